Source: an optimization exercise on an open RTL-to-GDS flow (aim: small area, a short achievable clock period and few clock cycles per item). Production flows keep margins and buffers that such runs may drop. Only simulation tests tie the RTL to the original design; equivalence was not proved. Runs are listed by start time; runs that overlapped did not see each other's results, and the first one shown may already differ from the original design. The series may have gaps, and a smaller design here may also do less where the tests do not look. Power figures rest on the tool's default switching activity, not on a simulated workload.

--- flow/run.sh ---
#!/bin/bash
# synth_recipe.tcl (not shown) runs the flow's synth.tcl, then flattens the netlist and writes it again
# the make line also repeats each setting of config.mk as NAME=value (left out here)
make -C /OpenROAD-flow-scripts/flow DESIGN_CONFIG=/design/flow/config.mk WORK_HOME=/design/flow/orfs CLKGATE_MAP_FILE= SYNTH_SCRIPT=/design/flow/synth_recipe.tcl finish
--- flow/config.mk ---
export PLATFORM = sky130hd
export DESIGN_NAME = fp_mult_unit
export DESIGN_NICKNAME = fp_mult_unit
export VERILOG_FILES = /design/flow/design.v
export SDC_FILE = /design/flow/constraint.sdc
export NUM_CORES = 4
export LEC_CHECK = 0
export CAP_MARGIN = 20
export CORE_MARGIN = 2
export CORE_UTILIZATION = 40
export PLACE_DENSITY = 0.6
export SLEW_MARGIN = 20
--- flow/constraint.sdc ---
create_clock -name core_clock -period 12.0 [get_ports {clk}]
set_input_delay 2.4000 -clock core_clock [delete_from_list [all_inputs] [get_ports {clk}]]
set_output_delay 2.4000 -clock core_clock [all_outputs]
set_load 0.01 [all_outputs]
--- flow/design.v ---
package fp_pkg;
    localparam int unsigned FP_WIDTH   = 32;
    localparam int unsigned EXP_WIDTH  = 8;
    localparam int unsigned MAN_WIDTH  = 23;
    localparam int unsigned SIG_WIDTH  = MAN_WIDTH + 1;    
    localparam int unsigned RND_WIDTH  = SIG_WIDTH + 1;    
    localparam int unsigned PROD_WIDTH = 2 * SIG_WIDTH;
    localparam int unsigned EXPI_WIDTH = 10;               
    localparam int unsigned BIAS       = 127;
    localparam logic [FP_WIDTH-1:0] QNAN = 32'h7FC0_0000;
    typedef enum logic [1:0] {
        FP_ZERO,
        FP_NORM,
        FP_INF,
        FP_NAN
    } fp_class_e;
    typedef enum logic [2:0] {
        S_IDLE,
        S_UNPACK,
        S_MULT,
        S_NORM,
        S_PACK
    } state_e;
    typedef struct packed {
        logic                 sign;
        logic [EXP_WIDTH-1:0] exp;
        logic [SIG_WIDTH-1:0] man;
        fp_class_e            cls;
    } fp_unpacked_t;
endpackage
import fp_pkg::*;
module fp_classify
(
    input  logic [FP_WIDTH-1:0] op,
    output fp_pkg::fp_unpacked_t unp
);
    logic [EXP_WIDTH-1:0] exp_c;
    logic [MAN_WIDTH-1:0] frac_c;
    assign exp_c  = op[FP_WIDTH-2 -: EXP_WIDTH];
    assign frac_c = op[MAN_WIDTH-1:0];
    always_comb begin
        unp.sign = op[FP_WIDTH-1];
        unp.exp  = exp_c;
        unp.man  = {1'b1, frac_c};
        unp.cls  = FP_NORM;
        if (exp_c == '0) begin
            unp.cls = FP_ZERO;
            unp.man = '0;
        end else if (&exp_c) begin
            unp.cls = (frac_c != '0) ? FP_NAN : FP_INF;
        end
    end
endmodule
import fp_pkg::*;
module fp_mult_unit
(
    input  logic                clk,
    input  logic                rst_n,
    input  logic                clk_en,
    input  logic                start,
    input  logic [FP_WIDTH-1:0] dataa,
    input  logic [FP_WIDTH-1:0] datab,
    output logic [FP_WIDTH-1:0] result,
    output logic                done,
    output logic                busy
);
    localparam int unsigned G_BIT = PROD_WIDTH - SIG_WIDTH - 1;    
    fp_pkg::state_e                state_q, state_d;
    logic [FP_WIDTH-1:0]           op_a_q, op_a_d, op_b_q, op_b_d;
    logic [SIG_WIDTH-1:0]          ma_q, ma_d, mb_q, mb_d;
    logic [EXP_WIDTH-1:0]          ea_q, ea_d, eb_q, eb_d;
    logic                          sign_q, sign_d;
    logic                          spec_q, spec_d;
    logic [FP_WIDTH-1:0]           spec_res_q, spec_res_d;
    logic [PROD_WIDTH-1:0]         prod_q, prod_d;
    logic signed [EXPI_WIDTH-1:0]  exp_q, exp_d;
    logic [SIG_WIDTH-1:0]          sig_q, sig_d;
    logic                          guard_q, guard_d, rnd_q, rnd_d, sticky_q, sticky_d;
    logic [FP_WIDTH-1:0]           result_q, result_d;
    logic                          done_q, done_d, busy_q, busy_d;
    fp_pkg::fp_unpacked_t          ua_c, ub_c;
    logic                          round_up_c;
    logic [RND_WIDTH-1:0]          sig_rnd_c;
    logic signed [EXPI_WIDTH-1:0]  exp_rnd_c;
    logic [MAN_WIDTH-1:0]          man_rnd_c;
    fp_classify u_cls_a (.op(op_a_q), .unp(ua_c));
    fp_classify u_cls_b (.op(op_b_q), .unp(ub_c));
    always_comb begin
        round_up_c = guard_q & (rnd_q | sticky_q | sig_q[0]);
        sig_rnd_c  = {1'b0, sig_q} + RND_WIDTH'(round_up_c);
        exp_rnd_c  = sig_rnd_c[SIG_WIDTH] ? exp_q + 10'sd1 : exp_q;
        man_rnd_c  = sig_rnd_c[SIG_WIDTH] ? sig_rnd_c[MAN_WIDTH:1] : sig_rnd_c[MAN_WIDTH-1:0];
    end
    always_comb begin
        state_d    = state_q;
        op_a_d     = op_a_q;
        op_b_d     = op_b_q;
        ma_d       = ma_q;
        mb_d       = mb_q;
        ea_d       = ea_q;
        eb_d       = eb_q;
        sign_d     = sign_q;
        spec_d     = spec_q;
        spec_res_d = spec_res_q;
        prod_d     = prod_q;
        exp_d      = exp_q;
        sig_d      = sig_q;
        guard_d    = guard_q;
        rnd_d      = rnd_q;
        sticky_d   = sticky_q;
        result_d   = result_q;
        done_d     = 1'b0;
        busy_d     = busy_q;
        case (state_q)
            S_IDLE: begin
                if (done_q) busy_d = 1'b0;
                if (start) begin
                    state_d = S_UNPACK;
                    op_a_d  = dataa;
                    op_b_d  = datab;
                    busy_d  = 1'b1;
                end
            end
            S_UNPACK: begin
                ma_d   = ua_c.man;
                mb_d   = ub_c.man;
                ea_d   = ua_c.exp;
                eb_d   = ub_c.exp;
                sign_d = ua_c.sign ^ ub_c.sign;
                spec_d = 1'b1;
                if (ua_c.cls == FP_NAN || ub_c.cls == FP_NAN ||
                    (ua_c.cls == FP_INF  && ub_c.cls == FP_ZERO) ||
                    (ua_c.cls == FP_ZERO && ub_c.cls == FP_INF)) begin
                    spec_res_d = QNAN;
                end else if (ua_c.cls == FP_INF || ub_c.cls == FP_INF) begin
                    spec_res_d = {ua_c.sign ^ ub_c.sign, {EXP_WIDTH{1'b1}}, {MAN_WIDTH{1'b0}}};
                end else if (ua_c.cls == FP_ZERO || ub_c.cls == FP_ZERO) begin
                    spec_res_d = {ua_c.sign ^ ub_c.sign, {(FP_WIDTH-1){1'b0}}};
                end else begin
                    spec_d     = 1'b0;
                    spec_res_d = '0;
                end
                state_d = S_MULT;
            end
            S_MULT: begin
                prod_d  = PROD_WIDTH'(ma_q) * PROD_WIDTH'(mb_q);
                exp_d   = $signed(EXPI_WIDTH'(ea_q)) + $signed(EXPI_WIDTH'(eb_q))
                        - $signed(EXPI_WIDTH'(BIAS));
                state_d = S_NORM;
            end
            S_NORM: begin
                if (prod_q[PROD_WIDTH-1]) begin
                    sig_d    = prod_q[PROD_WIDTH-1 -: SIG_WIDTH];
                    guard_d  = prod_q[G_BIT];
                    rnd_d    = prod_q[G_BIT-1];
                    sticky_d = |prod_q[G_BIT-2:0];
                    exp_d    = exp_q + 10'sd1;
                end else begin
                    sig_d    = prod_q[PROD_WIDTH-2 -: SIG_WIDTH];
                    guard_d  = prod_q[G_BIT-1];
                    rnd_d    = prod_q[G_BIT-2];
                    sticky_d = |prod_q[G_BIT-3:0];
                end
                state_d = S_PACK;
            end
            S_PACK: begin
                if (spec_q) begin
                    result_d = spec_res_q;
                end else if (exp_rnd_c >= 10'sd255) begin
                    result_d = {sign_q, {EXP_WIDTH{1'b1}}, {MAN_WIDTH{1'b0}}};
                end else if (exp_rnd_c <= 10'sd0) begin
                    result_d = {sign_q, {(FP_WIDTH-1){1'b0}}};
                end else begin
                    result_d = {sign_q, exp_rnd_c[EXP_WIDTH-1:0], man_rnd_c};
                end
                done_d  = 1'b1;
                state_d = S_IDLE;
            end
            default: state_d = S_IDLE;
        endcase
    end
    always_ff @(posedge clk or negedge rst_n) begin
        if (!rst_n) begin
            state_q    <= S_IDLE;
            op_a_q     <= '0;
            op_b_q     <= '0;
            ma_q       <= '0;
            mb_q       <= '0;
            ea_q       <= '0;
            eb_q       <= '0;
            sign_q     <= 1'b0;
            spec_q     <= 1'b0;
            spec_res_q <= '0;
            prod_q     <= '0;
            exp_q      <= '0;
            sig_q      <= '0;
            guard_q    <= 1'b0;
            rnd_q      <= 1'b0;
            sticky_q   <= 1'b0;
            result_q   <= '0;
            done_q     <= 1'b0;
            busy_q     <= 1'b0;
        end else if (clk_en) begin
            state_q    <= state_d;
            op_a_q     <= op_a_d;
            op_b_q     <= op_b_d;
            ma_q       <= ma_d;
            mb_q       <= mb_d;
            ea_q       <= ea_d;
            eb_q       <= eb_d;
            sign_q     <= sign_d;
            spec_q     <= spec_d;
            spec_res_q <= spec_res_d;
            prod_q     <= prod_d;
            exp_q      <= exp_d;
            sig_q      <= sig_d;
            guard_q    <= guard_d;
            rnd_q      <= rnd_d;
            sticky_q   <= sticky_d;
            result_q   <= result_d;
            done_q     <= done_d;
            busy_q     <= busy_d;
        end
    end
    assign result = result_q;
    assign done   = done_q;
    assign busy   = busy_q;
endmodule
==> metrics.md, run 1 <==
| Metric | Value |
|---|---|
| RSZ-0062 raised after global routing | `false` |
| Post-CTS Resized | `0` |
| Vias in the first global route | `23140` |
| Clock sink total | `255` |
| Synthesized net count | `4013` |
| Rows | `100` |
| Family with the most delay on the worst path | `adder cells` |
| First-pass DRT Iterations | `5` |
| Setup TNS | `0 ps` |
| Slowest cell delay on critical path | `970 ps` |
| DR WL/cell | `18.09 µm` |
| Max cap viols | `0` |
| Post-synth EDFFs | `0` |
| DP HPWL | `60300 µm` |
| Die width | `279.0 µm` |
| Clk Latency, worst-skew pair | `630 ps` |
| Layout cell share with drive strength beyond 1 | `5.665%` |
| Dpl ws | `4078 ps` |
| Worst path cell trace | `and2_1 > fa_1 > fa_1 > inv_1 > fa_1 > fa_1 > inv_1 > fa_1 > fa_1 > inv_1 > fa_1 > inv_1 > ha_1 > a211o_1 > a2111oi_0 > o31ai_1 > a41oi_2 > o31ai_2 > a311oi_4 > o21ai_1 > a41oi_1 > xor2_1 > o21ai_1` |
| Ys Warns | `2` |
| # DRC | `0` |
| Buffer and inverter count on the worst path | `4` |
| H-tree Lvls | `1` |
| Via count | `21990` |
| DR vias/cell | `5.150` |
| Cell variety after synth | `68` |
| Starting Density | `40.51%` |
| Core ar. | `74700 µm²` |
| Most common cell in the netlist | `nand2_1` |
| CP endpoint kind | `flip-flop` |
| Die H | `279.0 µm` |
| Setup Fix Bufs, Post-CTS | `0` |
| Highest-delay cell along the critical path | `dfrtp_1` |
| Maximum clock rate | `0.1259 GHz` |
| Slew Limit Fails | `0` |
| Largest net degree at the start of global routing | `165` |
| Yosys top cell area share | `31.96%` |
| Post-synthesis sequential area ratio | `21.09%` |
| Synth top area cells | `fa_1 (32%), dfrtp_1 (21%), ha_1 (7.9%)` |
| Max Fanout on Critical Path | `25` |
| Post-route cell area | `33290 µm²` |
| Req. time, crit path | `12420 ps` |
| Post-placement cell count | `4214` |
| Area growth, synth to finish | `10.03%` |
| Non-Filler Instances | `4270` |
| Avg Inst Size Synth | `9.251 µm²` |
| Post-Synthesis Cells | `3271` |
| Clk slew on worst S/H paths | `70 ps` |
| Hold Fails Final Rpt | `0` |
| N_diodes | `0` |
| Die Area | `77860 µm²` |
| Initial antenna violation count | `0` |
| Drt first-iter violations | `1215` |
| Layout Nets | `4019` |
| Most frequent cells after synthesis | `nand2_1 (574), inv_1 (553), fa_1 (483)` |
| Final Worst Setup Slack | `4059 ps` |
| Min Tclk post-route | `7941 ps` |
| Async SR Flop Fraction | `100.0%` |
| CTS tree | `built` |
| Post-DRT Antenna Nets | `0` |
| Setup CP Type | `reg2reg` |
| Clock Tree Root | `clkbuf_16` |
| Layout Skew | `67.96 ps` |
| # hold bufs at CTS | `0` |
| Synthesis-stage register bit count | `255` |
| Post-Route WL | `77250 µm` |
| DP Area | `32210 µm²` |
| GRT overflow | `0` |
| CTS max path bufs | `3` |
| PortBufs | `101` |
| Worst path arrival time | `8360 ps` |
| Synth area leader | `fa_1` |
| Synthesized area | `30260 µm²` |
| Gp weighted congestion | `0.8729` |
| Min-delay worst type | `reg2reg` |
| CTS Buf Count | `30` |
| Synth Flop Type | `dfrtp_1` |
| Fill cells | `7352` |
| Tcrit/Tclk final | `66.17%` |
| Total global-route track usage | `20.40%` |
| CP startpoint kind | `flip-flop` |
| Status | `no timing/DRC/antenna violations` |
| First-pass GRT wire length | `126300 µm` |
| I/O pin count | `102` |
| Least-Margin Pin Slew | `1073 ps` |
| Worst path most repeated cell | `fa_1` |
| Slew margin rel. | `28.44%` |
| Final setup fails | `0` |
## per-stage QoR
step	hold slack (ps)	util (%)
2_1_floorplan	441.4	-
3_3_place_gp	459.3	43.12
3_5_place_dp	468.0	43.12
4_1_cts	480.0	44.57
5_1_grt	494.7	44.57
6_report	476.3	44.57
## area by class of cell
| cell class | instances | area [µm²] | area share, % |
|---|---|---|---|
| multi-input combinational | 2291 | 21170 | 63.59 |
| timing repair buffer | 146 | 1366 | 4.104 |
| clock inverter | 14 | 220.2 | 0.6614 |
| inverter | 553 | 2076 | 6.235 |
| clock buffer | 42 | 865.8 | 2.601 |
| tap | 969 | 1212 | 3.642 |
| sequential | 255 | 6381 | 19.17 |
## sequential cells by signal, summed over array words and instances, names as in the netlist
signal	flops
busy_q	1
done_q	1
ea_q	8
eb_q	8
exp_q	10
guard_q	1
ma_q	24
mb_q	24
op_a_q	32
op_b_q	32
prod_q	48
result_q	32
rnd_q	1
sig_q	24
sign_q	1
spec_q	1
spec_res_q	3
state_q	3
sticky_q	1
## cells by family (layout without fill, tap and decap cells)
kind of cell | after synthesis | count (layout) | synth area share, %
flops | 255 | 255 | 21.09
fa+ha+maj | 674 | 674 | 39.85
xor+xnor | 70 | 70 | 2.026
compound gates | 364 | 364 | 7.265
buf+inv | 725 | 755 | 9.006
simple gates | 1081 | 1081 | 17.09
mux | 102 | 102 | 3.672
## placed cells by master (no fill, tap or decap), types with 59 or more instances in the layout
cell type and n:
and2_1 302, fa_1 483, ha_1 191, clkdlybuf4s50_1 100
nand2_1 572, dfrtp_1 255, o21ai_0 170, inv_1 553
a21oi_1 61, nor2_1 59, mux2_2 72
## worst paths after layout
check	startpoint	end	slack (ps)	cells after the start
max	ma_q[16]	prod_q[44]	4060	23
min	prod_q[17]	prod_q[17]	480	2
max reg2reg	ma_q[16]	prod_q[44]	4060	23
min reg2reg	prod_q[17]	prod_q[17]	480	2
max in group asynchronous	rst_n	sig_q[10]	8800	2
min in group asynchronous	rst_n	ma_q[4]	1780	1
## metal layers
layer  wire length, µm  global-route usage, %  share of wire [%]
met1             32960                  27.04                 43
met2             38460                  35.55                 50
met3              3506                  2.176                4.5
met4              2329                  5.473                3.0
met5                 0                      0                  0
## worst register-to-register path, stage by stage, from the launching register on
cell and delay, ps:
dfrtp_1 970, and2_1 280, fa_1 450, fa_1 550
inv_1 50, fa_1 490, fa_1 510, inv_1 50
fa_1 510, fa_1 500, inv_1 50, fa_1 470
inv_1 40, ha_1 350, a211o_1 290, a2111oi_0 490
o31ai_1 140, a41oi_2 330, o31ai_2 180, a311oi_4 370
o21ai_1 180, a41oi_1 250, xor2_1 160, o21ai_1 70
Testbench counts, summed over its fixed seeds: cycles 40,000, items 8,000.
Power of run 1 is left out: the tool's default activity adds up to more than one toggle a clock period on the data nets, which glitch-free logic cannot reach.
==> run 2: changes to the inputs <==
==> flow/design.v (replaced) <==
package fp_pkg;
    localparam int unsigned FP_WIDTH   = 32;
    localparam int unsigned EXP_WIDTH  = 8;
    localparam int unsigned MAN_WIDTH  = 23;
    localparam int unsigned SIG_WIDTH  = MAN_WIDTH + 1;    
    localparam int unsigned RND_WIDTH  = SIG_WIDTH + 1;    
    localparam int unsigned PROD_WIDTH = 2 * SIG_WIDTH;
    localparam int unsigned EXPI_WIDTH = 10;               
    localparam int unsigned BIAS       = 127;
    localparam logic [FP_WIDTH-1:0] QNAN = 32'h7FC0_0000;
    typedef enum logic [1:0] {
        FP_ZERO,
        FP_NORM,
        FP_INF,
        FP_NAN
    } fp_class_e;
    typedef enum logic [2:0] {
        S_IDLE,
        S_UNPACK,
        S_MULT,
        S_NORM,
        S_PACK
    } state_e;
    typedef struct packed {
        logic                 sign;
        logic [EXP_WIDTH-1:0] exp;
        logic [SIG_WIDTH-1:0] man;
        fp_class_e            cls;
    } fp_unpacked_t;
endpackage
import fp_pkg::*;
module fp_classify
(
    input  logic [FP_WIDTH-1:0] op,
    output fp_pkg::fp_unpacked_t unp
);
    logic [EXP_WIDTH-1:0] exp_c;
    logic [MAN_WIDTH-1:0] frac_c;
    assign exp_c  = op[FP_WIDTH-2 -: EXP_WIDTH];
    assign frac_c = op[MAN_WIDTH-1:0];
    always_comb begin
        unp.sign = op[FP_WIDTH-1];
        unp.exp  = exp_c;
        unp.man  = {1'b1, frac_c};
        unp.cls  = FP_NORM;
        if (exp_c == '0) begin
            unp.cls = FP_ZERO;
            unp.man = '0;
        end else if (&exp_c) begin
            unp.cls = (frac_c != '0) ? FP_NAN : FP_INF;
        end
    end
endmodule
import fp_pkg::*;
module fp_mult_unit
(
    input  logic                clk,
    input  logic                rst_n,
    input  logic                clk_en,
    input  logic                start,
    input  logic [FP_WIDTH-1:0] dataa,
    input  logic [FP_WIDTH-1:0] datab,
    output logic [FP_WIDTH-1:0] result,
    output logic                done,
    output logic                busy
);
    fp_pkg::fp_unpacked_t   ua_c, ub_c;
    logic                   sign_c;
    logic                   spec_c;
    logic [FP_WIDTH-1:0]    spec_res_c;
    logic [PROD_WIDTH-1:0]  prod_c;
    logic signed [EXPI_WIDTH-1:0] exp_c, exp_rnd_c;
    logic [SIG_WIDTH-1:0]   sig_c;
    logic                   guard_c, sticky_c, round_up_c;
    logic [RND_WIDTH-1:0]   sig_rnd_c;
    logic [FP_WIDTH-1:0]    result_c;
    logic [FP_WIDTH-1:0]    result_q;
    logic                   done_q;
    fp_classify u_cls_a (.op(dataa), .unp(ua_c));
    fp_classify u_cls_b (.op(datab), .unp(ub_c));
    always_comb begin
        sign_c = ua_c.sign ^ ub_c.sign;
        spec_c = 1'b1;
        if (ua_c.cls == FP_NAN || ub_c.cls == FP_NAN ||
            (ua_c.cls == FP_INF  && ub_c.cls == FP_ZERO) ||
            (ua_c.cls == FP_ZERO && ub_c.cls == FP_INF)) begin
            spec_res_c = QNAN;
        end else if (ua_c.cls == FP_INF || ub_c.cls == FP_INF) begin
            spec_res_c = {sign_c, {EXP_WIDTH{1'b1}}, {MAN_WIDTH{1'b0}}};
        end else if (ua_c.cls == FP_ZERO || ub_c.cls == FP_ZERO) begin
            spec_res_c = {sign_c, {(FP_WIDTH-1){1'b0}}};
        end else begin
            spec_c     = 1'b0;
            spec_res_c = '0;
        end
    end
    always_comb begin
        prod_c = PROD_WIDTH'({1'b1, dataa[MAN_WIDTH-1:0]}) * PROD_WIDTH'({1'b1, datab[MAN_WIDTH-1:0]});
        exp_c  = $signed(EXPI_WIDTH'(ua_c.exp)) + $signed(EXPI_WIDTH'(ub_c.exp))
               - $signed(EXPI_WIDTH'(BIAS)) + $signed(EXPI_WIDTH'(prod_c[PROD_WIDTH-1]));
        if (prod_c[PROD_WIDTH-1]) begin
            sig_c    = prod_c[PROD_WIDTH-1 -: SIG_WIDTH];
            guard_c  = prod_c[SIG_WIDTH-1];
            sticky_c = |prod_c[SIG_WIDTH-2:0];
        end else begin
            sig_c    = prod_c[PROD_WIDTH-2 -: SIG_WIDTH];
            guard_c  = prod_c[SIG_WIDTH-2];
            sticky_c = |prod_c[SIG_WIDTH-3:0];
        end
        round_up_c = guard_c & (sticky_c | sig_c[0]);
        sig_rnd_c  = {1'b0, sig_c} + RND_WIDTH'(round_up_c);
        exp_rnd_c  = exp_c + $signed(EXPI_WIDTH'(sig_rnd_c[SIG_WIDTH]));
        if (spec_c)
            result_c = spec_res_c;
        else if (exp_rnd_c >= 10'sd255)
            result_c = {sign_c, {EXP_WIDTH{1'b1}}, {MAN_WIDTH{1'b0}}};
        else if (exp_rnd_c <= 10'sd0)
            result_c = {sign_c, {(FP_WIDTH-1){1'b0}}};
        else
            result_c = {sign_c, exp_rnd_c[EXP_WIDTH-1:0], sig_rnd_c[MAN_WIDTH-1:0]};
    end
    always_ff @(posedge clk or negedge rst_n) begin
        if (!rst_n)
            done_q <= 1'b0;
        else if (clk_en)
            done_q <= start;
    end
    always_ff @(posedge clk) begin
        if (clk_en)
            result_q <= result_c;
    end
    assign result = result_q;
    assign done   = done_q;
    assign busy   = done_q;
endmodule
==> metrics.md, run 2 <==
| Metric | Value |
|---|---|
| Min Tclk post-route | `12790 ps` |
| Max Fanout on Critical Path | `11` |
| Fail Reasons | `setup timing` |
| Fill cells | `4919` |
| Post-Route WL | `74810 µm` |
| N_diodes | `0` |
| DP Area | `28120 µm²` |
| Status | `finished with violations` |
| First-pass GRT wire length | `121500 µm` |
| Area of the multi-input gates | `19740 µm²` |
| Worst path arrival time | `12820 ps` |
| CTS max path bufs | `2` |
| GRT Max-Usage Layer | `met2` |
| Ys Warns | `2` |
| Reg2Reg Depth | `1` |
| CTS tree | `built` |
| Avg Inst Size Synth | `8.603 µm²` |
| Worst r2r src | `done_q` |
| Number of flip-flops under the largest register name | `32` |
| Hold Fails Final Rpt | `0` |
| Synth area leader | `fa_1` |
| Drt first-iter violations | `1342` |
| Register area | `985.9 µm²` |
| Worst path most repeated cell | `buf_4` |
| CTS Buf Count | `5` |
| Synth top area cells | `fa_1 (43%), ha_1 (10%), inv_1 (10%)` |
| Highest-count cells in the layout ignoring fill and taps | `inv_1 (559), buf_4 (501), fa_1 (442)` |
| Largest net degree at the start of global routing | `34` |
| # DRC | `0` |
| Clock sink total | `33` |
| Final setup fails | `31` |
| DP HPWL | `57730 µm` |
| Hold path startpoint | `done_q` |
| Post-route cell area | `30950 µm²` |
| CP startpoint kind | `input pin` |
| Post-Synthesis Cells | `2626` |
| Min-delay worst type | `reg2reg` |
| Global routing usage on met1 | `35.27%` |
| Die Area | `58390 µm²` |
| Req. time, crit path | `12030 ps` |
| Slew Limit Fails | `0` |
| Rows | `87` |
| Initial antenna violation count | `0` |
| Layout Skew | `0 ps` |
| Synthesis-stage register bit count | `33` |
| Gp weighted congestion | `0.9188` |
| I/O pin count | `102` |
| GRT overflow | `0` |
| Post-synthesis sequential area ratio | `4.364%` |
| DR vias/cell | `5.121` |
| Met2 Use GR | `43.91%` |
| # hold bufs at CTS | `0` |
| Layout Nets | `3963` |
| Most common cell in the netlist | `inv_1` |
| Most frequent cells after synthesis | `inv_1 (608), fa_1 (484), nand2_1 (333)` |
| Least-Margin Pin Slew | `936.9 ps` |
| Synth Flop Type | `edfxtp_1` |
| Biggest regs | `result_q: 32 flops, done_q: 1 flops` |
| Synthesized net count | `3366` |
| Reg2reg setup slack | `11220 ps` |
| Max cap viols | `0` |
| Starting Density | `40.30%` |
| Synthesized area | `22590 µm²` |
| Maximum clock rate | `0.07819 GHz` |
| PortBufs | `101` |
| Yosys top cell area share | `42.89%` |
| Finished Core Util | `55.20%` |
| Hold path cells | `1` |
| Post-synth EDFFs | `32` |
| Post-DRT Antenna Nets | `0` |
| CP endpoint kind | `flip-flop` |
| Layout cell share with drive strength beyond 1 | `28.85%` |
| Area growth, synth to finish | `36.99%` |
| Biggest register | `result_q` |
| First-pass DRT Iterations | `7` |
| DR WL/cell | `18.80 µm` |
| Slew margin rel. | `36.97%` |
| Critical R2R Capture | `done_q` |
| Slowest cell delay on critical path | `630 ps` |
| H-tree Lvls | `2` |
| Highest-delay cell along the critical path | `fa_2` |
| Clk slew on worst S/H paths | `60 ps` |
| Family with the most delay on the worst path | `buffers and inverters` |
| Hold Crit Endpoint | `done_q` |
| Via count | `20380` |
| Core ar. | `56060 µm²` |
| Setup CP Type | `in2reg` |
| Die width | `241.6 µm` |
| Cell variety after synth | `88` |
| Clock Tree Root | `clkbuf_16` |
| Buffer and inverter count on the worst path | `36` |
| Clk Latency, worst-skew pair | `270 ps` |
| Tcrit/Tclk final | `106.6%` |
| Final Worst Setup Slack | `-789.6 ps` |
| Die H | `241.6 µm` |
| GRT met3 Usage | `2.775%` |
| Total global-route track usage | `26.10%` |
| Most common cell after layout, fill and taps aside | `inv_1` |
| Vias in the first global route | `21830` |
| RSZ-0062 raised after global routing | `true` |
| Async SR Flop Fraction | `3.030%` |
==> run 2: changes by cell type after synthesis, sizes merged, moves of 21 or more <==
cell	previous run	this run
and2	302	250
clkbuf	160	94
dfrtp	255	1
edfxtp	0	32
inv	553	608
mux2	72	4
mux2i	30	9
nand2	574	334
nor2	59	114
o21ai	184	55
==> run 2: worst max-delay path by stage <==
stage | start | endpoint | slack, ps | cells past startpoint
2_1_floorplan | datab[18] | result_q[22] | -1150 | 46
3_3_place_gp | datab[13] | result_q[22] | -1390 | 44
3_5_place_dp | datab[2] | result_q[22] | -1400 | 44
4_1_cts | dataa[14] | result_q[22] | -710 | 45
5_1_grt | dataa[6] | result_q[22] | -1130 | 45
6_report | datab[10] | result_q[6] | -790 | 56
==> run 2: kinds of logic (layout without fill, tap and decap cells) <==
| kind of cell | count (synthesis) | in the layout | synth area share [%] |
|---|---|---|---|
| and+or+nand+nor | 873 | 873 | 19.50 |
| muxes | 14 | 14 | 0.7145 |
| xor gates and xnor gates | 59 | 59 | 2.387 |
| buffers and inverters | 729 | 1327 | 12.33 |
| AOI/OAI and AO/OA | 246 | 246 | 7.400 |
| adders and majority gates | 672 | 672 | 53.30 |
| DFF | 33 | 33 | 4.364 |
==> run 2: cell type report <==
| type | count | share of cell area, % |
|---|---|---|
| multi-input combinational | 1864 | 63.77 |
| timing repair buffer | 708 | 22.04 |
| inverter | 611 | 7.484 |
| sequential | 33 | 3.186 |
| tap | 756 | 3.057 |
| clock buffer | 5 | 0.4043 |
| clock inverter | 3 | 0.05660 |
==> run 2: through the flow <==
stage | instances | worst slack, ps | setup TNS, ps | hold WS [ps]
floorplan | 2626 | -1146 | -27090 | 572.6
global route | 3980 | -1126 | -29570 | 622.1
finish | 3980 | -789.6 | -18390 | 577.9
detailed placement | 3810 | -1396 | -39970 | 584.0
global placement | 3810 | -1389 | -38880 | 574.2
CTS | 3960 | -712.9 | -18680 | 597.4
==> run 2: per-layer routing <==
layer | part of all wire (%) | vias up
met1 | 42 | 10280
met4 | 4.4 | 0
li1 | - | 9223
met3 | 5.7 | 170
met2 | 48 | 709
met5 | 0 | -
==> run 2: timing repair <==
| item | in CTS | in global routing |
|---|---|---|
| resized for setup | 340 | 135 |
| endpoints found under the setup margin | 31 | 31 |
| pin swaps | 114 | 66 |
| setup buffers | 120 | 21 |
| cloned | 23 | 1 |
Testbench counts for the RTL of run 2, summed over its fixed seeds: cycles 8,000, items 8,000.
Power of run 2 is left out for the same reason.
## Run 3: large edit since run 2, in outline
flow/design.v: 135 -> 1726 lines; modules unchanged: 1
  fp_sig_tree: new, 1574 lines, shown in part
  fp_mult_unit: edited, 81 -> 98 lines, not shown
==> module fp_sig_tree as of run 3, first 57 of 1574 lines <==
module fp_sig_tree
(
    input  logic [22:0] fa,
    input  logic [22:0] fb,
    output logic [47:0] s,
    output logic [47:0] c
);
    wire pp0_0 = fb[0] & fa[0];
    wire pp0_1 = fb[0] & fa[1];
    wire pp0_2 = fb[0] & fa[2];
    wire pp0_3 = fb[0] & fa[3];
    wire pp0_4 = fb[0] & fa[4];
    wire pp0_5 = fb[0] & fa[5];
    wire pp0_6 = fb[0] & fa[6];
    wire pp0_7 = fb[0] & fa[7];
    wire pp0_8 = fb[0] & fa[8];
    wire pp0_9 = fb[0] & fa[9];
    wire pp0_10 = fb[0] & fa[10];
    wire pp0_11 = fb[0] & fa[11];
    wire pp0_12 = fb[0] & fa[12];
    wire pp0_13 = fb[0] & fa[13];
    wire pp0_14 = fb[0] & fa[14];
    wire pp0_15 = fb[0] & fa[15];
    wire pp0_16 = fb[0] & fa[16];
    wire pp0_17 = fb[0] & fa[17];
    wire pp0_18 = fb[0] & fa[18];
    wire pp0_19 = fb[0] & fa[19];
    wire pp0_20 = fb[0] & fa[20];
    wire pp0_21 = fb[0] & fa[21];
    wire pp0_22 = fb[0] & fa[22];
    wire pp0_23 = fb[0] & 1'b1;
    wire pp1_0 = fb[1] & fa[0];
    wire pp1_1 = fb[1] & fa[1];
    wire pp1_2 = fb[1] & fa[2];
    wire pp1_3 = fb[1] & fa[3];
    wire pp1_4 = fb[1] & fa[4];
    wire pp1_5 = fb[1] & fa[5];
    wire pp1_6 = fb[1] & fa[6];
    wire pp1_7 = fb[1] & fa[7];
    wire pp1_8 = fb[1] & fa[8];
    wire pp1_9 = fb[1] & fa[9];
    wire pp1_10 = fb[1] & fa[10];
    wire pp1_11 = fb[1] & fa[11];
    wire pp1_12 = fb[1] & fa[12];
    wire pp1_13 = fb[1] & fa[13];
    wire pp1_14 = fb[1] & fa[14];
    wire pp1_15 = fb[1] & fa[15];
    wire pp1_16 = fb[1] & fa[16];
    wire pp1_17 = fb[1] & fa[17];
    wire pp1_18 = fb[1] & fa[18];
    wire pp1_19 = fb[1] & fa[19];
    wire pp1_20 = fb[1] & fa[20];
    wire pp1_21 = fb[1] & fa[21];
    wire pp1_22 = fb[1] & fa[22];
    wire pp1_23 = fb[1] & 1'b1;
    wire pp2_0 = fb[2] & fa[0];
    wire pp2_1 = fb[2] & fa[1];
==> metrics.md, run 3 <==
| Metric | Value |
|---|---|
| Reg2Reg Depth | `1` |
| Layout Nets | `3125` |
| CP endpoint kind | `flip-flop` |
| PortBufs | `101` |
| Critical R2R Capture | `done_q` |
| Number of flip-flops under the largest register name | `32` |
| Dpl ws | `564.4 ps` |
| Clock sink total | `33` |
| Post-Route WL | `69440 µm` |
| Total global-route track usage | `26.79%` |
| DP HPWL | `57340 µm` |
| Setup Fix Bufs, Post-CTS | `0` |
| Die width | `231.5 µm` |
| Reg2reg setup slack | `11230 ps` |
| Area growth, synth to finish | `11.53%` |
| Die H | `231.5 µm` |
| Hold path cells | `1` |
| CTS tree | `built` |
| Die Area | `53570 µm²` |
| Buffer and inverter count on the worst path | `4` |
| Maximum clock rate | `0.08916 GHz` |
| Synthesis-stage register bit count | `33` |
| CTS Buf Count | `5` |
| Rows | `83` |
| Slew margin rel. | `25.48%` |
| Finished Core Util | `45.08%` |
| Hold path startpoint | `done_q` |
| Post-placement cell count | `3144` |
| Post-synth EDFFs | `32` |
| Max cap viols | `0` |
| # DRC | `0` |
| Slowest cell delay on critical path | `910 ps` |
| I/O pin count | `102` |
| Clock Tree Root | `clkbuf_16` |
| Family with the most delay on the worst path | `adder cells` |
| Biggest register | `result_q` |
| Most frequent cells after synthesis | `inv_1 (507), fa_1 (487), nand2_1 (266)` |
| Layout Skew | `0 ps` |
| Via count | `16880` |
| DR WL/cell | `22.03 µm` |
| Req. time, crit path | `12090 ps` |
| Synth area leader | `fa_1` |
| CTS max path bufs | `2` |
| Largest net degree at the start of global routing | `34` |
| Most common cell in the netlist | `inv_1` |
| Worst path most repeated cell | `fa_1` |
| Setup CP Type | `in2reg` |
| Post-Synthesis Cells | `2366` |
| Worst r2r src | `done_q` |
| Most common cell after layout, fill and taps aside | `inv_1` |
| Highest-count cells in the layout ignoring fill and taps | `inv_1 (507), fa_1 (487), nand2_1 (266)` |
| Non-Filler Instances | `3152` |
| Hold Crit Endpoint | `done_q` |
| Least-Margin Pin Slew | `1108 ps` |
| Cell variety after synth | `87` |
| Clk Latency, worst-skew pair | `280 ps` |
| Hold Fails Final Rpt | `0` |
| Core ar. | `51200 µm²` |
| Vias in the first global route | `18340` |
| CP startpoint kind | `input pin` |
| Synthesized net count | `3020` |
| Slew Limit Fails | `0` |
| Starting Density | `40.42%` |
| Synth Flop Type | `edfxtp_1` |
| Avg Inst Size Synth | `8.746 µm²` |
| RSZ-0062 raised after global routing | `false` |
| Max Fanout on Critical Path | `23` |
| GRT overflow | `0` |
| Setup TNS | `0 ps` |
| N_diodes | `0` |
| Worst path arrival time | `11300 ps` |
| Final setup fails | `0` |
| Async SR Flop Fraction | `3.030%` |
| Status | `no timing/DRC/antenna violations` |
| DR vias/cell | `5.355` |
| Initial antenna violation count | `1` |
| Highest-delay cell along the critical path | `clkdlybuf4s50_1` |
| Min-delay worst type | `reg2reg` |
| Tcrit/Tclk final | `93.46%` |
| Biggest regs | `result_q: 32 flops, done_q: 1 flops` |
| Layout cell share with drive strength beyond 1 | `7.039%` |
| Post-CTS Resized | `0` |
| First-pass DRT Iterations | `6` |
| Clk slew on worst S/H paths | `50 ps` |
| # hold bufs at CTS | `0` |
| Post-synthesis sequential area ratio | `4.764%` |
| Yosys top cell area share | `47.11%` |
| Drt first-iter violations | `1453` |
| Synth top area cells | `fa_1 (47%), inv_1 (9.2%), and2_1 (7.2%)` |
| Ys Warns | `2` |
| Synthesized area | `20690 µm²` |
| First-pass GRT wire length | `108700 µm` |
| Gp weighted congestion | `0.9924` |
| Min Tclk post-route | `11220 ps` |
| Final Worst Setup Slack | `784.7 ps` |
| Post-DRT Antenna Nets | `0` |
| H-tree Lvls | `2` |
==> run 3: area by class of cell <==
| cell class | instances | area [µm²] |
|---|---|---|
| Tap cell | 680 | 850.8 |
| Sequential cell | 33 | 985.9 |
| Timing Repair Buffer | 215 | 1879 |
| Clock buffer | 5 | 125.1 |
| Fill cell | 4967 | 28120 |
| Inverter | 516 | 1937 |
| Multi-Input combinational cell | 1700 | 17280 |
| Clock inverter | 3 | 17.52 |
==> run 3: cells by family after synthesis <==
kind of cell             Yosys count  synth area share, %
adder cells (fa/ha/maj)          586                53.10
buffers and inverters            633                11.74
XOR/XNOR                          62                2.787
AO/OA/AOI/OAI                    215                7.383
flip-flops                        33                4.764
multiplexers                      12               0.6228
AND/OR/NAND/NOR                  825                19.60
==> run 3: metrics by stage <==
| step | hold WS (ps) | cell area [µm²] |
|---|---|---|
| floorplan | 572.6 | 20690 |
| global placement | 511.5 | 22930 |
| detailed placement | 549.3 | 22930 |
| CTS | 560.6 | 23070 |
| global route | 569.3 | 23080 |
| finish | 553.2 | 23080 |
==> run 3: worst max-delay path by stage <==
stage                          from           end  slack [ps]  cells past startpoint
after global placement     dataa[1]  result_q[22]         680                     30
final                     datab[15]  result_q[17]         780                     26
after floorplan            dataa[7]  result_q[20]        1870                     27
after CTS                  dataa[1]  result_q[17]         840                     25
after global routing       dataa[1]  result_q[17]         320                     30
after detailed placement   dataa[1]  result_q[17]         560                     25
==> run 3: layer usage <==
metal,wire [µm],track usage (%),vias to the layer above
li1,-,-,7331
met1,27860,35.81,8567
met2,32300,43.89,824
met3,6207,4.146,156
met4,3070,10.14,0
met5,0,0,-
Testbench counts for the RTL of run 3, summed over its fixed seeds: cycles 8,000, items 8,000.
Power of run 3 is left out for the same reason.
## Run 4: large edit since run 3, in outline
flow/design.v: 1726 -> 1098 lines; modules unchanged: 2
  fp_sig_tree: edited, 1574 -> 946 lines, not shown
--- a/flow/config.mk
+++ b/flow/config.mk
@@ -7,6 +7,7 @@
 export LEC_CHECK = 0
+export ABC_AREA = 1
 export CAP_MARGIN = 20
 export CORE_MARGIN = 2
-export CORE_UTILIZATION = 40
-export PLACE_DENSITY = 0.6
+export CORE_UTILIZATION = 60
+export PLACE_DENSITY = 0.7
 export SLEW_MARGIN = 20
==> metrics.md, run 4 <==
| Metric | Value |
|---|---|
| CTS tree | `built` |
| Cell variety after synth | `48` |
| Area growth, synth to finish | `8.473%` |
| Core ar. | `30430 µm²` |
| Highest-delay cell along the critical path | `clkdlybuf4s50_1` |
| Final Worst Setup Slack | `1143 ps` |
| DR WL/cell | `21.58 µm` |
| Largest net degree at the start of global routing | `45` |
| Synth Flop Type | `edfxtp_1` |
| Req. time, crit path | `12010 ps` |
| I/O pin count | `102` |
| Async SR Flop Fraction | `3.030%` |
| Min-delay worst type | `reg2reg` |
| Layout cell share with drive strength beyond 1 | `6.337%` |
| Number of flip-flops under the largest register name | `32` |
| First-pass GRT wire length | `101100 µm` |
| Clk slew on worst S/H paths | `50 ps` |
| CTS Buf Count | `5` |
| Synth area leader | `fa_1` |
| Most frequent cells after synthesis | `inv_1 (492), nand2_1 (457), xor2_1 (280)` |
| Most common cell after layout, fill and taps aside | `inv_1` |
| Setup TNS | `0 ps` |
| Vias in the first global route | `18320` |
| Most common cell in the netlist | `inv_1` |
| First-pass DRT Iterations | `6` |
| Starting Density | `60.76%` |
| DP HPWL | `50930 µm` |
| Setup Fix Bufs, Post-CTS | `0` |
| CTS max path bufs | `2` |
| DR vias/cell | `6.084` |
| Finished Core Util | `65.91%` |
| Slew Limit Fails | `0` |
| Post-Synthesis Cells | `2557` |
| Layout Nets | `3021` |
| CP endpoint kind | `flip-flop` |
| Clk Latency, worst-skew pair | `270 ps` |
| Synthesized net count | `2990` |
| DP Area | `19920 µm²` |
| Synth top area cells | `fa_1 (27%), xor2_1 (13%), inv_1 (10%)` |
| Fill cells | `2732` |
| Worst path arrival time | `10870 ps` |
| Synthesized area | `18490 µm²` |
| CP startpoint kind | `input pin` |
| Biggest regs | `result_q: 32 flops, done_q: 1 flops` |
| Area of the multi-input gates | `15020 µm²` |
| Rows | `64` |
| Layout Skew | `0 ps` |
| Post-synthesis sequential area ratio | `5.333%` |
| Worst path most repeated cell | `fa_1` |
| Dpl ws | `1039 ps` |
| Biggest register | `result_q` |
| Max Fanout on Critical Path | `44` |
| Tcrit/Tclk final | `90.47%` |
| Avg Inst Size Synth | `7.231 µm²` |
| Die width | `179.5 µm` |
| Post-DRT Antenna Nets | `0` |
| Setup CP Type | `in2reg` |
| # DRC | `0` |
| Initial antenna violation count | `1` |
| N_diodes | `0` |
| Post-Route WL | `64380 µm` |
| PortBufs | `101` |
| Die Area | `32230 µm²` |
| Highest-count cells in the layout ignoring fill and taps | `inv_1 (492), nand2_1 (457), xor2_1 (280)` |
| Register area | `985.9 µm²` |
| GRT overflow | `0` |
| Ys Warns | `2` |
| Yosys top cell area share | `27.39%` |
| Die H | `179.5 µm` |
| Least-Margin Pin Slew | `1198 ps` |
| Clock sink total | `33` |
| Slew margin rel. | `20.07%` |
| Max cap viols | `0` |
| Post-synth EDFFs | `32` |
| Total global-route track usage | `39.77%` |
| Slowest cell delay on critical path | `740 ps` |
| Min Tclk post-route | `10860 ps` |
| Maximum clock rate | `0.09211 GHz` |
| Gp weighted congestion | `1.017` |
| Final setup fails | `0` |
| RSZ-0062 raised after global routing | `false` |
| H-tree Lvls | `2` |
| Hold Fails Final Rpt | `0` |
| Post-CTS Resized | `0` |
| Via count | `18160` |
| Drt first-iter violations | `2023` |
| Synthesis-stage register bit count | `33` |
| Post-route cell area | `20060 µm²` |
| # hold bufs at CTS | `0` |
| Status | `no timing/DRC/antenna violations` |
| Clock Tree Root | `clkbuf_16` |
## run 4: layout make-up
cell class	count	share of cell area, %
Multi-Input combinational cell	1873	74.90
Clock inverter	1	0.01872
Inverter	507	9.508
Tap cell	396	2.471
Clock buffer	6	0.6426
Timing Repair Buffer	168	7.549
Sequential cell	33	4.916
## run 4: worst max-delay path: cells and delay by family
family                   cells  cell delay (ps)
AND/OR/NAND/NOR             18             3030
buffers and inverters        5             1260
XOR/XNOR                     1              200
AO/OA/AOI/OAI                2              520
adder cells (fa/ha/maj)      9             3420
## run 4: final timing paths
kind                            cells after the start  slack (ps)           end  startpoint
worst max-delay path                               35        1140  result_q[21]    datab[1]
worst min-delay path                                1         540        done_q      done_q
worst max register to register                      1       11240        done_q      done_q
worst min register to register                      1         540        done_q      done_q
max in group asynchronous                           1        9640        done_q       rst_n
min in group asynchronous                           1        2270        done_q       rst_n
## run 4: kinds of logic (layout without fill, tap and decap cells)
kind of cell / Yosys count / in the layout / synth area share [%]
buffers and inverters: 651 / 682 / 13.46
adder cells (fa/ha/maj): 365 / 365 / 34.97
XOR/XNOR: 286 / 286 / 13.55
AND/OR/NAND/NOR: 798 / 798 / 18.87
flip-flops: 33 / 33 / 5.333
multiplexers: 2 / 2 / 0.1150
AO/OA/AOI/OAI: 422 / 422 / 13.70
## run 4: per-stage QoR
step / hold WS [ps] / std cells
after floorplan: 572.6 / 2557
after global placement: 519.0 / 2977
after detailed placement: 532.0 / 2977
after CTS: 541.9 / 2984
after global routing: 570.3 / 2984
final: 536.5 / 2984
## run 4: routing by layer
| layer | routed length, µm | track usage, % | vias to the layer above |
|---|---|---|---|
| met2 | 28320 | 63.19 | 1231 |
| met5 | 13 | 0.7407 | - |
| met1 | 24840 | 51.80 | 8528 |
| met3 | 8325 | 11.02 | 235 |
| li1 | - | - | 8160 |
| met4 | 2882 | 15.06 | 2 |
Testbench counts for the RTL of run 4, summed over its fixed seeds: cycles 8,000, items 8,000.
Power of run 4 is left out for the same reason.
==> run 5: changes to the inputs <==
--- a/flow/design.v
+++ b/flow/design.v
@@ -1000,2 +1000,349 @@
 endmodule
+module fp_sig_add
+(
+    input  logic [47:0] s,
+    input  logic [47:0] c,
+    output logic        c22o,
+    output logic [23:0] u0,
+    output logic [23:0] u1
+);
+    wire lg0 = s[0] & c[0];
+    wire lp0 = s[0] ^ c[0];
+    wire lg1 = s[1] & c[1];
+    wire lp1 = s[1] ^ c[1];
+    wire lg2 = s[2] & c[2];
+    wire lp2 = s[2] ^ c[2];
+    wire lg3 = s[3] & c[3];
+    wire lp3 = s[3] ^ c[3];
+    wire lg4 = s[4] & c[4];
+    wire lp4 = s[4] ^ c[4];
+    wire lg5 = s[5] & c[5];
+    wire lp5 = s[5] ^ c[5];
+    wire lg6 = s[6] & c[6];
+    wire lp6 = s[6] ^ c[6];
+    wire lg7 = s[7] & c[7];
+    wire lp7 = s[7] ^ c[7];
+    wire lg8 = s[8] & c[8];
+    wire lp8 = s[8] ^ c[8];
+    wire lg9 = s[9] & c[9];
+    wire lp9 = s[9] ^ c[9];
+    wire lg10 = s[10] & c[10];
+    wire lp10 = s[10] ^ c[10];
+    wire lg11 = s[11] & c[11];
+    wire lp11 = s[11] ^ c[11];
+    wire lg12 = s[12] & c[12];
+    wire lp12 = s[12] ^ c[12];
+    wire lg13 = s[13] & c[13];
+    wire lp13 = s[13] ^ c[13];
+    wire lg14 = s[14] & c[14];
+    wire lp14 = s[14] ^ c[14];
+    wire lg15 = s[15] & c[15];
+    wire lp15 = s[15] ^ c[15];
+    wire lg16 = s[16] & c[16];
+    wire lp16 = s[16] ^ c[16];
+    wire lg17 = s[17] & c[17];
+    wire lp17 = s[17] ^ c[17];
+    wire lg18 = s[18] & c[18];
+    wire lp18 = s[18] ^ c[18];
+    wire lg19 = s[19] & c[19];
+    wire lp19 = s[19] ^ c[19];
+    wire lg20 = s[20] & c[20];
+    wire lp20 = s[20] ^ c[20];
+    wire lg21 = s[21] & c[21];
+    wire lp21 = s[21] ^ c[21];
+    wire lG0_1 = lg1 | (lp1 & lg0);
+    wire lP0_1 = lp1 & lp0;
+    wire lG0_3 = lg3 | (lp3 & lg2);
+    wire lP0_3 = lp3 & lp2;
+    wire lG0_5 = lg5 | (lp5 & lg4);
+    wire lP0_5 = lp5 & lp4;
+    wire lG0_7 = lg7 | (lp7 & lg6);
+    wire lP0_7 = lp7 & lp6;
+    wire lG0_9 = lg9 | (lp9 & lg8);
+    wire lP0_9 = lp9 & lp8;
+    wire lG0_11 = lg11 | (lp11 & lg10);
+    wire lP0_11 = lp11 & lp10;
+    wire lG0_13 = lg13 | (lp13 & lg12);
+    wire lP0_13 = lp13 & lp12;
+    wire lG0_15 = lg15 | (lp15 & lg14);
+    wire lP0_15 = lp15 & lp14;
+    wire lG0_17 = lg17 | (lp17 & lg16);
+    wire lP0_17 = lp17 & lp16;
+    wire lG0_19 = lg19 | (lp19 & lg18);
+    wire lP0_19 = lp19 & lp18;
+    wire lG0_21 = lg21 | (lp21 & lg20);
+    wire lP0_21 = lp21 & lp20;
+    wire lG1_2 = lg2 | (lp2 & lG0_1);
+    wire lP1_2 = lp2 & lP0_1;
+    wire lG1_3 = lG0_3 | (lP0_3 & lG0_1);
+    wire lP1_3 = lP0_3 & lP0_1;
+    wire lG1_6 = lg6 | (lp6 & lG0_5);
+    wire lP1_6 = lp6 & lP0_5;
+    wire lG1_7 = lG0_7 | (lP0_7 & lG0_5);
+    wire lP1_7 = lP0_7 & lP0_5;
+    wire lG1_10 = lg10 | (lp10 & lG0_9);
+    wire lP1_10 = lp10 & lP0_9;
+    wire lG1_11 = lG0_11 | (lP0_11 & lG0_9);
+    wire lP1_11 = lP0_11 & lP0_9;
+    wire lG1_14 = lg14 | (lp14 & lG0_13);
+    wire lP1_14 = lp14 & lP0_13;
+    wire lG1_15 = lG0_15 | (lP0_15 & lG0_13);
+    wire lP1_15 = lP0_15 & lP0_13;
+    wire lG1_18 = lg18 | (lp18 & lG0_17);
+    wire lP1_18 = lp18 & lP0_17;
+    wire lG1_19 = lG0_19 | (lP0_19 & lG0_17);
+    wire lP1_19 = lP0_19 & lP0_17;
+    wire lG2_4 = lg4 | (lp4 & lG1_3);
+    wire lP2_4 = lp4 & lP1_3;
+    wire lG2_5 = lG0_5 | (lP0_5 & lG1_3);
+    wire lP2_5 = lP0_5 & lP1_3;
+    wire lG2_6 = lG1_6 | (lP1_6 & lG1_3);
+    wire lP2_6 = lP1_6 & lP1_3;
+    wire lG2_7 = lG1_7 | (lP1_7 & lG1_3);
+    wire lP2_7 = lP1_7 & lP1_3;
+    wire lG2_12 = lg12 | (lp12 & lG1_11);
+    wire lP2_12 = lp12 & lP1_11;
+    wire lG2_13 = lG0_13 | (lP0_13 & lG1_11);
+    wire lP2_13 = lP0_13 & lP1_11;
+    wire lG2_14 = lG1_14 | (lP1_14 & lG1_11);
+    wire lP2_14 = lP1_14 & lP1_11;
+    wire lG2_15 = lG1_15 | (lP1_15 & lG1_11);
+    wire lP2_15 = lP1_15 & lP1_11;
+    wire lG2_20 = lg20 | (lp20 & lG1_19);
+    wire lP2_20 = lp20 & lP1_19;
+    wire lG2_21 = lG0_21 | (lP0_21 & lG1_19);
+    wire lP2_21 = lP0_21 & lP1_19;
+    wire lG3_8 = lg8 | (lp8 & lG2_7);
+    wire lP3_8 = lp8 & lP2_7;
+    wire lG3_9 = lG0_9 | (lP0_9 & lG2_7);
+    wire lP3_9 = lP0_9 & lP2_7;
+    wire lG3_10 = lG1_10 | (lP1_10 & lG2_7);
+    wire lP3_10 = lP1_10 & lP2_7;
+    wire lG3_11 = lG1_11 | (lP1_11 & lG2_7);
+    wire lP3_11 = lP1_11 & lP2_7;
+    wire lG3_12 = lG2_12 | (lP2_12 & lG2_7);
+    wire lP3_12 = lP2_12 & lP2_7;
+    wire lG3_13 = lG2_13 | (lP2_13 & lG2_7);
+    wire lP3_13 = lP2_13 & lP2_7;
+    wire lG3_14 = lG2_14 | (lP2_14 & lG2_7);
+    wire lP3_14 = lP2_14 & lP2_7;
+    wire lG3_15 = lG2_15 | (lP2_15 & lG2_7);
+    wire lP3_15 = lP2_15 & lP2_7;
+    wire lG4_16 = lg16 | (lp16 & lG3_15);
+    wire lP4_16 = lp16 & lP3_15;
+    wire lG4_17 = lG0_17 | (lP0_17 & lG3_15);
+    wire lP4_17 = lP0_17 & lP3_15;
+    wire lG4_18 = lG1_18 | (lP1_18 & lG3_15);
+    wire lP4_18 = lP1_18 & lP3_15;
+    wire lG4_19 = lG1_19 | (lP1_19 & lG3_15);
+    wire lP4_19 = lP1_19 & lP3_15;
+    wire lG4_20 = lG2_20 | (lP2_20 & lG3_15);
+    wire lP4_20 = lP2_20 & lP3_15;
+    wire lG4_21 = lG2_21 | (lP2_21 & lG3_15);
+    wire lP4_21 = lP2_21 & lP3_15;
+    wire c22 = lG4_21;
+    wire ug0 = s[24] & c[24];
+    wire up0 = s[24] ^ c[24];
+    wire ug1 = s[25] & c[25];
+    wire up1 = s[25] ^ c[25];
+    wire ug2 = s[26] & c[26];
+    wire up2 = s[26] ^ c[26];
+    wire ug3 = s[27] & c[27];
+    wire up3 = s[27] ^ c[27];
+    wire ug4 = s[28] & c[28];
+    wire up4 = s[28] ^ c[28];
+    wire ug5 = s[29] & c[29];
+    wire up5 = s[29] ^ c[29];
+    wire ug6 = s[30] & c[30];
+    wire up6 = s[30] ^ c[30];
+    wire ug7 = s[31] & c[31];
+    wire up7 = s[31] ^ c[31];
+    wire ug8 = s[32] & c[32];
+    wire up8 = s[32] ^ c[32];
+    wire ug9 = s[33] & c[33];
+    wire up9 = s[33] ^ c[33];
+    wire ug10 = s[34] & c[34];
+    wire up10 = s[34] ^ c[34];
+    wire ug11 = s[35] & c[35];
+    wire up11 = s[35] ^ c[35];
+    wire ug12 = s[36] & c[36];
+    wire up12 = s[36] ^ c[36];
+    wire ug13 = s[37] & c[37];
+    wire up13 = s[37] ^ c[37];
+    wire ug14 = s[38] & c[38];
+    wire up14 = s[38] ^ c[38];
+    wire ug15 = s[39] & c[39];
+    wire up15 = s[39] ^ c[39];
+    wire ug16 = s[40] & c[40];
+    wire up16 = s[40] ^ c[40];
+    wire ug17 = s[41] & c[41];
+    wire up17 = s[41] ^ c[41];
+    wire ug18 = s[42] & c[42];
+    wire up18 = s[42] ^ c[42];
+    wire ug19 = s[43] & c[43];
+    wire up19 = s[43] ^ c[43];
+    wire ug20 = s[44] & c[44];
+    wire up20 = s[44] ^ c[44];
+    wire ug21 = s[45] & c[45];
+    wire up21 = s[45] ^ c[45];
+    wire ug22 = s[46] & c[46];
+    wire up22 = s[46] ^ c[46];
+    wire ug23 = s[47] & c[47];
+    wire up23 = s[47] ^ c[47];
+    wire uG0_1 = ug1 | (up1 & ug0);
+    wire uP0_1 = up1 & up0;
+    wire uG0_3 = ug3 | (up3 & ug2);
+    wire uP0_3 = up3 & up2;
+    wire uG0_5 = ug5 | (up5 & ug4);
+    wire uP0_5 = up5 & up4;
+    wire uG0_7 = ug7 | (up7 & ug6);
+    wire uP0_7 = up7 & up6;
+    wire uG0_9 = ug9 | (up9 & ug8);
+    wire uP0_9 = up9 & up8;
+    wire uG0_11 = ug11 | (up11 & ug10);
+    wire uP0_11 = up11 & up10;
+    wire uG0_13 = ug13 | (up13 & ug12);
+    wire uP0_13 = up13 & up12;
+    wire uG0_15 = ug15 | (up15 & ug14);
+    wire uP0_15 = up15 & up14;
+    wire uG0_17 = ug17 | (up17 & ug16);
+    wire uP0_17 = up17 & up16;
+    wire uG0_19 = ug19 | (up19 & ug18);
+    wire uP0_19 = up19 & up18;
+    wire uG0_21 = ug21 | (up21 & ug20);
+    wire uP0_21 = up21 & up20;
+    wire uG0_23 = ug23 | (up23 & ug22);
+    wire uP0_23 = up23 & up22;
+    wire uG1_2 = ug2 | (up2 & uG0_1);
+    wire uP1_2 = up2 & uP0_1;
+    wire uG1_3 = uG0_3 | (uP0_3 & uG0_1);
+    wire uP1_3 = uP0_3 & uP0_1;
+    wire uG1_6 = ug6 | (up6 & uG0_5);
+    wire uP1_6 = up6 & uP0_5;
+    wire uG1_7 = uG0_7 | (uP0_7 & uG0_5);
+    wire uP1_7 = uP0_7 & uP0_5;
+    wire uG1_10 = ug10 | (up10 & uG0_9);
+    wire uP1_10 = up10 & uP0_9;
+    wire uG1_11 = uG0_11 | (uP0_11 & uG0_9);
+    wire uP1_11 = uP0_11 & uP0_9;
+    wire uG1_14 = ug14 | (up14 & uG0_13);
+    wire uP1_14 = up14 & uP0_13;
+    wire uG1_15 = uG0_15 | (uP0_15 & uG0_13);
+    wire uP1_15 = uP0_15 & uP0_13;
+    wire uG1_18 = ug18 | (up18 & uG0_17);
+    wire uP1_18 = up18 & uP0_17;
+    wire uG1_19 = uG0_19 | (uP0_19 & uG0_17);
+    wire uP1_19 = uP0_19 & uP0_17;
+    wire uG1_22 = ug22 | (up22 & uG0_21);
+    wire uP1_22 = up22 & uP0_21;
+    wire uG1_23 = uG0_23 | (uP0_23 & uG0_21);
+    wire uP1_23 = uP0_23 & uP0_21;
+    wire uG2_4 = ug4 | (up4 & uG1_3);
+    wire uP2_4 = up4 & uP1_3;
+    wire uG2_5 = uG0_5 | (uP0_5 & uG1_3);
+    wire uP2_5 = uP0_5 & uP1_3;
+    wire uG2_6 = uG1_6 | (uP1_6 & uG1_3);
+    wire uP2_6 = uP1_6 & uP1_3;
+    wire uG2_7 = uG1_7 | (uP1_7 & uG1_3);
+    wire uP2_7 = uP1_7 & uP1_3;
+    wire uG2_12 = ug12 | (up12 & uG1_11);
+    wire uP2_12 = up12 & uP1_11;
+    wire uG2_13 = uG0_13 | (uP0_13 & uG1_11);
+    wire uP2_13 = uP0_13 & uP1_11;
+    wire uG2_14 = uG1_14 | (uP1_14 & uG1_11);
+    wire uP2_14 = uP1_14 & uP1_11;
+    wire uG2_15 = uG1_15 | (uP1_15 & uG1_11);
+    wire uP2_15 = uP1_15 & uP1_11;
+    wire uG2_20 = ug20 | (up20 & uG1_19);
+    wire uP2_20 = up20 & uP1_19;
+    wire uG2_21 = uG0_21 | (uP0_21 & uG1_19);
+    wire uP2_21 = uP0_21 & uP1_19;
+    wire uG2_22 = uG1_22 | (uP1_22 & uG1_19);
+    wire uP2_22 = uP1_22 & uP1_19;
+    wire uG2_23 = uG1_23 | (uP1_23 & uG1_19);
+    wire uP2_23 = uP1_23 & uP1_19;
+    wire uG3_8 = ug8 | (up8 & uG2_7);
+    wire uP3_8 = up8 & uP2_7;
+    wire uG3_9 = uG0_9 | (uP0_9 & uG2_7);
+    wire uP3_9 = uP0_9 & uP2_7;
+    wire uG3_10 = uG1_10 | (uP1_10 & uG2_7);
+    wire uP3_10 = uP1_10 & uP2_7;
+    wire uG3_11 = uG1_11 | (uP1_11 & uG2_7);
+    wire uP3_11 = uP1_11 & uP2_7;
+    wire uG3_12 = uG2_12 | (uP2_12 & uG2_7);
+    wire uP3_12 = uP2_12 & uP2_7;
+    wire uG3_13 = uG2_13 | (uP2_13 & uG2_7);
+    wire uP3_13 = uP2_13 & uP2_7;
+    wire uG3_14 = uG2_14 | (uP2_14 & uG2_7);
+    wire uP3_14 = uP2_14 & uP2_7;
+    wire uG3_15 = uG2_15 | (uP2_15 & uG2_7);
+    wire uP3_15 = uP2_15 & uP2_7;
+    wire uG4_16 = ug16 | (up16 & uG3_15);
+    wire uP4_16 = up16 & uP3_15;
+    wire uG4_17 = uG0_17 | (uP0_17 & uG3_15);
+    wire uP4_17 = uP0_17 & uP3_15;
+    wire uG4_18 = uG1_18 | (uP1_18 & uG3_15);
+    wire uP4_18 = uP1_18 & uP3_15;
+    wire uG4_19 = uG1_19 | (uP1_19 & uG3_15);
+    wire uP4_19 = uP1_19 & uP3_15;
+    wire uG4_20 = uG2_20 | (uP2_20 & uG3_15);
+    wire uP4_20 = uP2_20 & uP3_15;
+    wire uG4_21 = uG2_21 | (uP2_21 & uG3_15);
+    wire uP4_21 = uP2_21 & uP3_15;
+    wire uG4_22 = uG2_22 | (uP2_22 & uG3_15);
+    wire uP4_22 = uP2_22 & uP3_15;
+    wire uG4_23 = uG2_23 | (uP2_23 & uG3_15);
+    wire uP4_23 = uP2_23 & uP3_15;
+    wire u0_0 = up0;
+    wire u1_0 = ~up0;
+    wire u0_1 = up1 ^ ug0;
+    wire u1_1 = up1 ^ (ug0 | up0);
+    wire u0_2 = up2 ^ uG0_1;
+    wire u1_2 = up2 ^ (uG0_1 | uP0_1);
+    wire u0_3 = up3 ^ uG1_2;
+    wire u1_3 = up3 ^ (uG1_2 | uP1_2);
+    wire u0_4 = up4 ^ uG1_3;
+    wire u1_4 = up4 ^ (uG1_3 | uP1_3);
+    wire u0_5 = up5 ^ uG2_4;
+    wire u1_5 = up5 ^ (uG2_4 | uP2_4);
+    wire u0_6 = up6 ^ uG2_5;
+    wire u1_6 = up6 ^ (uG2_5 | uP2_5);
+    wire u0_7 = up7 ^ uG2_6;
+    wire u1_7 = up7 ^ (uG2_6 | uP2_6);
+    wire u0_8 = up8 ^ uG2_7;
+    wire u1_8 = up8 ^ (uG2_7 | uP2_7);
+    wire u0_9 = up9 ^ uG3_8;
+    wire u1_9 = up9 ^ (uG3_8 | uP3_8);
+    wire u0_10 = up10 ^ uG3_9;
+    wire u1_10 = up10 ^ (uG3_9 | uP3_9);
+    wire u0_11 = up11 ^ uG3_10;
+    wire u1_11 = up11 ^ (uG3_10 | uP3_10);
+    wire u0_12 = up12 ^ uG3_11;
+    wire u1_12 = up12 ^ (uG3_11 | uP3_11);
+    wire u0_13 = up13 ^ uG3_12;
+    wire u1_13 = up13 ^ (uG3_12 | uP3_12);
+    wire u0_14 = up14 ^ uG3_13;
+    wire u1_14 = up14 ^ (uG3_13 | uP3_13);
+    wire u0_15 = up15 ^ uG3_14;
+    wire u1_15 = up15 ^ (uG3_14 | uP3_14);
+    wire u0_16 = up16 ^ uG3_15;
+    wire u1_16 = up16 ^ (uG3_15 | uP3_15);
+    wire u0_17 = up17 ^ uG4_16;
+    wire u1_17 = up17 ^ (uG4_16 | uP4_16);
+    wire u0_18 = up18 ^ uG4_17;
+    wire u1_18 = up18 ^ (uG4_17 | uP4_17);
+    wire u0_19 = up19 ^ uG4_18;
+    wire u1_19 = up19 ^ (uG4_18 | uP4_18);
+    wire u0_20 = up20 ^ uG4_19;
+    wire u1_20 = up20 ^ (uG4_19 | uP4_19);
+    wire u0_21 = up21 ^ uG4_20;
+    wire u1_21 = up21 ^ (uG4_20 | uP4_20);
+    wire u0_22 = up22 ^ uG4_21;
+    wire u1_22 = up22 ^ (uG4_21 | uP4_21);
+    wire u0_23 = up23 ^ uG4_22;
+    wire u1_23 = up23 ^ (uG4_22 | uP4_22);
+    assign c22o = c22;
+    assign u0 = {u0_23, u0_22, u0_21, u0_20, u0_19, u0_18, u0_17, u0_16, u0_15, u0_14, u0_13, u0_12, u0_11, u0_10, u0_9, u0_8, u0_7, u0_6, u0_5, u0_4, u0_3, u0_2, u0_1, u0_0};
+    assign u1 = {u1_23, u1_22, u1_21, u1_20, u1_19, u1_18, u1_17, u1_16, u1_15, u1_14, u1_13, u1_12, u1_11, u1_10, u1_9, u1_8, u1_7, u1_6, u1_5, u1_4, u1_3, u1_2, u1_1, u1_0};
+endmodule
 module fp_mult_unit
@@ -1024,5 +1371,4 @@
     logic [47:0]            s_c, c_c;
-    logic [22:0]            lo_c;
     logic                   c22_c, cin0_c, cin1_c, q0_23_c;
-    logic [24:0]            u0_c, u1_c;           
+    logic [23:0]            u0_c, u1_c;           
     logic [23:0]            q0u_c, q1u_c;         
@@ -1030,6 +1376,5 @@
     logic                   tie0_c, tie1_c, n_c;
-    logic signed [9:0]      e0_c, e1_c, e_c;
-    logic                   ovf_c, unf_c;
-    logic [MAN_WIDTH-1:0]   man_c;
-    logic [FP_WIDTH-1:0]    result_c;
+    logic signed [9:0]      e0_c, e1_c;
+    logic                   ovf0_c, unf0_c, ovf1_c, unf1_c;
+    logic [FP_WIDTH-1:0]    r0_c, r1_c, result_c;
     logic [FP_WIDTH-1:0]    result_q;
@@ -1039,2 +1384,3 @@
     fp_sig_tree u_tree (.fa(dataa[22:0]), .fb(datab[22:0]), .s(s_c), .c(c_c));
+    fp_sig_add  u_add  (.s(s_c), .c(c_c), .c22o(c22_c), .u0(u0_c), .u1(u1_c));
     always_comb begin
@@ -1056,3 +1402,2 @@
     always_comb begin
-        {c22_c, lo_c[21:0]} = {1'b0, s_c[21:0]} + {1'b0, c_c[21:0]};
         cin0_c  = c22_c ? (s_c[23] | (s_c[22] & c_c[22])) : (s_c[23] & (s_c[22] | c_c[22]));
@@ -1060,7 +1405,2 @@
         q0_23_c = c22_c ? ~(s_c[23] ^ (s_c[22] & c_c[22])) : (s_c[23] ^ (s_c[22] | c_c[22]));
-        u0_c    = {1'b0, s_c[47:24]} + {1'b0, c_c[47:24]};
-        u1_c    = {1'b0, s_c[47:24]} + {1'b0, c_c[47:24]} + 25'd1;
-        q0u_c   = cin0_c ? u1_c[23:0] : u0_c[23:0];
-        q1u_c   = cin1_c ? u1_c[23:0] : u0_c[23:0];
-        n_c     = q0u_c[23];
         tz_c    = 6'(tz24(dataa[22:0])) + 6'(tz24(datab[22:0]));
@@ -1070,15 +1410,26 @@
         e1_c    = $signed(10'(ua_c.exp)) + $signed(10'(ub_c.exp)) - 10'sd126;
-        e_c     = n_c ? e1_c : e0_c;
-        ovf_c   = n_c ? (e1_c >= 10'sd255) : (e0_c >= 10'sd255);
-        unf_c   = n_c ? (e1_c <= 10'sd0)   : (e0_c <= 10'sd0);
-        man_c   = n_c ? {q1u_c[22:1], q1u_c[0] & ~tie1_c}
-                      : {q0u_c[21:0], q0_23_c & ~tie0_c};
+        ovf0_c  = (e0_c >= 10'sd255);
+        unf0_c  = (e0_c <= 10'sd0);
+        ovf1_c  = (e1_c >= 10'sd255);
+        unf1_c  = (e1_c <= 10'sd0);
+        q0u_c   = cin0_c ? u1_c : u0_c;
+        q1u_c   = cin1_c ? u1_c : u0_c;
+        n_c     = q0u_c[23];
+        if (spec_c)
+            r0_c = spec_res_c;
+        else if (ovf0_c)
+            r0_c = {sign_c, {EXP_WIDTH{1'b1}}, {MAN_WIDTH{1'b0}}};
+        else if (unf0_c)
+            r0_c = {sign_c, {(FP_WIDTH-1){1'b0}}};
+        else
+            r0_c = {sign_c, e0_c[EXP_WIDTH-1:0], q0u_c[21:0], q0_23_c & ~tie0_c};
         if (spec_c)
-            result_c = spec_res_c;
-        else if (ovf_c)
-            result_c = {sign_c, {EXP_WIDTH{1'b1}}, {MAN_WIDTH{1'b0}}};
-        else if (unf_c)
-            result_c = {sign_c, {(FP_WIDTH-1){1'b0}}};
+            r1_c = spec_res_c;
+        else if (ovf1_c)
+            r1_c = {sign_c, {EXP_WIDTH{1'b1}}, {MAN_WIDTH{1'b0}}};
+        else if (unf1_c)
+            r1_c = {sign_c, {(FP_WIDTH-1){1'b0}}};
         else
-            result_c = {sign_c, e_c[EXP_WIDTH-1:0], man_c};
+            r1_c = {sign_c, e1_c[EXP_WIDTH-1:0], q1u_c[22:1], q1u_c[0] & ~tie1_c};
+        result_c = n_c ? r1_c : r0_c;
     end
==> metrics.md, run 5 <==
| Metric | Value |
|---|---|
| Status | `no timing/DRC/antenna violations` |
| Req. time, crit path | `12000 ps` |
| Final setup fails | `0` |
| DR WL/cell | `20.21 µm` |
| Post-Route WL | `56130 µm` |
| Largest net degree at the start of global routing | `58` |
| Worst path most repeated cell | `nand2_1` |
| Rows | `63` |
| Max Fanout on Critical Path | `30` |
| Most common cell after layout, fill and taps aside | `inv_1` |
| Area growth, synth to finish | `7.620%` |
| Die Area | `31200 µm²` |
| CTS max path bufs | `2` |
| Tcrit/Tclk final | `88.70%` |
| Total global-route track usage | `36.59%` |
| Hold Fails Final Rpt | `0` |
| Slew margin rel. | `23.01%` |
| Synth area leader | `fa_1` |
| Clk Latency, worst-skew pair | `270 ps` |
| CTS Buf Count | `5` |
| Starting Density | `60.65%` |
| Yosys top cell area share | `28.77%` |
| Clock Tree Root | `clkbuf_16` |
| Die H | `176.6 µm` |
| Via count | `16640` |
| Clock sink total | `33` |
| Layout Skew | `0 ps` |
| Synthesized area | `17880 µm²` |
| Clk slew on worst S/H paths | `50 ps` |
| Synthesized net count | `2818` |
| Reg2reg setup slack | `11240 ps` |
| Post-synthesis adder-cell area fraction | `36.61%` |
| Post-Synthesis Cells | `2381` |
| Post-CTS Resized | `0` |
| Cell variety after synth | `52` |
| Worst path arrival time | `10650 ps` |
| Slew Limit Fails | `0` |
| CP endpoint kind | `flip-flop` |
| Least-Margin Pin Slew | `1154 ps` |
| Setup Fix Bufs, Post-CTS | `0` |
| Avg Inst Size Synth | `7.510 µm²` |
| PortBufs | `101` |
| Largest family of logic cells by synthesized area | `adder cells` |
| Vias in the first global route | `16430` |
| Min-delay worst type | `reg2reg` |
| Post-placement cell count | `2771` |
| Die width | `176.6 µm` |
| Synth top area cells | `fa_1 (29%), xor2_1 (14%), o22ai_1 (8.6%)` |
| First-pass DRT Iterations | `6` |
| DR vias/cell | `5.991` |
| I/O pin count | `102` |
| Slowest cell delay on critical path | `970 ps` |
| Post-DRT Antenna Nets | `0` |
| DP HPWL | `42990 µm` |
| Setup TNS | `0 ps` |
| Family with the most delay on the worst path | `adder cells` |
| Maximum clock rate | `0.09395 GHz` |
| CTS tree | `built` |
| Number of flip-flops under the largest register name | `32` |
| Async SR Flop Fraction | `3.030%` |
| Finished Core Util | `65.27%` |
| # DRC | `0` |
| Setup CP Type | `in2reg` |
| Post-synthesis sequential area ratio | `5.514%` |
| Non-Filler Instances | `2778` |
| Core ar. | `29480 µm²` |
| Complex-gate fraction of the synthesized area | `13.68%` |
| Buffer and inverter count on the worst path | `9` |
| Final hold slack | `533.5 ps` |
| Max cap viols | `0` |
| RSZ-0062 raised after global routing | `false` |
| Highest-delay cell along the critical path | `o21ai_1` |
| Xor and xnor area share after synthesis | `14.45%` |
| CP startpoint kind | `input pin` |
| Most common cell in the netlist | `inv_1` |
| Biggest regs | `result_q: 32 flops, done_q: 1 flops` |
| Synth Flop Type | `edfxtp_1` |
| H-tree Lvls | `2` |
| Initial antenna violation count | `1` |
| Ys Warns | `2` |
| Post-synth EDFFs | `32` |
| N_diodes | `0` |
| Layout cell share with drive strength beyond 1 | `4.606%` |
| Highest-count cells in the layout ignoring fill and taps | `inv_1 (398), nand2_1 (381), xor2_1 (283)` |
| Synthesis-stage register bit count | `33` |
| Drt first-iter violations | `1806` |
| First-pass GRT wire length | `89030 µm` |
| Gp weighted congestion | `0.9812` |
| Simple-gate portion of the synthesized area | `17.06%` |
| Layout Nets | `2825` |
| # hold bufs at CTS | `0` |
| Mux share of post-synthesis cell area | `0.06298%` |
| Min Tclk post-route | `10640 ps` |
| Biggest register | `result_q` |
| Most frequent cells after synthesis | `inv_1 (398), nand2_1 (381), xor2_1 (283)` |
| GRT overflow | `0` |
-- run 5: cell types whose count changed in the layout (fill, tap and decap cells not counted), moves of 5 or more --
cell,delta
buf_4,-14
o21ai_0,-14
inv_2,+6
nor2_1,+6
nand2_1,-76
nand2_2,-17
nor3_1,+20
clkinv_1,+5
nand3b_1,+6
nor2_2,-30
inv_1,-94
o211ai_1,-13
-- run 5: final timing paths --
check | cells after the start | to | startpoint
setup / recovery | 34 | result_q[29] | datab[21]
hold / removal | 1 | done_q | done_q
setup reg to reg | 1 | done_q | done_q
hold reg to reg | 1 | done_q | done_q
max in group asynchronous | 1 | done_q | rst_n
min in group asynchronous | 1 | done_q | rst_n
-- run 5: area by class of cell --
class / instances / area, µm²
multi-input cells: 1771 / 14640
fillers: 2704 / 10240
inverters: 423 / 1590
repair buffers: 154 / 1409
flip-flops and latches: 33 / 985.9
well taps: 390 / 488.0
clock buffers: 6 / 128.9
clock inverters: 1 / 3.754
-- run 5: logic make-up after synthesis --
family                   Yosys count
flip-flops                        33
AND/OR/NAND/NOR                  703
adder cells (fa/ha/maj)          369
buffers and inverters            577
XOR/XNOR                         292
AO/OA/AOI/OAI                    406
multiplexers                       1
-- run 5: per-layer routing --
metal  vias to the layer above  global-route usage (%)  wire (µm)  share of wire [%]
met3                       211                   7.281       6371                 11
met2                      1046                   58.48      24810                 44
li1                       7645                       -          -                  -
met4                         2                   15.22       2765                4.9
met5                         -                       0          8              0.014
met1                      7738                   48.68      22170                 40
-- run 5: stage by stage --
| step | setup WS [ps] | instance area [µm²] |
|---|---|---|
| floorplan | 2948 | 17880 |
| global placement | 1307 | 19110 |
| detailed placement | 1237 | 19110 |
| CTS | 1526 | 19240 |
| global route | 726.5 | 19240 |
| finish | 1356 | 19240 |
Testbench counts for the RTL of run 5, summed over its fixed seeds: cycles 8,000, items 8,000.
Power of run 5 is left out for the same reason.
==> run 6: changes to the inputs <==
==> flow/design.v: back to that of run 4 <==
--- a/flow/config.mk
+++ b/flow/config.mk
@@ -12,2 +12,3 @@
 export PLACE_DENSITY = 0.7
+export SETUP_SLACK_MARGIN = 1.5
 export SLEW_MARGIN = 20
==> metrics.md, run 6 <==
| Metric | Value |
|---|---|
| Biggest regs | `result_q: 32 flops, done_q: 1 flops` |
| Total global-route track usage | `39.80%` |
| Gp weighted congestion | `1.017` |
| CP startpoint kind | `input pin` |
| Maximum clock rate | `0.09831 GHz` |
| Worst path arrival time | `10180 ps` |
| Synthesized net count | `2990` |
| Final setup fails | `0` |
| Post-Route WL | `65000 µm` |
| Xor and xnor area share after synthesis | `13.55%` |
| Post-placement cell count | `2977` |
| Largest family of logic cells by synthesized area | `adder cells` |
| Core ar. | `30430 µm²` |
| Status | `no timing/DRC/antenna violations` |
| Complex-gate fraction of the synthesized area | `13.70%` |
| Clk Latency, worst-skew pair | `270 ps` |
| Post-synthesis adder-cell area fraction | `34.97%` |
| Async SR Flop Fraction | `3.030%` |
| Synth area leader | `fa_1` |
| Avg Inst Size Synth | `7.231 µm²` |
| Most frequent cells after synthesis | `inv_1 (492), nand2_1 (457), xor2_1 (280)` |
| Post-DRT Antenna Nets | `0` |
| Most common cell in the netlist | `inv_1` |
| Die H | `179.5 µm` |
| Clock sink total | `33` |
| Rows | `64` |
| Non-Filler Instances | `3002` |
| Number of flip-flops under the largest register name | `32` |
| DP HPWL | `50930 µm` |
| Setup TNS | `0 ps` |
| CTS tree | `built` |
| Top Layer Used | `met4` |
| Via count | `18330` |
| Clk slew on worst S/H paths | `50 ps` |
| Buffer and inverter count on the worst path | `8` |
| Post-synth EDFFs | `32` |
| Die Area | `32230 µm²` |
| Most common cell after layout, fill and taps aside | `inv_1` |
| Req. time, crit path | `12010 ps` |
| Die width | `179.5 µm` |
| Drt first-iter violations | `2108` |
| RSZ-0062 raised after global routing | `false` |
| First-pass GRT wire length | `101200 µm` |
| Biggest register | `result_q` |
| Layout Skew | `0 ps` |
| Setup CP Type | `in2reg` |
| Hold Fails Final Rpt | `0` |
| Min-delay worst type | `reg2reg` |
| DR WL/cell | `21.65 µm` |
| Worst path most repeated cell | `fa_1` |
| Initial antenna violation count | `0` |
| Highest-count cells in the layout ignoring fill and taps | `inv_1 (486), nand2_1 (451), xor2_1 (279)` |
| # hold bufs at CTS | `0` |
| Post-synthesis sequential area ratio | `5.333%` |
| Slew margin rel. | `20.38%` |
| CTS Buf Count | `5` |
| DR vias/cell | `6.105` |
| # DRC | `0` |
| CP endpoint kind | `flip-flop` |
| Synthesized area | `18490 µm²` |
| First-pass DRT Iterations | `8` |
| Family with the most delay on the worst path | `adder cells` |
| Slew Limit Fails | `0` |
| Vias in the first global route | `18360` |
| Yosys top cell area share | `27.39%` |
| Met3 wire len | `8496 µm` |
| Max Fanout on Critical Path | `20` |
| Post-Synthesis Cells | `2557` |
| Largest net degree at the start of global routing | `45` |
| Ys Warns | `2` |
| Fill cells | `2727` |
| Wl on met1 | `24910 µm` |
| Tcrit/Tclk final | `84.76%` |
| Layout cell share with drive strength beyond 1 | `7.524%` |
| Starting Density | `60.76%` |
| Cell variety after synth | `48` |
| Least-Margin Pin Slew | `1193 ps` |
| Highest-delay cell along the critical path | `clkdlybuf4s50_1` |
| PortBufs | `101` |
| Synth top area cells | `fa_1 (27%), xor2_1 (13%), inv_1 (10%)` |
| Clock Tree Root | `clkbuf_16` |
| Layout Nets | `3038` |
| Area growth, synth to finish | `9.779%` |
| CTS max path bufs | `2` |
| Min Tclk post-route | `10170 ps` |
| Mux share of post-synthesis cell area | `0.1150%` |
| Final hold slack | `536.5 ps` |
| Synthesis-stage register bit count | `33` |
| Slowest cell delay on critical path | `740 ps` |
| I/O pin count | `102` |
| GRT overflow | `0` |
| H-tree Lvls | `2` |
| Simple-gate portion of the synthesized area | `18.87%` |
| Synth Flop Type | `edfxtp_1` |
| Max cap viols | `0` |
| WL met2 | `28890 µm` |
==> run 6: cell families after synthesis <==
family	Yosys count
AO/OA/AOI/OAI	422
XOR/XNOR	286
adder cells (fa/ha/maj)	365
buffers and inverters	651
flip-flops	33
multiplexers	2
AND/OR/NAND/NOR	798
==> run 6: final timing paths <==
kind                               start           end  slack (ps)  depth (start not counted)
max in group asynchronous          rst_n        done_q        9640                          1
worst min-delay path              done_q        done_q         540                          1
worst max-delay path            datab[8]  result_q[28]        1830                         37
worst max register to register    done_q        done_q       11240                          1
min in group asynchronous          rst_n        done_q        2270                          1
worst min register to register    done_q        done_q         540                          1
==> run 6: per-layer routing <==
metal / GRT usage, % / vias up
li1: - / 8204
met5: 0.7407 / -
met3: 11.24 / 238
met1: 51.84 / 8614
met2: 63.33 / 1270
met4: 14.50 / 0
==> run 6: timing repair <==
action,CTS,global route
endpoints found under the setup margin,29,31
resized for setup,6,25
pin swaps,0,3
setup buffers,5,8
gates cloned,0,4
==> run 6: final cells by class <==
class | count | area, µm² | area share, %
sequential | 33 | 985.9 | 4.858
inverter | 507 | 1922 | 9.469
clock inverter | 1 | 3.754 | 0.01849
tap | 396 | 495.5 | 2.441
multi-input combinational | 1875 | 15100 | 74.40
clock buffer | 6 | 128.9 | 0.6349
timing repair buffer | 181 | 1643 | 8.094
antenna | 1 | 2.502 | 0.01233
timing repair inverter | 2 | 15.01 | 0.07397
==> run 6: per-stage QoR <==
step / instance area, µm² / setup WS, ps / utilization (%)
after global routing: 20290 / 1516 / 66.69
after detailed placement: 19920 / 1039 / 65.45
after CTS: 20110 / 1587 / 66.09
after floorplan: 18490 / 2579 / -
after global placement: 19920 / 1251 / 65.45
final: 20300 / 1829 / 66.70
Testbench counts for the RTL of run 6, summed over its fixed seeds: cycles 8,000, items 8,000.
Power of run 6 is left out for the same reason.
==> run 7: changes to the inputs <==
==> flow/design.v: back to that of run 5 <==
--- a/flow/config.mk
+++ b/flow/config.mk
@@ -12,3 +12,3 @@
 export PLACE_DENSITY = 0.7
-export SETUP_SLACK_MARGIN = 1.5
+export SETUP_SLACK_MARGIN = 3
 export SLEW_MARGIN = 20
==> metrics.md, run 7 <==
| Metric | Value |
|---|---|
| Post-DRT Antenna Nets | `0` |
| Tcrit/Tclk final | `73.41%` |
| Most common cell in the netlist | `inv_1` |
| Ys Warns | `2` |
| Synth Flop Type | `edfxtp_1` |
| DP Area | `19070 µm²` |
| Post-route cell area | `20520 µm²` |
| Worst path arrival time | `8830 ps` |
| Slowest cell delay on critical path | `580 ps` |
| Avg Inst Size Synth | `7.510 µm²` |
| Min-delay worst type | `reg2reg` |
| Highest-count cells in the layout ignoring fill and taps | `inv_1 (379), nand2_1 (357), xor2_1 (280)` |
| RSZ-0062 raised after global routing | `false` |
| # DRC | `0` |
| CP startpoint kind | `input pin` |
| DR WL/cell | `21.09 µm` |
| Clk slew on worst S/H paths | `50 ps` |
| Synthesized net count | `2818` |
| Synth top area cells | `fa_1 (29%), xor2_1 (14%), o22ai_1 (8.6%)` |
| Layout Nets | `2900` |
| Slew Limit Fails | `0` |
| GRT Max-Usage Layer | `met2` |
| Biggest register | `result_q` |
| Min Tclk post-route | `8809 ps` |
| Area growth, synth to finish | `14.76%` |
| Layout cell share with drive strength beyond 1 | `11.85%` |
| Met2 Use GR | `59.85%` |
| Family with the most delay on the worst path | `adder cells` |
| PortBufs | `101` |
| Synthesis-stage register bit count | `33` |
| First-pass GRT wire length | `93150 µm` |
| Post-Route WL | `60200 µm` |
| Final setup fails | `0` |
| Clk Latency, worst-skew pair | `270 ps` |
| Hold Fails Final Rpt | `0` |
| Async SR Flop Fraction | `3.030%` |
| Die width | `176.6 µm` |
| GRT overflow | `0` |
| Via count | `17560` |
| Synthesized area | `17880 µm²` |
| Cell variety after synth | `52` |
| Max cap viols | `0` |
| Largest net degree at the start of global routing | `58` |
| Most common cell after layout, fill and taps aside | `inv_1` |
| GRT met3 Usage | `7.668%` |
| Most frequent cells after synthesis | `inv_1 (398), nand2_1 (381), xor2_1 (283)` |
| Die H | `176.6 µm` |
| Setup CP Type | `in2reg` |
| Buffer and inverter count on the worst path | `7` |
| CTS max path bufs | `2` |
| H-tree Lvls | `2` |
| Gp weighted congestion | `0.9575` |
| Global routing usage on met1 | `50.48%` |
| DP HPWL | `43380 µm` |
| Status | `no timing/DRC/antenna violations` |
| Least-Margin Pin Slew | `851.3 ps` |
| Setup TNS | `0 ps` |
| CTS Buf Count | `5` |
| Core ar. | `29480 µm²` |
| Post-synth EDFFs | `32` |
| Starting Density | `60.65%` |
| Non-Filler Instances | `2854` |
| Number of flip-flops under the largest register name | `32` |
| Layout Skew | `0 ps` |
| Biggest regs | `result_q: 32 flops, done_q: 1 flops` |
| Finished Core Util | `69.61%` |
| Rows | `63` |
| Drt first-iter violations | `2168` |
| Total global-route track usage | `38.32%` |
| CTS tree | `built` |
| DR vias/cell | `6.154` |
| Clock sink total | `33` |
| First-pass DRT Iterations | `6` |
| Req. time, crit path | `12020 ps` |
| Maximum clock rate | `0.1135 GHz` |
| Vias in the first global route | `17090` |
| N_diodes | `0` |
| Yosys top cell area share | `28.77%` |
| Post-synthesis sequential area ratio | `5.514%` |
| Worst path most repeated cell | `fa_1` |
| Post-placement cell count | `2765` |
| Post-Synthesis Cells | `2381` |
| # hold bufs at CTS | `0` |
| I/O pin count | `102` |
| Synth area leader | `fa_1` |
| Die Area | `31200 µm²` |
| Initial antenna violation count | `0` |
| Max Fanout on Critical Path | `14` |
| CP endpoint kind | `flip-flop` |
| Highest-delay cell along the critical path | `fa_1` |
| Slew margin rel. | `43.16%` |
| Clock Tree Root | `clkbuf_16` |
==> run 7: changes by cell type after synthesis, sizes merged, moves of 5 or more <==
cell    change
buf        +28
clkbuf     -18
inv        -88
nand2      -93
nand3       -7
nand3b      +6
nor2       -26
nor3       +23
o211ai     -13
o21ai      -12
or2         +5
xor2        +5
==> run 7: metrics by stage <==
step	hold WS, ps	setup slack, ps
finish	528.9	3191
global route	563.1	2972
CTS	533.2	3016
detailed placement	522.3	1537
global placement	515.0	1602
floorplan	572.6	3096
==> run 7: metal layers <==
metal / wire length (µm) / share of wire [%] / up-vias
met5: 0 / 0 / -
met4: 3524 / 5.9 / 0
met3: 7136 / 12 / 288
met2: 26740 / 44 / 1206
met1: 22800 / 38 / 8265
li1: - / - / 7804
==> run 7: cell type report <==
type | instances | area, µm²
timing repair inverter | 8 | 57.56
fill | 2503 | 8960
multi-input combinational | 1774 | 15090
timing repair buffer | 218 | 2083
clock buffer | 6 | 128.9
sequential | 33 | 985.9
inverter | 423 | 1678
clock inverter | 2 | 10.01
tap | 390 | 488.0
==> run 7: worst paths after layout <==
| check | from | endpoint | slack [ps] | depth (start not counted) |
|---|---|---|---|---|
| worst max register to register | done_q | done_q | 11250 | 1 |
| worst max-delay path | datab[17] | result_q[9] | 3190 | 29 |
| min in group asynchronous | rst_n | done_q | 2260 | 1 |
| worst min register to register | done_q | done_q | 530 | 1 |
| worst min-delay path | done_q | done_q | 530 | 1 |
| max in group asynchronous | rst_n | done_q | 9640 | 1 |
==> run 7: cell families after synthesis <==
family	share of synthesized area [%]
and+or+nand+nor	17.06
buffers and inverters	12.62
AOI/OAI and AO/OA	13.68
adders and majority gates	36.61
xor gates and xnor gates	14.45
DFF	5.514
muxes	0.06297
==> run 7: repair_timing <==
action / in CTS / in global routing
resized for setup: 120 / 115
setup buffers: 37 / 28
pin swaps: 6 / 25
setup endpoints to repair: 31 / 31
gates cloned: 10 / 6
Testbench counts for the RTL of run 7, summed over its fixed seeds: cycles 8,000, items 8,000.
Power of run 7 is left out for the same reason.
==> run 8: changes to the inputs <==
==> flow/flow/run.sh (new file) <==
#!/bin/bash
# Own layout flow: the standard flow, with the ports buffered by a
# stronger buffer than buffer_ports picks by default (the input ports
# drive wide fanouts straight into the multiplier tree).
set -euo pipefail
cd "$(dirname "$0")/.."
export BUFFER_PORTS_ARGS="-buffer_cell sky130_fd_sc_hd__buf_4"
bash standard.sh synth > synth.log 2>&1
bash standard.sh > layout.log 2>&1
==> flow/standard.sh (new file) <==
#!/bin/bash
# synth_recipe.tcl (not shown) runs the flow's synth.tcl, then flattens the netlist and writes it again
# the make line also repeats each setting of config.mk as NAME=value (left out here)
make -C /OpenROAD-flow-scripts/flow DESIGN_CONFIG=/design/flow/config.mk WORK_HOME=/design/flow/orfs CLKGATE_MAP_FILE= SYNTH_SCRIPT=/design/flow/synth_recipe.tcl "${@:-finish}"
removed: flow/run.sh
==> metrics.md, run 8 <==
| Metric | Value |
|---|---|
| Synth Flop Type | `edfxtp_1` |
| Biggest register | `result_q` |
| Ys Warns | `2` |
| # DRC | `0` |
| Async SR Flop Fraction | `3.030%` |
| Worst path arrival time | `8800 ps` |
| Post-synthesis sequential area ratio | `5.514%` |
| PortBufs | `101` |
| Number of flip-flops under the largest register name | `32` |
| Worst path most repeated cell | `fa_1` |
| Final setup fails | `0` |
| Status | `no timing/DRC/antenna violations` |
| Synth top area cells | `fa_1 (29%), xor2_1 (14%), o22ai_1 (8.6%)` |
| First-pass GRT wire length | `90080 µm` |
| CP startpoint kind | `input pin` |
| Least-Margin Pin Slew | `947.9 ps` |
| Biggest regs | `result_q: 32 flops, done_q: 1 flops` |
| Min-delay worst type | `reg2reg` |
| H-tree Lvls | `2` |
| Highest-count cells in the layout ignoring fill and taps | `inv_1 (391), nand2_1 (369), xor2_1 (283)` |
| Most common cell in the netlist | `inv_1` |
| Synth area leader | `fa_1` |
| Post-Route WL | `58790 µm` |
| Core ar. | `29480 µm²` |
| Via count | `17090` |
| CTS max path bufs | `2` |
| Post-synth EDFFs | `32` |
| Final hold slack | `538.0 ps` |
| Maximum clock rate | `0.1139 GHz` |
| Most frequent cells after synthesis | `inv_1 (398), nand2_1 (381), xor2_1 (283)` |
| First-pass DRT Iterations | `8` |
| Min Tclk post-route | `8777 ps` |
| Slew Limit Fails | `0` |
| Layout Nets | `2845` |
| Slowest cell delay on critical path | `550 ps` |
| Max cap viols | `0` |
| RSZ-0062 raised after global routing | `false` |
| CP endpoint kind | `flip-flop` |
| Layout cell share with drive strength beyond 1 | `11.50%` |
| Post-Synthesis Cells | `2381` |
| Rows | `63` |
| CTS Buf Count | `5` |
| Most common cell after layout, fill and taps aside | `inv_1` |
| Cell variety after synth | `52` |
| Die width | `176.6 µm` |
| Yosys top cell area share | `28.77%` |
| Starting Density | `60.65%` |
| Area growth, synth to finish | `9.426%` |
| Req. time, crit path | `12020 ps` |
| Synthesized net count | `2818` |
| GRT overflow | `0` |
| Setup TNS | `0 ps` |
| Gp weighted congestion | `1.018` |
| Synthesis-stage register bit count | `33` |
| Synthesized area | `17880 µm²` |
| Clock sink total | `33` |
| Post-DRT Antenna Nets | `0` |
| DR vias/cell | `6.104` |
| Finished Core Util | `66.37%` |
| Die H | `176.6 µm` |
| Initial antenna violation count | `0` |
| Hold Fails Final Rpt | `0` |
| Max Fanout on Critical Path | `22` |
| Clock Tree Root | `clkbuf_16` |
| Vias in the first global route | `16600` |
| Avg Inst Size Synth | `7.510 µm²` |
| Drt first-iter violations | `2026` |
| Slew margin rel. | `36.73%` |
| DP HPWL | `42720 µm` |
| Clk slew on worst S/H paths | `50 ps` |
| DP Area | `18790 µm²` |
| DR WL/cell | `21.00 µm` |
| Highest-delay cell along the critical path | `fa_1` |
| Total global-route track usage | `37.10%` |
| Tcrit/Tclk final | `73.14%` |
| Layout Skew | `0 ps` |
| Setup CP Type | `in2reg` |
| Post-route cell area | `19570 µm²` |
| Largest net degree at the start of global routing | `58` |
| CTS tree | `built` |
| Die Area | `31200 µm²` |
| I/O pin count | `102` |
| Clk Latency, worst-skew pair | `270 ps` |
## run 8: cell counts after synthesis
Identical to the previous run, type by type.
## run 8: final cells by class
cell class / count / area (µm²)
timing repair inverter: 3 / 22.52
timing repair buffer: 170 / 1430
clock inverter: 1 / 5.005
antenna: 1 / 2.502
tap: 390 / 488.0
fill: 2623 / 9915
multi-input combinational: 1772 / 14850
sequential: 33 / 985.9
inverter: 423 / 1650
clock buffer: 7 / 132.6
## run 8: what timing repair did
action                                  4_1_cts  5_1_grt
pin swaps                                     2       10
hold endpoints to repair                      0        0
gates cloned                                  2        7
resized for setup                            39       73
endpoints found under the setup margin       31       31
setup buffers                                 3       17
hold buffers                                  0        0
## run 8: worst paths after layout
kind / start / endpoint / slack [ps] / cells past startpoint
max: datab[9] / result_q[18] / 3220 / 31
min: done_q / done_q / 540 / 1
max reg2reg: done_q / done_q / 11240 / 1
min reg2reg: done_q / done_q / 540 / 1
max in group asynchronous: rst_n / done_q / 10020 / 1
min in group asynchronous: rst_n / done_q / 1900 / 1
## run 8: routing by layer
layer	up-vias	share of wire [%]	global-route usage [%]
li1	7682	-	-
met1	7973	38	48.86
met2	1198	45	59.78
met3	237	12	7.839
met4	0	4.9	14.94
met5	-	0	0
## run 8: worst max-delay path, delay by kind of cell
kind / cells / cell delay [ps]
simple gates: 10 / 1110
xor+xnor: 2 / 350
fa+ha+maj: 8 / 3540
buf+inv: 7 / 740
compound gates: 4 / 660
## run 8: logic make-up (layout without fill, tap and decap cells)
group	count (synthesis)	count (layout)	synth area share (%)
AND/OR/NAND/NOR	703	704	17.06
buffers and inverters	577	604	12.62
AO/OA/AOI/OAI	406	406	13.68
adder cells (fa/ha/maj)	369	369	36.61
XOR/XNOR	292	292	14.45
flip-flops	33	33	5.514
multiplexers	1	1	0.06297
other	0	1	0
## run 8: stage by stage
| step | setup WS, ps | instances |
|---|---|---|
| 2_1_floorplan | 3096 | 2381 |
| 3_3_place_gp | 2009 | 2762 |
| 3_5_place_dp | 1810 | 2762 |
| 4_1_cts | 3006 | 2775 |
| 5_1_grt | 2938 | 2799 |
| 6_report | 3223 | 2800 |
Power of run 8 is left out for the same reason.
==> run 9: changes to the inputs <==
--- a/flow/config.mk
+++ b/flow/config.mk
@@ -12,3 +12,3 @@
 export PLACE_DENSITY = 0.7
-export SETUP_SLACK_MARGIN = 3
+export SETUP_SLACK_MARGIN = 4
 export SLEW_MARGIN = 20
==> metrics.md, run 9 <==
| Metric | Value |
|---|---|
| Status | `no timing/DRC/antenna violations` |
| Synth area leader | `fa_1` |
| Cell variety after synth | `52` |
| Tcrit/Tclk final | `69.38%` |
| Biggest regs | `result_q: 32 flops, done_q: 1 flops` |
| Most frequent cells after synthesis | `inv_1 (398), nand2_1 (381), xor2_1 (283)` |
| Die Area | `31200 µm²` |
| DP HPWL | `42950 µm` |
| Min-delay worst type | `reg2reg` |
| Post-Synthesis Cells | `2381` |
| # DRC | `0` |
| Synthesis-stage register bit count | `33` |
| Area growth, synth to finish | `21.50%` |
| Synthesized net count | `2818` |
| Post-synth EDFFs | `32` |
| Worst path arrival time | `8340 ps` |
| Total global-route track usage | `42.05%` |
| Max Fanout on Critical Path | `24` |
| Hold Fails Final Rpt | `0` |
| CP endpoint kind | `flip-flop` |
| Min Tclk post-route | `8326 ps` |
| Number of flip-flops under the largest register name | `32` |
| Drt first-iter violations | `2720` |
| Highest-delay cell along the critical path | `fa_1` |
| Slowest cell delay on critical path | `610 ps` |
| Least-Margin Pin Slew | `860.2 ps` |
| Setup TNS | `0 ps` |
| Die H | `176.6 µm` |
| First-pass GRT wire length | `101100 µm` |
| Clock Tree Root | `clkbuf_16` |
| I/O pin count | `102` |
| Most common cell in the netlist | `inv_1` |
| RSZ-0062 raised after global routing | `true` |
| Biggest register | `result_q` |
| Core ar. | `29480 µm²` |
| Synth top area cells | `fa_1 (29%), xor2_1 (14%), o22ai_1 (8.6%)` |
| Initial antenna violation count | `1` |
| Post-synthesis sequential area ratio | `5.514%` |
| Clk slew on worst S/H paths | `50 ps` |
| Final setup fails | `0` |
| Layout Skew | `0 ps` |
| First-pass DRT Iterations | `8` |
| CP startpoint kind | `input pin` |
| GRT overflow | `0` |
| Async SR Flop Fraction | `3.030%` |
| Layout cell share with drive strength beyond 1 | `20.73%` |
| Largest net degree at the start of global routing | `58` |
| Highest-count cells in the layout ignoring fill and taps | `inv_1 (369), nand2_1 (325), xor2_1 (279)` |
| Avg Inst Size Synth | `7.510 µm²` |
| Post-DRT Antenna Nets | `0` |
| Yosys top cell area share | `28.77%` |
| Synth Flop Type | `edfxtp_1` |
| H-tree Lvls | `2` |
| CTS tree | `built` |
| Clk Latency, worst-skew pair | `270 ps` |
| Vias in the first global route | `18190` |
| Rows | `63` |
| Setup CP Type | `in2reg` |
| Ys Warns | `2` |
| DR vias/cell | `6.383` |
| Clock sink total | `33` |
| Maximum clock rate | `0.1201 GHz` |
| Post-Route WL | `66320 µm` |
| Max cap viols | `0` |
| Die width | `176.6 µm` |
| Gp weighted congestion | `1.017` |
| Most common cell after layout, fill and taps aside | `inv_1` |
| DR WL/cell | `22.88 µm` |
| CTS max path bufs | `2` |
| PortBufs | `101` |
| Slew Limit Fails | `0` |
| Layout Nets | `2944` |
| Synthesized area | `17880 µm²` |
| Slew margin rel. | `42.57%` |
| Req. time, crit path | `12010 ps` |
| Starting Density | `60.65%` |
| CTS Buf Count | `5` |
| Via count | `18500` |
[run 9: cell type report]
class	count	area (µm²)
fill	2287	7755
tap	390	488.0
clock inverter	3	12.51
antenna	1	2.502
timing repair inverter	15	130.1
inverter	423	1807
sequential	33	985.9
timing repair buffer	245	2392
clock buffer	5	125.1
multi-input combinational	1784	15780
[run 9: cell families after synthesis]
kind of cell / count (synthesis) / share of synthesized area (%)
AND/OR/NAND/NOR: 703 / 17.06
buffers and inverters: 577 / 12.62
adder cells (fa/ha/maj): 369 / 36.61
multiplexers: 1 / 0.06297
flip-flops: 33 / 5.514
AO/OA/AOI/OAI: 406 / 13.68
XOR/XNOR: 292 / 14.45
[run 9: path summary, 6_finish.rpt]
path	startpoint	to	slack (ps)	cells past startpoint
max in group asynchronous	rst_n	done_q	10020	1
worst min-delay path	done_q	done_q	530	1
worst max register to register	done_q	done_q	11240	1
min in group asynchronous	rst_n	done_q	1890	1
worst max-delay path	datab[7]	result_q[22]	3670	34
worst min register to register	done_q	done_q	530	1
[run 9: worst max-delay path: cells and delay by family]
family          cells  cell delay (ps)
fa+ha+maj           8             3050
xor+xnor            2              400
buf+inv             9              860
compound gates      2              420
simple gates       13             1160
[run 9: metrics by stage]
stage                     std cells  util, %  hold WS [ps]  setup WS (ps)  instance area [µm²]
after global placement         2744    63.87         518.8           1812                18830
after detailed placement       2744    63.89         531.0           1625                18840
after CTS                      2872    72.10         541.1           3797                21260
after global routing           2898    73.69         547.2           3415                21720
final                          2899    73.69         533.5           3674                21730
after floorplan                2381        -         572.6           3802                18330
[run 9: metal layers]
metal	up-vias	share of wire (%)	GRT usage [%]
met1	8646	35	51.83
met5	-	0.018	0
li1	7907	-	-
met2	1497	43	65.77
met4	2	7.9	24.83
met3	451	14	12.05
[run 9: repair_timing]
| item | in CTS | in global routing |
|---|---|---|
| hold buffers | 0 | 0 |
| pin swaps | 75 | 48 |
| setup buffers | 91 | 23 |
| endpoints found under the setup margin | 31 | 31 |
| resized for setup | 244 | 76 |
| cloned | 29 | 3 |
Power of run 9 is left out for the same reason.
==> run 10: changes to the inputs <==
--- a/flow/config.mk
+++ b/flow/config.mk
@@ -12,3 +12,3 @@
 export PLACE_DENSITY = 0.7
-export SETUP_SLACK_MARGIN = 4
+export SETUP_SLACK_MARGIN = 5
 export SLEW_MARGIN = 20
==> metrics.md, run 10 <==
| Metric | Value |
|---|---|
| DR vias/cell | `6.434` |
| Clk slew on worst S/H paths | `50 ps` |
| Dpl ws | `1731 ps` |
| Starting Density | `60.65%` |
| Min Tclk post-route | `8465 ps` |
| Ys Warns | `2` |
| Yosys top cell area share | `28.77%` |
| Req. time, crit path | `12030 ps` |
| I/O pin count | `102` |
| Die width | `176.6 µm` |
| Synthesized net count | `2818` |
| DR WL/cell | `23.32 µm` |
| GRT overflow | `0` |
| Tcrit/Tclk final | `70.54%` |
| CP startpoint kind | `input pin` |
| Post-synth EDFFs | `32` |
| CTS Buf Count | `5` |
| Worst path most repeated cell | `fa_1` |
| Total global-route track usage | `43.10%` |
| Initial antenna violation count | `2` |
| Least-Margin Pin Slew | `1080 ps` |
| Die H | `176.6 µm` |
| Highest-delay cell along the critical path | `fa_1` |
| Worst r2r src | `done_q` |
| Synth Flop Type | `edfxtp_1` |
| Hold path startpoint | `done_q` |
| Number of flip-flops under the largest register name | `32` |
| DP HPWL | `43160 µm` |
| Synthesis-stage register bit count | `33` |
| Vias in the first global route | `18470` |
| Cell variety after synth | `52` |
| CP endpoint kind | `flip-flop` |
| Slew Limit Fails | `0` |
| Highest-count cells in the layout ignoring fill and taps | `inv_1 (363), nand2_1 (333), xor2_1 (278)` |
| Min-delay worst type | `reg2reg` |
| Hold Fails Final Rpt | `0` |
| Fill cells | `2278` |
| Reg2reg setup slack | `11240 ps` |
| RSZ-0062 raised after global routing | `true` |
| Slowest cell delay on critical path | `890 ps` |
| Largest net degree at the start of global routing | `58` |
| Gp weighted congestion | `0.9896` |
| Layout Skew | `0 ps` |
| Slew margin rel. | `27.58%` |
| Die Area | `31200 µm²` |
| Async SR Flop Fraction | `3.030%` |
| CTS tree | `built` |
| Core ar. | `29480 µm²` |
| Drt first-iter violations | `2831` |
| Area growth, synth to finish | `20.96%` |
| Synthesized area | `17880 µm²` |
| Most common cell after layout, fill and taps aside | `inv_1` |
| Layout Nets | `2942` |
| Final Worst Setup Slack | `3535 ps` |
| First-pass DRT Iterations | `11` |
| Most frequent cells after synthesis | `inv_1 (398), nand2_1 (381), xor2_1 (283)` |
| Most common cell in the netlist | `inv_1` |
| First-pass GRT wire length | `102900 µm` |
| CTS max path bufs | `2` |
| Clock Tree Root | `clkbuf_16` |
| Hold path cells | `1` |
| Buffer and inverter count on the worst path | `7` |
| Layout cell share with drive strength beyond 1 | `20.63%` |
| Max cap viols | `0` |
| Post-Route WL | `67580 µm` |
| Maximum clock rate | `0.1181 GHz` |
| Via count | `18650` |
| Post-DRT Antenna Nets | `0` |
| Final setup fails | `0` |
| Critical R2R Capture | `done_q` |
| Reg2Reg Depth | `1` |
| Rows | `63` |
| Finished Core Util | `73.37%` |
| H-tree Lvls | `2` |
| Final hold slack | `536.9 ps` |
| Setup CP Type | `in2reg` |
| Clock sink total | `33` |
| Family with the most delay on the worst path | `adder cells` |
| Biggest register | `result_q` |
| Setup TNS | `0 ps` |
| PortBufs | `101` |
| Max Fanout on Critical Path | `12` |
| Clk Latency, worst-skew pair | `280 ps` |
| Synth top area cells | `fa_1 (29%), xor2_1 (14%), o22ai_1 (8.6%)` |
| Hold Crit Endpoint | `done_q` |
| Post-Synthesis Cells | `2381` |
| Status | `no timing/DRC/antenna violations` |
| Synth area leader | `fa_1` |
| Worst path arrival time | `8500 ps` |
| Avg Inst Size Synth | `7.510 µm²` |
| # DRC | `0` |
| Biggest regs | `result_q: 32 flops, done_q: 1 flops` |
| Post-synthesis sequential area ratio | `5.514%` |
==> run 10: cell counts after synthesis <==
No cell type changed its count.
==> run 10: cell type report <==
class | instances | area [µm²] | area share (%)
multi-input cells | 1784 | 15760 | 72.88
repair buffers | 241 | 2255 | 10.42
inverters | 423 | 1828 | 8.451
flip-flops and latches | 33 | 985.9 | 4.558
well taps | 390 | 488.0 | 2.256
repair inverters | 17 | 137.6 | 0.6363
clock buffers | 5 | 125.1 | 0.5785
clock inverters | 3 | 41.29 | 0.1909
diodes | 2 | 5.005 | 0.02314
==> run 10: per-stage QoR <==
stage / std cells / instance area, µm²
finish: 2898 / 21630
global route: 2896 / 21620
CTS: 2872 / 21140
detailed placement: 2743 / 18820
global placement: 2743 / 18820
floorplan: 2381 / 18330
==> run 10: how the worst max path moves through the flow <==
stage,from,endpoint,slack [ps],depth (start not counted)
floorplan,datab[1],result_q[18],3800,35
global placement,datab[5],result_q[29],1970,34
detailed placement,datab[5],result_q[29],1730,34
CTS,datab[1],result_q[18],3760,35
global route,datab[5],result_q[18],3390,33
finish,dataa[4],result_q[18],3530,26
==> run 10: cells by family after synthesis <==
family / share of synthesized area, %
buf+inv: 12.62
flops: 5.514
compound gates: 13.68
simple gates: 17.06
fa+ha+maj: 36.61
xor+xnor: 14.45
mux: 0.06297
==> run 10: what timing repair did <==
| action | 4_1_cts | 5_1_grt |
|---|---|---|
| gates resized for setup | 233 | 72 |
| setup endpoints to repair | 31 | 31 |
| pin swaps | 70 | 40 |
| setup buffers | 90 | 21 |
| gates cloned | 31 | 3 |
| hold buffers | 0 | 0 |
==> run 10: routing by layer <==
layer / vias to the layer above / global-route usage (%) / part of all wire (%)
li1: 7929 / - / -
met1: 8626 / 53.10 / 35
met2: 1541 / 66.00 / 42
met3: 547 / 13.81 / 14
met4: 2 / 26.21 / 8.4
met5: - / 0 / 0.065
Power of run 10 is left out for the same reason.
==> run 11: changes to the inputs <==
==> flow/flow/run.sh (replaced) <==
#!/bin/bash
# Own layout flow: the standard flow, with two changes.
#  1. The ports are buffered with buf_4 instead of the buffer buffer_ports
#     picks by default (the inputs fan out straight into the multiplier).
#  2. Between synthesis and floorplan, flow/fixinv.py re-polarises the full
#     adders of the standard synthesis (a full adder is self-dual) so that
#     fewer inverters sit between them; registers and logic function are
#     unchanged.
set -euo pipefail
cd "$(dirname "$0")/.."
export BUFFER_PORTS_ARGS="-buffer_cell sky130_fd_sc_hd__buf_4"
R=orfs/results/sky130hd/fp_mult_unit/base
bash standard.sh synth > synth.log 2>&1
cp $R/1_2_yosys.v 1_2_yosys.standard.v
python3 flow/fixinv.py 1_2_yosys.standard.v 1_2_yosys.fixinv.v > fixinv.log 2>&1
cp 1_2_yosys.fixinv.v $R/1_2_yosys.v
rm -f $R/1_synth.odb $R/1_synth.sdc
bash standard.sh > layout.log 2>&1
==> flow/flow/fixinv.py (new file) <==
#!/usr/bin/env python3
"""Re-polarise full adders in a Yosys netlist to remove inverters between them.

A full adder is self-dual: FA(~a, ~b, ~c) = (~cout, ~sum). Flipping a full
adder therefore complements what its output nets carry and what its input pins
expect, without changing the function of the design. Every inverter is first
dissolved into its source signal; a local search then chooses the full adders
to flip so that the fewest signals need their complement, and one inverter is
rebuilt for each signal that still does.

usage: fixinv.py IN.v OUT.v
"""
import re
import sys
from collections import defaultdict

src = open(sys.argv[1]).read()
m = re.search(r'\n(\s*sky130_fd_sc_hd__\w+\s+\S+\s*\()', src)
head_end = m.start() + 1
end = src.rindex('endmodule')
head = src[:head_end]
body = src[head_end:end]

cell_re = re.compile(r'\s*(sky130_fd_sc_hd__\w+)\s+(\S+)\s*\((.*?)\);', re.S)
pin_re = re.compile(r'\.(\w+)\(([^()]*)\)')
cells = []
pos = 0
for mm in cell_re.finditer(body):
    assert body[pos:mm.start()].strip() == '', body[pos:mm.start()][:200]
    pos = mm.end()
    typ, name, conn = mm.groups()
    pins = [(p, n.strip()) for p, n in pin_re.findall(conn)]
    cells.append([typ, name, pins])
assert body[pos:].strip() == ''

OUTS = {'X', 'Y', 'SUM', 'COUT', 'Q', 'Q_N', 'HI', 'LO'}
INV = re.compile(r'sky130_fd_sc_hd__(clk)?inv_\d+$')
FA = re.compile(r'sky130_fd_sc_hd__fa_\d+$')

driver = {}
for i, (typ, name, pins) in enumerate(cells):
    for p, n in pins:
        if p in OUTS:
            driver[n] = (i, p)

# logical literal of each net: (root net, polarity); inverters collapse
lit_cache = {}


def lit(n):
    if n in lit_cache:
        return lit_cache[n]
    d = driver.get(n)
    if d is not None and INV.match(cells[d[0]][0]):
        a = dict(cells[d[0]][2])['A']
        r, p = lit(a)
        res = (r, p ^ 1)
    else:
        res = (n, 0)
    lit_cache[n] = res
    return res


outports = set()
for mm in re.finditer(r'^\s*output\s+(\[(\d+):(\d+)\]\s+)?(\w+);', head, re.M):
    if mm.group(1):
        hi, lo = int(mm.group(2)), int(mm.group(3))
        for b in range(min(hi, lo), max(hi, lo) + 1):
            outports.add(f'{mm.group(4)}[{b}]')
    else:
        outports.add(mm.group(4))

inv_cells = [i for i, c in enumerate(cells) if INV.match(c[0])]
fa_cells = [i for i, c in enumerate(cells) if FA.match(c[0])]
is_fa = set(fa_cells)

# loads: (cell index or None for a port, pin, root, polarity demanded)
loads = defaultdict(list)
for i, (typ, name, pins) in enumerate(cells):
    if INV.match(typ):
        continue
    for p, n in pins:
        if p in OUTS:
            continue
        r, pol = lit(n)
        loads[r].append((i, p, pol))
for n in outports:
    r, pol = lit(n)
    if (r, pol) != (n, 0):
        loads[r].append((None, n, pol))

flip = defaultdict(int)        # FA index -> 1 if flipped


def root_flip(r):
    d = driver.get(r)
    if d is not None and d[0] in is_fa:
        return flip[d[0]]
    return 0


def needs_inv(r):
    x = root_flip(r)
    for (ci, p, pol) in loads[r]:
        want = pol ^ (flip[ci] if ci in is_fa else 0)
        if want != x:
            return True
    return False


# signals touching each FA (its outputs and inputs' roots)
fa_sigs = {}
for i in fa_cells:
    s = set()
    for p, n in cells[i][2]:
        if p in OUTS:
            s.add(n)
        else:
            s.add(lit(n)[0])
    fa_sigs[i] = s


def cost(sigs):
    return sum(needs_inv(r) for r in sigs)


before = sum(needs_inv(r) for r in list(loads))
import random
random.seed(1)
cur = sum(needs_inv(r) for r in list(loads))
best = cur
best_flip = dict(flip)
T = 2.0
steps = 60000
rounds = steps
for k in range(steps):
    T = 2.0 * (1 - k / steps) + 0.01
    i = random.choice(fa_cells)
    sig = fa_sigs[i]
    c0 = cost(sig)
    flip[i] ^= 1
    c1 = cost(sig)
    d = c1 - c0
    if d <= 0 or random.random() < pow(2.718, -d / T):
        cur += d
        if cur < best:
            best = cur
            best_flip = dict(flip)
    else:
        flip[i] ^= 1
flip.clear()
flip.update(best_flip)
after = sum(needs_inv(r) for r in list(loads))
sys.stderr.write(f'fixinv: {len(inv_cells)} inverters, {len(fa_cells)} full adders; '
                 f'signals needing a complement {before} -> {after}; '
                 f'{sum(flip.values())} adders flipped in {rounds} rounds\n')

# rebuild: reuse the old inverter instance/net names where possible
inv_of = {}            # root -> (inst name, out net) of an existing inverter on it
for i in inv_cells:
    a = dict(cells[i][2])['A']
    y = dict(cells[i][2])['Y']
    r, pol = lit(y)
    if pol == 1 and r not in inv_of and lit(a) == (r, 0):
        inv_of[r] = (cells[i][1], y, cells[i][0])

new_cells = []
extra_wires = []
made = {}
cnt = [0]


def phys(r, want):
    """net carrying literal (r, want) after flipping"""
    if want == root_flip(r):
        return r
    if r not in made:
        if r in inv_of:
            name, y, typ = inv_of[r]
        else:
            cnt[0] += 1
            name, y, typ = f'fixinv_{cnt[0]}', f'fixinv_n{cnt[0]}', 'sky130_fd_sc_hd__inv_1'
            extra_wires.append(y)
        made[r] = (name, y, typ)
    return made[r][1]


port_assigns = []
for i, (typ, name, pins) in enumerate(cells):
    if INV.match(typ):
        continue
    f = flip[i] if i in is_fa else 0
    newpins = []
    for p, n in pins:
        if p in OUTS:
            newpins.append((p, n))
        else:
            r, pol = lit(n)
            newpins.append((p, phys(r, pol ^ f)))
    new_cells.append((typ, name, newpins))

# output ports that were driven through inverters
for n in sorted(outports):
    r, pol = lit(n)
    if (r, pol) == (n, 0):
        continue
    d = driver.get(n)
    # keep the port's own driver: an inverter (or buffer chain) from the root
    want = pol
    if want == root_flip(r):
        # port carries the root's value as-is: use a buffer to keep the port net
        new_cells.append(('sky130_fd_sc_hd__buf_1', f'fixinv_pb{len(new_cells)}', [('A', r), ('X', n)]))
    else:
        new_cells.append(('sky130_fd_sc_hd__inv_1', f'fixinv_pi{len(new_cells)}', [('A', r), ('Y', n)]))

for r, (name, y, typ) in made.items():
    new_cells.append((typ, name, [('A', r), ('Y', y)]))

# nets that no longer exist keep their declarations (harmless); add new ones
out = [head]
for w in extra_wires:
    out.append(f'  wire {w};\n')
def esc(n):
    return n + ' ' if n.startswith('\\') else n


for typ, name, pins in new_cells:
    out.append(f'  {typ} {esc(name)} (\n' + ',\n'.join(f'    .{p}({esc(n)})' for p, n in pins) + '\n  );\n')
out.append('endmodule\n')
open(sys.argv[2], 'w').write(''.join(out))
sys.stderr.write(f'fixinv: {len(made)} inverters rebuilt\n')
--- a/flow/config.mk
+++ b/flow/config.mk
@@ -12,3 +12,3 @@
 export PLACE_DENSITY = 0.7
-export SETUP_SLACK_MARGIN = 5
+export SETUP_SLACK_MARGIN = 3
 export SLEW_MARGIN = 20
==> metrics.md, run 11 <==
| Metric | Value |
|---|---|
| Layout cell share with drive strength beyond 1 | `14.34%` |
| Layout Skew | `0 ps` |
| Die width | `174.1 µm` |
| Setup TNS | `0 ps` |
| Highest-count cells in the layout ignoring fill and taps | `nand2_1 (366), xor2_1 (282), inv_1 (250)` |
| # DRC | `0` |
| CP endpoint kind | `flip-flop` |
| Area growth, synth to finish | `11.62%` |
| Via count | `16610` |
| # hold bufs at CTS | `0` |
| Largest net degree at the start of global routing | `58` |
| Most common cell after layout, fill and taps aside | `nand2_1` |
| GRT overflow | `0` |
| Final setup fails | `0` |
| Tcrit/Tclk final | `73.46%` |
| Gp weighted congestion | `1.005` |
| Critical R2R Capture | `done_q` |
| Post-Synthesis Cells | `2244` |
| Slowest cell delay on critical path | `490 ps` |
| Highest-delay cell along the critical path | `fa_1` |
| Maximum clock rate | `0.1134 GHz` |
| Biggest regs | `result_q: 32 flops, done_q: 1 flops` |
| Reg2reg setup slack | `11250 ps` |
| Avg Inst Size Synth | `7.739 µm²` |
| DP HPWL | `42410 µm` |
| Ys Warns | `2` |
| Setup CP Type | `in2reg` |
| H-tree Lvls | `2` |
| RSZ-0062 raised after global routing | `false` |
| Min Tclk post-route | `8815 ps` |
| Die Area | `30320 µm²` |
| Worst path most repeated cell | `fa_1` |
| Min-delay worst type | `reg2reg` |
| CP startpoint kind | `input pin` |
| Post-placement cell count | `2623` |
| N_diodes | `0` |
| CTS tree | `built` |
| Post-route cell area | `19380 µm²` |
| Slew Limit Fails | `0` |
| Slew margin rel. | `44.01%` |
| Max cap viols | `0` |
| Setup crit end | `result_q[10]` |
| Clk slew on worst S/H paths | `50 ps` |
| Die H | `174.1 µm` |
| Worst r2r src | `done_q` |
| Worst path arrival time | `8960 ps` |
| Biggest register | `result_q` |
| Total global-route track usage | `37.40%` |
| DR vias/cell | `6.218` |
| Core ar. | `28630 µm²` |
| DR WL/cell | `21.44 µm` |
| DP Area | `18300 µm²` |
| Clock Tree Root | `clkbuf_16` |
| Clock sink total | `33` |
| Drt first-iter violations | `2000` |
| PortBufs | `101` |
| First-pass GRT wire length | `89200 µm` |
| Vias in the first global route | `16180` |
| Least-Margin Pin Slew | `838.6 ps` |
| Number of flip-flops under the largest register name | `32` |
| Status | `no timing/DRC/antenna violations` |
| CTS max path bufs | `2` |
| Non-Filler Instances | `2671` |
| Synthesized net count | `2681` |
| First-pass DRT Iterations | `6` |
| Req. time, crit path | `12140 ps` |
| Rows | `62` |
| Clk Latency, worst-skew pair | `270 ps` |
| Hold Fails Final Rpt | `0` |
| Synthesized area | `17370 µm²` |
| Post-DRT Antenna Nets | `0` |
| Crit. Startpoint | `datab[5]` |
| I/O pin count | `102` |
| Max Fanout on Critical Path | `23` |
| Layout Nets | `2723` |
| Post-Route WL | `57270 µm` |
| CTS Buf Count | `5` |
| Initial antenna violation count | `0` |
| Reg2Reg Depth | `1` |
| Starting Density | `60.67%` |
[run 11: cell count changes in the layout (fill, tap and decap cells not counted), sizes merged]
cell      before  now
o21ai         79   74
buf          237  183
nand2        400  395
clkinvlp      35   13
clkbuf         5    7
diode          2    0
inv          394  268
bufinv         1    0
clkinv        13    9
bufbuf         4    0
[run 11: routing by layer]
layer | global-route usage, % | vias up | share of wire, %
met3 | 9.799 | 242 | 13
met2 | 57.93 | 1112 | 44
met1 | 49.63 | 7804 | 39
met5 | 0 | - | 0
li1 | - | 7449 | -
met4 | 16.28 | 0 | 5.2
[run 11: final cells by class]
| cell class | instances | area (µm²) |
|---|---|---|
| Clock inverter | 1 | 5.005 |
| Timing Repair Buffer | 183 | 1549 |
| Tap cell | 384 | 480.5 |
| Inverter | 286 | 1154 |
| Fill cell | 2463 | 9240 |
| Sequential cell | 33 | 985.9 |
| Multi-Input combinational cell | 1774 | 15040 |
| Timing Repair inverter | 3 | 15.01 |
| Clock buffer | 7 | 152.6 |
[run 11: through the flow]
step | util (%) | hold slack [ps] | setup slack (ps)
finish | 67.72 | 533.5 | 3185
global route | 67.72 | 550.6 | 2899
CTS | 65.65 | 539.9 | 3002
detailed placement | 63.93 | 529.0 | 1443
global placement | 63.93 | 517.3 | 1692
floorplan | - | 572.6 | 3093
[run 11: what timing repair did]
item	in CTS	in global routing
resized for setup	69	92
setup buffers	10	23
cloned	4	3
pin swaps	2	21
setup endpoints to repair	31	31
[run 11: worst min path at each step]
| stage | endpoint | depth (start not counted) | slack, ps | from |
|---|---|---|---|---|
| 5_1_grt | done_q | 1 | 550 | done_q |
| 4_1_cts | done_q | 1 | 540 | done_q |
| 2_1_floorplan | done_q | 1 | 570 | done_q |
| 3_5_place_dp | done_q | 1 | 530 | done_q |
| 3_3_place_gp | done_q | 1 | 520 | done_q |
| 6_report | done_q | 1 | 530 | done_q |
[run 11: critical path, delay by kind of cell]
kind                       cells  cell delay, ps
AOI/OAI and AO/OA              5             930
xor gates and xnor gates       1             250
adders and majority gates     10            3700
buffers and inverters          7             760
and+or+nand+nor                7             870
Power of run 11 is left out for the same reason.
==> run 12: changes to the inputs <==
--- a/flow/config.mk
+++ b/flow/config.mk
@@ -10,4 +10,4 @@
 export CORE_MARGIN = 2
-export CORE_UTILIZATION = 60
-export PLACE_DENSITY = 0.7
+export CORE_UTILIZATION = 72
+export PLACE_DENSITY = 0.8
 export SETUP_SLACK_MARGIN = 3
==> metrics.md, run 12 <==
| Metric | Value |
|---|---|
| DP HPWL | `42080 µm` |
| Min Tclk post-route | `8862 ps` |
| Synthesized area | `17370 µm²` |
| Die width | `159.3 µm` |
| Reg2reg setup slack | `11240 ps` |
| Slew margin rel. | `42.44%` |
| H-tree Lvls | `2` |
| CTS max path bufs | `2` |
| Min-delay worst type | `reg2reg` |
| I/O pin count | `102` |
| Worst path most repeated cell | `fa_1` |
| CP endpoint kind | `flip-flop` |
| Biggest regs | `result_q: 32 flops, done_q: 1 flops` |
| Highest-delay cell along the critical path | `fa_1` |
| Hold path startpoint | `done_q` |
| # DRC | `0` |
| Vias in the first global route | `16770` |
| Most common cell after layout, fill and taps aside | `nand2_1` |
| Area growth, synth to finish | `13.39%` |
| Initial antenna violation count | `0` |
| Hold path cells | `1` |
| Finished Core Util | `83.64%` |
| Layout Nets | `2743` |
| PortBufs | `101` |
| CTS tree | `built` |
| Least-Margin Pin Slew | `858.7 ps` |
| Hold Fails Final Rpt | `0` |
| DR WL/cell | `24.01 µm` |
| # hold bufs at CTS | `0` |
| Total global-route track usage | `44.50%` |
| RSZ-0062 raised after global routing | `true` |
| GRT overflow | `0` |
| Worst r2r src | `done_q` |
| Largest net degree at the start of global routing | `58` |
| CP startpoint kind | `input pin` |
| Slowest cell delay on critical path | `520 ps` |
| Buffer and inverter count on the worst path | `6` |
| Starting Density | `73.77%` |
| Via count | `17930` |
| Die H | `159.3 µm` |
| Layout cell share with drive strength beyond 1 | `15.91%` |
| Clk slew on worst S/H paths | `50 ps` |
| Die Area | `25380 µm²` |
| Critical R2R Capture | `done_q` |
| Gp weighted congestion | `1.044` |
| Maximum clock rate | `0.1128 GHz` |
| First-pass GRT wire length | `89220 µm` |
| Post-Synthesis Cells | `2244` |
| Reg2Reg Depth | `1` |
| Biggest register | `result_q` |
| DR vias/cell | `6.827` |
| Clk Latency, worst-skew pair | `280 ps` |
| Synthesized net count | `2681` |
| Drt first-iter violations | `2792` |
| Final setup fails | `0` |
| Clock sink total | `33` |
| Rows | `56` |
| Setup CP Type | `in2reg` |
| Tcrit/Tclk final | `73.85%` |
| Slew Limit Fails | `0` |
| First-pass DRT Iterations | `13` |
| Clock Tree Root | `clkbuf_16` |
| Worst path arrival time | `8890 ps` |
| Core ar. | `23540 µm²` |
| Post-Route WL | `63050 µm` |
| Max Fanout on Critical Path | `24` |
| Hold Crit Endpoint | `done_q` |
| Family with the most delay on the worst path | `adder cells` |
| Layout Skew | `0 ps` |
| CTS Buf Count | `5` |
| Ys Warns | `2` |
| Avg Inst Size Synth | `7.739 µm²` |
| N_diodes | `0` |
| Setup TNS | `0 ps` |
| Post-DRT Antenna Nets | `0` |
| Req. time, crit path | `12030 ps` |
| Status | `no timing/DRC/antenna violations` |
| Number of flip-flops under the largest register name | `32` |
| Max cap viols | `0` |
| Highest-count cells in the layout ignoring fill and taps | `nand2_1 (363), xor2_1 (280), inv_1 (248)` |
==> run 12: routing by layer <==
layer	wire length, µm	track usage [%]	vias to the layer above
li1	-	-	7498
met1	20650	56.01	8103
met2	26270	69.90	1722
met3	10180	13.83	602
met4	5871	21.57	2
met5	69	2.083	-
==> run 12: layout make-up <==
cell class,count,area (µm²)
clock buffers,8,146.4
well taps,319,399.1
multi-input cells,1775,15180
fillers,1482,3851
repair buffers,201,1802
inverters,286,1159
repair inverters,4,20.02
flip-flops and latches,33,985.9
==> run 12: through the flow <==
| stage | instances | setup slack, ps | hold WS [ps] | area [µm²] |
|---|---|---|---|---|
| finish | 2626 | 3138 | 542.5 | 19690 |
| global route | 2626 | 2891 | 547.0 | 19690 |
| CTS | 2573 | 3010 | 543.2 | 18630 |
| detailed placement | 2554 | 1696 | 546.3 | 18190 |
| global placement | 2554 | 1928 | 514.8 | 18190 |
| floorplan | 2244 | 3093 | 572.6 | 17370 |
==> run 12: what timing repair did <==
| action | CTS | global route |
|---|---|---|
| gates resized for setup | 63 | 144 |
| setup endpoints to repair | 31 | 31 |
| pin swaps | 2 | 33 |
| gates cloned | 5 | 10 |
| setup buffers | 6 | 43 |
==> run 12: how the worst max path moves through the flow <==
stage | startpoint | to | slack (ps) | cells after the start
floorplan | datab[11] | result_q[9] | 3090 | 29
global route | datab[11] | result_q[18] | 2890 | 30
finish | datab[19] | result_q[18] | 3140 | 30
global placement | datab[3] | result_q[29] | 1930 | 34
CTS | datab[11] | result_q[9] | 3010 | 31
detailed placement | datab[3] | result_q[29] | 1700 | 32
Power of run 12 is left out for the same reason.
==> run 13: changes to the inputs <==
--- a/flow/design.v
+++ b/flow/design.v
@@ -1000,9 +1000,7 @@
 endmodule
-module fp_sig_add
+module fp_sig_lowc
 (
-    input  logic [47:0] s,
-    input  logic [47:0] c,
-    output logic        c22o,
-    output logic [23:0] u0,
-    output logic [23:0] u1
+    input  logic [21:0] s,
+    input  logic [21:0] c,
+    output logic        c22o
 );
@@ -1143,2 +1141,11 @@
     wire c22 = lG4_21;
+    assign c22o = c22;
+endmodule
+module fp_sig_add
+(
+    input  logic [47:0] s,
+    input  logic [47:0] c,
+    output logic [23:0] u0,
+    output logic [23:0] u1
+);
     wire ug0 = s[24] & c[24];
@@ -1343,3 +1350,2 @@
     wire u1_23 = up23 ^ (uG4_22 | uP4_22);
-    assign c22o = c22;
     assign u0 = {u0_23, u0_22, u0_21, u0_20, u0_19, u0_18, u0_17, u0_16, u0_15, u0_14, u0_13, u0_12, u0_11, u0_10, u0_9, u0_8, u0_7, u0_6, u0_5, u0_4, u0_3, u0_2, u0_1, u0_0};
@@ -1368,15 +1374,20 @@
     fp_pkg::fp_unpacked_t   ua_c, ub_c;
-    logic                   sign_c, spec_c;
-    logic [FP_WIDTH-1:0]    spec_res_c;
     logic [47:0]            s_c, c_c;
-    logic                   c22_c, cin0_c, cin1_c, q0_23_c;
-    logic [23:0]            u0_c, u1_c;           
-    logic [23:0]            q0u_c, q1u_c;         
+    logic                   c22_c;
     logic [5:0]             tz_c;
-    logic                   tie0_c, tie1_c, n_c;
-    logic signed [9:0]      e0_c, e1_c;
-    logic                   ovf0_c, unf0_c, ovf1_c, unf1_c;
-    logic [FP_WIDTH-1:0]    r0_c, r1_c, result_c;
-    logic [FP_WIDTH-1:0]    result_q;
+    logic                   nan_c, inf_c, zero_c;
+    logic [47:22]           s_q;             
+    logic [47:22]           c_q;             
+    logic                   c22_q;           
+    logic                   sign_q;          
+    logic                   nan_q, inf_q, zero_q;    
+    logic signed [9:0]      e0_q;            
+    logic                   tie0_q, tie1_q;  
     logic                   done_q;
+    logic                   cin0_c, cin1_c, q0_23_c, n_c;
+    logic [23:0]            u0_c, u1_c;      
+    logic [23:0]            q0u_c, q1u_c;    
+    logic signed [9:0]      e1_c;
+    logic                   ovf0_c, unf0_c, ovf1_c, unf1_c;
+    logic [FP_WIDTH-1:0]    r0_c, r1_c;
     fp_classify u_cls_a (.op(dataa), .unp(ua_c));
@@ -1384,30 +1395,39 @@
     fp_sig_tree u_tree (.fa(dataa[22:0]), .fb(datab[22:0]), .s(s_c), .c(c_c));
-    fp_sig_add  u_add  (.s(s_c), .c(c_c), .c22o(c22_c), .u0(u0_c), .u1(u1_c));
+    fp_sig_lowc u_lowc (.s(s_c[21:0]), .c(c_c[21:0]), .c22o(c22_c));
     always_comb begin
-        sign_c = ua_c.sign ^ ub_c.sign;
-        spec_c = 1'b1;
-        if (ua_c.cls == FP_NAN || ub_c.cls == FP_NAN ||
-            (ua_c.cls == FP_INF  && ub_c.cls == FP_ZERO) ||
-            (ua_c.cls == FP_ZERO && ub_c.cls == FP_INF)) begin
-            spec_res_c = QNAN;
-        end else if (ua_c.cls == FP_INF || ub_c.cls == FP_INF) begin
-            spec_res_c = {sign_c, {EXP_WIDTH{1'b1}}, {MAN_WIDTH{1'b0}}};
-        end else if (ua_c.cls == FP_ZERO || ub_c.cls == FP_ZERO) begin
-            spec_res_c = {sign_c, {(FP_WIDTH-1){1'b0}}};
-        end else begin
-            spec_c     = 1'b0;
-            spec_res_c = '0;
+        nan_c  = ua_c.cls == FP_NAN || ub_c.cls == FP_NAN ||
+                 (ua_c.cls == FP_INF  && ub_c.cls == FP_ZERO) ||
+                 (ua_c.cls == FP_ZERO && ub_c.cls == FP_INF);
+        inf_c  = ua_c.cls == FP_INF || ub_c.cls == FP_INF;
+        zero_c = ua_c.cls == FP_ZERO || ub_c.cls == FP_ZERO;
+        tz_c   = 6'(tz24(dataa[22:0])) + 6'(tz24(datab[22:0]));
+    end
+    always_ff @(posedge clk) begin
+        if (clk_en) begin
+            s_q    <= s_c[47:22];
+            c_q    <= c_c[47:22];
+            c22_q  <= c22_c;
+            sign_q <= ua_c.sign ^ ub_c.sign;
+            nan_q  <= nan_c;
+            inf_q  <= inf_c;
+            zero_q <= zero_c;
+            e0_q   <= $signed(10'(ua_c.exp)) + $signed(10'(ub_c.exp)) - 10'sd127;
+            tie0_q <= (tz_c == 6'd22);
+            tie1_q <= (tz_c == 6'd23);
         end
     end
+    always_ff @(posedge clk or negedge rst_n) begin
+        if (!rst_n)
+            done_q <= 1'b0;
+        else if (clk_en)
+            done_q <= start;
+    end
+    fp_sig_add u_add (.s({s_q, 22'd0}), .c({c_q, 22'd0}), .u0(u0_c), .u1(u1_c));
     always_comb begin
-        cin0_c  = c22_c ? (s_c[23] | (s_c[22] & c_c[22])) : (s_c[23] & (s_c[22] | c_c[22]));
-        cin1_c  = c22_c ? (s_c[23] | s_c[22] | c_c[22])   : (s_c[23] | (s_c[22] & c_c[22]));
-        q0_23_c = c22_c ? ~(s_c[23] ^ (s_c[22] & c_c[22])) : (s_c[23] ^ (s_c[22] | c_c[22]));
-        tz_c    = 6'(tz24(dataa[22:0])) + 6'(tz24(datab[22:0]));
-        tie0_c  = (tz_c == 6'd22);
-        tie1_c  = (tz_c == 6'd23);
-        e0_c    = $signed(10'(ua_c.exp)) + $signed(10'(ub_c.exp)) - 10'sd127;
-        e1_c    = $signed(10'(ua_c.exp)) + $signed(10'(ub_c.exp)) - 10'sd126;
-        ovf0_c  = (e0_c >= 10'sd255);
-        unf0_c  = (e0_c <= 10'sd0);
+        cin0_c  = c22_q ? (s_q[23] | (s_q[22] & c_q[22])) : (s_q[23] & (s_q[22] | c_q[22]));
+        cin1_c  = c22_q ? (s_q[23] | s_q[22] | c_q[22])   : (s_q[23] | (s_q[22] & c_q[22]));
+        q0_23_c = c22_q ? ~(s_q[23] ^ (s_q[22] & c_q[22])) : (s_q[23] ^ (s_q[22] | c_q[22]));
+        e1_c    = e0_q + 10'sd1;
+        ovf0_c  = (e0_q >= 10'sd255);
+        unf0_c  = (e0_q <= 10'sd0);
         ovf1_c  = (e1_c >= 10'sd255);
@@ -1417,31 +1437,28 @@
         n_c     = q0u_c[23];
-        if (spec_c)
-            r0_c = spec_res_c;
+        if (nan_q)
+            r0_c = QNAN;
+        else if (inf_q)
+            r0_c = {sign_q, {EXP_WIDTH{1'b1}}, {MAN_WIDTH{1'b0}}};
+        else if (zero_q)
+            r0_c = {sign_q, {(FP_WIDTH-1){1'b0}}};
         else if (ovf0_c)
-            r0_c = {sign_c, {EXP_WIDTH{1'b1}}, {MAN_WIDTH{1'b0}}};
+            r0_c = {sign_q, {EXP_WIDTH{1'b1}}, {MAN_WIDTH{1'b0}}};
         else if (unf0_c)
-            r0_c = {sign_c, {(FP_WIDTH-1){1'b0}}};
+            r0_c = {sign_q, {(FP_WIDTH-1){1'b0}}};
         else
-            r0_c = {sign_c, e0_c[EXP_WIDTH-1:0], q0u_c[21:0], q0_23_c & ~tie0_c};
-        if (spec_c)
-            r1_c = spec_res_c;
+            r0_c = {sign_q, e0_q[EXP_WIDTH-1:0], q0u_c[21:0], q0_23_c & ~tie0_q};
+        if (nan_q)
+            r1_c = QNAN;
+        else if (inf_q)
+            r1_c = {sign_q, {EXP_WIDTH{1'b1}}, {MAN_WIDTH{1'b0}}};
+        else if (zero_q)
+            r1_c = {sign_q, {(FP_WIDTH-1){1'b0}}};
         else if (ovf1_c)
-            r1_c = {sign_c, {EXP_WIDTH{1'b1}}, {MAN_WIDTH{1'b0}}};
+            r1_c = {sign_q, {EXP_WIDTH{1'b1}}, {MAN_WIDTH{1'b0}}};
         else if (unf1_c)
-            r1_c = {sign_c, {(FP_WIDTH-1){1'b0}}};
+            r1_c = {sign_q, {(FP_WIDTH-1){1'b0}}};
         else
-            r1_c = {sign_c, e1_c[EXP_WIDTH-1:0], q1u_c[22:1], q1u_c[0] & ~tie1_c};
-        result_c = n_c ? r1_c : r0_c;
-    end
-    always_ff @(posedge clk or negedge rst_n) begin
-        if (!rst_n)
-            done_q <= 1'b0;
-        else if (clk_en)
-            done_q <= start;
-    end
-    always_ff @(posedge clk) begin
-        if (clk_en)
-            result_q <= result_c;
+            r1_c = {sign_q, e1_c[EXP_WIDTH-1:0], q1u_c[22:1], q1u_c[0] & ~tie1_q};
     end
-    assign result = result_q;
+    assign result = n_c ? r1_c : r0_c;
     assign done   = done_q;
--- a/flow/config.mk
+++ b/flow/config.mk
@@ -10,5 +10,5 @@
 export CORE_MARGIN = 2
-export CORE_UTILIZATION = 72
-export PLACE_DENSITY = 0.8
-export SETUP_SLACK_MARGIN = 3
+export CORE_UTILIZATION = 60
+export PLACE_DENSITY = 0.7
+export SETUP_SLACK_MARGIN = 5
 export SLEW_MARGIN = 20
==> metrics.md, run 13 <==
| Metric | Value |
|---|---|
| Setup CP Type | `in2reg` |
| Req. time, crit path | `12110 ps` |
| First-pass DRT Iterations | `7` |
| Final hold slack | `541.2 ps` |
| Area of the multi-input gates | `14120 µm²` |
| Largest net degree at the start of global routing | `69` |
| Worst path most repeated cell | `fa_1` |
| Post-Route WL | `55680 µm` |
| Reg2Reg Depth | `1` |
| CTS max path bufs | `2` |
| Total global-route track usage | `36.62%` |
| Layout Nets | `2563` |
| Worst path cell trace | `buf_6 > nor2_1 > nor2_4 > clkinvlp_2 > o22ai_1 > xor2_1 > fa_1 > fa_1 > fa_1 > fa_1 > ha_1 > ha_1 > a21oi_1 > o21ai_0 > o21ai_0 > nand2_1` |
| Starting Density | `61.30%` |
| Max cap viols | `0` |
| Post-route cell area | `19170 µm²` |
| Layout Skew | `0 ps` |
| Switching power | `2.587 mW` |
| PwrDens | `261.9 nW/µm²` |
| CP endpoint kind | `flip-flop` |
| Avg Inst Size Synth | `8.439 µm²` |
| Clock sink total | `68` |
| Lkg Pwr | `8.705 nW` |
| Tcrit/Tclk final | `58.17%` |
| Least-Margin Pin Slew | `1065 ps` |
| Buffer and inverter count on the worst path | `2` |
| Post-Synthesis Cells | `2102` |
| First-pass GRT wire length | `87110 µm` |
| Fill cells | `2474` |
| Die Area | `30950 µm²` |
| Final setup fails | `0` |
| Highest-count cells in the layout ignoring fill and taps | `xor2_1 (283), fa_1 (257), o22ai_1 (252)` |
| Part of the power in the clock network | `4.7%` |
| Pint | `2.434 mW` |
| CTS tree | `built` |
| Worst path arrival time | `7090 ps` |
| Core ar. | `28940 µm²` |
| Sw Share | `51.52%` |
| CTS Buf Count | `9` |
| Synthesized area | `17740 µm²` |
| Hold path cells | `1` |
| Hold Fails Final Rpt | `0` |
| Slowest cell delay on critical path | `610 ps` |
| Gp weighted congestion | `0.9700` |
| Peak VDD IR | `237.5 µV` |
| Clk Latency, worst-skew pair | `360 ps` |
| Setup TNS | `0 ps` |
| Seq pwr share | `12.2%` |
| Layout cell share with drive strength beyond 1 | `10.68%` |
| Initial antenna violation count | `2` |
| Maximum clock rate | `0.1433 GHz` |
| Status | `no timing/DRC/antenna violations` |
| DR WL/cell | `22.18 µm` |
| Worst r2r src | `done_q` |
| Hold path startpoint | `done_q` |
| Combinational share of power | `83.1%` |
| Vias in the first global route | `15830` |
| DR vias/cell | `6.347` |
| Most common cell after layout, fill and taps aside | `xor2_1` |
| Post-placement cell count | `2485` |
| Total power | `5.021 mW` |
| GRT overflow | `0` |
| # hold bufs at CTS | `0` |
| PortBufs | `101` |
| Die width | `175.9 µm` |
| DP HPWL | `40610 µm` |
| Min Tclk post-route | `6981 ps` |
| Rows | `62` |
| Slew Limit Fails | `0` |
| Biggest register | `s_q` |
| Register area | `2037 µm²` |
| Number of flip-flops under the largest register name | `26` |
| Hold Crit Endpoint | `done_q` |
| Highest-delay cell along the critical path | `clkinvlp_2` |
| Die H | `175.9 µm` |
| Family with the most delay on the worst path | `adder cells` |
| Max Fanout on Critical Path | `16` |
| Area growth, synth to finish | `8.091%` |
| Slew margin rel. | `28.48%` |
| Non-Filler Instances | `2510` |
| Drt first-iter violations | `1716` |
| RSZ-0062 raised after global routing | `true` |
| Critical R2R Capture | `done_q` |
| CP startpoint kind | `input pin` |
| Ys Warns | `2` |
| Min-delay worst type | `reg2reg` |
| I/O pin count | `102` |
| Via count | `15930` |
| Clk slew on worst S/H paths | `60 ps` |
| DP Area | `18730 µm²` |
| Post-DRT Antenna Nets | `0` |
| Clock Tree Root | `clkbuf_16` |
| H-tree Lvls | `3` |
| # DRC | `0` |
| Synthesized net count | `2544` |
| Reg2reg setup slack | `11240 ps` |
| Biggest regs | `s_q: 26 flops, c_q: 24 flops, e0_q: 10 flops` |
==> run 13: cell type report <==
cell class | instances | share of cell area, %
Timing Repair Buffer | 151 | 6.121
Multi-Input combinational cell | 1608 | 73.66
Sequential cell | 68 | 10.62
Antenna cell | 1 | 0.01305
Inverter | 281 | 5.684
Timing Repair inverter | 2 | 0.05221
Clock inverter | 6 | 0.1697
Clock buffer | 9 | 1.175
Tap cell | 384 | 2.506
==> run 13: how the worst max path moves through the flow <==
stage / end / cells past startpoint / from
floorplan: c22_q / 21 / datab[3]
global placement: c22_q / 20 / datab[3]
detailed placement: c22_q / 20 / datab[3]
CTS: c_q[5] / 12 / datab[3]
global route: c22_q / 21 / datab[17]
finish: c22_q / 16 / datab[5]
==> run 13: routing by layer <==
layer	track usage [%]	part of all wire, %
met2	54.76	42
met5	0	0.18
met1	48.46	38
met3	11.54	14
met4	17.77	5.3
==> run 13: what timing repair did <==
| action | CTS | global route |
|---|---|---|
| setup buffers | 6 | 0 |
| cloned | 2 | 1 |
| endpoints found under the hold margin | 0 | 0 |
| endpoints found under the setup margin | 14 | 17 |
| gates resized for setup | 10 | 27 |
==> run 13: power groups by stage <==
stage | clock network, mW | logic (mW) | registers (mW)
global route | 0.248 | 4.87 | 0.623
detailed placement | 0 | 4.14 | 0.616
finish | 0.235 | 4.17 | 0.611
global placement | 0 | 3.98 | 0.613
floorplan | 0 | 3.08 | 0.602
CTS | 0.239 | 4.17 | 0.612
==> run 13: metrics by stage <==
step | util [%] | setup slack [ps]
after global routing | 66.25 | 4832
after detailed placement | 64.72 | 3957
after global placement | 64.72 | 4060
after CTS | 65.90 | 4884
after floorplan | - | 4966
final | 66.26 | 5019
Testbench counts for the RTL of run 13, summed over its fixed seeds: cycles 8,000, items 8,000.
==> run 14: changes to the inputs <==
--- a/flow/flow/run.sh
+++ b/flow/flow/run.sh
@@ -1,3 +1,3 @@
 #!/bin/bash
-# Own layout flow: the standard flow, with two changes.
+# Own layout flow: the standard flow, with three changes.
 #  1. The ports are buffered with buf_4 instead of the buffer buffer_ports
@@ -8,2 +8,4 @@
 #     unchanged.
+#  3. After synthesis, the slow low-power inverters and delay buffers are kept
+#     out of the resizer's choices.
 set -euo pipefail
@@ -17,2 +19,3 @@
 rm -f $R/1_synth.odb $R/1_synth.sdc
+export DONT_USE_CELLS="sky130_fd_sc_hd__clkinvlp_2 sky130_fd_sc_hd__clkinvlp_4 sky130_fd_sc_hd__clkdlybuf4s15_1 sky130_fd_sc_hd__clkdlybuf4s15_2 sky130_fd_sc_hd__clkdlybuf4s18_1 sky130_fd_sc_hd__clkdlybuf4s18_2 sky130_fd_sc_hd__clkdlybuf4s25_1 sky130_fd_sc_hd__clkdlybuf4s25_2 sky130_fd_sc_hd__clkdlybuf4s50_1 sky130_fd_sc_hd__clkdlybuf4s50_2"
 bash standard.sh > layout.log 2>&1
==> metrics.md, run 14 <==
| Metric | Value |
|---|---|
| First-pass GRT wire length | `87110 µm` |
| Clock sink total | `68` |
| Die H | `175.9 µm` |
| Synthesized area | `17740 µm²` |
| Layout Nets | `2563` |
| Post-DRT Antenna Nets | `0` |
| Peak VDD IR | `237.5 µV` |
| Slew Limit Fails | `0` |
| GRT overflow | `0` |
| Via count | `15930` |
| Vias in the first global route | `15830` |
| Max cap viols | `0` |
| Worst path arrival time | `7090 ps` |
| CTS Buf Count | `9` |
| Highest-count cells in the layout ignoring fill and taps | `xor2_1 (283), fa_1 (257), o22ai_1 (252)` |
| Clock Tree Root | `clkbuf_16` |
| # DRC | `0` |
| DR WL/cell | `22.18 µm` |
| Final Worst Setup Slack | `5019 ps` |
| Status | `no timing/DRC/antenna violations` |
| Slowest cell delay on critical path | `610 ps` |
| Clk slew on worst S/H paths | `60 ps` |
| Least-Margin Pin Slew | `1065 ps` |
| PortBufs | `101` |
| Layout cell share with drive strength beyond 1 | `10.68%` |
| Starting Density | `61.30%` |
| Total power | `5.021 mW` |
| Worst path most repeated cell | `fa_1` |
| Layout Skew | `0 ps` |
| Gp weighted congestion | `0.9700` |
| First-pass DRT Iterations | `7` |
| Die Area | `30950 µm²` |
| Family with the most delay on the worst path | `adder cells` |
| Req. time, crit path | `12110 ps` |
| Tcrit/Tclk final | `58.17%` |
| Worst path cell trace | `buf_6 > nor2_1 > nor2_4 > clkinvlp_2 > o22ai_1 > xor2_1 > fa_1 > fa_1 > fa_1 > fa_1 > ha_1 > ha_1 > a21oi_1 > o21ai_0 > o21ai_0 > nand2_1` |
| Setup CP Type | `in2reg` |
| Synthesized net count | `2544` |
| Maximum clock rate | `0.1433 GHz` |
| H-tree Lvls | `3` |
| Buffer and inverter count on the worst path | `2` |
| Initial antenna violation count | `2` |
| I/O pin count | `102` |
| Largest net degree at the start of global routing | `69` |
| DR vias/cell | `6.347` |
| CTS max path bufs | `2` |
| Avg Inst Size Synth | `8.439 µm²` |
| PwrDens | `261.9 nW/µm²` |
| Post-Synthesis Cells | `2102` |
| Drt first-iter violations | `1716` |
| Min Tclk post-route | `6981 ps` |
| CTS tree | `built` |
| Total global-route track usage | `36.62%` |
| CP endpoint kind | `flip-flop` |
| Slew margin rel. | `28.48%` |
| Lkg Pwr | `8.705 nW` |
| RSZ-0062 raised after global routing | `true` |
| Dpl ws | `3957 ps` |
| Core ar. | `28940 µm²` |
| Number of flip-flops under the largest register name | `26` |
| Ys Warns | `2` |
| Fill cells | `2474` |
| Biggest regs | `s_q: 26 flops, c_q: 24 flops, e0_q: 10 flops` |
| Highest-delay cell along the critical path | `clkinvlp_2` |
| Final setup fails | `0` |
| Max Fanout on Critical Path | `16` |
| Post-route cell area | `19170 µm²` |
| Hold Fails Final Rpt | `0` |
| Post-Route WL | `55680 µm` |
| Die width | `175.9 µm` |
| DP HPWL | `40610 µm` |
| CP startpoint kind | `input pin` |
| Clk Latency, worst-skew pair | `360 ps` |
| Rows | `62` |
| DP Area | `18730 µm²` |
| Most common cell after layout, fill and taps aside | `xor2_1` |
| Area growth, synth to finish | `8.091%` |
| Biggest register | `s_q` |
| Setup TNS | `0 ps` |
| Min-delay worst type | `reg2reg` |
-- run 14: cell counts in the layout (fill, tap and decap cells not counted) --
No cell type changed its count.
-- run 14: final cells by class --
cell class	instances	area, µm²	area share [%]
clock buffer	9	225.2	1.175
antenna	1	2.502	0.01305
timing repair inverter	2	10.01	0.05221
inverter	281	1090	5.684
timing repair buffer	151	1174	6.121
clock inverter	6	32.53	0.1697
sequential	68	2037	10.62
tap	384	480.5	2.506
multi-input combinational	1608	14120	73.66
-- run 14: worst paths after layout --
check | start | endpoint | slack (ps) | cells after the start
worst max register to register | done_q | done_q | 11240 | 1
worst min register to register | done_q | done_q | 540 | 1
max in group asynchronous | rst_n | done_q | 10110 | 1
min in group asynchronous | rst_n | done_q | 1810 | 1
worst max-delay path | datab[5] | c22_q | 5020 | 16
worst min-delay path | done_q | done_q | 540 | 1
-- run 14: per-stage QoR --
| step | hold slack, ps | util [%] | instances |
|---|---|---|---|
| global placement | 516.4 | 64.72 | 2485 |
| global route | 559.8 | 66.25 | 2509 |
| floorplan | 572.6 | - | 2102 |
| CTS | 542.7 | 65.90 | 2508 |
| detailed placement | 530.1 | 64.72 | 2485 |
| finish | 541.2 | 66.26 | 2510 |
-- run 14: where the power goes --
part	total [mW]	internal (mW)	switching (mW)
logic	4.17	1.74	2.44
clock network	0.235	0.136	0.0991
registers	0.611	0.562	0.0491
total	5.02	2.43	2.59
-- run 14: what timing repair did --
| item | CTS | global route |
|---|---|---|
| gates cloned | 2 | 1 |
| endpoints found under the setup margin | 14 | 17 |
| resized for setup | 10 | 27 |
| setup buffers | 6 | 0 |
| hold buffers | 0 | 0 |
-- run 14: layer usage --
| metal | GRT usage, % | wire length [µm] | vias up |
|---|---|---|---|
| met5 | 0 | 102 | - |
| met4 | 17.77 | 2948 | 4 |
| met3 | 11.54 | 7652 | 247 |
| met2 | 54.76 | 23580 | 1070 |
| met1 | 48.46 | 21400 | 7542 |
| li1 | - | - | 7068 |
## Run 15: large edit since run 14, in outline
flow/design.v: 1466 -> 1440 lines; modules unchanged: 2
  fp_sig_tree_a: new, 934 lines, not shown
  fp_sig_tree_b: new, 23 lines
  fp_sig_lowc: edited, 143 -> 99 lines, not shown
  fp_mult_unit: edited, 113 -> 120 lines, not shown
  removed: fp_sig_tree
==> module fp_sig_tree_b as of run 15 <==
module fp_sig_tree_b
(
    input  logic [44:0] q,
    output logic [47:22]      s,
    output logic [47:22]      c
);
    wire s577 = q[2] ^ q[3] ^ q[4];
    wire c578 = (q[2] & q[3]) | (q[2] & q[4]) | (q[3] & q[4]);
    wire s579 = q[6] ^ q[7];
    wire c580 = q[6] & q[7];
    wire s581 = q[10] ^ q[9];
    wire c582 = q[10] & q[9];
    wire s583 = q[12] ^ q[13];
    wire c584 = q[12] & q[13];
    wire s585 = q[16] ^ q[17];
    wire c586 = q[16] & q[17];
    wire s587 = q[20] ^ q[21];
    wire c588 = q[20] & q[21];
    wire s589 = q[24] ^ q[25];
    wire c590 = q[24] & q[25];
    assign s = {q[44], q[43], q[41], q[40], q[38], q[37], q[35], q[34], q[32], q[31], q[29], q[28], q[27], q[26], q[23], q[22], q[19], q[18], q[15], q[14], q[11], c580, q[8], q[5], s577, q[0]};
    assign c = {1'b0, 1'b0, q[42], 1'b0, q[39], 1'b0, q[36], 1'b0, q[33], 1'b0, q[30], 1'b0, c590, s589, c588, s587, c586, s585, c584, s583, c582, s581, s579, c578, 1'b0, q[1]};
endmodule
==> metrics.md, run 15 <==
| Metric | Value |
|---|---|
| Status | `no timing/DRC/antenna violations` |
| Vias in the first global route | `15360` |
| Min Tclk post-route | `6829 ps` |
| Final setup fails | `0` |
| Setup CP Type | `in2reg` |
| Clk slew on worst S/H paths | `80 ps` |
| Avg Inst Size Synth | `8.427 µm²` |
| Req. time, crit path | `12130 ps` |
| Tcrit/Tclk final | `56.91%` |
| Post-DRT Antenna Nets | `0` |
| Die width | `175 µm` |
| Min-delay worst type | `reg2reg` |
| PwrDens | `261.0 nW/µm²` |
| Least-Margin Pin Slew | `1051 ps` |
| Worst r2r src | `done_q` |
| Switching power | `2.548 mW` |
| Crit. Startpoint | `datab[7]` |
| Largest net degree at the start of global routing | `68` |
| Register area | `2007 µm²` |
| Finished Core Util | `65.53%` |
| # hold bufs at CTS | `0` |
| Core ar. | `28780 µm²` |
| CTS Buf Count | `9` |
| Reg2Reg Depth | `1` |
| Layout Skew | `0 ps` |
| # DRC | `0` |
| H-tree Lvls | `3` |
| DR WL/cell | `21.93 µm` |
| Ys Warns | `2` |
| Lkg Pwr | `8.598 nW` |
| CTS max path bufs | `2` |
| Die Area | `30630 µm²` |
| Rows | `62` |
| Maximum clock rate | `0.1464 GHz` |
| Seq pwr share | `12.5%` |
| PortBufs | `101` |
| Worst path arrival time | `6960 ps` |
| Die H | `175 µm` |
| Combinational share of power | `82.1%` |
| Synthesized area | `17540 µm²` |
| DP HPWL | `39880 µm` |
| Post-Route WL | `54310 µm` |
| Clk Latency, worst-skew pair | `350 ps` |
| I/O pin count | `102` |
| Area of the multi-input gates | `13970 µm²` |
| Biggest regs | `q_q: 45 flops, e0_q: 10 flops` |
| Synthesized net count | `2518` |
| Most common cell after layout, fill and taps aside | `xor2_1` |
| Slew Limit Fails | `0` |
| Sw Share | `51.76%` |
| GRT overflow | `0` |
| CP endpoint kind | `flip-flop` |
| Critical R2R Capture | `done_q` |
| Number of flip-flops under the largest register name | `45` |
| Initial antenna violation count | `1` |
| Peak VDD IR | `247.1 µV` |
| Max cap viols | `0` |
| Setup crit end | `g2_q` |
| Total global-route track usage | `35.94%` |
| Slew margin rel. | `29.84%` |
| RSZ-0062 raised after global routing | `false` |
| Via count | `15650` |
| Area growth, synth to finish | `7.495%` |
| Layout Nets | `2523` |
| Fill cells | `2469` |
| First-pass GRT wire length | `84660 µm` |
| Clock sink total | `67` |
| Gp weighted congestion | `0.9979` |
| Hold Fails Final Rpt | `0` |
| First-pass DRT Iterations | `7` |
| Starting Density | `60.96%` |
| Post-Synthesis Cells | `2082` |
| Clock Tree Root | `clkbuf_16` |
| Biggest register | `q_q` |
| Final hold slack | `532.2 ps` |
| Reg2reg setup slack | `11250 ps` |
| DR vias/cell | `6.320` |
| CTS tree | `built` |
| CP startpoint kind | `input pin` |
| Highest-count cells in the layout ignoring fill and taps | `xor2_1 (279), fa_1 (262), o22ai_1 (252)` |
| Pint | `2.375 mW` |
| Max Fanout on Critical Path | `23` |
| Layout cell share with drive strength beyond 1 | `9.847%` |
| Drt first-iter violations | `1754` |
| Setup TNS | `0 ps` |
| Part of the power in the clock network | `5.4%` |
[run 15: changes by cell type in the layout (fill, tap and decap cells not counted), sizes merged, moves of 5 or more]
| cell | before | now |
|---|---|---|
| nand3 | 79 | 43 |
| buf | 151 | 135 |
| nand2 | 245 | 257 |
| ha | 117 | 106 |
| a21oi | 62 | 70 |
| inv | 264 | 271 |
| o21ai | 80 | 87 |
| nand4 | 21 | 27 |
| fa | 257 | 262 |
[run 15: power by group through the flow]
stage | combinational (mW) | sequential (mW) | clock, mW
3_5_place_dp | 3.99 | 0.620 | 0
6_report | 4.04 | 0.615 | 0.268
5_1_grt | 4.62 | 0.627 | 0.282
2_1_floorplan | 2.93 | 0.600 | 0
3_3_place_gp | 3.83 | 0.613 | 0
4_1_cts | 4.02 | 0.616 | 0.272
[run 15: stage by stage]
stage	setup slack [ps]	instance area, µm²	instances	power, mW
final	5171	18860	2477	4.923
after global routing	5031	18860	2476	5.532
after CTS	5000	18770	2473	4.907
after detailed placement	4206	18470	2457	4.613
after global placement	4302	18470	2457	4.440
after floorplan	5059	17540	2082	3.533
[run 15: worst max-delay path, stage by stage]
cell and delay (ps):
buf_4 220, clkinvlp_4 370, o21ai_1 230, buf_4 310, o22ai_1 130, xor2_1 190
fa_1 460, fa_1 450, fa_1 430, fa_1 420, fa_1 540, inv_1 50
ha_1 270, ha_1 290, a21o_1 170
[run 15: layer usage]
layer	global-route usage (%)	part of all wire (%)	up-vias
li1	-	-	6941
met1	50.20	40	7478
met2	51.96	42	1089
met3	12.08	14	146
met4	13.47	4.0	0
met5	0	0	-
[run 15: worst min path at each step]
| stage | startpoint | endpoint | cells after the start |
|---|---|---|---|
| after floorplan | done_q | done_q | 1 |
| after detailed placement | done_q | done_q | 1 |
| after global routing | done_q | done_q | 1 |
| final | done_q | done_q | 1 |
| after CTS | done_q | done_q | 1 |
| after global placement | done_q | done_q | 1 |
[run 15: cell type report]
cell class                 instances  share of cell area [%]
multi-input combinational       1591                   74.05
clock inverter                     7                  0.3583
antenna                            1                 0.01327
sequential                        67                   10.64
inverter                         282                   5.779
clock buffer                       9                   1.194
timing repair buffer             135                   5.374
timing repair inverter             1                 0.03981
tap                              384                   2.548
[run 15: repair_timing]
action | in CTS | in global routing
gates resized for setup | 3 | 25
setup endpoints to repair | 9 | 28
gates cloned | 0 | 1
setup buffers | 0 | 2
Testbench counts for the RTL of run 15, summed over its fixed seeds: cycles 8,000, items 8,000.
==> run 16: too many edits to list; what changed since run 15 <==
flow/design.v: 1440 -> 1504 lines; modules unchanged: 1
  fp_sig_tree_a: edited, 934 -> 918 lines, not shown
  fp_sig_tree_b: edited, 23 -> 39 lines, not shown
  fp_sig_lowc: edited, 99 -> 92 lines
  fp_sig_add: edited, 210 -> 284 lines, not shown
  fp_mult_unit: edited, 120 -> 117 lines, not shown
==> module fp_sig_lowc, changes in run 16 <==
@@ -2,9 +2,6 @@
 (
-    input  logic [21:0] s,
-    input  logic [21:0] c,
-    output logic        g0,
-    output logic        g1,
-    output logic        p1,
-    output logic        g2,
-    output logic        p2
+    input  logic [21:0]     s,
+    input  logic [21:0]     c,
+    output logic [2:0] g,
+    output logic [2:0] p
 );
@@ -92,8 +89,4 @@
     wire bp20_21 = lp21 & lp20;
-    wire c22 = lg0;
-    assign g0 = bg0_15;
-    assign g1 = bg16_19;
-    assign p1 = bp16_19;
-    assign g2 = bg20_21;
-    assign p2 = bp20_21;
+    assign g = {bg20_21, bg16_19, bg0_15};
+    assign p = {bp20_21, bp16_19, bp0_15};
 endmodule
==> metrics.md, run 16 <==
| Metric | Value |
|---|---|
| Total global-route track usage | `37.12%` |
| Core ar. | `29640 µm²` |
| Maximum clock rate | `0.1445 GHz` |
| Slew margin rel. | `29.05%` |
| Worst path arrival time | `7060 ps` |
| Biggest register | `q_q` |
| Slew Limit Fails | `0` |
| Rows | `63` |
| Via count | `16370` |
| H-tree Lvls | `3` |
| DR vias/cell | `6.376` |
| N_diodes | `0` |
| CTS max path bufs | `2` |
| DR WL/cell | `22.44 µm` |
| Clk slew on worst S/H paths | `80 ps` |
| Die width | `177.6 µm` |
| First-pass DRT Iterations | `8` |
| CTS Buf Count | `9` |
| Max cap viols | `0` |
| GRT overflow | `0` |
| RSZ-0062 raised after global routing | `true` |
| Drt first-iter violations | `1883` |
| Number of flip-flops under the largest register name | `53` |
| I/O pin count | `102` |
| Least-Margin Pin Slew | `1060 ps` |
| Min Tclk post-route | `6920 ps` |
| Hold Fails Final Rpt | `0` |
| PortBufs | `101` |
| Layout Nets | `2606` |
| Status | `no timing/DRC/antenna violations` |
| Synthesized area | `18080 µm²` |
| Post-Synthesis Cells | `2167` |
| Min-delay worst type | `reg2reg` |
| Most common cell after layout, fill and taps aside | `xor2_1` |
| Die Area | `31530 µm²` |
| CP endpoint kind | `flip-flop` |
| Ys Warns | `2` |
| Setup TNS | `0 ps` |
| Area of the multi-input gates | `14240 µm²` |
| Layout cell share with drive strength beyond 1 | `9.003%` |
| Clk Latency, worst-skew pair | `360 ps` |
| Setup CP Type | `in2reg` |
| Gp weighted congestion | `0.9297` |
| Post-DRT Antenna Nets | `0` |
| Area growth, synth to finish | `7.239%` |
| Avg Inst Size Synth | `8.343 µm²` |
| Max Fanout on Critical Path | `23` |
| Setup Fix Bufs, Post-CTS | `0` |
| Starting Density | `61.00%` |
| Reg2reg setup slack | `11240 ps` |
| Final setup fails | `0` |
| Fill cells | `2611` |
| Tcrit/Tclk final | `57.66%` |
| Req. time, crit path | `12140 ps` |
| Die H | `177.6 µm` |
| Highest-count cells in the layout ignoring fill and taps | `xor2_1 (299), nand2_1 (264), fa_1 (257)` |
| First-pass GRT wire length | `89310 µm` |
| CTS tree | `built` |
| Register area | `2247 µm²` |
| Clock Tree Root | `clkbuf_16` |
| Post-Route WL | `57590 µm` |
| Synthesized net count | `2601` |
| Initial antenna violation count | `0` |
| CP startpoint kind | `input pin` |
| Largest net degree at the start of global routing | `76` |
| Vias in the first global route | `16000` |
| DP HPWL | `42530 µm` |
| Biggest regs | `q_q: 53 flops, e0_q: 10 flops, g_q: 3 flops` |
| Clock sink total | `75` |
| Layout Skew | `0 ps` |
| # DRC | `0` |
run 16: repair_timing:
action | CTS | global route
setup endpoints to repair | 5 | 11
hold buffers | 0 | 0
hold endpoints to repair | 0 | 0
resized for setup | 5 | 12
gates cloned | 1 | 0
pin swaps | 0 | 0
run 16: per-stage QoR:
stage	area [µm²]	std cells	utilization (%)	setup slack (ps)	hold WS (ps)
after CTS	19360	2567	65.33	5003	543.4
after global routing	19390	2567	65.41	4970	557.0
after detailed placement	19060	2550	64.29	4120	527.7
after floorplan	18080	2167	-	5027	572.6
after global placement	19060	2550	64.29	4246	517.3
final	19390	2567	65.41	5080	540.5
run 16: routing by layer:
layer | global-route usage, % | wire length [µm] | up-vias
met5 | 0 | 0 | -
met1 | 53.40 | 23680 | 7806
met3 | 10.28 | 7706 | 176
li1 | - | - | 7236
met2 | 53.59 | 24160 | 1148
met4 | 13.29 | 2043 | 0
run 16: layout make-up:
type | instances | share of cell area, %
Tap cell | 390 | 2.517
Clock inverter | 7 | 0.3356
Multi-Input combinational cell | 1666 | 73.45
Clock buffer | 9 | 1.162
Timing Repair inverter | 1 | 0.02581
Timing Repair Buffer | 139 | 5.402
Sequential cell | 75 | 11.59
Inverter | 280 | 5.518
run 16: worst paths after layout:
kind,startpoint,end,cells after the start
min,done_q,done_q,1
min reg2reg,done_q,done_q,1
min in group asynchronous,rst_n,done_q,1
max in group asynchronous,rst_n,done_q,1
max,datab[9],g_q[2],16
max reg2reg,done_q,done_q,1
run 16: critical path, cell delays in order:
cell        delay (ps)
buf_4              270
clkinvlp_4         410
nand2_1            210
o21ai_1             90
buf_4              240
o22ai_1            170
xor2_1             220
fa_1               470
fa_1               410
fa_1               400
fa_1               490
fa_1               500
inv_1               50
ha_1               270
ha_1               300
a21o_1             160
Testbench counts for the RTL of run 16, summed over its fixed seeds: cycles 8,000, items 8,000.
Power of run 16 is not shown: the default activity estimate is doubtful for this run.
==> run 17: changes to the inputs <==
--- a/flow/design.v
+++ b/flow/design.v
@@ -58,3 +58,3 @@
     input  logic [22:0]       fb,
-    output logic [52:0] q,
+    output logic [44:0] q,
     output logic [21:0]       s,
@@ -646,325 +646,341 @@
     wire c238 = (c214 & s233) | (c214 & s235) | (s233 & s235);
-    wire s239 = fa[0] ^ pp0_23 ^ pp10_3;
-    wire c240 = (fa[0] & pp0_23) | (fa[0] & pp10_3) | (pp0_23 & pp10_3);
-    wire s241 = pp11_1 ^ pp1_21 ^ pp2_19;
-    wire c242 = (pp11_1 & pp1_21) | (pp11_1 & pp2_19) | (pp1_21 & pp2_19);
-    wire s243 = pp3_17 ^ pp4_15 ^ pp5_13;
-    wire c244 = (pp3_17 & pp4_15) | (pp3_17 & pp5_13) | (pp4_15 & pp5_13);
-    wire s245 = pp6_11 ^ pp7_9 ^ pp8_7;
-    wire c246 = (pp6_11 & pp7_9) | (pp6_11 & pp8_7) | (pp7_9 & pp8_7);
-    wire s247 = pp9_5 ^ c222 ^ c224;
-    wire c248 = (pp9_5 & c222) | (pp9_5 & c224) | (c222 & c224);
-    wire s249 = c226 ^ c228 ^ s239;
-    wire c250 = (c226 & c228) | (c226 & s239) | (c228 & s239);
-    wire s251 = s241 ^ s243 ^ s245;
-    wire c252 = (s241 & s243) | (s241 & s245) | (s243 & s245);
-    wire s253 = c230 ^ c232 ^ s247;
-    wire c254 = (c230 & c232) | (c230 & s247) | (c232 & s247);
-    wire s255 = s249 ^ s251 ^ c234;
-    wire c256 = (s249 & s251) | (s249 & c234) | (s251 & c234);
-    wire s257 = c236 ^ s253 ^ s255;
-    wire c258 = (c236 & s253) | (c236 & s255) | (s253 & s255);
-    wire s259 = fa[1] ^ pp0_24 ^ pp10_4;
-    wire c260 = (fa[1] & pp0_24) | (fa[1] & pp10_4) | (pp0_24 & pp10_4);
-    wire s261 = pp11_2 ^ pp1_22 ^ pp2_20;
-    wire c262 = (pp11_2 & pp1_22) | (pp11_2 & pp2_20) | (pp1_22 & pp2_20);
-    wire s263 = pp3_18 ^ pp4_16 ^ pp5_14;
-    wire c264 = (pp3_18 & pp4_16) | (pp3_18 & pp5_14) | (pp4_16 & pp5_14);
-    wire s265 = pp6_12 ^ pp7_10 ^ pp8_8;
-    wire c266 = (pp6_12 & pp7_10) | (pp6_12 & pp8_8) | (pp7_10 & pp8_8);
-    wire s267 = pp9_6 ^ c240 ^ c242;
-    wire c268 = (pp9_6 & c240) | (pp9_6 & c242) | (c240 & c242);
-    wire s269 = c244 ^ c246 ^ s259;
-    wire c270 = (c244 & c246) | (c244 & s259) | (c246 & s259);
-    wire s271 = s261 ^ s263 ^ s265;
-    wire c272 = (s261 & s263) | (s261 & s265) | (s263 & s265);
-    wire s273 = c248 ^ c250 ^ c252;
-    wire c274 = (c248 & c250) | (c248 & c252) | (c250 & c252);
-    wire s275 = s267 ^ s269 ^ s271;
-    wire c276 = (s267 & s269) | (s267 & s271) | (s269 & s271);
-    wire s277 = c254 ^ s273 ^ s275;
-    wire c278 = (c254 & s273) | (c254 & s275) | (s273 & s275);
-    wire s279 = 1'b1 ^ fa[2] ^ nn0;
-    wire c280 = (1'b1 & fa[2]) | (1'b1 & nn0) | (fa[2] & nn0);
-    wire s281 = pp10_5 ^ pp11_3 ^ pp1_23;
-    wire c282 = (pp10_5 & pp11_3) | (pp10_5 & pp1_23) | (pp11_3 & pp1_23);
-    wire s283 = pp2_21 ^ pp3_19 ^ pp4_17;
-    wire c284 = (pp2_21 & pp3_19) | (pp2_21 & pp4_17) | (pp3_19 & pp4_17);
-    wire s285 = pp5_15 ^ pp6_13 ^ pp7_11;
-    wire c286 = (pp5_15 & pp6_13) | (pp5_15 & pp7_11) | (pp6_13 & pp7_11);
-    wire s287 = pp8_9 ^ pp9_7 ^ c260;
-    wire c288 = (pp8_9 & pp9_7) | (pp8_9 & c260) | (pp9_7 & c260);
-    wire s289 = c262 ^ c264 ^ c266;
-    wire c290 = (c262 & c264) | (c262 & c266) | (c264 & c266);
-    wire s291 = s279 ^ s281 ^ s283;
-    wire c292 = (s279 & s281) | (s279 & s283) | (s281 & s283);
-    wire s293 = s285 ^ c268 ^ c270;
-    wire c294 = (s285 & c268) | (s285 & c270) | (c268 & c270);
-    wire s295 = c272 ^ s287 ^ s289;
-    wire c296 = (c272 & s287) | (c272 & s289) | (s287 & s289);
-    wire s297 = s291 ^ c274 ^ c276;
-    wire c298 = (s291 & c274) | (s291 & c276) | (c274 & c276);
-    wire s299 = s293 ^ s295 ^ c278;
-    wire c300 = (s293 & s295) | (s293 & c278) | (s295 & c278);
-    wire s301 = 1'b1 ^ fa[3] ^ pp10_6;
-    wire c302 = (1'b1 & fa[3]) | (1'b1 & pp10_6) | (fa[3] & pp10_6);
-    wire s303 = pp11_4 ^ pp1_24 ^ pp2_22;
-    wire c304 = (pp11_4 & pp1_24) | (pp11_4 & pp2_22) | (pp1_24 & pp2_22);
-    wire s305 = pp3_20 ^ pp4_18 ^ pp5_16;
-    wire c306 = (pp3_20 & pp4_18) | (pp3_20 & pp5_16) | (pp4_18 & pp5_16);
-    wire s307 = pp6_14 ^ pp7_12 ^ pp8_10;
-    wire c308 = (pp6_14 & pp7_12) | (pp6_14 & pp8_10) | (pp7_12 & pp8_10);
-    wire s309 = pp9_8 ^ c280 ^ c282;
-    wire c310 = (pp9_8 & c280) | (pp9_8 & c282) | (c280 & c282);
-    wire s311 = c284 ^ c286 ^ s301;
-    wire c312 = (c284 & c286) | (c284 & s301) | (c286 & s301);
-    wire s313 = s303 ^ s305 ^ s307;
-    wire c314 = (s303 & s305) | (s303 & s307) | (s305 & s307);
-    wire s315 = c288 ^ c290 ^ c292;
-    wire c316 = (c288 & c290) | (c288 & c292) | (c290 & c292);
-    wire s317 = s309 ^ s311 ^ s313;
-    wire c318 = (s309 & s311) | (s309 & s313) | (s311 & s313);
-    wire s319 = c294 ^ c296 ^ s315;
-    wire c320 = (c294 & c296) | (c294 & s315) | (c296 & s315);
-    wire s321 = s317 ^ c298 ^ s319;
-    wire c322 = (s317 & c298) | (s317 & s319) | (c298 & s319);
-    wire s323 = fa[4] ^ nn1 ^ pp10_7;
-    wire c324 = (fa[4] & nn1) | (fa[4] & pp10_7) | (nn1 & pp10_7);
-    wire s325 = pp11_5 ^ pp2_23 ^ pp3_21;
-    wire c326 = (pp11_5 & pp2_23) | (pp11_5 & pp3_21) | (pp2_23 & pp3_21);
-    wire s327 = pp4_19 ^ pp5_17 ^ pp6_15;
-    wire c328 = (pp4_19 & pp5_17) | (pp4_19 & pp6_15) | (pp5_17 & pp6_15);
-    wire s329 = pp7_13 ^ pp8_11 ^ pp9_9;
-    wire c330 = (pp7_13 & pp8_11) | (pp7_13 & pp9_9) | (pp8_11 & pp9_9);
-    wire s331 = c302 ^ c304 ^ c306;
-    wire c332 = (c302 & c304) | (c302 & c306) | (c304 & c306);
-    wire s333 = c308 ^ s323 ^ s325;
-    wire c334 = (c308 & s323) | (c308 & s325) | (s323 & s325);
-    wire s335 = s327 ^ s329 ^ c310;
-    wire c336 = (s327 & s329) | (s327 & c310) | (s329 & c310);
-    wire s337 = c312 ^ c314 ^ s331;
-    wire c338 = (c312 & c314) | (c312 & s331) | (c314 & s331);
-    wire s339 = s333 ^ c316 ^ s335;
-    wire c340 = (s333 & c316) | (s333 & s335) | (c316 & s335);
-    wire s341 = c318 ^ s337 ^ c320;
-    wire c342 = (c318 & s337) | (c318 & c320) | (s337 & c320);
-    wire s343 = 1'b1 ^ fa[5] ^ pp10_8;
-    wire c344 = (1'b1 & fa[5]) | (1'b1 & pp10_8) | (fa[5] & pp10_8);
-    wire s345 = pp11_6 ^ pp2_24 ^ pp3_22;
-    wire c346 = (pp11_6 & pp2_24) | (pp11_6 & pp3_22) | (pp2_24 & pp3_22);
-    wire s347 = pp4_20 ^ pp5_18 ^ pp6_16;
-    wire c348 = (pp4_20 & pp5_18) | (pp4_20 & pp6_16) | (pp5_18 & pp6_16);
-    wire s349 = pp7_14 ^ pp8_12 ^ pp9_10;
-    wire c350 = (pp7_14 & pp8_12) | (pp7_14 & pp9_10) | (pp8_12 & pp9_10);
-    wire s351 = c324 ^ c326 ^ c328;
-    wire c352 = (c324 & c326) | (c324 & c328) | (c326 & c328);
-    wire s353 = c330 ^ s343 ^ s345;
-    wire c354 = (c330 & s343) | (c330 & s345) | (s343 & s345);
-    wire s355 = s347 ^ s349 ^ c332;
-    wire c356 = (s347 & s349) | (s347 & c332) | (s349 & c332);
-    wire s357 = c334 ^ s351 ^ s353;
-    wire c358 = (c334 & s351) | (c334 & s353) | (s351 & s353);
-    wire s359 = c336 ^ c338 ^ s355;
-    wire c360 = (c336 & c338) | (c336 & s355) | (c338 & s355);
-    wire s361 = s357 ^ c340 ^ s359;
-    wire c362 = (s357 & c340) | (s357 & s359) | (c340 & s359);
-    wire s363 = fa[6] ^ nn2 ^ pp10_9;
-    wire c364 = (fa[6] & nn2) | (fa[6] & pp10_9) | (nn2 & pp10_9);
-    wire s365 = pp11_7 ^ pp3_23 ^ pp4_21;
-    wire c366 = (pp11_7 & pp3_23) | (pp11_7 & pp4_21) | (pp3_23 & pp4_21);
-    wire s367 = pp5_19 ^ pp6_17 ^ pp7_15;
-    wire c368 = (pp5_19 & pp6_17) | (pp5_19 & pp7_15) | (pp6_17 & pp7_15);
-    wire s369 = pp8_13 ^ pp9_11 ^ c344;
-    wire c370 = (pp8_13 & pp9_11) | (pp8_13 & c344) | (pp9_11 & c344);
-    wire s371 = c346 ^ c348 ^ c350;
-    wire c372 = (c346 & c348) | (c346 & c350) | (c348 & c350);
-    wire s373 = s363 ^ s365 ^ s367;
-    wire c374 = (s363 & s365) | (s363 & s367) | (s365 & s367);
-    wire s375 = c352 ^ c354 ^ s369;
-    wire c376 = (c352 & c354) | (c352 & s369) | (c354 & s369);
-    wire s377 = s371 ^ s373 ^ c356;
-    wire c378 = (s371 & s373) | (s371 & c356) | (s373 & c356);
-    wire s379 = c358 ^ s375 ^ c360;
-    wire c380 = (c358 & s375) | (c358 & c360) | (s375 & c360);
-    wire s381 = 1'b1 ^ fa[7] ^ pp10_10;
-    wire c382 = (1'b1 & fa[7]) | (1'b1 & pp10_10) | (fa[7] & pp10_10);
-    wire s383 = pp11_8 ^ pp3_24 ^ pp4_22;
-    wire c384 = (pp11_8 & pp3_24) | (pp11_8 & pp4_22) | (pp3_24 & pp4_22);
-    wire s385 = pp5_20 ^ pp6_18 ^ pp7_16;
-    wire c386 = (pp5_20 & pp6_18) | (pp5_20 & pp7_16) | (pp6_18 & pp7_16);
-    wire s387 = pp8_14 ^ pp9_12 ^ c364;
-    wire c388 = (pp8_14 & pp9_12) | (pp8_14 & c364) | (pp9_12 & c364);
-    wire s389 = c366 ^ c368 ^ s381;
-    wire c390 = (c366 & c368) | (c366 & s381) | (c368 & s381);
-    wire s391 = s383 ^ s385 ^ c370;
-    wire c392 = (s383 & s385) | (s383 & c370) | (s385 & c370);
-    wire s393 = c372 ^ c374 ^ s387;
-    wire c394 = (c372 & c374) | (c372 & s387) | (c374 & s387);
-    wire s395 = s389 ^ c376 ^ s391;
-    wire c396 = (s389 & c376) | (s389 & s391) | (c376 & s391);
-    wire s397 = s393 ^ c378 ^ s395;
-    wire c398 = (s393 & c378) | (s393 & s395) | (c378 & s395);
-    wire s399 = fa[8] ^ nn3 ^ pp10_11;
-    wire c400 = (fa[8] & nn3) | (fa[8] & pp10_11) | (nn3 & pp10_11);
-    wire s401 = pp11_9 ^ pp4_23 ^ pp5_21;
-    wire c402 = (pp11_9 & pp4_23) | (pp11_9 & pp5_21) | (pp4_23 & pp5_21);
-    wire s403 = pp6_19 ^ pp7_17 ^ pp8_15;
-    wire c404 = (pp6_19 & pp7_17) | (pp6_19 & pp8_15) | (pp7_17 & pp8_15);
-    wire s405 = pp9_13 ^ c382 ^ c384;
-    wire c406 = (pp9_13 & c382) | (pp9_13 & c384) | (c382 & c384);
-    wire s407 = c386 ^ s399 ^ s401;
-    wire c408 = (c386 & s399) | (c386 & s401) | (s399 & s401);
-    wire s409 = s403 ^ c388 ^ c390;
-    wire c410 = (s403 & c388) | (s403 & c390) | (c388 & c390);
-    wire s411 = s405 ^ s407 ^ c392;
-    wire c412 = (s405 & s407) | (s405 & c392) | (s407 & c392);
-    wire s413 = c394 ^ s409 ^ c396;
-    wire c414 = (c394 & s409) | (c394 & c396) | (s409 & c396);
-    wire s415 = 1'b1 ^ fa[9] ^ pp10_12;
-    wire c416 = (1'b1 & fa[9]) | (1'b1 & pp10_12) | (fa[9] & pp10_12);
-    wire s417 = pp11_10 ^ pp4_24 ^ pp5_22;
-    wire c418 = (pp11_10 & pp4_24) | (pp11_10 & pp5_22) | (pp4_24 & pp5_22);
-    wire s419 = pp6_20 ^ pp7_18 ^ pp8_16;
-    wire c420 = (pp6_20 & pp7_18) | (pp6_20 & pp8_16) | (pp7_18 & pp8_16);
-    wire s421 = pp9_14 ^ c400 ^ c402;
-    wire c422 = (pp9_14 & c400) | (pp9_14 & c402) | (c400 & c402);
-    wire s423 = c404 ^ s415 ^ s417;
-    wire c424 = (c404 & s415) | (c404 & s417) | (s415 & s417);
-    wire s425 = s419 ^ c406 ^ c408;
-    wire c426 = (s419 & c406) | (s419 & c408) | (c406 & c408);
-    wire s427 = s421 ^ s423 ^ c410;
-    wire c428 = (s421 & s423) | (s421 & c410) | (s423 & c410);
-    wire s429 = s425 ^ c412 ^ s427;
-    wire c430 = (s425 & c412) | (s425 & s427) | (c412 & s427);
-    wire s431 = fa[10] ^ nn4 ^ pp10_13;
-    wire c432 = (fa[10] & nn4) | (fa[10] & pp10_13) | (nn4 & pp10_13);
-    wire s433 = pp11_11 ^ pp5_23 ^ pp6_21;
-    wire c434 = (pp11_11 & pp5_23) | (pp11_11 & pp6_21) | (pp5_23 & pp6_21);
-    wire s435 = pp7_19 ^ pp8_17 ^ pp9_15;
-    wire c436 = (pp7_19 & pp8_17) | (pp7_19 & pp9_15) | (pp8_17 & pp9_15);
-    wire s437 = c416 ^ c418 ^ c420;
-    wire c438 = (c416 & c418) | (c416 & c420) | (c418 & c420);
-    wire s439 = s431 ^ s433 ^ s435;
-    wire c440 = (s431 & s433) | (s431 & s435) | (s433 & s435);
-    wire s441 = c422 ^ c424 ^ s437;
-    wire c442 = (c422 & c424) | (c422 & s437) | (c424 & s437);
-    wire s443 = s439 ^ c426 ^ s441;
-    wire c444 = (s439 & c426) | (s439 & s441) | (c426 & s441);
-    wire s445 = 1'b1 ^ fa[11] ^ pp10_14;
-    wire c446 = (1'b1 & fa[11]) | (1'b1 & pp10_14) | (fa[11] & pp10_14);
-    wire s447 = pp11_12 ^ pp5_24 ^ pp6_22;
-    wire c448 = (pp11_12 & pp5_24) | (pp11_12 & pp6_22) | (pp5_24 & pp6_22);
-    wire s449 = pp7_20 ^ pp8_18 ^ pp9_16;
-    wire c450 = (pp7_20 & pp8_18) | (pp7_20 & pp9_16) | (pp8_18 & pp9_16);
-    wire s451 = c432 ^ c434 ^ c436;
-    wire c452 = (c432 & c434) | (c432 & c436) | (c434 & c436);
-    wire s453 = s445 ^ s447 ^ s449;
-    wire c454 = (s445 & s447) | (s445 & s449) | (s447 & s449);
-    wire s455 = c438 ^ c440 ^ s451;
-    wire c456 = (c438 & c440) | (c438 & s451) | (c440 & s451);
-    wire s457 = s453 ^ c442 ^ s455;
-    wire c458 = (s453 & c442) | (s453 & s455) | (c442 & s455);
-    wire s459 = fa[12] ^ nn5 ^ pp10_15;
-    wire c460 = (fa[12] & nn5) | (fa[12] & pp10_15) | (nn5 & pp10_15);
-    wire s461 = pp11_13 ^ pp6_23 ^ pp7_21;
-    wire c462 = (pp11_13 & pp6_23) | (pp11_13 & pp7_21) | (pp6_23 & pp7_21);
-    wire s463 = pp8_19 ^ pp9_17 ^ c446;
-    wire c464 = (pp8_19 & pp9_17) | (pp8_19 & c446) | (pp9_17 & c446);
-    wire s465 = c448 ^ c450 ^ s459;
-    wire c466 = (c448 & c450) | (c448 & s459) | (c450 & s459);
-    wire s467 = s461 ^ c452 ^ c454;
-    wire c468 = (s461 & c452) | (s461 & c454) | (c452 & c454);
-    wire s469 = s463 ^ s465 ^ c456;
-    wire c470 = (s463 & s465) | (s463 & c456) | (s465 & c456);
-    wire s471 = s467 ^ c458 ^ s469;
-    wire c472 = (s467 & c458) | (s467 & s469) | (c458 & s469);
-    wire s473 = 1'b1 ^ fa[13] ^ pp10_16;
-    wire c474 = (1'b1 & fa[13]) | (1'b1 & pp10_16) | (fa[13] & pp10_16);
-    wire s475 = pp11_14 ^ pp6_24 ^ pp7_22;
-    wire c476 = (pp11_14 & pp6_24) | (pp11_14 & pp7_22) | (pp6_24 & pp7_22);
-    wire s477 = pp8_20 ^ pp9_18 ^ c460;
-    wire c478 = (pp8_20 & pp9_18) | (pp8_20 & c460) | (pp9_18 & c460);
-    wire s479 = c462 ^ s473 ^ s475;
-    wire c480 = (c462 & s473) | (c462 & s475) | (s473 & s475);
-    wire s481 = c464 ^ c466 ^ s477;
-    wire c482 = (c464 & c466) | (c464 & s477) | (c466 & s477);
-    wire s483 = s479 ^ c468 ^ s481;
-    wire c484 = (s479 & c468) | (s479 & s481) | (c468 & s481);
-    wire s485 = fa[14] ^ nn6 ^ pp10_17;
-    wire c486 = (fa[14] & nn6) | (fa[14] & pp10_17) | (nn6 & pp10_17);
-    wire s487 = pp11_15 ^ pp7_23 ^ pp8_21;
-    wire c488 = (pp11_15 & pp7_23) | (pp11_15 & pp8_21) | (pp7_23 & pp8_21);
-    wire s489 = pp9_19 ^ c474 ^ c476;
-    wire c490 = (pp9_19 & c474) | (pp9_19 & c476) | (c474 & c476);
-    wire s491 = s485 ^ s487 ^ c478;
-    wire c492 = (s485 & s487) | (s485 & c478) | (s487 & c478);
-    wire s493 = c480 ^ s489 ^ c482;
-    wire c494 = (c480 & s489) | (c480 & c482) | (s489 & c482);
-    wire s495 = s491 ^ c484 ^ s493;
-    wire c496 = (s491 & c484) | (s491 & s493) | (c484 & s493);
-    wire s497 = 1'b1 ^ fa[15] ^ pp10_18;
-    wire c498 = (1'b1 & fa[15]) | (1'b1 & pp10_18) | (fa[15] & pp10_18);
-    wire s499 = pp11_16 ^ pp7_24 ^ pp8_22;
-    wire c500 = (pp11_16 & pp7_24) | (pp11_16 & pp8_22) | (pp7_24 & pp8_22);
-    wire s501 = pp9_20 ^ c486 ^ c488;
-    wire c502 = (pp9_20 & c486) | (pp9_20 & c488) | (c486 & c488);
-    wire s503 = s497 ^ s499 ^ c490;
-    wire c504 = (s497 & s499) | (s497 & c490) | (s499 & c490);
-    wire s505 = s501 ^ c492 ^ s503;
-    wire c506 = (s501 & c492) | (s501 & s503) | (c492 & s503);
-    wire s507 = fa[16] ^ nn7 ^ pp10_19;
-    wire c508 = (fa[16] & nn7) | (fa[16] & pp10_19) | (nn7 & pp10_19);
-    wire s509 = pp11_17 ^ pp8_23 ^ pp9_21;
-    wire c510 = (pp11_17 & pp8_23) | (pp11_17 & pp9_21) | (pp8_23 & pp9_21);
-    wire s511 = c498 ^ c500 ^ s507;
-    wire c512 = (c498 & c500) | (c498 & s507) | (c500 & s507);
-    wire s513 = s509 ^ c502 ^ s511;
-    wire c514 = (s509 & c502) | (s509 & s511) | (c502 & s511);
-    wire s515 = c504 ^ s513 ^ c506;
-    wire c516 = (c504 & s513) | (c504 & c506) | (s513 & c506);
-    wire s517 = 1'b1 ^ fa[17] ^ pp10_20;
-    wire c518 = (1'b1 & fa[17]) | (1'b1 & pp10_20) | (fa[17] & pp10_20);
-    wire s519 = pp11_18 ^ pp8_24 ^ pp9_22;
-    wire c520 = (pp11_18 & pp8_24) | (pp11_18 & pp9_22) | (pp8_24 & pp9_22);
-    wire s521 = c508 ^ c510 ^ s517;
-    wire c522 = (c508 & c510) | (c508 & s517) | (c510 & s517);
-    wire s523 = s519 ^ c512 ^ s521;
-    wire c524 = (s519 & c512) | (s519 & s521) | (c512 & s521);
-    wire s525 = c514 ^ s523 ^ c516;
-    wire c526 = (c514 & s523) | (c514 & c516) | (s523 & c516);
-    wire s527 = fa[18] ^ nn8 ^ pp10_21;
-    wire c528 = (fa[18] & nn8) | (fa[18] & pp10_21) | (nn8 & pp10_21);
-    wire s529 = pp11_19 ^ pp9_23 ^ c518;
-    wire c530 = (pp11_19 & pp9_23) | (pp11_19 & c518) | (pp9_23 & c518);
-    wire s531 = c520 ^ s527 ^ c522;
-    wire c532 = (c520 & s527) | (c520 & c522) | (s527 & c522);
-    wire s533 = s529 ^ c524 ^ s531;
-    wire c534 = (s529 & c524) | (s529 & s531) | (c524 & s531);
-    wire s535 = 1'b1 ^ fa[19] ^ pp10_22;
-    wire c536 = (1'b1 & fa[19]) | (1'b1 & pp10_22) | (fa[19] & pp10_22);
-    wire s537 = pp11_20 ^ pp9_24 ^ c528;
-    wire c538 = (pp11_20 & pp9_24) | (pp11_20 & c528) | (pp9_24 & c528);
-    wire s539 = s535 ^ c530 ^ s537;
-    wire c540 = (s535 & c530) | (s535 & s537) | (c530 & s537);
-    wire s541 = c532 ^ s539 ^ c534;
-    wire c542 = (c532 & s539) | (c532 & c534) | (s539 & c534);
-    wire s543 = fa[20] ^ nn9 ^ pp10_23;
-    wire c544 = (fa[20] & nn9) | (fa[20] & pp10_23) | (nn9 & pp10_23);
-    wire s545 = pp11_21 ^ c536 ^ s543;
-    wire c546 = (pp11_21 & c536) | (pp11_21 & s543) | (c536 & s543);
-    wire s547 = c538 ^ s545 ^ c540;
-    wire c548 = (c538 & s545) | (c538 & c540) | (s545 & c540);
-    wire s549 = 1'b1 ^ fa[21] ^ pp10_24;
-    wire c550 = (1'b1 & fa[21]) | (1'b1 & pp10_24) | (fa[21] & pp10_24);
-    wire s551 = pp11_22 ^ c544 ^ s549;
-    wire c552 = (pp11_22 & c544) | (pp11_22 & s549) | (c544 & s549);
-    wire s553 = c546 ^ s551 ^ c548;
-    wire c554 = (c546 & s551) | (c546 & c548) | (s551 & c548);
-    wire s555 = fa[22] ^ nn10 ^ pp11_23;
-    wire c556 = (fa[22] & nn10) | (fa[22] & pp11_23) | (nn10 & pp11_23);
-    wire s557 = c550 ^ s555 ^ c552;
-    wire c558 = (c550 & s555) | (c550 & c552) | (s555 & c552);
-    wire s559 = pp11_24 ^ c556 ^ c558;
-    wire c560 = (pp11_24 & c556) | (pp11_24 & c558) | (c556 & c558);
-    assign q = {c560, s559, c554, s557, s553, c542, s547, s541, c526, s533, s525, s515, c496, s505, c494, s495, c472, s483, c470, s471, s457, c444, c430, s443, c428, s429, c414, c398, s413, s411, s397, c380, c362, s379, s377, s361, c342, s341, c322, s339, s321, c300, s299, s297, c258, s277, c256, s257, c238, c220, c218, s237, c216};
+    wire s239 = c216 ^ s237 ^ c218;
+    wire c240 = (c216 & s237) | (c216 & c218) | (s237 & c218);
+    wire s241 = fa[0] ^ pp0_23 ^ pp10_3;
+    wire c242 = (fa[0] & pp0_23) | (fa[0] & pp10_3) | (pp0_23 & pp10_3);
+    wire s243 = pp11_1 ^ pp1_21 ^ pp2_19;
+    wire c244 = (pp11_1 & pp1_21) | (pp11_1 & pp2_19) | (pp1_21 & pp2_19);
+    wire s245 = pp3_17 ^ pp4_15 ^ pp5_13;
+    wire c246 = (pp3_17 & pp4_15) | (pp3_17 & pp5_13) | (pp4_15 & pp5_13);
+    wire s247 = pp6_11 ^ pp7_9 ^ pp8_7;
+    wire c248 = (pp6_11 & pp7_9) | (pp6_11 & pp8_7) | (pp7_9 & pp8_7);
+    wire s249 = pp9_5 ^ c222 ^ c224;
+    wire c250 = (pp9_5 & c222) | (pp9_5 & c224) | (c222 & c224);
+    wire s251 = c226 ^ c228 ^ s241;
+    wire c252 = (c226 & c228) | (c226 & s241) | (c228 & s241);
+    wire s253 = s243 ^ s245 ^ s247;
+    wire c254 = (s243 & s245) | (s243 & s247) | (s245 & s247);
+    wire s255 = c230 ^ c232 ^ s249;
+    wire c256 = (c230 & c232) | (c230 & s249) | (c232 & s249);
+    wire s257 = s251 ^ s253 ^ c234;
+    wire c258 = (s251 & s253) | (s251 & c234) | (s253 & c234);
+    wire s259 = c236 ^ s255 ^ s257;
+    wire c260 = (c236 & s255) | (c236 & s257) | (s255 & s257);
+    wire s261 = fa[1] ^ pp0_24 ^ pp10_4;
+    wire c262 = (fa[1] & pp0_24) | (fa[1] & pp10_4) | (pp0_24 & pp10_4);
+    wire s263 = pp11_2 ^ pp1_22 ^ pp2_20;
+    wire c264 = (pp11_2 & pp1_22) | (pp11_2 & pp2_20) | (pp1_22 & pp2_20);
+    wire s265 = pp3_18 ^ pp4_16 ^ pp5_14;
+    wire c266 = (pp3_18 & pp4_16) | (pp3_18 & pp5_14) | (pp4_16 & pp5_14);
+    wire s267 = pp6_12 ^ pp7_10 ^ pp8_8;
+    wire c268 = (pp6_12 & pp7_10) | (pp6_12 & pp8_8) | (pp7_10 & pp8_8);
+    wire s269 = pp9_6 ^ c242 ^ c244;
+    wire c270 = (pp9_6 & c242) | (pp9_6 & c244) | (c242 & c244);
+    wire s271 = c246 ^ c248 ^ s261;
+    wire c272 = (c246 & c248) | (c246 & s261) | (c248 & s261);
+    wire s273 = s263 ^ s265 ^ s267;
+    wire c274 = (s263 & s265) | (s263 & s267) | (s265 & s267);
+    wire s275 = c250 ^ c252 ^ c254;
+    wire c276 = (c250 & c252) | (c250 & c254) | (c252 & c254);
+    wire s277 = s269 ^ s271 ^ s273;
+    wire c278 = (s269 & s271) | (s269 & s273) | (s271 & s273);
+    wire s279 = c256 ^ s275 ^ s277;
+    wire c280 = (c256 & s275) | (c256 & s277) | (s275 & s277);
+    wire s281 = c258 ^ s279 ^ c260;
+    wire c282 = (c258 & s279) | (c258 & c260) | (s279 & c260);
+    wire s283 = 1'b1 ^ fa[2] ^ nn0;
+    wire c284 = (1'b1 & fa[2]) | (1'b1 & nn0) | (fa[2] & nn0);
+    wire s285 = pp10_5 ^ pp11_3 ^ pp1_23;
+    wire c286 = (pp10_5 & pp11_3) | (pp10_5 & pp1_23) | (pp11_3 & pp1_23);
+    wire s287 = pp2_21 ^ pp3_19 ^ pp4_17;
+    wire c288 = (pp2_21 & pp3_19) | (pp2_21 & pp4_17) | (pp3_19 & pp4_17);
+    wire s289 = pp5_15 ^ pp6_13 ^ pp7_11;
+    wire c290 = (pp5_15 & pp6_13) | (pp5_15 & pp7_11) | (pp6_13 & pp7_11);
+    wire s291 = pp8_9 ^ pp9_7 ^ c262;
+    wire c292 = (pp8_9 & pp9_7) | (pp8_9 & c262) | (pp9_7 & c262);
+    wire s293 = c264 ^ c266 ^ c268;
+    wire c294 = (c264 & c266) | (c264 & c268) | (c266 & c268);
+    wire s295 = s283 ^ s285 ^ s287;
+    wire c296 = (s283 & s285) | (s283 & s287) | (s285 & s287);
+    wire s297 = s289 ^ c270 ^ c272;
+    wire c298 = (s289 & c270) | (s289 & c272) | (c270 & c272);
+    wire s299 = c274 ^ s291 ^ s293;
+    wire c300 = (c274 & s291) | (c274 & s293) | (s291 & s293);
+    wire s301 = s295 ^ c276 ^ c278;
+    wire c302 = (s295 & c276) | (s295 & c278) | (c276 & c278);
+    wire s303 = s297 ^ s299 ^ c280;
+    wire c304 = (s297 & s299) | (s297 & c280) | (s299 & c280);
+    wire s305 = 1'b1 ^ fa[3] ^ pp10_6;
+    wire c306 = (1'b1 & fa[3]) | (1'b1 & pp10_6) | (fa[3] & pp10_6);
+    wire s307 = pp11_4 ^ pp1_24 ^ pp2_22;
+    wire c308 = (pp11_4 & pp1_24) | (pp11_4 & pp2_22) | (pp1_24 & pp2_22);
+    wire s309 = pp3_20 ^ pp4_18 ^ pp5_16;
+    wire c310 = (pp3_20 & pp4_18) | (pp3_20 & pp5_16) | (pp4_18 & pp5_16);
+    wire s311 = pp6_14 ^ pp7_12 ^ pp8_10;
+    wire c312 = (pp6_14 & pp7_12) | (pp6_14 & pp8_10) | (pp7_12 & pp8_10);
+    wire s313 = pp9_8 ^ c284 ^ c286;
+    wire c314 = (pp9_8 & c284) | (pp9_8 & c286) | (c284 & c286);
+    wire s315 = c288 ^ c290 ^ s305;
+    wire c316 = (c288 & c290) | (c288 & s305) | (c290 & s305);
+    wire s317 = s307 ^ s309 ^ s311;
+    wire c318 = (s307 & s309) | (s307 & s311) | (s309 & s311);
+    wire s319 = c292 ^ c294 ^ c296;
+    wire c320 = (c292 & c294) | (c292 & c296) | (c294 & c296);
+    wire s321 = s313 ^ s315 ^ s317;
+    wire c322 = (s313 & s315) | (s313 & s317) | (s315 & s317);
+    wire s323 = c298 ^ c300 ^ s319;
+    wire c324 = (c298 & c300) | (c298 & s319) | (c300 & s319);
+    wire s325 = s321 ^ c302 ^ s323;
+    wire c326 = (s321 & c302) | (s321 & s323) | (c302 & s323);
+    wire s327 = fa[4] ^ nn1 ^ pp10_7;
+    wire c328 = (fa[4] & nn1) | (fa[4] & pp10_7) | (nn1 & pp10_7);
+    wire s329 = pp11_5 ^ pp2_23 ^ pp3_21;
+    wire c330 = (pp11_5 & pp2_23) | (pp11_5 & pp3_21) | (pp2_23 & pp3_21);
+    wire s331 = pp4_19 ^ pp5_17 ^ pp6_15;
+    wire c332 = (pp4_19 & pp5_17) | (pp4_19 & pp6_15) | (pp5_17 & pp6_15);
+    wire s333 = pp7_13 ^ pp8_11 ^ pp9_9;
+    wire c334 = (pp7_13 & pp8_11) | (pp7_13 & pp9_9) | (pp8_11 & pp9_9);
+    wire s335 = c306 ^ c308 ^ c310;
+    wire c336 = (c306 & c308) | (c306 & c310) | (c308 & c310);
+    wire s337 = c312 ^ s327 ^ s329;
+    wire c338 = (c312 & s327) | (c312 & s329) | (s327 & s329);
+    wire s339 = s331 ^ s333 ^ c314;
+    wire c340 = (s331 & s333) | (s331 & c314) | (s333 & c314);
+    wire s341 = c316 ^ c318 ^ s335;
+    wire c342 = (c316 & c318) | (c316 & s335) | (c318 & s335);
+    wire s343 = s337 ^ c320 ^ s339;
+    wire c344 = (s337 & c320) | (s337 & s339) | (c320 & s339);
+    wire s345 = c322 ^ s341 ^ c324;
+    wire c346 = (c322 & s341) | (c322 & c324) | (s341 & c324);
+    wire s347 = s343 ^ c326 ^ s345;
+    wire c348 = (s343 & c326) | (s343 & s345) | (c326 & s345);
+    wire s349 = 1'b1 ^ fa[5] ^ pp10_8;
+    wire c350 = (1'b1 & fa[5]) | (1'b1 & pp10_8) | (fa[5] & pp10_8);
+    wire s351 = pp11_6 ^ pp2_24 ^ pp3_22;
+    wire c352 = (pp11_6 & pp2_24) | (pp11_6 & pp3_22) | (pp2_24 & pp3_22);
+    wire s353 = pp4_20 ^ pp5_18 ^ pp6_16;
+    wire c354 = (pp4_20 & pp5_18) | (pp4_20 & pp6_16) | (pp5_18 & pp6_16);
+    wire s355 = pp7_14 ^ pp8_12 ^ pp9_10;
+    wire c356 = (pp7_14 & pp8_12) | (pp7_14 & pp9_10) | (pp8_12 & pp9_10);
+    wire s357 = c328 ^ c330 ^ c332;
+    wire c358 = (c328 & c330) | (c328 & c332) | (c330 & c332);
+    wire s359 = c334 ^ s349 ^ s351;
+    wire c360 = (c334 & s349) | (c334 & s351) | (s349 & s351);
+    wire s361 = s353 ^ s355 ^ c336;
+    wire c362 = (s353 & s355) | (s353 & c336) | (s355 & c336);
+    wire s363 = c338 ^ s357 ^ s359;
+    wire c364 = (c338 & s357) | (c338 & s359) | (s357 & s359);
+    wire s365 = c340 ^ c342 ^ s361;
+    wire c366 = (c340 & c342) | (c340 & s361) | (c342 & s361);
+    wire s367 = s363 ^ c344 ^ s365;
+    wire c368 = (s363 & c344) | (s363 & s365) | (c344 & s365);
+    wire s369 = fa[6] ^ nn2 ^ pp10_9;
+    wire c370 = (fa[6] & nn2) | (fa[6] & pp10_9) | (nn2 & pp10_9);
+    wire s371 = pp11_7 ^ pp3_23 ^ pp4_21;
+    wire c372 = (pp11_7 & pp3_23) | (pp11_7 & pp4_21) | (pp3_23 & pp4_21);
+    wire s373 = pp5_19 ^ pp6_17 ^ pp7_15;
+    wire c374 = (pp5_19 & pp6_17) | (pp5_19 & pp7_15) | (pp6_17 & pp7_15);
+    wire s375 = pp8_13 ^ pp9_11 ^ c350;
+    wire c376 = (pp8_13 & pp9_11) | (pp8_13 & c350) | (pp9_11 & c350);
+    wire s377 = c352 ^ c354 ^ c356;
+    wire c378 = (c352 & c354) | (c352 & c356) | (c354 & c356);
+    wire s379 = s369 ^ s371 ^ s373;
+    wire c380 = (s369 & s371) | (s369 & s373) | (s371 & s373);
+    wire s381 = c358 ^ c360 ^ s375;
+    wire c382 = (c358 & c360) | (c358 & s375) | (c360 & s375);
+    wire s383 = s377 ^ s379 ^ c362;
+    wire c384 = (s377 & s379) | (s377 & c362) | (s379 & c362);
+    wire s385 = c364 ^ s381 ^ c366;
+    wire c386 = (c364 & s381) | (c364 & c366) | (s381 & c366);
+    wire s387 = s383 ^ s385 ^ c368;
+    wire c388 = (s383 & s385) | (s383 & c368) | (s385 & c368);
+    wire s389 = 1'b1 ^ fa[7] ^ pp10_10;
+    wire c390 = (1'b1 & fa[7]) | (1'b1 & pp10_10) | (fa[7] & pp10_10);
+    wire s391 = pp11_8 ^ pp3_24 ^ pp4_22;
+    wire c392 = (pp11_8 & pp3_24) | (pp11_8 & pp4_22) | (pp3_24 & pp4_22);
+    wire s393 = pp5_20 ^ pp6_18 ^ pp7_16;
+    wire c394 = (pp5_20 & pp6_18) | (pp5_20 & pp7_16) | (pp6_18 & pp7_16);
+    wire s395 = pp8_14 ^ pp9_12 ^ c370;
+    wire c396 = (pp8_14 & pp9_12) | (pp8_14 & c370) | (pp9_12 & c370);
+    wire s397 = c372 ^ c374 ^ s389;
+    wire c398 = (c372 & c374) | (c372 & s389) | (c374 & s389);
+    wire s399 = s391 ^ s393 ^ c376;
+    wire c400 = (s391 & s393) | (s391 & c376) | (s393 & c376);
+    wire s401 = c378 ^ c380 ^ s395;
+    wire c402 = (c378 & c380) | (c378 & s395) | (c380 & s395);
+    wire s403 = s397 ^ c382 ^ s399;
+    wire c404 = (s397 & c382) | (s397 & s399) | (c382 & s399);
+    wire s405 = s401 ^ c384 ^ s403;
+    wire c406 = (s401 & c384) | (s401 & s403) | (c384 & s403);
+    wire s407 = fa[8] ^ nn3 ^ pp10_11;
+    wire c408 = (fa[8] & nn3) | (fa[8] & pp10_11) | (nn3 & pp10_11);
+    wire s409 = pp11_9 ^ pp4_23 ^ pp5_21;
+    wire c410 = (pp11_9 & pp4_23) | (pp11_9 & pp5_21) | (pp4_23 & pp5_21);
+    wire s411 = pp6_19 ^ pp7_17 ^ pp8_15;
+    wire c412 = (pp6_19 & pp7_17) | (pp6_19 & pp8_15) | (pp7_17 & pp8_15);
+    wire s413 = pp9_13 ^ c390 ^ c392;
+    wire c414 = (pp9_13 & c390) | (pp9_13 & c392) | (c390 & c392);
+    wire s415 = c394 ^ s407 ^ s409;
+    wire c416 = (c394 & s407) | (c394 & s409) | (s407 & s409);
+    wire s417 = s411 ^ c396 ^ c398;
+    wire c418 = (s411 & c396) | (s411 & c398) | (c396 & c398);
+    wire s419 = s413 ^ s415 ^ c400;
+    wire c420 = (s413 & s415) | (s413 & c400) | (s415 & c400);
+    wire s421 = c402 ^ s417 ^ c404;
+    wire c422 = (c402 & s417) | (c402 & c404) | (s417 & c404);
+    wire s423 = s419 ^ s421 ^ c406;
+    wire c424 = (s419 & s421) | (s419 & c406) | (s421 & c406);
+    wire s425 = 1'b1 ^ fa[9] ^ pp10_12;
+    wire c426 = (1'b1 & fa[9]) | (1'b1 & pp10_12) | (fa[9] & pp10_12);
+    wire s427 = pp11_10 ^ pp4_24 ^ pp5_22;
+    wire c428 = (pp11_10 & pp4_24) | (pp11_10 & pp5_22) | (pp4_24 & pp5_22);
+    wire s429 = pp6_20 ^ pp7_18 ^ pp8_16;
+    wire c430 = (pp6_20 & pp7_18) | (pp6_20 & pp8_16) | (pp7_18 & pp8_16);
+    wire s431 = pp9_14 ^ c408 ^ c410;
+    wire c432 = (pp9_14 & c408) | (pp9_14 & c410) | (c408 & c410);
+    wire s433 = c412 ^ s425 ^ s427;
+    wire c434 = (c412 & s425) | (c412 & s427) | (s425 & s427);
+    wire s435 = s429 ^ c414 ^ c416;
+    wire c436 = (s429 & c414) | (s429 & c416) | (c414 & c416);
+    wire s437 = s431 ^ s433 ^ c418;
+    wire c438 = (s431 & s433) | (s431 & c418) | (s433 & c418);
+    wire s439 = s435 ^ c420 ^ s437;
+    wire c440 = (s435 & c420) | (s435 & s437) | (c420 & s437);
+    wire s441 = fa[10] ^ nn4 ^ pp10_13;
+    wire c442 = (fa[10] & nn4) | (fa[10] & pp10_13) | (nn4 & pp10_13);
+    wire s443 = pp11_11 ^ pp5_23 ^ pp6_21;
+    wire c444 = (pp11_11 & pp5_23) | (pp11_11 & pp6_21) | (pp5_23 & pp6_21);
+    wire s445 = pp7_19 ^ pp8_17 ^ pp9_15;
+    wire c446 = (pp7_19 & pp8_17) | (pp7_19 & pp9_15) | (pp8_17 & pp9_15);
+    wire s447 = c426 ^ c428 ^ c430;
+    wire c448 = (c426 & c428) | (c426 & c430) | (c428 & c430);
+    wire s449 = s441 ^ s443 ^ s445;
+    wire c450 = (s441 & s443) | (s441 & s445) | (s443 & s445);
+    wire s451 = c432 ^ c434 ^ s447;
+    wire c452 = (c432 & c434) | (c432 & s447) | (c434 & s447);
+    wire s453 = s449 ^ c436 ^ s451;
+    wire c454 = (s449 & c436) | (s449 & s451) | (c436 & s451);
+    wire s455 = c438 ^ s453 ^ c440;
+    wire c456 = (c438 & s453) | (c438 & c440) | (s453 & c440);
+    wire s457 = 1'b1 ^ fa[11] ^ pp10_14;
+    wire c458 = (1'b1 & fa[11]) | (1'b1 & pp10_14) | (fa[11] & pp10_14);
+    wire s459 = pp11_12 ^ pp5_24 ^ pp6_22;
+    wire c460 = (pp11_12 & pp5_24) | (pp11_12 & pp6_22) | (pp5_24 & pp6_22);
+    wire s461 = pp7_20 ^ pp8_18 ^ pp9_16;
+    wire c462 = (pp7_20 & pp8_18) | (pp7_20 & pp9_16) | (pp8_18 & pp9_16);
+    wire s463 = c442 ^ c444 ^ c446;
+    wire c464 = (c442 & c444) | (c442 & c446) | (c444 & c446);
+    wire s465 = s457 ^ s459 ^ s461;
+    wire c466 = (s457 & s459) | (s457 & s461) | (s459 & s461);
+    wire s467 = c448 ^ c450 ^ s463;
+    wire c468 = (c448 & c450) | (c448 & s463) | (c450 & s463);
+    wire s469 = s465 ^ c452 ^ s467;
+    wire c470 = (s465 & c452) | (s465 & s467) | (c452 & s467);
+    wire s471 = fa[12] ^ nn5 ^ pp10_15;
+    wire c472 = (fa[12] & nn5) | (fa[12] & pp10_15) | (nn5 & pp10_15);
+    wire s473 = pp11_13 ^ pp6_23 ^ pp7_21;
+    wire c474 = (pp11_13 & pp6_23) | (pp11_13 & pp7_21) | (pp6_23 & pp7_21);
+    wire s475 = pp8_19 ^ pp9_17 ^ c458;
+    wire c476 = (pp8_19 & pp9_17) | (pp8_19 & c458) | (pp9_17 & c458);
+    wire s477 = c460 ^ c462 ^ s471;
+    wire c478 = (c460 & c462) | (c460 & s471) | (c462 & s471);
+    wire s479 = s473 ^ c464 ^ c466;
+    wire c480 = (s473 & c464) | (s473 & c466) | (c464 & c466);
+    wire s481 = s475 ^ s477 ^ c468;
+    wire c482 = (s475 & s477) | (s475 & c468) | (s477 & c468);
+    wire s483 = s479 ^ c470 ^ s481;
+    wire c484 = (s479 & c470) | (s479 & s481) | (c470 & s481);
+    wire s485 = 1'b1 ^ fa[13] ^ pp10_16;
+    wire c486 = (1'b1 & fa[13]) | (1'b1 & pp10_16) | (fa[13] & pp10_16);
+    wire s487 = pp11_14 ^ pp6_24 ^ pp7_22;
+    wire c488 = (pp11_14 & pp6_24) | (pp11_14 & pp7_22) | (pp6_24 & pp7_22);
+    wire s489 = pp8_20 ^ pp9_18 ^ c472;
+    wire c490 = (pp8_20 & pp9_18) | (pp8_20 & c472) | (pp9_18 & c472);
+    wire s491 = c474 ^ s485 ^ s487;
+    wire c492 = (c474 & s485) | (c474 & s487) | (s485 & s487);
+    wire s493 = c476 ^ c478 ^ s489;
+    wire c494 = (c476 & c478) | (c476 & s489) | (c478 & s489);
+    wire s495 = s491 ^ c480 ^ s493;
+    wire c496 = (s491 & c480) | (s491 & s493) | (c480 & s493);
+    wire s497 = c482 ^ s495 ^ c484;
+    wire c498 = (c482 & s495) | (c482 & c484) | (s495 & c484);
+    wire s499 = fa[14] ^ nn6 ^ pp10_17;
+    wire c500 = (fa[14] & nn6) | (fa[14] & pp10_17) | (nn6 & pp10_17);
+    wire s501 = pp11_15 ^ pp7_23 ^ pp8_21;
+    wire c502 = (pp11_15 & pp7_23) | (pp11_15 & pp8_21) | (pp7_23 & pp8_21);
+    wire s503 = pp9_19 ^ c486 ^ c488;
+    wire c504 = (pp9_19 & c486) | (pp9_19 & c488) | (c486 & c488);
+    wire s505 = s499 ^ s501 ^ c490;
+    wire c506 = (s499 & s501) | (s499 & c490) | (s501 & c490);
+    wire s507 = c492 ^ s503 ^ c494;
+    wire c508 = (c492 & s503) | (c492 & c494) | (s503 & c494);
+    wire s509 = s505 ^ c496 ^ s507;
+    wire c510 = (s505 & c496) | (s505 & s507) | (c496 & s507);
+    wire s511 = 1'b1 ^ fa[15] ^ pp10_18;
+    wire c512 = (1'b1 & fa[15]) | (1'b1 & pp10_18) | (fa[15] & pp10_18);
+    wire s513 = pp11_16 ^ pp7_24 ^ pp8_22;
+    wire c514 = (pp11_16 & pp7_24) | (pp11_16 & pp8_22) | (pp7_24 & pp8_22);
+    wire s515 = pp9_20 ^ c500 ^ c502;
+    wire c516 = (pp9_20 & c500) | (pp9_20 & c502) | (c500 & c502);
+    wire s517 = s511 ^ s513 ^ c504;
+    wire c518 = (s511 & s513) | (s511 & c504) | (s513 & c504);
+    wire s519 = s515 ^ c506 ^ s517;
+    wire c520 = (s515 & c506) | (s515 & s517) | (c506 & s517);
+    wire s521 = c508 ^ s519 ^ c510;
+    wire c522 = (c508 & s519) | (c508 & c510) | (s519 & c510);
+    wire s523 = fa[16] ^ nn7 ^ pp10_19;
+    wire c524 = (fa[16] & nn7) | (fa[16] & pp10_19) | (nn7 & pp10_19);
+    wire s525 = pp11_17 ^ pp8_23 ^ pp9_21;
+    wire c526 = (pp11_17 & pp8_23) | (pp11_17 & pp9_21) | (pp8_23 & pp9_21);
+    wire s527 = c512 ^ c514 ^ s523;
+    wire c528 = (c512 & c514) | (c512 & s523) | (c514 & s523);
+    wire s529 = s525 ^ c516 ^ s527;
+    wire c530 = (s525 & c516) | (s525 & s527) | (c516 & s527);
+    wire s531 = c518 ^ s529 ^ c520;
+    wire c532 = (c518 & s529) | (c518 & c520) | (s529 & c520);
+    wire s533 = 1'b1 ^ fa[17] ^ pp10_20;
+    wire c534 = (1'b1 & fa[17]) | (1'b1 & pp10_20) | (fa[17] & pp10_20);
+    wire s535 = pp11_18 ^ pp8_24 ^ pp9_22;
+    wire c536 = (pp11_18 & pp8_24) | (pp11_18 & pp9_22) | (pp8_24 & pp9_22);
+    wire s537 = c524 ^ c526 ^ s533;
+    wire c538 = (c524 & c526) | (c524 & s533) | (c526 & s533);
+    wire s539 = s535 ^ c528 ^ s537;
+    wire c540 = (s535 & c528) | (s535 & s537) | (c528 & s537);
+    wire s541 = c530 ^ s539 ^ c532;
+    wire c542 = (c530 & s539) | (c530 & c532) | (s539 & c532);
+    wire s543 = fa[18] ^ nn8 ^ pp10_21;
+    wire c544 = (fa[18] & nn8) | (fa[18] & pp10_21) | (nn8 & pp10_21);
+    wire s545 = pp11_19 ^ pp9_23 ^ c534;
+    wire c546 = (pp11_19 & pp9_23) | (pp11_19 & c534) | (pp9_23 & c534);
+    wire s547 = c536 ^ s543 ^ c538;
+    wire c548 = (c536 & s543) | (c536 & c538) | (s543 & c538);
+    wire s549 = s545 ^ c540 ^ s547;
+    wire c550 = (s545 & c540) | (s545 & s547) | (c540 & s547);
+    wire s551 = 1'b1 ^ fa[19] ^ pp10_22;
+    wire c552 = (1'b1 & fa[19]) | (1'b1 & pp10_22) | (fa[19] & pp10_22);
+    wire s553 = pp11_20 ^ pp9_24 ^ c544;
+    wire c554 = (pp11_20 & pp9_24) | (pp11_20 & c544) | (pp9_24 & c544);
+    wire s555 = s551 ^ c546 ^ s553;
+    wire c556 = (s551 & c546) | (s551 & s553) | (c546 & s553);
+    wire s557 = c548 ^ s555 ^ c550;
+    wire c558 = (c548 & s555) | (c548 & c550) | (s555 & c550);
+    wire s559 = fa[20] ^ nn9 ^ pp10_23;
+    wire c560 = (fa[20] & nn9) | (fa[20] & pp10_23) | (nn9 & pp10_23);
+    wire s561 = pp11_21 ^ c552 ^ s559;
+    wire c562 = (pp11_21 & c552) | (pp11_21 & s559) | (c552 & s559);
+    wire s563 = c554 ^ s561 ^ c556;
+    wire c564 = (c554 & s561) | (c554 & c556) | (s561 & c556);
+    wire s565 = 1'b1 ^ fa[21] ^ pp10_24;
+    wire c566 = (1'b1 & fa[21]) | (1'b1 & pp10_24) | (fa[21] & pp10_24);
+    wire s567 = pp11_22 ^ c560 ^ s565;
+    wire c568 = (pp11_22 & c560) | (pp11_22 & s565) | (c560 & s565);
+    wire s569 = c562 ^ s567 ^ c564;
+    wire c570 = (c562 & s567) | (c562 & c564) | (s567 & c564);
+    wire s571 = fa[22] ^ nn10 ^ pp11_23;
+    wire c572 = (fa[22] & nn10) | (fa[22] & pp11_23) | (nn10 & pp11_23);
+    wire s573 = c566 ^ s571 ^ c568;
+    wire c574 = (c566 & s571) | (c566 & c568) | (s571 & c568);
+    wire s575 = pp11_24 ^ c572 ^ c574;
+    wire c576 = (pp11_24 & c572) | (pp11_24 & c574) | (c572 & c574);
+    assign q = {c576, s575, c570, s573, s569, c558, s563, s557, c542, s549, s541, c522, s531, s521, c498, s509, s497, s483, c456, s469, c454, s455, c424, s439, c422, s423, c388, s405, c386, s387, c348, s367, c346, s347, s325, c304, c282, s303, s301, s281, c240, s259, c238, s239, c220};
     assign s = {c200, c180, s177, c144, c128, c112, c98, c84, s81, c60, c50, s47, s37, c24, s21, s15, s9, s5, c2, pp1_0, pp0_1, neg0};
@@ -974,3 +990,3 @@
 (
-    input  logic [52:0] q,
+    input  logic [44:0] q,
     output logic [47:22]      s,
@@ -978,34 +994,18 @@
 );
-    wire s561 = q[0] ^ q[1] ^ q[2];
-    wire c562 = (q[0] & q[1]) | (q[0] & q[2]) | (q[1] & q[2]);
-    wire s563 = q[4] ^ q[5] ^ c562;
-    wire c564 = (q[4] & q[5]) | (q[4] & c562) | (q[5] & c562);
-    wire s565 = q[6] ^ q[7] ^ q[8];
-    wire c566 = (q[6] & q[7]) | (q[6] & q[8]) | (q[7] & q[8]);
-    wire s567 = q[10] ^ q[9];
-    wire c568 = q[10] & q[9];
-    wire s569 = q[11] ^ q[12];
-    wire c570 = q[11] & q[12];
-    wire s571 = q[13] ^ q[14] ^ q[15];
-    wire c572 = (q[13] & q[14]) | (q[13] & q[15]) | (q[14] & q[15]);
-    wire s573 = q[16] ^ q[17];
-    wire c574 = q[16] & q[17];
-    wire s575 = q[18] ^ q[19] ^ q[20];
-    wire c576 = (q[18] & q[19]) | (q[18] & q[20]) | (q[19] & q[20]);
-    wire s577 = q[21] ^ q[22];
-    wire c578 = q[21] & q[22];
-    wire s579 = q[23] ^ q[24] ^ q[25];
-    wire c580 = (q[23] & q[24]) | (q[23] & q[25]) | (q[24] & q[25]);
-    wire s581 = q[26] ^ q[27];
-    wire c582 = q[26] & q[27];
-    wire s583 = q[28] ^ q[29] ^ q[30];
-    wire c584 = (q[28] & q[29]) | (q[28] & q[30]) | (q[29] & q[30]);
-    wire s585 = q[31] ^ q[32];
-    wire c586 = q[31] & q[32];
-    wire s587 = q[34] ^ q[35];
-    wire c588 = q[34] & q[35];
-    wire s589 = q[38] ^ q[39];
-    wire c590 = q[38] & q[39];
-    assign s = {q[52], q[51], q[49], q[48], q[46], q[45], q[43], q[42], q[41], q[40], q[37], q[36], q[33], s585, c582, s581, c578, s577, c574, s573, c570, c568, s567, s565, s563, q[3]};
-    assign c = {1'b0, 1'b0, q[50], 1'b0, q[47], 1'b0, q[44], 1'b0, c590, s589, c588, s587, c586, c584, s583, c580, s579, c576, s575, c572, s571, s569, c566, c564, 1'b0, s561};
+    wire s577 = q[2] ^ q[3] ^ q[4];
+    wire c578 = (q[2] & q[3]) | (q[2] & q[4]) | (q[3] & q[4]);
+    wire s579 = q[6] ^ q[7];
+    wire c580 = q[6] & q[7];
+    wire s581 = q[10] ^ q[9];
+    wire c582 = q[10] & q[9];
+    wire s583 = q[12] ^ q[13];
+    wire c584 = q[12] & q[13];
+    wire s585 = q[16] ^ q[17];
+    wire c586 = q[16] & q[17];
+    wire s587 = q[20] ^ q[21];
+    wire c588 = q[20] & q[21];
+    wire s589 = q[24] ^ q[25];
+    wire c590 = q[24] & q[25];
+    assign s = {q[44], q[43], q[41], q[40], q[38], q[37], q[35], q[34], q[32], q[31], q[29], q[28], q[27], q[26], q[23], q[22], q[19], q[18], q[15], q[14], q[11], c580, q[8], q[5], s577, q[0]};
+    assign c = {1'b0, 1'b0, q[42], 1'b0, q[39], 1'b0, q[36], 1'b0, q[33], 1'b0, q[30], 1'b0, c590, s589, c588, s587, c586, s585, c584, s583, c582, s581, s579, c578, 1'b0, q[1]};
 endmodule
@@ -1408,3 +1408,3 @@
     fp_pkg::fp_unpacked_t   ua_c, ub_c;
-    logic [52:0]      q_c;             
+    logic [44:0]      q_c;             
     logic [21:0]            slo_c, clo_c;    
@@ -1413,3 +1413,3 @@
     logic                   nan_c, inf_c, zero_c;
-    logic [52:0]      q_q;             
+    logic [44:0]      q_q;             
     logic [2:0]        g_q, p_q;        
==> metrics.md, run 17 <==
| Metric | Value |
|---|---|
| Status | `no timing/DRC/antenna violations` |
| CP endpoint kind | `flip-flop` |
| # DRC | `0` |
| CP startpoint kind | `input pin` |
| Die H | `176.9 µm` |
| Reg2Reg Depth | `1` |
| Critical path depth | `17` |
| Post-Route WL | `57850 µm` |
| Total global-route track usage | `38.01%` |
| Critical R2R Capture | `done_q` |
| Peak VDD IR | `187.8 µV` |
| I/O pin count | `102` |
| Initial antenna violation count | `0` |
| Total power | `5.317 mW` |
| Worst r2r src | `done_q` |
| CTS tree | `built` |
| # hold bufs at CTS | `0` |
| Vias in the first global route | `16170` |
| Lkg Pwr | `8.664 nW` |
| Post-Synthesis Cells | `2152` |
| CTS max path bufs | `2` |
| Post-DRT Antenna Nets | `0` |
| Core ar. | `29560 µm²` |
| Synthesized net count | `2584` |
| Most common cell after layout, fill and taps aside | `xor2_1` |
| Clk Latency, worst-skew pair | `340 ps` |
| Final Worst Setup Slack | `5089 ps` |
| PwrDens | `274.8 nW/µm²` |
| Hold Fails Final Rpt | `0` |
| Sw Share | `52.81%` |
| First-pass DRT Iterations | `6` |
| Seq pwr share | `11.7%` |
| Pint | `2.509 mW` |
| Tcrit/Tclk final | `57.59%` |
| Slew Limit Fails | `0` |
| Via count | `16270` |
| Least-Margin Pin Slew | `1098 ps` |
| N_diodes | `0` |
| Maximum clock rate | `0.1447 GHz` |
| Finished Core Util | `65.45%` |
| Worst path arrival time | `7010 ps` |
| Slowest cell delay on critical path | `490 ps` |
| Highest-delay cell along the critical path | `fa_1` |
| Gp weighted congestion | `0.9690` |
| Ys Warns | `2` |
| Part of the power in the clock network | `5.3%` |
| First-pass GRT wire length | `91160 µm` |
| Highest-count cells in the layout ignoring fill and taps | `xor2_1 (294), inv_1 (260), fa_1 (259)` |
| Die width | `176.9 µm` |
| Buffer and inverter count on the worst path | `5` |
| Worst path cell trace | `buf_4 > inv_1 > buf_6 > nand2_1 > o21ai_1 > buf_4 > o22ai_1 > xor2_1 > fa_1 > fa_1 > fa_1 > fa_1 > fa_1 > inv_1 > ha_1 > ha_1 > a21o_1` |
| RSZ-0062 raised after global routing | `true` |
| Req. time, crit path | `12090 ps` |
| Combinational share of power | `83.0%` |
| Layout Nets | `2599` |
| Synthesized area | `17940 µm²` |
| DR vias/cell | `6.349` |
| Setup TNS | `0 ps` |
| Starting Density | `60.69%` |
| Min Tclk post-route | `6911 ps` |
| PortBufs | `101` |
| Rows | `63` |
| Min-delay worst type | `reg2reg` |
| CTS Buf Count | `9` |
| Dpl ws | `4359 ps` |
| Biggest register | `q_q` |
| Crit. Startpoint | `datab[11]` |
| Final setup fails | `0` |
| Slew margin rel. | `26.64%` |
| Switching power | `2.808 mW` |
| Clock Tree Root | `clkbuf_16` |
| Avg Inst Size Synth | `8.337 µm²` |
| DP HPWL | `43080 µm` |
| DR WL/cell | `22.58 µm` |
| Layout Skew | `0 ps` |
| Largest net degree at the start of global routing | `68` |
| Worst path most repeated cell | `fa_1` |
| Setup CP Type | `in2reg` |
| Number of flip-flops under the largest register name | `45` |
| Reg2reg setup slack | `11230 ps` |
| H-tree Lvls | `3` |
| Die Area | `31300 µm²` |
| GRT overflow | `0` |
| Drt first-iter violations | `2150` |
| Family with the most delay on the worst path | `adder cells` |
| Area growth, synth to finish | `7.832%` |
| Clock sink total | `67` |
| Max cap viols | `0` |
| Setup crit end | `g_q[2]` |
| Max Fanout on Critical Path | `23` |
| Biggest regs | `q_q: 45 flops, e0_q: 10 flops, g_q: 3 flops` |
| Clk slew on worst S/H paths | `50 ps` |
| Layout cell share with drive strength beyond 1 | `10.17%` |
[run 17: worst min-delay path by stage]
stage | from | endpoint | slack, ps | cells after the start
after floorplan | done_q | done_q | 570 | 1
after global placement | done_q | done_q | 520 | 1
after detailed placement | done_q | done_q | 540 | 1
after CTS | done_q | done_q | 560 | 1
after global routing | done_q | done_q | 590 | 1
final | done_q | done_q | 560 | 1
[run 17: power groups by stage]
stage	clock network, mW	registers, mW	logic, mW
after CTS	0.288	0.622	4.36
after global placement	0	0.622	4.17
after global routing	0.298	0.635	5.01
after detailed placement	0	0.625	4.32
after floorplan	0	0.596	3.18
final	0.284	0.622	4.41
[run 17: per-layer routing]
| metal | routed length [µm] | part of all wire, % | GRT usage [%] |
|---|---|---|---|
| met5 | 0 | 0 | 0 |
| met4 | 2444 | 4.2 | 14.63 |
| met3 | 7609 | 13 | 9.729 |
| met2 | 24200 | 42 | 55.70 |
| met1 | 23590 | 41 | 54.15 |
[run 17: layout make-up]
class / count / area [µm²]
sequential: 67 / 2007
clock buffer: 10 / 229.0
timing repair inverter: 2 / 12.51
fill: 2584 / 10210
multi-input combinational: 1643 / 14260
timing repair buffer: 149 / 1130
tap: 390 / 488.0
clock inverter: 6 / 88.84
inverter: 295 / 1132
[run 17: per-stage QoR]
stage	cells	hold WS, ps	area [µm²]
6_report	2562	555.9	19350
3_3_place_gp	2541	517.1	18920
5_1_grt	2562	592.2	19350
4_1_cts	2557	564.6	19250
3_5_place_dp	2541	539.6	18920
2_1_floorplan	2152	572.6	17940
[run 17: repair_timing]
item                       CTS  global route
cloned                       0             2
setup endpoints to repair    6             5
setup buffers                0             3
gates resized for setup      4            23
Testbench counts for the RTL of run 17, summed over its fixed seeds: cycles 8,000, items 8,000.
==> run 18: changes to the inputs <==
==> flow/design.v: back to that of run 15 <==
--- a/flow/config.mk
+++ b/flow/config.mk
@@ -8,3 +8,3 @@
 export ABC_AREA = 1
-export CAP_MARGIN = 20
+export CAP_MARGIN = 0
 export CORE_MARGIN = 2
@@ -13,2 +13,2 @@
 export SETUP_SLACK_MARGIN = 5
-export SLEW_MARGIN = 20
+export SLEW_MARGIN = 0
==> metrics.md, run 18 <==
| Metric | Value |
|---|---|
| Status | `no timing/DRC/antenna violations` |
| GRT overflow | `0` |
| RSZ-0062 raised after global routing | `false` |
| Gp weighted congestion | `0.9979` |
| # hold bufs at CTS | `0` |
| Post-DRT Antenna Nets | `0` |
| Critical R2R Capture | `done_q` |
| Max cap viols | `0` |
| Fill cells | `2469` |
| Initial antenna violation count | `1` |
| Biggest register | `q_q` |
| Vias in the first global route | `15360` |
| I/O pin count | `102` |
| Clk Latency, worst-skew pair | `350 ps` |
| Rows | `62` |
| Post-route cell area | `18860 µm²` |
| Reg2Reg Depth | `1` |
| Layout cell share with drive strength beyond 1 | `9.847%` |
| CP endpoint kind | `flip-flop` |
| Clock sink total | `67` |
| Die Area | `30630 µm²` |
| Starting Density | `60.96%` |
| Highest-count cells in the layout ignoring fill and taps | `xor2_1 (279), fa_1 (262), o22ai_1 (252)` |
| DR vias/cell | `6.320` |
| DP HPWL | `39880 µm` |
| Core ar. | `28780 µm²` |
| Avg Inst Size Synth | `8.427 µm²` |
| Drt first-iter violations | `1754` |
| Min-delay worst type | `reg2reg` |
| Layout Nets | `2523` |
| Slew Limit Fails | `0` |
| Final setup fails | `0` |
| Die width | `175 µm` |
| First-pass DRT Iterations | `7` |
| Number of flip-flops under the largest register name | `45` |
| PortBufs | `101` |
| Post-Route WL | `54310 µm` |
| DR WL/cell | `21.93 µm` |
| Biggest regs | `q_q: 45 flops, e0_q: 10 flops` |
| Worst r2r src | `done_q` |
| Clock Tree Root | `clkbuf_16` |
| Finished Core Util | `65.53%` |
| Synthesized net count | `2518` |
| Layout Skew | `0 ps` |
| Largest net degree at the start of global routing | `68` |
| Worst path arrival time | `6960 ps` |
| Maximum clock rate | `0.1464 GHz` |
| Die H | `175 µm` |
| PwrDens | `261.0 nW/µm²` |
| H-tree Lvls | `3` |
| Dpl ws | `4206 ps` |
| # DRC | `0` |
| Hold Fails Final Rpt | `0` |
| Setup crit end | `g2_q` |
| Crit. Startpoint | `datab[7]` |
| Least-Margin Pin Slew | `1051 ps` |
| Via count | `15650` |
| Min Tclk post-route | `6829 ps` |
| Total global-route track usage | `35.94%` |
| DP Area | `18470 µm²` |
| CTS max path bufs | `2` |
| Most common cell after layout, fill and taps aside | `xor2_1` |
| Slew margin rel. | `29.84%` |
| Setup TNS | `0 ps` |
| Synthesized area | `17540 µm²` |
| Peak VDD IR | `247.1 µV` |
| Area growth, synth to finish | `7.495%` |
| CP startpoint kind | `input pin` |
| Tcrit/Tclk final | `56.91%` |
| Ys Warns | `2` |
| CTS tree | `built` |
| Final Worst Setup Slack | `5171 ps` |
| Clk slew on worst S/H paths | `80 ps` |
| Setup CP Type | `in2reg` |
| Lkg Pwr | `8.598 nW` |
| Reg2reg setup slack | `11250 ps` |
| CTS Buf Count | `9` |
| Post-Synthesis Cells | `2082` |
| First-pass GRT wire length | `84660 µm` |
| Req. time, crit path | `12130 ps` |
| Max Fanout on Critical Path | `23` |
-- run 18: worst min-delay path by stage --
stage / start / to / depth (start not counted)
floorplan: done_q / done_q / 1
global placement: done_q / done_q / 1
detailed placement: done_q / done_q / 1
CTS: done_q / done_q / 1
global route: done_q / done_q / 1
finish: done_q / done_q / 1
-- run 18: power by group --
| part | internal (mW) | leakage, nW | switching (mW) | total [mW] |
|---|---|---|---|---|
| Sequential | 0.561 | 0.655 | 0.0544 | 0.615 |
| Combinational | 1.65 | 7.80 | 2.39 | 4.04 |
| Clock | 0.160 | 0.141 | 0.108 | 0.268 |
| Total | 2.37 | 8.60 | 2.55 | 4.92 |
-- run 18: timing repair --
| item | in CTS | in global routing |
|---|---|---|
| setup buffers | 0 | 2 |
| setup endpoints to repair | 9 | 28 |
| resized for setup | 3 | 25 |
| cloned | 0 | 1 |
-- run 18: critical path: stages --
cell,delay [ps]
buf_4,220
clkinvlp_4,370
o21ai_1,230
buf_4,310
o22ai_1,130
xor2_1,190
fa_1,460
fa_1,450
fa_1,430
fa_1,420
fa_1,540
inv_1,50
ha_1,270
ha_1,290
a21o_1,170
-- run 18: cell type report --
type	instances	area [µm²]	area share (%)
clock inverter	7	67.56	0.3583
inverter	282	1090	5.779
timing repair inverter	1	7.507	0.03981
multi-input combinational	1591	13970	74.05
sequential	67	2007	10.64
tap	384	480.5	2.548
antenna	1	2.502	0.01327
timing repair buffer	135	1013	5.374
clock buffer	9	225.2	1.194
-- run 18: metrics by stage --
step           total power, mW  hold slack [ps]  std cells
6_report                 4.923            532.2       2477
5_1_grt                  5.532            580.8       2476
4_1_cts                  4.907            535.4       2473
3_5_place_dp             4.613            522.7       2457
3_3_place_gp             4.440            516.5       2457
2_1_floorplan            3.533            572.6       2082
-- run 18: routing by layer --
metal / vias to the layer above / part of all wire [%] / track usage, %
li1: 6941 / - / -
met1: 7478 / 40 / 50.20
met2: 1089 / 42 / 51.96
met3: 146 / 14 / 12.08
met4: 0 / 4.0 / 13.47
met5: - / 0 / 0
Testbench counts for the RTL of run 18, summed over its fixed seeds: cycles 8,000, items 8,000.
==> run 19: changes to the inputs <==
--- a/flow/flow/run.sh
+++ b/flow/flow/run.sh
@@ -8,3 +8,4 @@
 #     unchanged.
-#  3. After synthesis, the slow low-power inverters and delay buffers are kept
+#  3. Timing repair aims at 5.5 ns of setup slack.
+#  4. After synthesis, the slow low-power inverters and delay buffers are kept
 #     out of the resizer's choices.
@@ -19,2 +20,3 @@
 rm -f $R/1_synth.odb $R/1_synth.sdc
+export SETUP_SLACK_MARGIN=5.5
 export DONT_USE_CELLS="sky130_fd_sc_hd__clkinvlp_2 sky130_fd_sc_hd__clkinvlp_4 sky130_fd_sc_hd__clkdlybuf4s15_1 sky130_fd_sc_hd__clkdlybuf4s15_2 sky130_fd_sc_hd__clkdlybuf4s18_1 sky130_fd_sc_hd__clkdlybuf4s18_2 sky130_fd_sc_hd__clkdlybuf4s25_1 sky130_fd_sc_hd__clkdlybuf4s25_2 sky130_fd_sc_hd__clkdlybuf4s50_1 sky130_fd_sc_hd__clkdlybuf4s50_2"
--- a/flow/config.mk
+++ b/flow/config.mk
@@ -8,3 +8,3 @@
 export ABC_AREA = 1
-export CAP_MARGIN = 0
+export CAP_MARGIN = 20
 export CORE_MARGIN = 2
@@ -12,3 +12,2 @@
 export PLACE_DENSITY = 0.7
-export SETUP_SLACK_MARGIN = 5
-export SLEW_MARGIN = 0
+export SLEW_MARGIN = 20
==> metrics.md, run 19 <==
| Metric | Value |
|---|---|
| CTS tree | `built` |
| GRT overflow | `0` |
| Post-placement cell count | `2450` |
| Highest-delay cell along the critical path | `fa_1` |
| PortBufs | `101` |
| Synthesized area | `17540 µm²` |
| Sw Share | `51.93%` |
| Fill cells | `2370` |
| Min Tclk post-route | `6433 ps` |
| Combinational share of power | `82.3%` |
| CTS max path bufs | `2` |
| Seq pwr share | `12.2%` |
| Reg2Reg Depth | `1` |
| CP endpoint kind | `flip-flop` |
| Setup crit end | `q_q[15]` |
| Core ar. | `28780 µm²` |
| Initial antenna violation count | `1` |
| Worst path most repeated cell | `fa_1` |
| Rows | `62` |
| Final hold slack | `535.6 ps` |
| Critical R2R Capture | `done_q` |
| H-tree Lvls | `3` |
| Tcrit/Tclk final | `53.61%` |
| Total global-route track usage | `36.89%` |
| Slew margin rel. | `41.16%` |
| CP startpoint kind | `input pin` |
| Gp weighted congestion | `0.9475` |
| Layout Nets | `2552` |
| Number of flip-flops under the largest register name | `45` |
| Synthesized net count | `2518` |
| Die Area | `30630 µm²` |
| Slew Limit Fails | `0` |
| Status | `no timing/DRC/antenna violations` |
| CTS Buf Count | `9` |
| Most common cell after layout, fill and taps aside | `xor2_1` |
| Biggest register | `q_q` |
| First-pass GRT wire length | `87310 µm` |
| Max cap viols | `0` |
| Min-delay worst type | `reg2reg` |
| DP HPWL | `40120 µm` |
| Layout Skew | `0 ps` |
| Post-DRT Antenna Nets | `0` |
| Pint | `2.419 mW` |
| Vias in the first global route | `15580` |
| Part of the power in the clock network | `5.4%` |
| Die width | `175 µm` |
| DR WL/cell | `22.81 µm` |
| Crit. Startpoint | `datab[3]` |
| Switching power | `2.613 mW` |
| Family with the most delay on the worst path | `adder cells` |
| Worst path cell trace | `buf_12 > nand2_1 > inv_2 > nor2_4 > clkinvlp_4 > buf_4 > buf_4 > o22ai_1 > xor2_1 > fa_1 > fa_1 > fa_1 > fa_1 > fa_1 > fa_1` |
| Worst r2r src | `done_q` |
| Setup TNS | `0 ps` |
| I/O pin count | `102` |
| Max Fanout on Critical Path | `20` |
| Lkg Pwr | `8.804 nW` |
| Post-Synthesis Cells | `2082` |
| Peak VDD IR | `161.6 µV` |
| RSZ-0062 raised after global routing | `true` |
| First-pass DRT Iterations | `6` |
| Clk slew on worst S/H paths | `60 ps` |
| Reg2reg setup slack | `11240 ps` |
| # DRC | `0` |
| Clock Tree Root | `clkbuf_16` |
| Critical path depth | `15` |
| Ys Warns | `2` |
| Largest net degree at the start of global routing | `68` |
| Highest-count cells in the layout ignoring fill and taps | `xor2_1 (278), fa_1 (254), o22ai_1 (247)` |
| Req. time, crit path | `12090 ps` |
| Clk Latency, worst-skew pair | `350 ps` |
| Drt first-iter violations | `1930` |
| Final Worst Setup Slack | `5567 ps` |
| PwrDens | `256.5 nW/µm²` |
| Least-Margin Pin Slew | `882.6 ps` |
| Maximum clock rate | `0.1554 GHz` |
| Buffer and inverter count on the worst path | `5` |
| Starting Density | `60.96%` |
| Final setup fails | `0` |
| Dpl ws | `4209 ps` |
| Clock sink total | `67` |
| Area growth, synth to finish | `11.80%` |
| Via count | `16060` |
| Non-Filler Instances | `2506` |
| Die H | `175 µm` |
| Biggest regs | `q_q: 45 flops, e0_q: 10 flops` |
| Setup CP Type | `in2reg` |
| Slowest cell delay on critical path | `520 ps` |
| Hold Fails Final Rpt | `0` |
| Post-Route WL | `57170 µm` |
| Worst path arrival time | `6520 ps` |
| DR vias/cell | `6.409` |
| Layout cell share with drive strength beyond 1 | `13.39%` |
| Avg Inst Size Synth | `8.427 µm²` |
[run 19: cell types whose count changed in the layout (fill, tap and decap cells not counted), sizes merged]
cell / before / now
o21bai: 6 / 7
nand2: 257 / 262
inv: 271 / 264
buf: 135 / 152
clkinvlp: 5 / 17
o21ai: 87 / 88
[run 19: through the flow]
stage	total power, mW	util [%]	cell area, µm²
after global routing	5.639	68.14	19610
after CTS	4.921	66.08	19020
final	5.032	68.15	19610
after detailed placement	4.607	64.10	18450
after global placement	4.462	64.10	18450
after floorplan	3.539	-	17650
[run 19: final cells by class]
| type | instances | area, µm² | share of cell area, % |
|---|---|---|---|
| well taps | 384 | 480.5 | 2.450 |
| multi-input cells | 1598 | 14270 | 72.77 |
| flip-flops and latches | 67 | 2007 | 10.23 |
| inverters | 282 | 1205 | 6.143 |
| repair inverters | 6 | 40.04 | 0.2041 |
| clock buffers | 9 | 225.2 | 1.148 |
| clock inverters | 7 | 76.32 | 0.3891 |
| diodes | 1 | 2.502 | 0.01276 |
| repair buffers | 152 | 1304 | 6.647 |
[run 19: worst min path at each step]
| stage | from | endpoint | slack (ps) | cells after the start |
|---|---|---|---|---|
| 2_1_floorplan | done_q | done_q | 570 | 1 |
| 3_3_place_gp | done_q | done_q | 520 | 1 |
| 3_5_place_dp | done_q | done_q | 520 | 1 |
| 4_1_cts | done_q | done_q | 540 | 1 |
| 5_1_grt | done_q | done_q | 560 | 1 |
| 6_report | done_q | done_q | 540 | 1 |
[run 19: repair_timing]
item / CTS / global route
pin swaps: 2 / 11
gates resized for setup: 50 / 91
hold buffers: 0 / 0
setup buffers: 8 / 18
endpoints found under the setup margin: 56 / 46
gates cloned: 3 / 10
[run 19: power by group through the flow]
stage                     sequential [mW]  clock [mW]  combinational, mW
after floorplan                     0.600           0               2.94
after global placement              0.612           0               3.85
after detailed placement            0.617           0               3.99
after CTS                           0.612       0.278               4.03
after global routing                0.625       0.287               4.73
final                               0.615       0.274               4.14
[run 19: layer usage]
layer | vias to the layer above | track usage, % | part of all wire [%]
li1 | 7024 | - | -
met1 | 7671 | 54.43 | 41
met2 | 1203 | 52.34 | 42
met3 | 163 | 10.10 | 14
met4 | 0 | 12.50 | 3.0
met5 | - | 0 | 0
==> run 20: changes to the inputs <==
--- a/flow/flow/run.sh
+++ b/flow/flow/run.sh
@@ -2,3 +2,3 @@
 # Own layout flow: the standard flow, with three changes.
-#  1. The ports are buffered with buf_4 instead of the buffer buffer_ports
+#  1. The ports are buffered with buf_2 (upsized by timing repair where needed) instead of the buffer buffer_ports
 #     picks by default (the inputs fan out straight into the multiplier).
@@ -8,4 +8,3 @@
 #     unchanged.
-#  3. Timing repair aims at 5.5 ns of setup slack.
-#  4. After synthesis, the slow low-power inverters and delay buffers are kept
+#  3. After synthesis, the slow low-power inverters and delay buffers are kept
 #     out of the resizer's choices.
@@ -13,3 +12,3 @@
 cd "$(dirname "$0")/.."
-export BUFFER_PORTS_ARGS="-buffer_cell sky130_fd_sc_hd__buf_4"
+export BUFFER_PORTS_ARGS="-buffer_cell sky130_fd_sc_hd__buf_2"
 R=orfs/results/sky130hd/fp_mult_unit/base
@@ -20,3 +19,2 @@
 rm -f $R/1_synth.odb $R/1_synth.sdc
-export SETUP_SLACK_MARGIN=5.5
 export DONT_USE_CELLS="sky130_fd_sc_hd__clkinvlp_2 sky130_fd_sc_hd__clkinvlp_4 sky130_fd_sc_hd__clkdlybuf4s15_1 sky130_fd_sc_hd__clkdlybuf4s15_2 sky130_fd_sc_hd__clkdlybuf4s18_1 sky130_fd_sc_hd__clkdlybuf4s18_2 sky130_fd_sc_hd__clkdlybuf4s25_1 sky130_fd_sc_hd__clkdlybuf4s25_2 sky130_fd_sc_hd__clkdlybuf4s50_1 sky130_fd_sc_hd__clkdlybuf4s50_2"
--- a/flow/config.mk
+++ b/flow/config.mk
@@ -12,2 +12,3 @@
 export PLACE_DENSITY = 0.7
+export SETUP_SLACK_MARGIN = 5
 export SLEW_MARGIN = 20
==> metrics.md, run 20 <==
| Metric | Value |
|---|---|
| Min-delay worst type | `reg2reg` |
| Biggest register | `q_q` |
| Layout Skew | `0 ps` |
| First-pass GRT wire length | `85610 µm` |
| Number of flip-flops under the largest register name | `45` |
| Drt first-iter violations | `2022` |
| Post-Route WL | `54290 µm` |
| Total global-route track usage | `36.05%` |
| Req. time, crit path | `12130 ps` |
| RSZ-0062 raised after global routing | `true` |
| DP HPWL | `40130 µm` |
| Min Tclk post-route | `6928 ps` |
| Final hold slack | `533.5 ps` |
| Via count | `15740` |
| Vias in the first global route | `15700` |
| Reg2reg setup slack | `11240 ps` |
| Worst path arrival time | `7050 ps` |
| Most common cell after layout, fill and taps aside | `xor2_1` |
| CP startpoint kind | `input pin` |
| Setup TNS | `0 ps` |
| CTS tree | `built` |
| DR WL/cell | `21.89 µm` |
| Least-Margin Pin Slew | `1067 ps` |
| Highest-count cells in the layout ignoring fill and taps | `xor2_1 (279), fa_1 (262), o22ai_1 (252)` |
| # DRC | `0` |
| DR vias/cell | `6.345` |
| Hold path startpoint | `done_q` |
| Final setup fails | `0` |
| Setup CP Type | `in2reg` |
| Fill cells | `2504` |
| Worst r2r src | `done_q` |
| Post-DRT Antenna Nets | `0` |
| Total power | `4.942 mW` |
| Die Area | `30630 µm²` |
| Area growth, synth to finish | `6.540%` |
| GRT overflow | `0` |
| PortBufs | `101` |
| H-tree Lvls | `3` |
| Largest net degree at the start of global routing | `68` |
| Register area | `2007 µm²` |
| Gp weighted congestion | `0.9606` |
| Clock Tree Root | `clkbuf_16` |
| Slew Limit Fails | `0` |
| Reg2Reg Depth | `1` |
| Peak VDD IR | `220.6 µV` |
| First-pass DRT Iterations | `6` |
| Slew margin rel. | `28.34%` |
| Die H | `175 µm` |
| Post-Synthesis Cells | `2082` |
| Hold path cells | `1` |
| Hold Fails Final Rpt | `0` |
| Hold Crit Endpoint | `done_q` |
| Starting Density | `60.96%` |
| Lkg Pwr | `8.569 nW` |
| Clk Latency, worst-skew pair | `350 ps` |
| Status | `no timing/DRC/antenna violations` |
| Avg Inst Size Synth | `8.427 µm²` |
| Die width | `175 µm` |
| Clk slew on worst S/H paths | `80 ps` |
| Biggest regs | `q_q: 45 flops, e0_q: 10 flops` |
| Core ar. | `28780 µm²` |
| Area of the multi-input gates | `13970 µm²` |
| Tcrit/Tclk final | `57.73%` |
| Initial antenna violation count | `0` |
| PwrDens | `264.4 nW/µm²` |
| I/O pin count | `102` |
| Max cap viols | `0` |
| Max Fanout on Critical Path | `23` |
| Synthesized net count | `2518` |
| Layout Nets | `2526` |
| Maximum clock rate | `0.1443 GHz` |
| CP endpoint kind | `flip-flop` |
| Clock sink total | `67` |
| Critical R2R Capture | `done_q` |
| Rows | `62` |
| # hold bufs at CTS | `0` |
| CTS max path bufs | `2` |
| Ys Warns | `2` |
| Layout cell share with drive strength beyond 1 | `10.12%` |
| CTS Buf Count | `9` |
| Synthesized area | `17540 µm²` |
-- run 20: cell count changes in the layout (fill, tap and decap cells not counted), moves of 6 or more --
cell	delta
nand2_2	-6
nand2_1	+7
buf_6	-8
inv_1	+10
buf_2	+93
clkinvlp_4	-10
fa_1	+8
buf_4	-92
fa_2	-8
buf_12	-9
-- run 20: how the worst max path moves through the flow --
stage / slack, ps / start / to
2_1_floorplan: 5060 / datab[7] / g2_q
4_1_cts: 4930 / datab[1] / g2_q
6_report: 5070 / datab[11] / g2_q
5_1_grt: 4960 / datab[11] / g2_q
3_3_place_gp: 4060 / datab[3] / g2_q
3_5_place_dp: 3900 / datab[3] / g2_q
-- run 20: metal layers --
metal  track usage, %  routed length [µm]
met4            13.65                2145
met1            51.24               21940
met2            52.37               22510
met5                0                  67
met3            10.27                7624
-- run 20: where the power goes --
part           switching, mW  total [mW]  internal (mW)  leakage (nW)
clock                  0.111       0.294          0.183         0.156
combinational           2.39        4.04           1.65          7.76
sequential            0.0526       0.613          0.561         0.655
total                   2.55        4.94           2.39          8.57
-- run 20: final cells by class --
type,count,area share (%)
repair buffers,138,4.324
multi-input cells,1591,74.76
inverters,282,5.824
diodes,1,0.01339
repair inverters,1,0.04016
clock buffers,9,1.205
clock inverters,7,0.5288
well taps,384,2.570
flip-flops and latches,67,10.74
-- run 20: metrics by stage --
| step | util, % | worst slack [ps] | area [µm²] | cells |
|---|---|---|---|---|
| after floorplan | - | 5059 | 17540 | 2082 |
| after global placement | 63.34 | 4065 | 18230 | 2458 |
| after detailed placement | 63.34 | 3902 | 18230 | 2458 |
| after CTS | 64.57 | 4929 | 18580 | 2474 |
| after global routing | 64.94 | 4964 | 18690 | 2479 |
| final | 64.95 | 5072 | 18690 | 2480 |
-- run 20: worst max-delay path, cell delays in order --
cell      delay, ps
clkbuf_4        260
inv_4           400
nand2_1         130
o21ai_1          90
buf_4           320
o22ai_1         140
xor2_1          220
fa_1            480
fa_1            460
fa_1            390
fa_1            470
fa_1            500
inv_1            40
ha_1            280
ha_1            290
a21o_1          160
-- run 20: timing repair --
action                     CTS  global route
gates resized for setup     12            26
cloned                       0             1
pin swaps                    0             0
setup endpoints to repair   21            37
setup buffers                0             4
==> run 21: changes to the inputs <==
--- a/flow/flow/run.sh
+++ b/flow/flow/run.sh
@@ -2,3 +2,3 @@
 # Own layout flow: the standard flow, with three changes.
-#  1. The ports are buffered with buf_2 (upsized by timing repair where needed) instead of the buffer buffer_ports
+#  1. The ports are buffered with buf_4 instead of the buffer buffer_ports
 #     picks by default (the inputs fan out straight into the multiplier).
@@ -8,3 +8,4 @@
 #     unchanged.
-#  3. After synthesis, the slow low-power inverters and delay buffers are kept
+#  3. Timing repair aims at 5.8 ns of setup slack.
+#  4. After synthesis, the slow low-power inverters and delay buffers are kept
 #     out of the resizer's choices.
@@ -12,3 +13,3 @@
 cd "$(dirname "$0")/.."
-export BUFFER_PORTS_ARGS="-buffer_cell sky130_fd_sc_hd__buf_2"
+export BUFFER_PORTS_ARGS="-buffer_cell sky130_fd_sc_hd__buf_4"
 R=orfs/results/sky130hd/fp_mult_unit/base
@@ -19,2 +20,3 @@
 rm -f $R/1_synth.odb $R/1_synth.sdc
+export SETUP_SLACK_MARGIN=5.8
 export DONT_USE_CELLS="sky130_fd_sc_hd__clkinvlp_2 sky130_fd_sc_hd__clkinvlp_4 sky130_fd_sc_hd__clkdlybuf4s15_1 sky130_fd_sc_hd__clkdlybuf4s15_2 sky130_fd_sc_hd__clkdlybuf4s18_1 sky130_fd_sc_hd__clkdlybuf4s18_2 sky130_fd_sc_hd__clkdlybuf4s25_1 sky130_fd_sc_hd__clkdlybuf4s25_2 sky130_fd_sc_hd__clkdlybuf4s50_1 sky130_fd_sc_hd__clkdlybuf4s50_2"
--- a/flow/config.mk
+++ b/flow/config.mk
@@ -12,3 +12,2 @@
 export PLACE_DENSITY = 0.7
-export SETUP_SLACK_MARGIN = 5
 export SLEW_MARGIN = 20
==> metrics.md, run 21 <==
| Metric | Value |
|---|---|
| Status | `no timing/DRC/antenna violations` |
| Final setup fails | `0` |
| # DRC | `0` |
| Setup CP Type | `in2reg` |
| # hold bufs at CTS | `0` |
| Worst path arrival time | `6350 ps` |
| Drt first-iter violations | `2465` |
| CTS Buf Count | `9` |
| PwrDens | `260.2 nW/µm²` |
| Die width | `175 µm` |
| Avg Inst Size Synth | `8.427 µm²` |
| Most common cell after layout, fill and taps aside | `xor2_1` |
| Max cap viols | `0` |
| Via count | `16970` |
| DR vias/cell | `6.581` |
| Tcrit/Tclk final | `52.18%` |
| Maximum clock rate | `0.1597 GHz` |
| Area growth, synth to finish | `20.81%` |
| Core ar. | `28780 µm²` |
| Switching power | `2.810 mW` |
| Die H | `175 µm` |
| Rows | `62` |
| Setup TNS | `0 ps` |
| RSZ-0062 raised after global routing | `true` |
| I/O pin count | `102` |
| N_diodes | `0` |
| Min-delay worst type | `reg2reg` |
| First-pass GRT wire length | `89870 µm` |
| Gp weighted congestion | `0.9781` |
| Dpl ws | `4428 ps` |
| Finished Core Util | `73.65%` |
| Synthesized net count | `2518` |
| Final hold slack | `549.7 ps` |
| Part of the power in the clock network | `5.5%` |
| CP startpoint kind | `input pin` |
| Biggest regs | `q_q: 45 flops, e0_q: 10 flops` |
| Clk Latency, worst-skew pair | `360 ps` |
| Clock sink total | `67` |
| Highest-count cells in the layout ignoring fill and taps | `xor2_1 (273), inv_1 (235), o22ai_1 (228)` |
| Req. time, crit path | `12090 ps` |
| Peak VDD IR | `250.8 µV` |
| Post-Route WL | `62480 µm` |
| Slew margin rel. | `39.45%` |
| CTS tree | `built` |
| Layout Nets | `2625` |
| Starting Density | `60.96%` |
| H-tree Lvls | `3` |
| Final Worst Setup Slack | `5738 ps` |
| Die Area | `30630 µm²` |
| GRT overflow | `0` |
| Post-Synthesis Cells | `2082` |
| Clock Tree Root | `clkbuf_16` |
| Max Fanout on Critical Path | `5` |
| Combinational share of power | `83.4%` |
| Hold Fails Final Rpt | `0` |
| Pint | `2.704 mW` |
| Clk slew on worst S/H paths | `70 ps` |
| Slew Limit Fails | `0` |
| CTS max path bufs | `2` |
| Largest net degree at the start of global routing | `68` |
| Seq pwr share | `11.1%` |
| Total power | `5.514 mW` |
| Initial antenna violation count | `2` |
| Total global-route track usage | `38.45%` |
| Layout cell share with drive strength beyond 1 | `20.51%` |
| Biggest register | `q_q` |
| Post-DRT Antenna Nets | `0` |
| Min Tclk post-route | `6262 ps` |
| Ys Warns | `2` |
| Vias in the first global route | `16210` |
| CP endpoint kind | `flip-flop` |
| PortBufs | `101` |
| Number of flip-flops under the largest register name | `45` |
| Synthesized area | `17540 µm²` |
| Layout Skew | `0 ps` |
| Sw Share | `50.96%` |
| Fill cells | `2084` |
| DP HPWL | `40240 µm` |
| First-pass DRT Iterations | `7` |
| Least-Margin Pin Slew | `908.2 ps` |
| Lkg Pwr | `9.443 nW` |
| DR WL/cell | `24.23 µm` |
-- run 21: final cells by class --
| cell class | count | area, µm² | share of cell area (%) |
|---|---|---|---|
| Tap cell | 384 | 480.5 | 2.267 |
| Clock buffer | 9 | 225.2 | 1.063 |
| Timing Repair Buffer | 223 | 2185 | 10.31 |
| Sequential cell | 67 | 2007 | 9.469 |
| Multi-Input combinational cell | 1599 | 14890 | 70.26 |
| Inverter | 282 | 1251 | 5.903 |
| Timing Repair inverter | 7 | 50.05 | 0.2361 |
| Clock inverter | 7 | 105.1 | 0.4959 |
-- run 21: repair_timing --
item	4_1_cts	5_1_grt
pin swaps	16	72
gates cloned	11	13
endpoints found under the setup margin	69	50
gates resized for setup	119	149
setup buffers	24	62
-- run 21: critical path, stage by stage --
cell        delay, ps
buf_16            130
nand2_4            70
inv_4              40
nor2_4            110
clkinvlp_4        110
buf_8             140
buf_4             160
o22ai_1           250
xor2_1            130
fa_1              400
inv_1             190
fa_1              490
fa_1              460
fa_1              420
fa_2              380
fa_1              450
-- run 21: power by group through the flow --
stage                     registers (mW)  clock network, mW  logic (mW)
after global placement             0.614                  0        3.91
after detailed placement           0.618                  0        4.06
after global routing               0.625              0.317        5.21
final                              0.614              0.303        4.60
after CTS                          0.614              0.308        4.17
after floorplan                    0.600                  0        2.97
-- run 21: through the flow --
stage | std cells | instance area [µm²]
after floorplan | 2082 | 18050
after global placement | 2452 | 18640
after detailed placement | 2452 | 18640
after CTS | 2503 | 19780
after global routing | 2578 | 21200
final | 2578 | 21200
-- run 21: routing by layer --
layer / vias up / GRT usage, % / wire length (µm)
met5: - / 0 / 88
met4: 6 / 15.59 / 3522
met3: 350 / 14.80 / 10170
met2: 1423 / 54.43 / 25270
met1: 8022 / 52.95 / 23430
li1: 7164 / - / -
-- run 21: final timing paths --
kind / start / end / slack (ps) / cells past startpoint
setup / recovery: datab[3] / q_q[11] / 5740 / 16
hold / removal: done_q / done_q / 550 / 1
setup reg to reg: done_q / done_q / 11230 / 1
hold reg to reg: done_q / done_q / 550 / 1
max in group asynchronous: rst_n / done_q / 10130 / 1
min in group asynchronous: rst_n / done_q / 1800 / 1
==> run 22: changes to the inputs <==
--- a/flow/design.v
+++ b/flow/design.v
@@ -1013,9 +1013,6 @@
 (
-    input  logic [21:0] s,
-    input  logic [21:0] c,
-    output logic        g0,
-    output logic        g1,
-    output logic        p1,
-    output logic        g2,
-    output logic        p2
+    input  logic [21:0]     s,
+    input  logic [21:0]     c,
+    output logic [3:0] g,
+    output logic [3:0] p
 );
@@ -1101,10 +1098,4 @@
     wire bp16_19 = bp18_19 & bp16_17;
-    wire bg20_21 = lg21 | (lp21 & lg20);
-    wire bp20_21 = lp21 & lp20;
-    wire c22 = lg0;
-    assign g0 = bg0_15;
-    assign g1 = bg16_19;
-    assign p1 = bp16_19;
-    assign g2 = bg20_21;
-    assign p2 = bp20_21;
+    assign g = {lg21, lg20, bg16_19, bg0_15};
+    assign p = {lp21, lp20, bp16_19, bp0_15};
 endmodule
@@ -1343,3 +1334,3 @@
     logic [21:0]            slo_c, clo_c;    
-    logic                   g0_c, g1_c, p1_c, g2_c, p2_c;
+    logic [3:0]        g_c, p_c;        
     logic [5:0]             tz_c;
@@ -1347,3 +1338,3 @@
     logic [44:0]      q_q;             
-    logic                   g0_q, g1_q, p1_q, g2_q, p2_q;    
+    logic [3:0]        g_q, p_q;        
     logic                   sign_q;          
@@ -1364,3 +1355,3 @@
     fp_sig_tree_a u_tree_a (.fa(dataa[22:0]), .fb(datab[22:0]), .q(q_c), .s(slo_c), .c(clo_c));
-    fp_sig_lowc   u_lowc   (.s(slo_c), .c(clo_c), .g0(g0_c), .g1(g1_c), .p1(p1_c), .g2(g2_c), .p2(p2_c));
+    fp_sig_lowc   u_lowc   (.s(slo_c), .c(clo_c), .g(g_c), .p(p_c));
     always_comb begin
@@ -1376,7 +1367,4 @@
             q_q    <= q_c;
-            g0_q   <= g0_c;
-            g1_q   <= g1_c;
-            p1_q   <= p1_c;
-            g2_q   <= g2_c;
-            p2_q   <= p2_c;
+            g_q    <= g_c;
+            p_q    <= p_c;
             sign_q <= ua_c.sign ^ ub_c.sign;
@@ -1398,3 +1386,3 @@
     fp_sig_add    u_add    (.s({s_q, 22'd0}), .c({c_q, 22'd0}), .u0(u0_c), .u1(u1_c));
-    assign c22_c = g2_q | (p2_q & (g1_q | (p1_q & g0_q)));
+    assign c22_c = ((g_q[3] | (p_q[3] & g_q[2])) | ((p_q[3] & p_q[2]) & (g_q[1] | (p_q[1] & g_q[0]))));
     always_comb begin
--- a/flow/flow/run.sh
+++ b/flow/flow/run.sh
@@ -8,3 +8,3 @@
 #     unchanged.
-#  3. Timing repair aims at 5.8 ns of setup slack.
+#  3. Timing repair aims at 5.5 ns of setup slack.
 #  4. After synthesis, the slow low-power inverters and delay buffers are kept
@@ -20,3 +20,3 @@
 rm -f $R/1_synth.odb $R/1_synth.sdc
-export SETUP_SLACK_MARGIN=5.8
+export SETUP_SLACK_MARGIN=5.5
 export DONT_USE_CELLS="sky130_fd_sc_hd__clkinvlp_2 sky130_fd_sc_hd__clkinvlp_4 sky130_fd_sc_hd__clkdlybuf4s15_1 sky130_fd_sc_hd__clkdlybuf4s15_2 sky130_fd_sc_hd__clkdlybuf4s18_1 sky130_fd_sc_hd__clkdlybuf4s18_2 sky130_fd_sc_hd__clkdlybuf4s25_1 sky130_fd_sc_hd__clkdlybuf4s25_2 sky130_fd_sc_hd__clkdlybuf4s50_1 sky130_fd_sc_hd__clkdlybuf4s50_2"
==> metrics.md, run 22 <==
| Metric | Value |
|---|---|
| CTS max path bufs | `2` |
| Synthesized area | `17710 µm²` |
| Area growth, synth to finish | `11.32%` |
| Peak VDD IR | `212.2 µV` |
| Tcrit/Tclk final | `54.77%` |
| Clk slew on worst S/H paths | `60 ps` |
| Starting Density | `61.37%` |
| Slew margin rel. | `28.25%` |
| Slew Limit Fails | `0` |
| First-pass DRT Iterations | `10` |
| RSZ-0062 raised after global routing | `true` |
| Die width | `175.8 µm` |
| Hold path startpoint | `done_q` |
| DR vias/cell | `6.420` |
| Biggest register | `q_q` |
| DR WL/cell | `22.75 µm` |
| H-tree Lvls | `3` |
| DP HPWL | `40470 µm` |
| Worst path most repeated cell | `nand2_1` |
| Non-Filler Instances | `2516` |
| Synthesized net count | `2538` |
| Hold path cells | `1` |
| Worst r2r src | `done_q` |
| Highest-count cells in the layout ignoring fill and taps | `xor2_1 (280), fa_1 (259), nand2_1 (252)` |
| First-pass GRT wire length | `87490 µm` |
| N_diodes | `0` |
| Setup CP Type | `in2reg` |
| PortBufs | `101` |
| Initial antenna violation count | `0` |
| Slowest cell delay on critical path | `820 ps` |
| Reg2reg setup slack | `11240 ps` |
| GRT overflow | `0` |
| Maximum clock rate | `0.1521 GHz` |
| Post-Route WL | `57230 µm` |
| Die H | `175.8 µm` |
| Vias in the first global route | `15930` |
| Final setup fails | `0` |
| PwrDens | `254.4 nW/µm²` |
| Post-DRT Antenna Nets | `0` |
| Layout Skew | `0 ps` |
| Min-delay worst type | `reg2reg` |
| Layout cell share with drive strength beyond 1 | `12.43%` |
| Drt first-iter violations | `1952` |
| CP endpoint kind | `flip-flop` |
| Number of flip-flops under the largest register name | `45` |
| I/O pin count | `102` |
| Clk Latency, worst-skew pair | `350 ps` |
| Worst path arrival time | `6580 ps` |
| Largest net degree at the start of global routing | `70` |
| CTS tree | `built` |
| Core ar. | `28860 µm²` |
| Total global-route track usage | `36.86%` |
| Lkg Pwr | `8.859 nW` |
| Layout Nets | `2563` |
| Setup TNS | `0 ps` |
| Status | `no timing/DRC/antenna violations` |
| CTS Buf Count | `9` |
| Avg Inst Size Synth | `8.426 µm²` |
| Req. time, crit path | `12000 ps` |
| Rows | `62` |
| Via count | `16150` |
| Critical R2R Capture | `done_q` |
| Gp weighted congestion | `0.9649` |
| Max Fanout on Critical Path | `23` |
| Total power | `5.016 mW` |
| Min Tclk post-route | `6573 ps` |
| Clock sink total | `69` |
| Least-Margin Pin Slew | `1068 ps` |
| Most common cell after layout, fill and taps aside | `xor2_1` |
| # DRC | `0` |
| Hold Fails Final Rpt | `0` |
| Ys Warns | `2` |
| Die Area | `30910 µm²` |
| Highest-delay cell along the critical path | `nor3_1` |
| Hold Crit Endpoint | `done_q` |
| # hold bufs at CTS | `0` |
| Biggest regs | `q_q: 45 flops, e0_q: 10 flops, g_q: 4 flops` |
| Max cap viols | `0` |
| Post-Synthesis Cells | `2102` |
| Post-placement cell count | `2474` |
| Reg2Reg Depth | `1` |
| Clock Tree Root | `clkbuf_16` |
| CP startpoint kind | `input pin` |
## run 22: cell count changes in the layout (fill, tap and decap cells not counted), sizes merged, moves of 3 or more
cell      change
o211ai        -3
buf          -63
o21ai        -25
nor2          -6
clkbuf        -6
nand4        -11
nor3          +7
a21o          -4
a211oi        -4
nand2         +5
clkinvlp      -3
nand3        +31
a21oi        +11
## run 22: worst max-delay path by stage
stage / startpoint / end
after detailed placement: datab[0] / g_q[1]
after global routing: dataa[20] / tie0_q
final: dataa[20] / tie0_q
after CTS: dataa[12] / g_q[1]
after global placement: datab[3] / g_q[1]
after floorplan: datab[7] / g_q[1]
## run 22: timing repair
action | CTS | global route
pin swaps | 2 | 4
gates resized for setup | 41 | 91
endpoints found under the setup margin | 61 | 44
setup buffers | 6 | 10
cloned | 2 | 8
## run 22: layer usage
| layer | track usage, % | vias to the layer above | share of wire (%) | routed length, µm |
|---|---|---|---|---|
| li1 | - | 7046 | - | - |
| met4 | 15.32 | 0 | 4.6 | 2634 |
| met1 | 50.86 | 7691 | 39 | 22110 |
| met3 | 11.10 | 239 | 15 | 8307 |
| met2 | 54.31 | 1176 | 42 | 24180 |
| met5 | 0 | - | 0 | 0 |
## run 22: layout make-up
cell class                 instances  area, µm²
timing repair buffer             152       1356
multi-input combinational       1605      14260
sequential                        69       2067
inverter                         285       1185
tap                              384      480.5
clock inverter                     6      101.3
timing repair inverter             5      31.28
clock buffer                      10      229.0
fill                            2387       9143
## run 22: critical path, delay by kind of cell
| family | cells | cell delay, ps |
|---|---|---|
| buffers and inverters | 3 | 670 |
| adder cells (fa/ha/maj) | 2 | 590 |
| AO/OA/AOI/OAI | 3 | 320 |
| AND/OR/NAND/NOR | 23 | 2550 |
## run 22: through the flow
| stage | worst slack (ps) | cell area [µm²] | utilization (%) | hold slack [ps] |
|---|---|---|---|---|
| global route | 5352 | 19720 | 68.32 | 570.3 |
| CTS | 5468 | 19170 | 66.42 | 544.7 |
| finish | 5427 | 19720 | 68.32 | 536.0 |
| detailed placement | 4425 | 18620 | 64.52 | 528.8 |
| global placement | 4441 | 18620 | 64.52 | 516.0 |
| floorplan | 5502 | 17770 | - | 572.6 |
## run 22: report_power, final
part           internal, mW  switching, mW  total (mW)
Clock                 0.201          0.104       0.305
Sequential            0.583         0.0536       0.637
Combinational          1.66           2.42        4.07
Total                  2.44           2.58        5.02
Testbench counts for the RTL of run 22, summed over its fixed seeds: cycles 8,000, items 8,000.
==> run 23: changes to the inputs <==
--- a/flow/design.v
+++ b/flow/design.v
@@ -1158,104 +1158,178 @@
     wire uP0_1 = up1 & up0;
+    wire uG0_2 = ug2 | (up2 & ug1);
+    wire uP0_2 = up2 & up1;
     wire uG0_3 = ug3 | (up3 & ug2);
     wire uP0_3 = up3 & up2;
+    wire uG0_4 = ug4 | (up4 & ug3);
+    wire uP0_4 = up4 & up3;
     wire uG0_5 = ug5 | (up5 & ug4);
     wire uP0_5 = up5 & up4;
+    wire uG0_6 = ug6 | (up6 & ug5);
+    wire uP0_6 = up6 & up5;
     wire uG0_7 = ug7 | (up7 & ug6);
     wire uP0_7 = up7 & up6;
+    wire uG0_8 = ug8 | (up8 & ug7);
+    wire uP0_8 = up8 & up7;
     wire uG0_9 = ug9 | (up9 & ug8);
     wire uP0_9 = up9 & up8;
+    wire uG0_10 = ug10 | (up10 & ug9);
+    wire uP0_10 = up10 & up9;
     wire uG0_11 = ug11 | (up11 & ug10);
     wire uP0_11 = up11 & up10;
+    wire uG0_12 = ug12 | (up12 & ug11);
+    wire uP0_12 = up12 & up11;
     wire uG0_13 = ug13 | (up13 & ug12);
     wire uP0_13 = up13 & up12;
+    wire uG0_14 = ug14 | (up14 & ug13);
+    wire uP0_14 = up14 & up13;
     wire uG0_15 = ug15 | (up15 & ug14);
     wire uP0_15 = up15 & up14;
+    wire uG0_16 = ug16 | (up16 & ug15);
+    wire uP0_16 = up16 & up15;
     wire uG0_17 = ug17 | (up17 & ug16);
     wire uP0_17 = up17 & up16;
+    wire uG0_18 = ug18 | (up18 & ug17);
+    wire uP0_18 = up18 & up17;
     wire uG0_19 = ug19 | (up19 & ug18);
     wire uP0_19 = up19 & up18;
+    wire uG0_20 = ug20 | (up20 & ug19);
+    wire uP0_20 = up20 & up19;
     wire uG0_21 = ug21 | (up21 & ug20);
     wire uP0_21 = up21 & up20;
+    wire uG0_22 = ug22 | (up22 & ug21);
+    wire uP0_22 = up22 & up21;
     wire uG0_23 = ug23 | (up23 & ug22);
     wire uP0_23 = up23 & up22;
-    wire uG1_2 = ug2 | (up2 & uG0_1);
-    wire uP1_2 = up2 & uP0_1;
+    wire uG1_2 = uG0_2 | (uP0_2 & ug0);
+    wire uP1_2 = uP0_2 & up0;
     wire uG1_3 = uG0_3 | (uP0_3 & uG0_1);
     wire uP1_3 = uP0_3 & uP0_1;
-    wire uG1_6 = ug6 | (up6 & uG0_5);
-    wire uP1_6 = up6 & uP0_5;
+    wire uG1_4 = uG0_4 | (uP0_4 & uG0_2);
+    wire uP1_4 = uP0_4 & uP0_2;
+    wire uG1_5 = uG0_5 | (uP0_5 & uG0_3);
+    wire uP1_5 = uP0_5 & uP0_3;
+    wire uG1_6 = uG0_6 | (uP0_6 & uG0_4);
+    wire uP1_6 = uP0_6 & uP0_4;
     wire uG1_7 = uG0_7 | (uP0_7 & uG0_5);
     wire uP1_7 = uP0_7 & uP0_5;
-    wire uG1_10 = ug10 | (up10 & uG0_9);
-    wire uP1_10 = up10 & uP0_9;
+    wire uG1_8 = uG0_8 | (uP0_8 & uG0_6);
+    wire uP1_8 = uP0_8 & uP0_6;
+    wire uG1_9 = uG0_9 | (uP0_9 & uG0_7);
+    wire uP1_9 = uP0_9 & uP0_7;
+    wire uG1_10 = uG0_10 | (uP0_10 & uG0_8);
+    wire uP1_10 = uP0_10 & uP0_8;
     wire uG1_11 = uG0_11 | (uP0_11 & uG0_9);
     wire uP1_11 = uP0_11 & uP0_9;
-    wire uG1_14 = ug14 | (up14 & uG0_13);
-    wire uP1_14 = up14 & uP0_13;
+    wire uG1_12 = uG0_12 | (uP0_12 & uG0_10);
+    wire uP1_12 = uP0_12 & uP0_10;
+    wire uG1_13 = uG0_13 | (uP0_13 & uG0_11);
+    wire uP1_13 = uP0_13 & uP0_11;
+    wire uG1_14 = uG0_14 | (uP0_14 & uG0_12);
+    wire uP1_14 = uP0_14 & uP0_12;
     wire uG1_15 = uG0_15 | (uP0_15 & uG0_13);
     wire uP1_15 = uP0_15 & uP0_13;
-    wire uG1_18 = ug18 | (up18 & uG0_17);
-    wire uP1_18 = up18 & uP0_17;
+    wire uG1_16 = uG0_16 | (uP0_16 & uG0_14);
+    wire uP1_16 = uP0_16 & uP0_14;
+    wire uG1_17 = uG0_17 | (uP0_17 & uG0_15);
+    wire uP1_17 = uP0_17 & uP0_15;
+    wire uG1_18 = uG0_18 | (uP0_18 & uG0_16);
+    wire uP1_18 = uP0_18 & uP0_16;
     wire uG1_19 = uG0_19 | (uP0_19 & uG0_17);
     wire uP1_19 = uP0_19 & uP0_17;
-    wire uG1_22 = ug22 | (up22 & uG0_21);
-    wire uP1_22 = up22 & uP0_21;
+    wire uG1_20 = uG0_20 | (uP0_20 & uG0_18);
+    wire uP1_20 = uP0_20 & uP0_18;
+    wire uG1_21 = uG0_21 | (uP0_21 & uG0_19);
+    wire uP1_21 = uP0_21 & uP0_19;
+    wire uG1_22 = uG0_22 | (uP0_22 & uG0_20);
+    wire uP1_22 = uP0_22 & uP0_20;
     wire uG1_23 = uG0_23 | (uP0_23 & uG0_21);
     wire uP1_23 = uP0_23 & uP0_21;
-    wire uG2_4 = ug4 | (up4 & uG1_3);
-    wire uP2_4 = up4 & uP1_3;
-    wire uG2_5 = uG0_5 | (uP0_5 & uG1_3);
-    wire uP2_5 = uP0_5 & uP1_3;
-    wire uG2_6 = uG1_6 | (uP1_6 & uG1_3);
-    wire uP2_6 = uP1_6 & uP1_3;
+    wire uG2_4 = uG1_4 | (uP1_4 & ug0);
+    wire uP2_4 = uP1_4 & up0;
+    wire uG2_5 = uG1_5 | (uP1_5 & uG0_1);
+    wire uP2_5 = uP1_5 & uP0_1;
+    wire uG2_6 = uG1_6 | (uP1_6 & uG1_2);
+    wire uP2_6 = uP1_6 & uP1_2;
     wire uG2_7 = uG1_7 | (uP1_7 & uG1_3);
     wire uP2_7 = uP1_7 & uP1_3;
-    wire uG2_12 = ug12 | (up12 & uG1_11);
-    wire uP2_12 = up12 & uP1_11;
-    wire uG2_13 = uG0_13 | (uP0_13 & uG1_11);
-    wire uP2_13 = uP0_13 & uP1_11;
-    wire uG2_14 = uG1_14 | (uP1_14 & uG1_11);
-    wire uP2_14 = uP1_14 & uP1_11;
+    wire uG2_8 = uG1_8 | (uP1_8 & uG1_4);
+    wire uP2_8 = uP1_8 & uP1_4;
+    wire uG2_9 = uG1_9 | (uP1_9 & uG1_5);
+    wire uP2_9 = uP1_9 & uP1_5;
+    wire uG2_10 = uG1_10 | (uP1_10 & uG1_6);
+    wire uP2_10 = uP1_10 & uP1_6;
+    wire uG2_11 = uG1_11 | (uP1_11 & uG1_7);
+    wire uP2_11 = uP1_11 & uP1_7;
+    wire uG2_12 = uG1_12 | (uP1_12 & uG1_8);
+    wire uP2_12 = uP1_12 & uP1_8;
+    wire uG2_13 = uG1_13 | (uP1_13 & uG1_9);
+    wire uP2_13 = uP1_13 & uP1_9;
+    wire uG2_14 = uG1_14 | (uP1_14 & uG1_10);
+    wire uP2_14 = uP1_14 & uP1_10;
     wire uG2_15 = uG1_15 | (uP1_15 & uG1_11);
     wire uP2_15 = uP1_15 & uP1_11;
-    wire uG2_20 = ug20 | (up20 & uG1_19);
-    wire uP2_20 = up20 & uP1_19;
-    wire uG2_21 = uG0_21 | (uP0_21 & uG1_19);
-    wire uP2_21 = uP0_21 & uP1_19;
-    wire uG2_22 = uG1_22 | (uP1_22 & uG1_19);
-    wire uP2_22 = uP1_22 & uP1_19;
+    wire uG2_16 = uG1_16 | (uP1_16 & uG1_12);
+    wire uP2_16 = uP1_16 & uP1_12;
+    wire uG2_17 = uG1_17 | (uP1_17 & uG1_13);
+    wire uP2_17 = uP1_17 & uP1_13;
+    wire uG2_18 = uG1_18 | (uP1_18 & uG1_14);
+    wire uP2_18 = uP1_18 & uP1_14;
+    wire uG2_19 = uG1_19 | (uP1_19 & uG1_15);
+    wire uP2_19 = uP1_19 & uP1_15;
+    wire uG2_20 = uG1_20 | (uP1_20 & uG1_16);
+    wire uP2_20 = uP1_20 & uP1_16;
+    wire uG2_21 = uG1_21 | (uP1_21 & uG1_17);
+    wire uP2_21 = uP1_21 & uP1_17;
+    wire uG2_22 = uG1_22 | (uP1_22 & uG1_18);
+    wire uP2_22 = uP1_22 & uP1_18;
     wire uG2_23 = uG1_23 | (uP1_23 & uG1_19);
     wire uP2_23 = uP1_23 & uP1_19;
-    wire uG3_8 = ug8 | (up8 & uG2_7);
-    wire uP3_8 = up8 & uP2_7;
-    wire uG3_9 = uG0_9 | (uP0_9 & uG2_7);
-    wire uP3_9 = uP0_9 & uP2_7;
-    wire uG3_10 = uG1_10 | (uP1_10 & uG2_7);
-    wire uP3_10 = uP1_10 & uP2_7;
-    wire uG3_11 = uG1_11 | (uP1_11 & uG2_7);
-    wire uP3_11 = uP1_11 & uP2_7;
-    wire uG3_12 = uG2_12 | (uP2_12 & uG2_7);
-    wire uP3_12 = uP2_12 & uP2_7;
-    wire uG3_13 = uG2_13 | (uP2_13 & uG2_7);
-    wire uP3_13 = uP2_13 & uP2_7;
-    wire uG3_14 = uG2_14 | (uP2_14 & uG2_7);
-    wire uP3_14 = uP2_14 & uP2_7;
+    wire uG3_8 = uG2_8 | (uP2_8 & ug0);
+    wire uP3_8 = uP2_8 & up0;
+    wire uG3_9 = uG2_9 | (uP2_9 & uG0_1);
+    wire uP3_9 = uP2_9 & uP0_1;
+    wire uG3_10 = uG2_10 | (uP2_10 & uG1_2);
+    wire uP3_10 = uP2_10 & uP1_2;
+    wire uG3_11 = uG2_11 | (uP2_11 & uG1_3);
+    wire uP3_11 = uP2_11 & uP1_3;
+    wire uG3_12 = uG2_12 | (uP2_12 & uG2_4);
+    wire uP3_12 = uP2_12 & uP2_4;
+    wire uG3_13 = uG2_13 | (uP2_13 & uG2_5);
+    wire uP3_13 = uP2_13 & uP2_5;
+    wire uG3_14 = uG2_14 | (uP2_14 & uG2_6);
+    wire uP3_14 = uP2_14 & uP2_6;
     wire uG3_15 = uG2_15 | (uP2_15 & uG2_7);
     wire uP3_15 = uP2_15 & uP2_7;
-    wire uG4_16 = ug16 | (up16 & uG3_15);
-    wire uP4_16 = up16 & uP3_15;
-    wire uG4_17 = uG0_17 | (uP0_17 & uG3_15);
-    wire uP4_17 = uP0_17 & uP3_15;
-    wire uG4_18 = uG1_18 | (uP1_18 & uG3_15);
-    wire uP4_18 = uP1_18 & uP3_15;
-    wire uG4_19 = uG1_19 | (uP1_19 & uG3_15);
-    wire uP4_19 = uP1_19 & uP3_15;
-    wire uG4_20 = uG2_20 | (uP2_20 & uG3_15);
-    wire uP4_20 = uP2_20 & uP3_15;
-    wire uG4_21 = uG2_21 | (uP2_21 & uG3_15);
-    wire uP4_21 = uP2_21 & uP3_15;
-    wire uG4_22 = uG2_22 | (uP2_22 & uG3_15);
-    wire uP4_22 = uP2_22 & uP3_15;
-    wire uG4_23 = uG2_23 | (uP2_23 & uG3_15);
-    wire uP4_23 = uP2_23 & uP3_15;
+    wire uG3_16 = uG2_16 | (uP2_16 & uG2_8);
+    wire uP3_16 = uP2_16 & uP2_8;
+    wire uG3_17 = uG2_17 | (uP2_17 & uG2_9);
+    wire uP3_17 = uP2_17 & uP2_9;
+    wire uG3_18 = uG2_18 | (uP2_18 & uG2_10);
+    wire uP3_18 = uP2_18 & uP2_10;
+    wire uG3_19 = uG2_19 | (uP2_19 & uG2_11);
+    wire uP3_19 = uP2_19 & uP2_11;
+    wire uG3_20 = uG2_20 | (uP2_20 & uG2_12);
+    wire uP3_20 = uP2_20 & uP2_12;
+    wire uG3_21 = uG2_21 | (uP2_21 & uG2_13);
+    wire uP3_21 = uP2_21 & uP2_13;
+    wire uG3_22 = uG2_22 | (uP2_22 & uG2_14);
+    wire uP3_22 = uP2_22 & uP2_14;
+    wire uG3_23 = uG2_23 | (uP2_23 & uG2_15);
+    wire uP3_23 = uP2_23 & uP2_15;
+    wire uG4_16 = uG3_16 | (uP3_16 & ug0);
+    wire uP4_16 = uP3_16 & up0;
+    wire uG4_17 = uG3_17 | (uP3_17 & uG0_1);
+    wire uP4_17 = uP3_17 & uP0_1;
+    wire uG4_18 = uG3_18 | (uP3_18 & uG1_2);
+    wire uP4_18 = uP3_18 & uP1_2;
+    wire uG4_19 = uG3_19 | (uP3_19 & uG1_3);
+    wire uP4_19 = uP3_19 & uP1_3;
+    wire uG4_20 = uG3_20 | (uP3_20 & uG2_4);
+    wire uP4_20 = uP3_20 & uP2_4;
+    wire uG4_21 = uG3_21 | (uP3_21 & uG2_5);
+    wire uP4_21 = uP3_21 & uP2_5;
+    wire uG4_22 = uG3_22 | (uP3_22 & uG2_6);
+    wire uP4_22 = uP3_22 & uP2_6;
+    wire uG4_23 = uG3_23 | (uP3_23 & uG2_7);
+    wire uP4_23 = uP3_23 & uP2_7;
     wire u0_0 = up0;
==> metrics.md, run 23 <==
| Metric | Value |
|---|---|
| Worst r2r src | `done_q` |
| Min-delay worst type | `reg2reg` |
| DR WL/cell | `22.19 µm` |
| Final setup fails | `0` |
| N_diodes | `0` |
| Total global-route track usage | `36.62%` |
| First-pass DRT Iterations | `8` |
| Total power | `5.119 mW` |
| GRT overflow | `0` |
| Status | `no timing/DRC/antenna violations` |
| Setup CP Type | `in2reg` |
| Largest net degree at the start of global routing | `70` |
| Final Worst Setup Slack | `5500 ps` |
| Post-Route WL | `56370 µm` |
| Layout Skew | `0 ps` |
| Max Fanout on Critical Path | `12` |
| Slew Limit Fails | `0` |
| PortBufs | `101` |
| Post-Synthesis Cells | `2114` |
| Worst path arrival time | `6600 ps` |
| Clock sink total | `69` |
| Biggest register | `q_q` |
| Slowest cell delay on critical path | `510 ps` |
| CTS tree | `built` |
| Lkg Pwr | `8.686 nW` |
| Area growth, synth to finish | `9.913%` |
| CP endpoint kind | `flip-flop` |
| Synthesized area | `17780 µm²` |
| Post-DRT Antenna Nets | `0` |
| CP startpoint kind | `input pin` |
| Setup TNS | `0 ps` |
| Synthesized net count | `2546` |
| Rows | `63` |
| Reg2reg setup slack | `11240 ps` |
| Req. time, crit path | `12100 ps` |
| Vias in the first global route | `16090` |
| RSZ-0062 raised after global routing | `true` |
| Min Tclk post-route | `6500 ps` |
| DP Area | `18750 µm²` |
| Drt first-iter violations | `2273` |
| # DRC | `0` |
| Gp weighted congestion | `0.9782` |
| Maximum clock rate | `0.1539 GHz` |
| Clk slew on worst S/H paths | `70 ps` |
| Critical R2R Capture | `done_q` |
| Worst path most repeated cell | `fa_1` |
| Reg2Reg Depth | `1` |
| Clk Latency, worst-skew pair | `340 ps` |
| Initial antenna violation count | `0` |
| Layout Nets | `2577` |
| DP HPWL | `40050 µm` |
| DR vias/cell | `6.460` |
| Number of flip-flops under the largest register name | `45` |
| Layout cell share with drive strength beyond 1 | `11.77%` |
| First-pass GRT wire length | `88110 µm` |
| H-tree Lvls | `3` |
| Die H | `176.2 µm` |
| Die Area | `31030 µm²` |
| Least-Margin Pin Slew | `1062 ps` |
| Starting Density | `60.48%` |
| Die width | `176.2 µm` |
| Tcrit/Tclk final | `54.16%` |
| Post-route cell area | `19550 µm²` |
| Family with the most delay on the worst path | `adder cells` |
| I/O pin count | `102` |
| Worst path cell trace | `buf_4 > inv_1 > o21bai_4 > o22ai_1 > xor2_1 > fa_1 > inv_1 > fa_1 > fa_1 > fa_1 > inv_1 > ha_1 > ha_1 > ha_1 > a21oi_1 > o21ai_0` |
| Crit. Startpoint | `datab[5]` |
| Peak VDD IR | `245.5 µV` |
| Max cap viols | `0` |
| Dpl ws | `4524 ps` |
| Critical path depth | `16` |
| PwrDens | `261.9 nW/µm²` |
| Highest-delay cell along the critical path | `fa_1` |
| Biggest regs | `q_q: 45 flops, e0_q: 10 flops, g_q: 4 flops` |
| Hold Fails Final Rpt | `0` |
| Highest-count cells in the layout ignoring fill and taps | `xor2_1 (290), fa_1 (256), o22ai_1 (253)` |
| Slew margin rel. | `28.67%` |
| Setup crit end | `g_q[1]` |
| Most common cell after layout, fill and taps aside | `xor2_1` |
| # hold bufs at CTS | `0` |
| Ys Warns | `2` |
| CTS Buf Count | `9` |
| Clock Tree Root | `clkbuf_16` |
| Buffer and inverter count on the worst path | `4` |
| CTS max path bufs | `2` |
| Core ar. | `29400 µm²` |
| Via count | `16410` |
| Avg Inst Size Synth | `8.412 µm²` |
==> run 23: cell count changes in the layout (fill, tap and decap cells not counted), sizes merged, moves of 6 or more <==
cell,previous run,this run
nand4,16,28
nand3,74,66
nor4,8,14
buf,151,159
o21ai,63,92
xor2,282,290
nand2,268,238
==> run 23: metrics by stage <==
| stage | cells | hold WS (ps) | utilization, % |
|---|---|---|---|
| after global routing | 2540 | 572.4 | 66.48 |
| final | 2540 | 537.5 | 66.48 |
| after floorplan | 2114 | 572.6 | - |
| after CTS | 2525 | 542.7 | 65.59 |
| after global placement | 2495 | 514.9 | 63.76 |
| after detailed placement | 2495 | 526.4 | 63.76 |
==> run 23: where the power goes <==
group	total, mW	internal (mW)	switching, mW
Sequential	0.637	0.583	0.0539
Clock	0.261	0.161	0.100
Combinational	4.22	1.71	2.51
==> run 23: what timing repair did <==
item                                    CTS  global route
resized for setup                        41            34
endpoints found under the setup margin   28            17
gates cloned                              6             5
pin swaps                                 4            11
setup buffers                             8            10
==> run 23: final cells by class <==
type / instances / area, µm²
multi-input cells: 1615 / 14220
repair inverters: 7 / 43.79
repair buffers: 159 / 1310
well taps: 390 / 488.0
inverters: 284 / 1132
flip-flops and latches: 69 / 2067
fillers: 2476 / 9856
clock buffers: 12 / 236.5
clock inverters: 4 / 48.80
==> run 23: worst min path at each step <==
stage | slack (ps) | cells past startpoint | end | startpoint
after floorplan | 570 | 1 | done_q | done_q
after global placement | 510 | 1 | done_q | done_q
after detailed placement | 530 | 1 | done_q | done_q
after CTS | 540 | 1 | done_q | done_q
after global routing | 570 | 1 | done_q | done_q
final | 540 | 1 | done_q | done_q
==> run 23: metal layers <==
layer	routed length, µm	share of wire, %	track usage [%]
met1	22320	40	53.01
met4	2466	4.4	13.95
met3	7957	14	9.130
met5	0	0	0
met2	23620	42	53.10
Testbench counts for the RTL of run 23, summed over its fixed seeds: cycles 8,000, items 8,000.
==> run 24: changes to the inputs <==
--- a/flow/design.v
+++ b/flow/design.v
@@ -58,3 +58,3 @@
     input  logic [22:0]       fb,
-    output logic [44:0] q,
+    output logic [52:0] q,
     output logic [21:0]       s,
@@ -646,341 +646,325 @@
     wire c238 = (c214 & s233) | (c214 & s235) | (s233 & s235);
-    wire s239 = c216 ^ s237 ^ c218;
-    wire c240 = (c216 & s237) | (c216 & c218) | (s237 & c218);
-    wire s241 = fa[0] ^ pp0_23 ^ pp10_3;
-    wire c242 = (fa[0] & pp0_23) | (fa[0] & pp10_3) | (pp0_23 & pp10_3);
-    wire s243 = pp11_1 ^ pp1_21 ^ pp2_19;
-    wire c244 = (pp11_1 & pp1_21) | (pp11_1 & pp2_19) | (pp1_21 & pp2_19);
-    wire s245 = pp3_17 ^ pp4_15 ^ pp5_13;
-    wire c246 = (pp3_17 & pp4_15) | (pp3_17 & pp5_13) | (pp4_15 & pp5_13);
-    wire s247 = pp6_11 ^ pp7_9 ^ pp8_7;
-    wire c248 = (pp6_11 & pp7_9) | (pp6_11 & pp8_7) | (pp7_9 & pp8_7);
-    wire s249 = pp9_5 ^ c222 ^ c224;
-    wire c250 = (pp9_5 & c222) | (pp9_5 & c224) | (c222 & c224);
-    wire s251 = c226 ^ c228 ^ s241;
-    wire c252 = (c226 & c228) | (c226 & s241) | (c228 & s241);
-    wire s253 = s243 ^ s245 ^ s247;
-    wire c254 = (s243 & s245) | (s243 & s247) | (s245 & s247);
-    wire s255 = c230 ^ c232 ^ s249;
-    wire c256 = (c230 & c232) | (c230 & s249) | (c232 & s249);
-    wire s257 = s251 ^ s253 ^ c234;
-    wire c258 = (s251 & s253) | (s251 & c234) | (s253 & c234);
-    wire s259 = c236 ^ s255 ^ s257;
-    wire c260 = (c236 & s255) | (c236 & s257) | (s255 & s257);
-    wire s261 = fa[1] ^ pp0_24 ^ pp10_4;
-    wire c262 = (fa[1] & pp0_24) | (fa[1] & pp10_4) | (pp0_24 & pp10_4);
-    wire s263 = pp11_2 ^ pp1_22 ^ pp2_20;
-    wire c264 = (pp11_2 & pp1_22) | (pp11_2 & pp2_20) | (pp1_22 & pp2_20);
-    wire s265 = pp3_18 ^ pp4_16 ^ pp5_14;
-    wire c266 = (pp3_18 & pp4_16) | (pp3_18 & pp5_14) | (pp4_16 & pp5_14);
-    wire s267 = pp6_12 ^ pp7_10 ^ pp8_8;
-    wire c268 = (pp6_12 & pp7_10) | (pp6_12 & pp8_8) | (pp7_10 & pp8_8);
-    wire s269 = pp9_6 ^ c242 ^ c244;
-    wire c270 = (pp9_6 & c242) | (pp9_6 & c244) | (c242 & c244);
-    wire s271 = c246 ^ c248 ^ s261;
-    wire c272 = (c246 & c248) | (c246 & s261) | (c248 & s261);
-    wire s273 = s263 ^ s265 ^ s267;
-    wire c274 = (s263 & s265) | (s263 & s267) | (s265 & s267);
-    wire s275 = c250 ^ c252 ^ c254;
-    wire c276 = (c250 & c252) | (c250 & c254) | (c252 & c254);
-    wire s277 = s269 ^ s271 ^ s273;
-    wire c278 = (s269 & s271) | (s269 & s273) | (s271 & s273);
-    wire s279 = c256 ^ s275 ^ s277;
-    wire c280 = (c256 & s275) | (c256 & s277) | (s275 & s277);
-    wire s281 = c258 ^ s279 ^ c260;
-    wire c282 = (c258 & s279) | (c258 & c260) | (s279 & c260);
-    wire s283 = 1'b1 ^ fa[2] ^ nn0;
-    wire c284 = (1'b1 & fa[2]) | (1'b1 & nn0) | (fa[2] & nn0);
-    wire s285 = pp10_5 ^ pp11_3 ^ pp1_23;
-    wire c286 = (pp10_5 & pp11_3) | (pp10_5 & pp1_23) | (pp11_3 & pp1_23);
-    wire s287 = pp2_21 ^ pp3_19 ^ pp4_17;
-    wire c288 = (pp2_21 & pp3_19) | (pp2_21 & pp4_17) | (pp3_19 & pp4_17);
-    wire s289 = pp5_15 ^ pp6_13 ^ pp7_11;
-    wire c290 = (pp5_15 & pp6_13) | (pp5_15 & pp7_11) | (pp6_13 & pp7_11);
-    wire s291 = pp8_9 ^ pp9_7 ^ c262;
-    wire c292 = (pp8_9 & pp9_7) | (pp8_9 & c262) | (pp9_7 & c262);
-    wire s293 = c264 ^ c266 ^ c268;
-    wire c294 = (c264 & c266) | (c264 & c268) | (c266 & c268);
-    wire s295 = s283 ^ s285 ^ s287;
-    wire c296 = (s283 & s285) | (s283 & s287) | (s285 & s287);
-    wire s297 = s289 ^ c270 ^ c272;
-    wire c298 = (s289 & c270) | (s289 & c272) | (c270 & c272);
-    wire s299 = c274 ^ s291 ^ s293;
-    wire c300 = (c274 & s291) | (c274 & s293) | (s291 & s293);
-    wire s301 = s295 ^ c276 ^ c278;
-    wire c302 = (s295 & c276) | (s295 & c278) | (c276 & c278);
-    wire s303 = s297 ^ s299 ^ c280;
-    wire c304 = (s297 & s299) | (s297 & c280) | (s299 & c280);
-    wire s305 = 1'b1 ^ fa[3] ^ pp10_6;
-    wire c306 = (1'b1 & fa[3]) | (1'b1 & pp10_6) | (fa[3] & pp10_6);
-    wire s307 = pp11_4 ^ pp1_24 ^ pp2_22;
-    wire c308 = (pp11_4 & pp1_24) | (pp11_4 & pp2_22) | (pp1_24 & pp2_22);
-    wire s309 = pp3_20 ^ pp4_18 ^ pp5_16;
-    wire c310 = (pp3_20 & pp4_18) | (pp3_20 & pp5_16) | (pp4_18 & pp5_16);
-    wire s311 = pp6_14 ^ pp7_12 ^ pp8_10;
-    wire c312 = (pp6_14 & pp7_12) | (pp6_14 & pp8_10) | (pp7_12 & pp8_10);
-    wire s313 = pp9_8 ^ c284 ^ c286;
-    wire c314 = (pp9_8 & c284) | (pp9_8 & c286) | (c284 & c286);
-    wire s315 = c288 ^ c290 ^ s305;
-    wire c316 = (c288 & c290) | (c288 & s305) | (c290 & s305);
-    wire s317 = s307 ^ s309 ^ s311;
-    wire c318 = (s307 & s309) | (s307 & s311) | (s309 & s311);
-    wire s319 = c292 ^ c294 ^ c296;
-    wire c320 = (c292 & c294) | (c292 & c296) | (c294 & c296);
-    wire s321 = s313 ^ s315 ^ s317;
-    wire c322 = (s313 & s315) | (s313 & s317) | (s315 & s317);
-    wire s323 = c298 ^ c300 ^ s319;
-    wire c324 = (c298 & c300) | (c298 & s319) | (c300 & s319);
-    wire s325 = s321 ^ c302 ^ s323;
-    wire c326 = (s321 & c302) | (s321 & s323) | (c302 & s323);
-    wire s327 = fa[4] ^ nn1 ^ pp10_7;
-    wire c328 = (fa[4] & nn1) | (fa[4] & pp10_7) | (nn1 & pp10_7);
-    wire s329 = pp11_5 ^ pp2_23 ^ pp3_21;
-    wire c330 = (pp11_5 & pp2_23) | (pp11_5 & pp3_21) | (pp2_23 & pp3_21);
-    wire s331 = pp4_19 ^ pp5_17 ^ pp6_15;
-    wire c332 = (pp4_19 & pp5_17) | (pp4_19 & pp6_15) | (pp5_17 & pp6_15);
-    wire s333 = pp7_13 ^ pp8_11 ^ pp9_9;
-    wire c334 = (pp7_13 & pp8_11) | (pp7_13 & pp9_9) | (pp8_11 & pp9_9);
-    wire s335 = c306 ^ c308 ^ c310;
-    wire c336 = (c306 & c308) | (c306 & c310) | (c308 & c310);
-    wire s337 = c312 ^ s327 ^ s329;
-    wire c338 = (c312 & s327) | (c312 & s329) | (s327 & s329);
-    wire s339 = s331 ^ s333 ^ c314;
-    wire c340 = (s331 & s333) | (s331 & c314) | (s333 & c314);
-    wire s341 = c316 ^ c318 ^ s335;
-    wire c342 = (c316 & c318) | (c316 & s335) | (c318 & s335);
-    wire s343 = s337 ^ c320 ^ s339;
-    wire c344 = (s337 & c320) | (s337 & s339) | (c320 & s339);
-    wire s345 = c322 ^ s341 ^ c324;
-    wire c346 = (c322 & s341) | (c322 & c324) | (s341 & c324);
-    wire s347 = s343 ^ c326 ^ s345;
-    wire c348 = (s343 & c326) | (s343 & s345) | (c326 & s345);
-    wire s349 = 1'b1 ^ fa[5] ^ pp10_8;
-    wire c350 = (1'b1 & fa[5]) | (1'b1 & pp10_8) | (fa[5] & pp10_8);
-    wire s351 = pp11_6 ^ pp2_24 ^ pp3_22;
-    wire c352 = (pp11_6 & pp2_24) | (pp11_6 & pp3_22) | (pp2_24 & pp3_22);
-    wire s353 = pp4_20 ^ pp5_18 ^ pp6_16;
-    wire c354 = (pp4_20 & pp5_18) | (pp4_20 & pp6_16) | (pp5_18 & pp6_16);
-    wire s355 = pp7_14 ^ pp8_12 ^ pp9_10;
-    wire c356 = (pp7_14 & pp8_12) | (pp7_14 & pp9_10) | (pp8_12 & pp9_10);
-    wire s357 = c328 ^ c330 ^ c332;
-    wire c358 = (c328 & c330) | (c328 & c332) | (c330 & c332);
-    wire s359 = c334 ^ s349 ^ s351;
-    wire c360 = (c334 & s349) | (c334 & s351) | (s349 & s351);
-    wire s361 = s353 ^ s355 ^ c336;
-    wire c362 = (s353 & s355) | (s353 & c336) | (s355 & c336);
-    wire s363 = c338 ^ s357 ^ s359;
-    wire c364 = (c338 & s357) | (c338 & s359) | (s357 & s359);
-    wire s365 = c340 ^ c342 ^ s361;
-    wire c366 = (c340 & c342) | (c340 & s361) | (c342 & s361);
-    wire s367 = s363 ^ c344 ^ s365;
-    wire c368 = (s363 & c344) | (s363 & s365) | (c344 & s365);
-    wire s369 = fa[6] ^ nn2 ^ pp10_9;
-    wire c370 = (fa[6] & nn2) | (fa[6] & pp10_9) | (nn2 & pp10_9);
-    wire s371 = pp11_7 ^ pp3_23 ^ pp4_21;
-    wire c372 = (pp11_7 & pp3_23) | (pp11_7 & pp4_21) | (pp3_23 & pp4_21);
-    wire s373 = pp5_19 ^ pp6_17 ^ pp7_15;
-    wire c374 = (pp5_19 & pp6_17) | (pp5_19 & pp7_15) | (pp6_17 & pp7_15);
-    wire s375 = pp8_13 ^ pp9_11 ^ c350;
-    wire c376 = (pp8_13 & pp9_11) | (pp8_13 & c350) | (pp9_11 & c350);
-    wire s377 = c352 ^ c354 ^ c356;
-    wire c378 = (c352 & c354) | (c352 & c356) | (c354 & c356);
-    wire s379 = s369 ^ s371 ^ s373;
-    wire c380 = (s369 & s371) | (s369 & s373) | (s371 & s373);
-    wire s381 = c358 ^ c360 ^ s375;
-    wire c382 = (c358 & c360) | (c358 & s375) | (c360 & s375);
-    wire s383 = s377 ^ s379 ^ c362;
-    wire c384 = (s377 & s379) | (s377 & c362) | (s379 & c362);
-    wire s385 = c364 ^ s381 ^ c366;
-    wire c386 = (c364 & s381) | (c364 & c366) | (s381 & c366);
-    wire s387 = s383 ^ s385 ^ c368;
-    wire c388 = (s383 & s385) | (s383 & c368) | (s385 & c368);
-    wire s389 = 1'b1 ^ fa[7] ^ pp10_10;
-    wire c390 = (1'b1 & fa[7]) | (1'b1 & pp10_10) | (fa[7] & pp10_10);
-    wire s391 = pp11_8 ^ pp3_24 ^ pp4_22;
-    wire c392 = (pp11_8 & pp3_24) | (pp11_8 & pp4_22) | (pp3_24 & pp4_22);
-    wire s393 = pp5_20 ^ pp6_18 ^ pp7_16;
-    wire c394 = (pp5_20 & pp6_18) | (pp5_20 & pp7_16) | (pp6_18 & pp7_16);
-    wire s395 = pp8_14 ^ pp9_12 ^ c370;
-    wire c396 = (pp8_14 & pp9_12) | (pp8_14 & c370) | (pp9_12 & c370);
-    wire s397 = c372 ^ c374 ^ s389;
-    wire c398 = (c372 & c374) | (c372 & s389) | (c374 & s389);
-    wire s399 = s391 ^ s393 ^ c376;
-    wire c400 = (s391 & s393) | (s391 & c376) | (s393 & c376);
-    wire s401 = c378 ^ c380 ^ s395;
-    wire c402 = (c378 & c380) | (c378 & s395) | (c380 & s395);
-    wire s403 = s397 ^ c382 ^ s399;
-    wire c404 = (s397 & c382) | (s397 & s399) | (c382 & s399);
-    wire s405 = s401 ^ c384 ^ s403;
-    wire c406 = (s401 & c384) | (s401 & s403) | (c384 & s403);
-    wire s407 = fa[8] ^ nn3 ^ pp10_11;
-    wire c408 = (fa[8] & nn3) | (fa[8] & pp10_11) | (nn3 & pp10_11);
-    wire s409 = pp11_9 ^ pp4_23 ^ pp5_21;
-    wire c410 = (pp11_9 & pp4_23) | (pp11_9 & pp5_21) | (pp4_23 & pp5_21);
-    wire s411 = pp6_19 ^ pp7_17 ^ pp8_15;
-    wire c412 = (pp6_19 & pp7_17) | (pp6_19 & pp8_15) | (pp7_17 & pp8_15);
-    wire s413 = pp9_13 ^ c390 ^ c392;
-    wire c414 = (pp9_13 & c390) | (pp9_13 & c392) | (c390 & c392);
-    wire s415 = c394 ^ s407 ^ s409;
-    wire c416 = (c394 & s407) | (c394 & s409) | (s407 & s409);
-    wire s417 = s411 ^ c396 ^ c398;
-    wire c418 = (s411 & c396) | (s411 & c398) | (c396 & c398);
-    wire s419 = s413 ^ s415 ^ c400;
-    wire c420 = (s413 & s415) | (s413 & c400) | (s415 & c400);
-    wire s421 = c402 ^ s417 ^ c404;
-    wire c422 = (c402 & s417) | (c402 & c404) | (s417 & c404);
-    wire s423 = s419 ^ s421 ^ c406;
-    wire c424 = (s419 & s421) | (s419 & c406) | (s421 & c406);
-    wire s425 = 1'b1 ^ fa[9] ^ pp10_12;
-    wire c426 = (1'b1 & fa[9]) | (1'b1 & pp10_12) | (fa[9] & pp10_12);
-    wire s427 = pp11_10 ^ pp4_24 ^ pp5_22;
-    wire c428 = (pp11_10 & pp4_24) | (pp11_10 & pp5_22) | (pp4_24 & pp5_22);
-    wire s429 = pp6_20 ^ pp7_18 ^ pp8_16;
-    wire c430 = (pp6_20 & pp7_18) | (pp6_20 & pp8_16) | (pp7_18 & pp8_16);
-    wire s431 = pp9_14 ^ c408 ^ c410;
-    wire c432 = (pp9_14 & c408) | (pp9_14 & c410) | (c408 & c410);
-    wire s433 = c412 ^ s425 ^ s427;
-    wire c434 = (c412 & s425) | (c412 & s427) | (s425 & s427);
-    wire s435 = s429 ^ c414 ^ c416;
-    wire c436 = (s429 & c414) | (s429 & c416) | (c414 & c416);
-    wire s437 = s431 ^ s433 ^ c418;
-    wire c438 = (s431 & s433) | (s431 & c418) | (s433 & c418);
-    wire s439 = s435 ^ c420 ^ s437;
-    wire c440 = (s435 & c420) | (s435 & s437) | (c420 & s437);
-    wire s441 = fa[10] ^ nn4 ^ pp10_13;
-    wire c442 = (fa[10] & nn4) | (fa[10] & pp10_13) | (nn4 & pp10_13);
-    wire s443 = pp11_11 ^ pp5_23 ^ pp6_21;
-    wire c444 = (pp11_11 & pp5_23) | (pp11_11 & pp6_21) | (pp5_23 & pp6_21);
-    wire s445 = pp7_19 ^ pp8_17 ^ pp9_15;
-    wire c446 = (pp7_19 & pp8_17) | (pp7_19 & pp9_15) | (pp8_17 & pp9_15);
-    wire s447 = c426 ^ c428 ^ c430;
-    wire c448 = (c426 & c428) | (c426 & c430) | (c428 & c430);
-    wire s449 = s441 ^ s443 ^ s445;
-    wire c450 = (s441 & s443) | (s441 & s445) | (s443 & s445);
-    wire s451 = c432 ^ c434 ^ s447;
-    wire c452 = (c432 & c434) | (c432 & s447) | (c434 & s447);
-    wire s453 = s449 ^ c436 ^ s451;
-    wire c454 = (s449 & c436) | (s449 & s451) | (c436 & s451);
-    wire s455 = c438 ^ s453 ^ c440;
-    wire c456 = (c438 & s453) | (c438 & c440) | (s453 & c440);
-    wire s457 = 1'b1 ^ fa[11] ^ pp10_14;
-    wire c458 = (1'b1 & fa[11]) | (1'b1 & pp10_14) | (fa[11] & pp10_14);
-    wire s459 = pp11_12 ^ pp5_24 ^ pp6_22;
-    wire c460 = (pp11_12 & pp5_24) | (pp11_12 & pp6_22) | (pp5_24 & pp6_22);
-    wire s461 = pp7_20 ^ pp8_18 ^ pp9_16;
-    wire c462 = (pp7_20 & pp8_18) | (pp7_20 & pp9_16) | (pp8_18 & pp9_16);
-    wire s463 = c442 ^ c444 ^ c446;
-    wire c464 = (c442 & c444) | (c442 & c446) | (c444 & c446);
-    wire s465 = s457 ^ s459 ^ s461;
-    wire c466 = (s457 & s459) | (s457 & s461) | (s459 & s461);
-    wire s467 = c448 ^ c450 ^ s463;
-    wire c468 = (c448 & c450) | (c448 & s463) | (c450 & s463);
-    wire s469 = s465 ^ c452 ^ s467;
-    wire c470 = (s465 & c452) | (s465 & s467) | (c452 & s467);
-    wire s471 = fa[12] ^ nn5 ^ pp10_15;
-    wire c472 = (fa[12] & nn5) | (fa[12] & pp10_15) | (nn5 & pp10_15);
-    wire s473 = pp11_13 ^ pp6_23 ^ pp7_21;
-    wire c474 = (pp11_13 & pp6_23) | (pp11_13 & pp7_21) | (pp6_23 & pp7_21);
-    wire s475 = pp8_19 ^ pp9_17 ^ c458;
-    wire c476 = (pp8_19 & pp9_17) | (pp8_19 & c458) | (pp9_17 & c458);
-    wire s477 = c460 ^ c462 ^ s471;
-    wire c478 = (c460 & c462) | (c460 & s471) | (c462 & s471);
-    wire s479 = s473 ^ c464 ^ c466;
-    wire c480 = (s473 & c464) | (s473 & c466) | (c464 & c466);
-    wire s481 = s475 ^ s477 ^ c468;
-    wire c482 = (s475 & s477) | (s475 & c468) | (s477 & c468);
-    wire s483 = s479 ^ c470 ^ s481;
-    wire c484 = (s479 & c470) | (s479 & s481) | (c470 & s481);
-    wire s485 = 1'b1 ^ fa[13] ^ pp10_16;
-    wire c486 = (1'b1 & fa[13]) | (1'b1 & pp10_16) | (fa[13] & pp10_16);
-    wire s487 = pp11_14 ^ pp6_24 ^ pp7_22;
-    wire c488 = (pp11_14 & pp6_24) | (pp11_14 & pp7_22) | (pp6_24 & pp7_22);
-    wire s489 = pp8_20 ^ pp9_18 ^ c472;
-    wire c490 = (pp8_20 & pp9_18) | (pp8_20 & c472) | (pp9_18 & c472);
-    wire s491 = c474 ^ s485 ^ s487;
-    wire c492 = (c474 & s485) | (c474 & s487) | (s485 & s487);
-    wire s493 = c476 ^ c478 ^ s489;
-    wire c494 = (c476 & c478) | (c476 & s489) | (c478 & s489);
-    wire s495 = s491 ^ c480 ^ s493;
-    wire c496 = (s491 & c480) | (s491 & s493) | (c480 & s493);
-    wire s497 = c482 ^ s495 ^ c484;
-    wire c498 = (c482 & s495) | (c482 & c484) | (s495 & c484);
-    wire s499 = fa[14] ^ nn6 ^ pp10_17;
-    wire c500 = (fa[14] & nn6) | (fa[14] & pp10_17) | (nn6 & pp10_17);
-    wire s501 = pp11_15 ^ pp7_23 ^ pp8_21;
-    wire c502 = (pp11_15 & pp7_23) | (pp11_15 & pp8_21) | (pp7_23 & pp8_21);
-    wire s503 = pp9_19 ^ c486 ^ c488;
-    wire c504 = (pp9_19 & c486) | (pp9_19 & c488) | (c486 & c488);
-    wire s505 = s499 ^ s501 ^ c490;
-    wire c506 = (s499 & s501) | (s499 & c490) | (s501 & c490);
-    wire s507 = c492 ^ s503 ^ c494;
-    wire c508 = (c492 & s503) | (c492 & c494) | (s503 & c494);
-    wire s509 = s505 ^ c496 ^ s507;
-    wire c510 = (s505 & c496) | (s505 & s507) | (c496 & s507);
-    wire s511 = 1'b1 ^ fa[15] ^ pp10_18;
-    wire c512 = (1'b1 & fa[15]) | (1'b1 & pp10_18) | (fa[15] & pp10_18);
-    wire s513 = pp11_16 ^ pp7_24 ^ pp8_22;
-    wire c514 = (pp11_16 & pp7_24) | (pp11_16 & pp8_22) | (pp7_24 & pp8_22);
-    wire s515 = pp9_20 ^ c500 ^ c502;
-    wire c516 = (pp9_20 & c500) | (pp9_20 & c502) | (c500 & c502);
-    wire s517 = s511 ^ s513 ^ c504;
-    wire c518 = (s511 & s513) | (s511 & c504) | (s513 & c504);
-    wire s519 = s515 ^ c506 ^ s517;
-    wire c520 = (s515 & c506) | (s515 & s517) | (c506 & s517);
-    wire s521 = c508 ^ s519 ^ c510;
-    wire c522 = (c508 & s519) | (c508 & c510) | (s519 & c510);
-    wire s523 = fa[16] ^ nn7 ^ pp10_19;
-    wire c524 = (fa[16] & nn7) | (fa[16] & pp10_19) | (nn7 & pp10_19);
-    wire s525 = pp11_17 ^ pp8_23 ^ pp9_21;
-    wire c526 = (pp11_17 & pp8_23) | (pp11_17 & pp9_21) | (pp8_23 & pp9_21);
-    wire s527 = c512 ^ c514 ^ s523;
-    wire c528 = (c512 & c514) | (c512 & s523) | (c514 & s523);
-    wire s529 = s525 ^ c516 ^ s527;
-    wire c530 = (s525 & c516) | (s525 & s527) | (c516 & s527);
-    wire s531 = c518 ^ s529 ^ c520;
-    wire c532 = (c518 & s529) | (c518 & c520) | (s529 & c520);
-    wire s533 = 1'b1 ^ fa[17] ^ pp10_20;
-    wire c534 = (1'b1 & fa[17]) | (1'b1 & pp10_20) | (fa[17] & pp10_20);
-    wire s535 = pp11_18 ^ pp8_24 ^ pp9_22;
-    wire c536 = (pp11_18 & pp8_24) | (pp11_18 & pp9_22) | (pp8_24 & pp9_22);
-    wire s537 = c524 ^ c526 ^ s533;
-    wire c538 = (c524 & c526) | (c524 & s533) | (c526 & s533);
-    wire s539 = s535 ^ c528 ^ s537;
-    wire c540 = (s535 & c528) | (s535 & s537) | (c528 & s537);
-    wire s541 = c530 ^ s539 ^ c532;
-    wire c542 = (c530 & s539) | (c530 & c532) | (s539 & c532);
-    wire s543 = fa[18] ^ nn8 ^ pp10_21;
-    wire c544 = (fa[18] & nn8) | (fa[18] & pp10_21) | (nn8 & pp10_21);
-    wire s545 = pp11_19 ^ pp9_23 ^ c534;
-    wire c546 = (pp11_19 & pp9_23) | (pp11_19 & c534) | (pp9_23 & c534);
-    wire s547 = c536 ^ s543 ^ c538;
-    wire c548 = (c536 & s543) | (c536 & c538) | (s543 & c538);
-    wire s549 = s545 ^ c540 ^ s547;
-    wire c550 = (s545 & c540) | (s545 & s547) | (c540 & s547);
-    wire s551 = 1'b1 ^ fa[19] ^ pp10_22;
-    wire c552 = (1'b1 & fa[19]) | (1'b1 & pp10_22) | (fa[19] & pp10_22);
-    wire s553 = pp11_20 ^ pp9_24 ^ c544;
-    wire c554 = (pp11_20 & pp9_24) | (pp11_20 & c544) | (pp9_24 & c544);
-    wire s555 = s551 ^ c546 ^ s553;
-    wire c556 = (s551 & c546) | (s551 & s553) | (c546 & s553);
-    wire s557 = c548 ^ s555 ^ c550;
-    wire c558 = (c548 & s555) | (c548 & c550) | (s555 & c550);
-    wire s559 = fa[20] ^ nn9 ^ pp10_23;
-    wire c560 = (fa[20] & nn9) | (fa[20] & pp10_23) | (nn9 & pp10_23);
-    wire s561 = pp11_21 ^ c552 ^ s559;
-    wire c562 = (pp11_21 & c552) | (pp11_21 & s559) | (c552 & s559);
-    wire s563 = c554 ^ s561 ^ c556;
-    wire c564 = (c554 & s561) | (c554 & c556) | (s561 & c556);
-    wire s565 = 1'b1 ^ fa[21] ^ pp10_24;
-    wire c566 = (1'b1 & fa[21]) | (1'b1 & pp10_24) | (fa[21] & pp10_24);
-    wire s567 = pp11_22 ^ c560 ^ s565;
-    wire c568 = (pp11_22 & c560) | (pp11_22 & s565) | (c560 & s565);
-    wire s569 = c562 ^ s567 ^ c564;
-    wire c570 = (c562 & s567) | (c562 & c564) | (s567 & c564);
-    wire s571 = fa[22] ^ nn10 ^ pp11_23;
-    wire c572 = (fa[22] & nn10) | (fa[22] & pp11_23) | (nn10 & pp11_23);
-    wire s573 = c566 ^ s571 ^ c568;
-    wire c574 = (c566 & s571) | (c566 & c568) | (s571 & c568);
-    wire s575 = pp11_24 ^ c572 ^ c574;
-    wire c576 = (pp11_24 & c572) | (pp11_24 & c574) | (c572 & c574);
-    assign q = {c576, s575, c570, s573, s569, c558, s563, s557, c542, s549, s541, c522, s531, s521, c498, s509, s497, s483, c456, s469, c454, s455, c424, s439, c422, s423, c388, s405, c386, s387, c348, s367, c346, s347, s325, c304, c282, s303, s301, s281, c240, s259, c238, s239, c220};
+    wire s239 = fa[0] ^ pp0_23 ^ pp10_3;
+    wire c240 = (fa[0] & pp0_23) | (fa[0] & pp10_3) | (pp0_23 & pp10_3);
+    wire s241 = pp11_1 ^ pp1_21 ^ pp2_19;
+    wire c242 = (pp11_1 & pp1_21) | (pp11_1 & pp2_19) | (pp1_21 & pp2_19);
+    wire s243 = pp3_17 ^ pp4_15 ^ pp5_13;
+    wire c244 = (pp3_17 & pp4_15) | (pp3_17 & pp5_13) | (pp4_15 & pp5_13);
+    wire s245 = pp6_11 ^ pp7_9 ^ pp8_7;
+    wire c246 = (pp6_11 & pp7_9) | (pp6_11 & pp8_7) | (pp7_9 & pp8_7);
+    wire s247 = pp9_5 ^ c222 ^ c224;
+    wire c248 = (pp9_5 & c222) | (pp9_5 & c224) | (c222 & c224);
+    wire s249 = c226 ^ c228 ^ s239;
+    wire c250 = (c226 & c228) | (c226 & s239) | (c228 & s239);
+    wire s251 = s241 ^ s243 ^ s245;
+    wire c252 = (s241 & s243) | (s241 & s245) | (s243 & s245);
+    wire s253 = c230 ^ c232 ^ s247;
+    wire c254 = (c230 & c232) | (c230 & s247) | (c232 & s247);
+    wire s255 = s249 ^ s251 ^ c234;
+    wire c256 = (s249 & s251) | (s249 & c234) | (s251 & c234);
+    wire s257 = c236 ^ s253 ^ s255;
+    wire c258 = (c236 & s253) | (c236 & s255) | (s253 & s255);
+    wire s259 = fa[1] ^ pp0_24 ^ pp10_4;
+    wire c260 = (fa[1] & pp0_24) | (fa[1] & pp10_4) | (pp0_24 & pp10_4);
+    wire s261 = pp11_2 ^ pp1_22 ^ pp2_20;
+    wire c262 = (pp11_2 & pp1_22) | (pp11_2 & pp2_20) | (pp1_22 & pp2_20);
+    wire s263 = pp3_18 ^ pp4_16 ^ pp5_14;
+    wire c264 = (pp3_18 & pp4_16) | (pp3_18 & pp5_14) | (pp4_16 & pp5_14);
+    wire s265 = pp6_12 ^ pp7_10 ^ pp8_8;
+    wire c266 = (pp6_12 & pp7_10) | (pp6_12 & pp8_8) | (pp7_10 & pp8_8);
+    wire s267 = pp9_6 ^ c240 ^ c242;
+    wire c268 = (pp9_6 & c240) | (pp9_6 & c242) | (c240 & c242);
+    wire s269 = c244 ^ c246 ^ s259;
+    wire c270 = (c244 & c246) | (c244 & s259) | (c246 & s259);
+    wire s271 = s261 ^ s263 ^ s265;
+    wire c272 = (s261 & s263) | (s261 & s265) | (s263 & s265);
+    wire s273 = c248 ^ c250 ^ c252;
+    wire c274 = (c248 & c250) | (c248 & c252) | (c250 & c252);
+    wire s275 = s267 ^ s269 ^ s271;
+    wire c276 = (s267 & s269) | (s267 & s271) | (s269 & s271);
+    wire s277 = c254 ^ s273 ^ s275;
+    wire c278 = (c254 & s273) | (c254 & s275) | (s273 & s275);
+    wire s279 = 1'b1 ^ fa[2] ^ nn0;
+    wire c280 = (1'b1 & fa[2]) | (1'b1 & nn0) | (fa[2] & nn0);
+    wire s281 = pp10_5 ^ pp11_3 ^ pp1_23;
+    wire c282 = (pp10_5 & pp11_3) | (pp10_5 & pp1_23) | (pp11_3 & pp1_23);
+    wire s283 = pp2_21 ^ pp3_19 ^ pp4_17;
+    wire c284 = (pp2_21 & pp3_19) | (pp2_21 & pp4_17) | (pp3_19 & pp4_17);
+    wire s285 = pp5_15 ^ pp6_13 ^ pp7_11;
+    wire c286 = (pp5_15 & pp6_13) | (pp5_15 & pp7_11) | (pp6_13 & pp7_11);
+    wire s287 = pp8_9 ^ pp9_7 ^ c260;
+    wire c288 = (pp8_9 & pp9_7) | (pp8_9 & c260) | (pp9_7 & c260);
+    wire s289 = c262 ^ c264 ^ c266;
+    wire c290 = (c262 & c264) | (c262 & c266) | (c264 & c266);
+    wire s291 = s279 ^ s281 ^ s283;
+    wire c292 = (s279 & s281) | (s279 & s283) | (s281 & s283);
+    wire s293 = s285 ^ c268 ^ c270;
+    wire c294 = (s285 & c268) | (s285 & c270) | (c268 & c270);
+    wire s295 = c272 ^ s287 ^ s289;
+    wire c296 = (c272 & s287) | (c272 & s289) | (s287 & s289);
+    wire s297 = s291 ^ c274 ^ c276;
+    wire c298 = (s291 & c274) | (s291 & c276) | (c274 & c276);
+    wire s299 = s293 ^ s295 ^ c278;
+    wire c300 = (s293 & s295) | (s293 & c278) | (s295 & c278);
+    wire s301 = 1'b1 ^ fa[3] ^ pp10_6;
+    wire c302 = (1'b1 & fa[3]) | (1'b1 & pp10_6) | (fa[3] & pp10_6);
+    wire s303 = pp11_4 ^ pp1_24 ^ pp2_22;
+    wire c304 = (pp11_4 & pp1_24) | (pp11_4 & pp2_22) | (pp1_24 & pp2_22);
+    wire s305 = pp3_20 ^ pp4_18 ^ pp5_16;
+    wire c306 = (pp3_20 & pp4_18) | (pp3_20 & pp5_16) | (pp4_18 & pp5_16);
+    wire s307 = pp6_14 ^ pp7_12 ^ pp8_10;
+    wire c308 = (pp6_14 & pp7_12) | (pp6_14 & pp8_10) | (pp7_12 & pp8_10);
+    wire s309 = pp9_8 ^ c280 ^ c282;
+    wire c310 = (pp9_8 & c280) | (pp9_8 & c282) | (c280 & c282);
+    wire s311 = c284 ^ c286 ^ s301;
+    wire c312 = (c284 & c286) | (c284 & s301) | (c286 & s301);
+    wire s313 = s303 ^ s305 ^ s307;
+    wire c314 = (s303 & s305) | (s303 & s307) | (s305 & s307);
+    wire s315 = c288 ^ c290 ^ c292;
+    wire c316 = (c288 & c290) | (c288 & c292) | (c290 & c292);
+    wire s317 = s309 ^ s311 ^ s313;
+    wire c318 = (s309 & s311) | (s309 & s313) | (s311 & s313);
+    wire s319 = c294 ^ c296 ^ s315;
+    wire c320 = (c294 & c296) | (c294 & s315) | (c296 & s315);
+    wire s321 = s317 ^ c298 ^ s319;
+    wire c322 = (s317 & c298) | (s317 & s319) | (c298 & s319);
+    wire s323 = fa[4] ^ nn1 ^ pp10_7;
+    wire c324 = (fa[4] & nn1) | (fa[4] & pp10_7) | (nn1 & pp10_7);
+    wire s325 = pp11_5 ^ pp2_23 ^ pp3_21;
+    wire c326 = (pp11_5 & pp2_23) | (pp11_5 & pp3_21) | (pp2_23 & pp3_21);
+    wire s327 = pp4_19 ^ pp5_17 ^ pp6_15;
+    wire c328 = (pp4_19 & pp5_17) | (pp4_19 & pp6_15) | (pp5_17 & pp6_15);
+    wire s329 = pp7_13 ^ pp8_11 ^ pp9_9;
+    wire c330 = (pp7_13 & pp8_11) | (pp7_13 & pp9_9) | (pp8_11 & pp9_9);
+    wire s331 = c302 ^ c304 ^ c306;
+    wire c332 = (c302 & c304) | (c302 & c306) | (c304 & c306);
+    wire s333 = c308 ^ s323 ^ s325;
+    wire c334 = (c308 & s323) | (c308 & s325) | (s323 & s325);
+    wire s335 = s327 ^ s329 ^ c310;
+    wire c336 = (s327 & s329) | (s327 & c310) | (s329 & c310);
+    wire s337 = c312 ^ c314 ^ s331;
+    wire c338 = (c312 & c314) | (c312 & s331) | (c314 & s331);
+    wire s339 = s333 ^ c316 ^ s335;
+    wire c340 = (s333 & c316) | (s333 & s335) | (c316 & s335);
+    wire s341 = c318 ^ s337 ^ c320;
+    wire c342 = (c318 & s337) | (c318 & c320) | (s337 & c320);
+    wire s343 = 1'b1 ^ fa[5] ^ pp10_8;
+    wire c344 = (1'b1 & fa[5]) | (1'b1 & pp10_8) | (fa[5] & pp10_8);
+    wire s345 = pp11_6 ^ pp2_24 ^ pp3_22;
+    wire c346 = (pp11_6 & pp2_24) | (pp11_6 & pp3_22) | (pp2_24 & pp3_22);
+    wire s347 = pp4_20 ^ pp5_18 ^ pp6_16;
+    wire c348 = (pp4_20 & pp5_18) | (pp4_20 & pp6_16) | (pp5_18 & pp6_16);
+    wire s349 = pp7_14 ^ pp8_12 ^ pp9_10;
+    wire c350 = (pp7_14 & pp8_12) | (pp7_14 & pp9_10) | (pp8_12 & pp9_10);
+    wire s351 = c324 ^ c326 ^ c328;
+    wire c352 = (c324 & c326) | (c324 & c328) | (c326 & c328);
+    wire s353 = c330 ^ s343 ^ s345;
+    wire c354 = (c330 & s343) | (c330 & s345) | (s343 & s345);
+    wire s355 = s347 ^ s349 ^ c332;
+    wire c356 = (s347 & s349) | (s347 & c332) | (s349 & c332);
+    wire s357 = c334 ^ s351 ^ s353;
+    wire c358 = (c334 & s351) | (c334 & s353) | (s351 & s353);
+    wire s359 = c336 ^ c338 ^ s355;
+    wire c360 = (c336 & c338) | (c336 & s355) | (c338 & s355);
+    wire s361 = s357 ^ c340 ^ s359;
+    wire c362 = (s357 & c340) | (s357 & s359) | (c340 & s359);
+    wire s363 = fa[6] ^ nn2 ^ pp10_9;
+    wire c364 = (fa[6] & nn2) | (fa[6] & pp10_9) | (nn2 & pp10_9);
+    wire s365 = pp11_7 ^ pp3_23 ^ pp4_21;
+    wire c366 = (pp11_7 & pp3_23) | (pp11_7 & pp4_21) | (pp3_23 & pp4_21);
+    wire s367 = pp5_19 ^ pp6_17 ^ pp7_15;
+    wire c368 = (pp5_19 & pp6_17) | (pp5_19 & pp7_15) | (pp6_17 & pp7_15);
+    wire s369 = pp8_13 ^ pp9_11 ^ c344;
+    wire c370 = (pp8_13 & pp9_11) | (pp8_13 & c344) | (pp9_11 & c344);
+    wire s371 = c346 ^ c348 ^ c350;
+    wire c372 = (c346 & c348) | (c346 & c350) | (c348 & c350);
+    wire s373 = s363 ^ s365 ^ s367;
+    wire c374 = (s363 & s365) | (s363 & s367) | (s365 & s367);
+    wire s375 = c352 ^ c354 ^ s369;
+    wire c376 = (c352 & c354) | (c352 & s369) | (c354 & s369);
+    wire s377 = s371 ^ s373 ^ c356;
+    wire c378 = (s371 & s373) | (s371 & c356) | (s373 & c356);
+    wire s379 = c358 ^ s375 ^ c360;
+    wire c380 = (c358 & s375) | (c358 & c360) | (s375 & c360);
+    wire s381 = 1'b1 ^ fa[7] ^ pp10_10;
+    wire c382 = (1'b1 & fa[7]) | (1'b1 & pp10_10) | (fa[7] & pp10_10);
+    wire s383 = pp11_8 ^ pp3_24 ^ pp4_22;
+    wire c384 = (pp11_8 & pp3_24) | (pp11_8 & pp4_22) | (pp3_24 & pp4_22);
+    wire s385 = pp5_20 ^ pp6_18 ^ pp7_16;
+    wire c386 = (pp5_20 & pp6_18) | (pp5_20 & pp7_16) | (pp6_18 & pp7_16);
+    wire s387 = pp8_14 ^ pp9_12 ^ c364;
+    wire c388 = (pp8_14 & pp9_12) | (pp8_14 & c364) | (pp9_12 & c364);
+    wire s389 = c366 ^ c368 ^ s381;
+    wire c390 = (c366 & c368) | (c366 & s381) | (c368 & s381);
+    wire s391 = s383 ^ s385 ^ c370;
+    wire c392 = (s383 & s385) | (s383 & c370) | (s385 & c370);
+    wire s393 = c372 ^ c374 ^ s387;
+    wire c394 = (c372 & c374) | (c372 & s387) | (c374 & s387);
+    wire s395 = s389 ^ c376 ^ s391;
+    wire c396 = (s389 & c376) | (s389 & s391) | (c376 & s391);
+    wire s397 = s393 ^ c378 ^ s395;
+    wire c398 = (s393 & c378) | (s393 & s395) | (c378 & s395);
+    wire s399 = fa[8] ^ nn3 ^ pp10_11;
+    wire c400 = (fa[8] & nn3) | (fa[8] & pp10_11) | (nn3 & pp10_11);
+    wire s401 = pp11_9 ^ pp4_23 ^ pp5_21;
+    wire c402 = (pp11_9 & pp4_23) | (pp11_9 & pp5_21) | (pp4_23 & pp5_21);
+    wire s403 = pp6_19 ^ pp7_17 ^ pp8_15;
+    wire c404 = (pp6_19 & pp7_17) | (pp6_19 & pp8_15) | (pp7_17 & pp8_15);
+    wire s405 = pp9_13 ^ c382 ^ c384;
+    wire c406 = (pp9_13 & c382) | (pp9_13 & c384) | (c382 & c384);
+    wire s407 = c386 ^ s399 ^ s401;
+    wire c408 = (c386 & s399) | (c386 & s401) | (s399 & s401);
+    wire s409 = s403 ^ c388 ^ c390;
+    wire c410 = (s403 & c388) | (s403 & c390) | (c388 & c390);
+    wire s411 = s405 ^ s407 ^ c392;
+    wire c412 = (s405 & s407) | (s405 & c392) | (s407 & c392);
+    wire s413 = c394 ^ s409 ^ c396;
+    wire c414 = (c394 & s409) | (c394 & c396) | (s409 & c396);
+    wire s415 = 1'b1 ^ fa[9] ^ pp10_12;
+    wire c416 = (1'b1 & fa[9]) | (1'b1 & pp10_12) | (fa[9] & pp10_12);
+    wire s417 = pp11_10 ^ pp4_24 ^ pp5_22;
+    wire c418 = (pp11_10 & pp4_24) | (pp11_10 & pp5_22) | (pp4_24 & pp5_22);
+    wire s419 = pp6_20 ^ pp7_18 ^ pp8_16;
+    wire c420 = (pp6_20 & pp7_18) | (pp6_20 & pp8_16) | (pp7_18 & pp8_16);
+    wire s421 = pp9_14 ^ c400 ^ c402;
+    wire c422 = (pp9_14 & c400) | (pp9_14 & c402) | (c400 & c402);
+    wire s423 = c404 ^ s415 ^ s417;
+    wire c424 = (c404 & s415) | (c404 & s417) | (s415 & s417);
+    wire s425 = s419 ^ c406 ^ c408;
+    wire c426 = (s419 & c406) | (s419 & c408) | (c406 & c408);
+    wire s427 = s421 ^ s423 ^ c410;
+    wire c428 = (s421 & s423) | (s421 & c410) | (s423 & c410);
+    wire s429 = s425 ^ c412 ^ s427;
+    wire c430 = (s425 & c412) | (s425 & s427) | (c412 & s427);
+    wire s431 = fa[10] ^ nn4 ^ pp10_13;
+    wire c432 = (fa[10] & nn4) | (fa[10] & pp10_13) | (nn4 & pp10_13);
+    wire s433 = pp11_11 ^ pp5_23 ^ pp6_21;
+    wire c434 = (pp11_11 & pp5_23) | (pp11_11 & pp6_21) | (pp5_23 & pp6_21);
+    wire s435 = pp7_19 ^ pp8_17 ^ pp9_15;
+    wire c436 = (pp7_19 & pp8_17) | (pp7_19 & pp9_15) | (pp8_17 & pp9_15);
+    wire s437 = c416 ^ c418 ^ c420;
+    wire c438 = (c416 & c418) | (c416 & c420) | (c418 & c420);
+    wire s439 = s431 ^ s433 ^ s435;
+    wire c440 = (s431 & s433) | (s431 & s435) | (s433 & s435);
+    wire s441 = c422 ^ c424 ^ s437;
+    wire c442 = (c422 & c424) | (c422 & s437) | (c424 & s437);
+    wire s443 = s439 ^ c426 ^ s441;
+    wire c444 = (s439 & c426) | (s439 & s441) | (c426 & s441);
+    wire s445 = 1'b1 ^ fa[11] ^ pp10_14;
+    wire c446 = (1'b1 & fa[11]) | (1'b1 & pp10_14) | (fa[11] & pp10_14);
+    wire s447 = pp11_12 ^ pp5_24 ^ pp6_22;
+    wire c448 = (pp11_12 & pp5_24) | (pp11_12 & pp6_22) | (pp5_24 & pp6_22);
+    wire s449 = pp7_20 ^ pp8_18 ^ pp9_16;
+    wire c450 = (pp7_20 & pp8_18) | (pp7_20 & pp9_16) | (pp8_18 & pp9_16);
+    wire s451 = c432 ^ c434 ^ c436;
+    wire c452 = (c432 & c434) | (c432 & c436) | (c434 & c436);
+    wire s453 = s445 ^ s447 ^ s449;
+    wire c454 = (s445 & s447) | (s445 & s449) | (s447 & s449);
+    wire s455 = c438 ^ c440 ^ s451;
+    wire c456 = (c438 & c440) | (c438 & s451) | (c440 & s451);
+    wire s457 = s453 ^ c442 ^ s455;
+    wire c458 = (s453 & c442) | (s453 & s455) | (c442 & s455);
+    wire s459 = fa[12] ^ nn5 ^ pp10_15;
+    wire c460 = (fa[12] & nn5) | (fa[12] & pp10_15) | (nn5 & pp10_15);
+    wire s461 = pp11_13 ^ pp6_23 ^ pp7_21;
+    wire c462 = (pp11_13 & pp6_23) | (pp11_13 & pp7_21) | (pp6_23 & pp7_21);
+    wire s463 = pp8_19 ^ pp9_17 ^ c446;
+    wire c464 = (pp8_19 & pp9_17) | (pp8_19 & c446) | (pp9_17 & c446);
+    wire s465 = c448 ^ c450 ^ s459;
+    wire c466 = (c448 & c450) | (c448 & s459) | (c450 & s459);
+    wire s467 = s461 ^ c452 ^ c454;
+    wire c468 = (s461 & c452) | (s461 & c454) | (c452 & c454);
+    wire s469 = s463 ^ s465 ^ c456;
+    wire c470 = (s463 & s465) | (s463 & c456) | (s465 & c456);
+    wire s471 = s467 ^ c458 ^ s469;
+    wire c472 = (s467 & c458) | (s467 & s469) | (c458 & s469);
+    wire s473 = 1'b1 ^ fa[13] ^ pp10_16;
+    wire c474 = (1'b1 & fa[13]) | (1'b1 & pp10_16) | (fa[13] & pp10_16);
+    wire s475 = pp11_14 ^ pp6_24 ^ pp7_22;
+    wire c476 = (pp11_14 & pp6_24) | (pp11_14 & pp7_22) | (pp6_24 & pp7_22);
+    wire s477 = pp8_20 ^ pp9_18 ^ c460;
+    wire c478 = (pp8_20 & pp9_18) | (pp8_20 & c460) | (pp9_18 & c460);
+    wire s479 = c462 ^ s473 ^ s475;
+    wire c480 = (c462 & s473) | (c462 & s475) | (s473 & s475);
+    wire s481 = c464 ^ c466 ^ s477;
+    wire c482 = (c464 & c466) | (c464 & s477) | (c466 & s477);
+    wire s483 = s479 ^ c468 ^ s481;
+    wire c484 = (s479 & c468) | (s479 & s481) | (c468 & s481);
+    wire s485 = fa[14] ^ nn6 ^ pp10_17;
+    wire c486 = (fa[14] & nn6) | (fa[14] & pp10_17) | (nn6 & pp10_17);
+    wire s487 = pp11_15 ^ pp7_23 ^ pp8_21;
+    wire c488 = (pp11_15 & pp7_23) | (pp11_15 & pp8_21) | (pp7_23 & pp8_21);
+    wire s489 = pp9_19 ^ c474 ^ c476;
+    wire c490 = (pp9_19 & c474) | (pp9_19 & c476) | (c474 & c476);
+    wire s491 = s485 ^ s487 ^ c478;
+    wire c492 = (s485 & s487) | (s485 & c478) | (s487 & c478);
+    wire s493 = c480 ^ s489 ^ c482;
+    wire c494 = (c480 & s489) | (c480 & c482) | (s489 & c482);
+    wire s495 = s491 ^ c484 ^ s493;
+    wire c496 = (s491 & c484) | (s491 & s493) | (c484 & s493);
+    wire s497 = 1'b1 ^ fa[15] ^ pp10_18;
+    wire c498 = (1'b1 & fa[15]) | (1'b1 & pp10_18) | (fa[15] & pp10_18);
+    wire s499 = pp11_16 ^ pp7_24 ^ pp8_22;
+    wire c500 = (pp11_16 & pp7_24) | (pp11_16 & pp8_22) | (pp7_24 & pp8_22);
+    wire s501 = pp9_20 ^ c486 ^ c488;
+    wire c502 = (pp9_20 & c486) | (pp9_20 & c488) | (c486 & c488);
+    wire s503 = s497 ^ s499 ^ c490;
+    wire c504 = (s497 & s499) | (s497 & c490) | (s499 & c490);
+    wire s505 = s501 ^ c492 ^ s503;
+    wire c506 = (s501 & c492) | (s501 & s503) | (c492 & s503);
+    wire s507 = fa[16] ^ nn7 ^ pp10_19;
+    wire c508 = (fa[16] & nn7) | (fa[16] & pp10_19) | (nn7 & pp10_19);
+    wire s509 = pp11_17 ^ pp8_23 ^ pp9_21;
+    wire c510 = (pp11_17 & pp8_23) | (pp11_17 & pp9_21) | (pp8_23 & pp9_21);
+    wire s511 = c498 ^ c500 ^ s507;
+    wire c512 = (c498 & c500) | (c498 & s507) | (c500 & s507);
+    wire s513 = s509 ^ c502 ^ s511;
+    wire c514 = (s509 & c502) | (s509 & s511) | (c502 & s511);
+    wire s515 = c504 ^ s513 ^ c506;
+    wire c516 = (c504 & s513) | (c504 & c506) | (s513 & c506);
+    wire s517 = 1'b1 ^ fa[17] ^ pp10_20;
+    wire c518 = (1'b1 & fa[17]) | (1'b1 & pp10_20) | (fa[17] & pp10_20);
+    wire s519 = pp11_18 ^ pp8_24 ^ pp9_22;
+    wire c520 = (pp11_18 & pp8_24) | (pp11_18 & pp9_22) | (pp8_24 & pp9_22);
+    wire s521 = c508 ^ c510 ^ s517;
+    wire c522 = (c508 & c510) | (c508 & s517) | (c510 & s517);
+    wire s523 = s519 ^ c512 ^ s521;
+    wire c524 = (s519 & c512) | (s519 & s521) | (c512 & s521);
+    wire s525 = c514 ^ s523 ^ c516;
+    wire c526 = (c514 & s523) | (c514 & c516) | (s523 & c516);
+    wire s527 = fa[18] ^ nn8 ^ pp10_21;
+    wire c528 = (fa[18] & nn8) | (fa[18] & pp10_21) | (nn8 & pp10_21);
+    wire s529 = pp11_19 ^ pp9_23 ^ c518;
+    wire c530 = (pp11_19 & pp9_23) | (pp11_19 & c518) | (pp9_23 & c518);
+    wire s531 = c520 ^ s527 ^ c522;
+    wire c532 = (c520 & s527) | (c520 & c522) | (s527 & c522);
+    wire s533 = s529 ^ c524 ^ s531;
+    wire c534 = (s529 & c524) | (s529 & s531) | (c524 & s531);
+    wire s535 = 1'b1 ^ fa[19] ^ pp10_22;
+    wire c536 = (1'b1 & fa[19]) | (1'b1 & pp10_22) | (fa[19] & pp10_22);
+    wire s537 = pp11_20 ^ pp9_24 ^ c528;
+    wire c538 = (pp11_20 & pp9_24) | (pp11_20 & c528) | (pp9_24 & c528);
+    wire s539 = s535 ^ c530 ^ s537;
+    wire c540 = (s535 & c530) | (s535 & s537) | (c530 & s537);
+    wire s541 = c532 ^ s539 ^ c534;
+    wire c542 = (c532 & s539) | (c532 & c534) | (s539 & c534);
+    wire s543 = fa[20] ^ nn9 ^ pp10_23;
+    wire c544 = (fa[20] & nn9) | (fa[20] & pp10_23) | (nn9 & pp10_23);
+    wire s545 = pp11_21 ^ c536 ^ s543;
+    wire c546 = (pp11_21 & c536) | (pp11_21 & s543) | (c536 & s543);
+    wire s547 = c538 ^ s545 ^ c540;
+    wire c548 = (c538 & s545) | (c538 & c540) | (s545 & c540);
+    wire s549 = 1'b1 ^ fa[21] ^ pp10_24;
+    wire c550 = (1'b1 & fa[21]) | (1'b1 & pp10_24) | (fa[21] & pp10_24);
+    wire s551 = pp11_22 ^ c544 ^ s549;
+    wire c552 = (pp11_22 & c544) | (pp11_22 & s549) | (c544 & s549);
+    wire s553 = c546 ^ s551 ^ c548;
+    wire c554 = (c546 & s551) | (c546 & c548) | (s551 & c548);
+    wire s555 = fa[22] ^ nn10 ^ pp11_23;
+    wire c556 = (fa[22] & nn10) | (fa[22] & pp11_23) | (nn10 & pp11_23);
+    wire s557 = c550 ^ s555 ^ c552;
+    wire c558 = (c550 & s555) | (c550 & c552) | (s555 & c552);
+    wire s559 = pp11_24 ^ c556 ^ c558;
+    wire c560 = (pp11_24 & c556) | (pp11_24 & c558) | (c556 & c558);
+    assign q = {c560, s559, c554, s557, s553, c542, s547, s541, c526, s533, s525, s515, c496, s505, c494, s495, c472, s483, c470, s471, s457, c444, c430, s443, c428, s429, c414, c398, s413, s411, s397, c380, c362, s379, s377, s361, c342, s341, c322, s339, s321, c300, s299, s297, c258, s277, c256, s257, c238, c220, c218, s237, c216};
     assign s = {c200, c180, s177, c144, c128, c112, c98, c84, s81, c60, c50, s47, s37, c24, s21, s15, s9, s5, c2, pp1_0, pp0_1, neg0};
@@ -990,3 +974,3 @@
 (
-    input  logic [44:0] q,
+    input  logic [52:0] q,
     output logic [47:22]      s,
@@ -994,18 +978,34 @@
 );
-    wire s577 = q[2] ^ q[3] ^ q[4];
-    wire c578 = (q[2] & q[3]) | (q[2] & q[4]) | (q[3] & q[4]);
-    wire s579 = q[6] ^ q[7];
-    wire c580 = q[6] & q[7];
-    wire s581 = q[10] ^ q[9];
-    wire c582 = q[10] & q[9];
-    wire s583 = q[12] ^ q[13];
-    wire c584 = q[12] & q[13];
-    wire s585 = q[16] ^ q[17];
-    wire c586 = q[16] & q[17];
-    wire s587 = q[20] ^ q[21];
-    wire c588 = q[20] & q[21];
-    wire s589 = q[24] ^ q[25];
-    wire c590 = q[24] & q[25];
-    assign s = {q[44], q[43], q[41], q[40], q[38], q[37], q[35], q[34], q[32], q[31], q[29], q[28], q[27], q[26], q[23], q[22], q[19], q[18], q[15], q[14], q[11], c580, q[8], q[5], s577, q[0]};
-    assign c = {1'b0, 1'b0, q[42], 1'b0, q[39], 1'b0, q[36], 1'b0, q[33], 1'b0, q[30], 1'b0, c590, s589, c588, s587, c586, s585, c584, s583, c582, s581, s579, c578, 1'b0, q[1]};
+    wire s561 = q[0] ^ q[1] ^ q[2];
+    wire c562 = (q[0] & q[1]) | (q[0] & q[2]) | (q[1] & q[2]);
+    wire s563 = q[4] ^ q[5] ^ c562;
+    wire c564 = (q[4] & q[5]) | (q[4] & c562) | (q[5] & c562);
+    wire s565 = q[6] ^ q[7] ^ q[8];
+    wire c566 = (q[6] & q[7]) | (q[6] & q[8]) | (q[7] & q[8]);
+    wire s567 = q[10] ^ q[9];
+    wire c568 = q[10] & q[9];
+    wire s569 = q[11] ^ q[12];
+    wire c570 = q[11] & q[12];
+    wire s571 = q[13] ^ q[14] ^ q[15];
+    wire c572 = (q[13] & q[14]) | (q[13] & q[15]) | (q[14] & q[15]);
+    wire s573 = q[16] ^ q[17];
+    wire c574 = q[16] & q[17];
+    wire s575 = q[18] ^ q[19] ^ q[20];
+    wire c576 = (q[18] & q[19]) | (q[18] & q[20]) | (q[19] & q[20]);
+    wire s577 = q[21] ^ q[22];
+    wire c578 = q[21] & q[22];
+    wire s579 = q[23] ^ q[24] ^ q[25];
+    wire c580 = (q[23] & q[24]) | (q[23] & q[25]) | (q[24] & q[25]);
+    wire s581 = q[26] ^ q[27];
+    wire c582 = q[26] & q[27];
+    wire s583 = q[28] ^ q[29] ^ q[30];
+    wire c584 = (q[28] & q[29]) | (q[28] & q[30]) | (q[29] & q[30]);
+    wire s585 = q[31] ^ q[32];
+    wire c586 = q[31] & q[32];
+    wire s587 = q[34] ^ q[35];
+    wire c588 = q[34] & q[35];
+    wire s589 = q[38] ^ q[39];
+    wire c590 = q[38] & q[39];
+    assign s = {q[52], q[51], q[49], q[48], q[46], q[45], q[43], q[42], q[41], q[40], q[37], q[36], q[33], s585, c582, s581, c578, s577, c574, s573, c570, c568, s567, s565, s563, q[3]};
+    assign c = {1'b0, 1'b0, q[50], 1'b0, q[47], 1'b0, q[44], 1'b0, c590, s589, c588, s587, c586, c584, s583, c580, s579, c576, s575, c572, s571, s569, c566, c564, 1'b0, s561};
 endmodule
@@ -1406,3 +1406,3 @@
     fp_pkg::fp_unpacked_t   ua_c, ub_c;
-    logic [44:0]      q_c;             
+    logic [52:0]      q_c;             
     logic [21:0]            slo_c, clo_c;    
@@ -1411,3 +1411,3 @@
     logic                   nan_c, inf_c, zero_c;
-    logic [44:0]      q_q;             
+    logic [52:0]      q_q;             
     logic [3:0]        g_q, p_q;        
==> metrics.md, run 24 <==
| Metric | Value |
|---|---|
| Biggest register | `q_q` |
| First-pass GRT wire length | `91090 µm` |
| Max Fanout on Critical Path | `15` |
| Synthesized area | `18240 µm²` |
| PwrDens | `278.9 nW/µm²` |
| Worst path arrival time | `6470 ps` |
| Drt first-iter violations | `2004` |
| Final hold slack | `564.6 ps` |
| Total global-route track usage | `38.04%` |
| Least-Margin Pin Slew | `1020 ps` |
| Tcrit/Tclk final | `53.15%` |
| Clock Tree Root | `clkbuf_16` |
| Synthesized net count | `2597` |
| Core ar. | `29800 µm²` |
| CTS Buf Count | `9` |
| Status | `no timing/DRC/antenna violations` |
| # DRC | `0` |
| Setup TNS | `0 ps` |
| CP startpoint kind | `input pin` |
| Gp weighted congestion | `0.9757` |
| Setup CP Type | `in2reg` |
| Die H | `178.4 µm` |
| Slew margin rel. | `31.92%` |
| CP endpoint kind | `flip-flop` |
| Die Area | `31810 µm²` |
| Dpl ws | `4251 ps` |
| Total power | `5.601 mW` |
| CTS max path bufs | `2` |
| Clock sink total | `77` |
| Largest net degree at the start of global routing | `60` |
| Highest-count cells in the layout ignoring fill and taps | `xor2_1 (293), inv_1 (256), o22ai_1 (255), fa_1 (255), nand2_1 (219)` |
| Most common cell after layout, fill and taps aside | `xor2_1` |
| Vias in the first global route | `16190` |
| Area growth, synth to finish | `10.08%` |
| DR vias/cell | `6.478` |
| Min Tclk post-route | `6379 ps` |
| Hold Fails Final Rpt | `0` |
| Post-placement cell count | `2544` |
| Clk Latency, worst-skew pair | `360 ps` |
| Max cap viols | `0` |
| Lkg Pwr | `8.969 nW` |
| Post-Route WL | `59850 µm` |
| Via count | `16750` |
| Maximum clock rate | `0.1568 GHz` |
| Layout Nets | `2621` |
| RSZ-0062 raised after global routing | `true` |
| First-pass DRT Iterations | `9` |
| Peak VDD IR | `212.6 µV` |
| Avg Inst Size Synth | `8.434 µm²` |
| I/O pin count | `102` |
| Layout cell share with drive strength beyond 1 | `11.68%` |
| Post-Synthesis Cells | `2163` |
| Slew Limit Fails | `0` |
| Starting Density | `61.22%` |
| Min-delay worst type | `reg2reg` |
| GRT overflow | `0` |
| Non-Filler Instances | `2585` |
| Post-DRT Antenna Nets | `0` |
| Clk slew on worst S/H paths | `70 ps` |
| Ys Warns | `2` |
| Rows | `63` |
| Final Worst Setup Slack | `5621 ps` |
| Biggest regs | `q_q: 53 flops, e0_q: 10 flops, g_q: 4 flops` |
| Initial antenna violation count | `0` |
| Final setup fails | `0` |
| Layout Skew | `0 ps` |
| PortBufs | `101` |
| Die width | `178.4 µm` |
| CTS tree | `built` |
| H-tree Lvls | `3` |
| Req. time, crit path | `12090 ps` |
| DR WL/cell | `23.15 µm` |
| DP HPWL | `43040 µm` |
| Number of flip-flops under the largest register name | `53` |
run 24: worst max-delay path, cell delays in order:
cell and delay (ps):
buf_4 270, ha_1 660, inv_1 400, o22ai_1 370
fa_1 560, fa_1 480, fa_1 410, fa_1 440
fa_1 460
run 24: through the flow:
stage          area [µm²]  utilization (%)
6_report            20080            67.40
5_1_grt             20070            67.37
4_1_cts             19780            66.37
3_5_place_dp        19190            64.40
3_3_place_gp        19190            64.40
2_1_floorplan       18260                -
run 24: report_power, final:
| part | internal, mW | switching [mW] |
|---|---|---|
| logic | 1.77 | 2.83 |
| registers | 0.597 | 0.0660 |
| clock network | 0.205 | 0.124 |
run 24: area by class of cell:
type / instances / area (µm²)
Multi-Input combinational cell: 1654 / 14480
Fill cell: 2490 / 9714
Sequential cell: 77 / 2307
Timing Repair Buffer: 162 / 1344
Inverter: 282 / 1101
Tap cell: 390 / 488.0
Clock buffer: 9 / 225.2
Clock inverter: 7 / 121.4
Antenna cell: 3 / 7.507
Timing Repair inverter: 1 / 5.005
run 24: final timing paths:
| check | start | slack [ps] | end | depth (start not counted) |
|---|---|---|---|---|
| worst max-delay path | datab[21] | 5620 | q_q[12] | 9 |
| worst min-delay path | done_q | 560 | done_q | 1 |
| worst max register to register | done_q | 11220 | done_q | 1 |
| worst min register to register | done_q | 560 | done_q | 1 |
| max in group asynchronous | rst_n | 10120 | done_q | 1 |
| min in group asynchronous | rst_n | 1800 | done_q | 1 |
run 24: per-layer routing:
metal,share of wire (%),GRT usage (%)
met1,39,51.86
met2,42,55.78
met3,15,13.75
met4,4.1,13.86
met5,0,0
run 24: what timing repair did:
action	4_1_cts	5_1_grt
resized for setup	46	44
setup buffers	4	11
hold buffers	0	0
gates cloned	3	4
setup endpoints to repair	75	41
pin swaps	1	9
Testbench counts for the RTL of run 24, summed over its fixed seeds: cycles 8,000, items 8,000.
==> run 25: changes to the inputs <==
==> flow/design.v: back to that of run 15 <==
--- a/flow/flow/run.sh
+++ b/flow/flow/run.sh
@@ -8,3 +8,3 @@
 #     unchanged.
-#  3. Timing repair aims at 5.5 ns of setup slack.
+#  3. Timing repair aims at 5.3 ns of setup slack.
 #  4. After synthesis, the slow low-power inverters and delay buffers are kept
@@ -20,3 +20,3 @@
 rm -f $R/1_synth.odb $R/1_synth.sdc
-export SETUP_SLACK_MARGIN=5.5
+export SETUP_SLACK_MARGIN=5.3
 export DONT_USE_CELLS="sky130_fd_sc_hd__clkinvlp_2 sky130_fd_sc_hd__clkinvlp_4 sky130_fd_sc_hd__clkdlybuf4s15_1 sky130_fd_sc_hd__clkdlybuf4s15_2 sky130_fd_sc_hd__clkdlybuf4s18_1 sky130_fd_sc_hd__clkdlybuf4s18_2 sky130_fd_sc_hd__clkdlybuf4s25_1 sky130_fd_sc_hd__clkdlybuf4s25_2 sky130_fd_sc_hd__clkdlybuf4s50_1 sky130_fd_sc_hd__clkdlybuf4s50_2"
==> metrics.md, run 25 <==
| Metric | Value |
|---|---|
| Total global-route track usage | `36.00%` |
| GRT overflow | `0` |
| Clock Tree Root | `clkbuf_16` |
| Clk slew on worst S/H paths | `70 ps` |
| Least-Margin Pin Slew | `992.7 ps` |
| DR WL/cell | `21.87 µm` |
| Layout Skew | `0 ps` |
| Core ar. | `28780 µm²` |
| Post-DRT Antenna Nets | `0` |
| Switching power | `2.538 mW` |
| H-tree Lvls | `3` |
| Layout Nets | `2522` |
| Combinational share of power | `82.4%` |
| Status | `no timing/DRC/antenna violations` |
| Hold Fails Final Rpt | `0` |
| Drt first-iter violations | `1956` |
| Tcrit/Tclk final | `55.58%` |
| Peak VDD IR | `204.8 µV` |
| Req. time, crit path | `12130 ps` |
| DP Area | `18490 µm²` |
| Hold path cells | `1` |
| Lkg Pwr | `8.609 nW` |
| Area growth, synth to finish | `7.937%` |
| Setup CP Type | `in2reg` |
| Setup Fix Bufs, Post-CTS | `0` |
| Largest net degree at the start of global routing | `68` |
| Die Area | `30630 µm²` |
| Seq pwr share | `12.5%` |
| Part of the power in the clock network | `5.1%` |
| RSZ-0062 raised after global routing | `true` |
| Worst path arrival time | `6790 ps` |
| Most common cell after layout, fill and taps aside | `xor2_1` |
| # hold bufs at CTS | `0` |
| Die width | `175 µm` |
| I/O pin count | `102` |
| CTS Buf Count | `9` |
| Biggest regs | `q_q: 45 flops, e0_q: 10 flops` |
| Slew Limit Fails | `0` |
| CTS max path bufs | `2` |
| Post-route cell area | `18940 µm²` |
| PortBufs | `101` |
| Layout cell share with drive strength beyond 1 | `10.04%` |
| PwrDens | `258.0 nW/µm²` |
| CTS tree | `built` |
| Biggest register | `q_q` |
| Avg Inst Size Synth | `8.427 µm²` |
| Initial antenna violation count | `0` |
| Starting Density | `60.96%` |
| Post-Route WL | `54120 µm` |
| Maximum clock rate | `0.1499 GHz` |
| Setup TNS | `0 ps` |
| Clock sink total | `67` |
| Synthesized area | `17540 µm²` |
| DP HPWL | `40200 µm` |
| Slew margin rel. | `33.75%` |
| Gp weighted congestion | `1.019` |
| DR vias/cell | `6.315` |
| First-pass GRT wire length | `84800 µm` |
| Ys Warns | `2` |
| Min-delay worst type | `reg2reg` |
| Post-CTS Resized | `19` |
| Max cap viols | `0` |
| N_diodes | `0` |
| Pint | `2.347 mW` |
| Via count | `15630` |
| Synthesized net count | `2518` |
| Post-Synthesis Cells | `2082` |
| Clk Latency, worst-skew pair | `350 ps` |
| Sw Share | `51.96%` |
| Number of flip-flops under the largest register name | `45` |
| CP startpoint kind | `input pin` |
| Reg2Reg Depth | `1` |
| # DRC | `0` |
| Fill cells | `2447` |
| Die H | `175 µm` |
| Highest-count cells in the layout ignoring fill and taps | `xor2_1 (279), fa_1 (262), o22ai_1 (252)` |
| Max Fanout on Critical Path | `19` |
| CP endpoint kind | `flip-flop` |
| Final setup fails | `0` |
| Min Tclk post-route | `6669 ps` |
| Rows | `62` |
| First-pass DRT Iterations | `9` |
| Vias in the first global route | `15410` |
[run 25: path summary, 6_finish.rpt]
check	from	end	slack, ps
worst max register to register	done_q	done_q	11240
max in group asynchronous	rst_n	done_q	10120
min in group asynchronous	rst_n	done_q	1800
worst min-delay path	done_q	done_q	550
worst max-delay path	datab[9]	g2_q	5330
worst min register to register	done_q	done_q	550
[run 25: power by group through the flow]
stage	Clock, mW	Sequential, mW	Combinational (mW)
2_1_floorplan	0	0.600	2.93
3_3_place_gp	0	0.614	3.85
3_5_place_dp	0	0.617	3.97
4_1_cts	0.252	0.613	4.01
5_1_grt	0.262	0.623	4.64
6_report	0.248	0.611	4.03
[run 25: routing by layer]
metal / GRT usage [%] / share of wire [%]
met3: 10.62 / 13
met2: 51.76 / 42
met1: 51.73 / 41
met4: 13.02 / 3.9
met5: 0 / 0
[run 25: layout make-up]
cell class                      count  area [µm²]  share of cell area (%)
Sequential cell                    67        2007                   10.60
Clock buffer                        9       225.2                   1.189
Timing Repair Buffer              135        1036                   5.471
Inverter                          282        1116                   5.894
Clock inverter                      7       45.04                  0.2379
Multi-Input combinational cell   1591       14030                   74.07
Tap cell                          384       480.5                   2.537
[run 25: metrics by stage]
| stage | util (%) | total power, mW | instances | setup slack, ps | hold WS, ps |
|---|---|---|---|---|---|
| 2_1_floorplan | - | 3.534 | 2082 | 5302 | 572.6 |
| 3_3_place_gp | 64.24 | 4.464 | 2459 | 4286 | 516.5 |
| 3_5_place_dp | 64.24 | 4.591 | 2459 | 4197 | 535.6 |
| 4_1_cts | 65.38 | 4.876 | 2475 | 5250 | 550.4 |
| 5_1_grt | 65.80 | 5.528 | 2475 | 5223 | 578.8 |
| 6_report | 65.80 | 4.886 | 2475 | 5331 | 545.5 |
[run 25: critical path, stage by stage]
cell and delay, ps:
buf_4 210, nor2_1 210, inv_1 80, nand2_1 180, buf_4 300, o22ai_1 130, xor2_1 210, fa_1 460
fa_1 460, fa_1 410, fa_1 470, fa_1 500, inv_1 40, ha_1 270, ha_1 300, a21o_1 160
Testbench counts for the RTL of run 25, summed over its fixed seeds: cycles 8,000, items 8,000.
--- run 26: outline of the changes from run 25 ---
flow/design.v: 1440 -> 1482 lines; modules unchanged: 1
  fp_sig_tree_a: edited, 934 -> 908 lines, shown in part
  fp_sig_tree_b: edited, 23 -> 49 lines, not shown
  fp_sig_lowc: edited, 99 -> 70 lines, not shown
  fp_sig_add: edited, 210 -> 284 lines, not shown
  fp_mult_unit: edited, 120 -> 117 lines, not shown
==> module fp_sig_tree_a, changes in run 26, first 27 of 865 lines <==
@@ -4,5 +4,5 @@
     input  logic [22:0]       fb,
-    output logic [44:0] q,
-    output logic [21:0]       s,
-    output logic [21:0]       c
+    output logic [63:0] q,
+    output logic [15:0]       s,
+    output logic [15:0]       c
 );
@@ -480,4 +480,4 @@
     wire c126 = (s121 & c108) | (s121 & s123) | (c108 & s123);
-    wire s127 = c110 ^ s125;
-    wire c128 = c110 & s125;
+    wire s127 = c110 ^ s125 ^ c112;
+    wire c128 = (c110 & s125) | (c110 & c112) | (s125 & c112);
     wire s129 = pp0_17 ^ pp1_15 ^ pp2_13;
@@ -496,439 +496,413 @@
     wire c142 = (s137 & c124) | (s137 & s139) | (c124 & s139);
-    wire s143 = c126 ^ s141;
-    wire c144 = c126 & s141;
-    wire s145 = neg9 ^ pp0_18 ^ pp1_16;
-    wire c146 = (neg9 & pp0_18) | (neg9 & pp1_16) | (pp0_18 & pp1_16);
-    wire s147 = pp2_14 ^ pp3_12 ^ pp4_10;
-    wire c148 = (pp2_14 & pp3_12) | (pp2_14 & pp4_10) | (pp3_12 & pp4_10);
-    wire s149 = pp5_8 ^ pp6_6 ^ pp7_4;
-    wire c150 = (pp5_8 & pp6_6) | (pp5_8 & pp7_4) | (pp6_6 & pp7_4);
-    wire s151 = pp8_2 ^ pp9_0 ^ c130;
--- a/flow/flow/run.sh
+++ b/flow/flow/run.sh
@@ -8,3 +8,3 @@
 #     unchanged.
-#  3. Timing repair aims at 5.3 ns of setup slack.
+#  3. Timing repair aims at 5.5 ns of setup slack.
 #  4. After synthesis, the slow low-power inverters and delay buffers are kept
@@ -20,3 +20,3 @@
 rm -f $R/1_synth.odb $R/1_synth.sdc
-export SETUP_SLACK_MARGIN=5.3
+export SETUP_SLACK_MARGIN=5.5
 export DONT_USE_CELLS="sky130_fd_sc_hd__clkinvlp_2 sky130_fd_sc_hd__clkinvlp_4 sky130_fd_sc_hd__clkdlybuf4s15_1 sky130_fd_sc_hd__clkdlybuf4s15_2 sky130_fd_sc_hd__clkdlybuf4s18_1 sky130_fd_sc_hd__clkdlybuf4s18_2 sky130_fd_sc_hd__clkdlybuf4s25_1 sky130_fd_sc_hd__clkdlybuf4s25_2 sky130_fd_sc_hd__clkdlybuf4s50_1 sky130_fd_sc_hd__clkdlybuf4s50_2"
==> metrics.md, run 26 <==
| Metric | Value |
|---|---|
| Die width | `179.4 µm` |
| Most common cell after layout, fill and taps aside | `xor2_1` |
| Number of flip-flops under the largest register name | `64` |
| Clock sink total | `84` |
| CTS Buf Count | `9` |
| Maximum clock rate | `0.1560 GHz` |
| Min Tclk post-route | `6409 ps` |
| Wl on met1 | `23930 µm` |
| CTS tree | `built` |
| Critical R2R Capture | `done_q` |
| Least-Margin Pin Slew | `1040 ps` |
| PwrDens | `282.1 nW/µm²` |
| Final setup fails | `0` |
| Fill cells | `2596` |
| Reg2reg setup slack | `11230 ps` |
| Die Area | `32180 µm²` |
| CTS max path bufs | `2` |
| Initial antenna violation count | `0` |
| Gp weighted congestion | `0.9501` |
| Via count | `16370` |
| Slew Limit Fails | `0` |
| Clk slew on worst S/H paths | `70 ps` |
| Layout Nets | `2599` |
| DR WL/cell | `22.50 µm` |
| Synthesized area | `18450 µm²` |
| Setup CP Type | `in2reg` |
| Hold path cells | `1` |
| First-pass GRT wire length | `87770 µm` |
| Die H | `179.4 µm` |
| Avg Inst Size Synth | `8.543 µm²` |
| Tcrit/Tclk final | `53.41%` |
| N_diodes | `0` |
| Status | `no timing/DRC/antenna violations` |
| Clock Tree Root | `clkbuf_16` |
| Setup TNS | `0 ps` |
| Biggest regs | `q_q: 64 flops, e0_q: 10 flops, g_q: 2 flops` |
| Largest net degree at the start of global routing | `73` |
| Ys Warns | `2` |
| Max cap viols | `0` |
| PortBufs | `101` |
| Peak VDD IR | `273.8 µV` |
| Final hold slack | `548.5 ps` |
| Total global-route track usage | `36.23%` |
| RSZ-0062 raised after global routing | `true` |
| I/O pin count | `102` |
| Vias in the first global route | `15810` |
| Layout Skew | `0 ps` |
| Core ar. | `30430 µm²` |
| Biggest register | `q_q` |
| Starting Density | `60.65%` |
| Top Layer Used | `met4` |
| Post-DRT Antenna Nets | `0` |
| Rows | `64` |
| First-pass DRT Iterations | `6` |
| DP HPWL | `42860 µm` |
| Slew margin rel. | `30.27%` |
| Hold path startpoint | `done_q` |
| Lkg Pwr | `8.775 nW` |
| Layout cell share with drive strength beyond 1 | `11.52%` |
| Post-Route WL | `57760 µm` |
| Drt first-iter violations | `2029` |
| H-tree Lvls | `3` |
| Worst r2r src | `done_q` |
| Hold Fails Final Rpt | `0` |
| Worst path arrival time | `6540 ps` |
| WL met2 | `24240 µm` |
| Post-Synthesis Cells | `2160` |
| Reg2Reg Depth | `1` |
| CP startpoint kind | `input pin` |
| Synthesized net count | `2593` |
| GRT overflow | `0` |
| Area growth, synth to finish | `7.397%` |
| DR vias/cell | `6.378` |
| Max Fanout on Critical Path | `23` |
| CP endpoint kind | `flip-flop` |
| Met3 wire len | `7874 µm` |
| # DRC | `0` |
| Clk Latency, worst-skew pair | `370 ps` |
| Crit. Startpoint | `datab[9]` |
| Min-delay worst type | `reg2reg` |
| Highest-count cells in the layout ignoring fill and taps | `xor2_1 (294), fa_1 (256), o22ai_1 (254)` |
| Hold Crit Endpoint | `done_q` |
| Req. time, crit path | `12130 ps` |
==> run 26: how the worst max path moves through the flow <==
stage          slack (ps)  cells past startpoint        end
5_1_grt              5480                     15     g_q[1]
3_3_place_gp         5000                     16     g_q[1]
2_1_floorplan        5580                     14     g_q[1]
3_5_place_dp         4880                     13     g_q[1]
4_1_cts              5480                     14  result[2]
6_report             5590                     15     g_q[1]
==> run 26: final cells by class <==
type	count	area [µm²]	area share (%)
inverters	273	1064	5.366
clock buffers	12	236.5	1.193
clock inverters	4	50.05	0.2525
well taps	396	495.5	2.500
repair buffers	138	1036	5.227
multi-input cells	1656	14400	72.63
repair inverters	4	25.02	0.1263
flip-flops and latches	84	2517	12.70
==> run 26: routing by layer <==
metal | up-vias | global-route usage, %
met5 | - | 0
met4 | 0 | 12.10
met3 | 145 | 11.96
met2 | 1042 | 51.88
met1 | 7964 | 51.80
li1 | 7222 | -
==> run 26: worst max-delay path, stage by stage <==
cell and delay (ps):
buf_4 290, clkinvlp_4 430, o21ai_1 240, buf_4 300, o22ai_1 140, xor2_1 190, fa_1 490, inv_1 50
fa_1 540, fa_1 440, ha_1 200, ha_1 270, ha_1 290, a21oi_1 160, o21ai_0 90
==> run 26: metrics by stage <==
stage | setup slack, ps | utilization [%] | instances | instance area (µm²) | total power [mW]
finish | 5591 | 65.13 | 2567 | 19820 | 5.591
global route | 5476 | 65.13 | 2567 | 19820 | 6.234
CTS | 5482 | 64.40 | 2554 | 19600 | 5.509
detailed placement | 4884 | 63.36 | 2537 | 19280 | 5.197
global placement | 5004 | 63.36 | 2537 | 19280 | 5.061
floorplan | 5582 | - | 2160 | 18460 | 4.036
==> run 26: repair_timing <==
action                                  CTS  global route
endpoints found under the setup margin   43            48
setup buffers                             0            10
gates resized for setup                   7            36
hold buffers                              0             0
pin swaps                                 1             5
gates cloned                              1             3
==> run 26: power breakdown <==
part	total [mW]	leakage (nW)	switching, mW	internal, mW
logic	4.61	7.82	2.86	1.75
registers	0.708	0.822	0.0655	0.642
clock network	0.278	0.133	0.117	0.161
Testbench counts for the RTL of run 26, summed over its fixed seeds: cycles 8,000, items 8,000.
==> run 27: changes to the inputs <==
==> flow/design.v: back to that of run 15 <==
--- a/flow/flow/run.sh
+++ b/flow/flow/run.sh
@@ -8,3 +8,3 @@
 #     unchanged.
-#  3. Timing repair aims at 5.5 ns of setup slack.
+#  3. Timing repair aims at 5.65 ns of setup slack.
 #  4. After synthesis, the slow low-power inverters and delay buffers are kept
@@ -20,3 +20,3 @@
 rm -f $R/1_synth.odb $R/1_synth.sdc
-export SETUP_SLACK_MARGIN=5.5
+export SETUP_SLACK_MARGIN=5.65
 export DONT_USE_CELLS="sky130_fd_sc_hd__clkinvlp_2 sky130_fd_sc_hd__clkinvlp_4 sky130_fd_sc_hd__clkdlybuf4s15_1 sky130_fd_sc_hd__clkdlybuf4s15_2 sky130_fd_sc_hd__clkdlybuf4s18_1 sky130_fd_sc_hd__clkdlybuf4s18_2 sky130_fd_sc_hd__clkdlybuf4s25_1 sky130_fd_sc_hd__clkdlybuf4s25_2 sky130_fd_sc_hd__clkdlybuf4s50_1 sky130_fd_sc_hd__clkdlybuf4s50_2"
==> metrics.md, run 27 <==
| Metric | Value |
|---|---|
| Clock Tree Root | `clkbuf_16` |
| Drt first-iter violations | `2931` |
| Post-placement cell count | `2453` |
| Starting Density | `60.96%` |
| H-tree Lvls | `3` |
| Core ar. | `28780 µm²` |
| Number of flip-flops under the largest register name | `45` |
| Avg Inst Size Synth | `8.427 µm²` |
| Most common cell after layout, fill and taps aside | `xor2_1` |
| Setup TNS | `0 ps` |
| Setup CP Type | `in2reg` |
| First-pass DRT Iterations | `8` |
| Req. time, crit path | `12090 ps` |
| Gp weighted congestion | `0.9539` |
| CP endpoint kind | `flip-flop` |
| Fill cells | `2290` |
| DP HPWL | `39840 µm` |
| Post-Route WL | `60130 µm` |
| Worst path arrival time | `6440 ps` |
| Worst path most repeated cell | `fa_1` |
| Highest-delay cell along the critical path | `fa_1` |
| # hold bufs at CTS | `0` |
| PwrDens | `251.8 nW/µm²` |
| Family with the most delay on the worst path | `adder cells` |
| Dpl ws | `4355 ps` |
| Least-Margin Pin Slew | `895.9 ps` |
| Min Tclk post-route | `6349 ps` |
| RSZ-0062 raised after global routing | `true` |
| First-pass GRT wire length | `88300 µm` |
| DR WL/cell | `23.70 µm` |
| Slew Limit Fails | `0` |
| Buffer and inverter count on the worst path | `3` |
| Slew margin rel. | `40.27%` |
| # DRC | `0` |
| Peak VDD IR | `175.3 µV` |
| CTS Buf Count | `9` |
| Maximum clock rate | `0.1575 GHz` |
| Hold Fails Final Rpt | `0` |
| Layout Nets | `2583` |
| Total power | `5.108 mW` |
| Die width | `175 µm` |
| CP startpoint kind | `input pin` |
| Max Fanout on Critical Path | `20` |
| Ys Warns | `2` |
| Clk slew on worst S/H paths | `50 ps` |
| Area growth, synth to finish | `15.61%` |
| Die H | `175 µm` |
| Post-DRT Antenna Nets | `0` |
| I/O pin count | `102` |
| Slowest cell delay on critical path | `520 ps` |
| Lkg Pwr | `9.053 nW` |
| Final setup fails | `0` |
| CTS max path bufs | `2` |
| Die Area | `30630 µm²` |
| Clock sink total | `67` |
| Min-delay worst type | `reg2reg` |
| Biggest register | `q_q` |
| CTS tree | `built` |
| Post-Synthesis Cells | `2082` |
| DR vias/cell | `6.573` |
| PortBufs | `101` |
| Layout Skew | `0 ps` |
| Highest-count cells in the layout ignoring fill and taps | `xor2_1 (277), fa_1 (247), o22ai_1 (238)` |
| Non-Filler Instances | `2537` |
| Clk Latency, worst-skew pair | `350 ps` |
| Layout cell share with drive strength beyond 1 | `16.22%` |
| Status | `no timing/DRC/antenna violations` |
| Vias in the first global route | `16100` |
| Rows | `62` |
| Biggest regs | `q_q: 45 flops, e0_q: 10 flops` |
| Total global-route track usage | `37.63%` |
| Worst path cell trace | `buf_16 > nand2_2 > inv_2 > nor2_4 > o21bai_4 > buf_4 > o22ai_1 > xor2_1 > fa_2 > fa_1 > fa_1 > fa_1 > fa_1 > fa_1` |
| Tcrit/Tclk final | `52.91%` |
| Initial antenna violation count | `1` |
| Final Worst Setup Slack | `5651 ps` |
| Max cap viols | `0` |
| GRT overflow | `0` |
| Via count | `16680` |
| Synthesized area | `17540 µm²` |
| Synthesized net count | `2518` |
| Largest net degree at the start of global routing | `68` |
-- run 27: changes by cell type in the layout (fill, tap and decap cells not counted), sizes merged, moves of 6 or more --
cell,previous run,this run
xor2,295,280
xnor2,13,7
nand4,19,27
nor2,139,117
clkinv,4,16
nand3,60,43
clkinvlp,15,22
edfxtp,83,66
buf,138,175
a21oi,84,70
-- run 27: routing by layer --
metal / vias to the layer above / part of all wire (%) / global-route usage [%]
met5: - / 0.11 / 0
met4: 4 / 5.1 / 15.73
met3: 335 / 16 / 12.68
met2: 1444 / 41 / 53.28
met1: 7809 / 38 / 52.84
li1: 7083 / - / -
-- run 27: report_power, final --
group | switching [mW] | internal, mW
clock | 0.105 | 0.138
combinational | 2.49 | 1.76
sequential | 0.0547 | 0.561
-- run 27: repair_timing --
action / CTS / global route
resized for setup: 81 / 123
cloned: 8 / 13
pin swaps: 7 / 31
setup buffers: 10 / 36
setup endpoints to repair: 61 / 47
-- run 27: per-stage QoR --
stage	utilization [%]	instance area, µm²	hold slack, ps
2_1_floorplan	-	17840	572.6
3_3_place_gp	64.51	18570	516.1
3_5_place_dp	64.51	18570	523.1
4_1_cts	67.08	19310	535.7
5_1_grt	70.47	20280	559.8
6_report	70.48	20280	531.7
-- run 27: worst paths after layout --
kind / end / startpoint / slack (ps) / cells past startpoint
max: q_q[15] / datab[3] / 5650 / 14
min: done_q / done_q / 530 / 1
max reg2reg: done_q / done_q / 11250 / 1
min reg2reg: done_q / done_q / 530 / 1
max in group asynchronous: done_q / rst_n / 10110 / 1
min in group asynchronous: done_q / rst_n / 1810 / 1
-- run 27: area by class of cell --
class / count / area (µm²) / area share (%)
diodes: 1 / 2.502 / 0.01234
clock buffers: 9 / 225.2 / 1.110
clock inverters: 7 / 43.79 / 0.2159
inverters: 282 / 1246 / 6.144
multi-input cells: 1599 / 14550 / 71.74
flip-flops and latches: 67 / 2007 / 9.894
well taps: 384 / 480.5 / 2.369
repair buffers: 180 / 1677 / 8.266
repair inverters: 8 / 51.30 / 0.2529
Testbench counts for the RTL of run 27, summed over its fixed seeds: cycles 8,000, items 8,000.
==> run 28: changes to the inputs <==
--- a/flow/flow/run.sh
+++ b/flow/flow/run.sh
@@ -8,3 +8,3 @@
 #     unchanged.
-#  3. Timing repair aims at 5.65 ns of setup slack.
+#  3. Timing repair aims at 5.5 ns of setup slack.
 #  4. After synthesis, the slow low-power inverters and delay buffers are kept
@@ -20,3 +20,3 @@
 rm -f $R/1_synth.odb $R/1_synth.sdc
-export SETUP_SLACK_MARGIN=5.65
+export SETUP_SLACK_MARGIN=5.5
 export DONT_USE_CELLS="sky130_fd_sc_hd__clkinvlp_2 sky130_fd_sc_hd__clkinvlp_4 sky130_fd_sc_hd__clkdlybuf4s15_1 sky130_fd_sc_hd__clkdlybuf4s15_2 sky130_fd_sc_hd__clkdlybuf4s18_1 sky130_fd_sc_hd__clkdlybuf4s18_2 sky130_fd_sc_hd__clkdlybuf4s25_1 sky130_fd_sc_hd__clkdlybuf4s25_2 sky130_fd_sc_hd__clkdlybuf4s50_1 sky130_fd_sc_hd__clkdlybuf4s50_2"
--- a/flow/config.mk
+++ b/flow/config.mk
@@ -10,4 +10,4 @@
 export CORE_MARGIN = 2
-export CORE_UTILIZATION = 60
-export PLACE_DENSITY = 0.7
+export CORE_UTILIZATION = 50
+export PLACE_DENSITY = 0.6
 export SLEW_MARGIN = 20
==> metrics.md, run 28 <==
| Metric | Value |
|---|---|
| Fill cells | `3165` |
| Highest-count cells in the layout ignoring fill and taps | `xor2_1 (279), fa_1 (257), o22ai_1 (252)` |
| PwrDens | `256.9 nW/µm²` |
| Die H | `191.3 µm` |
| Drt first-iter violations | `1655` |
| Clock Tree Root | `clkbuf_16` |
| Ys Warns | `2` |
| First-pass GRT wire length | `88640 µm` |
| Reg2Reg Depth | `1` |
| Non-Filler Instances | `2575` |
| Clk slew on worst S/H paths | `60 ps` |
| GRT overflow | `0` |
| Switching power | `2.602 mW` |
| Post-placement cell count | `2528` |
| Layout Skew | `0 ps` |
| Pint | `2.458 mW` |
| Min-delay worst type | `reg2reg` |
| Final Worst Setup Slack | `5569 ps` |
| Number of flip-flops under the largest register name | `45` |
| Hold Fails Final Rpt | `0` |
| Hold path cells | `1` |
| Die width | `191.3 µm` |
| CP endpoint kind | `flip-flop` |
| Post-Synthesis Cells | `2082` |
| Area growth, synth to finish | `12.27%` |
| Rows | `68` |
| Final hold slack | `539.2 ps` |
| Most common cell after layout, fill and taps aside | `xor2_1` |
| Crit. Startpoint | `datab[21]` |
| Combinational share of power | `81.6%` |
| CTS max path bufs | `2` |
| Layout Nets | `2551` |
| Hold path startpoint | `done_q` |
| Die Area | `36600 µm²` |
| Initial antenna violation count | `1` |
| Avg Inst Size Synth | `8.427 µm²` |
| PortBufs | `101` |
| Layout cell share with drive strength beyond 1 | `12.64%` |
| Seq pwr share | `12.2%` |
| Lkg Pwr | `8.842 nW` |
| Via count | `15580` |
| CP startpoint kind | `input pin` |
| Clock sink total | `67` |
| Part of the power in the clock network | `6.3%` |
| Clk Latency, worst-skew pair | `360 ps` |
| Setup CP Type | `in2reg` |
| Least-Margin Pin Slew | `894.2 ps` |
| Synthesized net count | `2518` |
| N_diodes | `0` |
| Req. time, crit path | `12090 ps` |
| Post-Route WL | `58040 µm` |
| Status | `no timing/DRC/antenna violations` |
| Tcrit/Tclk final | `53.60%` |
| Dpl ws | `4324 ps` |
| Peak VDD IR | `291.1 µV` |
| Vias in the first global route | `15380` |
| Largest net degree at the start of global routing | `68` |
| Total global-route track usage | `32.06%` |
| DP HPWL | `41880 µm` |
| Max Fanout on Critical Path | `18` |
| # DRC | `0` |
| Min Tclk post-route | `6431 ps` |
| Core ar. | `34540 µm²` |
| I/O pin count | `102` |
| Max cap viols | `0` |
| Worst r2r src | `done_q` |
| DR vias/cell | `6.051` |
| First-pass DRT Iterations | `6` |
| Area of the multi-input gates | `14220 µm²` |
| Register area | `2007 µm²` |
| Maximum clock rate | `0.1555 GHz` |
| Worst path arrival time | `6520 ps` |
| Starting Density | `50.79%` |
| Biggest regs | `q_q: 45 flops, e0_q: 10 flops` |
| Slew Limit Fails | `0` |
| Setup TNS | `0 ps` |
| Gp weighted congestion | `0.9144` |
| Final setup fails | `0` |
| Biggest register | `q_q` |
| Slew margin rel. | `40.39%` |
| Sw Share | `51.43%` |
| H-tree Lvls | `3` |
| Post-DRT Antenna Nets | `0` |
| DR WL/cell | `22.54 µm` |
| CTS tree | `built` |
| RSZ-0062 raised after global routing | `false` |
| CTS Buf Count | `9` |
| Synthesized area | `17540 µm²` |
==> run 28: worst max-delay path, stage by stage <==
cell and delay, ps:
buf_4 290, inv_8 140, ha_4 410, clkinvlp_4 230
a22oi_2 240, fa_1 520, fa_1 420, inv_1 80
fa_1 430, fa_1 470, fa_1 410, fa_1 460
==> run 28: path summary, 6_finish.rpt <==
path / end / slack [ps]
max: q_q[11] / 5570
min reg2reg: done_q / 540
max reg2reg: done_q / 11240
min: done_q / 540
max in group asynchronous: done_q / 10120
min in group asynchronous: done_q / 1800
==> run 28: metrics by stage <==
step                      area, µm²  total power [mW]  util, %
final                         19700             5.060    57.02
after global routing          19700             5.694    57.02
after CTS                     19180             5.007    55.53
after detailed placement      18590             4.640    53.82
after global placement        18590             4.522    53.82
after floorplan               17650             3.539        -
==> run 28: power by group through the flow <==
| stage | registers (mW) | clock network, mW | logic [mW] |
|---|---|---|---|
| floorplan | 0.600 | 0 | 2.94 |
| global placement | 0.616 | 0 | 3.91 |
| detailed placement | 0.620 | 0 | 4.02 |
| CTS | 0.615 | 0.326 | 4.07 |
| global route | 0.628 | 0.335 | 4.73 |
| finish | 0.615 | 0.319 | 4.13 |
==> run 28: layout make-up <==
cell class / count / area share [%]
Multi-Input combinational cell: 1596 / 72.19
Sequential cell: 67 / 10.19
Timing Repair Buffer: 155 / 6.790
Inverter: 282 / 6.028
Tap cell: 455 / 2.890
Clock buffer: 9 / 1.143
Clock inverter: 7 / 0.6352
Timing Repair inverter: 4 / 0.1334
==> run 28: metal layers <==
layer	track usage, %	part of all wire (%)	vias to the layer above
met5	0	0	-
met4	10.89	2.7	0
met3	8.629	12	109
met2	45.77	42	917
met1	46.76	43	7536
li1	-	-	7020
==> run 28: timing repair <==
action | CTS | global route
hold buffers | 0 | 0
endpoints found under the setup margin | 54 | 47
resized for setup | 48 | 76
setup buffers | 4 | 17
gates cloned | 4 | 6
pin swaps | 3 | 7
==> run 29: changes to the inputs <==
--- a/flow/config.mk
+++ b/flow/config.mk
@@ -10,4 +10,5 @@
 export CORE_MARGIN = 2
-export CORE_UTILIZATION = 50
-export PLACE_DENSITY = 0.6
+export CORE_UTILIZATION = 60
+export CTS_BUF_LIST = sky130_fd_sc_hd__clkbuf_4 sky130_fd_sc_hd__clkbuf_8
+export PLACE_DENSITY = 0.7
 export SLEW_MARGIN = 20
==> metrics.md, run 29 <==
| Metric | Value |
|---|---|
| Layout Skew | `0 ps` |
| Max cap viols | `0` |
| Maximum clock rate | `0.1556 GHz` |
| Dpl ws | `4209 ps` |
| Min Tclk post-route | `6427 ps` |
| DR vias/cell | `6.420` |
| CTS max path bufs | `2` |
| # DRC | `0` |
| Final setup fails | `0` |
| Post-route cell area | `19420 µm²` |
| Post-placement cell count | `2450` |
| Die Area | `30630 µm²` |
| Setup CP Type | `in2reg` |
| Drt first-iter violations | `2018` |
| PortBufs | `101` |
| Clock Tree Root | `clkbuf_8` |
| Post-DRT Antenna Nets | `0` |
| Gp weighted congestion | `0.9475` |
| Starting Density | `60.96%` |
| Finished Core Util | `67.48%` |
| I/O pin count | `102` |
| Number of flip-flops under the largest register name | `45` |
| Synthesized area | `17540 µm²` |
| CTS tree | `built` |
| Post-Route WL | `56940 µm` |
| Reg2reg setup slack | `11240 ps` |
| Peak VDD IR | `161.2 µV` |
| CTS Buf Count | `9` |
| Vias in the first global route | `15630` |
| Min-delay worst type | `reg2reg` |
| Highest-delay cell along the critical path | `fa_1` |
| DR WL/cell | `22.76 µm` |
| DP HPWL | `40120 µm` |
| Tcrit/Tclk final | `53.56%` |
| Post-Synthesis Cells | `2082` |
| PwrDens | `255.1 nW/µm²` |
| Non-Filler Instances | `2502` |
| DP Area | `18450 µm²` |
| Core ar. | `28780 µm²` |
| Slew Limit Fails | `0` |
| Crit. Startpoint | `dataa[6]` |
| Initial antenna violation count | `2` |
| Reg2Reg Depth | `1` |
| Max Fanout on Critical Path | `13` |
| Total global-route track usage | `36.88%` |
| Avg Inst Size Synth | `8.427 µm²` |
| Biggest register | `q_q` |
| Worst path cell trace | `buf_4 > inv_1 > buf_4 > o22ai_1 > xor2_1 > fa_1 > fa_1 > fa_2 > fa_1 > fa_1 > inv_1 > ha_1 > ha_1 > a21o_1` |
| Die width | `175 µm` |
| Final Worst Setup Slack | `5573 ps` |
| # hold bufs at CTS | `0` |
| CP startpoint kind | `input pin` |
| Critical R2R Capture | `done_q` |
| Worst r2r src | `done_q` |
| Area growth, synth to finish | `10.70%` |
| N_diodes | `0` |
| GRT overflow | `0` |
| Highest-count cells in the layout ignoring fill and taps | `xor2_1 (279), fa_1 (254), o22ai_1 (249)` |
| Worst path arrival time | `6580 ps` |
| Status | `no timing/DRC/antenna violations` |
| Largest net degree at the start of global routing | `68` |
| Lkg Pwr | `8.728 nW` |
| Most common cell after layout, fill and taps aside | `xor2_1` |
| CP endpoint kind | `flip-flop` |
| Ys Warns | `2` |
| Clk slew on worst S/H paths | `90 ps` |
| Layout Nets | `2549` |
| RSZ-0062 raised after global routing | `true` |
| Least-Margin Pin Slew | `881.3 ps` |
| Via count | `16060` |
| Clock sink total | `67` |
| Setup crit end | `g2_q` |
| Rows | `62` |
| Synthesized net count | `2518` |
| Clk Latency, worst-skew pair | `380 ps` |
| Biggest regs | `q_q: 45 flops, e0_q: 10 flops` |
| Req. time, crit path | `12150 ps` |
| H-tree Lvls | `3` |
| First-pass GRT wire length | `87350 µm` |
| Die H | `175 µm` |
| Hold Fails Final Rpt | `0` |
| First-pass DRT Iterations | `6` |
| Setup TNS | `0 ps` |
| Slowest cell delay on critical path | `490 ps` |
| Slew margin rel. | `41.25%` |
| Worst path most repeated cell | `fa_1` |
| Layout cell share with drive strength beyond 1 | `12.94%` |
[run 29: worst min-delay path by stage]
| stage | from | to | depth (start not counted) | slack (ps) |
|---|---|---|---|---|
| after global routing | done_q | done_q | 1 | 560 |
| after CTS | done_q | done_q | 1 | 540 |
| after global placement | done_q | done_q | 1 | 520 |
| final | done_q | done_q | 1 | 540 |
| after floorplan | done_q | done_q | 1 | 570 |
| after detailed placement | done_q | done_q | 1 | 520 |
[run 29: per-stage QoR]
step                power, mW  hold slack, ps
floorplan               3.539           572.6
global placement        4.462           515.3
detailed placement      4.607           522.7
CTS                     4.847           542.6
global route            5.566           564.4
finish                  4.954           540.7
[run 29: what timing repair did]
action,in CTS,in global routing
resized for setup,45,74
endpoints found under the setup margin,60,45
setup buffers,8,16
gates cloned,3,9
pin swaps,2,10
[run 29: final cells by class]
| type | instances | area [µm²] |
|---|---|---|
| multi-input cells | 1598 | 14260 |
| fillers | 2416 | 9359 |
| flip-flops and latches | 67 | 2007 |
| repair buffers | 150 | 1239 |
| inverters | 282 | 1201 |
| well taps | 384 | 480.5 |
| clock buffers | 9 | 123.9 |
| clock inverters | 7 | 76.32 |
| repair inverters | 5 | 31.28 |
[run 29: worst max-delay path: cells and delay by family]
family | cells | cell delay [ps]
xor gates and xnor gates | 1 | 200
buffers and inverters | 4 | 910
AOI/OAI and AO/OA | 2 | 300
adders and majority gates | 7 | 2750
[run 29: metal layers]
layer	vias up	track usage (%)	share of wire, %
met1	7723	54.07	41
met2	1146	52.26	41
met5	-	0	0.023
met3	175	10.38	14
met4	2	12.99	3.4
li1	7016	-	-
[run 29: where the power goes]
group / total, mW / switching, mW / internal (mW)
logic: 4.14 / 2.44 / 1.70
clock network: 0.201 / 0.104 / 0.0972
registers: 0.614 / 0.0542 / 0.560
total: 4.95 / 2.60 / 2.35
==> run 30: changes to the inputs <==
--- a/flow/flow/run.sh
+++ b/flow/flow/run.sh
@@ -8,3 +8,3 @@
 #     unchanged.
-#  3. Timing repair aims at 5.5 ns of setup slack.
+#  3. Timing repair aims at 5.3 ns of setup slack.
 #  4. After synthesis, the slow low-power inverters and delay buffers are kept
@@ -20,3 +20,3 @@
 rm -f $R/1_synth.odb $R/1_synth.sdc
-export SETUP_SLACK_MARGIN=5.5
+export SETUP_SLACK_MARGIN=5.3
 export DONT_USE_CELLS="sky130_fd_sc_hd__clkinvlp_2 sky130_fd_sc_hd__clkinvlp_4 sky130_fd_sc_hd__clkdlybuf4s15_1 sky130_fd_sc_hd__clkdlybuf4s15_2 sky130_fd_sc_hd__clkdlybuf4s18_1 sky130_fd_sc_hd__clkdlybuf4s18_2 sky130_fd_sc_hd__clkdlybuf4s25_1 sky130_fd_sc_hd__clkdlybuf4s25_2 sky130_fd_sc_hd__clkdlybuf4s50_1 sky130_fd_sc_hd__clkdlybuf4s50_2"
==> metrics.md, run 30 <==
| Metric | Value |
|---|---|
| Status | `no timing/DRC/antenna violations` |
| # DRC | `0` |
| Setup CP Type | `in2reg` |
| Reg2reg setup slack | `11230 ps` |
| Worst r2r src | `done_q` |
| Post-Route WL | `54360 µm` |
| Avg Inst Size Synth | `8.427 µm²` |
| Number of flip-flops under the largest register name | `45` |
| Die H | `175 µm` |
| CTS max path bufs | `2` |
| Hold Crit Endpoint | `done_q` |
| Worst path arrival time | `6800 ps` |
| Largest net degree at the start of global routing | `68` |
| Tcrit/Tclk final | `55.17%` |
| Slew Limit Fails | `0` |
| CP endpoint kind | `flip-flop` |
| Layout Skew | `0 ps` |
| Biggest regs | `q_q: 45 flops, e0_q: 10 flops` |
| # hold bufs at CTS | `0` |
| GRT overflow | `0` |
| Final setup fails | `0` |
| Maximum clock rate | `0.1510 GHz` |
| Final Worst Setup Slack | `5379 ps` |
| Fill cells | `2467` |
| Total power | `4.837 mW` |
| Die Area | `30630 µm²` |
| Hold path startpoint | `done_q` |
| First-pass GRT wire length | `84600 µm` |
| Starting Density | `60.96%` |
| Gp weighted congestion | `1.019` |
| Via count | `15720` |
| Min Tclk post-route | `6621 ps` |
| Layout cell share with drive strength beyond 1 | `10.26%` |
| Req. time, crit path | `12180 ps` |
| PwrDens | `256.3 nW/µm²` |
| Critical R2R Capture | `done_q` |
| Reg2Reg Depth | `1` |
| CTS Buf Count | `9` |
| Min-delay worst type | `reg2reg` |
| RSZ-0062 raised after global routing | `true` |
| Core ar. | `28780 µm²` |
| Layout Nets | `2526` |
| Lkg Pwr | `8.573 nW` |
| Synthesized area | `17540 µm²` |
| Max Fanout on Critical Path | `19` |
| Initial antenna violation count | `0` |
| Clk slew on worst S/H paths | `110 ps` |
| Max cap viols | `0` |
| Dpl ws | `4197 ps` |
| Total global-route track usage | `35.96%` |
| Drt first-iter violations | `1990` |
| Setup TNS | `0 ps` |
| Die width | `175 µm` |
| N_diodes | `0` |
| Peak VDD IR | `204.8 µV` |
| PortBufs | `101` |
| Most common cell after layout, fill and taps aside | `xor2_1` |
| I/O pin count | `102` |
| Biggest register | `q_q` |
| Hold path cells | `1` |
| Non-Filler Instances | `2479` |
| CP startpoint kind | `input pin` |
| First-pass DRT Iterations | `6` |
| Final hold slack | `551.8 ps` |
| Post-DRT Antenna Nets | `0` |
| CTS tree | `built` |
| Clk Latency, worst-skew pair | `400 ps` |
| Slew margin rel. | `35.65%` |
| DP HPWL | `40200 µm` |
| Area growth, synth to finish | `7.566%` |
| H-tree Lvls | `3` |
| Ys Warns | `2` |
| Area of the multi-input gates | `14050 µm²` |
| Least-Margin Pin Slew | `957.9 ps` |
| Clock Tree Root | `clkbuf_8` |
| Rows | `62` |
| Register area | `2007 µm²` |
| Highest-count cells in the layout ignoring fill and taps | `xor2_1 (279), fa_1 (262), o22ai_1 (252)` |
| Post-placement cell count | `2459` |
| Synthesized net count | `2518` |
| Hold Fails Final Rpt | `0` |
| Vias in the first global route | `15350` |
| Post-Synthesis Cells | `2082` |
| DR WL/cell | `21.93 µm` |
| DR vias/cell | `6.342` |
| Clock sink total | `67` |
run 30: layout make-up:
type | count | share of cell area [%]
multi-input cells | 1593 | 74.47
flip-flops and latches | 67 | 10.63
inverters | 282 | 5.941
repair buffers | 137 | 5.510
well taps | 384 | 2.546
clock buffers | 9 | 0.6564
clock inverters | 7 | 0.2387
run 30: worst max path at each step:
stage          startpoint       to  slack, ps  cells after the start
2_1_floorplan   datab[21]  q_q[11]       5300                     12
3_3_place_gp     datab[3]     g2_q       4290                     16
3_5_place_dp     datab[3]     g2_q       4200                     16
4_1_cts          datab[7]     g2_q       5250                     15
5_1_grt          datab[9]     g2_q       5280                     16
6_report         datab[9]     g2_q       5380                     16
run 30: what timing repair did:
action	4_1_cts	5_1_grt
cloned	0	2
resized for setup	17	31
pin swaps	0	2
setup buffers	0	2
endpoints found under the hold margin	0	0
endpoints found under the setup margin	41	36
run 30: per-stage QoR:
stage	area, µm²	util (%)
2_1_floorplan	17560	-
3_3_place_gp	18490	64.24
3_5_place_dp	18490	64.24
4_1_cts	18710	65.02
5_1_grt	18870	65.57
6_report	18870	65.57
run 30: metal layers:
layer / share of wire, % / GRT usage [%] / up-vias
met3: 14 / 10.23 / 196
met4: 4.1 / 13.33 / 0
li1: - / - / 6962
met1: 40 / 52.14 / 7448
met5: 0 / 0 / -
met2: 42 / 51.28 / 1116
run 30: worst max-delay path: stages:
cell     delay (ps)
buf_4           210
nor2_1          210
inv_1            80
nand2_1         180
buf_4           300
o22ai_1         130
xor2_1          210
fa_1            460
fa_1            460
fa_1            410
fa_1            470
fa_1            500
inv_1            40
ha_1            270
ha_1            300
a21o_1          160
run 30: report_power, final:
part           total [mW]  internal (mW)  switching (mW)  leakage (nW)
combinational        4.05           1.65            2.40          7.84
sequential          0.611          0.560          0.0509         0.655
clock               0.177         0.0736           0.104        0.0787
==> run 31: changes to the inputs <==
--- a/flow/flow/run.sh
+++ b/flow/flow/run.sh
@@ -8,3 +8,3 @@
 #     unchanged.
-#  3. Timing repair aims at 5.3 ns of setup slack.
+#  3. Timing repair aims at 5.5 ns of setup slack.
 #  4. After synthesis, the slow low-power inverters and delay buffers are kept
@@ -20,3 +20,3 @@
 rm -f $R/1_synth.odb $R/1_synth.sdc
-export SETUP_SLACK_MARGIN=5.3
+export SETUP_SLACK_MARGIN=5.5
 export DONT_USE_CELLS="sky130_fd_sc_hd__clkinvlp_2 sky130_fd_sc_hd__clkinvlp_4 sky130_fd_sc_hd__clkdlybuf4s15_1 sky130_fd_sc_hd__clkdlybuf4s15_2 sky130_fd_sc_hd__clkdlybuf4s18_1 sky130_fd_sc_hd__clkdlybuf4s18_2 sky130_fd_sc_hd__clkdlybuf4s25_1 sky130_fd_sc_hd__clkdlybuf4s25_2 sky130_fd_sc_hd__clkdlybuf4s50_1 sky130_fd_sc_hd__clkdlybuf4s50_2"
--- a/flow/config.mk
+++ b/flow/config.mk
@@ -11,3 +11,3 @@
 export CORE_UTILIZATION = 60
-export CTS_BUF_LIST = sky130_fd_sc_hd__clkbuf_4 sky130_fd_sc_hd__clkbuf_8
+export CTS_BUF_LIST = sky130_fd_sc_hd__clkbuf_8
 export PLACE_DENSITY = 0.7
==> metrics.md, run 31 <==
| Metric | Value |
|---|---|
| Status | `no timing/DRC/antenna violations` |
| Maximum clock rate | `0.1556 GHz` |
| DR vias/cell | `6.420` |
| H-tree Lvls | `3` |
| Vias in the first global route | `15630` |
| Setup CP Type | `in2reg` |
| Highest-count cells in the layout ignoring fill and taps | `xor2_1 (279), fa_1 (254), o22ai_1 (249)` |
| Min Tclk post-route | `6427 ps` |
| Total power | `4.954 mW` |
| Tcrit/Tclk final | `53.56%` |
| Drt first-iter violations | `2018` |
| DP HPWL | `40120 µm` |
| DR WL/cell | `22.76 µm` |
| DP Area | `18450 µm²` |
| Avg Inst Size Synth | `8.427 µm²` |
| Layout Nets | `2549` |
| Initial antenna violation count | `2` |
| Max Fanout on Critical Path | `13` |
| Via count | `16060` |
| Starting Density | `60.96%` |
| GRT overflow | `0` |
| Final setup fails | `0` |
| # DRC | `0` |
| Min-delay worst type | `reg2reg` |
| Total global-route track usage | `36.88%` |
| Clk Latency, worst-skew pair | `380 ps` |
| Worst path arrival time | `6580 ps` |
| First-pass DRT Iterations | `6` |
| RSZ-0062 raised after global routing | `true` |
| Req. time, crit path | `12150 ps` |
| Synthesized area | `17540 µm²` |
| Finished Core Util | `67.48%` |
| CTS max path bufs | `2` |
| Slew margin rel. | `41.25%` |
| Slew Limit Fails | `0` |
| CP startpoint kind | `input pin` |
| Setup TNS | `0 ps` |
| PwrDens | `255.1 nW/µm²` |
| CTS tree | `built` |
| Number of flip-flops under the largest register name | `45` |
| Biggest register | `q_q` |
| Post-route cell area | `19420 µm²` |
| Peak VDD IR | `161.2 µV` |
| Rows | `62` |
| Layout cell share with drive strength beyond 1 | `12.94%` |
| Least-Margin Pin Slew | `881.3 ps` |
| PortBufs | `101` |
| Die H | `175 µm` |
| Post-DRT Antenna Nets | `0` |
| CTS Buf Count | `9` |
| Ys Warns | `2` |
| Post-Synthesis Cells | `2082` |
| Clk slew on worst S/H paths | `90 ps` |
| Lkg Pwr | `8.728 nW` |
| Layout Skew | `0 ps` |
| CP endpoint kind | `flip-flop` |
| Biggest regs | `q_q: 45 flops, e0_q: 10 flops` |
| Area growth, synth to finish | `10.70%` |
| Die Area | `30630 µm²` |
| # hold bufs at CTS | `0` |
| Final hold slack | `540.7 ps` |
| First-pass GRT wire length | `87350 µm` |
| Core ar. | `28780 µm²` |
| Clock sink total | `67` |
| Clock Tree Root | `clkbuf_8` |
| Gp weighted congestion | `0.9475` |
| Synthesized net count | `2518` |
| Max cap viols | `0` |
| Hold Fails Final Rpt | `0` |
| I/O pin count | `102` |
| N_diodes | `0` |
| Most common cell after layout, fill and taps aside | `xor2_1` |
| Largest net degree at the start of global routing | `68` |
| Post-Route WL | `56940 µm` |
| Die width | `175 µm` |
[run 31: final timing paths]
| path | startpoint | to | slack, ps | cells past startpoint |
|---|---|---|---|---|
| worst max register to register | done_q | done_q | 11240 | 1 |
| min in group asynchronous | rst_n | done_q | 1770 | 1 |
| worst max-delay path | dataa[6] | g2_q | 5570 | 14 |
| worst min register to register | done_q | done_q | 540 | 1 |
| max in group asynchronous | rst_n | done_q | 10150 | 1 |
| worst min-delay path | done_q | done_q | 540 | 1 |
[run 31: cell type report]
class | count | area (µm²)
inverter | 282 | 1201
clock buffer | 9 | 123.9
sequential | 67 | 2007
tap | 384 | 480.5
fill | 2416 | 9359
timing repair inverter | 5 | 31.28
clock inverter | 7 | 76.32
multi-input combinational | 1598 | 14260
timing repair buffer | 150 | 1239
[run 31: metrics by stage]
step           setup slack (ps)  cells
2_1_floorplan              5465   2082
3_3_place_gp               4327   2450
3_5_place_dp               4209   2450
4_1_cts                    5463   2477
5_1_grt                    5434   2502
6_report                   5573   2502
[run 31: worst max-delay path: stages]
cell	delay (ps)
buf_4	150
inv_1	380
buf_4	340
o22ai_1	140
xor2_1	200
fa_1	440
fa_1	450
fa_2	360
fa_1	460
fa_1	490
inv_1	40
ha_1	260
ha_1	290
a21o_1	160
[run 31: timing repair]
item                                    CTS  global route
setup buffers                             8            16
cloned                                    3             9
endpoints found under the setup margin   60            45
pin swaps                                 2            10
gates resized for setup                  45            74
[run 31: report_power, final]
group,leakage (nW),internal [mW],switching [mW],total (mW)
Sequential,0.655,0.560,0.0542,0.614
Clock,0.0962,0.0972,0.104,0.201
Combinational,7.98,1.70,2.44,4.14
[run 31: per-layer routing]
layer  global-route usage (%)  routed length (µm)  up-vias
li1                         -                   -     7016
met1                    54.07               23570     7723
met2                    52.26               23610     1146
met3                    10.38                7834      175
met4                    12.99                1908        2
met5                        0                  13        -
==> run 32: changes to the inputs <==
--- a/flow/flow/run.sh
+++ b/flow/flow/run.sh
@@ -2,3 +2,3 @@
 # Own layout flow: the standard flow, with three changes.
-#  1. The ports are buffered with buf_4 instead of the buffer buffer_ports
+#  1. The ports are buffered with buf_2 (upsized by timing repair where needed) instead of the buffer buffer_ports
 #     picks by default (the inputs fan out straight into the multiplier).
@@ -13,3 +13,3 @@
 cd "$(dirname "$0")/.."
-export BUFFER_PORTS_ARGS="-buffer_cell sky130_fd_sc_hd__buf_4"
+export BUFFER_PORTS_ARGS="-buffer_cell sky130_fd_sc_hd__buf_2"
 R=orfs/results/sky130hd/fp_mult_unit/base
--- a/flow/config.mk
+++ b/flow/config.mk
@@ -11,3 +11,3 @@
 export CORE_UTILIZATION = 60
-export CTS_BUF_LIST = sky130_fd_sc_hd__clkbuf_8
+export CTS_BUF_LIST = sky130_fd_sc_hd__clkbuf_4 sky130_fd_sc_hd__clkbuf_8
 export PLACE_DENSITY = 0.7
==> metrics.md, run 32 <==
| Metric | Value |
|---|---|
| Least-Margin Pin Slew | `914.0 ps` |
| Req. time, crit path | `12110 ps` |
| Die Area | `30630 µm²` |
| H-tree Lvls | `3` |
| Combinational share of power | `84.0%` |
| DR vias/cell | `6.409` |
| Min-delay worst type | `reg2reg` |
| Hold Crit Endpoint | `done_q` |
| DP HPWL | `40120 µm` |
| Via count | `16020` |
| Die H | `175 µm` |
| RSZ-0062 raised after global routing | `true` |
| Setup TNS | `0 ps` |
| Critical R2R Capture | `done_q` |
| Post-DRT Antenna Nets | `0` |
| Max cap viols | `0` |
| CTS max path bufs | `2` |
| Post-Synthesis Cells | `2082` |
| Layout cell share with drive strength beyond 1 | `12.15%` |
| Die width | `175 µm` |
| Pint | `2.307 mW` |
| PwrDens | `256.2 nW/µm²` |
| Status | `no timing/DRC/antenna violations` |
| Slew Limit Fails | `0` |
| Slew margin rel. | `39.07%` |
| Hold path cells | `1` |
| Synthesized area | `17540 µm²` |
| Worst path arrival time | `6560 ps` |
| Reg2reg setup slack | `11240 ps` |
| Tcrit/Tclk final | `53.68%` |
| CTS Buf Count | `9` |
| First-pass DRT Iterations | `9` |
| Ys Warns | `2` |
| Final hold slack | `534.8 ps` |
| Vias in the first global route | `15340` |
| Biggest register | `q_q` |
| Most common cell after layout, fill and taps aside | `xor2_1` |
| Maximum clock rate | `0.1552 GHz` |
| Clock Tree Root | `clkbuf_8` |
| Hold Fails Final Rpt | `0` |
| Lkg Pwr | `8.669 nW` |
| Total global-route track usage | `35.76%` |
| CP startpoint kind | `input pin` |
| Reg2Reg Depth | `1` |
| Register area | `2007 µm²` |
| I/O pin count | `102` |
| Hold path startpoint | `done_q` |
| Post-Route WL | `55610 µm` |
| Number of flip-flops under the largest register name | `45` |
| Clock sink total | `67` |
| Layout Skew | `0 ps` |
| Synthesized net count | `2518` |
| Area of the multi-input gates | `14190 µm²` |
| Gp weighted congestion | `0.9706` |
| CP endpoint kind | `flip-flop` |
| Min Tclk post-route | `6442 ps` |
| Rows | `62` |
| Non-Filler Instances | `2500` |
| Clk Latency, worst-skew pair | `370 ps` |
| Drt first-iter violations | `2125` |
| GRT overflow | `0` |
| CTS tree | `built` |
| Setup CP Type | `in2reg` |
| Core ar. | `28780 µm²` |
| PortBufs | `101` |
| # DRC | `0` |
| Worst r2r src | `done_q` |
| Fill cells | `2476` |
| Layout Nets | `2547` |
| Final setup fails | `0` |
| Sw Share | `52.87%` |
| Part of the power in the clock network | `3.5%` |
| Finished Core Util | `66.36%` |
| Clk slew on worst S/H paths | `70 ps` |
| Max Fanout on Critical Path | `18` |
| Biggest regs | `q_q: 45 flops, e0_q: 10 flops` |
| Peak VDD IR | `236.0 µV` |
| Highest-count cells in the layout ignoring fill and taps | `xor2_1 (279), fa_1 (258), o22ai_1 (252)` |
| First-pass GRT wire length | `84480 µm` |
| Avg Inst Size Synth | `8.427 µm²` |
| Total power | `4.894 mW` |
| Switching power | `2.587 mW` |
| Seq pwr share | `12.6%` |
| N_diodes | `0` |
| Starting Density | `60.96%` |
| Post-placement cell count | `2456` |
| Initial antenna violation count | `0` |
| Largest net degree at the start of global routing | `68` |
| DR WL/cell | `22.25 µm` |
| Area growth, synth to finish | `8.865%` |
-- run 32: metrics by stage --
| stage | area [µm²] | setup slack (ps) |
|---|---|---|
| floorplan | 17650 | 5465 |
| global placement | 18240 | 4304 |
| detailed placement | 18240 | 4225 |
| CTS | 18670 | 5441 |
| global route | 19100 | 5490 |
| finish | 19100 | 5558 |
-- run 32: worst max-delay path: stages --
cell     delay (ps)
buf_4           300
inv_6           170
ha_4            340
inv_1           330
a22oi_1         190
fa_1            540
inv_1           110
fa_1            440
fa_1            450
fa_1            400
fa_1            420
fa_1            450
-- run 32: area by class of cell --
class | count | share of cell area (%)
clock buffers | 9 | 0.6485
clock inverters | 7 | 0.2293
inverters | 282 | 6.158
multi-input cells | 1595 | 74.32
flip-flops and latches | 67 | 10.51
well taps | 384 | 2.516
repair buffers | 151 | 5.437
repair inverters | 5 | 0.1834
-- run 32: power by group through the flow --
stage          combinational, mW  clock [mW]  sequential [mW]
2_1_floorplan               2.94           0            0.600
3_3_place_gp                3.81           0            0.615
3_5_place_dp                3.98           0            0.619
4_1_cts                     4.02       0.175            0.614
5_1_grt                     4.72       0.184            0.627
6_report                    4.11       0.170            0.615
-- run 32: worst max-delay path by stage --
stage	from	to	cells after the start
2_1_floorplan	datab[9]	g2_q	16
3_3_place_gp	datab[3]	g2_q	16
3_5_place_dp	datab[3]	g2_q	16
4_1_cts	datab[7]	g2_q	15
5_1_grt	datab[3]	g1_q	18
6_report	datab[21]	q_q[11]	12
-- run 32: layer usage --
metal | wire length [µm] | vias to the layer above | track usage (%)
li1 | - | 7005 | -
met1 | 22550 | 7578 | 52.08
met2 | 23590 | 1261 | 52.40
met4 | 1853 | 0 | 12.43
met3 | 7620 | 179 | 8.464
met5 | 0 | - | 0
-- run 32: timing repair --
action | 4_1_cts | 5_1_grt
setup buffers | 8 | 10
pin swaps | 1 | 6
cloned | 3 | 7
endpoints found under the setup margin | 55 | 44
resized for setup | 52 | 65
hold buffers | 0 | 0
endpoints found under the hold margin | 0 | 0
==> run 33: changes to the inputs <==
--- a/flow/flow/run.sh
+++ b/flow/flow/run.sh
@@ -2,3 +2,3 @@
 # Own layout flow: the standard flow, with three changes.
-#  1. The ports are buffered with buf_2 (upsized by timing repair where needed) instead of the buffer buffer_ports
+#  1. The ports are buffered with buf_4 instead of the buffer buffer_ports
 #     picks by default (the inputs fan out straight into the multiplier).
@@ -13,3 +13,3 @@
 cd "$(dirname "$0")/.."
-export BUFFER_PORTS_ARGS="-buffer_cell sky130_fd_sc_hd__buf_2"
+export BUFFER_PORTS_ARGS="-buffer_cell sky130_fd_sc_hd__buf_4"
 R=orfs/results/sky130hd/fp_mult_unit/base
--- a/flow/config.mk
+++ b/flow/config.mk
@@ -12,2 +12,4 @@
 export CTS_BUF_LIST = sky130_fd_sc_hd__clkbuf_4 sky130_fd_sc_hd__clkbuf_8
+export CTS_CLUSTER_DIAMETER = 150
+export CTS_CLUSTER_SIZE = 40
 export PLACE_DENSITY = 0.7
==> metrics.md, run 33 <==
| Metric | Value |
|---|---|
| Tcrit/Tclk final | `53.56%` |
| First-pass GRT wire length | `87350 µm` |
| Post-Synthesis Cells | `2082` |
| Final setup fails | `0` |
| Highest-delay cell along the critical path | `fa_1` |
| Gp weighted congestion | `0.9475` |
| Worst r2r src | `done_q` |
| Area growth, synth to finish | `10.70%` |
| Layout cell share with drive strength beyond 1 | `12.94%` |
| Min Tclk post-route | `6427 ps` |
| Die width | `175 µm` |
| CP startpoint kind | `input pin` |
| CTS max path bufs | `2` |
| DR vias/cell | `6.420` |
| Highest-count cells in the layout ignoring fill and taps | `xor2_1 (279), fa_1 (254), o22ai_1 (249)` |
| Ys Warns | `2` |
| Biggest register | `q_q` |
| Met3 wire len | `7834 µm` |
| CTS Buf Count | `9` |
| Post-Route WL | `56940 µm` |
| Hold path cells | `1` |
| Die H | `175 µm` |
| Slew margin rel. | `41.25%` |
| Finished Core Util | `67.48%` |
| Area of the multi-input gates | `14260 µm²` |
| PwrDens | `255.1 nW/µm²` |
| Lkg Pwr | `8.728 nW` |
| Status | `no timing/DRC/antenna violations` |
| Die Area | `30630 µm²` |
| Max Fanout on Critical Path | `13` |
| Setup TNS | `0 ps` |
| Clk slew on worst S/H paths | `90 ps` |
| DR WL/cell | `22.76 µm` |
| Post-route cell area | `19420 µm²` |
| CP endpoint kind | `flip-flop` |
| Starting Density | `60.96%` |
| Hold Fails Final Rpt | `0` |
| Peak VDD IR | `161.2 µV` |
| Worst path cell trace | `buf_4 > inv_1 > buf_4 > o22ai_1 > xor2_1 > fa_1 > fa_1 > fa_2 > fa_1 > fa_1 > inv_1 > ha_1 > ha_1 > a21o_1` |
| CTS tree | `built` |
| Synthesized net count | `2518` |
| GRT overflow | `0` |
| Maximum clock rate | `0.1556 GHz` |
| Critical R2R Capture | `done_q` |
| Least-Margin Pin Slew | `881.3 ps` |
| Post-placement cell count | `2450` |
| Non-Filler Instances | `2502` |
| Core ar. | `28780 µm²` |
| I/O pin count | `102` |
| Clock sink total | `67` |
| Reg2reg setup slack | `11240 ps` |
| PortBufs | `101` |
| Setup CP Type | `in2reg` |
| Rows | `62` |
| # hold bufs at CTS | `0` |
| Wl on met1 | `23570 µm` |
| RSZ-0062 raised after global routing | `true` |
| Clock Tree Root | `clkbuf_8` |
| Worst path arrival time | `6580 ps` |
| Number of flip-flops under the largest register name | `45` |
| DP Area | `18450 µm²` |
| Buffer and inverter count on the worst path | `4` |
| # DRC | `0` |
| Post-DRT Antenna Nets | `0` |
| First-pass DRT Iterations | `6` |
| Initial antenna violation count | `2` |
| Family with the most delay on the worst path | `adder cells` |
| Layout Nets | `2549` |
| Max cap viols | `0` |
| DP HPWL | `40120 µm` |
| Clk Latency, worst-skew pair | `380 ps` |
| Slew Limit Fails | `0` |
| WL met2 | `23610 µm` |
| H-tree Lvls | `3` |
| Hold Crit Endpoint | `done_q` |
| Hold path startpoint | `done_q` |
| Vias in the first global route | `15630` |
| Largest net degree at the start of global routing | `68` |
| Req. time, crit path | `12150 ps` |
| Worst path most repeated cell | `fa_1` |
| Fill cells | `2416` |
| N_diodes | `0` |
| Register area | `2007 µm²` |
| Synthesized area | `17540 µm²` |
| Slowest cell delay on critical path | `490 ps` |
| Total global-route track usage | `36.88%` |
| Reg2Reg Depth | `1` |
| Min-delay worst type | `reg2reg` |
| Via count | `16060` |
| Drt first-iter violations | `2018` |
| Top Layer Used | `met5` |
| Avg Inst Size Synth | `8.427 µm²` |
| Biggest regs | `q_q: 45 flops, e0_q: 10 flops` |
| Most common cell after layout, fill and taps aside | `xor2_1` |
| Layout Skew | `0 ps` |
run 33: layer usage:
layer | global-route usage [%] | up-vias
met5 | 0 | -
met4 | 12.99 | 2
met3 | 10.38 | 175
met2 | 52.26 | 1146
met1 | 54.07 | 7723
li1 | - | 7016
run 33: stage by stage:
step	hold WS, ps	total power [mW]	worst slack, ps
6_report	540.7	4.954	5573
5_1_grt	564.4	5.566	5434
4_1_cts	542.6	4.847	5463
2_1_floorplan	572.6	3.539	5465
3_5_place_dp	522.7	4.607	4209
3_3_place_gp	515.3	4.462	4327
run 33: layout make-up:
cell class	instances	share of cell area (%)
Sequential cell	67	10.33
Clock inverter	7	0.3930
Inverter	282	6.185
Timing Repair Buffer	150	6.378
Clock buffer	9	0.6378
Timing Repair inverter	5	0.1611
Tap cell	384	2.474
Multi-Input combinational cell	1598	73.44
run 33: repair_timing:
action / CTS / global route
setup buffers: 8 / 16
pin swaps: 2 / 10
resized for setup: 45 / 74
setup endpoints to repair: 60 / 45
cloned: 3 / 9
run 33: power by group:
group          switching [mW]  total, mW  internal (mW)
Sequential             0.0542      0.614          0.560
Combinational            2.44       4.14           1.70
Clock                   0.104      0.201         0.0972
Total                    2.60       4.95           2.35
run 33: worst max-delay path by stage:
stage,start,end,cells after the start
floorplan,datab[9],g2_q,16
global placement,datab[7],g2_q,14
detailed placement,datab[7],g2_q,14
CTS,datab[13],g2_q,16
global route,datab[11],g2_q,16
finish,dataa[6],g2_q,14
==> run 34: changes to the inputs <==
--- a/flow/flow/run.sh
+++ b/flow/flow/run.sh
@@ -2,3 +2,3 @@
 # Own layout flow: the standard flow, with three changes.
-#  1. The ports are buffered with buf_4 instead of the buffer buffer_ports
+#  1. The ports are buffered with buf_2 (upsized by timing repair where needed) instead of the buffer buffer_ports
 #     picks by default (the inputs fan out straight into the multiplier).
@@ -8,3 +8,3 @@
 #     unchanged.
-#  3. Timing repair aims at 5.5 ns of setup slack.
+#  3. Timing repair aims at 5.3 ns of setup slack.
 #  4. After synthesis, the slow low-power inverters and delay buffers are kept
@@ -13,3 +13,3 @@
 cd "$(dirname "$0")/.."
-export BUFFER_PORTS_ARGS="-buffer_cell sky130_fd_sc_hd__buf_4"
+export BUFFER_PORTS_ARGS="-buffer_cell sky130_fd_sc_hd__buf_2"
 R=orfs/results/sky130hd/fp_mult_unit/base
@@ -20,3 +20,3 @@
 rm -f $R/1_synth.odb $R/1_synth.sdc
-export SETUP_SLACK_MARGIN=5.5
+export SETUP_SLACK_MARGIN=5.3
 export DONT_USE_CELLS="sky130_fd_sc_hd__clkinvlp_2 sky130_fd_sc_hd__clkinvlp_4 sky130_fd_sc_hd__clkdlybuf4s15_1 sky130_fd_sc_hd__clkdlybuf4s15_2 sky130_fd_sc_hd__clkdlybuf4s18_1 sky130_fd_sc_hd__clkdlybuf4s18_2 sky130_fd_sc_hd__clkdlybuf4s25_1 sky130_fd_sc_hd__clkdlybuf4s25_2 sky130_fd_sc_hd__clkdlybuf4s50_1 sky130_fd_sc_hd__clkdlybuf4s50_2"
--- a/flow/config.mk
+++ b/flow/config.mk
@@ -12,4 +12,2 @@
 export CTS_BUF_LIST = sky130_fd_sc_hd__clkbuf_4 sky130_fd_sc_hd__clkbuf_8
-export CTS_CLUSTER_DIAMETER = 150
-export CTS_CLUSTER_SIZE = 40
 export PLACE_DENSITY = 0.7
==> metrics.md, run 34 <==
| Metric | Value |
|---|---|
| Status | `no timing/DRC/antenna violations` |
| Worst path cell trace | `buf_4 > inv_4 > nand2_1 > nand2_1 > buf_4 > o22ai_1 > xor2_1 > fa_1 > fa_1 > fa_1 > fa_1 > fa_1 > inv_1 > ha_1 > ha_1 > a21o_1` |
| Sw Share | `52.72%` |
| Switching power | `2.533 mW` |
| Highest-delay cell along the critical path | `fa_1` |
| Hold path startpoint | `done_q` |
| First-pass GRT wire length | `84730 µm` |
| Min-delay worst type | `reg2reg` |
| Hold Fails Final Rpt | `0` |
| Starting Density | `60.96%` |
| Hold Crit Endpoint | `done_q` |
| Rows | `62` |
| Avg Inst Size Synth | `8.427 µm²` |
| N_diodes | `0` |
| Final hold slack | `538.3 ps` |
| Dpl ws | `3945 ps` |
| Reg2Reg Depth | `1` |
| Layout Nets | `2531` |
| Ys Warns | `2` |
| Layout cell share with drive strength beyond 1 | `10.57%` |
| Via count | `15860` |
| Lkg Pwr | `8.547 nW` |
| Top Layer Used | `met4` |
| Biggest register | `q_q` |
| DR WL/cell | `21.93 µm` |
| # DRC | `0` |
| Pint | `2.272 mW` |
| Clock sink total | `67` |
| Fill cells | `2504` |
| Vias in the first global route | `15320` |
| Finished Core Util | `64.99%` |
| Worst path arrival time | `6790 ps` |
| H-tree Lvls | `3` |
| Slew margin rel. | `32.99%` |
| Met3 wire len | `7660 µm` |
| CTS Buf Count | `9` |
| Family with the most delay on the worst path | `adder cells` |
| Synthesized net count | `2518` |
| DR vias/cell | `6.383` |
| Die width | `175 µm` |
| Reg2reg setup slack | `11240 ps` |
| PwrDens | `256.9 nW/µm²` |
| Final setup fails | `0` |
| Highest-count cells in the layout ignoring fill and taps | `xor2_1 (279), fa_1 (262), o22ai_1 (252)` |
| Min Tclk post-route | `6606 ps` |
| Clk slew on worst S/H paths | `110 ps` |
| Hold path cells | `1` |
| Core ar. | `28780 µm²` |
| Final Worst Setup Slack | `5394 ps` |
| Slowest cell delay on critical path | `490 ps` |
| Setup TNS | `0 ps` |
| Synthesized area | `17540 µm²` |
| Die Area | `30630 µm²` |
| Worst path most repeated cell | `fa_1` |
| Gp weighted congestion | `0.9711` |
| Total power | `4.805 mW` |
| Post-route cell area | `18700 µm²` |
| Tcrit/Tclk final | `55.05%` |
| First-pass DRT Iterations | `6` |
| Post-Route WL | `54490 µm` |
| Least-Margin Pin Slew | `997.4 ps` |
| Register area | `2007 µm²` |
| Total global-route track usage | `35.74%` |
| DP Area | `18240 µm²` |
| CTS tree | `built` |
| Layout Skew | `0 ps` |
| RSZ-0062 raised after global routing | `true` |
| Clock Tree Root | `clkbuf_8` |
| # hold bufs at CTS | `0` |
| Most common cell after layout, fill and taps aside | `xor2_1` |
| Max cap viols | `0` |
| Post-Synthesis Cells | `2082` |
| Largest net degree at the start of global routing | `68` |
| CP startpoint kind | `input pin` |
| Buffer and inverter count on the worst path | `4` |
| Die H | `175 µm` |
| CTS max path bufs | `2` |
| WL met2 | `22890 µm` |
| Drt first-iter violations | `1940` |
| Peak VDD IR | `206.5 µV` |
| Clk Latency, worst-skew pair | `370 ps` |
| PortBufs | `101` |
| Req. time, crit path | `12180 ps` |
| I/O pin count | `102` |
| Non-Filler Instances | `2484` |
| Biggest regs | `q_q: 45 flops, e0_q: 10 flops` |
| Area of the multi-input gates | `14070 µm²` |
| Worst r2r src | `done_q` |
| CP endpoint kind | `flip-flop` |
| Maximum clock rate | `0.1514 GHz` |
| Combinational share of power | `83.6%` |
| Setup CP Type | `in2reg` |
| Seq pwr share | `12.7%` |
| Slew Limit Fails | `0` |
| Max Fanout on Critical Path | `23` |
| Critical R2R Capture | `done_q` |
| Wl on met1 | `21940 µm` |
| Post-placement cell count | `2459` |
| Number of flip-flops under the largest register name | `45` |
| DP HPWL | `39510 µm` |
| Post-DRT Antenna Nets | `0` |
| GRT overflow | `0` |
| Initial antenna violation count | `0` |
| Part of the power in the clock network | `3.6%` |
| Area growth, synth to finish | `6.611%` |
## run 34: power by group through the flow
stage | combinational (mW) | sequential (mW) | clock, mW
final | 4.02 | 0.612 | 0.174
after CTS | 3.97 | 0.612 | 0.176
after detailed placement | 3.94 | 0.617 | 0
after floorplan | 2.93 | 0.600 | 0
after global routing | 4.61 | 0.624 | 0.186
after global placement | 3.81 | 0.614 | 0
## run 34: layer usage
layer  track usage, %  up-vias
li1                 -     6974
met1            51.57     7569
met2            51.61     1131
met3            10.12      182
met4            12.43        0
met5                0        -
## run 34: final cells by class
cell class                 count  share of cell area [%]
multi-input combinational   1593                   75.22
sequential                    67                   10.73
inverter                     282                   6.000
timing repair buffer         140                   4.495
tap                          384                   2.569
clock buffer                   9                  0.6623
clock inverter                 7                  0.2408
timing repair inverter         2                 0.08696
## run 34: worst max-delay path by stage
stage,startpoint,end,slack (ps),cells past startpoint
after floorplan,datab[21],q_q[11],5300,12
after global placement,datab[3],g2_q,4060,16
after detailed placement,datab[3],g2_q,3950,16
after CTS,datab[15],g2_q,5240,16
after global routing,datab[15],g2_q,5280,16
final,datab[15],g2_q,5390,16
## run 34: timing repair
action / in CTS / in global routing
setup endpoints to repair: 50 / 34
gates cloned: 1 / 5
setup buffers: 2 / 1
pin swaps: 0 / 3
gates resized for setup: 32 / 37
==> run 35: changes to the inputs <==
--- a/flow/flow/run.sh
+++ b/flow/flow/run.sh
@@ -2,3 +2,3 @@
 # Own layout flow: the standard flow, with three changes.
-#  1. The ports are buffered with buf_2 (upsized by timing repair where needed) instead of the buffer buffer_ports
+#  1. The ports are buffered with buf_1 (upsized by timing repair where needed) instead of the buffer buffer_ports
 #     picks by default (the inputs fan out straight into the multiplier).
@@ -8,3 +8,3 @@
 #     unchanged.
-#  3. Timing repair aims at 5.3 ns of setup slack.
+#  3. Timing repair aims at 5.5 ns of setup slack.
 #  4. After synthesis, the slow low-power inverters and delay buffers are kept
@@ -13,3 +13,3 @@
 cd "$(dirname "$0")/.."
-export BUFFER_PORTS_ARGS="-buffer_cell sky130_fd_sc_hd__buf_2"
+export BUFFER_PORTS_ARGS="-buffer_cell sky130_fd_sc_hd__buf_1"
 R=orfs/results/sky130hd/fp_mult_unit/base
@@ -20,3 +20,3 @@
 rm -f $R/1_synth.odb $R/1_synth.sdc
-export SETUP_SLACK_MARGIN=5.3
+export SETUP_SLACK_MARGIN=5.5
 export DONT_USE_CELLS="sky130_fd_sc_hd__clkinvlp_2 sky130_fd_sc_hd__clkinvlp_4 sky130_fd_sc_hd__clkdlybuf4s15_1 sky130_fd_sc_hd__clkdlybuf4s15_2 sky130_fd_sc_hd__clkdlybuf4s18_1 sky130_fd_sc_hd__clkdlybuf4s18_2 sky130_fd_sc_hd__clkdlybuf4s25_1 sky130_fd_sc_hd__clkdlybuf4s25_2 sky130_fd_sc_hd__clkdlybuf4s50_1 sky130_fd_sc_hd__clkdlybuf4s50_2"
==> metrics.md, run 35 <==
| Metric | Value |
|---|---|
| Status | `no timing/DRC/antenna violations` |
| Number of flip-flops under the largest register name | `45` |
| PwrDens | `260.4 nW/µm²` |
| PortBufs | `101` |
| Highest-count cells in the layout ignoring fill and taps | `xor2_1 (279), o22ai_1 (249), fa_1 (248)` |
| Rows | `62` |
| Fill cells | `2372` |
| Vias in the first global route | `15590` |
| RSZ-0062 raised after global routing | `true` |
| Final setup fails | `0` |
| Worst r2r src | `done_q` |
| Maximum clock rate | `0.1552 GHz` |
| Layout Skew | `0 ps` |
| Final hold slack | `543.3 ps` |
| Biggest regs | `q_q: 45 flops, e0_q: 10 flops` |
| DP Area | `18180 µm²` |
| CTS Buf Count | `9` |
| Max Fanout on Critical Path | `12` |
| Total global-route track usage | `37.17%` |
| Die width | `175 µm` |
| First-pass GRT wire length | `87610 µm` |
| Ys Warns | `2` |
| Via count | `16240` |
| Highest-delay cell along the critical path | `clkinvlp_2` |
| Post-DRT Antenna Nets | `0` |
| Min-delay worst type | `reg2reg` |
| DR vias/cell | `6.412` |
| Req. time, crit path | `12130 ps` |
| Finished Core Util | `67.66%` |
| # hold bufs at CTS | `0` |
| Hold Crit Endpoint | `done_q` |
| Synthesized area | `17540 µm²` |
| Die H | `175 µm` |
| Critical R2R Capture | `done_q` |
| Worst path arrival time | `6570 ps` |
| Layout cell share with drive strength beyond 1 | `10.38%` |
| Peak VDD IR | `215.0 µV` |
| Die Area | `30630 µm²` |
| Post-Synthesis Cells | `2082` |
| Most common cell after layout, fill and taps aside | `xor2_1` |
| Clk slew on worst S/H paths | `70 ps` |
| Hold Fails Final Rpt | `0` |
| Gp weighted congestion | `0.9711` |
| Slew Limit Fails | `0` |
| Reg2Reg Depth | `1` |
| Setup CP Type | `in2reg` |
| Reg2reg setup slack | `11240 ps` |
| Hold path cells | `1` |
| Lkg Pwr | `8.604 nW` |
| Biggest register | `q_q` |
| Max cap viols | `0` |
| Synthesized net count | `2518` |
| DR WL/cell | `22.85 µm` |
| Total power | `5.070 mW` |
| Core ar. | `28780 µm²` |
| N_diodes | `0` |
| First-pass DRT Iterations | `8` |
| Min Tclk post-route | `6444 ps` |
| Worst path cell trace | `buf_1 > clkinvlp_2 > o22ai_1 > xor2_1 > fa_1 > inv_1 > fa_1 > fa_1 > fa_1 > fa_1 > fa_1` |
| Initial antenna violation count | `0` |
| Clock sink total | `67` |
| Avg Inst Size Synth | `8.427 µm²` |
| Drt first-iter violations | `2079` |
| Largest net degree at the start of global routing | `68` |
| Area growth, synth to finish | `10.99%` |
| CP startpoint kind | `input pin` |
| Clk Latency, worst-skew pair | `390 ps` |
| # DRC | `0` |
| Post-Route WL | `57880 µm` |
| CTS max path bufs | `2` |
| CTS tree | `built` |
| Starting Density | `60.96%` |
| Slowest cell delay on critical path | `690 ps` |
| CP endpoint kind | `flip-flop` |
| Layout Nets | `2580` |
| Post-route cell area | `19470 µm²` |
| I/O pin count | `102` |
| Setup TNS | `0 ps` |
| Tcrit/Tclk final | `53.70%` |
| H-tree Lvls | `3` |
| Least-Margin Pin Slew | `910.6 ps` |
| Worst path most repeated cell | `fa_1` |
| Slew margin rel. | `39.29%` |
| Hold path startpoint | `done_q` |
| Clock Tree Root | `clkbuf_8` |
| DP HPWL | `39630 µm` |
| GRT overflow | `0` |
==> run 35: timing repair <==
item / 4_1_cts / 5_1_grt
setup endpoints to repair: 66 / 50
resized for setup: 71 / 101
pin swaps: 5 / 19
setup buffers: 21 / 15
cloned: 6 / 10
==> run 35: layout make-up <==
cell class / instances / area (µm²) / share of cell area, %
Clock inverter: 4 / 51.30 / 0.2634
Clock buffer: 12 / 146.4 / 0.7518
Timing Repair inverter: 7 / 52.55 / 0.2699
Multi-Input combinational cell: 1596 / 14300 / 73.43
Sequential cell: 67 / 2007 / 10.31
Inverter: 282 / 1177 / 6.046
Tap cell: 384 / 480.5 / 2.467
Timing Repair Buffer: 181 / 1259 / 6.464
==> run 35: through the flow <==
stage / cells / setup slack [ps]
floorplan: 2082 / 5465
global placement: 2465 / 3986
detailed placement: 2465 / 3846
CTS: 2508 / 5470
global route: 2533 / 5476
finish: 2533 / 5556
==> run 35: per-layer routing <==
layer / wire length, µm / global-route usage, % / share of wire [%] / vias up
li1: - / - / - / 7067
met3: 8377 / 10.36 / 14 / 188
met1: 23380 / 54.25 / 40 / 7727
met4: 2225 / 13.47 / 3.8 / 0
met5: 0 / 0 / 0 / -
met2: 23900 / 52.90 / 41 / 1260
==> run 35: critical path: cells and delay by family <==
kind | cells | cell delay [ps]
AO/OA/AOI/OAI | 1 | 400
XOR/XNOR | 1 | 210
adder cells (fa/ha/maj) | 6 | 2450
buffers and inverters | 3 | 1110
==> run 35: where the power goes <==
part | internal, mW | leakage (nW) | switching, mW
Combinational | 1.76 | 7.85 | 2.50
Sequential | 0.560 | 0.655 | 0.0541
Clock | 0.103 | 0.102 | 0.0960
Total | 2.42 | 8.60 | 2.65
==> run 35: how the worst max path moves through the flow <==
stage,start,to,slack [ps]
after global placement,datab[7],g2_q,3990
after CTS,datab[17],g2_q,5470
after floorplan,datab[9],g2_q,5460
after global routing,datab[3],g2_q,5480
after detailed placement,datab[7],g2_q,3850
final,dataa[21],q_q[28],5560

static timing again, ports no longer ideal:
In the flow no input, the clock included, has a driving cell. The finished layouts below were timed again as built, in two steps. Step 1, drivers: a clkbuf_16 drives clk and a buf_2 each remaining input, both assumed. Step 2 also shifts input and output timing later by t, the mid clock arrival at the registers, as if the neighbouring blocks saw the same clock. a / b / c = ideal ports / drivers / drivers and shift; a / b = the first two.
run	t (ns)	slack for setup (ns)	worst setup path after step 2	cell pins on the clock port's net
run 1	0.654	4.059 / 4.059 / 4.059	register to register	1
run 2	0.305	-0.790 / -0.797 / -1.102	input to register	1
run 3	0.313	0.785 / 0.793 / 0.480	input to register	1
run 4	0.305	1.143 / 1.144 / 0.839	input to register	1
run 5	0.307	1.356 / 1.367 / 1.060	input to register	1
run 6	0.304	1.829 / 1.837 / 1.532	input to register	1
run 7	0.306	3.191 / 3.201 / 2.895	input to register	1
run 8	0.301	3.223 / 3.209 / 2.908	input to register	1
run 9	0.304	3.674 / 3.551 / 3.247	input to register	1
run 10	0.308	3.535 / 3.533 / 3.224	input to register	1
run 11	0.306	3.185 / 3.168 / 2.861	input to register	1
run 12	0.314	3.138 / 3.138 / 2.824	input to register	1
run 13	0.400	5.019 / 5.024 / 4.624	input to register	1
run 14	0.400	5.019 / 5.024 / 4.624	input to register	1
run 15	0.403	5.171 / 5.196 / 4.793	input to register	1
run 16	0.411	5.080 / 5.106 / 4.695	input to register	1
run 17	0.383	5.089 / 5.102 / 4.719	input to register	1
run 18	0.403	5.171 / 5.196 / 4.793	input to register	1
run 19	0.403	5.567 / 5.572 / 5.169	input to register	1
run 20	0.396	5.072 / 5.096 / 4.700	input to register	1
run 21	0.407	5.738 / 5.671 / 5.263	input to register	1
run 22	0.404	5.427 / 5.450 / 5.045	input to register	1
run 23	0.392	5.500 / 5.518 / 5.126	input to register	1
run 24	0.415	5.621 / 5.630 / 5.215	input to register	1
run 25	0.400	5.331 / 5.356 / 4.956	input to register	1
run 26	0.416	5.591 / 5.613 / 5.197	input to register	1
run 27	0.410	5.651 / 5.612 / 5.202	input to register	1
run 28	0.408	5.569 / 5.590 / 5.182	input to register	1
run 29	0.426	5.573 / 5.587 / 5.160	input to register	1
run 30	0.434	5.379 / 5.399 / 4.965	input to register	1
run 31	0.426	5.573 / 5.587 / 5.160	input to register	1
run 32	0.430	5.558 / 5.578 / 5.148	input to register	1
run 33	0.426	5.573 / 5.587 / 5.160	input to register	1
run 34	0.433	5.394 / 5.422 / 4.988	input to register	1
run 35	0.442	5.556 / 5.556 / 5.114	input to register	1
The setup slack of run 21, which loses most, moves by -0.067 ns with the drivers and by -0.475 ns with both steps.
